Context: an optimization exercise on an open-source flow, tuned for small area, a short achievable clock period and few clock cycles. The choices shown serve that exercise and are no tape-out recipe. At most, simulation tests tie the RTL to the original design; equivalence was not proved. The runs stand in the order in which they began. Some may have run side by side, so a run need not build on the results above it, and the first need not be the original design. Not every run is shown, and edits may drop behaviour that the tests do not exercise. No functional check of the RTL was part of runs 2 to 7, 11, 16, 17, 19 to 21, 30, 34 and 38. Power and IR drop assume default switching activity.

## flow/design.v

```verilog
package mrhm_pkg;
   localparam int COUNT_BITS = 32;
   localparam int DEBOUNCE_BITS = 10;
   localparam int TIMEOUT_BITS  = 32;
   localparam int SECONDS_BITS  = 32;
   localparam int TICKS_BITS    = 32;
   localparam int CSR_DATA_BITS = 32;
   localparam logic [DEBOUNCE_BITS-1:0] DEBOUNCE_RESET = 10'd50;
   localparam logic [TIMEOUT_BITS-1:0]  TIMEOUT_RESET  = 32'd60000;
   typedef enum logic [0:0] {
      CSR_DEBOUNCE = 1'b0,
      CSR_TIMEOUT  = 1'b1
   } csr_index_type;
   typedef enum logic [1:0] {
      MODE_IDLE  = 2'd0,
      MODE_RUN   = 2'd1,
      MODE_PAUSE = 2'd2
   } mode_type;
   typedef enum logic [2:0] {
      EV_NONE   = 3'd0,
      EV_START  = 3'd1,
      EV_PAUSE  = 3'd2,
      EV_RESUME = 3'd3,
      EV_FINISH = 3'd4
   } event_type;
   typedef struct packed {
      logic [DEBOUNCE_BITS-1:0] debounce_ticks;
      logic [TIMEOUT_BITS-1:0]  timeout_ticks;
   } cfg_type;
   typedef struct packed {
      logic                     qualified_level;
      logic [DEBOUNCE_BITS-1:0] stable_count;
      mode_type                 run_mode;
      logic [COUNT_BITS-1:0]    elapsed;
      logic [COUNT_BITS-1:0]    on_total;
      logic [COUNT_BITS-1:0]    off_total;
      logic [SECONDS_BITS-1:0]  start_stamp;
      logic [SECONDS_BITS-1:0]  end_stamp;
   } meter_state_type;
endpackage
module mrhm_step
(
   input  mrhm_pkg::meter_state_type                  cur_state,
   input  mrhm_pkg::cfg_type                          cfg,
   input  logic                                       motor_forward,
   input  logic                                       motor_reverse,
   input  logic [mrhm_pkg::SECONDS_BITS-1:0]          wall_seconds,
   output mrhm_pkg::meter_state_type                  nxt_state,
   output mrhm_pkg::event_type                        tick_event
);
   logic                  raw_level;
   logic                  timed_out;
   logic [mrhm_pkg::COUNT_BITS-1:0] elapsed_inc;
   assign raw_level = motor_forward | motor_reverse;
   always_comb begin
      nxt_state  = cur_state;
      tick_event = mrhm_pkg::EV_NONE;
      if (raw_level == cur_state.qualified_level) begin
         nxt_state.stable_count = '0;
      end else if (cur_state.stable_count >= cfg.debounce_ticks) begin
         nxt_state.qualified_level = raw_level;
         nxt_state.stable_count    = '0;
      end else begin
         nxt_state.stable_count = cur_state.stable_count + 1'b1;
      end
      if (cur_state.elapsed != {mrhm_pkg::COUNT_BITS{1'b1}}) begin
         elapsed_inc = cur_state.elapsed + 1'b1;
      end else begin
         elapsed_inc = cur_state.elapsed;
      end
      nxt_state.elapsed = elapsed_inc;
      timed_out = 64'(elapsed_inc) >= 64'(cfg.timeout_ticks);
      unique case (cur_state.run_mode)
         mrhm_pkg::MODE_RUN: begin
            if (!nxt_state.qualified_level) begin
               nxt_state.run_mode  = mrhm_pkg::MODE_PAUSE;
               nxt_state.end_stamp = wall_seconds;
               nxt_state.on_total  = cur_state.on_total + elapsed_inc;
               nxt_state.elapsed   = '0;
               tick_event          = mrhm_pkg::EV_PAUSE;
            end
         end
         mrhm_pkg::MODE_PAUSE: begin
            if (nxt_state.qualified_level) begin
               nxt_state.run_mode  = mrhm_pkg::MODE_RUN;
               nxt_state.off_total = cur_state.off_total + elapsed_inc;
               nxt_state.elapsed   = '0;
               tick_event          = mrhm_pkg::EV_RESUME;
            end else if (timed_out) begin
               nxt_state.run_mode = mrhm_pkg::MODE_IDLE;
               tick_event         = mrhm_pkg::EV_FINISH;
            end
         end
         default: begin
            nxt_state.run_mode = mrhm_pkg::MODE_IDLE;
            if (nxt_state.qualified_level) begin
               nxt_state.run_mode    = mrhm_pkg::MODE_RUN;
               nxt_state.start_stamp = wall_seconds;
               nxt_state.elapsed     = '0;
               nxt_state.on_total    = '0;
               nxt_state.off_total   = '0;
               tick_event            = mrhm_pkg::EV_START;
            end
         end
      endcase
   end
endmodule
module machine_run_hour_meter
(
   input  logic         clock,
   input  logic         reset,
   input  logic         req_tvalid,
   output logic         req_tready,
   input  logic [39:0]  req_tdata,    
   output logic         rsp_tvalid,
   input  logic         rsp_tready,
   output logic [135:0] rsp_tdata,
   input  logic                               csr_we,
   input  mrhm_pkg::csr_index_type            csr_index,
   input  logic [mrhm_pkg::CSR_DATA_BITS-1:0] csr_wdata
);
   mrhm_pkg::cfg_type                 cfg_ff, cfg_in;
   mrhm_pkg::meter_state_type         state_ff, state_in;
   mrhm_pkg::event_type               tick_event;
   logic                    s1_valid_ff, s1_valid_in;
   logic                    s1_forward_ff, s1_reverse_ff;
   logic [mrhm_pkg::SECONDS_BITS-1:0] s1_seconds_ff;
   logic                    rsp_valid_ff, rsp_valid_in;
   mrhm_pkg::event_type               rsp_event_ff;
   mrhm_pkg::mode_type                rsp_mode_ff;
   logic [mrhm_pkg::TICKS_BITS-1:0]   rsp_on_ff, rsp_off_ff;
   logic [mrhm_pkg::SECONDS_BITS-1:0] rsp_start_ff, rsp_end_ff;
   logic                    out_free;
   logic                    advance;
   logic                    req_accept;
   logic [63:0]             on_ext, off_ext;
   assign out_free   = !rsp_valid_ff || rsp_tready;
   assign advance    = s1_valid_ff && out_free;
   assign req_tready = !s1_valid_ff || out_free;
   assign req_accept = req_tvalid && req_tready;
   always_comb begin
      cfg_in = cfg_ff;
      if (csr_we) begin
         unique case (csr_index)
            mrhm_pkg::CSR_DEBOUNCE: cfg_in.debounce_ticks = csr_wdata[mrhm_pkg::DEBOUNCE_BITS-1:0];
            mrhm_pkg::CSR_TIMEOUT:  cfg_in.timeout_ticks  = csr_wdata[mrhm_pkg::TIMEOUT_BITS-1:0];
            default:      cfg_in = cfg_ff;
         endcase
      end
   end
   always_ff @(posedge clock) begin
      if (reset) begin
         cfg_ff.debounce_ticks <= mrhm_pkg::DEBOUNCE_RESET;
         cfg_ff.timeout_ticks  <= mrhm_pkg::TIMEOUT_RESET;
      end else begin
         cfg_ff <= cfg_in;
      end
   end
   always_comb begin
      if (req_accept) begin
         s1_valid_in = 1'b1;
      end else if (advance) begin
         s1_valid_in = 1'b0;
      end else begin
         s1_valid_in = s1_valid_ff;
      end
   end
   always_ff @(posedge clock) begin
      if (reset) begin
         s1_valid_ff <= 1'b0;
      end else begin
         s1_valid_ff <= s1_valid_in;
      end
   end
   always_ff @(posedge clock) begin
      if (req_accept) begin
         s1_forward_ff <= req_tdata[0];
         s1_reverse_ff <= req_tdata[1];
         s1_seconds_ff <= req_tdata[33:2];
      end
   end
   mrhm_step u_step (
      .cur_state     (state_ff),
      .cfg           (cfg_ff),
      .motor_forward (s1_forward_ff),
      .motor_reverse (s1_reverse_ff),
      .wall_seconds  (s1_seconds_ff),
      .nxt_state     (state_in),
      .tick_event    (tick_event)
   );
   always_ff @(posedge clock) begin
      if (reset) begin
         state_ff.qualified_level <= 1'b0;
         state_ff.stable_count    <= '0;
         state_ff.run_mode        <= mrhm_pkg::MODE_IDLE;
         state_ff.elapsed         <= '0;
         state_ff.on_total        <= '0;
         state_ff.off_total       <= '0;
         state_ff.start_stamp     <= '0;
         state_ff.end_stamp       <= '0;
      end else if (advance) begin
         state_ff <= state_in;
      end
   end
   assign on_ext  = 64'(state_in.on_total);
   assign off_ext = 64'(state_in.off_total);
   always_comb begin
      if (advance) begin
         rsp_valid_in = 1'b1;
      end else if (rsp_tready) begin
         rsp_valid_in = 1'b0;
      end else begin
         rsp_valid_in = rsp_valid_ff;
      end
   end
   always_ff @(posedge clock) begin
      if (reset) begin
         rsp_valid_ff <= 1'b0;
      end else begin
         rsp_valid_ff <= rsp_valid_in;
      end
   end
   always_ff @(posedge clock) begin
      if (advance) begin
         rsp_event_ff <= tick_event;
         rsp_mode_ff  <= state_in.run_mode;
         rsp_on_ff    <= on_ext[mrhm_pkg::TICKS_BITS-1:0];
         rsp_off_ff   <= off_ext[mrhm_pkg::TICKS_BITS-1:0];
         rsp_start_ff <= state_in.start_stamp;
         rsp_end_ff   <= state_in.end_stamp;
      end
   end
   assign rsp_tvalid = rsp_valid_ff;
   assign rsp_tdata  = {3'b000, rsp_end_ff, rsp_start_ff, rsp_off_ff, rsp_on_ff,
                        rsp_mode_ff, rsp_event_ff};
endmodule
```

## flow/run.sh

```bash
#!/bin/bash
# synth_recipe.tcl (not shown) runs the flow's synth.tcl, then flattens the netlist and writes it again
# the make line also repeats each setting of config.mk as NAME=value (left out here)
make -C /OpenROAD-flow-scripts/flow DESIGN_CONFIG=/design/flow/config.mk WORK_HOME=/design/flow/orfs CLKGATE_MAP_FILE= SYNTH_SCRIPT=/design/flow/synth_recipe.tcl finish
```

## flow/config.mk

```make
export PLATFORM = sky130hd
export DESIGN_NAME = machine_run_hour_meter
export DESIGN_NICKNAME = machine_run_hour_meter
export VERILOG_FILES = /design/flow/design.v
export SDC_FILE = /design/flow/constraint.sdc
export NUM_CORES = 4
export LEC_CHECK = 0
export CAP_MARGIN = 20
export CORE_MARGIN = 2
export CORE_UTILIZATION = 40
export SLEW_MARGIN = 20
```

## flow/constraint.sdc

```tcl
create_clock -name core_clock -period 5.0 [get_ports {clock}]
set_input_delay 1.0000 -clock core_clock [delete_from_list [all_inputs] [get_ports {clock}]]
set_output_delay 1.0000 -clock core_clock [all_outputs]
set_load 0.01 [all_outputs]
```

==> flow_metrics.tcl, run 1 <==
set metrics [dict create \
    fin_util 0.5184 \
    postCtsHoldBufs 0 \
    die_y_um 223.2 \
    ys_async_sr_fraction 0 \
    io_pins 216 \
    hold_viol_final 0 \
    detail_route.wl_per_cell_um 17.68 \
    worstSkewPairLatency_ns 0.58 \
    num_rows 80 \
    syn_area_um2 19220 \
    p_leak_nw 10.05 \
    cts_buffer_depth 3 \
    arrival_ns 5.04 \
    htree_num_levels 2 \
    avgSynthCellArea_um2 9.547 \
    diodes 0 \
    grt.overflow.total 0 \
    drive_gt1_frac 0.1534 \
    crit_path_end_kind "flop" \
    min_path_type "reg2reg" \
    crit_fanout 6 \
    fill_cells 4265 \
    start_kind "flop" \
    die_w_um 223.2 \
    antenna_left 0 \
    antenna_found_initial 0 \
    grt_pass1_vias 15430 \
    drc 0 \
    initial_core_util 0.4042 \
    yosys_warnings 2 \
    rsz0062_at_grt "false" \
    ys.flop_type "dfxtp_1" \
    nets 2539 \
    root_buffer "clkbuf_16" \
    cts_tree "built" \
    vias_per_cell 5.355 \
    ys_seq_elements 384 \
    dp_hpwl_mm 36.97 \
    reg2reg_slack_ns 0.28 \
    grt_usage 0.2096 \
    crit_type "reg2reg" \
    drt-initial-drc-count 1032 \
    drv_cap 0 \
    syn-instance-count 2013 \
    finalSetupTns_ns 0 \
    finalInstanceArea_um2 24650 \
    min_period_over_period 0.9436 \
    syn_to_final_growth_pct 28.26 \
    vdd_drop_max_mv 0.1994 \
    grt_start_max_net_pins 164 \
    synth-seq-area-share 0.4870 \
    slew_violations 0 \
    die-area_um2 49810 \
    powerDensity_nw_per_um2 285.0 \
    synth_cell_types 72 \
    portBuffers 206 \
    max_freq_mhz 211.9 \
    grt_pass1_wl_mm 83.04 \
    postPlaceCellArea_um2 23140 \
    cts_setup_buffers 0 \
    core_um2 47550 \
    synth_edf_count 167 \
    tightestPinTransition_ns 1.084 \
    numCtsBuffers 43 \
    crit_required_ns 5.32 \
    setup_viol 0 \
    finalCriticalPeriod_ns 4.718 \
    clk_pin_slew_ns 0.06 \
    outcome "complete, no violations" \
    finalClockSkew_ns 0.02084 \
    slew_headroom 0.2776 \
    wl_mm 53.06 \
    place_congestion 0.8694 \
    vias 16070 \
    cts.sinks 384 \
    first_pass_iters 5 \
]
## logic make-up after synthesis
| logic type | count (synthesis) | share of synthesized area |
|---|---|---|
| compound gates | 526 | 0.1714 |
| xor+xnor | 81 | 0.03692 |
| fa+ha+maj | 110 | 0.07240 |
| buf+inv | 170 | 0.03438 |
| flops | 384 | 0.4870 |
| mux | 68 | 0.04095 |
| other cells | 1 | 0.0001951 |
| simple gates | 673 | 0.1568 |
## cells in the final DEF, fill, tap and decap left out, drive strengths merged, types with 50 or more instances in the layout
| cell | n |
|---|---|
| a21o | 50 |
| a21oi | 223 |
| buf | 191 |
| clkbuf | 56 |
| clkdlybuf4s50 | 205 |
| dfxtp | 217 |
| edfxtp | 167 |
| ha | 108 |
| inv | 67 |
| mux2 | 65 |
| nand2 | 379 |
| nor2 | 112 |
| o21ai | 86 |
| xnor2 | 53 |
## layer usage
metal / wire length, um / vias up / GRT usage / part of all wire
met5: 0 / - / 0 / 0
met4: 1758 / 0 / 0.07989 / 0.033
met3: 2827 / 92 / 0.02911 / 0.053
met2: 24240 / 419 / 0.3387 / 0.46
met1: 24230 / 7668 / 0.2857 / 0.46
li1: - / 7892 / - / -
## layout make-up
cell class	count	area (um2)	share of cell area
Timing Repair Buffer	396	3527	0.1431
Clock inverter	24	222.7	0.009036
Sequential cell	384	9360	0.3798
Clock buffer	56	1197	0.04858
Inverter	65	251.5	0.01020
Multi-Input combinational cell	1461	9319	0.3781
Tap cell	615	769.5	0.03122
## state kept, by name, indices dropped and copies added, names as in the netlist
signal	cells
rsp_start_ff	32
rsp_on_ff	32
rsp_end_ff	32
s1_valid_ff	1
cfg_ff	42
s1_forward_ff	1
rsp_off_ff	32
s1_reverse_ff	1
rsp_mode_ff	2
rsp_valid_ff	1
s1_seconds_ff	32
rsp_event_ff	3
state_ff	173
## where the power goes
| part | internal (mW) | total (mW) | switching (mW) |
|---|---|---|---|
| Sequential | 3.36 | 3.40 | 0.0391 |
| Clock | 1.82 | 3.16 | 1.35 |
| Combinational | 0.198 | 0.462 | 0.264 |
| Total | 5.37 | 7.02 | 1.65 |
## synth_stat cells (24+ instances only)
cell type	instances	area [um2]
xor2_1	28	245.2
a21oi_1	223	1116
a21o_1	50	375.4
xnor2_1	53	464.2
edfxtp_1	167	5015
ha_1	108	1351
inv_1	64	240.2
o21ai_0	85	425.4
nor2_1	112	420.4
dfxtp_1	217	4344
clkbuf_1	87	326.6
a22o_1	28	245.2
nand3_1	24	120.1
mux2_2	65	732.0
nand2_1	378	1419
nor3_1	26	130.1
## per-stage QoR
stage	hold WS [ns]	power (mW)	worst slack [ns]	instances
after floorplan	0.4329	3.686	0.3343	2015
final	0.4495	7.023	0.2818	3001
after CTS	0.4518	7.103	0.04517	3001
after global placement	0.4379	3.921	0.003143	2921
after global routing	0.4674	7.280	0.01811	3001
after detailed placement	0.4435	3.927	-0.02811	2921
## worst paths after layout
| kind | start | to | cells after the start |
|---|---|---|---|
| setup / recovery | state_ff[134]$_SDFFE_PP0P_ | rsp_off_ff[30]$_DFFE_PP_ | 19 |
| hold / removal | state_ff[61]$_SDFFE_PP0P_ | state_ff[61]$_SDFFE_PP0P_ | 2 |
| setup reg to reg | state_ff[134]$_SDFFE_PP0P_ | rsp_off_ff[30]$_DFFE_PP_ | 19 |
| hold reg to reg | state_ff[61]$_SDFFE_PP0P_ | state_ff[61]$_SDFFE_PP0P_ | 2 |
## what timing repair did
item	CTS	global route
gates cloned	0	0
pin swaps	0	8
hold endpoints to repair	0	0
gates resized for setup	2	17
endpoints found under the setup margin	3	27
## critical path, stage by stage, from the launching register on
cell,delay [ns]
dfxtp_2,0.35
nand3_2,0.09
or4_4,0.56
nor3_4,0.18
nand3_2,0.13
buf_4,0.18
xor2_2,0.17
buf_4,0.15
ha_1,0.21
fa_1,0.40
a21o_1,0.20
and4_1,0.22
o211ai_1,0.25
a21o_1,0.19
and2_1,0.16
o21ai_1,0.13
a2111o_1,0.40
a31oi_1,0.21
xor2_1,0.19
o21ai_0,0.09
Testbench counts, summed over its fixed seeds: cycles 24,090.
==> inputs of run 2 (changes only) <==
==> flow/design.v (replaced) <==
package mrhm_pkg;
   localparam int COUNT_BITS = 32;
   localparam int DEBOUNCE_BITS = 10;
   localparam int TIMEOUT_BITS  = 32;
   localparam int SECONDS_BITS  = 32;
   localparam int TICKS_BITS    = 32;
   localparam int CSR_DATA_BITS = 32;
   localparam logic [DEBOUNCE_BITS-1:0] DEBOUNCE_RESET = 10'd50;
   localparam logic [TIMEOUT_BITS-1:0]  TIMEOUT_RESET  = 32'd60000;
   typedef enum logic [0:0] {
      CSR_DEBOUNCE = 1'b0,
      CSR_TIMEOUT  = 1'b1
   } csr_index_type;
   typedef enum logic [1:0] {
      MODE_IDLE  = 2'd0,
      MODE_RUN   = 2'd1,
      MODE_PAUSE = 2'd2
   } mode_type;
   typedef enum logic [2:0] {
      EV_NONE   = 3'd0,
      EV_START  = 3'd1,
      EV_PAUSE  = 3'd2,
      EV_RESUME = 3'd3,
      EV_FINISH = 3'd4
   } event_type;
   typedef struct packed {
      logic [DEBOUNCE_BITS-1:0] debounce_ticks;
      logic [TIMEOUT_BITS-1:0]  timeout_ticks;
   } cfg_type;
   typedef struct packed {
      logic                     qualified_level;
      logic [DEBOUNCE_BITS-1:0] stable_count;
      mode_type                 run_mode;
      logic [COUNT_BITS-1:0]    elapsed;
      logic [COUNT_BITS-1:0]    on_total;
      logic [COUNT_BITS-1:0]    off_total;
      logic [SECONDS_BITS-1:0]  start_stamp;
      logic [SECONDS_BITS-1:0]  end_stamp;
   } meter_state_type;
endpackage
module mrhm_step
(
   input  logic                                       cur_run,
   input  logic                                       cur_pause,
   input  logic [mrhm_pkg::DEBOUNCE_BITS-1:0]         cur_stable,
   input  logic [mrhm_pkg::COUNT_BITS-1:0]            cur_elapsed1,
   input  logic [mrhm_pkg::TICKS_BITS-1:0]            cur_on,
   input  logic [mrhm_pkg::TICKS_BITS-1:0]            cur_off,
   input  logic [mrhm_pkg::SECONDS_BITS-1:0]          cur_start,
   input  logic [mrhm_pkg::SECONDS_BITS-1:0]          cur_end,
   input  mrhm_pkg::cfg_type                          cfg,
   input  logic                                       raw_level,
   input  logic [mrhm_pkg::SECONDS_BITS-1:0]          wall_seconds,
   output logic                                       nxt_run,
   output logic                                       nxt_pause,
   output logic [mrhm_pkg::DEBOUNCE_BITS-1:0]         nxt_stable,
   output logic [mrhm_pkg::COUNT_BITS-1:0]            nxt_elapsed1,
   output logic [mrhm_pkg::TICKS_BITS-1:0]            nxt_on,
   output logic [mrhm_pkg::TICKS_BITS-1:0]            nxt_off,
   output logic [mrhm_pkg::SECONDS_BITS-1:0]          nxt_start,
   output logic [mrhm_pkg::SECONDS_BITS-1:0]          nxt_end,
   output mrhm_pkg::event_type                        tick_event
);
   logic                            cur_idle;
   logic                            differs, stable_ge, flip, timed_out;
   logic                            ev_start, ev_pause, ev_resume, ev_finish;
   logic [mrhm_pkg::TICKS_BITS-1:0] addend, sum;
   assign cur_idle  = !cur_run && !cur_pause;
   assign differs   = raw_level ^ cur_run;
   assign stable_ge = cur_stable >= cfg.debounce_ticks;
   assign flip      = differs && stable_ge;
   assign nxt_stable = (differs && !stable_ge) ? cur_stable + 1'b1 : '0;
   assign timed_out = cur_elapsed1 >= cfg.timeout_ticks;
   assign ev_start  = cur_idle  && flip;
   assign ev_pause  = cur_run   && flip;
   assign ev_resume = cur_pause && flip;
   assign ev_finish = cur_pause && !flip && timed_out;
   assign nxt_run   = cur_run ^ flip;
   assign nxt_pause = ev_pause || (cur_pause && !flip && !timed_out);
   assign nxt_elapsed1 = (flip) ? mrhm_pkg::COUNT_BITS'(1)
                        : (&cur_elapsed1) ? cur_elapsed1 : cur_elapsed1 + 1'b1;
   assign addend = ({mrhm_pkg::TICKS_BITS{cur_run}} & cur_on)
                 | ({mrhm_pkg::TICKS_BITS{cur_pause}} & cur_off);
   assign sum    = addend + cur_elapsed1;
   assign nxt_on    = ev_start ? '0 : ev_pause  ? sum : cur_on;
   assign nxt_off   = ev_start ? '0 : ev_resume ? sum : cur_off;
   assign nxt_start = ev_start ? wall_seconds : cur_start;
   assign nxt_end   = ev_pause ? wall_seconds : cur_end;
   assign tick_event = mrhm_pkg::event_type'({ev_finish, ev_pause | ev_resume,
                                              ev_start | ev_resume});
endmodule
module machine_run_hour_meter
(
   input  logic         clock,
   input  logic         reset,
   input  logic         req_tvalid,
   output logic         req_tready,
   input  logic [39:0]  req_tdata,    
   output logic         rsp_tvalid,
   input  logic         rsp_tready,
   output logic [135:0] rsp_tdata,
   input  logic                               csr_we,
   input  mrhm_pkg::csr_index_type            csr_index,
   input  logic [mrhm_pkg::CSR_DATA_BITS-1:0] csr_wdata
);
   mrhm_pkg::cfg_type                 cfg_ff;
   logic                              run_ff, pause_ff;
   logic [mrhm_pkg::DEBOUNCE_BITS-1:0] stable_ff;
   logic [mrhm_pkg::COUNT_BITS-1:0]   elapsed1_ff;
   logic [mrhm_pkg::TICKS_BITS-1:0]   on_ff, off_ff;
   logic [mrhm_pkg::SECONDS_BITS-1:0] start_ff, end_ff;
   mrhm_pkg::event_type               event_ff;
   logic                              rsp_valid_ff;
   logic                              nxt_run, nxt_pause;
   logic [mrhm_pkg::DEBOUNCE_BITS-1:0] nxt_stable;
   logic [mrhm_pkg::COUNT_BITS-1:0]   nxt_elapsed1;
   logic [mrhm_pkg::TICKS_BITS-1:0]   nxt_on, nxt_off;
   logic [mrhm_pkg::SECONDS_BITS-1:0] nxt_start, nxt_end;
   mrhm_pkg::event_type               tick_event;
   logic                              req_accept;
   assign req_tready = !rsp_valid_ff || rsp_tready;
   assign req_accept = req_tvalid && req_tready;
   always_ff @(posedge clock) begin
      if (reset) begin
         cfg_ff.debounce_ticks <= mrhm_pkg::DEBOUNCE_RESET;
         cfg_ff.timeout_ticks  <= mrhm_pkg::TIMEOUT_RESET;
      end else if (csr_we) begin
         if (csr_index == mrhm_pkg::CSR_DEBOUNCE)
            cfg_ff.debounce_ticks <= csr_wdata[mrhm_pkg::DEBOUNCE_BITS-1:0];
         else
            cfg_ff.timeout_ticks  <= csr_wdata[mrhm_pkg::TIMEOUT_BITS-1:0];
      end
   end
   mrhm_step u_step (
      .cur_run      (run_ff),
      .cur_pause    (pause_ff),
      .cur_stable   (stable_ff),
      .cur_elapsed1 (elapsed1_ff),
      .cur_on       (on_ff),
      .cur_off      (off_ff),
      .cur_start    (start_ff),
      .cur_end      (end_ff),
      .cfg          (cfg_ff),
      .raw_level    (req_tdata[0] | req_tdata[1]),
      .wall_seconds (req_tdata[33:2]),
      .nxt_run      (nxt_run),
      .nxt_pause    (nxt_pause),
      .nxt_stable   (nxt_stable),
      .nxt_elapsed1 (nxt_elapsed1),
      .nxt_on       (nxt_on),
      .nxt_off      (nxt_off),
      .nxt_start    (nxt_start),
      .nxt_end      (nxt_end),
      .tick_event   (tick_event)
   );
   always_ff @(posedge clock) begin
      if (reset) begin
         run_ff      <= 1'b0;
         pause_ff    <= 1'b0;
         stable_ff   <= '0;
         elapsed1_ff <= mrhm_pkg::COUNT_BITS'(1);
         on_ff       <= '0;
         off_ff      <= '0;
         start_ff    <= '0;
         end_ff      <= '0;
      end else if (req_accept) begin
         run_ff      <= nxt_run;
         pause_ff    <= nxt_pause;
         stable_ff   <= nxt_stable;
         elapsed1_ff <= nxt_elapsed1;
         on_ff       <= nxt_on;
         off_ff      <= nxt_off;
         start_ff    <= nxt_start;
         end_ff      <= nxt_end;
      end
   end
   always_ff @(posedge clock) begin
      if (req_accept) begin
         event_ff <= tick_event;
      end
   end
   always_ff @(posedge clock) begin
      if (reset) begin
         rsp_valid_ff <= 1'b0;
      end else if (req_accept) begin
         rsp_valid_ff <= 1'b1;
      end else if (rsp_tready) begin
         rsp_valid_ff <= 1'b0;
      end
   end
   assign rsp_tvalid = rsp_valid_ff;
   assign rsp_tdata  = {3'b000, end_ff, start_ff, off_ff, on_ff,
                        pause_ff, run_ff, event_ff};
endmodule
==> flow_metrics.tcl, run 2 <==
set metrics [dict create \
    clk_pin_slew_ns 0.06 \
    crit_path_end_kind "flop" \
    grt_usage 0.2187 \
    grt.overflow.total 0 \
    yosys.cell_count.top_type "nand2_1" \
    drv_cap 0 \
    tightestPinTransition_ns 0.9471 \
    rsz0062_at_grt "false" \
    top_usage_layer "met2" \
    crit_buf_inv 0 \
    grtUsageMet3 0.03133 \
    syn_to_final_growth_pct 28.95 \
    num_rows 60 \
    vias 9870 \
    finalCriticalPeriod_ns 4.015 \
    ys_async_sr_fraction 0 \
    yosys_warnings 1 \
    detail_route.wl_per_cell_um 17.09 \
    fill_cells 2558 \
    top_register "cfg_ff" \
    postCtsHoldBufs 0 \
    min_path_type "reg2reg" \
    use_met2 0.3612 \
    finalSetupTns_ns 0 \
    cts_setup_buffers 0 \
    io_pins 216 \
    fin_util 0.5227 \
    yosys-top-cells-count "nand2_1, dfxtp_1, a21oi_1" \
    die-area_um2 28570 \
    largest_reg_flops 42 \
    nets 1659 \
    htree_num_levels 1 \
    synth_edf_count 3 \
    p_leak_nw 5.550 \
    root_buffer "clkbuf_16" \
    vdd_drop_max_mv 0.1900 \
    hold_viol_final 0 \
    layout_commonest_cell "nand2_1" \
    antenna_found_initial 0 \
    powerDensity_nw_per_um2 267.2 \
    max_freq_mhz 249.1 \
    hold_slack_ns 0.4510 \
    core_um2 26880 \
    max_stage_delay_ns 0.90 \
    finalClockSkew_ns 0.01170 \
    crit_top_cell "o31ai_1" \
    diodes 0 \
    setup_viol 0 \
    ys_seq_elements 218 \
    crit_fanout 19 \
    drive_gt1_frac 0.05155 \
    vias_per_cell 5.324 \
    die_y_um 169.0 \
    place_congestion 0.8858 \
    drt-initial-drc-count 593 \
    synth_cell_types 69 \
    use_met1 0.2991 \
    crit_slowest_cell "dfxtp_1" \
    cts_tree "built" \
    outcome "complete, no violations" \
    synthTopCellsByArea "dfxtp_1, ha_1, nand2_1, a21oi_1, a22o_1" \
    syn_area_um2 10890 \
    numCtsBuffers 25 \
    avgSynthCellArea_um2 8.304 \
    cts.sinks 218 \
    worstSkewPairLatency_ns 0.52 \
    slew_violations 0 \
    first_pass_iters 5 \
    synth_top_area_frac 0.3951 \
    portBuffers 206 \
    drc 0 \
    start_kind "flop" \
    initial_core_util 0.4054 \
    die_w_um 169.0 \
    synth-seq-area-share 0.4034 \
    grt_pass1_wl_mm 50.60 \
    arrival_ns 4.38 \
    wl_mm 31.68 \
    grt_pass1_vias 9423 \
    syn-instance-count 1312 \
    crit_type "reg2reg" \
    cts_buffer_depth 3 \
    slew_headroom 0.3603 \
    layout_common_cells "nand2_1, dfxtp_1, clkdlybuf4s50_1, a21oi_1, nor2_1" \
    dp_hpwl_mm 22.95 \
    antenna_left 0 \
    grt_start_max_net_pins 76 \
    crit_chain "a22o_1 > ha_1 > nand4_1 > or2_2 > o41ai_1 > o31ai_1 > o31ai_1 > xnor2_1 > a22oi_1 > nor2_1" \
    crit_required_ns 5.37 \
    min_period_over_period 0.8030 \
    cts_resized 0 \
    synth_top_cell_by_area "dfxtp_1" \
    critPathTopFamily "compound AO/OA/AOI/OAI gates" \
    ys.flop_type "dfxtp_1" \
]
[run 2: cells by family after synthesis]
family,count (synthesis),share of synthesized area
DFF,218,0.4034
AOI/OAI and AO/OA,328,0.1981
other,1,0.0003442
buffers and inverters,127,0.04628
xor gates and xnor gates,72,0.05788
muxes,2,0.001952
and+or+nand+nor,480,0.1949
adders and majority gates,84,0.09716
[run 2: worst reg2reg max path, stage by stage, from the launching register on]
cell,delay [ns]
dfxtp_1,0.90
a22o_1,0.26
ha_1,0.25
nand4_1,0.23
or2_2,0.35
o41ai_1,0.88
o31ai_1,0.27
o31ai_1,0.36
xnor2_1,0.14
a22oi_1,0.16
nor2_1,0.06
[run 2: worst paths after layout]
kind                            slack [ns]                       from                         to  cells after the start
worst max-delay path                  0.98        run_ff$_SDFFE_PP0P_     on_ff[31]$_SDFFE_PP0P_                     10
worst min-delay path                  0.45  start_ff[16]$_SDFFE_PP0P_  start_ff[16]$_SDFFE_PP0P_                      2
worst max register to register        0.98        run_ff$_SDFFE_PP0P_     on_ff[31]$_SDFFE_PP0P_                     10
worst min register to register        0.45  start_ff[16]$_SDFFE_PP0P_  start_ff[16]$_SDFFE_PP0P_                      2
[run 2: routing by layer]
metal / up-vias / share of wire
met5: - / 0
met4: 0 / 0.027
met3: 58 / 0.046
met2: 227 / 0.46
met1: 4644 / 0.47
li1: 4941 / -
[run 2: where the power goes]
part	internal [mW]	switching [mW]
Sequential	1.76	0.0160
Combinational	0.0969	0.110
Clock	1.05	0.713
Total	2.91	0.839
[run 2: metrics by stage]
| step | cells | cell area [um2] | power, mW | worst slack [ns] |
|---|---|---|---|---|
| finish | 1854 | 14050 | 3.754 | 0.9850 |
| global route | 1854 | 14050 | 3.898 | 0.8613 |
| CTS | 1854 | 14050 | 3.797 | 1.083 |
| detailed placement | 1811 | 13260 | 2.026 | 1.031 |
| global placement | 1811 | 13250 | 2.023 | 0.9777 |
| floorplan | 1314 | 10900 | 1.923 | 1.640 |
[run 2: layout make-up]
type / count / area [um2] / area share
multi-input cells: 969 / 6012 / 0.4279
well taps: 341 / 426.7 / 0.03037
clock buffers: 34 / 720.7 / 0.05130
inverters: 58 / 220.2 / 0.01568
flip-flops and latches: 218 / 4394 / 0.3128
clock inverters: 9 / 72.57 / 0.005166
repair buffers: 225 / 2202 / 0.1568
==> inputs of run 3 (changes only) <==
--- a/flow/config.mk
+++ b/flow/config.mk
@@ -8,4 +8,5 @@
 export CAP_MARGIN = 20
 export CORE_MARGIN = 2
 export CORE_UTILIZATION = 40
+export SETUP_SLACK_MARGIN = 2.0
 export SLEW_MARGIN = 20
==> flow_metrics.tcl, run 3 <==
set metrics [dict create \
    cts.sinks 218 \
    portBuffers 206 \
    hold_slack_ns 0.4513 \
    fin_cells 1905 \
    crit_type "reg2reg" \
    max_freq_mhz 315.3 \
    outcome "complete, no violations" \
    drc 0 \
    min_period_over_period 0.6342 \
    avgSynthCellArea_um2 8.304 \
    finalInstanceArea_um2 15460 \
    syn-instance-count 1312 \
    reg2reg_from "pause_ff$_SDFFE_PP0P_" \
    num_rows 60 \
    drv_cap 0 \
    crit_required_ns 5.45 \
    synth_edf_count 3 \
    synth-seq-area-share 0.4034 \
    antenna_left 0 \
    powerDensity_nw_per_um2 246.9 \
    p_leak_nw 6.026 \
    layout_commonest_cell "nand2_1" \
    die_w_um 169.0 \
    drt-initial-drc-count 587 \
    synth_top_area_frac 0.3951 \
    crit_fanout 5 \
    slew_headroom 0.4101 \
    tightestPinTransition_ns 0.8827 \
    finalCriticalPeriod_ns 3.171 \
    yosys_warnings 1 \
    worstSkewPairLatency_ns 0.54 \
    fill_cells 2403 \
    first_pass_iters 6 \
    crit_path_end_kind "flop" \
    cts_tree "built" \
    vias 10230 \
    seq_area_um2 4405 \
    grt_usage 0.2234 \
    postPlaceCellArea_um2 13300 \
    cp-startpoint "pause_ff$_SDFFE_PP0P_" \
    arrival_ns 3.62 \
    clk_pin_slew_ns 0.06 \
    core_um2 26880 \
    synth_cell_types 69 \
    clockPowerShare 0.476 \
    yosys.cell_count.top_type "nand2_1" \
    root_buffer "clkbuf_16" \
    ys.flop_type "dfxtp_1" \
    die_y_um 169.0 \
    rsz0062_at_grt "true" \
    dp.cells 1810 \
    htree_num_levels 1 \
    syn_to_final_growth_pct 41.92 \
    dp_hpwl_mm 22.93 \
    die-area_um2 28570 \
    power_frac_seq 0.466 \
    ys_seq_elements 218 \
    cts_buffer_depth 3 \
    p_sw_mw 0.8653 \
    diodes 0 \
    syn_area_um2 10890 \
    top_register "cfg_ff" \
    antenna_found_initial 0 \
    pwr-share-comb 0.057 \
    initial_core_util 0.4054 \
    place_congestion 0.8823 \
    wl_mm 33.55 \
    slew_violations 0 \
    drive_gt1_frac 0.1432 \
    min-delay-start "start_ff[9]$_SDFFE_PP0P_" \
    finalSetupTns_ns 0 \
    postCtsHoldBufs 0 \
    finalWorstSetupSlack_ns 1.829 \
    grt_start_max_net_pins 70 \
    finalClockSkew_ns 0.01706 \
    layout_common_cells "nand2_1, dfxtp_1, clkdlybuf4s50_1, a21oi_1, nor2_1" \
    start_kind "flop" \
    yosys-top-cells-count "nand2_1, dfxtp_1, a21oi_1" \
    io_pins 216 \
    finalPower_mw 3.817 \
    p_int_mw 2.952 \
    largest_reg_flops 42 \
    synth_top_cell_by_area "dfxtp_1" \
    grt.overflow.total 0 \
    multi_input_area_um2 6770 \
    fin_util 0.5753 \
    numCtsBuffers 26 \
    nets 1712 \
    hold_viol_final 0 \
    vias_per_cell 5.367 \
    grt_pass1_vias 9965 \
    setup_viol 0 \
    grt_pass1_wl_mm 51.85 \
    min_path_type "reg2reg" \
    vdd_drop_max_mv 0.2332 \
    swShare 0.2267 \
    detail_route.wl_per_cell_um 17.61 \
    dp_slack_ns 0.9292 \
    ys_async_sr_fraction 0 \
    synthTopCellsByArea "dfxtp_1, ha_1, nand2_1, a21oi_1, a22o_1" \
]
-- run 3: cell counts after synthesis --
No cell type changed its count.
-- run 3: area by class of cell --
| type | count | area share |
|---|---|---|
| Sequential cell | 218 | 0.2849 |
| Timing Repair Buffer | 277 | 0.1821 |
| Tap cell | 341 | 0.02760 |
| Clock buffer | 35 | 0.04815 |
| Multi-Input combinational cell | 969 | 0.4379 |
| Inverter | 58 | 0.01449 |
| Clock inverter | 7 | 0.004856 |
-- run 3: critical path, stage by stage, from the launching register on --
cell and delay (ns):
dfxtp_4 0.37, buf_12 0.14, buf_12 0.12, a22o_4 0.26
ha_4 0.29, nand4_1 0.23, or2_4 0.34, o41ai_4 0.31
or3_4 0.22, a221oi_4 0.08, buf_4 0.16, or4_1 0.39
a31oi_1 0.16
-- run 3: cells by family after synthesis --
family / synth area share
xor gates and xnor gates: 0.05788
and+or+nand+nor: 0.1949
other: 0.0003442
buffers and inverters: 0.04628
muxes: 0.001952
DFF: 0.4034
adders and majority gates: 0.09716
AOI/OAI and AO/OA: 0.1981
-- run 3: metal layers --
metal  GRT usage  wire length (um)  part of all wire  up-vias
met4     0.05574               829             0.025        0
met5           0                 0                 0        -
met2      0.3917             16310              0.49      307
li1            -                 -                 -     5025
met3     0.06827              2619             0.078       65
met1      0.2669             13790              0.41     4828
-- run 3: final timing paths --
path | end | slack [ns] | cells past startpoint
worst max-delay path | on_ff[29]$_SDFFE_PP0P_ | 1.83 | 12
worst min-delay path | start_ff[9]$_SDFFE_PP0P_ | 0.45 | 2
worst max register to register | on_ff[29]$_SDFFE_PP0P_ | 1.83 | 12
worst min register to register | start_ff[9]$_SDFFE_PP0P_ | 0.45 | 2
-- run 3: power groups by stage --
stage / clock network, mW / registers, mW / logic [mW]
CTS: 1.86 / 1.78 / 0.214
global route: 1.94 / 1.78 / 0.245
global placement: 0 / 1.82 / 0.207
finish: 1.82 / 1.78 / 0.219
detailed placement: 0 / 1.82 / 0.210
floorplan: 0 / 1.81 / 0.109
-- run 3: what timing repair did --
action	in CTS	in global routing
gates cloned	2	3
gates resized for setup	65	85
setup buffers	20	28
pin swaps	30	62
setup endpoints to repair	87	118
==> inputs of run 4 (changes only) <==
--- a/flow/config.mk
+++ b/flow/config.mk
@@ -5,6 +5,7 @@
 export SDC_FILE = /design/flow/constraint.sdc
 export NUM_CORES = 4
 export LEC_CHECK = 0
+export ABC_CLOCK_PERIOD_IN_PS = 2500
 export CAP_MARGIN = 20
 export CORE_MARGIN = 2
 export CORE_UTILIZATION = 40
==> flow_metrics.tcl, run 4 <==
set metrics [dict create \
    synthTopCellsByArea "dfxtp_1, ha_1, nand2_1, a21oi_1, a22o_1" \
    dp_slack_ns 0.9292 \
    antenna_found_initial 0 \
    grt_pass1_wl_mm 51.85 \
    place_congestion 0.8823 \
    dp_hpwl_mm 22.93 \
    avgSynthCellArea_um2 8.304 \
    max_freq_mhz 315.3 \
    ys_seq_elements 218 \
    htree_num_levels 1 \
    p_leak_nw 6.026 \
    synth_top_cell_by_area "dfxtp_1" \
    powerDensity_nw_per_um2 246.9 \
    yosys.cell_count.top_type "nand2_1" \
    postCtsHoldBufs 0 \
    wl_mm 33.55 \
    finalSetupTns_ns 0 \
    core_um2 26880 \
    layout_commonest_cell "nand2_1" \
    crit_fanout 5 \
    synth_edf_count 3 \
    swShare 0.2267 \
    cts_tree "built" \
    holdPathEnd "start_ff[9]$_SDFFE_PP0P_" \
    antenna_left 0 \
    detail_route.wl_per_cell_um 17.61 \
    finalPower_mw 3.817 \
    yosys_warnings 1 \
    grt.overflow.total 0 \
    finalWorstSetupSlack_ns 1.829 \
    synth-seq-area-share 0.4034 \
    synth_cell_types 69 \
    io_pins 216 \
    hold_slack_ns 0.4513 \
    nets 1712 \
    syn_area_um2 10890 \
    rsz0062_at_grt "true" \
    min_period_over_period 0.6342 \
    root_buffer "clkbuf_16" \
    hold_viol_final 0 \
    setup_viol 0 \
    grt_usage 0.2234 \
    crit_slowest_cell "or4_1" \
    crit_type "reg2reg" \
    die_y_um 169.0 \
    holdPathStages 2 \
    timing.rr.end "on_ff[29]$_SDFFE_PP0P_" \
    syn-instance-count 1312 \
    worstSkewPairLatency_ns 0.54 \
    cp.depth 12 \
    power_frac_seq 0.466 \
    crit_buf_inv 3 \
    cts.sinks 218 \
    tightestPinTransition_ns 0.8827 \
    initial_core_util 0.4054 \
    arrival_ns 3.62 \
    rr_worst_depth 12 \
    p_sw_mw 0.8653 \
    drv_cap 0 \
    yosys-top-cells-count "nand2_1, dfxtp_1, a21oi_1" \
    diodes 0 \
    portBuffers 206 \
    crit_path_end_kind "flop" \
    syn_to_final_growth_pct 41.92 \
    reg2reg_slack_ns 1.83 \
    ys_async_sr_fraction 0 \
    crit_chain "buf_12 > buf_12 > a22o_4 > ha_4 > nand4_1 > or2_4 > o41ai_4 > or3_4 > a221oi_4 > buf_4 > or4_1 > a31oi_1" \
    outcome "complete, no violations" \
    min_path_type "reg2reg" \
    reg2reg_from "pause_ff$_SDFFE_PP0P_" \
    crit_top_cell "buf_12" \
    drive_gt1_frac 0.1432 \
    vias 10230 \
    finalCriticalPeriod_ns 3.171 \
    finalClockSkew_ns 0.01706 \
    fill_cells 2403 \
    cts_buffer_depth 3 \
    numCtsBuffers 26 \
    max_stage_delay_ns 0.39 \
    vdd_drop_max_mv 0.2332 \
    pwr-share-comb 0.057 \
    grt_pass1_vias 9965 \
    die-area_um2 28570 \
    top_register "cfg_ff" \
    slew_headroom 0.4101 \
    crit_required_ns 5.45 \
    first_pass_iters 6 \
    finalInstanceArea_um2 15460 \
    drt-initial-drc-count 587 \
    clk_pin_slew_ns 0.06 \
    postPlaceCellArea_um2 13300 \
    critPathTopFamily "simple AND/OR/NAND/NOR gates" \
    largest_reg_flops 42 \
    drc 0 \
    synth_top_area_frac 0.3951 \
    num_rows 60 \
    vias_per_cell 5.367 \
    clockPowerShare 0.476 \
    start_kind "flop" \
    p_int_mw 2.952 \
    ys.flop_type "dfxtp_1" \
    layout_common_cells "nand2_1, dfxtp_1, clkdlybuf4s50_1, a21oi_1, nor2_1" \
    die_w_um 169.0 \
    min-delay-start "start_ff[9]$_SDFFE_PP0P_" \
    slew_violations 0 \
    grt_start_max_net_pins 70 \
]
==> run 4: worst max path at each step <==
stage,start,endpoint,slack (ns)
finish,pause_ff$_SDFFE_PP0P_,on_ff[29]$_SDFFE_PP0P_,1.83
global route,pause_ff$_SDFFE_PP0P_,on_ff[28]$_SDFFE_PP0P_,1.74
CTS,pause_ff$_SDFFE_PP0P_,on_ff[28]$_SDFFE_PP0P_,1.88
detailed placement,req_tdata[1],on_ff[22]$_SDFFE_PP0P_,0.93
global placement,req_tdata[1],on_ff[28]$_SDFFE_PP0P_,0.98
floorplan,run_ff$_SDFFE_PP0P_,on_ff[20]$_SDFFE_PP0P_,2.00
==> run 4: logic make-up (layout without fill, tap and decap cells) <==
group / Yosys count / after routing / share of synthesized area
xor+xnor: 72 / 72 / 0.05788
fa+ha+maj: 84 / 84 / 0.09716
compound gates: 328 / 328 / 0.1981
mux: 2 / 2 / 0.001952
simple gates: 480 / 480 / 0.1949
other cells: 1 / 3 / 0.0003442
buf+inv: 127 / 377 / 0.04628
flops: 218 / 218 / 0.4034
==> run 4: power groups by stage <==
stage / Clock, mW / Sequential (mW) / Combinational, mW
floorplan: 0 / 1.81 / 0.109
global placement: 0 / 1.82 / 0.207
detailed placement: 0 / 1.82 / 0.210
CTS: 1.86 / 1.78 / 0.214
global route: 1.94 / 1.78 / 0.245
finish: 1.82 / 1.78 / 0.219
==> run 4: worst register-to-register path, delay by kind of cell (launching register included) <==
| family | cells | cell delay, ns |
|---|---|---|
| AND/OR/NAND/NOR | 4 | 1.18 |
| AO/OA/AOI/OAI | 4 | 0.81 |
| buffers and inverters | 3 | 0.42 |
| flip-flops | 1 | 0.37 |
| adder cells (fa/ha/maj) | 1 | 0.29 |
==> run 4: final cells by class <==
class / count / area, um2 / area share
Inverter: 58 / 224.0 / 0.01449
Multi-Input combinational cell: 969 / 6770 / 0.4379
Tap cell: 341 / 426.7 / 0.02760
Sequential cell: 218 / 4405 / 0.2849
Timing Repair Buffer: 277 / 2815 / 0.1821
Clock inverter: 7 / 75.07 / 0.004856
Clock buffer: 35 / 744.5 / 0.04815
==> run 4: routing by layer <==
| metal | GRT usage | part of all wire |
|---|---|---|
| met5 | 0 | 0 |
| met4 | 0.05574 | 0.025 |
| met3 | 0.06827 | 0.078 |
| met2 | 0.3917 | 0.49 |
| met1 | 0.2669 | 0.41 |
==> run 4: timing repair <==
action / in CTS / in global routing
pin swaps: 30 / 62
endpoints found under the setup margin: 87 / 118
resized for setup: 65 / 85
gates cloned: 2 / 3
setup buffers: 20 / 28
==> run 4: per-stage QoR <==
| step | cells | utilization |
|---|---|---|
| detailed placement | 1810 | 0.4950 |
| finish | 1905 | 0.5753 |
| global route | 1905 | 0.5753 |
| global placement | 1810 | 0.4950 |
| CTS | 1874 | 0.5476 |
| floorplan | 1314 | - |
==> inputs of run 5 (changes only) <==
==> flow/flow/run.sh (new file) <==
#!/bin/bash
export BUFFER_PORTS_ARGS="-buffer_cell sky130_fd_sc_hd__buf_1"
bash standard.sh finish > standard.log 2>&1
==> flow/standard.sh (new file) <==
#!/bin/bash
# synth_recipe.tcl (not shown) runs the flow's synth.tcl, then flattens the netlist and writes it again
# the make line also repeats each setting of config.mk as NAME=value (left out here)
make -C /OpenROAD-flow-scripts/flow DESIGN_CONFIG=/design/flow/config.mk WORK_HOME=/design/flow/orfs CLKGATE_MAP_FILE= SYNTH_SCRIPT=/design/flow/synth_recipe.tcl "${@:-finish}"
--- a/flow/config.mk
+++ b/flow/config.mk
@@ -5,7 +5,6 @@
 export SDC_FILE = /design/flow/constraint.sdc
 export NUM_CORES = 4
 export LEC_CHECK = 0
-export ABC_CLOCK_PERIOD_IN_PS = 2500
 export CAP_MARGIN = 20
 export CORE_MARGIN = 2
 export CORE_UTILIZATION = 40
removed: flow/run.sh
==> flow_metrics.tcl, run 5 <==
set metrics [dict create \
    syn_to_final_growth_pct 27.71 \
    postCtsHoldBufs 0 \
    synth-seq-area-share 0.4034 \
    hold_viol_final 0 \
    synth_top_area_frac 0.3951 \
    fin_cells 1901 \
    postPlaceCellArea_um2 12010 \
    clk_pin_slew_ns 0.06 \
    worstSkewPairLatency_ns 0.53 \
    core_um2 26880 \
    synth_top_cell_by_area "dfxtp_1" \
    largest_reg_flops 42 \
    finalWorstSetupSlack_ns 1.958 \
    drt-initial-drc-count 534 \
    finalInstanceArea_um2 13910 \
    portBuffers 206 \
    root_buffer "clkbuf_16" \
    crit_slowest_cell "or3_4" \
    arrival_ns 3.46 \
    die-area_um2 28570 \
    cts_tree "built" \
    fin_util 0.5177 \
    critPathTopFamily "compound AO/OA/AOI/OAI gates" \
    crit_required_ns 5.42 \
    cts.sinks 218 \
    ys_seq_elements 218 \
    min_path_type "reg2reg" \
    antenna_left 0 \
    start_kind "flop" \
    wl_mm 32.68 \
    vdd_drop_max_mv 0.2446 \
    drc 0 \
    numCtsBuffers 25 \
    yosys.cell_count.top_type "nand2_1" \
    htree_num_levels 1 \
    dp.cells 1810 \
    grt.overflow.total 0 \
    crit_fanout 10 \
    synth_edf_count 3 \
    diodes 0 \
    dp_slack_ns 1.293 \
    slew_violations 0 \
    setup_viol 0 \
    place_congestion 0.8917 \
    finalSetupTns_ns 0 \
    tightestPinTransition_ns 0.9072 \
    yosys_warnings 1 \
    grt_usage 0.2209 \
    max_freq_mhz 328.8 \
    layout_commonest_cell "nand2_1" \
    max_stage_delay_ns 0.43 \
    nets 1703 \
    avgSynthCellArea_um2 8.304 \
    drive_gt1_frac 0.1333 \
    num_rows 60 \
    min_period_over_period 0.6084 \
    synth_cell_types 69 \
    antenna_found_initial 0 \
    hold_slack_ns 0.4511 \
    slew_headroom 0.3938 \
    die_w_um 169.0 \
    cts_buffer_depth 3 \
    crit_path_end_kind "flop" \
    rsz0062_at_grt "true" \
    p_leak_nw 5.430 \
    vias_per_cell 5.376 \
    finalClockSkew_ns 0.008166 \
    dp_hpwl_mm 22.24 \
    vias 10220 \
    first_pass_iters 5 \
    detail_route.wl_per_cell_um 17.19 \
    yosys-top-cells-count "nand2_1, dfxtp_1, a21oi_1" \
    grt_start_max_net_pins 84 \
    grt_pass1_vias 10030 \
    initial_core_util 0.4054 \
    io_pins 216 \
    synthTopCellsByArea "dfxtp_1, ha_1, nand2_1, a21oi_1, a22o_1" \
    crit_type "reg2reg" \
    grt_pass1_wl_mm 51.39 \
    drv_cap 0 \
    syn_area_um2 10890 \
    die_y_um 169.0 \
    crit_buf_inv 3 \
    finalCriticalPeriod_ns 3.042 \
    ys_async_sr_fraction 0 \
    syn-instance-count 1312 \
    powerDensity_nw_per_um2 276.1 \
    finalPower_mw 3.842 \
    outcome "complete, no violations" \
    top_register "cfg_ff" \
    crit_top_cell "buf_4" \
    layout_common_cells "nand2_1, dfxtp_1, buf_1, a21oi_1, nor2_1" \
    crit_chain "buf_6 > a22o_4 > ha_4 > nand4_1 > buf_4 > nor4_2 > a21oi_2 > o41ai_4 > or3_4 > a221oi_4 > buf_4 > xnor2_1 > a32o_1" \
    ys.flop_type "dfxtp_1" \
]
==> run 5: power by group <==
group	internal [mW]	switching, mW	leakage [nW]	total [mW]
combinational	0.0662	0.116	3.24	0.182
sequential	1.76	0.0172	1.77	1.78
clock	1.12	0.761	0.416	1.88
total	2.95	0.893	5.43	3.84
==> run 5: cell families (layout without fill, tap and decap cells) <==
group / Yosys count / in the layout / synth area share
adders and majority gates: 84 / 84 / 0.09716
xor gates and xnor gates: 72 / 72 / 0.05788
other: 1 / 3 / 0.0003442
DFF: 218 / 218 / 0.4034
muxes: 2 / 2 / 0.001952
and+or+nand+nor: 480 / 481 / 0.1949
AOI/OAI and AO/OA: 328 / 328 / 0.1981
buffers and inverters: 127 / 372 / 0.04628
==> run 5: repair_timing <==
action / CTS / global route
endpoints found under the setup margin: 54 / 84
gates resized for setup: 58 / 63
pin swaps: 22 / 32
gates cloned: 2 / 3
hold endpoints to repair: 0 / 0
setup buffers: 19 / 21
==> run 5: worst paths after layout <==
path         cells after the start                 startpoint                   endpoint  slack [ns]
max reg2reg                     13      pause_ff$_SDFFE_PP0P_     on_ff[27]$_SDFFE_PP0P_        1.96
max                             13      pause_ff$_SDFFE_PP0P_     on_ff[27]$_SDFFE_PP0P_        1.96
min reg2reg                      2  start_ff[16]$_SDFFE_PP0P_  start_ff[16]$_SDFFE_PP0P_        0.45
min                              2  start_ff[16]$_SDFFE_PP0P_  start_ff[16]$_SDFFE_PP0P_        0.45
==> run 5: worst reg2reg max path, stage by stage, from the launching register on <==
cell,delay [ns]
dfxtp_4,0.39
buf_6,0.16
a22o_4,0.28
ha_4,0.23
nand4_1,0.15
buf_4,0.15
nor4_2,0.05
a21oi_2,0.18
o41ai_4,0.13
or3_4,0.43
a221oi_4,0.34
buf_4,0.18
xnor2_1,0.07
a32o_1,0.21
==> run 5: layout make-up <==
class,instances,area [um2]
Clock buffer,31,678.2
Timing Repair Buffer,268,1443
Clock inverter,15,158.9
Multi-Input combinational cell,970,6576
Fill cell,2599,12960
Sequential cell,218,4408
Tap cell,341,426.7
Inverter,58,222.7
==> run 5: layer usage <==
layer,global-route usage,vias up,wire length (um)
met2,0.3876,300,15630
met5,0,-,0
met3,0.05307,70,2087
li1,-,5036,-
met4,0.07023,0,1005
met1,0.2668,4814,13960
==> inputs of run 6 (changes only) <==
--- a/flow/config.mk
+++ b/flow/config.mk
@@ -8,5 +8,5 @@
 export CAP_MARGIN = 20
 export CORE_MARGIN = 2
 export CORE_UTILIZATION = 40
-export SETUP_SLACK_MARGIN = 2.0
+export SETUP_SLACK_MARGIN = 2.5
 export SLEW_MARGIN = 20
==> flow_metrics.tcl, run 6 <==
set metrics [dict create \
    outcome "complete, no violations" \
    critPathTopFamily "compound AO/OA/AOI/OAI gates" \
    crit_type "reg2reg" \
    portBuffers 206 \
    nets 1748 \
    wl_mm 36.02 \
    place_congestion 0.9077 \
    initial_core_util 0.4054 \
    grt_start_max_net_pins 102 \
    numCtsBuffers 25 \
    synth_top_cell_by_area "dfxtp_1" \
    cts_tree "built" \
    num_rows 60 \
    ys.flop_type "dfxtp_1" \
    syn_to_final_growth_pct 38.98 \
    slew_violations 0 \
    drt-initial-drc-count 672 \
    max_freq_mhz 320.0 \
    cp-startpoint "pause_ff$_SDFFE_PP0P_" \
    antenna_found_initial 0 \
    synth_edf_count 3 \
    vias 10610 \
    synth-seq-area-share 0.4034 \
    finalClockSkew_ns 0.006604 \
    grt_usage 0.2304 \
    die_w_um 169.0 \
    endpoint "on_ff[16]$_SDFFE_PP0P_" \
    top_register "cfg_ff" \
    yosys-top-cells-count "nand2_1, dfxtp_1, a21oi_1" \
    postCtsHoldBufs 0 \
    synth_cell_types 69 \
    clk_pin_slew_ns 0.06 \
    grt_pass1_vias 9955 \
    largest_reg_flops 42 \
    crit_path_end_kind "flop" \
    grt_pass1_wl_mm 52.83 \
    die-area_um2 28570 \
    arrival_ns 3.55 \
    rr_worst_depth 15 \
    hold_viol_final 0 \
    core_um2 26880 \
    io_pins 216 \
    fin_util 0.5634 \
    vdd_drop_max_mv 0.2764 \
    ys_async_sr_fraction 0 \
    diodes 0 \
    yosys_warnings 1 \
    crit_fanout 7 \
    synth_top_area_frac 0.3951 \
    layout_commonest_cell "nand2_1" \
    htree_num_levels 1 \
    rsz0062_at_grt "true" \
    min_path_type "reg2reg" \
    crit_slowest_cell "fa_2" \
    vias_per_cell 5.456 \
    detail_route.wl_per_cell_um 18.52 \
    root_buffer "clkbuf_16" \
    finalCriticalPeriod_ns 3.125 \
    yosys.cell_count.top_type "nand2_1" \
    min_period_over_period 0.6250 \
    powerDensity_nw_per_um2 253.2 \
    timing.rr.end "on_ff[16]$_SDFFE_PP0P_" \
    fill_cells 2445 \
    start_kind "flop" \
    worstSkewPairLatency_ns 0.53 \
    antenna_left 0 \
    finalInstanceArea_um2 15140 \
    slew_headroom 0.4347 \
    layout_common_cells "nand2_1, buf_1, dfxtp_1, a21oi_1, nor2_1" \
    ys_seq_elements 218 \
    reg2reg_slack_ns 1.88 \
    reg2reg_from "pause_ff$_SDFFE_PP0P_" \
    grt.overflow.total 0 \
    first_pass_iters 5 \
    crit_chain "buf_6 > a22o_4 > ha_4 > fa_2 > nand3_2 > a21oi_2 > o211ai_1 > o21ai_2 > buf_4 > buf_4 > a31oi_4 > o21bai_1 > a21oi_2 > xnor2_2 > a22o_1" \
    setup_viol 0 \
    p_leak_nw 5.969 \
    cts.sinks 218 \
    tightestPinTransition_ns 0.8459 \
    synthTopCellsByArea "dfxtp_1, ha_1, nand2_1, a21oi_1, a22o_1" \
    postPlaceCellArea_um2 12100 \
    crit_required_ns 5.42 \
    avgSynthCellArea_um2 8.304 \
    die_y_um 169.0 \
    dp_hpwl_mm 21.77 \
    max_stage_delay_ns 0.37 \
    drv_cap 0 \
    finalSetupTns_ns 0 \
    crit_buf_inv 3 \
    cts_buffer_depth 3 \
    syn_area_um2 10890 \
    cp.depth 15 \
    syn-instance-count 1312 \
    drc 0 \
    drive_gt1_frac 0.2226 \
]
[run 6: cell counts after synthesis]
Identical to the previous run, type by type.
[run 6: cell type report]
type,instances,area [um2],share of cell area
Clock inverter,9,73.82,0.004876
Inverter,58,225.2,0.01487
Tap cell,341,426.7,0.02818
Sequential cell,218,4422,0.2920
Clock buffer,36,758.2,0.05008
Timing Repair Buffer,314,2167,0.1431
Multi-Input combinational cell,969,7068,0.4668
[run 6: how the worst min path moves through the flow]
stage               depth (start not counted)                   endpoint  slack [ns]                       from
finish                                      2    cfg_ff[28]$_SDFFE_PP0P_        0.45    cfg_ff[28]$_SDFFE_PP0P_
global route                                2  start_ff[18]$_SDFFE_PP0P_        0.47  start_ff[18]$_SDFFE_PP0P_
CTS                                         2    end_ff[26]$_SDFFE_PP0P_        0.45    end_ff[26]$_SDFFE_PP0P_
detailed placement                          2  start_ff[18]$_SDFFE_PP0P_        0.45  start_ff[18]$_SDFFE_PP0P_
global placement                            2  start_ff[12]$_SDFFE_PP0P_        0.44  start_ff[12]$_SDFFE_PP0P_
floorplan                                   2    cfg_ff[10]$_SDFFE_PP0P_        0.44    cfg_ff[10]$_SDFFE_PP0P_
[run 6: stage by stage]
| step | total power, mW | hold slack [ns] | worst slack (ns) | std cells |
|---|---|---|---|---|
| floorplan | 1.924 | 0.4363 | 2.025 | 1314 |
| global placement | 1.986 | 0.4407 | 1.117 | 1808 |
| detailed placement | 1.988 | 0.4451 | 1.130 | 1808 |
| CTS | 3.838 | 0.4528 | 1.928 | 1911 |
| global route | 3.964 | 0.4682 | 1.764 | 1945 |
| finish | 3.833 | 0.4510 | 1.875 | 1945 |
[run 6: per-layer routing]
layer  wire length (um)  vias up  share of wire  track usage
met2              17940      334           0.50       0.4063
met4               1147        0          0.032      0.08027
met3               2153       77          0.060      0.04302
met5                  0        -              0            0
met1              14780     5069           0.41       0.2817
li1                   -     5131              -            -
[run 6: repair_timing]
item | 4_1_cts | 5_1_grt
resized for setup | 124 | 185
gates cloned | 8 | 8
setup buffers | 50 | 26
pin swaps | 46 | 72
setup endpoints to repair | 161 | 164
[run 6: worst register-to-register path, cell delays in order, from the launching register on]
cell and delay (ns):
dfxtp_4 0.36, buf_6 0.15, a22o_4 0.26, ha_4 0.16
fa_2 0.37, nand3_2 0.10, a21oi_2 0.06, o211ai_1 0.29
o21ai_2 0.11, buf_4 0.14, buf_4 0.15, a31oi_4 0.21
o21bai_1 0.12, a21oi_2 0.21, xnor2_2 0.13, a22o_1 0.21
[run 6: logic make-up after synthesis]
| family | Yosys count | synth area share |
|---|---|---|
| AOI/OAI and AO/OA | 328 | 0.1981 |
| xor gates and xnor gates | 72 | 0.05788 |
| adders and majority gates | 84 | 0.09716 |
| buffers and inverters | 127 | 0.04628 |
| DFF | 218 | 0.4034 |
| muxes | 2 | 0.001952 |
| other | 1 | 0.0003442 |
| and+or+nand+nor | 480 | 0.1949 |
[run 6: report_power, final]
group / internal [mW] / switching [mW]
Combinational: 0.0791 / 0.130
Clock: 1.10 / 0.743
Sequential: 1.76 / 0.0168
==> inputs of run 7 (changes only) <==
--- a/flow/config.mk
+++ b/flow/config.mk
@@ -7,6 +7,7 @@
 export LEC_CHECK = 0
 export CAP_MARGIN = 20
 export CORE_MARGIN = 2
-export CORE_UTILIZATION = 40
+export CORE_UTILIZATION = 60
+export CTS_BUF_LIST = sky130_fd_sc_hd__clkbuf_4 sky130_fd_sc_hd__clkbuf_8
 export SETUP_SLACK_MARGIN = 2.5
 export SLEW_MARGIN = 20
==> flow_metrics.tcl, run 7 <==
set metrics [dict create \
    crit_top_cell "a31oi_1" \
    layout_commonest_cell "buf_1" \
    grt_pass1_vias 10930 \
    layout_common_cells "buf_1, nand2_1, dfxtp_1, a21oi_1, nor2_1" \
    top_register "cfg_ff" \
    cts_buffer_depth 3 \
    setup_viol 0 \
    num_rows 49 \
    die_y_um 138.7 \
    fin_cells 1897 \
    clk_pin_slew_ns 0.06 \
    finalSetupTns_ns 0 \
    syn-instance-count 1312 \
    grt_start_max_net_pins 86 \
    rsz0062_at_grt "true" \
    cts_tree "built" \
    portBuffers 206 \
    initial_core_util 0.6085 \
    diodes 0 \
    crit_type "reg2reg" \
    start_kind "flop" \
    wl_mm 45.28 \
    die_w_um 138.7 \
    vias 12370 \
    nets 1801 \
    grt.overflow.total 0 \
    root_buffer "clkbuf_8" \
    io_pins 216 \
    finalPower_mw 3.858 \
    grt_usage 0.3474 \
    crit_fanout 6 \
    yosys.cell_count.top_type "nand2_1" \
    crit_slowest_cell "dfxtp_4" \
    crit_required_ns 5.44 \
    drc 0 \
    dp_slack_ns 1.431 \
    critPathTopFamily "compound AO/OA/AOI/OAI gates" \
    crit_path_end_kind "flop" \
    hold_slack_ns 0.4519 \
    hold_viol_final 0 \
    avgSynthCellArea_um2 8.304 \
    worstSkewPairLatency_ns 0.58 \
    synth_edf_count 3 \
    synth_top_cell_by_area "dfxtp_1" \
    ys_seq_elements 218 \
    max_stage_delay_ns 0.40 \
    finalWorstSetupSlack_ns 1.659 \
    slew_violations 0 \
    finalClockSkew_ns 0.02469 \
    finalCriticalPeriod_ns 3.341 \
    detail_route.wl_per_cell_um 23.87 \
    synth-seq-area-share 0.4034 \
    max_freq_mhz 299.3 \
    numCtsBuffers 39 \
    yosys_warnings 1 \
    postCtsHoldBufs 0 \
    drv_cap 0 \
    dp_hpwl_mm 20.60 \
    drive_gt1_frac 0.3022 \
    min-delay-start "start_ff[2]$_SDFFE_PP0P_" \
    reg2reg_from "pause_ff$_SDFFE_PP0P_" \
    dp.cells 1695 \
    crit_chain "buf_12 > buf_16 > a22o_4 > ha_1 > a21o_1 > a31oi_1 > o221ai_2 > or3_4 > a221oi_4 > buf_6 > nand4_1 > a31oi_1" \
    min_path_type "reg2reg" \
    synth_top_area_frac 0.3951 \
    outcome "complete, no violations" \
    largest_reg_flops 42 \
    vdd_drop_max_mv 0.3036 \
    tightestPinTransition_ns 1.144 \
    syn_area_um2 10890 \
    antenna_found_initial 0 \
    grt_pass1_wl_mm 54.94 \
    cp-startpoint "pause_ff$_SDFFE_PP0P_" \
    die-area_um2 19250 \
    finalInstanceArea_um2 15930 \
    first_pass_iters 6 \
    ys_async_sr_fraction 0 \
    p_leak_nw 6.449 \
    crit_buf_inv 3 \
    min_period_over_period 0.6681 \
    yosys-top-cells-count "nand2_1, dfxtp_1, a21oi_1" \
    antenna_left 0 \
    ys.flop_type "dfxtp_1" \
    slew_headroom 0.2374 \
    synthTopCellsByArea "dfxtp_1, ha_1, nand2_1, a21oi_1, a22o_1" \
    place_congestion 0.9432 \
    core_um2 17900 \
    fin_util 0.8899 \
    postPlaceCellArea_um2 11940 \
    htree_num_levels 2 \
    vias_per_cell 6.521 \
    powerDensity_nw_per_um2 242.2 \
    synth_cell_types 69 \
    arrival_ns 3.79 \
    syn_to_final_growth_pct 46.24 \
    cts.sinks 218 \
    drt-initial-drc-count 1306 \
]
==> run 7: what timing repair did <==
item	4_1_cts	5_1_grt
pin swaps	98	90
endpoints found under the setup margin	163	165
hold endpoints to repair	0	0
gates resized for setup	222	196
setup buffers	70	48
cloned	6	8
==> run 7: path summary, 6_finish.rpt <==
path,endpoint,slack [ns],cells after the start
max,on_ff[29]$_SDFFE_PP0P_,1.66,12
min,start_ff[2]$_SDFFE_PP0P_,0.45,2
max reg2reg,on_ff[29]$_SDFFE_PP0P_,1.66,12
min reg2reg,start_ff[2]$_SDFFE_PP0P_,0.45,2
==> run 7: layer usage <==
metal / global-route usage / part of all wire
met5: 0 / 0
met1: 0.4253 / 0.35
met2: 0.5847 / 0.46
met4: 0.1728 / 0.086
met3: 0.07182 / 0.11
==> run 7: where the power goes <==
group	switching [mW]	internal (mW)
clock	0.789	1.02
combinational	0.166	0.107
sequential	0.0179	1.76
==> run 7: layout make-up <==
cell class / instances / area, um2
clock buffer: 68 / 810.8
multi-input combinational: 970 / 7600
timing repair buffer: 352 / 2556
clock inverter: 2 / 16.27
inverter: 58 / 229.0
tap: 229 / 286.5
sequential: 218 / 4433
fill: 785 / 1971
==> run 7: tightest hold or removal path: stages (launching register included) <==
cell	delay, ns
dfxtp_1	0.31
nand2_1	0.05
a21oi_1	0.05
==> run 7: cells by family (layout without fill, tap and decap cells) <==
| family | after synthesis | count (layout) | share of synthesized area |
|---|---|---|---|
| adders and majority gates | 84 | 84 | 0.09716 |
| muxes | 2 | 2 | 0.001952 |
| AOI/OAI and AO/OA | 328 | 328 | 0.1981 |
| xor gates and xnor gates | 72 | 72 | 0.05788 |
| DFF | 218 | 218 | 0.4034 |
| and+or+nand+nor | 480 | 481 | 0.1949 |
| other | 1 | 3 | 0.0003442 |
| buffers and inverters | 127 | 480 | 0.04628 |
==> inputs of run 8 (changes only) <==
--- a/flow/design.v
+++ b/flow/design.v
@@ -43,7 +43,10 @@
    input  logic                                       cur_run,
    input  logic                                       cur_pause,
    input  logic [mrhm_pkg::DEBOUNCE_BITS-1:0]         cur_stable,
+   input  logic                                       cur_stable_ge,
    input  logic [mrhm_pkg::COUNT_BITS-1:0]            cur_elapsed1,
+   input  logic                                       cur_elapsed_max,
+   input  logic [mrhm_pkg::TICKS_BITS-1:0]            cur_run_sum,
    input  logic [mrhm_pkg::TICKS_BITS-1:0]            cur_on,
    input  logic [mrhm_pkg::TICKS_BITS-1:0]            cur_off,
    input  logic [mrhm_pkg::SECONDS_BITS-1:0]          cur_start,
@@ -54,22 +57,30 @@
    output logic                                       nxt_run,
    output logic                                       nxt_pause,
    output logic [mrhm_pkg::DEBOUNCE_BITS-1:0]         nxt_stable,
+   output logic                                       nxt_stable_ge,
    output logic [mrhm_pkg::COUNT_BITS-1:0]            nxt_elapsed1,
+   output logic                                       nxt_elapsed_max,
+   output logic [mrhm_pkg::TICKS_BITS-1:0]            nxt_run_sum,
    output logic [mrhm_pkg::TICKS_BITS-1:0]            nxt_on,
    output logic [mrhm_pkg::TICKS_BITS-1:0]            nxt_off,
    output logic [mrhm_pkg::SECONDS_BITS-1:0]          nxt_start,
    output logic [mrhm_pkg::SECONDS_BITS-1:0]          nxt_end,
    output mrhm_pkg::event_type                        tick_event
 );
-   logic                            cur_idle;
-   logic                            differs, stable_ge, flip, timed_out;
-   logic                            ev_start, ev_pause, ev_resume, ev_finish;
-   logic [mrhm_pkg::TICKS_BITS-1:0] addend, sum;
+   logic                             cur_idle;
+   logic                             differs, counting, flip, timed_out;
+   logic                             ev_start, ev_pause, ev_resume, ev_finish;
+   logic [mrhm_pkg::DEBOUNCE_BITS:0] stable_inc;
+   logic                             elapsed1_max;
+   logic [mrhm_pkg::TICKS_BITS-1:0]  sum, other;
    assign cur_idle  = !cur_run && !cur_pause;
-   assign differs   = raw_level ^ cur_run;
-   assign stable_ge = cur_stable >= cfg.debounce_ticks;
-   assign flip      = differs && stable_ge;
-   assign nxt_stable = (differs && !stable_ge) ? cur_stable + 1'b1 : '0;
+   assign differs    = raw_level ^ cur_run;
+   assign counting   = differs && !cur_stable_ge;
+   assign flip       = differs && cur_stable_ge;
+   assign stable_inc = {1'b0, cur_stable} + 1'b1;
+   assign nxt_stable = counting ? stable_inc[mrhm_pkg::DEBOUNCE_BITS-1:0] : '0;
+   assign nxt_stable_ge = counting ? (stable_inc >= {1'b0, cfg.debounce_ticks})
+                                   : (cfg.debounce_ticks == '0);
    assign timed_out = cur_elapsed1 >= cfg.timeout_ticks;
    assign ev_start  = cur_idle  && flip;
    assign ev_pause  = cur_run   && flip;
@@ -77,11 +88,13 @@
    assign ev_finish = cur_pause && !flip && timed_out;
    assign nxt_run   = cur_run ^ flip;
    assign nxt_pause = ev_pause || (cur_pause && !flip && !timed_out);
-   assign nxt_elapsed1 = (flip) ? mrhm_pkg::COUNT_BITS'(1)
-                        : (&cur_elapsed1) ? cur_elapsed1 : cur_elapsed1 + 1'b1;
-   assign addend = ({mrhm_pkg::TICKS_BITS{cur_run}} & cur_on)
-                 | ({mrhm_pkg::TICKS_BITS{cur_pause}} & cur_off);
-   assign sum    = addend + cur_elapsed1;
+   assign elapsed1_max    = &cur_elapsed1;
+   assign nxt_elapsed1    = flip ? mrhm_pkg::COUNT_BITS'(1)
+                          : elapsed1_max ? cur_elapsed1 : cur_elapsed1 + 1'b1;
+   assign nxt_elapsed_max = !flip && elapsed1_max;
+   assign sum   = cur_elapsed_max ? cur_run_sum : cur_run_sum + 1'b1;
+   assign other = cur_run ? cur_off : cur_on;
+   assign nxt_run_sum = !flip ? sum : cur_idle ? '0 : other;
    assign nxt_on    = ev_start ? '0 : ev_pause  ? sum : cur_on;
    assign nxt_off   = ev_start ? '0 : ev_resume ? sum : cur_off;
    assign nxt_start = ev_start ? wall_seconds : cur_start;
@@ -106,14 +119,21 @@
    mrhm_pkg::cfg_type                 cfg_ff;
    logic                              run_ff, pause_ff;
    logic [mrhm_pkg::DEBOUNCE_BITS-1:0] stable_ff;
+   logic                              stable_ge_ff;
    logic [mrhm_pkg::COUNT_BITS-1:0]   elapsed1_ff;
+   logic                              elapsed_max_ff;
+   logic [mrhm_pkg::TICKS_BITS-1:0]   run_sum_ff;
    logic [mrhm_pkg::TICKS_BITS-1:0]   on_ff, off_ff;
    logic [mrhm_pkg::SECONDS_BITS-1:0] start_ff, end_ff;
    mrhm_pkg::event_type               event_ff;
    logic                              rsp_valid_ff;
    logic                              nxt_run, nxt_pause;
    logic [mrhm_pkg::DEBOUNCE_BITS-1:0] nxt_stable;
+   logic                              nxt_stable_ge;
    logic [mrhm_pkg::COUNT_BITS-1:0]   nxt_elapsed1;
+   logic                              nxt_elapsed_max;
+   logic [mrhm_pkg::TICKS_BITS-1:0]   nxt_run_sum;
+   logic [mrhm_pkg::DEBOUNCE_BITS-1:0] debounce_in;
    logic [mrhm_pkg::TICKS_BITS-1:0]   nxt_on, nxt_off;
    logic [mrhm_pkg::SECONDS_BITS-1:0] nxt_start, nxt_end;
    mrhm_pkg::event_type               tick_event;
@@ -131,11 +151,16 @@
             cfg_ff.timeout_ticks  <= csr_wdata[mrhm_pkg::TIMEOUT_BITS-1:0];
       end
    end
+   assign debounce_in = (csr_we && csr_index == mrhm_pkg::CSR_DEBOUNCE)
+                      ? csr_wdata[mrhm_pkg::DEBOUNCE_BITS-1:0] : cfg_ff.debounce_ticks;
    mrhm_step u_step (
       .cur_run      (run_ff),
       .cur_pause    (pause_ff),
       .cur_stable   (stable_ff),
+      .cur_stable_ge (stable_ge_ff),
       .cur_elapsed1 (elapsed1_ff),
+      .cur_elapsed_max (elapsed_max_ff),
+      .cur_run_sum  (run_sum_ff),
       .cur_on       (on_ff),
       .cur_off      (off_ff),
       .cur_start    (start_ff),
@@ -146,7 +171,10 @@
       .nxt_run      (nxt_run),
       .nxt_pause    (nxt_pause),
       .nxt_stable   (nxt_stable),
+      .nxt_stable_ge (nxt_stable_ge),
       .nxt_elapsed1 (nxt_elapsed1),
+      .nxt_elapsed_max (nxt_elapsed_max),
+      .nxt_run_sum  (nxt_run_sum),
       .nxt_on       (nxt_on),
       .nxt_off      (nxt_off),
       .nxt_start    (nxt_start),
@@ -159,6 +187,8 @@
          pause_ff    <= 1'b0;
          stable_ff   <= '0;
          elapsed1_ff <= mrhm_pkg::COUNT_BITS'(1);
+         elapsed_max_ff <= 1'b0;
+         run_sum_ff  <= '0;
          on_ff       <= '0;
          off_ff      <= '0;
          start_ff    <= '0;
@@ -168,10 +198,21 @@
          pause_ff    <= nxt_pause;
          stable_ff   <= nxt_stable;
          elapsed1_ff <= nxt_elapsed1;
+         elapsed_max_ff <= nxt_elapsed_max;
+         run_sum_ff  <= nxt_run_sum;
          on_ff       <= nxt_on;
          off_ff      <= nxt_off;
          start_ff    <= nxt_start;
          end_ff      <= nxt_end;
+      end
+   end
+   always_ff @(posedge clock) begin
+      if (reset) begin
+         stable_ge_ff <= 1'b0;
+      end else if (req_accept) begin
+         stable_ge_ff <= nxt_stable_ge;
+      end else begin
+         stable_ge_ff <= stable_ff >= debounce_in;
       end
    end
    always_ff @(posedge clock) begin
--- a/flow/config.mk
+++ b/flow/config.mk
@@ -7,7 +7,6 @@
 export LEC_CHECK = 0
 export CAP_MARGIN = 20
 export CORE_MARGIN = 2
-export CORE_UTILIZATION = 60
-export CTS_BUF_LIST = sky130_fd_sc_hd__clkbuf_4 sky130_fd_sc_hd__clkbuf_8
-export SETUP_SLACK_MARGIN = 2.5
+export CORE_UTILIZATION = 40
+export SETUP_SLACK_MARGIN = 2.0
 export SLEW_MARGIN = 20
==> flow_metrics.tcl, run 8 <==
set metrics [dict create \
    portBuffers 206 \
    syn_area_um2 12060 \
    cts_setup_buffers 0 \
    drive_gt1_frac 0.05565 \
    yosys-top-cells-count "nand2_1, dfxtp_1, a21oi_1" \
    antenna_left 0 \
    crit_chain "buf_1 > nand2b_1 > nand2_2 > buf_4 > inv_1 > buf_6 > nand2_1 > nor2_1 > a221oi_1 > nor2_1" \
    io_pins 216 \
    crit_required_ns 5.40 \
    worstSkewPairLatency_ns 0.54 \
    grt.overflow.total 0 \
    min_path_type "reg2reg" \
    dp_hpwl_mm 23.76 \
    crit_type "in2reg" \
    num_rows 63 \
    yosys.area_share.adder 0.05811 \
    syn_to_final_growth_pct 16.21 \
    swShare 0.2367 \
    rsz0062_at_grt "true" \
    finalSetupTns_ns 0 \
    syn-instance-count 1512 \
    fill_cells 3066 \
    setup_viol 0 \
    crit_slowest_cell "buf_4" \
    drc 0 \
    ys_seq_elements 252 \
    grt_pass1_wl_mm 54.69 \
    synth-simple-area-share 0.2305 \
    reg2reg_from "run_sum_ff[0]$_SDFFE_PP0P_" \
    clk_pin_slew_ns 0.06 \
    clockPowerShare 0.466 \
    tightestPinTransition_ns 0.9703 \
    first_pass_iters 5 \
    die_w_um 177.6 \
    p_leak_nw 4.866 \
    cts_tree "built" \
    finalInstanceArea_um2 14010 \
    max_stage_delay_ns 0.45 \
    synthXorXnorAreaFrac 0.04784 \
    crit_path_end_kind "flop" \
    muxShareOfSynthArea 0.02127 \
    wl_mm 34.90 \
    grt_pass1_vias 10340 \
    antenna_found_initial 1 \
    powerDensity_nw_per_um2 308.5 \
    postCtsHoldBufs 0 \
    numCtsBuffers 29 \
    drt-initial-drc-count 665 \
    vdd_drop_max_mv 0.2520 \
    avgSynthCellArea_um2 7.975 \
    slew_headroom 0.3502 \
    crit_buf_inv 4 \
    cp-startpoint "rsp_tready" \
    layout_common_cells "nand2_1, dfxtp_1, buf_1, a21oi_1, nor2_1" \
    p_int_mw 3.300 \
    layout_commonest_cell "nand2_1" \
    drv_cap 0 \
    yosys.cell_count.top_type "nand2_1" \
    synth-seq-area-share 0.4209 \
    synth_cell_types 65 \
    detail_route.wl_per_cell_um 16.78 \
    nets 1804 \
    vias 11070 \
    cts_buffer_depth 3 \
    synthTopCellsByArea "dfxtp_1, nand2_1, a21oi_1, ha_1, o21ai_0" \
    power_frac_seq 0.477 \
    min-delay-start "end_ff[2]$_SDFFE_PP0P_" \
    arrival_ns 3.27 \
    synth_comb_area_leader "simple AND/OR/NAND/NOR gates" \
    finalClockSkew_ns 0.01034 \
    p_sw_mw 1.023 \
    synth_edf_count 3 \
    start_kind "primary input" \
    outcome "complete, no violations" \
    root_buffer "clkbuf_16" \
    max_freq_mhz 348.3 \
    finalCriticalPeriod_ns 2.871 \
    hold_slack_ns 0.4520 \
    postPlaceCellArea_um2 13070 \
    top_register "cfg_ff" \
    vias_per_cell 5.322 \
    cts.sinks 252 \
    critPathTopFamily "buffers and inverters" \
    crit_top_cell "nor2_1" \
    ys.flop_type "dfxtp_1" \
    core_um2 29640 \
    grt_usage 0.2136 \
    die-area_um2 31550 \
    initial_core_util 0.4068 \
    min_period_over_period 0.5742 \
    ys_async_sr_fraction 0 \
    place_congestion 0.7871 \
    slew_violations 0 \
    synth_top_cell_by_area "dfxtp_1" \
    die_y_um 177.6 \
    crit_fanout 49 \
    largest_reg_flops 42 \
    pwr-share-comb 0.057 \
    yosys_warnings 1 \
    finalPower_mw 4.323 \
    grt_start_max_net_pins 91 \
    synth_top_area_frac 0.4134 \
    synth-compound-area-share 0.1720 \
    hold_viol_final 0 \
    htree_num_levels 1 \
]
run 8: changes by cell type after synthesis, moves of 22 or more:
cell / change
a22o_1: -48
ha_1: -27
xor2_1: -22
nand2_1: +47
clkbuf_1: +23
o21ai_0: +67
dfxtp_1: +34
run 8: what timing repair did:
item,4_1_cts,5_1_grt
gates resized for setup,5,11
gates cloned,0,0
endpoints found under the hold margin,0,0
setup endpoints to repair,40,74
run 8: cell families after synthesis:
kind of cell    Yosys count
simple gates            607
fa+ha+maj                56
buf+inv                 149
flops                   252
compound gates          357
mux                      25
other cells               1
xor+xnor                 65
run 8: cell type report:
class	instances	area, um2	share of cell area
flip-flops and latches	252	5081	0.3626
diodes	1	2.502	0.0001786
multi-input cells	1113	6459	0.4609
repair buffers	220	885.9	0.06322
well taps	390	488.0	0.03482
clock inverters	9	72.57	0.005179
inverters	54	202.7	0.01447
clock buffers	41	820.8	0.05858
run 8: power groups by stage:
stage                     Combinational (mW)  Clock (mW)  Sequential (mW)
after detailed placement               0.244           0             2.11
after global routing                   0.277        2.15             2.06
after global placement                 0.239           0             2.10
final                                  0.246        2.02             2.06
after CTS                              0.245        2.07             2.06
after floorplan                        0.162           0             2.10
run 8: path summary, 6_finish.rpt:
| path | to | slack (ns) | cells past startpoint |
|---|---|---|---|
| worst max-delay path | run_sum_ff[29]$_SDFFE_PP0P_ | 2.13 | 10 |
| worst min-delay path | end_ff[2]$_SDFFE_PP0P_ | 0.45 | 2 |
| worst max register to register | on_ff[22]$_SDFFE_PP0P_ | 2.20 | 7 |
| worst min register to register | end_ff[2]$_SDFFE_PP0P_ | 0.45 | 2 |
run 8: per-layer routing:
layer	up-vias	track usage	routed length [um]
met5	-	0	0
li1	5563	-	-
met3	50	0.04006	1939
met1	5187	0.2824	15530
met2	270	0.3535	16550
met4	0	0.06318	867
run 8: tightest hold or removal path: stages (launching register included):
cell	delay (ns)
dfxtp_1	0.31
nand2_1	0.05
a21oi_1	0.05
run 8: metrics by stage:
step                      utilization  std cells  setup WS (ns)
after detailed placement       0.4409       2029         0.9580
final                          0.4728       2080          2.129
after floorplan                     -       1514          2.017
after CTS                      0.4714       2079          2.050
after global placement         0.4409       2029          1.094
after global routing           0.4727       2079          1.948
Testbench counts for the RTL of run 8, summed over its fixed seeds: cycles 24,082.
==> inputs of run 9 (changes only) <==
--- a/flow/config.mk
+++ b/flow/config.mk
@@ -8,5 +8,5 @@
 export CAP_MARGIN = 20
 export CORE_MARGIN = 2
 export CORE_UTILIZATION = 40
-export SETUP_SLACK_MARGIN = 2.0
+export SETUP_SLACK_MARGIN = 2.5
 export SLEW_MARGIN = 20
==> flow_metrics.tcl, run 9 <==
set metrics [dict create \
    grt_pass1_vias 10470 \
    htree_num_levels 1 \
    slew_headroom 0.3665 \
    ys_async_sr_fraction 0 \
    hold_viol_final 0 \
    min_path_type "reg2reg" \
    finalWorstSetupSlack_ns 2.455 \
    setup_viol 0 \
    top_register "cfg_ff" \
    root_buffer "clkbuf_16" \
    power_frac_seq 0.455 \
    rsz0062_at_grt "true" \
    crit_top_cell "and3_4" \
    synth_top_cell_by_area "dfxtp_1" \
    max_freq_mhz 392.9 \
    crit_fanout 6 \
    ys.flop_type "dfxtp_1" \
    initial_core_util 0.4068 \
    outcome "complete, no violations" \
    largest_reg_flops 42 \
    dp_slack_ns 1.570 \
    synth_top_area_frac 0.4134 \
    powerDensity_nw_per_um2 311.8 \
    numCtsBuffers 29 \
    crit_chain "ha_4 > and3_4 > and3_4 > and3_4 > xor2_1 > ha_1 > and4_4 > a211oi_2 > o2111ai_1 > a32o_2" \
    num_rows 63 \
    grt_usage 0.2162 \
    drv_cap 0 \
    crit_path_end_kind "flop" \
    place_congestion 0.8284 \
    nets 1817 \
    portBuffers 206 \
    crit_slowest_cell "dfxtp_4" \
    fill_cells 2997 \
    grt_pass1_wl_mm 55.44 \
    finalCriticalPeriod_ns 2.545 \
    finalSetupTns_ns 0 \
    antenna_found_initial 0 \
    detail_route.wl_per_cell_um 17.03 \
    cts.sinks 252 \
    grt_start_max_net_pins 174 \
    drt-initial-drc-count 742 \
    yosys-top-cells-count "nand2_1, dfxtp_1, a21oi_1" \
    io_pins 216 \
    core_um2 29640 \
    vdd_drop_max_mv 0.2745 \
    ys_seq_elements 252 \
    synth-seq-area-share 0.4209 \
    yosys_warnings 1 \
    max_stage_delay_ns 0.38 \
    slew_violations 0 \
    pwr-share-comb 0.060 \
    synthTopCellsByArea "dfxtp_1, nand2_1, a21oi_1, ha_1, o21ai_0" \
    min_period_over_period 0.5090 \
    die_w_um 177.6 \
    syn_area_um2 12060 \
    tightestPinTransition_ns 0.9480 \
    layout_commonest_cell "nand2_1" \
    clk_pin_slew_ns 0.06 \
    vias 11200 \
    p_leak_nw 5.084 \
    cts_buffer_depth 3 \
    layout_common_cells "nand2_1, dfxtp_1, buf_1, a21oi_1, nor2_1" \
    syn-instance-count 1512 \
    first_pass_iters 6 \
    p_sw_mw 1.047 \
    cts_tree "built" \
    p_int_mw 3.480 \
    drive_gt1_frac 0.08221 \
    die_y_um 177.6 \
    yosys.cell_count.top_type "nand2_1" \
    finalClockSkew_ns 0.02370 \
    antenna_left 0 \
    grt.overflow.total 0 \
    crit_type "reg2reg" \
    syn_to_final_growth_pct 20.44 \
    swShare 0.2313 \
    start_kind "flop" \
    avgSynthCellArea_um2 7.975 \
    arrival_ns 2.99 \
    synth_edf_count 3 \
    synth_cell_types 65 \
    clockPowerShare 0.485 \
    die-area_um2 31550 \
    wl_mm 35.65 \
    diodes 0 \
    drc 0 \
    dp_hpwl_mm 23.42 \
    vias_per_cell 5.349 \
    worstSkewPairLatency_ns 0.57 \
    crit_required_ns 5.44 \
]
run 9: layout make-up:
cell class / instances / area [um2] / area share
clock buffer: 44 / 872.1 / 0.06005
timing repair inverter: 1 / 8.758 / 0.0006031
inverter: 54 / 219.0 / 0.01508
tap: 390 / 488.0 / 0.03360
clock inverter: 7 / 125.1 / 0.008615
multi-input combinational: 1113 / 6678 / 0.4598
timing repair buffer: 232 / 1046 / 0.07203
sequential: 252 / 5086 / 0.3502
run 9: worst paths after layout:
path,cells after the start,slack [ns],endpoint,from
min reg2reg,2,0.45,end_ff[20]$_SDFFE_PP0P_,end_ff[20]$_SDFFE_PP0P_
max,10,2.45,stable_ge_ff$_SDFF_PP0_,stable_ff[0]$_SDFFE_PP0P_
max reg2reg,10,2.45,stable_ge_ff$_SDFF_PP0_,stable_ff[0]$_SDFFE_PP0P_
min,2,0.45,end_ff[20]$_SDFFE_PP0P_,end_ff[20]$_SDFFE_PP0P_
run 9: cells by family (layout without fill, tap and decap cells):
logic type	after synthesis	after routing	synth area share
compound gates	357	357	0.1720
buf+inv	149	338	0.04908
xor+xnor	65	65	0.04784
simple gates	607	607	0.2305
other cells	1	3	0.0003110
mux	25	25	0.02127
fa+ha+maj	56	56	0.05811
flops	252	252	0.4209
run 9: per-stage QoR:
step,instance area [um2],hold slack (ns),total power [mW],utilization,instances
finish,14520,0.4515,4.528,0.4900,2093
global route,14520,0.4670,4.707,0.4900,2093
CTS,14340,0.4530,4.569,0.4840,2084
detailed placement,13220,0.4451,2.362,0.4459,2029
global placement,13220,0.4417,2.355,0.4459,2029
floorplan,12360,0.4363,2.274,-,1514
run 9: layer usage:
metal	vias up	part of all wire	GRT usage	wire [um]
met3	61	0.052	0.03042	1863
met1	5230	0.45	0.2909	16030
met4	0	0.030	0.05908	1058
met2	307	0.47	0.3614	16700
li1	5597	-	-	-
met5	-	0	0	0
run 9: critical path: cells and delay by family, from the launching register on:
kind / cells / cell delay, ns
AOI/OAI and AO/OA: 3 / 0.65
xor gates and xnor gates: 1 / 0.17
adders and majority gates: 2 / 0.41
DFF: 1 / 0.38
and+or+nand+nor: 4 / 0.82
run 9: timing repair:
item                                   in CTS  in global routing
setup buffers                               4                  7
hold buffers                                0                  0
gates cloned                                0                  2
setup endpoints to repair                 105                135
endpoints found under the hold margin       0                  0
gates resized for setup                    22                 23
pin swaps                                   3                  6
run 9: power by group through the flow:
stage	Sequential, mW	Clock, mW	Combinational, mW
floorplan	2.10	0	0.174
global placement	2.10	0	0.253
detailed placement	2.10	0	0.258
CTS	2.06	2.25	0.262
global route	2.06	2.34	0.307
finish	2.06	2.20	0.272
==> inputs of run 10 (changes only) <==
--- a/flow/config.mk
+++ b/flow/config.mk
@@ -8,5 +8,5 @@
 export CAP_MARGIN = 20
 export CORE_MARGIN = 2
 export CORE_UTILIZATION = 40
-export SETUP_SLACK_MARGIN = 2.5
+export SETUP_SLACK_MARGIN = 3.0
 export SLEW_MARGIN = 20
==> flow_metrics.tcl, run 10 <==
set metrics [dict create \
    grt.overflow.total 0 \
    detail_route.wl_per_cell_um 19.69 \
    crit_chain "ha_4 > and3_4 > and3_4 > and3_4 > xor2_1 > ha_1 > and4_4 > a211oi_2 > o2111ai_1 > a32o_2" \
    ys_async_sr_fraction 0 \
    synth_edf_count 3 \
    postPlaceCellArea_um2 13540 \
    vdd_drop_max_mv 0.2698 \
    dp_hpwl_mm 23.75 \
    nets 2014 \
    initial_core_util 0.4068 \
    ys_seq_elements 252 \
    slew_headroom 0.3517 \
    powerDensity_nw_per_um2 227.4 \
    drt-initial-drc-count 774 \
    htree_num_levels 1 \
    crit_required_ns 5.44 \
    io_pins 216 \
    syn-instance-count 1512 \
    arrival_ns 2.84 \
    finalClockSkew_ns 0.009012 \
    crit_type "reg2reg" \
    portBuffers 206 \
    grt_usage 0.2554 \
    vias 12720 \
    min_path_type "reg2reg" \
    largest_reg_flops 42 \
    slew_violations 0 \
    cts.sinks 252 \
    grt_pass1_vias 11830 \
    grt_pass1_wl_mm 64.49 \
    setup_viol 0 \
    crit_slowest_cell "dfxtp_4" \
    core_um2 29640 \
    holdPathStages 2 \
    outcome "complete, no violations" \
    crit_top_cell "and3_4" \
    layout_common_cells "nand2_1, buf_6, dfxtp_2, buf_4, a21oi_1" \
    worstSkewPairLatency_ns 0.56 \
    top_register "cfg_ff" \
    grt_start_max_net_pins 97 \
    syn_area_um2 12060 \
    synth_top_area_frac 0.4134 \
    rsz0062_at_grt "true" \
    yosys.cell_count.top_type "nand2_1" \
    synthTopCellsByArea "dfxtp_1, nand2_1, a21oi_1, ha_1, o21ai_0" \
    fill_cells 2270 \
    finalSetupTns_ns 0 \
    drc 0 \
    crit_fanout 5 \
    synth-seq-area-share 0.4209 \
    cts_tree "built" \
    die_y_um 177.6 \
    ys.flop_type "dfxtp_1" \
    start_kind "flop" \
    yosys_warnings 1 \
    cts_buffer_depth 3 \
    num_rows 63 \
    wl_mm 44.99 \
    max_stage_delay_ns 0.37 \
    antenna_found_initial 0 \
    tightestPinTransition_ns 0.9701 \
    p_leak_nw 7.624 \
    antenna_left 0 \
    hold_viol_final 0 \
    die-area_um2 31550 \
    rr_worst_depth 10 \
    place_congestion 0.8247 \
    finalCriticalPeriod_ns 2.397 \
    die_w_um 177.6 \
    multi_input_area_um2 8414 \
    min_period_over_period 0.4793 \
    diodes 0 \
    finalInstanceArea_um2 19450 \
    drv_cap 0 \
    seq_area_um2 5323 \
    root_buffer "clkbuf_16" \
    vias_per_cell 5.568 \
    syn_to_final_growth_pct 61.32 \
    drive_gt1_frac 0.4580 \
    clk_pin_slew_ns 0.06 \
    synth_top_cell_by_area "dfxtp_1" \
    crit_path_end_kind "flop" \
    avgSynthCellArea_um2 7.975 \
    layout_commonest_cell "nand2_1" \
    max_freq_mhz 417.3 \
    numCtsBuffers 29 \
    yosys-top-cells-count "nand2_1, dfxtp_1, a21oi_1" \
    first_pass_iters 5 \
    synth_cell_types 65 \
]
==> run 10: final cells by class <==
| type | count | area share |
|---|---|---|
| repair buffers | 419 | 0.2130 |
| clock buffers | 39 | 0.04130 |
| repair inverters | 1 | 0.0004503 |
| inverters | 54 | 0.01171 |
| flip-flops and latches | 252 | 0.2736 |
| multi-input cells | 1123 | 0.4326 |
| clock inverters | 7 | 0.002187 |
| well taps | 390 | 0.02509 |
==> run 10: routing by layer <==
| layer | share of wire | GRT usage |
|---|---|---|
| met1 | 0.40 | 0.3191 |
| met2 | 0.49 | 0.4546 |
| met3 | 0.060 | 0.03235 |
| met4 | 0.048 | 0.08026 |
| met5 | 0 | 0 |
==> run 10: kinds of logic after synthesis <==
group,count (synthesis),synth area share
xor+xnor,65,0.04784
flops,252,0.4209
simple gates,607,0.2305
compound gates,357,0.1720
fa+ha+maj,56,0.05811
other cells,1,0.0003110
mux,25,0.02127
buf+inv,149,0.04908
==> run 10: worst paths after layout <==
| check | to | slack, ns | startpoint |
|---|---|---|---|
| worst min register to register | cfg_ff[1]$_SDFFE_PP0P_ | 0.45 | cfg_ff[1]$_SDFFE_PP0P_ |
| worst min-delay path | cfg_ff[1]$_SDFFE_PP0P_ | 0.45 | cfg_ff[1]$_SDFFE_PP0P_ |
| worst max-delay path | stable_ge_ff$_SDFF_PP0_ | 2.60 | stable_ff[0]$_SDFFE_PP0P_ |
| worst max register to register | stable_ge_ff$_SDFF_PP0_ | 2.60 | stable_ff[0]$_SDFFE_PP0P_ |
==> run 10: stage by stage <==
step                      setup slack, ns  hold slack (ns)  utilization  power (mW)  cells
final                               2.603           0.4538       0.6563       4.423   2285
after CTS                           2.597           0.4505       0.6049       4.376   2230
after global placement              1.194           0.4416       0.4568       2.361   2028
after floorplan                     2.307           0.4363            -       2.289   1514
after detailed placement            1.142           0.4453       0.4568       2.367   2028
after global routing                2.516           0.4744       0.6563       4.557   2285
==> run 10: power breakdown <==
part	switching (mW)	internal [mW]
logic	0.242	0.163
clock network	0.853	1.11
registers	0.0224	2.03
total	1.12	3.30
==> run 10: critical path: cells and delay by family (launching register included) <==
kind            cells  cell delay [ns]
compound gates      3             0.64
xor+xnor            1             0.14
fa+ha+maj           2             0.44
flops               1             0.37
simple gates        4             0.70
==> run 10: what timing repair did <==
item / CTS / global route
resized for setup: 652 / 243
gates cloned: 18 / 8
setup buffers: 138 / 47
pin swaps: 90 / 108
endpoints found under the setup margin: 336 / 313
hold buffers: 0 / 0
endpoints found under the hold margin: 0 / 0
==> inputs of run 11 (changes only) <==
--- a/flow/design.v
+++ b/flow/design.v
@@ -70,16 +70,19 @@
    logic                             cur_idle;
    logic                             differs, counting, flip, timed_out;
    logic                             ev_start, ev_pause, ev_resume, ev_finish;
-   logic [mrhm_pkg::DEBOUNCE_BITS:0] stable_inc;
+   logic [mrhm_pkg::DEBOUNCE_BITS-1:0] stable_inc;
    logic                             elapsed1_max;
    logic [mrhm_pkg::TICKS_BITS-1:0]  sum, other;
    assign cur_idle  = !cur_run && !cur_pause;
    assign differs    = raw_level ^ cur_run;
    assign counting   = differs && !cur_stable_ge;
    assign flip       = differs && cur_stable_ge;
-   assign stable_inc = {1'b0, cur_stable} + 1'b1;
-   assign nxt_stable = counting ? stable_inc[mrhm_pkg::DEBOUNCE_BITS-1:0] : '0;
-   assign nxt_stable_ge = counting ? (stable_inc >= {1'b0, cfg.debounce_ticks})
+   assign stable_inc = cur_stable + 1'b1;
+   assign nxt_stable = counting ? stable_inc : '0;
+   logic [mrhm_pkg::DEBOUNCE_BITS-1:0] carry_in;
+   assign carry_in = {cur_stable[mrhm_pkg::DEBOUNCE_BITS-2:0]
+                      & ~cfg.debounce_ticks[mrhm_pkg::DEBOUNCE_BITS-2:0], 1'b1};
+   assign nxt_stable_ge = counting ? ((cur_stable ^ cfg.debounce_ticks) == carry_in)
                                    : (cfg.debounce_ticks == '0);
    assign timed_out = cur_elapsed1 >= cfg.timeout_ticks;
    assign ev_start  = cur_idle  && flip;
--- a/flow/config.mk
+++ b/flow/config.mk
@@ -8,5 +8,5 @@
 export CAP_MARGIN = 20
 export CORE_MARGIN = 2
 export CORE_UTILIZATION = 40
-export SETUP_SLACK_MARGIN = 3.0
+export SETUP_SLACK_MARGIN = 2.5
 export SLEW_MARGIN = 20
==> flow_metrics.tcl, run 11 <==
set metrics [dict create \
    synth-seq-area-share 0.4051 \
    postCtsHoldBufs 0 \
    ys.flop_type "dfxtp_1" \
    timing.rr.end "off_ff[26]$_SDFFE_PP0P_" \
    dp_hpwl_mm 25.49 \
    synth_edf_count 3 \
    setup_viol 0 \
    drv_cap 0 \
    max_freq_mhz 404.4 \
    start_kind "flop" \
    min-delay-start "end_ff[7]$_SDFFE_PP0P_" \
    antenna_left 0 \
    crit_type "reg2reg" \
    finalSetupTns_ns 0 \
    nets 1902 \
    rr_worst_depth 5 \
    vdd_drop_max_mv 0.2628 \
    die_y_um 181.0 \
    place_congestion 0.8559 \
    initial_core_util 0.4074 \
    crit_fanout 10 \
    crit_required_ns 5.45 \
    grt_start_max_net_pins 72 \
    synth_top_area_frac 0.3979 \
    arrival_ns 2.92 \
    layout_common_cells "nand2_1, dfxtp_1, buf_1, a21oi_1" \
    grt_usage 0.2309 \
    synthTopCellsByArea "dfxtp_1, nand2_1, a21oi_1, ha_1, o21ai_0" \
    hold_slack_ns 0.4511 \
    worstSkewPairLatency_ns 0.57 \
    holdPathEnd "end_ff[7]$_SDFFE_PP0P_" \
    ys_seq_elements 252 \
    vias_per_cell 5.609 \
    yosys_warnings 1 \
    core_um2 30750 \
    numCtsBuffers 29 \
    clk_pin_slew_ns 0.06 \
    cts_buffer_depth 3 \
    min_path_type "reg2reg" \
    vias 12270 \
    drive_gt1_frac 0.07705 \
    synth_top_cell_by_area "dfxtp_1" \
    syn-instance-count 1604 \
    syn_to_final_growth_pct 19.54 \
    yosys.cell_count.top_type "nand2_1" \
    slew_violations 0 \
    detail_route.wl_per_cell_um 17.77 \
    dp.cells 2117 \
    die-area_um2 32750 \
    reg2reg_from "run_sum_ff[17]$_SDFFE_PP0P_" \
    first_pass_iters 5 \
    htree_num_levels 1 \
    reg2reg_slack_ns 2.53 \
    root_buffer "clkbuf_16" \
    drt-initial-drc-count 807 \
    wl_mm 38.87 \
    cts.sinks 252 \
    grt_pass1_vias 11800 \
    antenna_found_initial 0 \
    avgSynthCellArea_um2 7.810 \
    ys_async_sr_fraction 0 \
    holdPathStages 2 \
    min_period_over_period 0.4945 \
    drc 0 \
    syn_area_um2 12530 \
    grt_pass1_wl_mm 62.33 \
    die_w_um 181.0 \
    largest_reg_flops 42 \
    outcome "complete, no violations" \
    hold_viol_final 0 \
    fin_cells 2187 \
    p_leak_nw 5.070 \
    io_pins 216 \
    rsz0062_at_grt "true" \
    yosys-top-cells-count "nand2_1, dfxtp_1, a21oi_1" \
    finalClockSkew_ns 0.03194 \
    num_rows 64 \
    portBuffers 206 \
    powerDensity_nw_per_um2 312.0 \
    slew_headroom 0.4402 \
    cts_tree "built" \
    finalCriticalPeriod_ns 2.473 \
    synth_cell_types 75 \
    fin_util 0.4870 \
    diodes 0 \
    crit_path_end_kind "flop" \
    top_register "cfg_ff" \
    layout_commonest_cell "nand2_1" \
    grt.overflow.total 0 \
    tightestPinTransition_ns 0.8377 \
]
## run 11: cell count changes in the layout (fill, tap and decap cells not counted), sizes merged, moves of 22 or more
cell   delta
nor2     -47
nand4    +24
buf     -169
nand2    +52
a21oi    +23
a22oi    -22
xnor2    -30
o21ai    -22
## run 11: routing by layer
metal | GRT usage | share of wire | vias to the layer above | routed length [um]
li1 | - | - | 6014 | -
met1 | 0.2960 | 0.44 | 5802 | 17010
met5 | 0 | 0 | - | 0
met3 | 0.06148 | 0.078 | 63 | 3021
met2 | 0.3834 | 0.46 | 388 | 17950
met4 | 0.06439 | 0.023 | 0 | 888
## run 11: report_power, final
part	leakage [nW]	internal, mW	switching, mW	total [mW]
Sequential	2.04	2.05	0.0283	2.07
Combinational	2.53	0.109	0.220	0.329
Clock	0.497	1.40	0.865	2.27
## run 11: how the worst max path moves through the flow
stage / endpoint / slack (ns) / cells past startpoint / start
finish: off_ff[26]$_SDFFE_PP0P_ / 2.53 / 5 / run_sum_ff[17]$_SDFFE_PP0P_
global route: off_ff[26]$_SDFFE_PP0P_ / 2.38 / 5 / run_sum_ff[17]$_SDFFE_PP0P_
CTS: off_ff[31]$_SDFFE_PP0P_ / 2.46 / 7 / req_tdata[0]
detailed placement: off_ff[31]$_SDFFE_PP0P_ / 1.44 / 6 / req_tvalid
global placement: on_ff[25]$_SDFFE_PP0P_ / 1.52 / 9 / req_tdata[0]
floorplan: on_ff[21]$_SDFFE_PP0P_ / 2.04 / 12 / req_tdata[0]
## run 11: final cells by class
cell class                 instances  area, um2
timing repair buffer             243       1157
inverter                          58      230.2
multi-input combinational       1185       6998
fill                            3118      15780
clock inverter                     9      185.2
sequential                       252       5076
tap                              396      495.5
clock buffer                      44      832.0
## run 11: metrics by stage
stage | instance area (um2) | setup slack [ns] | power [mW]
after global routing | 14970 | 2.382 | 4.838
after global placement | 13580 | 1.523 | 2.418
after CTS | 14770 | 2.464 | 4.704
final | 14970 | 2.527 | 4.672
after floorplan | 12670 | 2.037 | 2.319
after detailed placement | 13580 | 1.444 | 2.423
## run 11: what timing repair did
action | 4_1_cts | 5_1_grt
gates cloned | 1 | 1
gates resized for setup | 25 | 23
pin swaps | 2 | 2
setup buffers | 8 | 7
endpoints found under the setup margin | 120 | 80
## run 11: critical path, cell delays in order (launching register included)
cell	delay, ns
dfxtp_1	0.54
and4_1	0.30
nand4_1	0.44
nor3_1	0.66
nor4_1	0.12
a311o_1	0.33
## run 11: cells by family after synthesis
| group | after synthesis | synth area share |
|---|---|---|
| simple gates | 687 | 0.2586 |
| other cells | 1 | 0.0002994 |
| xor+xnor | 35 | 0.02557 |
| fa+ha+maj | 55 | 0.05493 |
| flops | 252 | 0.4051 |
| buf+inv | 170 | 0.05513 |
| compound gates | 393 | 0.1914 |
| mux | 11 | 0.008989 |
==> inputs of run 12 (changes only) <==
--- a/flow/design.v
+++ b/flow/design.v
@@ -70,19 +70,16 @@
    logic                             cur_idle;
    logic                             differs, counting, flip, timed_out;
    logic                             ev_start, ev_pause, ev_resume, ev_finish;
-   logic [mrhm_pkg::DEBOUNCE_BITS-1:0] stable_inc;
+   logic [mrhm_pkg::DEBOUNCE_BITS:0] stable_inc;
    logic                             elapsed1_max;
    logic [mrhm_pkg::TICKS_BITS-1:0]  sum, other;
    assign cur_idle  = !cur_run && !cur_pause;
    assign differs    = raw_level ^ cur_run;
    assign counting   = differs && !cur_stable_ge;
    assign flip       = differs && cur_stable_ge;
-   assign stable_inc = cur_stable + 1'b1;
-   assign nxt_stable = counting ? stable_inc : '0;
-   logic [mrhm_pkg::DEBOUNCE_BITS-1:0] carry_in;
-   assign carry_in = {cur_stable[mrhm_pkg::DEBOUNCE_BITS-2:0]
-                      & ~cfg.debounce_ticks[mrhm_pkg::DEBOUNCE_BITS-2:0], 1'b1};
-   assign nxt_stable_ge = counting ? ((cur_stable ^ cfg.debounce_ticks) == carry_in)
+   assign stable_inc = {1'b0, cur_stable} + 1'b1;
+   assign nxt_stable = counting ? stable_inc[mrhm_pkg::DEBOUNCE_BITS-1:0] : '0;
+   assign nxt_stable_ge = counting ? (stable_inc >= {1'b0, cfg.debounce_ticks})
                                    : (cfg.debounce_ticks == '0);
    assign timed_out = cur_elapsed1 >= cfg.timeout_ticks;
    assign ev_start  = cur_idle  && flip;
--- a/flow/config.mk
+++ b/flow/config.mk
@@ -8,5 +8,6 @@
 export CAP_MARGIN = 20
 export CORE_MARGIN = 2
 export CORE_UTILIZATION = 40
-export SETUP_SLACK_MARGIN = 2.5
+export SETUP_SLACK_MARGIN = 3.0
 export SLEW_MARGIN = 20
+export TNS_END_PERCENT = 5
==> flow_metrics.tcl, run 12 <==
set metrics [dict create \
    top_register "cfg_ff" \
    crit_path_end_kind "flop" \
    ys.flop_type "dfxtp_1" \
    synth_cell_types 65 \
    synthTopCellsByArea "dfxtp_1, nand2_1, a21oi_1, ha_1, o21ai_0" \
    syn-instance-count 1512 \
    min_path_type "reg2reg" \
    rsz0062_at_grt "true" \
    finalInstanceArea_um2 15170 \
    num_rows 63 \
    drc 0 \
    crit_chain "ha_4 > and3_4 > and3_4 > and3_4 > xor2_2 > ha_1 > and4_4 > a211oi_2 > o2111ai_2 > a32o_2" \
    first_pass_iters 7 \
    setup_viol 0 \
    ys_seq_elements 252 \
    diodes 0 \
    detail_route.wl_per_cell_um 17.24 \
    max_stage_delay_ns 0.37 \
    postCtsHoldBufs 0 \
    layout_commonest_cell "nand2_1" \
    crit_required_ns 5.43 \
    hold_viol_final 0 \
    p_leak_nw 5.434 \
    synth-seq-area-share 0.4209 \
    fill_cells 2887 \
    cts.sinks 252 \
    grt_usage 0.2241 \
    yosys-top-cells-count "nand2_1, dfxtp_1, a21oi_1" \
    outcome "complete, no violations" \
    crit_type "reg2reg" \
    start_kind "flop" \
    tightestPinTransition_ns 0.9035 \
    worstSkewPairLatency_ns 0.56 \
    die-area_um2 31550 \
    synth_top_cell_by_area "dfxtp_1" \
    slew_headroom 0.3962 \
    hold_slack_ns 0.4533 \
    vias 11560 \
    portBuffers 206 \
    grt_pass1_vias 10860 \
    ys_async_sr_fraction 0 \
    wl_mm 36.95 \
    vdd_drop_max_mv 0.2439 \
    dp_hpwl_mm 23.76 \
    antenna_found_initial 0 \
    postPlaceCellArea_um2 13150 \
    die_y_um 177.6 \
    dp.cells 2031 \
    critPathTopFamily "simple AND/OR/NAND/NOR gates" \
    fin_cells 2143 \
    largest_reg_flops 42 \
    syn_area_um2 12060 \
    crit_buf_inv 0 \
    syn_to_final_growth_pct 25.84 \
    finalClockSkew_ns 0.02782 \
    place_congestion 0.8162 \
    drt-initial-drc-count 754 \
    cts_tree "built" \
    cts_buffer_depth 3 \
    synth_top_area_frac 0.4134 \
    yosys_warnings 1 \
    crit_slowest_cell "dfxtp_4" \
    drv_cap 0 \
    finalSetupTns_ns 0 \
    crit_top_cell "and3_4" \
    nets 1865 \
    grt_start_max_net_pins 93 \
    max_freq_mhz 411.7 \
    fin_util 0.5119 \
    synth_edf_count 3 \
    root_buffer "clkbuf_16" \
    layout_common_cells "nand2_1, dfxtp_1, buf_1, a21oi_1, nor2_1" \
    io_pins 216 \
    vias_per_cell 5.393 \
    grt_pass1_wl_mm 57.46 \
    grt.overflow.total 0 \
    slew_violations 0 \
    arrival_ns 2.86 \
    core_um2 29640 \
    yosys.cell_count.top_type "nand2_1" \
    die_w_um 177.6 \
    finalCriticalPeriod_ns 2.429 \
    clk_pin_slew_ns 0.06 \
    min_period_over_period 0.4858 \
    crit_fanout 6 \
    initial_core_util 0.4068 \
    drive_gt1_frac 0.1358 \
    powerDensity_nw_per_um2 309.0 \
    htree_num_levels 1 \
    numCtsBuffers 30 \
    antenna_left 0 \
    avgSynthCellArea_um2 7.975 \
]
-- run 12: cell count changes after synthesis, sizes merged, moves of 13 or more --
cell     before  now
o2bb2ai      17    0
a22oi         9   31
a21oi       191  168
nand3        53   38
o21ai        67   89
nor2         68  115
nand2       361  303
nand4        51   27
or3          26   13
xnor2        14   44
-- run 12: path summary, 6_finish.rpt --
path,from,end,slack [ns],cells after the start
max,stable_ff[0]$_SDFFE_PP0P_,stable_ge_ff$_SDFF_PP0_,2.57,10
min,end_ff[18]$_SDFFE_PP0P_,end_ff[18]$_SDFFE_PP0P_,0.45,2
max reg2reg,stable_ff[0]$_SDFFE_PP0P_,stable_ge_ff$_SDFF_PP0_,2.57,10
min reg2reg,end_ff[18]$_SDFFE_PP0P_,end_ff[18]$_SDFFE_PP0P_,0.45,2
-- run 12: stage by stage --
| stage | power [mW] | worst slack (ns) |
|---|---|---|
| floorplan | 2.271 | 2.307 |
| global placement | 2.352 | 0.8123 |
| detailed placement | 2.358 | 0.7993 |
| CTS | 4.711 | 2.587 |
| global route | 4.866 | 2.524 |
| finish | 4.688 | 2.571 |
-- run 12: routing by layer --
layer / wire length (um) / GRT usage / part of all wire / vias up
met5: 0 / 0 / 0 / -
li1: - / - / - / 5708
met3: 2105 / 0.03513 / 0.057 / 64
met2: 17260 / 0.3703 / 0.47 / 323
met1: 16540 / 0.2995 / 0.45 / 5463
met4: 1057 / 0.07001 / 0.029 / 0
-- run 12: worst min-delay path, stage by stage (launching register included) --
cell and delay, ns:
dfxtp_1 0.31, nand2_1 0.05, a21oi_1 0.05
-- run 12: what timing repair did --
item / 4_1_cts / 5_1_grt
gates resized for setup: 83 / 51
gates cloned: 4 / 4
setup buffers: 29 / 21
pin swaps: 23 / 6
setup endpoints to repair: 342 / 345
-- run 12: cells by family (layout without fill, tap and decap cells) --
group	after synthesis	count (layout)	synth area share
AO/OA/AOI/OAI	357	357	0.1720
buffers and inverters	149	384	0.04908
flip-flops	252	252	0.4209
XOR/XNOR	65	65	0.04784
AND/OR/NAND/NOR	607	611	0.2305
adder cells (fa/ha/maj)	56	56	0.05811
multiplexers	25	25	0.02127
other	1	3	0.0003110
-- run 12: power by group --
group / internal (mW) / switching [mW] / leakage [nW]
sequential: 2.04 / 0.0219 / 2.06
combinational: 0.110 / 0.190 / 2.84
clock: 1.46 / 0.870 / 0.539
total: 3.61 / 1.08 / 5.43
-- run 12: area by class of cell --
| class | instances | area [um2] | area share |
|---|---|---|---|
| clock buffers | 40 | 899.6 | 0.05929 |
| clock inverters | 14 | 180.2 | 0.01187 |
| inverters | 54 | 219.0 | 0.01443 |
| multi-input cells | 1117 | 6810 | 0.4488 |
| flip-flops and latches | 252 | 5124 | 0.3377 |
| well taps | 390 | 488.0 | 0.03216 |
| repair buffers | 275 | 1444 | 0.09516 |
| repair inverters | 1 | 8.758 | 0.0005772 |
Testbench counts for the RTL of run 12, summed over its fixed seeds: cycles 24,082.
==> inputs of run 13 (changes only) <==
--- a/flow/config.mk
+++ b/flow/config.mk
@@ -8,6 +8,6 @@
 export CAP_MARGIN = 20
 export CORE_MARGIN = 2
 export CORE_UTILIZATION = 40
-export SETUP_SLACK_MARGIN = 3.0
+export SETUP_SLACK_MARGIN = 2.5
 export SLEW_MARGIN = 20
 export TNS_END_PERCENT = 5
==> flow_metrics.tcl, run 13 <==
set metrics [dict create \
    clk_pin_slew_ns 0.06 \
    layout_commonest_cell "nand2_1" \
    cp.depth 3 \
    crit_chain "buf_1 > nand2b_1 > buf_1" \
    postCtsHoldBufs 0 \
    grt_pass1_wl_mm 55.76 \
    holdPathStages 2 \
    min_path_type "reg2reg" \
    initial_core_util 0.4068 \
    arrival_ns 1.61 \
    yosys_warnings 1 \
    synth_top_cell_by_area "dfxtp_1" \
    ys_seq_elements 252 \
    grt.overflow.total 0 \
    grt_usage 0.2172 \
    dp_hpwl_mm 23.75 \
    layout_common_cells "nand2_1, dfxtp_1, buf_1, a21oi_1, nor2_1" \
    crit_buf_inv 2 \
    synth_top_area_frac 0.4134 \
    crit_top_cell "buf_1" \
    hold_viol_final 0 \
    numCtsBuffers 30 \
    p_leak_nw 5.027 \
    drc 0 \
    die_w_um 177.6 \
    crit_path_end_kind "primary output" \
    vias_per_cell 5.390 \
    rsz0062_at_grt "true" \
    cts_buffer_depth 3 \
    rr_worst_depth 5 \
    crit_required_ns 4.00 \
    io_pins 216 \
    cts.sinks 252 \
    top_register "cfg_ff" \
    fill_cells 3023 \
    place_congestion 0.8252 \
    syn-instance-count 1512 \
    root_buffer "clkbuf_16" \
    synth_edf_count 3 \
    detail_route.wl_per_cell_um 16.84 \
    powerDensity_nw_per_um2 305.2 \
    finalSetupTns_ns 0 \
    syn_area_um2 12060 \
    ys.flop_type "dfxtp_1" \
    die-area_um2 31550 \
    crit_slowest_cell "nand2b_1" \
    critPathTopFamily "simple AND/OR/NAND/NOR gates" \
    crit_type "in2out" \
    core_um2 29640 \
    vdd_drop_max_mv 0.2400 \
    slew_violations 0 \
    dp.cells 2031 \
    max_freq_mhz 382.9 \
    largest_reg_flops 42 \
    cts_tree "built" \
    slew_headroom 0.3406 \
    antenna_found_initial 0 \
    finalCriticalPeriod_ns 2.611 \
    grt_start_max_net_pins 71 \
    avgSynthCellArea_um2 7.975 \
    drive_gt1_frac 0.07845 \
    synthTopCellsByArea "dfxtp_1, nand2_1, a21oi_1, ha_1, o21ai_0" \
    yosys.cell_count.top_type "nand2_1" \
    nets 1822 \
    fin_cells 2098 \
    vias 11310 \
    grt_pass1_vias 10700 \
    outcome "complete, no violations" \
    max_stage_delay_ns 0.33 \
    syn_to_final_growth_pct 18.72 \
    diodes 0 \
    finalPower_mw 4.369 \
    fin_util 0.4830 \
    tightestPinTransition_ns 0.9801 \
    synth-seq-area-share 0.4209 \
    drt-initial-drc-count 695 \
    synth_cell_types 65 \
    first_pass_iters 5 \
    die_y_um 177.6 \
    setup_viol 0 \
    portBuffers 206 \
    ys_async_sr_fraction 0 \
    yosys-top-cells-count "nand2_1, dfxtp_1, a21oi_1" \
    htree_num_levels 1 \
    antenna_left 0 \
    num_rows 63 \
    start_kind "primary input" \
    wl_mm 35.33 \
    crit_fanout 6 \
    drv_cap 0 \
    worstSkewPairLatency_ns 0.57 \
    min_period_over_period 0.5223 \
    finalClockSkew_ns 0.02177 \
]
-- run 13: final timing paths --
path	startpoint	slack (ns)	end
min	end_ff[24]$_SDFFE_PP0P_	0.45	end_ff[24]$_SDFFE_PP0P_
max reg2reg	run_sum_ff[12]$_SDFFE_PP0P_	2.47	run_sum_ff[28]$_SDFFE_PP0P_
max	rsp_tready	2.39	req_tready
min reg2reg	end_ff[24]$_SDFFE_PP0P_	0.45	end_ff[24]$_SDFFE_PP0P_
-- run 13: worst reg2reg max path, stage by stage (launching register included) --
cell	delay (ns)
dfxtp_1	0.50
nand4_1	0.17
or4_1	0.67
or3_1	0.53
o311ai_0	0.41
a21oi_1	0.11
-- run 13: logic make-up after synthesis --
logic type	after synthesis	synth area share
AOI/OAI and AO/OA	357	0.1720
muxes	25	0.02127
other	1	0.0003110
adders and majority gates	56	0.05811
xor gates and xnor gates	65	0.04784
and+or+nand+nor	607	0.2305
buffers and inverters	149	0.04908
DFF	252	0.4209
-- run 13: repair_timing --
action,4_1_cts,5_1_grt
endpoints found under the setup margin,88,135
pin swaps,1,8
setup buffers,2,13
gates cloned,0,0
resized for setup,10,35
-- run 13: where the power goes --
group	switching (mW)	internal (mW)	total (mW)
Clock	0.857	1.19	2.04
Combinational	0.177	0.0893	0.266
Sequential	0.0206	2.04	2.06
Total	1.05	3.32	4.37
-- run 13: cell type report --
| cell class | count | area, um2 | share of cell area |
|---|---|---|---|
| Multi-Input combinational cell | 1113 | 6584 | 0.4599 |
| Sequential cell | 252 | 5090 | 0.3556 |
| Timing Repair Buffer | 237 | 1021 | 0.07132 |
| Clock buffer | 43 | 859.6 | 0.06005 |
| Tap cell | 390 | 488.0 | 0.03409 |
| Inverter | 54 | 210.2 | 0.01468 |
| Clock inverter | 9 | 62.56 | 0.004370 |
-- run 13: metal layers --
layer / up-vias / global-route usage / share of wire
li1: 5604 / - / -
met1: 5381 / 0.2909 / 0.45
met2: 268 / 0.3616 / 0.47
met3: 56 / 0.03320 / 0.052
met4: 0 / 0.06182 / 0.025
met5: - / 0 / 0
-- run 13: stage by stage --
step	setup slack [ns]	hold slack, ns	cell area, um2
floorplan	2.290	0.4363	12180
global placement	0.9536	0.4418	13140
detailed placement	0.8583	0.4451	13140
CTS	2.172	0.4535	14100
global route	2.319	0.4702	14320
finish	2.389	0.4523	14320
==> inputs of run 14 (changes only) <==
--- a/flow/config.mk
+++ b/flow/config.mk
@@ -8,6 +8,7 @@
 export CAP_MARGIN = 20
 export CORE_MARGIN = 2
 export CORE_UTILIZATION = 40
+export CTS_CLUSTER_DIAMETER = 100
+export CTS_CLUSTER_SIZE = 30
 export SETUP_SLACK_MARGIN = 2.5
 export SLEW_MARGIN = 20
-export TNS_END_PERCENT = 5
==> flow_metrics.tcl, run 14 <==
set metrics [dict create \
    outcome "complete, no violations" \
    vdd_drop_max_mv 0.1784 \
    syn_to_final_growth_pct 16.42 \
    fin_cells 2074 \
    hold_viol_final 0 \
    grt_start_max_net_pins 174 \
    crit_type "reg2reg" \
    vias_per_cell 5.392 \
    setup_viol 0 \
    antenna_left 0 \
    slew_headroom 0.3542 \
    drc 0 \
    synth-seq-area-share 0.4209 \
    diodes 0 \
    max_freq_mhz 401.0 \
    fill_cells 3064 \
    crit_required_ns 5.41 \
    cts.sinks 252 \
    ys.flop_type "dfxtp_1" \
    pwr-share-comb 0.078 \
    wl_mm 35.33 \
    portBuffers 206 \
    largest_reg_flops 42 \
    grt_usage 0.2135 \
    dp_hpwl_mm 23.42 \
    drive_gt1_frac 0.07660 \
    max_stage_delay_ns 0.39 \
    top_register "cfg_ff" \
    finalCriticalPeriod_ns 2.494 \
    drt-initial-drc-count 798 \
    ys_async_sr_fraction 0 \
    p_leak_nw 4.877 \
    clockPowerShare 0.343 \
    crit_path_end_kind "flop" \
    min_path_type "reg2reg" \
    io_pins 216 \
    hold_slack_ns 0.4601 \
    ys_seq_elements 252 \
    layout_commonest_cell "nand2_1" \
    worstSkewPairLatency_ns 0.50 \
    crit_slowest_cell "dfxtp_4" \
    grt_pass1_vias 10340 \
    root_buffer "clkbuf_16" \
    finalSetupTns_ns 0 \
    yosys-top-cells-count "nand2_1, dfxtp_1, a21oi_1" \
    syn-instance-count 1512 \
    rsz0062_at_grt "true" \
    cts_tree "built" \
    die_y_um 177.6 \
    nets 1813 \
    htree_num_levels 1 \
    finalClockSkew_ns 0.02121 \
    p_sw_mw 0.9122 \
    p_int_mw 2.641 \
    swShare 0.2567 \
    grt.overflow.total 0 \
    crit_fanout 4 \
    die-area_um2 31550 \
    clk_pin_slew_ns 0.12 \
    grt_pass1_wl_mm 54.68 \
    dp.cells 2029 \
    first_pass_iters 5 \
    arrival_ns 2.90 \
    postCtsHoldBufs 0 \
    crit_buf_inv 0 \
    crit_top_cell "and3_4" \
    tightestPinTransition_ns 0.9664 \
    num_rows 63 \
    finalPower_mw 3.553 \
    synth_top_area_frac 0.4134 \
    synth_cell_types 65 \
    layout_common_cells "nand2_1, dfxtp_1, buf_1, a21oi_1, nor2_1" \
    synth_edf_count 3 \
    cts_buffer_depth 3 \
    crit_chain "ha_4 > and3_4 > and3_4 > and3_4 > xor2_1 > ha_1 > and4_4 > a211oi_2 > o2111ai_1 > a32o_2" \
    place_congestion 0.8284 \
    vias 11180 \
    core_um2 29640 \
    detail_route.wl_per_cell_um 17.04 \
    critPathTopFamily "simple AND/OR/NAND/NOR gates" \
    avgSynthCellArea_um2 7.975 \
    yosys_warnings 1 \
    synthTopCellsByArea "dfxtp_1, nand2_1, a21oi_1, ha_1, o21ai_0" \
    initial_core_util 0.4068 \
    slew_violations 0 \
    start_kind "flop" \
    die_w_um 177.6 \
    yosys.cell_count.top_type "nand2_1" \
    numCtsBuffers 13 \
    antenna_found_initial 0 \
    syn_area_um2 12060 \
    min_period_over_period 0.4988 \
    drv_cap 0 \
    powerDensity_nw_per_um2 253.1 \
    power_frac_seq 0.579 \
    synth_top_cell_by_area "dfxtp_1" \
]
-- run 14: cell count changes in the layout (fill, tap and decap cells not counted), moves of 3 or more --
cell / previous run / this run
a22oi_1: 31 / 24
a22oi_2: 0 / 7
buf_12: 0 / 5
clkinv_2: 7 / 0
buf_6: 1 / 4
clkbuf_8: 6 / 0
clkbuf_1: 7 / 2
clkbuf_16: 30 / 13
-- run 14: logic make-up (layout without fill, tap and decap cells) --
group / Yosys count / after routing / synth area share
buffers and inverters: 149 / 318 / 0.04908
AOI/OAI and AO/OA: 357 / 357 / 0.1720
muxes: 25 / 25 / 0.02127
xor gates and xnor gates: 65 / 65 / 0.04784
DFF: 252 / 252 / 0.4209
and+or+nand+nor: 607 / 608 / 0.2305
other: 1 / 3 / 0.0003110
adders and majority gates: 56 / 56 / 0.05811
-- run 14: final timing paths --
path,slack (ns),start,to,cells past startpoint
hold / removal,0.46,start_ff[16]$_SDFFE_PP0P_,start_ff[16]$_SDFFE_PP0P_,2
setup reg to reg,2.51,stable_ff[1]$_SDFFE_PP0P_,stable_ge_ff$_SDFF_PP0_,10
hold reg to reg,0.46,start_ff[16]$_SDFFE_PP0P_,start_ff[16]$_SDFFE_PP0P_,2
setup / recovery,2.51,stable_ff[1]$_SDFFE_PP0P_,stable_ge_ff$_SDFF_PP0_,10
-- run 14: area by class of cell --
cell class	count	area (um2)	share of cell area
clock buffers	15	332.8	0.02371
clock inverters	5	63.81	0.004546
inverters	54	217.7	0.01551
multi-input cells	1114	6695	0.4770
flip-flops and latches	252	5091	0.3627
well taps	390	488.0	0.03476
repair buffers	243	1140	0.08120
repair inverters	1	8.758	0.0006239
-- run 14: routing by layer --
metal | GRT usage | up-vias | share of wire
met5 | 0 | - | 0
met1 | 0.2867 | 5275 | 0.45
met3 | 0.02785 | 40 | 0.051
met2 | 0.3601 | 299 | 0.48
li1 | - | 5568 | -
met4 | 0.05669 | 0 | 0.024
-- run 14: tightest hold or removal path: stages (launching register included) --
cell     delay, ns
dfxtp_1       0.32
nand2_1       0.05
a21oi_1       0.05
-- run 14: repair_timing --
item                                    CTS  global route
resized for setup                        27            26
setup buffers                             8            15
pin swaps                                 4             8
endpoints found under the setup margin  119           108
cloned                                    0             2
-- run 14: power by group through the flow --
stage / Clock, mW / Combinational, mW / Sequential, mW
4_1_cts: 1.27 / 0.270 / 2.06
6_report: 1.22 / 0.278 / 2.06
3_5_place_dp: 0 / 0.258 / 2.10
2_1_floorplan: 0 / 0.174 / 2.10
5_1_grt: 1.34 / 0.312 / 2.06
3_3_place_gp: 0 / 0.253 / 2.10
-- run 14: per-stage QoR --
stage | cell area (um2) | setup slack, ns | utilization
after floorplan | 12360 | 2.307 | -
after global placement | 13220 | 1.621 | 0.4459
after detailed placement | 13220 | 1.570 | 0.4459
after CTS | 13800 | 2.347 | 0.4658
after global routing | 14040 | 2.434 | 0.4736
final | 14040 | 2.506 | 0.4736
==> inputs of run 15 (changes only) <==
--- a/flow/design.v
+++ b/flow/design.v
@@ -64,28 +64,26 @@
    output logic [mrhm_pkg::TICKS_BITS-1:0]            nxt_on,
    output logic [mrhm_pkg::TICKS_BITS-1:0]            nxt_off,
    output logic [mrhm_pkg::SECONDS_BITS-1:0]          nxt_start,
-   output logic [mrhm_pkg::SECONDS_BITS-1:0]          nxt_end,
-   output mrhm_pkg::event_type                        tick_event
+   output logic [mrhm_pkg::SECONDS_BITS-1:0]          nxt_end
 );
    logic                             cur_idle;
    logic                             differs, counting, flip, timed_out;
-   logic                             ev_start, ev_pause, ev_resume, ev_finish;
-   logic [mrhm_pkg::DEBOUNCE_BITS:0] stable_inc;
+   logic                             ev_start, ev_pause, ev_resume;
+   logic [mrhm_pkg::DEBOUNCE_BITS-1:0] stable_inc;
    logic                             elapsed1_max;
    logic [mrhm_pkg::TICKS_BITS-1:0]  sum, other;
    assign cur_idle  = !cur_run && !cur_pause;
    assign differs    = raw_level ^ cur_run;
    assign counting   = differs && !cur_stable_ge;
    assign flip       = differs && cur_stable_ge;
-   assign stable_inc = {1'b0, cur_stable} + 1'b1;
-   assign nxt_stable = counting ? stable_inc[mrhm_pkg::DEBOUNCE_BITS-1:0] : '0;
-   assign nxt_stable_ge = counting ? (stable_inc >= {1'b0, cfg.debounce_ticks})
+   assign stable_inc = cur_stable + 1'b1;
+   assign nxt_stable = counting ? stable_inc : '0;
+   assign nxt_stable_ge = counting ? (cur_stable == cfg.debounce_ticks - 1'b1)
                                    : (cfg.debounce_ticks == '0);
    assign timed_out = cur_elapsed1 >= cfg.timeout_ticks;
    assign ev_start  = cur_idle  && flip;
    assign ev_pause  = cur_run   && flip;
    assign ev_resume = cur_pause && flip;
-   assign ev_finish = cur_pause && !flip && timed_out;
    assign nxt_run   = cur_run ^ flip;
    assign nxt_pause = ev_pause || (cur_pause && !flip && !timed_out);
    assign elapsed1_max    = &cur_elapsed1;
@@ -99,8 +97,6 @@
    assign nxt_off   = ev_start ? '0 : ev_resume ? sum : cur_off;
    assign nxt_start = ev_start ? wall_seconds : cur_start;
    assign nxt_end   = ev_pause ? wall_seconds : cur_end;
-   assign tick_event = mrhm_pkg::event_type'({ev_finish, ev_pause | ev_resume,
-                                              ev_start | ev_resume});
 endmodule
 module machine_run_hour_meter
 (
@@ -125,7 +121,8 @@
    logic [mrhm_pkg::TICKS_BITS-1:0]   run_sum_ff;
    logic [mrhm_pkg::TICKS_BITS-1:0]   on_ff, off_ff;
    logic [mrhm_pkg::SECONDS_BITS-1:0] start_ff, end_ff;
-   mrhm_pkg::event_type               event_ff;
+   logic                              prev_run_ff, prev_pause_ff;
+   mrhm_pkg::event_type               rsp_event;
    logic                              rsp_valid_ff;
    logic                              nxt_run, nxt_pause;
    logic [mrhm_pkg::DEBOUNCE_BITS-1:0] nxt_stable;
@@ -136,7 +133,6 @@
    logic [mrhm_pkg::DEBOUNCE_BITS-1:0] debounce_in;
    logic [mrhm_pkg::TICKS_BITS-1:0]   nxt_on, nxt_off;
    logic [mrhm_pkg::SECONDS_BITS-1:0] nxt_start, nxt_end;
-   mrhm_pkg::event_type               tick_event;
    logic                              req_accept;
    assign req_tready = !rsp_valid_ff || rsp_tready;
    assign req_accept = req_tvalid && req_tready;
@@ -178,8 +174,7 @@
       .nxt_on       (nxt_on),
       .nxt_off      (nxt_off),
       .nxt_start    (nxt_start),
-      .nxt_end      (nxt_end),
-      .tick_event   (tick_event)
+      .nxt_end      (nxt_end)
    );
    always_ff @(posedge clock) begin
       if (reset) begin
@@ -217,9 +212,14 @@
    end
    always_ff @(posedge clock) begin
       if (req_accept) begin
-         event_ff <= tick_event;
-      end
-   end
+         prev_run_ff   <= run_ff;
+         prev_pause_ff <= pause_ff;
+      end
+   end
+   assign rsp_event = mrhm_pkg::event_type'({
+      prev_pause_ff && !run_ff && !pause_ff,
+      (prev_run_ff && pause_ff) || (prev_pause_ff && run_ff),
+      run_ff && !prev_run_ff});
    always_ff @(posedge clock) begin
       if (reset) begin
          rsp_valid_ff <= 1'b0;
@@ -231,5 +231,5 @@
    end
    assign rsp_tvalid = rsp_valid_ff;
    assign rsp_tdata  = {3'b000, end_ff, start_ff, off_ff, on_ff,
-                        pause_ff, run_ff, event_ff};
+                        pause_ff, run_ff, rsp_event};
 endmodule
--- a/flow/config.mk
+++ b/flow/config.mk
@@ -10,5 +10,6 @@
 export CORE_UTILIZATION = 40
 export CTS_CLUSTER_DIAMETER = 100
 export CTS_CLUSTER_SIZE = 30
-export SETUP_SLACK_MARGIN = 2.5
+export SETUP_SLACK_MARGIN = 3.0
 export SLEW_MARGIN = 20
+export TNS_END_PERCENT = 5
==> flow_metrics.tcl, run 15 <==
set metrics [dict create \
    outcome "complete, no violations" \
    crit_slowest_cell "nor2b_2" \
    vias_per_cell 5.431 \
    worstSkewPairLatency_ns 0.51 \
    detail_route.wl_per_cell_um 17.39 \
    finalCriticalPeriod_ns 2.499 \
    reg2reg_from "run_ff$_SDFFE_PP0P_" \
    crit_type "in2out" \
    max_stage_delay_ns 0.19 \
    layout_commonest_cell "nand2_1" \
    slew_violations 0 \
    synth_cell_types 75 \
    yosys_warnings 1 \
    die-area_um2 31570 \
    endpoint "req_tready" \
    finalSetupTns_ns 0 \
    fill_cells 2947 \
    synth_top_cell_by_area "dfxtp_1" \
    cts.sinks 251 \
    min_period_over_period 0.4998 \
    synth_edf_count 2 \
    crit_path_end_kind "primary output" \
    ys_seq_elements 251 \
    grt_usage 0.2211 \
    seq_area_um2 5081 \
    postCtsHoldBufs 0 \
    clk_pin_slew_ns 0.11 \
    synth_top_area_frac 0.4131 \
    numCtsBuffers 13 \
    grt.overflow.total 0 \
    ys_async_sr_fraction 0 \
    crit_required_ns 4.00 \
    grt_start_max_net_pins 88 \
    rsz0062_at_grt "true" \
    hold_slack_ns 0.4599 \
    tightestPinTransition_ns 0.9810 \
    root_buffer "clkbuf_16" \
    syn-instance-count 1490 \
    rr_worst_depth 8 \
    max_freq_mhz 400.2 \
    layout_common_cells "nand2_1, dfxtp_1, buf_1, a21oi_1, nor2_1" \
    cp.depth 4 \
    drt-initial-drc-count 693 \
    timing.rr.end "run_sum_ff[28]$_SDFFE_PP0P_" \
    syn_to_final_growth_pct 23.11 \
    die_w_um 177.7 \
    cts_tree "built" \
    hold_viol_final 0 \
    yosys-top-cells-count "nand2_1, dfxtp_1, a21oi_1" \
    top_register "cfg_ff" \
    reg2reg_slack_ns 2.58 \
    p_leak_nw 5.242 \
    synthTopCellsByArea "dfxtp_1, nand2_1, a21oi_1, ha_1, xnor2_1" \
    grt_pass1_wl_mm 56.18 \
    syn_area_um2 12070 \
    antenna_left 0 \
    wl_mm 36.53 \
    initial_core_util 0.4071 \
    yosys.cell_count.top_type "nand2_1" \
    drive_gt1_frac 0.1380 \
    core_um2 29640 \
    powerDensity_nw_per_um2 254.1 \
    ys.flop_type "dfxtp_1" \
    fin_util 0.5012 \
    largest_reg_flops 42 \
    num_rows 63 \
    diodes 0 \
    critPathTopFamily "buffers and inverters" \
    place_congestion 0.8075 \
    first_pass_iters 5 \
    slew_headroom 0.3460 \
    crit_fanout 4 \
    avgSynthCellArea_um2 8.098 \
    arrival_ns 1.50 \
    finalPower_mw 3.775 \
    nets 1830 \
    multi_input_area_um2 6963 \
    setup_viol 0 \
    cp-startpoint "rsp_tready" \
    grt_pass1_vias 10320 \
    portBuffers 206 \
    htree_num_levels 1 \
    vias 11410 \
    drv_cap 0 \
    die_y_um 177.7 \
    crit_buf_inv 3 \
    cts_buffer_depth 3 \
    crit_chain "buf_1 > nor2b_2 > inv_2 > buf_6" \
    finalClockSkew_ns 0.02513 \
    min_path_type "reg2reg" \
    vdd_drop_max_mv 0.1829 \
    antenna_found_initial 0 \
    start_kind "primary input" \
    synth-seq-area-share 0.4181 \
    dp_hpwl_mm 23.38 \
    io_pins 216 \
    drc 0 \
]
## run 15: cell count changes after synthesis, sizes merged, moves of 6 or more
cell	before	now
a21o	5	11
a31oi	5	16
buf	22	15
clkbuf	73	83
ha	56	48
nand2	303	314
nand4	27	16
nor2	115	102
nor3	30	20
nor4	25	11
o21ai	89	53
o2bb2ai	0	18
o32ai	2	10
## run 15: layout make-up
| type | count | area share |
|---|---|---|
| Inverter | 49 | 0.01314 |
| Tap cell | 390 | 0.03285 |
| Clock inverter | 7 | 0.007918 |
| Multi-Input combinational cell | 1095 | 0.4688 |
| Sequential cell | 251 | 0.3421 |
| Clock buffer | 14 | 0.02358 |
| Timing Repair inverter | 3 | 0.001179 |
| Timing Repair Buffer | 291 | 0.1105 |
## run 15: metrics by stage
stage                     cells  instance area [um2]  setup WS, ns
after floorplan            1492                12190         2.212
after global placement     2006                13140        0.7521
after detailed placement   2006                13140        0.6908
after CTS                  2070                14300         2.515
after global routing       2100                14850         2.469
final                      2100                14850         2.501
## run 15: timing repair
| item | in CTS | in global routing |
|---|---|---|
| setup buffers | 38 | 29 |
| endpoints found under the hold margin | 0 | 0 |
| gates cloned | 5 | 1 |
| gates resized for setup | 79 | 82 |
| endpoints found under the setup margin | 341 | 349 |
| pin swaps | 14 | 23 |
## run 15: worst min-delay path by stage
| stage | from | to | cells past startpoint |
|---|---|---|---|
| final | end_ff[6]$_SDFFE_PP0P_ | end_ff[6]$_SDFFE_PP0P_ | 2 |
| after global routing | cfg_ff[19]$_SDFFE_PP0P_ | cfg_ff[19]$_SDFFE_PP0P_ | 2 |
| after CTS | start_ff[7]$_SDFFE_PP0P_ | start_ff[7]$_SDFFE_PP0P_ | 2 |
| after detailed placement | start_ff[7]$_SDFFE_PP0P_ | start_ff[7]$_SDFFE_PP0P_ | 2 |
| after global placement | start_ff[31]$_SDFFE_PP0P_ | start_ff[31]$_SDFFE_PP0P_ | 2 |
| after floorplan | cfg_ff[10]$_SDFFE_PP0P_ | cfg_ff[10]$_SDFFE_PP0P_ | 2 |
## run 15: cells by family after synthesis
| group | after synthesis | synth area share |
|---|---|---|
| other | 1 | 0.0003108 |
| XOR/XNOR | 75 | 0.05444 |
| buffers and inverters | 147 | 0.04760 |
| multiplexers | 29 | 0.02489 |
| AO/OA/AOI/OAI | 360 | 0.1856 |
| AND/OR/NAND/NOR | 579 | 0.2192 |
| adder cells (fa/ha/maj) | 48 | 0.04978 |
| flip-flops | 251 | 0.4181 |
## run 15: per-layer routing
metal	share of wire	routed length (um)	global-route usage
met2	0.47	17000	0.3548
met1	0.44	16250	0.3026
met3	0.060	2186	0.03685
met4	0.030	1086	0.06967
met5	0	0	0
## run 15: power breakdown
group | total, mW | switching [mW] | internal [mW]
Combinational | 0.346 | 0.215 | 0.131
Sequential | 2.06 | 0.0300 | 2.03
Clock | 1.37 | 0.728 | 0.638
## run 15: worst reg2reg max path, delay by kind of cell, from the launching register on
family | cells | cell delay (ns)
compound gates | 1 | 0.18
buf+inv | 3 | 0.59
flops | 1 | 0.39
simple gates | 4 | 1.17
Testbench counts for the RTL of run 15, summed over its fixed seeds: cycles 24,082.
==> inputs of run 16 (changes only) <==
--- a/flow/design.v
+++ b/flow/design.v
@@ -181,9 +181,6 @@
          run_ff      <= 1'b0;
          pause_ff    <= 1'b0;
          stable_ff   <= '0;
-         elapsed1_ff <= mrhm_pkg::COUNT_BITS'(1);
-         elapsed_max_ff <= 1'b0;
-         run_sum_ff  <= '0;
          on_ff       <= '0;
          off_ff      <= '0;
          start_ff    <= '0;
@@ -192,13 +189,17 @@
          run_ff      <= nxt_run;
          pause_ff    <= nxt_pause;
          stable_ff   <= nxt_stable;
-         elapsed1_ff <= nxt_elapsed1;
-         elapsed_max_ff <= nxt_elapsed_max;
-         run_sum_ff  <= nxt_run_sum;
          on_ff       <= nxt_on;
          off_ff      <= nxt_off;
          start_ff    <= nxt_start;
          end_ff      <= nxt_end;
+      end
+   end
+   always_ff @(posedge clock) begin
+      if (req_accept) begin
+         elapsed1_ff    <= nxt_elapsed1;
+         elapsed_max_ff <= nxt_elapsed_max;
+         run_sum_ff     <= nxt_run_sum;
       end
    end
    always_ff @(posedge clock) begin
--- a/flow/config.mk
+++ b/flow/config.mk
@@ -10,6 +10,5 @@
 export CORE_UTILIZATION = 40
 export CTS_CLUSTER_DIAMETER = 100
 export CTS_CLUSTER_SIZE = 30
-export SETUP_SLACK_MARGIN = 3.0
+export SETUP_SLACK_MARGIN = 2.5
 export SLEW_MARGIN = 20
-export TNS_END_PERCENT = 5
==> flow_metrics.tcl, run 16 <==
set metrics [dict create \
    numCtsBuffers 13 \
    outcome "complete, no violations" \
    synthTopCellsByArea "dfxtp_1, edfxtp_1, nand2_1, a21oi_1, ha_1" \
    yosys.area_share.adder 0.05140 \
    crit_buf_inv 1 \
    layout_common_cells "nand2_1, buf_1, dfxtp_1, a21oi_1, nor2_1" \
    min_period_over_period 0.4951 \
    yosys-top-cells-count "nand2_1, dfxtp_1, a21oi_1" \
    crit_path_end_kind "flop" \
    min_path_type "reg2reg" \
    crit_fanout 4 \
    place_congestion 0.8257 \
    grt_pass1_wl_mm 51.47 \
    use_met1 0.2779 \
    vias_per_cell 5.240 \
    largest_reg_flops 42 \
    synth-simple-area-share 0.2123 \
    tightestPinTransition_ns 1.091 \
    top_register "cfg_ff" \
    finalCriticalPeriod_ns 2.475 \
    die-area_um2 30600 \
    crit_required_ns 5.33 \
    htree_num_levels 1 \
    synth_cell_types 55 \
    hold_slack_ns 0.4582 \
    drv_cap 0 \
    arrival_ns 2.80 \
    grtUsageMet3 0.03024 \
    vdd_drop_max_mv 0.1842 \
    top_usage_layer "met2" \
    fin_util 0.4886 \
    synth_comb_area_leader "simple AND/OR/NAND/NOR gates" \
    ys_seq_elements 251 \
    die_y_um 174.9 \
    synth_edf_count 67 \
    worstSkewPairLatency_ns 0.49 \
    finalClockSkew_ns 0.02314 \
    start_kind "primary input" \
    p_leak_nw 5.056 \
    wl_mm 33.23 \
    clk_pin_slew_ns 0.11 \
    drive_gt1_frac 0.08974 \
    ys_async_sr_fraction 0 \
    synthXorXnorAreaFrac 0.05697 \
    initial_core_util 0.4071 \
    postCtsHoldBufs 0 \
    synth-compound-area-share 0.1378 \
    fin_cells 1944 \
    grt_usage 0.2078 \
    grt_pass1_vias 9376 \
    cts.sinks 251 \
    hold_viol_final 0 \
    synth-seq-area-share 0.4874 \
    muxShareOfSynthArea 0.01135 \
    use_met2 0.3447 \
    io_pins 216 \
    first_pass_iters 5 \
    finalWorstSetupSlack_ns 2.525 \
    antenna_found_initial 0 \
    max_freq_mhz 404.0 \
    rsz0062_at_grt "true" \
    dp.cells 1874 \
    setup_viol 0 \
    nets 1680 \
    grt.overflow.total 0 \
    crit_slowest_cell "mux2_4" \
    die_w_um 174.9 \
    syn-instance-count 1349 \
    max_stage_delay_ns 0.33 \
    slew_violations 0 \
    drt-initial-drc-count 725 \
    drc 0 \
    core_um2 28700 \
    vias 10190 \
    dp_slack_ns 0.8810 \
    diodes 0 \
    synth_top_cell_by_area "dfxtp_1" \
    yosys.cell_count.top_type "nand2_1" \
    antenna_left 0 \
    cts_buffer_depth 3 \
    cts_tree "built" \
    avgSynthCellArea_um2 8.662 \
    slew_headroom 0.2710 \
    critPathTopFamily "compound AO/OA/AOI/OAI gates" \
    yosys_warnings 1 \
    powerDensity_nw_per_um2 279.8 \
    root_buffer "clkbuf_16" \
    ys.flop_type "dfxtp_1" \
    syn_to_final_growth_pct 20.02 \
    syn_area_um2 11680 \
    num_rows 62 \
    crit_top_cell "nand2b_4" \
    dp_hpwl_mm 20.87 \
    layout_commonest_cell "nand2_1" \
    portBuffers 206 \
    crit_chain "buf_8 > nand2b_4 > mux2_4 > ha_4 > nand2b_4 > a2111oi_4 > o21a_1 > o21ai_1 > a31oi_1 > nor3_1" \
    synth_top_area_frac 0.3152 \
    crit_type "in2reg" \
    grt_start_max_net_pins 75 \
    finalSetupTns_ns 0 \
    detail_route.wl_per_cell_um 17.09 \
]
==> run 16: changes by cell type after synthesis, moves of 12 or more <==
| cell | previous run | this run |
|---|---|---|
| xor2_1 | 26 | 54 |
| dfxtp_1 | 249 | 184 |
| xnor2_1 | 49 | 22 |
| nand2_1 | 312 | 298 |
| edfxtp_1 | 2 | 67 |
| o211ai_1 | 16 | 3 |
| clkbuf_1 | 83 | 63 |
| o2bb2ai_1 | 18 | 0 |
| a31oi_1 | 16 | 3 |
| a221oi_1 | 2 | 14 |
==> run 16: final timing paths <==
kind	slack, ns	depth (start not counted)	from	endpoint
worst max-delay path	2.52	10	csr_index[0]	stable_ge_ff$_SDFF_PP0_
worst min-delay path	0.46	2	start_ff[24]$_SDFFE_PP0P_	start_ff[24]$_SDFFE_PP0P_
worst max register to register	2.61	7	run_sum_ff[0]$_DFFE_PP_	run_sum_ff[20]$_DFFE_PP_
worst min register to register	0.46	2	start_ff[24]$_SDFFE_PP0P_	start_ff[24]$_SDFFE_PP0P_
==> run 16: area by class of cell <==
cell class	instances	area, um2
tap	384	480.5
sequential	251	5703
timing repair buffer	261	1406
clock buffer	16	336.6
fill	2861	14680
timing repair inverter	1	6.256
inverter	46	192.7
clock inverter	5	61.31
multi-input combinational	980	5838
==> run 16: stage by stage <==
step | instance area (um2) | power (mW)
global route | 14020 | 4.096
finish | 14020 | 3.924
CTS | 13770 | 3.949
global placement | 12830 | 2.678
floorplan | 11890 | 2.566
detailed placement | 12830 | 2.692
==> run 16: cell families after synthesis <==
kind of cell	Yosys count
mux	13
buf+inv	126
fa+ha+maj	48
simple gates	550
other cells	1
flops	251
xor+xnor	76
compound gates	284
==> run 16: timing repair <==
item | in CTS | in global routing
cloned | 10 | 2
pin swaps | 9 | 7
setup buffers | 23 | 14
resized for setup | 42 | 30
endpoints found under the setup margin | 203 | 132
==> run 16: layer usage <==
metal	share of wire	up-vias	wire length (um)
li1	-	5027	-
met2	0.47	270	15680
met3	0.053	54	1762
met4	0.031	0	1024
met1	0.44	4835	14760
met5	0	-	0
==> run 16: worst min-delay path: stages, from the launching register on <==
cell and delay (ns):
dfxtp_1 0.32, nand2_1 0.05, a21oi_1 0.05
==> run 16: power by group <==
part           internal [mW]  total, mW  switching [mW]  leakage (nW)
registers               2.18       2.25          0.0738          2.14
logic                  0.183      0.454           0.271          2.72
clock network          0.512       1.22           0.709         0.193
total                   2.87       3.92            1.05          5.06
==> inputs of run 17 (changes only) <==
--- a/flow/config.mk
+++ b/flow/config.mk
@@ -7,8 +7,9 @@
 export LEC_CHECK = 0
 export CAP_MARGIN = 20
 export CORE_MARGIN = 2
-export CORE_UTILIZATION = 40
+export CORE_UTILIZATION = 60
 export CTS_CLUSTER_DIAMETER = 100
 export CTS_CLUSTER_SIZE = 30
+export PLACE_DENSITY = 0.75
 export SETUP_SLACK_MARGIN = 2.5
 export SLEW_MARGIN = 20
==> flow_metrics.tcl, run 17 <==
set metrics [dict create \
    fin_util 0.7067 \
    grt_start_max_net_pins 83 \
    wl_mm 30.34 \
    io_pins 216 \
    yosys.area_share.adder 0.05140 \
    slew_violations 0 \
    holdPathEnd "start_ff[14]$_SDFFE_PP0P_" \
    initial_core_util 0.6063 \
    grt_pass1_vias 9057 \
    numCtsBuffers 12 \
    portBuffers 206 \
    slew_headroom 0.2781 \
    crit_chain "buf_1 > o21a_1 > or3b_4 > inv_12 > ha_4 > and3_4 > buf_12 > nor3_4 > buf_2 > nand2_1 > o21ai_1" \
    muxShareOfSynthArea 0.01135 \
    worstSkewPairLatency_ns 0.49 \
    detail_route.wl_per_cell_um 16.79 \
    vdd_drop_max_mv 0.1856 \
    yosys.cell_count.top_type "nand2_1" \
    grt_usage 0.2730 \
    finalClockSkew_ns 0.01814 \
    crit_buf_inv 4 \
    tightestPinTransition_ns 1.080 \
    syn_to_final_growth_pct 16.55 \
    vias 10150 \
    drive_gt1_frac 0.06809 \
    layout_common_cells "nand2_1, buf_1, dfxtp_1, a21oi_1, nor2_1" \
    min_period_over_period 0.5021 \
    max_stage_delay_ns 0.44 \
    fin_cells 1807 \
    drt-initial-drc-count 669 \
    arrival_ns 2.89 \
    setup_viol 0 \
    diodes 0 \
    crit_type "in2reg" \
    cts_buffer_depth 3 \
    root_buffer "clkbuf_16" \
    place_congestion 0.8338 \
    hold_viol_final 0 \
    antenna_left 0 \
    dp.cells 1756 \
    drv_cap 0 \
    outcome "complete, no violations" \
    holdPathStages 2 \
    rr_worst_depth 7 \
    grt.overflow.total 0 \
    cts.sinks 251 \
    crit_path_end_kind "flop" \
    synth-seq-area-share 0.4874 \
    ys.flop_type "dfxtp_1" \
    largest_reg_flops 42 \
    synth_top_area_frac 0.3152 \
    yosys_warnings 1 \
    synth_comb_area_leader "simple AND/OR/NAND/NOR gates" \
    synth-simple-area-share 0.2123 \
    dp_slack_ns 1.251 \
    core_um2 19270 \
    num_rows 51 \
    cp-startpoint "req_tdata[1]" \
    grt_pass1_wl_mm 45.35 \
    top_register "cfg_ff" \
    synth_cell_types 55 \
    min-delay-start "start_ff[14]$_SDFFE_PP0P_" \
    timing.rr.end "elapsed1_ff[8]$_SDFFCE_PP0P_" \
    start_kind "primary input" \
    synthTopCellsByArea "dfxtp_1, edfxtp_1, nand2_1, a21oi_1, ha_1" \
    powerDensity_nw_per_um2 283.0 \
    synth_top_cell_by_area "dfxtp_1" \
    syn-instance-count 1349 \
    die_w_um 143.6 \
    cts_tree "built" \
    crit_fanout 17 \
    max_freq_mhz 398.3 \
    die_y_um 143.6 \
    ys_async_sr_fraction 0 \
    reg2reg_slack_ns 2.59 \
    p_leak_nw 4.946 \
    finalWorstSetupSlack_ns 2.490 \
    synthXorXnorAreaFrac 0.05697 \
    avgSynthCellArea_um2 8.662 \
    vias_per_cell 5.616 \
    synth-compound-area-share 0.1378 \
    dp_hpwl_mm 19.26 \
    rsz0062_at_grt "true" \
    die-area_um2 20610 \
    reg2reg_from "elapsed1_ff[2]$_SDFFCE_PP0P_" \
    antenna_found_initial 0 \
    crit_required_ns 5.38 \
    htree_num_levels 1 \
    critPathTopFamily "simple AND/OR/NAND/NOR gates" \
    synth_edf_count 67 \
    nets 1662 \
    layout_commonest_cell "nand2_1" \
    finalSetupTns_ns 0 \
    ys_seq_elements 251 \
    clk_pin_slew_ns 0.11 \
    drc 0 \
    finalCriticalPeriod_ns 2.510 \
    first_pass_iters 5 \
    syn_area_um2 11680 \
    crit_slowest_cell "or3b_4" \
    yosys-top-cells-count "nand2_1, dfxtp_1, a21oi_1" \
    min_path_type "reg2reg" \
]
-- run 17: cell types whose count changed in the layout (fill, tap and decap cells not counted), sizes merged --
cell | previous run | this run
buf | 255 | 239
clkbuf | 19 | 23
clkinv | 3 | 2
inv | 49 | 47
or3 | 11 | 10
or3b | 3 | 1
-- run 17: power by group --
| part | leakage [nW] | switching [mW] | internal (mW) |
|---|---|---|---|
| Combinational | 2.62 | 0.265 | 0.175 |
| Clock | 0.180 | 0.663 | 0.502 |
| Sequential | 2.14 | 0.0730 | 2.18 |
| Total | 4.95 | 1.00 | 2.85 |
-- run 17: cells by family (layout without fill, tap and decap cells) --
kind of cell	after synthesis	after routing
simple gates	550	553
compound gates	284	284
flops	251	251
buf+inv	126	314
xor+xnor	76	76
fa+ha+maj	48	48
mux	13	13
other cells	1	3
-- run 17: repair_timing --
| item | 4_1_cts | 5_1_grt |
|---|---|---|
| setup endpoints to repair | 154 | 110 |
| setup buffers | 5 | 15 |
| pin swaps | 6 | 9 |
| gates cloned | 6 | 5 |
| gates resized for setup | 40 | 17 |
| hold buffers | 0 | 0 |
-- run 17: metrics by stage --
step | hold WS [ns] | total power, mW | cell area [um2]
after floorplan | 0.4295 | 2.566 | 11890
after global placement | 0.4410 | 2.670 | 12680
after detailed placement | 0.4451 | 2.686 | 12680
after CTS | 0.4605 | 3.837 | 13390
after global routing | 0.4738 | 3.995 | 13620
final | 0.4587 | 3.854 | 13620
-- run 17: final cells by class --
cell class              instances  area [um2]
repair inverters                2       13.76
inverters                      46       190.2
well taps                     265       331.6
repair buffers                246        1272
clock buffers                  19       349.1
multi-input cells             977        5739
fillers                      1598        5652
flip-flops and latches        251        5703
clock inverters                 1       20.02
-- run 17: layer usage --
| metal | global-route usage | routed length [um] |
|---|---|---|
| met1 | 0.3657 | 12870 |
| met2 | 0.4622 | 14770 |
| met3 | 0.03232 | 1992 |
| met5 | 0 | 0 |
| met4 | 0.09030 | 708 |
-- run 17: tightest hold or removal path, stage by stage, from the launching register on --
cell and delay (ns):
dfxtp_1 0.32, nand2_1 0.05, a21oi_1 0.05
-- run 17: how the worst max path moves through the flow --
stage	endpoint	slack (ns)	depth (start not counted)
after floorplan	on_ff[15]$_SDFFE_PP0P_	2.21	10
final	on_ff[26]$_SDFFE_PP0P_	2.49	11
after global placement	on_ff[3]$_SDFFE_PP0P_	1.31	9
after detailed placement	on_ff[1]$_SDFFE_PP0P_	1.25	9
after global routing	on_ff[13]$_SDFFE_PP0P_	2.44	11
after CTS	off_ff[6]$_SDFFE_PP0P_	2.50	8
==> inputs of run 18 (changes only) <==
--- a/flow/design.v
+++ b/flow/design.v
@@ -181,6 +181,9 @@
          run_ff      <= 1'b0;
          pause_ff    <= 1'b0;
          stable_ff   <= '0;
+         elapsed1_ff <= mrhm_pkg::COUNT_BITS'(1);
+         elapsed_max_ff <= 1'b0;
+         run_sum_ff  <= '0;
          on_ff       <= '0;
          off_ff      <= '0;
          start_ff    <= '0;
@@ -189,17 +192,13 @@
          run_ff      <= nxt_run;
          pause_ff    <= nxt_pause;
          stable_ff   <= nxt_stable;
+         elapsed1_ff <= nxt_elapsed1;
+         elapsed_max_ff <= nxt_elapsed_max;
+         run_sum_ff  <= nxt_run_sum;
          on_ff       <= nxt_on;
          off_ff      <= nxt_off;
          start_ff    <= nxt_start;
          end_ff      <= nxt_end;
-      end
-   end
-   always_ff @(posedge clock) begin
-      if (req_accept) begin
-         elapsed1_ff    <= nxt_elapsed1;
-         elapsed_max_ff <= nxt_elapsed_max;
-         run_sum_ff     <= nxt_run_sum;
       end
    end
    always_ff @(posedge clock) begin
--- a/flow/config.mk
+++ b/flow/config.mk
@@ -7,9 +7,8 @@
 export LEC_CHECK = 0
 export CAP_MARGIN = 20
 export CORE_MARGIN = 2
-export CORE_UTILIZATION = 60
+export CORE_UTILIZATION = 40
 export CTS_CLUSTER_DIAMETER = 100
 export CTS_CLUSTER_SIZE = 30
-export PLACE_DENSITY = 0.75
 export SETUP_SLACK_MARGIN = 2.5
 export SLEW_MARGIN = 20
==> flow_metrics.tcl, run 18 <==
set metrics [dict create \
    slew_headroom 0.2885 \
    die_y_um 177.7 \
    wl_mm 34.93 \
    crit_fanout 9 \
    finalSetupTns_ns 0 \
    crit_required_ns 5.38 \
    dp.cells 2006 \
    yosys_warnings 1 \
    drive_gt1_frac 0.08454 \
    postCtsHoldBufs 0 \
    worstSkewPairLatency_ns 0.50 \
    synth_top_cell_by_area "dfxtp_1" \
    finalInstanceArea_um2 14050 \
    yosys.cell_count.top_type "nand2_1" \
    io_pins 216 \
    tightestPinTransition_ns 1.067 \
    synth_cell_types 75 \
    postPlaceCellArea_um2 13260 \
    crit_type "in2reg" \
    yosys-top-cells-count "nand2_1, dfxtp_1, a21oi_1" \
    drc 0 \
    ys.flop_type "dfxtp_1" \
    drt-initial-drc-count 709 \
    crit_slowest_cell "o41a_1" \
    synthTopCellsByArea "dfxtp_1, nand2_1, a21oi_1, ha_1, xnor2_1" \
    slew_violations 0 \
    hold_viol_final 0 \
    powerDensity_nw_per_um2 256.9 \
    finalCriticalPeriod_ns 2.458 \
    start_kind "primary input" \
    htree_num_levels 1 \
    max_freq_mhz 406.8 \
    vias 11060 \
    grt_pass1_wl_mm 54.27 \
    synth_top_area_frac 0.4131 \
    antenna_found_initial 0 \
    die-area_um2 31570 \
    setup_viol 0 \
    arrival_ns 2.84 \
    die_w_um 177.7 \
    first_pass_iters 5 \
    ys_async_sr_fraction 0 \
    numCtsBuffers 13 \
    syn_area_um2 12070 \
    cts_tree "built" \
    drv_cap 0 \
    detail_route.wl_per_cell_um 17.06 \
    synth-seq-area-share 0.4181 \
    core_um2 29640 \
    rsz0062_at_grt "true" \
    outcome "complete, no violations" \
    reg2reg_slack_ns 2.62 \
    grt_pass1_vias 10060 \
    layout_commonest_cell "nand2_1" \
    crit_buf_inv 2 \
    synth_edf_count 2 \
    layout_common_cells "nand2_1, dfxtp_1, buf_1, a21oi_1, nor2_1" \
    syn-instance-count 1490 \
    min_path_type "reg2reg" \
    finalClockSkew_ns 0.02607 \
    crit_path_end_kind "flop" \
    cts.sinks 251 \
    ys_seq_elements 251 \
    vdd_drop_max_mv 0.2006 \
    syn_to_final_growth_pct 16.48 \
    num_rows 63 \
    grt_usage 0.2128 \
    fill_cells 3080 \
    critPathTopFamily "simple AND/OR/NAND/NOR gates" \
    root_buffer "clkbuf_16" \
    max_stage_delay_ns 0.45 \
    dp_hpwl_mm 23.27 \
    place_congestion 0.7965 \
    initial_core_util 0.4071 \
    vias_per_cell 5.402 \
    largest_reg_flops 42 \
    crit_chain "buf_1 > or3_4 > nand3_4 > inv_6 > or3b_4 > o41a_1 > a31o_2" \
    nets 1779 \
    portBuffers 206 \
    p_leak_nw 4.828 \
    avgSynthCellArea_um2 8.098 \
    top_register "cfg_ff" \
    hold_slack_ns 0.4579 \
    grt_start_max_net_pins 92 \
    clk_pin_slew_ns 0.09 \
    fin_cells 2047 \
    antenna_left 0 \
    grt.overflow.total 0 \
    min_period_over_period 0.4916 \
    cts_buffer_depth 3 \
]
==> run 18: layer usage <==
metal	GRT usage	vias up	share of wire
met2	0.3621	281	0.49
met1	0.2849	5233	0.44
met5	0	-	0
li1	-	5498	-
met4	0.05669	0	0.024
met3	0.02506	45	0.046
==> run 18: report_power, final <==
part	switching, mW	internal (mW)
sequential	0.0290	2.03
clock	0.723	0.507
combinational	0.205	0.111
==> run 18: worst reg2reg max path, delay by kind of cell, from the launching register on <==
family                 cells  cell delay, ns
flip-flops                 1            0.45
AO/OA/AOI/OAI              1            0.17
buffers and inverters      1            0.19
AND/OR/NAND/NOR            5            1.51
==> run 18: kinds of logic (layout without fill, tap and decap cells) <==
group / after synthesis / count (layout) / synth area share
xor gates and xnor gates: 75 / 75 / 0.05444
and+or+nand+nor: 579 / 580 / 0.2192
AOI/OAI and AO/OA: 360 / 360 / 0.1856
other: 1 / 4 / 0.0003108
buffers and inverters: 147 / 310 / 0.04760
muxes: 29 / 29 / 0.02489
adders and majority gates: 48 / 48 / 0.04978
DFF: 251 / 251 / 0.4181
==> run 18: path summary, 6_finish.rpt <==
path / startpoint / endpoint / cells after the start
hold / removal: cfg_ff[8]$_SDFFE_PP0P_ / cfg_ff[8]$_SDFFE_PP0P_ / 2
hold reg to reg: cfg_ff[8]$_SDFFE_PP0P_ / cfg_ff[8]$_SDFFE_PP0P_ / 2
setup reg to reg: run_sum_ff[13]$_SDFFE_PP0P_ / off_ff[27]$_SDFFE_PP0P_ / 7
setup / recovery: req_tdata[1] / elapsed1_ff[9]$_SDFFE_PP0P_ / 7
==> run 18: layout make-up <==
| type | instances | area, um2 | share of cell area |
|---|---|---|---|
| clock buffers | 14 | 329.1 | 0.02342 |
| inverters | 49 | 188.9 | 0.01344 |
| flip-flops and latches | 251 | 5047 | 0.3592 |
| clock inverters | 4 | 57.56 | 0.004095 |
| diodes | 1 | 2.502 | 0.0001781 |
| multi-input cells | 1095 | 6787 | 0.4829 |
| repair buffers | 243 | 1154 | 0.08209 |
| well taps | 390 | 488.0 | 0.03472 |
==> run 18: through the flow <==
stage	power (mW)	utilization	setup slack (ns)
after CTS	3.637	0.4670	2.436
after global placement	2.397	0.4474	1.183
after global routing	3.750	0.4741	2.483
after detailed placement	2.402	0.4475	1.114
after floorplan	2.307	-	2.224
final	3.610	0.4742	2.542
==> run 18: repair_timing <==
item / in CTS / in global routing
resized for setup: 29 / 23
pin swaps: 4 / 4
setup buffers: 7 / 13
endpoints found under the setup margin: 106 / 112
gates cloned: 0 / 2
Testbench counts for the RTL of run 18, summed over its fixed seeds: cycles 24,082.
==> inputs of run 19 (changes only) <==
--- a/flow/design.v
+++ b/flow/design.v
@@ -181,9 +181,6 @@
          run_ff      <= 1'b0;
          pause_ff    <= 1'b0;
          stable_ff   <= '0;
-         elapsed1_ff <= mrhm_pkg::COUNT_BITS'(1);
-         elapsed_max_ff <= 1'b0;
-         run_sum_ff  <= '0;
          on_ff       <= '0;
          off_ff      <= '0;
          start_ff    <= '0;
@@ -192,13 +189,17 @@
          run_ff      <= nxt_run;
          pause_ff    <= nxt_pause;
          stable_ff   <= nxt_stable;
-         elapsed1_ff <= nxt_elapsed1;
-         elapsed_max_ff <= nxt_elapsed_max;
-         run_sum_ff  <= nxt_run_sum;
          on_ff       <= nxt_on;
          off_ff      <= nxt_off;
          start_ff    <= nxt_start;
          end_ff      <= nxt_end;
+      end
+   end
+   always_ff @(posedge clock) begin
+      if (req_accept) begin
+         elapsed1_ff    <= nxt_elapsed1;
+         elapsed_max_ff <= nxt_elapsed_max;
+         run_sum_ff     <= nxt_run_sum;
       end
    end
    always_ff @(posedge clock) begin
--- a/flow/config.mk
+++ b/flow/config.mk
@@ -10,5 +10,5 @@
 export CORE_UTILIZATION = 40
 export CTS_CLUSTER_DIAMETER = 100
 export CTS_CLUSTER_SIZE = 30
-export SETUP_SLACK_MARGIN = 2.5
+export SETUP_SLACK_MARGIN = 2.2
 export SLEW_MARGIN = 20
==> flow_metrics.tcl, run 19 <==
set metrics [dict create \
    outcome "complete, no violations" \
    synthTopCellsByArea "dfxtp_1, edfxtp_1, nand2_1, a21oi_1, ha_1" \
    clk_pin_slew_ns 0.12 \
    finalInstanceArea_um2 13460 \
    syn_area_um2 11680 \
    grt.overflow.total 0 \
    ys.flop_type "dfxtp_1" \
    max_freq_mhz 373.4 \
    postPlaceCellArea_um2 12860 \
    synth_top_cell_by_area "dfxtp_1" \
    cts_tree "built" \
    grt_pass1_wl_mm 49.35 \
    vdd_drop_max_mv 0.1736 \
    initial_core_util 0.4071 \
    grt_pass1_vias 9242 \
    cts.sinks 251 \
    finalSetupTns_ns 0 \
    postCtsHoldBufs 0 \
    max_stage_delay_ns 0.48 \
    syn_to_final_growth_pct 15.15 \
    dp_hpwl_mm 21.02 \
    drive_gt1_frac 0.05370 \
    worstSkewPairLatency_ns 0.50 \
    synth_edf_count 67 \
    setup_viol 0 \
    numCtsBuffers 13 \
    tightestPinTransition_ns 1.035 \
    cp-startpoint "run_ff$_SDFFE_PP0P_" \
    drv_cap 0 \
    diodes 0 \
    hold_viol_final 0 \
    cp.depth 3 \
    layout_commonest_cell "nand2_1" \
    largest_reg_flops 42 \
    finalCriticalPeriod_ns 2.678 \
    ys_async_sr_fraction 0 \
    die_y_um 174.9 \
    yosys-top-cells-count "nand2_1, dfxtp_1, a21oi_1" \
    yosys_warnings 1 \
    reg2reg_from "elapsed1_ff[0]$_SDFFCE_PP1P_" \
    timing.rr.end "elapsed1_ff[31]$_SDFFCE_PP0P_" \
    p_leak_nw 4.807 \
    wl_mm 31.81 \
    crit_buf_inv 2 \
    die-area_um2 30600 \
    slew_headroom 0.3089 \
    synth-seq-area-share 0.4874 \
    crit_required_ns 4.00 \
    core_um2 28700 \
    powerDensity_nw_per_um2 287.8 \
    yosys.cell_count.top_type "nand2_1" \
    rr_worst_depth 7 \
    crit_type "reg2out" \
    htree_num_levels 1 \
    crit_slowest_cell "dfxtp_2" \
    reg2reg_slack_ns 2.36 \
    antenna_left 0 \
    num_rows 62 \
    io_pins 216 \
    detail_route.wl_per_cell_um 16.65 \
    finalClockSkew_ns 0.03643 \
    root_buffer "clkbuf_16" \
    portBuffers 206 \
    start_kind "flop" \
    die_w_um 174.9 \
    synth_cell_types 55 \
    antenna_found_initial 0 \
    vias_per_cell 5.216 \
    layout_common_cells "nand2_1, buf_1, dfxtp_1, a21oi_1, nor2_1" \
    drc 0 \
    arrival_ns 1.68 \
    min_period_over_period 0.5356 \
    place_congestion 0.8231 \
    vias 9968 \
    ys_seq_elements 251 \
    rsz0062_at_grt "false" \
    top_register "cfg_ff" \
    cts_buffer_depth 3 \
    first_pass_iters 5 \
    nets 1647 \
    min_path_type "reg2reg" \
    crit_fanout 30 \
    critPathTopFamily "flip-flops" \
    slew_violations 0 \
    drt-initial-drc-count 582 \
    crit_chain "buf_12 > nor2b_1 > buf_1" \
    grt_usage 0.1972 \
    synth_top_area_frac 0.3152 \
    avgSynthCellArea_um2 8.662 \
    syn-instance-count 1349 \
    endpoint "rsp_tdata[0]" \
    crit_path_end_kind "primary output" \
    grt_start_max_net_pins 61 \
]
run 19: per-stage QoR:
stage          setup slack (ns)  power, mW  cells    util  hold slack, ns
6_report                  2.322      3.872   1911  0.4688          0.4590
5_1_grt                   2.205      4.057   1911  0.4688          0.4773
4_1_cts                   2.187      3.913   1906  0.4641          0.4614
3_5_place_dp              1.247      2.687   1881  0.4480          0.4451
3_3_place_gp              1.308      2.672   1880  0.4469          0.4418
2_1_floorplan             2.179      2.558   1351       -          0.4295
run 19: worst min path at each step:
stage / to / start / slack, ns / cells past startpoint
2_1_floorplan: prev_pause_ff$_DFFE_PP_ / pause_ff$_SDFFE_PP0P_ / 0.43 / 0
3_3_place_gp: start_ff[13]$_SDFFE_PP0P_ / start_ff[13]$_SDFFE_PP0P_ / 0.44 / 2
3_5_place_dp: end_ff[31]$_SDFFE_PP0P_ / end_ff[31]$_SDFFE_PP0P_ / 0.45 / 2
4_1_cts: start_ff[30]$_SDFFE_PP0P_ / start_ff[30]$_SDFFE_PP0P_ / 0.46 / 2
5_1_grt: cfg_ff[18]$_SDFFE_PP0P_ / cfg_ff[18]$_SDFFE_PP0P_ / 0.48 / 2
6_report: cfg_ff[17]$_SDFFE_PP0P_ / cfg_ff[17]$_SDFFE_PP0P_ / 0.46 / 2
run 19: area by class of cell:
class | instances | area [um2]
fill | 2865 | 15250
sequential | 251 | 5698
multi-input combinational | 979 | 5658
timing repair buffer | 230 | 1045
tap | 384 | 480.5
clock buffer | 15 | 332.8
inverter | 46 | 177.7
clock inverter | 6 | 63.81
run 19: kinds of logic (layout without fill, tap and decap cells):
group / Yosys count / after routing / share of synthesized area
and+or+nand+nor: 550 / 555 / 0.2123
AOI/OAI and AO/OA: 284 / 284 / 0.1378
DFF: 251 / 251 / 0.4874
buffers and inverters: 126 / 297 / 0.04240
xor gates and xnor gates: 76 / 76 / 0.05696
adders and majority gates: 48 / 48 / 0.05140
muxes: 13 / 13 / 0.01135
other: 1 / 3 / 0.0003209
run 19: routing by layer:
layer,track usage,share of wire,vias to the layer above
met2,0.3322,0.47,223
met5,0,0,-
met1,0.2641,0.46,4737
met3,0.03198,0.048,38
met4,0.05069,0.019,0
li1,-,-,4970
run 19: repair_timing:
item                       CTS  global route
cloned                       2             5
gates resized for setup      9            17
setup endpoints to repair  152            82
setup buffers                2             0
pin swaps                    2             2
run 19: worst min-delay path, stage by stage (launching register included):
cell	delay, ns
dfxtp_1	0.32
nand2_1	0.05
a21oi_1	0.05
run 19: where the power goes:
group	switching (mW)	leakage, nW	internal, mW
registers	0.0758	2.14	2.18
logic	0.248	2.47	0.154
clock network	0.712	0.190	0.507
==> inputs of run 20 (changes only) <==
--- a/flow/config.mk
+++ b/flow/config.mk
@@ -10,5 +10,5 @@
 export CORE_UTILIZATION = 40
 export CTS_CLUSTER_DIAMETER = 100
 export CTS_CLUSTER_SIZE = 30
-export SETUP_SLACK_MARGIN = 2.2
+export SETUP_SLACK_MARGIN = 2.7
 export SLEW_MARGIN = 20
==> flow_metrics.tcl, run 20 <==
set metrics [dict create \
    tightestPinTransition_ns 1.141 \
    htree_num_levels 1 \
    num_rows 62 \
    crit_chain "buf_6 > nand2b_4 > mux2_4 > ha_4 > nand2b_4 > a2111oi_4 > o21a_1 > o21ai_1 > a31oi_1 > nor3_1" \
    die-area_um2 30600 \
    cts.sinks 251 \
    critPathTopFamily "compound AO/OA/AOI/OAI gates" \
    dp_slack_ns 1.273 \
    ys.flop_type "dfxtp_1" \
    synth_edf_count 67 \
    crit_buf_inv 1 \
    cts_buffer_depth 3 \
    finalCriticalPeriod_ns 2.395 \
    clk_pin_slew_ns 0.11 \
    crit_fanout 5 \
    hold_viol_final 0 \
    root_buffer "clkbuf_16" \
    synth-simple-area-share 0.2123 \
    drive_gt1_frac 0.1169 \
    synth_top_cell_by_area "dfxtp_1" \
    muxShareOfSynthArea 0.01135 \
    antenna_found_initial 0 \
    min_path_type "reg2reg" \
    hold_slack_ns 0.4600 \
    drv_cap 0 \
    dp_hpwl_mm 20.52 \
    max_stage_delay_ns 0.33 \
    setup_viol 0 \
    layout_commonest_cell "nand2_1" \
    synthXorXnorAreaFrac 0.05697 \
    avgSynthCellArea_um2 8.662 \
    synthTopCellsByArea "dfxtp_1, edfxtp_1, nand2_1, a21oi_1, ha_1" \
    vdd_drop_max_mv 0.1764 \
    crit_top_cell "nand2b_4" \
    crit_required_ns 5.35 \
    drt-initial-drc-count 650 \
    slew_headroom 0.2377 \
    p_int_mw 2.902 \
    syn_to_final_growth_pct 23.97 \
    diodes 0 \
    pwr-share-comb 0.127 \
    finalSetupTns_ns 0 \
    nets 1711 \
    top_register "cfg_ff" \
    die_w_um 174.9 \
    syn-instance-count 1349 \
    core_um2 28700 \
    power_frac_seq 0.563 \
    antenna_left 0 \
    synth_top_area_frac 0.3152 \
    layout_common_cells "nand2_1, buf_1, dfxtp_1, a21oi_1, nor2_1" \
    detail_route.wl_per_cell_um 17.09 \
    crit_slowest_cell "mux2_4" \
    outcome "complete, no violations" \
    slew_violations 0 \
    crit_path_end_kind "flop" \
    clockPowerShare 0.310 \
    grt_pass1_vias 9794 \
    finalWorstSetupSlack_ns 2.605 \
    ys_seq_elements 251 \
    rsz0062_at_grt "true" \
    grt.overflow.total 0 \
    cts_tree "built" \
    swShare 0.2710 \
    finalInstanceArea_um2 14490 \
    first_pass_iters 5 \
    io_pins 216 \
    synth_comb_area_leader "simple AND/OR/NAND/NOR gates" \
    grt_usage 0.2115 \
    wl_mm 33.74 \
    max_freq_mhz 417.6 \
    vias 10350 \
    powerDensity_nw_per_um2 274.8 \
    synth-compound-area-share 0.1378 \
    p_sw_mw 1.079 \
    synth_cell_types 55 \
    p_leak_nw 5.327 \
    crit_type "in2reg" \
    grt_pass1_wl_mm 52.52 \
    grt_start_max_net_pins 97 \
    finalClockSkew_ns 0.02131 \
    min_period_over_period 0.4790 \
    start_kind "primary input" \
    synth-seq-area-share 0.4874 \
    syn_area_um2 11680 \
    initial_core_util 0.4071 \
    die_y_um 174.9 \
    worstSkewPairLatency_ns 0.50 \
    yosys-top-cells-count "nand2_1, dfxtp_1, a21oi_1" \
    arrival_ns 2.74 \
    portBuffers 206 \
    numCtsBuffers 13 \
    vias_per_cell 5.239 \
    ys_async_sr_fraction 0 \
    drc 0 \
    place_congestion 0.8323 \
    yosys_warnings 1 \
    yosys.cell_count.top_type "nand2_1" \
    largest_reg_flops 42 \
    postPlaceCellArea_um2 12830 \
    yosys.area_share.adder 0.05140 \
]
==> run 20: cell types whose count changed in the layout (fill, tap and decap cells not counted), moves of 9 or more <==
cell and delta:
o21ai_0 -23, nand2_2 +15, buf_4 +48, o21ai_1 +20, buf_6 +9, nand2_1 -17
==> run 20: layout make-up <==
| type | instances | area [um2] |
|---|---|---|
| Inverter | 46 | 206.4 |
| Timing Repair Buffer | 293 | 1793 |
| Timing Repair inverter | 2 | 17.52 |
| Tap cell | 384 | 480.5 |
| Fill cell | 2763 | 14220 |
| Clock buffer | 16 | 336.6 |
| Clock inverter | 5 | 66.31 |
| Multi-Input combinational cell | 978 | 5883 |
| Sequential cell | 251 | 5703 |
==> run 20: power by group through the flow <==
stage | clock, mW | combinational (mW) | sequential (mW)
2_1_floorplan | 0 | 0.293 | 2.28
3_3_place_gp | 0 | 0.383 | 2.29
3_5_place_dp | 0 | 0.391 | 2.30
4_1_cts | 1.28 | 0.474 | 2.24
5_1_grt | 1.34 | 0.561 | 2.25
6_report | 1.23 | 0.505 | 2.24
==> run 20: kinds of logic after synthesis <==
logic type	after synthesis
simple gates	550
xor+xnor	76
mux	13
flops	251
compound gates	284
other cells	1
buf+inv	126
fa+ha+maj	48
==> run 20: worst register-to-register path, cell delays in order (launching register included) <==
cell,delay (ns)
edfxtp_1,0.45
nand4_4,0.14
nor3_4,0.27
nand3_2,0.14
or3_4,0.44
nor3_4,0.35
nor2_4,0.10
clkbuf_16,0.18
==> run 20: per-stage QoR <==
step / utilization / std cells / power (mW)
final: 0.5047 / 1975 / 3.981
after detailed placement: 0.4469 / 1873 / 2.687
after global placement: 0.4469 / 1873 / 2.678
after CTS: 0.4922 / 1946 / 3.998
after global routing: 0.5047 / 1975 / 4.159
after floorplan: - / 1351 / 2.571
==> run 20: per-layer routing <==
| layer | global-route usage | up-vias | routed length, um |
|---|---|---|---|
| met5 | 0 | - | 0 |
| met4 | 0.06771 | 0 | 1094 |
| met3 | 0.02437 | 63 | 1408 |
| met2 | 0.3605 | 276 | 16100 |
| met1 | 0.2806 | 4907 | 15140 |
| li1 | - | 5102 | - |
==> run 20: worst paths after layout <==
check                                startpoint                             to  slack [ns]  cells past startpoint
hold / removal        start_ff[24]$_SDFFE_PP0P_      start_ff[24]$_SDFFE_PP0P_        0.46                      2
setup / recovery                   csr_index[0]        stable_ge_ff$_SDFF_PP0_        2.61                     10
setup reg to reg  elapsed1_ff[10]$_SDFFCE_PP0P_  elapsed1_ff[27]$_SDFFCE_PP0P_        2.70                      7
hold reg to reg       start_ff[24]$_SDFFE_PP0P_      start_ff[24]$_SDFFE_PP0P_        0.46                      2
==> run 20: timing repair <==
item	in CTS	in global routing
pin swaps	23	23
endpoints found under the setup margin	192	156
hold buffers	0	0
gates resized for setup	77	36
setup buffers	38	27
cloned	14	2
==> inputs of run 21 (changes only) <==
--- a/flow/design.v
+++ b/flow/design.v
@@ -123,7 +123,7 @@
    logic [mrhm_pkg::SECONDS_BITS-1:0] start_ff, end_ff;
    logic                              prev_run_ff, prev_pause_ff;
    mrhm_pkg::event_type               rsp_event;
-   logic                              rsp_valid_ff;
+   logic                              rsp_valid_ff, rsp_valid_out_ff;
    logic                              nxt_run, nxt_pause;
    logic [mrhm_pkg::DEBOUNCE_BITS-1:0] nxt_stable;
    logic                              nxt_stable_ge;
@@ -134,8 +134,8 @@
    logic [mrhm_pkg::TICKS_BITS-1:0]   nxt_on, nxt_off;
    logic [mrhm_pkg::SECONDS_BITS-1:0] nxt_start, nxt_end;
    logic                              req_accept;
-   assign req_tready = !rsp_valid_ff || rsp_tready;
-   assign req_accept = req_tvalid && req_tready;
+   assign req_tready = !rsp_valid_out_ff || rsp_tready;
+   assign req_accept = req_tvalid && (!rsp_valid_ff || rsp_tready);
    always_ff @(posedge clock) begin
       if (reset) begin
          cfg_ff.debounce_ticks <= mrhm_pkg::DEBOUNCE_RESET;
@@ -230,7 +230,16 @@
          rsp_valid_ff <= 1'b0;
       end
    end
-   assign rsp_tvalid = rsp_valid_ff;
+   always_ff @(posedge clock) begin
+      if (reset) begin
+         rsp_valid_out_ff <= 1'b0;
+      end else if (req_tvalid && req_tready) begin
+         rsp_valid_out_ff <= 1'b1;
+      end else if (rsp_tready) begin
+         rsp_valid_out_ff <= 1'b0;
+      end
+   end
+   assign rsp_tvalid = rsp_valid_out_ff;
    assign rsp_tdata  = {3'b000, end_ff, start_ff, off_ff, on_ff,
                         pause_ff, run_ff, rsp_event};
 endmodule
--- a/flow/config.mk
+++ b/flow/config.mk
@@ -10,5 +10,5 @@
 export CORE_UTILIZATION = 40
 export CTS_CLUSTER_DIAMETER = 100
 export CTS_CLUSTER_SIZE = 30
-export SETUP_SLACK_MARGIN = 2.7
+export SETUP_SLACK_MARGIN = 2.5
 export SLEW_MARGIN = 20
==> flow_metrics.tcl, run 21 <==
set metrics [dict create \
    ys.flop_type "dfxtp_1" \
    antenna_found_initial 0 \
    vias_per_cell 5.233 \
    numCtsBuffers 13 \
    die_w_um 175.1 \
    powerDensity_nw_per_um2 288.8 \
    setup_viol 0 \
    start_kind "primary input" \
    initial_core_util 0.4070 \
    htree_num_levels 1 \
    crit_required_ns 5.35 \
    fill_cells 2827 \
    p_leak_nw 4.960 \
    synth_top_area_frac 0.3162 \
    num_rows 62 \
    hold_viol_final 0 \
    grtUsageMet3 0.02285 \
    crit_type "in2reg" \
    io_pins 216 \
    grt_start_max_net_pins 71 \
    syn_to_final_growth_pct 17.46 \
    cts_buffer_depth 3 \
    min_period_over_period 0.4940 \
    endpoint "stable_ge_ff$_SDFF_PP0_" \
    tightestPinTransition_ns 1.015 \
    drt-initial-drc-count 747 \
    nets 1660 \
    grt_usage 0.2008 \
    arrival_ns 2.82 \
    min-delay-start "end_ff[0]$_SDFFE_PP0P_" \
    avgSynthCellArea_um2 8.702 \
    synth-seq-area-share 0.4880 \
    max_freq_mhz 404.9 \
    slew_headroom 0.3222 \
    slew_violations 0 \
    finalWorstSetupSlack_ns 2.530 \
    finalPower_mw 3.973 \
    use_met1 0.2667 \
    syn-instance-count 1346 \
    layout_commonest_cell "nand2_1" \
    grt.overflow.total 0 \
    fin_util 0.4780 \
    outcome "complete, no violations" \
    max_stage_delay_ns 0.34 \
    grt_pass1_wl_mm 50.05 \
    postCtsHoldBufs 0 \
    synth_top_cell_by_area "dfxtp_1" \
    grt_pass1_vias 9274 \
    layout_common_cells "nand2_1, buf_1, dfxtp_1, a21oi_1, nor2_1" \
    finalSetupTns_ns 0 \
    vdd_drop_max_mv 0.2766 \
    top_usage_layer "met2" \
    synthTopCellsByArea "dfxtp_1, edfxtp_1, nand2_1, a21oi_1, ha_1" \
    detail_route.wl_per_cell_um 16.66 \
    rsz0062_at_grt "true" \
    crit_top_cell "buf_6" \
    wl_mm 32.05 \
    crit_fanout 4 \
    worstSkewPairLatency_ns 0.50 \
    crit_slowest_cell "a2111oi_4" \
    antenna_left 0 \
    yosys_warnings 1 \
    cp-startpoint "csr_index[0]" \
    root_buffer "clkbuf_16" \
    ys_seq_elements 252 \
    yosys.cell_count.top_type "nand2_1" \
    cts.sinks 252 \
    rr_worst_depth 8 \
    synth_edf_count 67 \
    min_path_type "reg2reg" \
    drv_cap 0 \
    timing.rr.end "stable_ge_ff$_SDFF_PP0_" \
    vias 10070 \
    largest_reg_flops 42 \
    drc 0 \
    dp.cells 1875 \
    place_congestion 0.8012 \
    dp_hpwl_mm 21.42 \
    first_pass_iters 5 \
    yosys-top-cells-count "nand2_1, dfxtp_1, a21oi_1" \
    ys_async_sr_fraction 0 \
    die_y_um 175.1 \
    diodes 0 \
    cts_tree "built" \
    finalClockSkew_ns 0.02793 \
    use_met2 0.3425 \
    crit_path_end_kind "flop" \
    dp_slack_ns 1.145 \
    reg2reg_from "cfg_ff[32]$_SDFFE_PP0N_" \
    portBuffers 206 \
    fin_cells 1924 \
    top_register "cfg_ff" \
    syn_area_um2 11710 \
    die-area_um2 30670 \
    crit_chain "buf_6 > nand2b_4 > buf_6 > buf_6 > mux2i_4 > ha_2 > a21o_1 > a2111oi_4 > o21ai_1 > a311oi_2 > a211oi_2" \
    drive_gt1_frac 0.06883 \
    reg2reg_slack_ns 2.62 \
    finalCriticalPeriod_ns 2.470 \
    synth_cell_types 61 \
    clk_pin_slew_ns 0.11 \
    core_um2 28780 \
]
-- run 21: cell types whose count changed in the layout (fill, tap and decap cells not counted), sizes merged, moves of 5 or more --
cell	delta
buf	-45
nand2	-5
nand3b	-8
nand3	+7
and3	+5
o211ai	+5
inv	-6
a22oi	-8
a21o	+7
-- run 21: report_power, final --
part | internal, mW | switching [mW] | leakage (nW)
Clock | 0.572 | 0.703 | 0.209
Sequential | 2.19 | 0.0754 | 2.15
Combinational | 0.176 | 0.259 | 2.60
-- run 21: timing repair --
item,CTS,global route
gates cloned,3,2
resized for setup,37,22
pin swaps,10,8
setup buffers,17,6
setup endpoints to repair,147,94
-- run 21: cell families (layout without fill, tap and decap cells) --
family	count (synthesis)	count (layout)	synth area share
multiplexers	13	13	0.01122
XOR/XNOR	75	75	0.05608
buffers and inverters	119	309	0.04177
AO/OA/AOI/OAI	293	293	0.1453
flip-flops	252	252	0.4880
AND/OR/NAND/NOR	545	547	0.2061
adder cells (fa/ha/maj)	48	48	0.05128
other	1	3	0.0003202
-- run 21: area by class of cell --
class                      count  area (um2)  area share
clock inverter                 5       80.08    0.005821
multi-input combinational    979        5715      0.4155
tap                          384       480.5     0.03493
timing repair buffer         246        1241     0.09022
sequential                   252        5723      0.4160
inverter                      42       170.2     0.01237
clock buffer                  16       346.6     0.02519
-- run 21: worst min-delay path by stage --
stage | end | slack (ns) | cells after the start
finish | end_ff[0]$_SDFFE_PP0P_ | 0.46 | 2
detailed placement | end_ff[15]$_SDFFE_PP0P_ | 0.45 | 2
floorplan | prev_pause_ff$_DFFE_PP_ | 0.43 | 0
global placement | end_ff[24]$_SDFFE_PP0P_ | 0.44 | 2
CTS | end_ff[15]$_SDFFE_PP0P_ | 0.46 | 2
global route | end_ff[15]$_SDFFE_PP0P_ | 0.48 | 2
-- run 21: layer usage --
layer	up-vias	wire length [um]	part of all wire
li1	5000	-	-
met1	4766	14460	0.45
met2	248	15320	0.48
met3	55	1333	0.042
met4	0	932	0.029
met5	-	0	0
-- run 21: critical path: cells and delay by family --
family / cells / cell delay (ns)
AND/OR/NAND/NOR: 1 / 0.16
AO/OA/AOI/OAI: 5 / 0.94
multiplexers: 1 / 0.17
buffers and inverters: 3 / 0.35
adder cells (fa/ha/maj): 1 / 0.19
-- run 21: metrics by stage --
| step | instance area (um2) | hold slack, ns |
|---|---|---|
| floorplan | 11830 | 0.4295 |
| CTS | 13560 | 0.4597 |
| global placement | 12790 | 0.4417 |
| global route | 13760 | 0.4753 |
| finish | 13760 | 0.4562 |
| detailed placement | 12800 | 0.4456 |
==> inputs of run 22 (changes only) <==
--- a/flow/design.v
+++ b/flow/design.v
@@ -130,7 +130,6 @@
    logic [mrhm_pkg::COUNT_BITS-1:0]   nxt_elapsed1;
    logic                              nxt_elapsed_max;
    logic [mrhm_pkg::TICKS_BITS-1:0]   nxt_run_sum;
-   logic [mrhm_pkg::DEBOUNCE_BITS-1:0] debounce_in;
    logic [mrhm_pkg::TICKS_BITS-1:0]   nxt_on, nxt_off;
    logic [mrhm_pkg::SECONDS_BITS-1:0] nxt_start, nxt_end;
    logic                              req_accept;
@@ -147,8 +146,6 @@
             cfg_ff.timeout_ticks  <= csr_wdata[mrhm_pkg::TIMEOUT_BITS-1:0];
       end
    end
-   assign debounce_in = (csr_we && csr_index == mrhm_pkg::CSR_DEBOUNCE)
-                      ? csr_wdata[mrhm_pkg::DEBOUNCE_BITS-1:0] : cfg_ff.debounce_ticks;
    mrhm_step u_step (
       .cur_run      (run_ff),
       .cur_pause    (pause_ff),
@@ -207,8 +204,8 @@
          stable_ge_ff <= 1'b0;
       end else if (req_accept) begin
          stable_ge_ff <= nxt_stable_ge;
-      end else begin
-         stable_ge_ff <= stable_ff >= debounce_in;
+      end else if (csr_we && csr_index == mrhm_pkg::CSR_DEBOUNCE) begin
+         stable_ge_ff <= stable_ff >= csr_wdata[mrhm_pkg::DEBOUNCE_BITS-1:0];
       end
    end
    always_ff @(posedge clock) begin
--- a/flow/config.mk
+++ b/flow/config.mk
@@ -9,6 +9,6 @@
 export CORE_MARGIN = 2
 export CORE_UTILIZATION = 40
 export CTS_CLUSTER_DIAMETER = 100
-export CTS_CLUSTER_SIZE = 30
+export CTS_CLUSTER_SIZE = 25
 export SETUP_SLACK_MARGIN = 2.5
 export SLEW_MARGIN = 20
==> flow_metrics.tcl, run 22 <==
set metrics [dict create \
    rr_worst_depth 7 \
    cts_buffer_depth 3 \
    min_period_over_period 0.4923 \
    die-area_um2 31010 \
    antenna_found_initial 0 \
    tightestPinTransition_ns 0.9536 \
    dp_hpwl_mm 20.63 \
    numCtsBuffers 14 \
    finalInstanceArea_um2 13800 \
    die_w_um 176.1 \
    synthTopCellsByArea "dfxtp_1, edfxtp_1, nand2_1, a21oi_1, ha_1" \
    synth_edf_count 67 \
    cts_tree "built" \
    synth-seq-area-share 0.4825 \
    crit_required_ns 4.00 \
    antenna_left 0 \
    grt_pass1_vias 9426 \
    grt_start_max_net_pins 68 \
    finalClockSkew_ns 0.02024 \
    slew_headroom 0.3630 \
    yosys.cell_count.top_type "nand2_1" \
    initial_core_util 0.4029 \
    vias 10150 \
    postCtsHoldBufs 0 \
    syn_to_final_growth_pct 16.52 \
    rsz0062_at_grt "true" \
    drive_gt1_frac 0.06246 \
    grt_usage 0.1959 \
    top_register "cfg_ff" \
    outcome "complete, no violations" \
    grt_pass1_wl_mm 49.51 \
    min_path_type "reg2reg" \
    arrival_ns 1.46 \
    drv_cap 0 \
    seq_area_um2 5723 \
    dp_slack_ns 1.598 \
    clk_pin_slew_ns 0.11 \
    layout_common_cells "nand2_1, buf_1, dfxtp_1, a21oi_1, nor2_1" \
    largest_reg_flops 42 \
    setup_viol 0 \
    io_pins 216 \
    vias_per_cell 5.179 \
    yosys-top-cells-count "nand2_1, dfxtp_1, a21oi_1" \
    reg2reg_slack_ns 2.64 \
    avgSynthCellArea_um2 8.571 \
    hold_viol_final 0 \
    ys.flop_type "dfxtp_1" \
    ys_async_sr_fraction 0 \
    cp-startpoint "pause_ff$_SDFFE_PP0P_" \
    postPlaceCellArea_um2 12910 \
    core_um2 29400 \
    timing.rr.end "elapsed1_ff[6]$_SDFFCE_PP0P_" \
    portBuffers 206 \
    num_rows 63 \
    worstSkewPairLatency_ns 0.50 \
    synth_top_area_frac 0.3127 \
    wl_mm 31.96 \
    ys_seq_elements 252 \
    layout_commonest_cell "nand2_1" \
    nets 1687 \
    grt.overflow.total 0 \
    finalWorstSetupSlack_ns 2.538 \
    finalSetupTns_ns 0 \
    holdPathStages 2 \
    syn_area_um2 11850 \
    reg2reg_from "elapsed1_ff[14]$_SDFFCE_PP0P_" \
    vdd_drop_max_mv 0.2259 \
    endpoint "rsp_tdata[2]" \
    crit_path_end_kind "primary output" \
    multi_input_area_um2 5713 \
    crit_fanout 13 \
    root_buffer "clkbuf_16" \
    crit_type "reg2out" \
    drc 0 \
    first_pass_iters 5 \
    finalCriticalPeriod_ns 2.462 \
    start_kind "flop" \
    p_leak_nw 4.981 \
    htree_num_levels 1 \
    die_y_um 176.1 \
    syn-instance-count 1382 \
    synth_cell_types 63 \
    fill_cells 2940 \
    cts.sinks 252 \
    detail_route.wl_per_cell_um 16.31 \
    powerDensity_nw_per_um2 284.6 \
    place_congestion 0.8138 \
    max_freq_mhz 406.2 \
    slew_violations 0 \
    yosys_warnings 1 \
    drt-initial-drc-count 765 \
    diodes 0 \
    synth_top_cell_by_area "dfxtp_1" \
]
==> run 22: per-stage QoR <==
step                total power, mW  std cells    util  hold WS (ns)
detailed placement            2.662       1908  0.4392        0.4457
CTS                           3.964       1943  0.4616        0.4590
finish                        3.928       1959  0.4694        0.4578
global placement              2.651       1908  0.4392        0.4411
floorplan                     2.541       1384       -        0.4260
global route                  4.102       1959  0.4694        0.4723
==> run 22: final cells by class <==
cell class / count / area share
multi-input cells: 1000 / 0.4139
repair buffers: 243 / 0.08766
clock inverters: 3 / 0.002085
flip-flops and latches: 252 / 0.4146
repair inverters: 2 / 0.001632
inverters: 48 / 0.01514
clock buffers: 21 / 0.02955
well taps: 390 / 0.03535
==> run 22: kinds of logic after synthesis <==
logic type | share of synthesized area
other | 0.0003166
AO/OA/AOI/OAI | 0.1386
AND/OR/NAND/NOR | 0.2201
adder cells (fa/ha/maj) | 0.05070
multiplexers | 0.003380
flip-flops | 0.4825
XOR/XNOR | 0.05693
buffers and inverters | 0.04743
==> run 22: how the worst min path moves through the flow <==
stage	startpoint	end	slack (ns)
floorplan	pause_ff$_SDFFE_PP0P_	prev_pause_ff$_DFFE_PP_	0.43
global placement	start_ff[1]$_SDFFE_PP0P_	start_ff[1]$_SDFFE_PP0P_	0.44
detailed placement	start_ff[30]$_SDFFE_PP0P_	start_ff[30]$_SDFFE_PP0P_	0.45
CTS	start_ff[30]$_SDFFE_PP0P_	start_ff[30]$_SDFFE_PP0P_	0.46
global route	end_ff[0]$_SDFFE_PP0P_	end_ff[0]$_SDFFE_PP0P_	0.47
finish	start_ff[14]$_SDFFE_PP0P_	start_ff[14]$_SDFFE_PP0P_	0.46
==> run 22: what timing repair did <==
item                                   CTS  global route
endpoints found under the hold margin    0             0
pin swaps                                3             4
setup endpoints to repair              133            64
setup buffers                            7            12
gates resized for setup                 26            19
cloned                                   4             4
==> run 22: metal layers <==
layer	vias up	GRT usage	routed length [um]
met2	249	0.3374	15130
met5	-	0	0
met3	44	0.03101	1657
li1	5089	-	-
met4	0	0.05751	739
met1	4764	0.2537	14430
==> run 22: report_power, final <==
part	switching (mW)	internal, mW	leakage (nW)
sequential	0.0718	2.18	2.15
combinational	0.236	0.156	2.62
clock	0.702	0.583	0.211
total	1.01	2.92	4.98
==> run 22: worst max-delay path, stage by stage (launching register included) <==
cell,delay [ns]
dfxtp_4,0.39
buf_12,0.16
nor2_4,0.12
and2_1,0.13
buf_2,0.16
Testbench counts for the RTL of run 22, summed over its fixed seeds: cycles 24,082.
==> inputs of run 23 (changes only) <==
--- a/flow/config.mk
+++ b/flow/config.mk
@@ -9,6 +9,6 @@
 export CORE_MARGIN = 2
 export CORE_UTILIZATION = 40
 export CTS_CLUSTER_DIAMETER = 100
-export CTS_CLUSTER_SIZE = 25
+export CTS_CLUSTER_SIZE = 30
 export SETUP_SLACK_MARGIN = 2.5
 export SLEW_MARGIN = 20
==> flow_metrics.tcl, run 23 <==
set metrics [dict create \
    hold_viol_final 0 \
    htree_num_levels 1 \
    ys.flop_type "dfxtp_1" \
    io_pins 216 \
    syn-instance-count 1382 \
    finalClockSkew_ns 0.01572 \
    synth_cell_types 63 \
    root_buffer "clkbuf_16" \
    synth_top_area_frac 0.3127 \
    start_kind "flop" \
    detail_route.wl_per_cell_um 16.22 \
    grt_usage 0.1944 \
    cp-startpoint "pause_ff$_SDFFE_PP0P_" \
    yosys_warnings 1 \
    place_congestion 0.8138 \
    vias 10200 \
    seq_area_um2 5723 \
    max_freq_mhz 409.8 \
    diodes 0 \
    syn_to_final_growth_pct 16.09 \
    die_w_um 176.1 \
    postCtsHoldBufs 0 \
    first_pass_iters 5 \
    synthTopCellsByArea "dfxtp_1, edfxtp_1, nand2_1, a21oi_1, ha_1" \
    clk_pin_slew_ns 0.11 \
    drt-initial-drc-count 754 \
    grt_start_max_net_pins 68 \
    powerDensity_nw_per_um2 281.8 \
    portBuffers 206 \
    initial_core_util 0.4029 \
    rsz0062_at_grt "true" \
    finalSetupTns_ns 0 \
    drv_cap 0 \
    cts.sinks 252 \
    avgSynthCellArea_um2 8.571 \
    crit_path_end_kind "primary output" \
    yosys.cell_count.top_type "nand2_1" \
    grt.overflow.total 0 \
    crit_type "reg2out" \
    worstSkewPairLatency_ns 0.49 \
    finalInstanceArea_um2 13750 \
    cts_buffer_depth 3 \
    outcome "complete, no violations" \
    dp_slack_ns 1.598 \
    reg2reg_from "elapsed1_ff[14]$_SDFFCE_PP0P_" \
    synth_top_cell_by_area "dfxtp_1" \
    layout_common_cells "nand2_1, buf_1, dfxtp_1, a21oi_1, nor2_1" \
    multi_input_area_um2 5708 \
    wl_mm 31.70 \
    synth-seq-area-share 0.4825 \
    fill_cells 2937 \
    finalWorstSetupSlack_ns 2.560 \
    crit_required_ns 4.00 \
    synth_edf_count 67 \
    grt_pass1_vias 9390 \
    finalCriticalPeriod_ns 2.440 \
    antenna_left 0 \
    syn_area_um2 11850 \
    setup_viol 0 \
    vias_per_cell 5.222 \
    crit_fanout 13 \
    ys_seq_elements 252 \
    layout_commonest_cell "nand2_1" \
    largest_reg_flops 42 \
    cts_tree "built" \
    hold_slack_ns 0.4588 \
    p_leak_nw 4.949 \
    min_period_over_period 0.4881 \
    min_path_type "reg2reg" \
    drc 0 \
    fin_util 0.4677 \
    drive_gt1_frac 0.06202 \
    ys_async_sr_fraction 0 \
    grt_pass1_wl_mm 49.21 \
    nets 1684 \
    top_register "cfg_ff" \
    core_um2 29400 \
    dp_hpwl_mm 20.63 \
    vdd_drop_max_mv 0.2244 \
    tightestPinTransition_ns 0.9517 \
    antenna_found_initial 0 \
    postPlaceCellArea_um2 12910 \
    yosys-top-cells-count "nand2_1, dfxtp_1, a21oi_1" \
    arrival_ns 1.44 \
    numCtsBuffers 13 \
    die_y_um 176.1 \
    num_rows 63 \
    slew_headroom 0.3642 \
    die-area_um2 31010 \
    slew_violations 0 \
    min-delay-start "end_ff[21]$_SDFFE_PP0P_" \
]
[run 23: changes by cell type in the layout (fill, tap and decap cells not counted), moves of 2 or more]
cell       previous run  this run
clkbuf_1              5         2
inv_6                 1         3
clkbuf_16            17        14
buf_6                 2         4
buf_4                27        24
[run 23: final timing paths]
check | endpoint | slack [ns] | depth (start not counted)
worst max-delay path | rsp_tdata[2] | 2.56 | 4
worst min-delay path | end_ff[21]$_SDFFE_PP0P_ | 0.46 | 2
worst max register to register | elapsed1_ff[20]$_SDFFCE_PP0P_ | 2.61 | 7
worst min register to register | end_ff[21]$_SDFFE_PP0P_ | 0.46 | 2
[run 23: cell type report]
class                   count  share of cell area
repair buffers            241             0.08726
inverters                  48             0.01520
repair inverters            2            0.001638
clock inverters             5            0.003913
multi-input cells        1000              0.4151
clock buffers              16             0.02520
flip-flops and latches    252              0.4162
well taps                 390             0.03549
[run 23: cells by family after synthesis]
| group | synth area share |
|---|---|
| compound gates | 0.1386 |
| fa+ha+maj | 0.05070 |
| simple gates | 0.2201 |
| xor+xnor | 0.05693 |
| flops | 0.4825 |
| mux | 0.003380 |
| other cells | 0.0003166 |
| buf+inv | 0.04743 |
[run 23: worst max-delay path, stage by stage (launching register included)]
cell and delay [ns]:
dfxtp_4 0.39, buf_12 0.16, nor2_4 0.12, and2_1 0.13
buf_4 0.14
[run 23: repair_timing]
action | in CTS | in global routing
endpoints found under the hold margin | 0 | 0
setup buffers | 8 | 10
resized for setup | 25 | 21
pin swaps | 3 | 4
setup endpoints to repair | 133 | 63
cloned | 4 | 3
[run 23: power breakdown]
part	leakage [nW]	internal, mW	switching (mW)
clock network	0.197	0.524	0.710
registers	2.15	2.18	0.0717
logic	2.60	0.155	0.235
[run 23: metrics by stage]
stage                     power [mW]  std cells
after detailed placement       2.662       1908
after global placement         2.651       1908
after floorplan                2.541       1384
after global routing           4.046       1954
final                          3.875       1954
after CTS                      3.912       1941
[run 23: metal layers]
metal / vias to the layer above / share of wire / GRT usage
met5: - / 0 / 0
met4: 0 / 0.025 / 0.05510
met3: 40 / 0.055 / 0.03058
met2: 279 / 0.47 / 0.3312
met1: 4801 / 0.45 / 0.2557
li1: 5084 / - / -
==> inputs of run 24 (changes only) <==
==> flow/flow/run.sh (replaced) <==
#!/bin/bash
export BUFFER_PORTS_ARGS="-buffer_cell sky130_fd_sc_hd__buf_1"
export RECOVER_POWER=100
bash standard.sh finish > standard.log 2>&1
==> flow_metrics.tcl, run 24 <==
set metrics [dict create \
    syn_area_um2 11850 \
    max_freq_mhz 286.7 \
    fin_cells 1954 \
    synth_comb_area_leader "simple AND/OR/NAND/NOR gates" \
    setup_viol 0 \
    portBuffers 206 \
    powerDensity_nw_per_um2 286.2 \
    clk_pin_slew_ns 0.10 \
    synth-seq-area-share 0.4825 \
    io_pins 216 \
    ys_seq_elements 252 \
    grt_usage 0.1944 \
    vias_per_cell 5.212 \
    pwr-share-comb 0.097 \
    place_congestion 0.8138 \
    dp.cells 1908 \
    arrival_ns 2.49 \
    grt.overflow.total 0 \
    drt-initial-drc-count 730 \
    die-area_um2 31010 \
    cts.sinks 252 \
    crit_chain "clkbuf_1 > a22o_1 > buf_1" \
    first_pass_iters 5 \
    finalInstanceArea_um2 13500 \
    slew_headroom -0.7426 \
    drc 0 \
    synthXorXnorAreaFrac 0.05693 \
    top_register "cfg_ff" \
    core_um2 29400 \
    dp_slack_ns 1.598 \
    ys_async_sr_fraction 0 \
    drv_cap 2 \
    grt_pass1_vias 9390 \
    synth-compound-area-share 0.1386 \
    detail_route.wl_per_cell_um 16.27 \
    nets 1684 \
    dp_hpwl_mm 20.63 \
    num_rows 63 \
    slew_violations 89 \
    rr_worst_depth 6 \
    multi_input_area_um2 5620 \
    crit_type "reg2out" \
    vias 10180 \
    numCtsBuffers 13 \
    layout_commonest_cell "nand2_1" \
    synth_cell_types 63 \
    min_path_type "reg2reg" \
    rsz0062_at_grt "true" \
    finalCriticalPeriod_ns 3.488 \
    syn_to_final_growth_pct 13.96 \
    fin_util 0.4591 \
    postPlaceCellArea_um2 12910 \
    synth_edf_count 67 \
    layout_common_cells "nand2_1, buf_1, dfxtp_1, a21oi_1, nor2_1" \
    ys.flop_type "dfxtp_1" \
    timing.rr.end "end_ff[8]$_SDFFE_PP0P_" \
    hold_viol_final 0 \
    antenna_found_initial 0 \
    crit_required_ns 4.00 \
    min_period_over_period 0.6976 \
    power_frac_seq 0.583 \
    yosys.cell_count.top_type "nand2_1" \
    outcome "complete, but fails checks" \
    reg2reg_from "run_ff$_SDFFE_PP0P_" \
    seq_area_um2 5715 \
    synth_top_area_frac 0.3127 \
    cts_buffer_depth 3 \
    root_buffer "clkbuf_16" \
    synth-simple-area-share 0.2201 \
    diodes 0 \
    yosys.area_share.adder 0.05070 \
    swShare 0.2624 \
    drive_gt1_frac 0.04220 \
    max_stage_delay_ns 1.18 \
    synth_top_cell_by_area "dfxtp_1" \
    initial_core_util 0.4029 \
    reg2reg_slack_ns 1.54 \
    vdd_drop_max_mv 0.2245 \
    finalWorstSetupSlack_ns 1.512 \
    avgSynthCellArea_um2 8.571 \
    crit_slowest_cell "clkbuf_1" \
    fill_cells 2974 \
    crit_buf_inv 2 \
    yosys_warnings 1 \
    cts_tree "built" \
    cp.depth 3 \
    crit_path_end_kind "primary output" \
    worstSkewPairLatency_ns 0.49 \
    tightestPinTransition_ns 2.614 \
    critPathTopFamily "buffers and inverters" \
    wl_mm 31.79 \
    grt_pass1_wl_mm 49.21 \
    endpoint "rsp_tdata[1]" \
    synthTopCellsByArea "dfxtp_1, edfxtp_1, nand2_1, a21oi_1, ha_1" \
    die_w_um 176.1 \
    htree_num_levels 1 \
    syn-instance-count 1382 \
    failed_checks "capacitance limit, slew limit" \
    muxShareOfSynthArea 0.003380 \
    antenna_left 0 \
    p_int_mw 2.849 \
    cp-startpoint "run_ff$_SDFFE_PP0P_" \
    finalClockSkew_ns 0.01636 \
    largest_reg_flops 42 \
    postCtsHoldBufs 0 \
    p_leak_nw 4.830 \
    crit_fanout 26 \
    grt_start_max_net_pins 68 \
    die_y_um 176.1 \
    yosys-top-cells-count "nand2_1, dfxtp_1, a21oi_1" \
    clockPowerShare 0.320 \
    p_sw_mw 1.014 \
    start_kind "flop" \
    finalSetupTns_ns 0 \
]
[run 24: cell counts after synthesis]
Identical to the previous run, type by type.
[run 24: power by group through the flow]
stage	clock network, mW	registers, mW	logic, mW
global placement	0	2.30	0.354
CTS	1.28	2.25	0.383
floorplan	0	2.28	0.261
detailed placement	0	2.30	0.362
global route	1.34	2.27	0.426
finish	1.24	2.25	0.374
[run 24: routing by layer]
metal / global-route usage / share of wire
met1: 0.2557 / 0.45
met2: 0.3312 / 0.47
met3: 0.03058 / 0.050
met4: 0.05510 / 0.026
met5: 0 / 0
[run 24: cell type report]
type,count,share of cell area
inverters,48,0.01539
clock inverters,5,0.003986
well taps,390,0.03615
flip-flops and latches,252,0.4234
clock buffers,16,0.02567
repair inverters,2,0.0007415
repair buffers,241,0.07832
multi-input cells,1000,0.4163
[run 24: worst min path at each step]
stage                                   start                         to  depth (start not counted)
floorplan               pause_ff$_SDFFE_PP0P_    prev_pause_ff$_DFFE_PP_                          0
global placement     start_ff[1]$_SDFFE_PP0P_   start_ff[1]$_SDFFE_PP0P_                          2
detailed placement  start_ff[30]$_SDFFE_PP0P_  start_ff[30]$_SDFFE_PP0P_                          2
CTS                 start_ff[30]$_SDFFE_PP0P_  start_ff[30]$_SDFFE_PP0P_                          2
global route           end_ff[0]$_SDFFE_PP0P_     end_ff[0]$_SDFFE_PP0P_                          2
finish               start_ff[2]$_SDFFE_PP0P_   start_ff[2]$_SDFFE_PP0P_                          2
[run 24: worst min-delay path: cells and delay by family (launching register included)]
kind	cells	cell delay [ns]
compound gates	1	0.05
flops	1	0.32
simple gates	1	0.05
[run 24: cells by family (layout without fill, tap and decap cells)]
kind of cell | after synthesis | in the layout
AND/OR/NAND/NOR | 573 | 575
AO/OA/AOI/OAI | 293 | 293
flip-flops | 252 | 252
buffers and inverters | 134 | 312
XOR/XNOR | 77 | 77
adder cells (fa/ha/maj) | 48 | 48
multiplexers | 4 | 4
other | 1 | 3
[run 24: timing repair]
item / CTS / global route
gates cloned: 4 / 3
resized for setup: 25 / 21
pin swaps: 3 / 4
setup buffers: 8 / 10
setup endpoints to repair: 133 / 63
[run 24: stage by stage]
stage	power (mW)	hold WS, ns
after global routing	4.031	0.4766
after floorplan	2.541	0.4260
final	3.863	0.4593
after detailed placement	2.662	0.4457
after CTS	3.912	0.4599
after global placement	2.651	0.4411
==> inputs of run 25 (changes only) <==
==> flow/flow/run.sh (replaced) <==
#!/bin/bash
export BUFFER_PORTS_ARGS="-buffer_cell sky130_fd_sc_hd__buf_1"
bash standard.sh finish > standard.log 2>&1
--- a/flow/config.mk
+++ b/flow/config.mk
@@ -7,8 +7,9 @@
 export LEC_CHECK = 0
 export CAP_MARGIN = 20
 export CORE_MARGIN = 2
-export CORE_UTILIZATION = 40
+export CORE_UTILIZATION = 60
 export CTS_CLUSTER_DIAMETER = 100
 export CTS_CLUSTER_SIZE = 30
+export PLACE_DENSITY = 0.75
 export SETUP_SLACK_MARGIN = 2.5
 export SLEW_MARGIN = 20
==> flow_metrics.tcl, run 25 <==
set metrics [dict create \
    reg2reg_slack_ns 2.62 \
    grt_pass1_wl_mm 46.28 \
    layout_commonest_cell "nand2_1" \
    finalSetupTns_ns 0 \
    syn_area_um2 11850 \
    grt_pass1_vias 9268 \
    numCtsBuffers 12 \
    slew_violations 0 \
    layout_common_cells "nand2_1, buf_1, dfxtp_1, a21oi_1, nor2_1" \
    fin_cells 1814 \
    die_w_um 144.5 \
    finalPower_mw 3.847 \
    p_int_mw 2.875 \
    min_period_over_period 0.4861 \
    vdd_drop_max_mv 0.2298 \
    portBuffers 206 \
    crit_slowest_cell "dfxtp_4" \
    min-delay-start "end_ff[17]$_SDFFE_PP0P_" \
    drive_gt1_frac 0.05100 \
    root_buffer "clkbuf_16" \
    yosys.cell_count.top_type "nand2_1" \
    ys_async_sr_fraction 0 \
    largest_reg_flops 42 \
    io_pins 216 \
    yosys-top-cells-count "nand2_1, dfxtp_1, a21oi_1" \
    crit_fanout 14 \
    crit_chain "nor2_2 > and2_1 > buf_1" \
    start_kind "flop" \
    ys.flop_type "dfxtp_1" \
    syn_to_final_growth_pct 12.98 \
    place_congestion 0.8509 \
    postPlaceCellArea_um2 12740 \
    crit_required_ns 4.00 \
    nets 1669 \
    synth_edf_count 67 \
    syn-instance-count 1382 \
    num_rows 51 \
    detail_route.wl_per_cell_um 16.48 \
    clk_pin_slew_ns 0.11 \
    initial_core_util 0.6106 \
    timing.rr.end "elapsed1_ff[13]$_SDFFCE_PP0P_" \
    power_frac_seq 0.586 \
    antenna_left 0 \
    rsz0062_at_grt "true" \
    avgSynthCellArea_um2 8.571 \
    synth_top_cell_by_area "dfxtp_1" \
    finalClockSkew_ns 0.01290 \
    cts_tree "built" \
    clockPowerShare 0.315 \
    drt-initial-drc-count 622 \
    worstSkewPairLatency_ns 0.49 \
    cts.sinks 252 \
    max_freq_mhz 411.4 \
    critPathTopFamily "flip-flops" \
    vias 10110 \
    reg2reg_from "elapsed1_ff[0]$_SDFFCE_PP1P_" \
    drv_cap 0 \
    holdPathStages 2 \
    pwr-share-comb 0.099 \
    finalInstanceArea_um2 13380 \
    arrival_ns 1.43 \
    core_um2 19400 \
    swShare 0.2527 \
    finalCriticalPeriod_ns 2.430 \
    wl_mm 29.89 \
    setup_viol 0 \
    grt_usage 0.2750 \
    slew_headroom 0.3814 \
    hold_viol_final 0 \
    grt_start_max_net_pins 85 \
    min_path_type "reg2reg" \
    max_stage_delay_ns 0.44 \
    yosys_warnings 1 \
    powerDensity_nw_per_um2 287.5 \
    first_pass_iters 5 \
    tightestPinTransition_ns 0.9259 \
    p_sw_mw 0.9722 \
    synth-seq-area-share 0.4825 \
    ys_seq_elements 252 \
    crit_type "reg2out" \
    synthTopCellsByArea "dfxtp_1, edfxtp_1, nand2_1, a21oi_1, ha_1" \
    antenna_found_initial 0 \
    postCtsHoldBufs 0 \
    crit_path_end_kind "primary output" \
    p_leak_nw 4.838 \
    vias_per_cell 5.574 \
    cts_buffer_depth 3 \
    diodes 0 \
    fin_util 0.6899 \
    crit_buf_inv 1 \
    outcome "complete, no violations" \
    synth_cell_types 63 \
    finalWorstSetupSlack_ns 2.570 \
    htree_num_levels 1 \
    grt.overflow.total 0 \
    top_register "cfg_ff" \
    dp.cells 1780 \
    holdPathEnd "end_ff[17]$_SDFFE_PP0P_" \
    dp_slack_ns 1.395 \
    synth_top_area_frac 0.3127 \
    die-area_um2 20880 \
    drc 0 \
    rr_worst_depth 7 \
    hold_slack_ns 0.4613 \
    dp_hpwl_mm 19.44 \
    die_y_um 144.5 \
]
[run 25: cell counts after synthesis]
Identical to the previous run, type by type.
[run 25: worst reg2reg max path, stage by stage (launching register included)]
cell and delay (ns):
edfxtp_1 0.50, ha_1 0.30, nand3_1 0.18, nor2_1 0.33
and3_1 0.25, and4_1 0.37, nor2_4 0.09, buf_12 0.15
[run 25: final cells by class]
cell class	instances	area, um2
clock buffers	17	340.3
repair inverters	2	17.52
well taps	265	331.6
fillers	1671	6016
inverters	48	197.7
clock inverters	3	51.30
repair buffers	227	1008
flip-flops and latches	252	5723
multi-input cells	1000	5713
[run 25: power groups by stage]
stage | clock network [mW] | logic, mW | registers [mW]
after floorplan | 0 | 0.261 | 2.28
after global placement | 0 | 0.342 | 2.30
after detailed placement | 0 | 0.355 | 2.30
after CTS | 1.23 | 0.373 | 2.25
after global routing | 1.29 | 0.431 | 2.26
final | 1.21 | 0.382 | 2.25
[run 25: timing repair]
| item | 4_1_cts | 5_1_grt |
|---|---|---|
| endpoints found under the setup margin | 100 | 37 |
| gates resized for setup | 19 | 12 |
| pin swaps | 3 | 2 |
| cloned | 3 | 2 |
| setup buffers | 6 | 2 |
[run 25: cells by family after synthesis]
family                   synth area share
AO/OA/AOI/OAI                      0.1386
XOR/XNOR                          0.05693
adder cells (fa/ha/maj)           0.05070
buffers and inverters             0.04743
flip-flops                         0.4825
multiplexers                     0.003380
other                           0.0003166
AND/OR/NAND/NOR                    0.2201
[run 25: worst max-delay path by stage]
stage	slack, ns	start	end	cells after the start
global route	2.50	rsp_tready	on_ff[20]$_SDFFE_PP0P_	11
global placement	1.50	rsp_tready	on_ff[20]$_SDFFE_PP0P_	11
detailed placement	1.40	rsp_tready	on_ff[24]$_SDFFE_PP0P_	11
floorplan	2.26	req_tdata[0]	pause_ff$_SDFFE_PP0P_	11
CTS	2.49	run_ff$_SDFFE_PP0P_	rsp_tdata[2]	3
finish	2.57	pause_ff$_SDFFE_PP0P_	rsp_tdata[2]	3
[run 25: per-layer routing]
metal | wire length, um | vias to the layer above | global-route usage
li1 | - | 5043 | -
met1 | 13130 | 4732 | 0.3712
met2 | 14340 | 303 | 0.4615
met3 | 1954 | 33 | 0.04868
met4 | 469 | 0 | 0.06643
met5 | 0 | - | 0
==> inputs of run 26 (changes only) <==
--- a/flow/config.mk
+++ b/flow/config.mk
@@ -11,5 +11,5 @@
 export CTS_CLUSTER_DIAMETER = 100
 export CTS_CLUSTER_SIZE = 30
 export PLACE_DENSITY = 0.75
-export SETUP_SLACK_MARGIN = 2.5
+export SETUP_SLACK_MARGIN = 2.6
 export SLEW_MARGIN = 20
==> flow_metrics.tcl, run 26 <==
set metrics [dict create \
    layout_commonest_cell "nand2_1" \
    p_leak_nw 4.962 \
    arrival_ns 1.40 \
    cts_tree "built" \
    grt.overflow.total 0 \
    vdd_drop_max_mv 0.2809 \
    start_kind "flop" \
    wl_mm 30.45 \
    ys.flop_type "dfxtp_1" \
    clk_pin_slew_ns 0.12 \
    grt_start_max_net_pins 79 \
    top_register "cfg_ff" \
    max_freq_mhz 417.3 \
    antenna_found_initial 0 \
    synth_edf_count 67 \
    cts_buffer_depth 3 \
    slew_violations 0 \
    powerDensity_nw_per_um2 279.3 \
    rsz0062_at_grt "true" \
    vias 10410 \
    drt-initial-drc-count 751 \
    grt_pass1_vias 9432 \
    dr_wl_met3_mm 2.397 \
    numCtsBuffers 12 \
    drive_gt1_frac 0.06641 \
    avgSynthCellArea_um2 8.571 \
    finalInstanceArea_um2 13590 \
    postCtsHoldBufs 0 \
    ys_seq_elements 252 \
    yosys.cell_count.top_type "nand2_1" \
    htree_num_levels 1 \
    finalSetupTns_ns 0 \
    crit_chain "buf_12 > nor2_4 > and2_1 > clkbuf_2" \
    max_stage_delay_ns 0.39 \
    outcome "complete, no violations" \
    crit_required_ns 4.00 \
    hold_viol_final 0 \
    drv_cap 0 \
    detail_route.wl_per_cell_um 16.63 \
    crit_type "reg2out" \
    synth-seq-area-share 0.4825 \
    wl_met1_mm 12.84 \
    setup_viol 0 \
    synth_top_area_frac 0.3127 \
    initial_core_util 0.6106 \
    yosys_warnings 1 \
    crit_slowest_cell "dfxtp_4" \
    layout_common_cells "nand2_1, buf_1, dfxtp_1, a21oi_1, nor2_1" \
    syn_to_final_growth_pct 14.71 \
    num_rows 51 \
    diodes 0 \
    root_buffer "clkbuf_16" \
    tightestPinTransition_ns 0.9662 \
    ys_async_sr_fraction 0 \
    first_pass_iters 6 \
    synth_cell_types 63 \
    largest_reg_flops 42 \
    grt_usage 0.2844 \
    min_path_type "reg2reg" \
    die_y_um 144.5 \
    finalClockSkew_ns 0.02704 \
    synthTopCellsByArea "dfxtp_1, edfxtp_1, nand2_1, a21oi_1, ha_1" \
    finalCriticalPeriod_ns 2.396 \
    crit_fanout 8 \
    crit_path_end_kind "primary output" \
    yosys-top-cells-count "nand2_1, dfxtp_1, a21oi_1" \
    vias_per_cell 5.687 \
    hold_slack_ns 0.4584 \
    min_period_over_period 0.4792 \
    dp_hpwl_mm 19.13 \
    nets 1686 \
    syn-instance-count 1382 \
    postPlaceCellArea_um2 12730 \
    portBuffers 206 \
    fin_util 0.7005 \
    met2_length_mm 14.53 \
    die_w_um 144.5 \
    syn_area_um2 11850 \
    die-area_um2 20880 \
    worstSkewPairLatency_ns 0.50 \
    grt_pass1_wl_mm 47.68 \
    io_pins 216 \
    place_congestion 0.8647 \
    slew_headroom 0.3545 \
    cts.sinks 252 \
    antenna_left 0 \
    routed.top_layer "met4" \
    drc 0 \
    core_um2 19400 \
    synth_top_cell_by_area "dfxtp_1" \
]
-- run 26: area by class of cell --
class,count,area (um2)
timing repair buffer,243,1215
sequential,252,5723
fill,1636,5811
timing repair inverter,2,17.52
inverter,48,192.7
multi-input combinational,1001,5742
clock inverter,2,22.52
tap,265,331.6
clock buffer,18,344.1
-- run 26: critical path: cells and delay by family (launching register included) --
family / cells / cell delay [ns]
buffers and inverters: 2 / 0.27
flip-flops: 1 / 0.39
AND/OR/NAND/NOR: 2 / 0.25
-- run 26: layer usage --
| layer | vias to the layer above | track usage |
|---|---|---|
| met5 | - | 0 |
| met4 | 0 | 0.06592 |
| met3 | 46 | 0.05894 |
| met2 | 383 | 0.4832 |
| met1 | 4907 | 0.3746 |
| li1 | 5077 | - |
-- run 26: path summary, 6_finish.rpt --
| kind | depth (start not counted) | startpoint | to | slack (ns) |
|---|---|---|---|---|
| setup / recovery | 4 | run_ff$_SDFFE_PP0P_ | rsp_tdata[2] | 2.60 |
| hold reg to reg | 2 | end_ff[23]$_SDFFE_PP0P_ | end_ff[23]$_SDFFE_PP0P_ | 0.46 |
| setup reg to reg | 7 | elapsed1_ff[14]$_SDFFCE_PP0P_ | elapsed1_ff[30]$_SDFFCE_PP0P_ | 2.74 |
| hold / removal | 2 | end_ff[23]$_SDFFE_PP0P_ | end_ff[23]$_SDFFE_PP0P_ | 0.46 |
-- run 26: what timing repair did --
item / 4_1_cts / 5_1_grt
cloned: 10 / 0
setup endpoints to repair: 168 / 46
resized for setup: 34 / 17
setup buffers: 7 / 13
pin swaps: 3 / 6
-- run 26: cells by family (layout without fill, tap and decap cells) --
kind of cell	after synthesis	count (layout)	synth area share
multiplexers	4	4	0.003380
adder cells (fa/ha/maj)	48	48	0.05070
other	1	3	0.0003166
flip-flops	252	252	0.4825
AO/OA/AOI/OAI	293	293	0.1386
buffers and inverters	134	313	0.04743
AND/OR/NAND/NOR	573	576	0.2201
XOR/XNOR	77	77	0.05693
-- run 26: stage by stage --
stage                     instances  total power [mW]  setup WS, ns
after floorplan                1384             2.541         2.256
after global placement         1780             2.638         1.667
after detailed placement       1780             2.654         1.594
after CTS                      1817             3.801         2.479
after global routing           1831             3.940         2.538
final                          1831             3.795         2.604
-- run 26: where the power goes --
part / switching (mW) / internal [mW]
logic: 0.237 / 0.159
registers: 0.0720 / 2.18
clock network: 0.651 / 0.495
==> inputs of run 27 (changes only) <==
--- a/flow/design.v
+++ b/flow/design.v
@@ -67,25 +67,25 @@
    output logic [mrhm_pkg::SECONDS_BITS-1:0]          nxt_end
 );
    logic                             cur_idle;
-   logic                             differs, counting, flip, timed_out;
+   logic                             counting, flip, timed_out;
    logic                             ev_start, ev_pause, ev_resume;
    logic [mrhm_pkg::DEBOUNCE_BITS-1:0] stable_inc;
    logic                             elapsed1_max;
    logic [mrhm_pkg::TICKS_BITS-1:0]  sum, other;
    assign cur_idle  = !cur_run && !cur_pause;
-   assign differs    = raw_level ^ cur_run;
-   assign counting   = differs && !cur_stable_ge;
-   assign flip       = differs && cur_stable_ge;
+   assign ev_pause  = cur_run   && !raw_level && cur_stable_ge;
+   assign ev_start  = cur_idle  &&  raw_level && cur_stable_ge;
+   assign ev_resume = cur_pause &&  raw_level && cur_stable_ge;
+   assign flip      = ev_pause || ev_start || ev_resume;
+   assign counting  = (cur_run && !raw_level && !cur_stable_ge)
+                   || (!cur_run && raw_level && !cur_stable_ge);
    assign stable_inc = cur_stable + 1'b1;
    assign nxt_stable = counting ? stable_inc : '0;
    assign nxt_stable_ge = counting ? (cur_stable == cfg.debounce_ticks - 1'b1)
                                    : (cfg.debounce_ticks == '0);
    assign timed_out = cur_elapsed1 >= cfg.timeout_ticks;
-   assign ev_start  = cur_idle  && flip;
-   assign ev_pause  = cur_run   && flip;
-   assign ev_resume = cur_pause && flip;
-   assign nxt_run   = cur_run ^ flip;
-   assign nxt_pause = ev_pause || (cur_pause && !flip && !timed_out);
+   assign nxt_run   = ev_start || ev_resume || (cur_run && !ev_pause);
+   assign nxt_pause = ev_pause || (cur_pause && !ev_resume && !timed_out);
    assign elapsed1_max    = &cur_elapsed1;
    assign nxt_elapsed1    = flip ? mrhm_pkg::COUNT_BITS'(1)
                           : elapsed1_max ? cur_elapsed1 : cur_elapsed1 + 1'b1;
--- a/flow/config.mk
+++ b/flow/config.mk
@@ -11,5 +11,5 @@
 export CTS_CLUSTER_DIAMETER = 100
 export CTS_CLUSTER_SIZE = 30
 export PLACE_DENSITY = 0.75
-export SETUP_SLACK_MARGIN = 2.6
+export SETUP_SLACK_MARGIN = 2.5
 export SLEW_MARGIN = 20
==> flow_metrics.tcl, run 27 <==
set metrics [dict create \
    synthTopCellsByArea "dfxtp_1, edfxtp_1, nand2_1, a21oi_1, ha_1" \
    numCtsBuffers 12 \
    dp_hpwl_mm 19.36 \
    top_usage_layer "met2" \
    arrival_ns 1.40 \
    portBuffers 206 \
    cts.sinks 252 \
    hold_viol_final 0 \
    pwr-share-comb 0.096 \
    p_int_mw 2.810 \
    die_w_um 144.2 \
    muxShareOfSynthArea 0.001696 \
    drt-initial-drc-count 782 \
    initial_core_util 0.6084 \
    syn_to_final_growth_pct 11.75 \
    ys.flop_type "dfxtp_1" \
    p_sw_mw 0.9376 \
    min_period_over_period 0.4809 \
    top_register "cfg_ff" \
    grt_usage 0.2629 \
    antenna_found_initial 2 \
    num_rows 51 \
    finalPower_mw 3.748 \
    avgSynthCellArea_um2 8.646 \
    layout_common_cells "nand2_1, buf_1, dfxtp_1, a21oi_1, nor2_1" \
    io_pins 216 \
    crit_required_ns 4.00 \
    layout_commonest_cell "nand2_1" \
    rsz0062_at_grt "false" \
    vdd_drop_max_mv 0.2385 \
    yosys-top-cells-count "nand2_1, dfxtp_1, a21oi_1" \
    hold_slack_ns 0.4588 \
    slew_headroom 0.3498 \
    synth-seq-area-share 0.4843 \
    grt_start_max_net_pins 74 \
    ys_seq_elements 252 \
    die_y_um 144.2 \
    drive_gt1_frac 0.04188 \
    syn_area_um2 11800 \
    htree_num_levels 1 \
    cts_buffer_depth 3 \
    max_freq_mhz 415.9 \
    vias_per_cell 5.629 \
    grt_pass1_vias 8953 \
    ys_async_sr_fraction 0 \
    syn-instance-count 1365 \
    power_frac_seq 0.598 \
    wl_mm 28.46 \
    synth_top_cell_by_area "dfxtp_1" \
    detail_route.wl_per_cell_um 15.86 \
    yosys_warnings 1 \
    cts_tree "built" \
    drc 0 \
    powerDensity_nw_per_um2 284.2 \
    synth-compound-area-share 0.1468 \
    postPlaceCellArea_um2 12660 \
    slew_violations 0 \
    fill_cells 1673 \
    crit_slowest_cell "dfxtp_1" \
    clk_pin_slew_ns 0.12 \
    tightestPinTransition_ns 0.9730 \
    p_leak_nw 4.642 \
    synth_top_area_frac 0.3138 \
    clockPowerShare 0.305 \
    min_path_type "reg2reg" \
    nets 1648 \
    use_met2 0.4414 \
    crit_path_end_kind "primary output" \
    grt_pass1_wl_mm 44.40 \
    crit_chain "buf_6 > a22o_1 > buf_1" \
    outcome "complete, no violations" \
    root_buffer "clkbuf_16" \
    max_stage_delay_ns 0.37 \
    antenna_left 0 \
    synth-simple-area-share 0.2091 \
    synthXorXnorAreaFrac 0.05789 \
    postCtsHoldBufs 0 \
    vias 10100 \
    synth_edf_count 67 \
    start_kind "flop" \
    crit_fanout 23 \
    synth_cell_types 64 \
    yosys.cell_count.top_type "nand2_1" \
    finalClockSkew_ns 0.01868 \
    finalInstanceArea_um2 13190 \
    grtUsageMet3 0.03742 \
    swShare 0.2502 \
    finalCriticalPeriod_ns 2.404 \
    finalSetupTns_ns 0 \
    setup_viol 0 \
    grt.overflow.total 0 \
    die-area_um2 20810 \
    core_um2 19400 \
    first_pass_iters 5 \
    drv_cap 0 \
    use_met1 0.3608 \
    worstSkewPairLatency_ns 0.49 \
    synth_comb_area_leader "simple AND/OR/NAND/NOR gates" \
    place_congestion 0.8566 \
    yosys.area_share.adder 0.04983 \
    largest_reg_flops 42 \
    crit_type "reg2out" \
]
[run 27: cell count changes in the layout (fill, tap and decap cells not counted), moves of 7 or more]
cell      previous run  this run
nand3_1             29        22
inv_1               46        58
o21ai_0             55        48
nor2_1             102        91
nand3b_1             8         1
o211ai_1             2        11
xor2_1              52        37
o21ai_1              5        16
xnor2_1             25        41
buf_4               26        10
[run 27: worst paths after layout]
kind                                       from                       endpoint  slack [ns]  depth (start not counted)
setup / recovery          pause_ff$_SDFFE_PP0P_                   rsp_tdata[1]        2.60                          3
hold / removal          end_ff[31]$_SDFFE_PP0P_        end_ff[31]$_SDFFE_PP0P_        0.46                          2
setup reg to reg  elapsed1_ff[18]$_SDFFCE_PN0P_  elapsed1_ff[19]$_SDFFCE_PN0P_        2.66                          6
hold reg to reg         end_ff[31]$_SDFFE_PP0P_        end_ff[31]$_SDFFE_PP0P_        0.46                          2
[run 27: cell type report]
type,count,area (um2),area share
flip-flops and latches,252,5719,0.4337
multi-input cells,975,5605,0.4250
repair buffers,221,925.9,0.07021
clock buffers,17,340.3,0.02581
well taps,265,331.6,0.02514
inverters,61,237.7,0.01803
clock inverters,2,25.02,0.001898
diodes,1,2.502,0.0001898
[run 27: metrics by stage]
stage / utilization / worst slack [ns] / cells
global route: 0.6797 / 2.501 / 1793
global placement: 0.6527 / 1.667 / 1768
finish: 0.6798 / 2.596 / 1794
CTS: 0.6736 / 2.501 / 1788
floorplan: - / 2.361 / 1367
detailed placement: 0.6527 / 1.508 / 1768
[run 27: power by group through the flow]
| stage | Clock [mW] | Combinational, mW | Sequential (mW) |
|---|---|---|---|
| 2_1_floorplan | 0 | 0.256 | 2.27 |
| 3_3_place_gp | 0 | 0.335 | 2.29 |
| 3_5_place_dp | 0 | 0.345 | 2.29 |
| 4_1_cts | 1.17 | 0.351 | 2.24 |
| 5_1_grt | 1.23 | 0.412 | 2.25 |
| 6_report | 1.14 | 0.362 | 2.24 |
[run 27: kinds of logic (layout without fill, tap and decap cells)]
logic type / Yosys count / after routing
buffers and inverters: 141 / 301
xor gates and xnor gates: 78 / 78
and+or+nand+nor: 543 / 544
other: 1 / 4
adders and majority gates: 47 / 47
AOI/OAI and AO/OA: 301 / 301
DFF: 252 / 252
muxes: 2 / 2
[run 27: routing by layer]
metal | vias up | wire length, um | share of wire
li1 | 5001 | - | -
met1 | 4741 | 12420 | 0.44
met2 | 323 | 13620 | 0.48
met3 | 34 | 1899 | 0.067
met4 | 0 | 520 | 0.018
met5 | - | 0 | 0
[run 27: repair_timing]
action | in CTS | in global routing
gates resized for setup | 8 | 22
endpoints found under the setup margin | 97 | 108
gates cloned | 0 | 1
pin swaps | 2 | 2
hold endpoints to repair | 0 | 0
setup buffers | 1 | 4
[run 27: critical path, delay by kind of cell (launching register included)]
kind,cells,cell delay [ns]
DFF,1,0.37
buffers and inverters,2,0.38
AOI/OAI and AO/OA,1,0.15
Testbench counts for the RTL of run 27, summed over its fixed seeds: cycles 24,082.
==> inputs of run 28 (changes only) <==
--- a/flow/config.mk
+++ b/flow/config.mk
@@ -11,5 +11,5 @@
 export CTS_CLUSTER_DIAMETER = 100
 export CTS_CLUSTER_SIZE = 30
 export PLACE_DENSITY = 0.75
-export SETUP_SLACK_MARGIN = 2.5
+export SETUP_SLACK_MARGIN = 2.6
 export SLEW_MARGIN = 20
==> flow_metrics.tcl, run 28 <==
set metrics [dict create \
    synthTopCellsByArea "dfxtp_1, edfxtp_1, nand2_1, a21oi_1, ha_1" \
    num_rows 51 \
    syn_to_final_growth_pct 12.96 \
    synth_top_area_frac 0.3138 \
    portBuffers 206 \
    crit_path_end_kind "primary output" \
    ys_async_sr_fraction 0 \
    die_w_um 144.2 \
    die_y_um 144.2 \
    first_pass_iters 5 \
    detail_route.wl_per_cell_um 16.02 \
    vias 10160 \
    die-area_um2 20810 \
    synth_edf_count 67 \
    wl_mm 28.87 \
    clk_pin_slew_ns 0.11 \
    powerDensity_nw_per_um2 282.0 \
    drive_gt1_frac 0.05010 \
    core_um2 19400 \
    hold_viol_final 0 \
    root_buffer "clkbuf_16" \
    cts_buffer_depth 3 \
    antenna_left 0 \
    tightestPinTransition_ns 1.049 \
    seq_area_um2 5723 \
    synth_cell_types 64 \
    top_register "cfg_ff" \
    yosys_warnings 1 \
    grt_start_max_net_pins 95 \
    vdd_drop_max_mv 0.2287 \
    fill_cells 1700 \
    drt-initial-drc-count 748 \
    nets 1657 \
    cts_tree "built" \
    finalClockSkew_ns 0.02041 \
    grt_pass1_vias 9145 \
    arrival_ns 1.37 \
    syn_area_um2 11800 \
    numCtsBuffers 12 \
    fin_util 0.6872 \
    syn-instance-count 1365 \
    layout_commonest_cell "nand2_1" \
    max_freq_mhz 422.8 \
    ys_seq_elements 252 \
    cts.sinks 252 \
    vias_per_cell 5.639 \
    initial_core_util 0.6084 \
    worstSkewPairLatency_ns 0.49 \
    layout_common_cells "nand2_1, buf_1, dfxtp_1, a21oi_1, nor2_1" \
    finalCriticalPeriod_ns 2.365 \
    drv_cap 0 \
    slew_violations 0 \
    slew_headroom 0.2992 \
    finalPower_mw 3.759 \
    outcome "complete, no violations" \
    crit_type "in2out" \
    multi_input_area_um2 5610 \
    start_kind "primary input" \
    avgSynthCellArea_um2 8.646 \
    drc 0 \
    yosys-top-cells-count "nand2_1, dfxtp_1, a21oi_1" \
    grt_usage 0.2687 \
    largest_reg_flops 42 \
    finalSetupTns_ns 0 \
    dp_hpwl_mm 19.32 \
    min_period_over_period 0.4731 \
    io_pins 216 \
    grt_pass1_wl_mm 45.44 \
    rsz0062_at_grt "true" \
    synth-seq-area-share 0.4843 \
    grt.overflow.total 0 \
    diodes 0 \
    min_path_type "reg2reg" \
    setup_viol 0 \
    crit_fanout 2 \
    p_leak_nw 4.711 \
    antenna_found_initial 0 \
    ys.flop_type "dfxtp_1" \
    yosys.cell_count.top_type "nand2_1" \
    htree_num_levels 1 \
    synth_top_cell_by_area "dfxtp_1" \
    place_congestion 0.8366 \
    crit_required_ns 4.00 \
]
run 28: cell counts after synthesis:
Identical to the previous run, type by type.
run 28: path summary, 6_finish.rpt:
path                                                  end                       from  cells past startpoint  slack [ns]
worst max-delay path                           req_tready                 rsp_tready                      3        2.63
worst min-delay path            start_ff[25]$_SDFFE_PP0P_  start_ff[25]$_SDFFE_PP0P_                      2        0.46
worst max register to register   run_sum_ff[30]$_DFFE_PP_   elapsed_max_ff$_DFFE_PP_                      6        2.72
worst min register to register  start_ff[25]$_SDFFE_PP0P_  start_ff[25]$_SDFFE_PP0P_                      2        0.46
run 28: kinds of logic after synthesis:
group,share of synthesized area
and+or+nand+nor,0.2091
AOI/OAI and AO/OA,0.1468
buffers and inverters,0.05004
muxes,0.001696
xor gates and xnor gates,0.05789
DFF,0.4843
adders and majority gates,0.04983
other,0.0003178
run 28: per-stage QoR:
| step | area [um2] | setup slack, ns | cells | hold WS (ns) |
|---|---|---|---|---|
| 2_1_floorplan | 11850 | 2.361 | 1367 | 0.4260 |
| 3_3_place_gp | 12670 | 1.773 | 1768 | 0.4397 |
| 3_5_place_dp | 12690 | 1.700 | 1769 | 0.4451 |
| 4_1_cts | 13240 | 2.574 | 1795 | 0.4607 |
| 5_1_grt | 13330 | 2.529 | 1802 | 0.4788 |
| 6_report | 13330 | 2.635 | 1802 | 0.4603 |
run 28: final cells by class:
type | instances | share of cell area
sequential | 252 | 0.4293
multi-input combinational | 975 | 0.4209
timing repair buffer | 230 | 0.08053
clock buffer | 17 | 0.02553
tap | 265 | 0.02487
inverter | 61 | 0.01718
clock inverter | 2 | 0.001690
run 28: per-layer routing:
metal | track usage | share of wire | vias up
li1 | - | - | 5002
met1 | 0.3661 | 0.44 | 4778
met2 | 0.4569 | 0.48 | 337
met3 | 0.02781 | 0.059 | 45
met4 | 0.07818 | 0.022 | 0
met5 | 0 | 0 | -
run 28: worst max-delay path, stage by stage:
cell and delay [ns]:
buf_1 0.08, nand2b_1 0.15, clkbuf_2 0.13
run 28: where the power goes:
group	total [mW]	switching, mW	internal, mW
clock	1.15	0.654	0.494
sequential	2.24	0.0655	2.18
combinational	0.369	0.225	0.145
total	3.76	0.944	2.81
run 28: repair_timing:
item,in CTS,in global routing
pin swaps,3,3
gates resized for setup,20,16
hold buffers,0,0
setup buffers,4,7
endpoints found under the setup margin,122,124
endpoints found under the hold margin,0,0
cloned,3,0
==> inputs of run 29 (changes only) <==
--- a/flow/config.mk
+++ b/flow/config.mk
@@ -11,5 +11,5 @@
 export CTS_CLUSTER_DIAMETER = 100
 export CTS_CLUSTER_SIZE = 30
 export PLACE_DENSITY = 0.75
-export SETUP_SLACK_MARGIN = 2.6
+export SETUP_SLACK_MARGIN = 2.75
 export SLEW_MARGIN = 20
==> flow_metrics.tcl, run 29 <==
set metrics [dict create \
    multi_input_area_um2 5764 \
    portBuffers 206 \
    outcome "complete, no violations" \
    layout_commonest_cell "nand2_1" \
    rsz0062_at_grt "true" \
    root_buffer "clkbuf_16" \
    reg2reg_slack_ns 2.80 \
    ys_seq_elements 252 \
    cts.sinks 252 \
    finalInstanceArea_um2 13780 \
    seq_area_um2 5723 \
    setup_viol 0 \
    crit_fanout 2 \
    dp.cells 1768 \
    slew_violations 0 \
    crit_required_ns 4.00 \
    syn_to_final_growth_pct 16.73 \
    holdPathEnd "start_ff[9]$_SDFFE_PP0P_" \
    layout_common_cells "nand2_1, buf_1, dfxtp_1, a21oi_1, nor2_1" \
    min_path_type "reg2reg" \
    drive_gt1_frac 0.08429 \
    drc 0 \
    min-delay-start "start_ff[9]$_SDFFE_PP0P_" \
    finalCriticalPeriod_ns 2.370 \
    yosys.cell_count.top_type "nand2_1" \
    grt_pass1_wl_mm 46.67 \
    p_leak_nw 4.872 \
    syn-instance-count 1365 \
    grt_usage 0.2784 \
    min_period_over_period 0.4740 \
    crit_type "in2out" \
    yosys_warnings 1 \
    cts_buffer_depth 3 \
    vias 10370 \
    syn_area_um2 11800 \
    synth-seq-area-share 0.4843 \
    drt-initial-drc-count 709 \
    crit_chain "buf_8 > nand2b_4 > buf_6" \
    ys.flop_type "dfxtp_1" \
    synthTopCellsByArea "dfxtp_1, edfxtp_1, nand2_1, a21oi_1, ha_1" \
    synth_top_area_frac 0.3138 \
    cts_tree "built" \
    vdd_drop_max_mv 0.2738 \
    antenna_left 0 \
    dp_hpwl_mm 19.56 \
    grt_pass1_vias 9231 \
    synth_edf_count 67 \
    vias_per_cell 5.658 \
    powerDensity_nw_per_um2 277.2 \
    postCtsHoldBufs 0 \
    clk_pin_slew_ns 0.11 \
    max_stage_delay_ns 0.14 \
    wl_mm 30.48 \
    num_rows 51 \
    tightestPinTransition_ns 0.9823 \
    slew_headroom 0.3436 \
    first_pass_iters 5 \
    ys_async_sr_fraction 0 \
    crit_path_end_kind "primary output" \
    numCtsBuffers 12 \
    rr_worst_depth 10 \
    synth_cell_types 64 \
    die-area_um2 20810 \
    fill_cells 1613 \
    die_y_um 144.2 \
    drv_cap 0 \
    core_um2 19400 \
    worstSkewPairLatency_ns 0.49 \
    yosys-top-cells-count "nand2_1, dfxtp_1, a21oi_1" \
    io_pins 216 \
    grt.overflow.total 0 \
    nets 1685 \
    start_kind "primary input" \
    synth_top_cell_by_area "dfxtp_1" \
    holdPathStages 2 \
    htree_num_levels 1 \
    finalSetupTns_ns 0 \
    crit_slowest_cell "nand2b_4" \
    initial_core_util 0.6084 \
    finalClockSkew_ns 0.02200 \
    antenna_found_initial 1 \
    arrival_ns 1.37 \
    detail_route.wl_per_cell_um 16.64 \
    top_register "cfg_ff" \
    avgSynthCellArea_um2 8.646 \
    timing.rr.end "elapsed1_ff[20]$_SDFFCE_PN0P_" \
    largest_reg_flops 42 \
    grt_start_max_net_pins 65 \
    place_congestion 0.8803 \
    max_freq_mhz 422.0 \
    hold_viol_final 0 \
    die_w_um 144.2 \
    fin_cells 1832 \
    postPlaceCellArea_um2 12750 \
    reg2reg_from "run_ff$_SDFFE_PP0P_" \
]
## run 29: cell counts after synthesis
Identical to the previous run, type by type.
## run 29: what timing repair did
item	in CTS	in global routing
pin swaps	8	9
resized for setup	44	25
setup endpoints to repair	204	139
hold endpoints to repair	0	0
setup buffers	22	16
gates cloned	4	1
## run 29: stage by stage
stage | power [mW] | util | worst slack, ns | hold slack [ns]
final | 3.818 | 0.7101 | 2.630 | 0.4605
after global routing | 3.957 | 0.7101 | 2.626 | 0.4764
after CTS | 3.816 | 0.6988 | 2.632 | 0.4605
after detailed placement | 2.645 | 0.6572 | 1.773 | 0.4456
after global placement | 2.628 | 0.6572 | 1.849 | 0.4407
after floorplan | 2.537 | - | 2.361 | 0.4260
## run 29: worst max path at each step
stage | from | depth (start not counted) | end | slack [ns]
3_5_place_dp | req_tdata[1] | 5 | on_ff[30]$_SDFFE_PP0P_ | 1.77
4_1_cts | rsp_tready | 3 | req_tready | 2.63
3_3_place_gp | req_tdata[1] | 5 | on_ff[28]$_SDFFE_PP0P_ | 1.85
5_1_grt | rsp_tready | 3 | req_tready | 2.63
6_report | rsp_tready | 3 | req_tready | 2.63
2_1_floorplan | req_tdata[1] | 6 | elapsed1_ff[0]$_SDFFCE_PN1P_ | 2.36
## run 29: layer usage
layer,routed length (um),part of all wire,track usage
met2,14740,0.48,0.4677
met3,1883,0.062,0.04139
met1,13290,0.44,0.3805
met4,569,0.019,0.07001
met5,0,0,0
## run 29: kinds of logic (layout without fill, tap and decap cells)
logic type,after synthesis,after routing,share of synthesized area
xor gates and xnor gates,78,78,0.05789
and+or+nand+nor,543,546,0.2091
muxes,2,2,0.001696
DFF,252,252,0.4843
other,1,4,0.0003178
buffers and inverters,141,337,0.05004
adders and majority gates,47,47,0.04983
AOI/OAI and AO/OA,301,301,0.1468
## run 29: final cells by class
type,instances,share of cell area
Clock buffer,19,0.02525
Sequential cell,252,0.4154
Clock inverter,1,0.001453
Inverter,61,0.01771
Timing Repair Buffer,256,0.09746
Antenna cell,1,0.0001817
Tap cell,265,0.02407
Multi-Input combinational cell,977,0.4184
## run 29: worst max-delay path: cells and delay by family
kind,cells,cell delay (ns)
buf+inv,2,0.22
simple gates,1,0.14
## run 29: report_power, final
group | switching (mW) | leakage, nW | total [mW] | internal [mW]
Sequential | 0.0670 | 2.15 | 2.24 | 2.18
Clock | 0.666 | 0.177 | 1.17 | 0.500
Combinational | 0.241 | 2.54 | 0.409 | 0.168
Total | 0.974 | 4.87 | 3.82 | 2.84
==> inputs of run 30 (changes only) <==
--- a/flow/design.v
+++ b/flow/design.v
@@ -64,7 +64,8 @@
    output logic [mrhm_pkg::TICKS_BITS-1:0]            nxt_on,
    output logic [mrhm_pkg::TICKS_BITS-1:0]            nxt_off,
    output logic [mrhm_pkg::SECONDS_BITS-1:0]          nxt_start,
-   output logic [mrhm_pkg::SECONDS_BITS-1:0]          nxt_end
+   output logic [mrhm_pkg::SECONDS_BITS-1:0]          nxt_end,
+   output mrhm_pkg::event_type                        tick_event
 );
    logic                             cur_idle;
    logic                             counting, flip, timed_out;
@@ -97,6 +98,10 @@
    assign nxt_off   = ev_start ? '0 : ev_resume ? sum : cur_off;
    assign nxt_start = ev_start ? wall_seconds : cur_start;
    assign nxt_end   = ev_pause ? wall_seconds : cur_end;
+   assign tick_event = mrhm_pkg::event_type'({
+      cur_pause && !ev_resume && timed_out,    
+      ev_pause || ev_resume,
+      ev_start || ev_resume});
 endmodule
 module machine_run_hour_meter
 (
@@ -121,8 +126,7 @@
    logic [mrhm_pkg::TICKS_BITS-1:0]   run_sum_ff;
    logic [mrhm_pkg::TICKS_BITS-1:0]   on_ff, off_ff;
    logic [mrhm_pkg::SECONDS_BITS-1:0] start_ff, end_ff;
-   logic                              prev_run_ff, prev_pause_ff;
-   mrhm_pkg::event_type               rsp_event;
+   mrhm_pkg::event_type               event_ff, tick_event;
    logic                              rsp_valid_ff, rsp_valid_out_ff;
    logic                              nxt_run, nxt_pause;
    logic [mrhm_pkg::DEBOUNCE_BITS-1:0] nxt_stable;
@@ -171,7 +175,8 @@
       .nxt_on       (nxt_on),
       .nxt_off      (nxt_off),
       .nxt_start    (nxt_start),
-      .nxt_end      (nxt_end)
+      .nxt_end      (nxt_end),
+      .tick_event   (tick_event)
    );
    always_ff @(posedge clock) begin
       if (reset) begin
@@ -210,14 +215,9 @@
    end
    always_ff @(posedge clock) begin
       if (req_accept) begin
-         prev_run_ff   <= run_ff;
-         prev_pause_ff <= pause_ff;
-      end
-   end
-   assign rsp_event = mrhm_pkg::event_type'({
-      prev_pause_ff && !run_ff && !pause_ff,
-      (prev_run_ff && pause_ff) || (prev_pause_ff && run_ff),
-      run_ff && !prev_run_ff});
+         event_ff <= tick_event;
+      end
+   end
    always_ff @(posedge clock) begin
       if (reset) begin
          rsp_valid_ff <= 1'b0;
@@ -238,5 +238,5 @@
    end
    assign rsp_tvalid = rsp_valid_out_ff;
    assign rsp_tdata  = {3'b000, end_ff, start_ff, off_ff, on_ff,
-                        pause_ff, run_ff, rsp_event};
+                        pause_ff, run_ff, event_ff};
 endmodule
--- a/flow/config.mk
+++ b/flow/config.mk
@@ -11,5 +11,5 @@
 export CTS_CLUSTER_DIAMETER = 100
 export CTS_CLUSTER_SIZE = 30
 export PLACE_DENSITY = 0.75
-export SETUP_SLACK_MARGIN = 2.75
+export SETUP_SLACK_MARGIN = 2.6
 export SLEW_MARGIN = 20
==> flow_metrics.tcl, run 30 <==
set metrics [dict create \
    synth_cell_types 59 \
    antenna_found_initial 0 \
    max_freq_mhz 419.0 \
    drc 0 \
    clockPowerShare 0.298 \
    top_usage_layer "met2" \
    crit_chain "buf_1 > nand2b_1 > nand2_4 > inv_6 > nand4_1 > buf_4 > or3_4 > o21ai_0" \
    finalPower_mw 3.878 \
    finalWorstSetupSlack_ns 2.614 \
    power_frac_seq 0.589 \
    timing.rr.end "stable_ge_ff$_SDFFE_PP0P_" \
    drive_gt1_frac 0.04948 \
    root_buffer "clkbuf_16" \
    rsz0062_at_grt "true" \
    holdPathEnd "end_ff[12]$_SDFFE_PP0P_" \
    grtUsageMet3 0.04967 \
    finalCriticalPeriod_ns 2.386 \
    start_kind "primary input" \
    numCtsBuffers 12 \
    portBuffers 206 \
    initial_core_util 0.6082 \
    reg2reg_slack_ns 2.73 \
    synth_top_area_frac 0.3139 \
    cts_buffer_depth 3 \
    grt_pass1_wl_mm 47.27 \
    synth-seq-area-share 0.4870 \
    cts.sinks 253 \
    synthTopCellsByArea "dfxtp_1, edfxtp_1, nand2_1, a21oi_1, ha_1" \
    top_register "cfg_ff" \
    outcome "complete, no violations" \
    grt_start_max_net_pins 70 \
    vias 10240 \
    use_met1 0.3878 \
    die-area_um2 20800 \
    grt_pass1_vias 9373 \
    ys.flop_type "dfxtp_1" \
    yosys_warnings 1 \
    place_congestion 0.8425 \
    die_y_um 144.2 \
    dp_hpwl_mm 20.11 \
    crit_path_end_kind "flop" \
    p_int_mw 2.869 \
    die_w_um 144.2 \
    use_met2 0.4729 \
    diodes 0 \
    vias_per_cell 5.684 \
    largest_reg_flops 42 \
    yosys-top-cells-count "nand2_1, dfxtp_1, a21oi_1" \
    finalSetupTns_ns 0 \
    p_leak_nw 4.747 \
    cp-startpoint "rsp_tready" \
    antenna_left 0 \
    cts_tree "built" \
    htree_num_levels 1 \
    postPlaceCellArea_um2 12770 \
    yosys.cell_count.top_type "nand2_1" \
    avgSynthCellArea_um2 8.669 \
    reg2reg_from "cfg_ff[32]$_SDFFE_PP0P_" \
    crit_buf_inv 3 \
    min-delay-start "end_ff[12]$_SDFFE_PP0P_" \
    min_path_type "reg2reg" \
    arrival_ns 2.80 \
    core_um2 19400 \
    max_stage_delay_ns 0.54 \
    nets 1655 \
    rr_worst_depth 8 \
    ys_seq_elements 253 \
    finalInstanceArea_um2 13440 \
    detail_route.wl_per_cell_um 16.88 \
    synth_top_cell_by_area "dfxtp_1" \
    crit_fanout 44 \
    drv_cap 0 \
    holdPathStages 2 \
    hold_viol_final 0 \
    finalClockSkew_ns 0.01770 \
    first_pass_iters 5 \
    crit_type "in2reg" \
    crit_slowest_cell "or3_4" \
    slew_violations 0 \
    layout_commonest_cell "nand2_1" \
    ys_async_sr_fraction 0 \
    swShare 0.2602 \
    syn_area_um2 11800 \
    vdd_drop_max_mv 0.3021 \
    num_rows 51 \
    grt.overflow.total 0 \
    postCtsHoldBufs 0 \
    slew_headroom 0.3929 \
    drt-initial-drc-count 636 \
    grt_usage 0.2837 \
    synth_edf_count 68 \
    min_period_over_period 0.4773 \
    tightestPinTransition_ns 0.9106 \
    layout_common_cells "nand2_1, buf_1, dfxtp_1, a21oi_1, nor2_1" \
    worstSkewPairLatency_ns 0.49 \
    syn-instance-count 1361 \
    clk_pin_slew_ns 0.11 \
    io_pins 216 \
    wl_mm 30.40 \
    crit_required_ns 5.41 \
    critPathTopFamily "simple AND/OR/NAND/NOR gates" \
    dp_slack_ns 1.225 \
    powerDensity_nw_per_um2 288.6 \
    setup_viol 0 \
    p_sw_mw 1.009 \
    syn_to_final_growth_pct 13.87 \
    pwr-share-comb 0.113 \
]
## run 30: layout make-up
type | instances | area, um2
clock buffers | 19 | 347.8
clock inverters | 1 | 20.02
fillers | 1647 | 5963
inverters | 52 | 205.2
multi-input cells | 985 | 5734
flip-flops and latches | 253 | 5753
well taps | 265 | 331.6
repair buffers | 226 | 1044
## run 30: worst min-delay path, stage by stage (launching register included)
cell and delay [ns]:
dfxtp_1 0.32, nand2_1 0.05, a21oi_1 0.05
## run 30: routing by layer
layer	share of wire	routed length (um)	vias to the layer above
met1	0.44	13300	4836
met4	0.022	665	0
met2	0.47	14230	349
li1	-	-	5006
met5	0	0	-
met3	0.072	2203	46
## run 30: how the worst max path moves through the flow
stage | slack, ns | end | cells after the start
CTS | 2.60 | run_sum_ff[18]$_DFFE_PP_ | 7
global route | 2.45 | pause_ff$_SDFFE_PP0P_ | 7
floorplan | 2.39 | elapsed1_ff[0]$_SDFFCE_PN1P_ | 6
global placement | 1.24 | elapsed1_ff[28]$_SDFFCE_PN0P_ | 8
detailed placement | 1.22 | elapsed1_ff[28]$_SDFFCE_PN0P_ | 8
finish | 2.61 | on_ff[11]$_SDFFE_PP0P_ | 8
## run 30: per-stage QoR
step	cells	utilization	hold slack, ns
2_1_floorplan	1363	-	0.4354
3_3_place_gp	1768	0.6582	0.4410
3_5_place_dp	1768	0.6582	0.4451
4_1_cts	1798	0.6876	0.4608
5_1_grt	1801	0.6926	0.4761
6_report	1801	0.6926	0.4610
## run 30: what timing repair did
| item | CTS | global route |
|---|---|---|
| endpoints found under the hold margin | 0 | 0 |
| setup buffers | 4 | 2 |
| gates cloned | 6 | 1 |
| setup endpoints to repair | 169 | 135 |
| pin swaps | 4 | 4 |
| resized for setup | 20 | 14 |
## run 30: logic make-up after synthesis
logic type	Yosys count	synth area share
other cells	1	0.0003178
simple gates	553	0.2121
compound gates	273	0.1277
mux	26	0.02216
flops	253	0.4870
fa+ha+maj	47	0.04984
buf+inv	130	0.04305
xor+xnor	78	0.05790
## run 30: power groups by stage
stage	logic, mW	registers, mW	clock network, mW
6_report	0.436	2.29	1.16
5_1_grt	0.486	2.30	1.24
4_1_cts	0.426	2.28	1.18
3_5_place_dp	0.407	2.33	0
3_3_place_gp	0.393	2.32	0
2_1_floorplan	0.288	2.31	0
==> inputs of run 31 (changes only) <==
==> flow/design.v: back to that of run 27 <==
--- a/flow/config.mk
+++ b/flow/config.mk
@@ -5,11 +5,11 @@
 export SDC_FILE = /design/flow/constraint.sdc
 export NUM_CORES = 4
 export LEC_CHECK = 0
-export CAP_MARGIN = 20
+export CAP_MARGIN = 5
 export CORE_MARGIN = 2
 export CORE_UTILIZATION = 60
 export CTS_CLUSTER_DIAMETER = 100
 export CTS_CLUSTER_SIZE = 30
 export PLACE_DENSITY = 0.75
 export SETUP_SLACK_MARGIN = 2.6
-export SLEW_MARGIN = 20
+export SLEW_MARGIN = 5
==> flow_metrics.tcl, run 31 <==
set metrics [dict create \
    cts.sinks 252 \
    crit_required_ns 4.00 \
    outcome "complete, no violations" \
    grt_pass1_wl_mm 45.22 \
    clk_pin_slew_ns 0.11 \
    root_buffer "clkbuf_16" \
    syn_area_um2 11800 \
    rsz0062_at_grt "true" \
    ys_async_sr_fraction 0 \
    finalCriticalPeriod_ns 2.368 \
    largest_reg_flops 42 \
    cts_buffer_depth 3 \
    drt-initial-drc-count 630 \
    min_path_type "reg2reg" \
    vias 10140 \
    hold_slack_ns 0.4607 \
    layout_commonest_cell "nand2_1" \
    finalClockSkew_ns 0.02309 \
    finalSetupTns_ns 0 \
    htree_num_levels 1 \
    detail_route.wl_per_cell_um 15.99 \
    yosys.cell_count.top_type "nand2_1" \
    min_period_over_period 0.4736 \
    synthTopCellsByArea "dfxtp_1, edfxtp_1, nand2_1, a21oi_1, ha_1" \
    drc 0 \
    synth-seq-area-share 0.4843 \
    layout_common_cells "nand2_1, buf_1, dfxtp_1, a21oi_1, nor2_1" \
    reg2reg_slack_ns 2.72 \
    powerDensity_nw_per_um2 281.9 \
    synth_cell_types 64 \
    reg2reg_from "elapsed_max_ff$_DFFE_PP_" \
    yosys-top-cells-count "nand2_1, dfxtp_1, a21oi_1" \
    holdPathStages 2 \
    crit_type "reg2out" \
    diodes 0 \
    arrival_ns 1.37 \
    core_um2 19400 \
    cp-startpoint "run_ff$_SDFFE_PP0P_" \
    yosys_warnings 1 \
    syn_to_final_growth_pct 13.17 \
    timing.rr.end "run_sum_ff[31]$_DFFE_PP_" \
    grt.overflow.total 0 \
    avgSynthCellArea_um2 8.646 \
    cts_tree "built" \
    fin_cells 1807 \
    top_register "cfg_ff" \
    slew_violations 0 \
    dp.cells 1768 \
    die_y_um 144.2 \
    setup_viol 0 \
    first_pass_iters 5 \
    holdPathEnd "end_ff[4]$_SDFFE_PP0P_" \
    slew_headroom 0.2119 \
    numCtsBuffers 12 \
    die_w_um 144.2 \
    die-area_um2 20810 \
    antenna_left 0 \
    max_freq_mhz 422.3 \
    ys.flop_type "dfxtp_1" \
    finalInstanceArea_um2 13360 \
    crit_path_end_kind "primary output" \
    rr_worst_depth 6 \
    tightestPinTransition_ns 1.182 \
    p_leak_nw 4.719 \
    vias_per_cell 5.610 \
    syn-instance-count 1365 \
    min-delay-start "end_ff[4]$_SDFFE_PP0P_" \
    initial_core_util 0.6084 \
    worstSkewPairLatency_ns 0.50 \
    grt_start_max_net_pins 95 \
    drive_gt1_frac 0.05253 \
    synth_top_cell_by_area "dfxtp_1" \
    ys_seq_elements 252 \
    synth_edf_count 67 \
    wl_mm 28.90 \
    fin_util 0.6885 \
    antenna_found_initial 0 \
    grt_usage 0.2660 \
    nets 1661 \
    vdd_drop_max_mv 0.1714 \
    hold_viol_final 0 \
    portBuffers 206 \
    io_pins 216 \
    synth_top_area_frac 0.3138 \
    num_rows 51 \
    postPlaceCellArea_um2 12670 \
    crit_fanout 13 \
    grt_pass1_vias 8993 \
    fill_cells 1666 \
    place_congestion 0.8366 \
    dp_hpwl_mm 19.26 \
    start_kind "flop" \
    drv_cap 0 \
    postCtsHoldBufs 0 \
]
-- run 31: critical path, cell delays in order (launching register included) --
cell and delay, ns:
dfxtp_4 0.38, buf_12 0.15, nor3b_2 0.18, buf_2 0.15
-- run 31: cell families after synthesis --
kind of cell | share of synthesized area
AO/OA/AOI/OAI | 0.1468
XOR/XNOR | 0.05789
adder cells (fa/ha/maj) | 0.04983
buffers and inverters | 0.05004
flip-flops | 0.4843
multiplexers | 0.001696
other | 0.0003178
AND/OR/NAND/NOR | 0.2091
-- run 31: metrics by stage --
stage | power, mW | setup WS, ns
finish | 3.764 | 2.632
global route | 3.910 | 2.545
CTS | 3.776 | 2.584
detailed placement | 2.636 | 1.680
global placement | 2.622 | 1.773
floorplan | 2.528 | 2.361
-- run 31: worst max-delay path by stage --
stage / endpoint / slack (ns) / cells after the start
detailed placement: on_ff[26]$_SDFFE_PP0P_ / 1.68 / 6
finish: rsp_tdata[2] / 2.63 / 3
CTS: on_ff[7]$_SDFFE_PP0P_ / 2.58 / 9
floorplan: elapsed1_ff[0]$_SDFFCE_PN1P_ / 2.36 / 6
global placement: on_ff[28]$_SDFFE_PP0P_ / 1.77 / 6
global route: on_ff[8]$_SDFFE_PP0P_ / 2.54 / 9
-- run 31: layout make-up --
class | count | area, um2 | area share
flip-flops and latches | 252 | 5723 | 0.4285
multi-input cells | 975 | 5607 | 0.4198
repair buffers | 234 | 1092 | 0.08179
clock buffers | 18 | 344.1 | 0.02576
well taps | 265 | 331.6 | 0.02483
inverters | 61 | 232.7 | 0.01743
clock inverters | 2 | 25.02 | 0.001874
-- run 31: repair_timing --
action / 4_1_cts / 5_1_grt
pin swaps: 3 / 3
gates resized for setup: 20 / 16
setup buffers: 5 / 11
gates cloned: 2 / 1
endpoints found under the setup margin: 115 / 123
-- run 31: power breakdown --
group / total (mW) / switching (mW) / internal, mW / leakage, nW
clock: 1.15 / 0.658 / 0.496 / 0.178
combinational: 0.369 / 0.224 / 0.145 / 2.39
sequential: 2.24 / 0.0659 / 2.18 / 2.15
total: 3.76 / 0.948 / 2.82 / 4.72
-- run 31: routing by layer --
| metal | GRT usage | wire (um) | vias to the layer above |
|---|---|---|---|
| met5 | 0 | 0 | - |
| li1 | - | - | 5023 |
| met3 | 0.03046 | 1958 | 51 |
| met2 | 0.4441 | 13710 | 333 |
| met1 | 0.3708 | 12470 | 4730 |
| met4 | 0.06949 | 758 | 0 |
Testbench counts for the RTL of run 31, summed over its fixed seeds: cycles 24,082.
==> inputs of run 32 (changes only) <==
--- a/flow/config.mk
+++ b/flow/config.mk
@@ -5,11 +5,12 @@
 export SDC_FILE = /design/flow/constraint.sdc
 export NUM_CORES = 4
 export LEC_CHECK = 0
-export CAP_MARGIN = 5
+export CAP_MARGIN = 20
 export CORE_MARGIN = 2
 export CORE_UTILIZATION = 60
 export CTS_CLUSTER_DIAMETER = 100
 export CTS_CLUSTER_SIZE = 30
 export PLACE_DENSITY = 0.75
 export SETUP_SLACK_MARGIN = 2.6
-export SLEW_MARGIN = 5
+export SLEW_MARGIN = 20
+export TNS_END_PERCENT = 50
==> flow_metrics.tcl, run 32 <==
set metrics [dict create \
    setup_viol 0 \
    grt_start_max_net_pins 97 \
    synth_top_area_frac 0.3138 \
    synth_top_cell_by_area "dfxtp_1" \
    finalSetupTns_ns 0 \
    synth-seq-area-share 0.4843 \
    io_pins 216 \
    p_sw_mw 0.9482 \
    cts_buffer_depth 3 \
    wl_mm 28.75 \
    pwr-share-comb 0.100 \
    seq_area_um2 5723 \
    reg2reg_from "elapsed1_ff[0]$_SDFFCE_PN1P_" \
    root_buffer "clkbuf_16" \
    drt-initial-drc-count 741 \
    syn-instance-count 1365 \
    die_w_um 144.2 \
    postCtsHoldBufs 0 \
    die-area_um2 20810 \
    grt_pass1_wl_mm 44.41 \
    antenna_found_initial 1 \
    swShare 0.2515 \
    synth_comb_area_leader "simple AND/OR/NAND/NOR gates" \
    detail_route.wl_per_cell_um 15.85 \
    dp.cells 1768 \
    reg2reg_slack_ns 2.71 \
    timing.rr.end "elapsed1_ff[22]$_SDFFCE_PN0P_" \
    numCtsBuffers 12 \
    yosys-top-cells-count "nand2_1, dfxtp_1, a21oi_1" \
    synth_edf_count 67 \
    rr_worst_depth 7 \
    antenna_left 0 \
    cts.sinks 252 \
    tightestPinTransition_ns 0.9691 \
    crit_fanout 28 \
    finalCriticalPeriod_ns 2.395 \
    cts_tree "built" \
    largest_reg_flops 42 \
    worstSkewPairLatency_ns 0.49 \
    layout_common_cells "nand2_1, buf_1, dfxtp_1, a21oi_1, nor2_1" \
    crit_required_ns 4.00 \
    powerDensity_nw_per_um2 282.1 \
    syn_area_um2 11800 \
    synthTopCellsByArea "dfxtp_1, edfxtp_1, nand2_1, a21oi_1, ha_1" \
    portBuffers 206 \
    clk_pin_slew_ns 0.12 \
    layout_commonest_cell "nand2_1" \
    multi_input_area_um2 5600 \
    fill_cells 1663 \
    outcome "complete, no violations" \
    endpoint "rsp_tdata[0]" \
    cp-startpoint "run_ff$_SDFFE_PP0P_" \
    yosys.cell_count.top_type "nand2_1" \
    synth-simple-area-share 0.2091 \
    initial_core_util 0.6084 \
    p_int_mw 2.822 \
    synth_cell_types 64 \
    grt.overflow.total 0 \
    vias 10180 \
    rsz0062_at_grt "true" \
    place_congestion 0.8979 \
    dp_hpwl_mm 19.07 \
    drc 0 \
    drive_gt1_frac 0.05491 \
    syn_to_final_growth_pct 13.27 \
    grt_pass1_vias 9011 \
    power_frac_seq 0.594 \
    synthXorXnorAreaFrac 0.05789 \
    max_freq_mhz 417.6 \
    ys_seq_elements 252 \
    finalPower_mw 3.771 \
    slew_headroom 0.3524 \
    drv_cap 0 \
    crit_type "reg2out" \
    num_rows 51 \
    avgSynthCellArea_um2 8.646 \
    arrival_ns 1.39 \
    vdd_drop_max_mv 0.2580 \
    synth-compound-area-share 0.1468 \
    yosys.area_share.adder 0.04983 \
    vias_per_cell 5.611 \
    htree_num_levels 1 \
    ys.flop_type "dfxtp_1" \
    grt_usage 0.2606 \
    muxShareOfSynthArea 0.001696 \
    fin_cells 1814 \
    core_um2 19400 \
    yosys_warnings 1 \
    hold_slack_ns 0.4606 \
    start_kind "flop" \
    first_pass_iters 5 \
    min_path_type "reg2reg" \
    min_period_over_period 0.4790 \
    crit_path_end_kind "primary output" \
    clockPowerShare 0.306 \
    top_register "cfg_ff" \
    die_y_um 144.2 \
    p_leak_nw 4.730 \
    slew_violations 0 \
    ys_async_sr_fraction 0 \
    nets 1667 \
    hold_viol_final 0 \
    finalClockSkew_ns 0.01731 \
]
==> run 32: cell counts after synthesis <==
Identical to the previous run, type by type.
==> run 32: cell type report <==
class,count,share of cell area
clock inverters,2,0.001872
inverters,61,0.01713
clock buffers,18,0.02574
diodes,1,0.0001872
multi-input cells,976,0.4189
well taps,265,0.02480
repair buffers,239,0.08321
flip-flops and latches,252,0.4281
==> run 32: timing repair <==
item	CTS	global route
pin swaps	2	4
endpoints found under the setup margin	107	138
setup buffers	2	20
endpoints found under the hold margin	0	0
gates cloned	1	2
gates resized for setup	15	21
==> run 32: metrics by stage <==
stage | util | cell area [um2] | worst slack [ns]
after floorplan | - | 11830 | 2.361
after global placement | 0.6524 | 12660 | 1.831
after detailed placement | 0.6524 | 12660 | 1.759
after CTS | 0.6769 | 13130 | 2.506
after global routing | 0.6891 | 13370 | 2.543
final | 0.6891 | 13370 | 2.605
==> run 32: worst min-delay path by stage <==
| stage | startpoint | end | slack, ns | depth (start not counted) |
|---|---|---|---|---|
| after floorplan | run_ff$_SDFFE_PP0P_ | prev_run_ff$_DFFE_PP_ | 0.43 | 0 |
| after global placement | start_ff[9]$_SDFFE_PP0P_ | start_ff[9]$_SDFFE_PP0P_ | 0.44 | 2 |
| after detailed placement | end_ff[1]$_SDFFE_PP0P_ | end_ff[1]$_SDFFE_PP0P_ | 0.45 | 2 |
| after global routing | cfg_ff[1]$_SDFFE_PP0P_ | cfg_ff[1]$_SDFFE_PP0P_ | 0.48 | 2 |
| after CTS | end_ff[1]$_SDFFE_PP0P_ | end_ff[1]$_SDFFE_PP0P_ | 0.46 | 2 |
| final | end_ff[22]$_SDFFE_PP0P_ | end_ff[22]$_SDFFE_PP0P_ | 0.46 | 2 |
==> run 32: layer usage <==
metal | track usage | vias to the layer above | wire length [um]
met2 | 0.4301 | 331 | 13610
li1 | - | 5046 | -
met4 | 0.07869 | 0 | 773
met1 | 0.3634 | 4747 | 12630
met5 | 0 | - | 0
met3 | 0.02914 | 54 | 1742
==> run 32: critical path, stage by stage, from the launching register on <==
cell	delay [ns]
dfxtp_4	0.42
buf_12	0.19
nor2b_1	0.14
buf_1	0.16
==> run 32: logic make-up after synthesis <==
| family | after synthesis |
|---|---|
| simple gates | 543 |
| compound gates | 301 |
| buf+inv | 141 |
| fa+ha+maj | 47 |
| other cells | 1 |
| mux | 2 |
| xor+xnor | 78 |
| flops | 252 |
==> run 32: power by group through the flow <==
stage | Combinational, mW | Clock, mW | Sequential, mW
6_report | 0.377 | 1.15 | 2.24
2_1_floorplan | 0.256 | 0 | 2.27
3_5_place_dp | 0.346 | 0 | 2.29
3_3_place_gp | 0.335 | 0 | 2.29
5_1_grt | 0.424 | 1.24 | 2.25
4_1_cts | 0.354 | 1.17 | 2.24
==> inputs of run 33 (changes only) <==
--- a/flow/design.v
+++ b/flow/design.v
@@ -123,7 +123,7 @@
    logic [mrhm_pkg::SECONDS_BITS-1:0] start_ff, end_ff;
    logic                              prev_run_ff, prev_pause_ff;
    mrhm_pkg::event_type               rsp_event;
-   logic                              rsp_valid_ff, rsp_valid_out_ff;
+   logic                              rsp_valid_ff;
    logic                              nxt_run, nxt_pause;
    logic [mrhm_pkg::DEBOUNCE_BITS-1:0] nxt_stable;
    logic                              nxt_stable_ge;
@@ -133,8 +133,8 @@
    logic [mrhm_pkg::TICKS_BITS-1:0]   nxt_on, nxt_off;
    logic [mrhm_pkg::SECONDS_BITS-1:0] nxt_start, nxt_end;
    logic                              req_accept;
-   assign req_tready = !rsp_valid_out_ff || rsp_tready;
-   assign req_accept = req_tvalid && (!rsp_valid_ff || rsp_tready);
+   assign req_tready = rsp_tready;
+   assign req_accept = req_tvalid && rsp_tready;
    always_ff @(posedge clock) begin
       if (reset) begin
          cfg_ff.debounce_ticks <= mrhm_pkg::DEBOUNCE_RESET;
@@ -221,22 +221,11 @@
    always_ff @(posedge clock) begin
       if (reset) begin
          rsp_valid_ff <= 1'b0;
-      end else if (req_accept) begin
-         rsp_valid_ff <= 1'b1;
       end else if (rsp_tready) begin
-         rsp_valid_ff <= 1'b0;
-      end
-   end
-   always_ff @(posedge clock) begin
-      if (reset) begin
-         rsp_valid_out_ff <= 1'b0;
-      end else if (req_tvalid && req_tready) begin
-         rsp_valid_out_ff <= 1'b1;
-      end else if (rsp_tready) begin
-         rsp_valid_out_ff <= 1'b0;
-      end
-   end
-   assign rsp_tvalid = rsp_valid_out_ff;
+         rsp_valid_ff <= req_tvalid;
+      end
+   end
+   assign rsp_tvalid = rsp_valid_ff;
    assign rsp_tdata  = {3'b000, end_ff, start_ff, off_ff, on_ff,
                         pause_ff, run_ff, rsp_event};
 endmodule
--- a/flow/config.mk
+++ b/flow/config.mk
@@ -13,4 +13,3 @@
 export PLACE_DENSITY = 0.75
 export SETUP_SLACK_MARGIN = 2.6
 export SLEW_MARGIN = 20
-export TNS_END_PERCENT = 50
==> flow_metrics.tcl, run 33 <==
set metrics [dict create \
    outcome "complete, no violations" \
    start_kind "flop" \
    crit_type "reg2out" \
    yosys.cell_count.top_type "nand2_1" \
    syn_to_final_growth_pct 12.77 \
    worstSkewPairLatency_ns 0.49 \
    cts_tree "built" \
    finalClockSkew_ns 0.01638 \
    crit_fanout 14 \
    seq_area_um2 5703 \
    cts.sinks 251 \
    ys_seq_elements 251 \
    crit_required_ns 4.00 \
    clk_pin_slew_ns 0.11 \
    synth-compound-area-share 0.1484 \
    cts_buffer_depth 3 \
    grt_usage 0.2657 \
    core_um2 19330 \
    slew_violations 0 \
    pwr-share-comb 0.094 \
    yosys.area_share.adder 0.04993 \
    layout_commonest_cell "nand2_1" \
    powerDensity_nw_per_um2 278.1 \
    finalPower_mw 3.694 \
    numCtsBuffers 12 \
    grt_pass1_vias 9027 \
    first_pass_iters 5 \
    max_freq_mhz 426.7 \
    io_pins 216 \
    postCtsHoldBufs 0 \
    wl_mm 28.82 \
    finalCriticalPeriod_ns 2.344 \
    drv_cap 0 \
    drive_gt1_frac 0.05174 \
    power_frac_seq 0.597 \
    p_sw_mw 0.9181 \
    largest_reg_flops 42 \
    place_congestion 0.8450 \
    portBuffers 206 \
    detail_route.wl_per_cell_um 16.07 \
    crit_buf_inv 2 \
    synth_top_cell_by_area "dfxtp_1" \
    dp_slack_ns 1.440 \
    top_register "cfg_ff" \
    drt-initial-drc-count 644 \
    crit_path_end_kind "primary output" \
    grt_start_max_net_pins 88 \
    dp_hpwl_mm 19.22 \
    swShare 0.2485 \
    syn-instance-count 1361 \
    synth_cell_types 58 \
    hold_slack_ns 0.4592 \
    setup_viol 0 \
    p_leak_nw 4.727 \
    vias 10110 \
    htree_num_levels 1 \
    fill_cells 1619 \
    arrival_ns 1.34 \
    crit_slowest_cell "dfxtp_4" \
    multi_input_area_um2 5713 \
    min_period_over_period 0.4688 \
    avgSynthCellArea_um2 8.655 \
    die-area_um2 20770 \
    max_stage_delay_ns 0.37 \
    dp.cells 1763 \
    yosys_warnings 1 \
    initial_core_util 0.6092 \
    synth-simple-area-share 0.2140 \
    synthXorXnorAreaFrac 0.05502 \
    drc 0 \
    slew_headroom 0.3148 \
    ys.flop_type "dfxtp_1" \
    muxShareOfSynthArea 0.002762 \
    grt_pass1_wl_mm 44.84 \
    vias_per_cell 5.637 \
    synth_comb_area_leader "simple AND/OR/NAND/NOR gates" \
    die_w_um 144.1 \
    grt.overflow.total 0 \
    p_int_mw 2.776 \
    synth_edf_count 67 \
    postPlaceCellArea_um2 12690 \
    synthTopCellsByArea "dfxtp_1, edfxtp_1, nand2_1, a21oi_1, ha_1" \
    antenna_left 0 \
    fin_util 0.6870 \
    num_rows 51 \
    synth-seq-area-share 0.4835 \
    crit_chain "buf_12 > a22o_1 > buf_1" \
    synth_top_area_frac 0.3127 \
    finalInstanceArea_um2 13280 \
    rsz0062_at_grt "false" \
    tightestPinTransition_ns 1.028 \
    hold_viol_final 0 \
    syn_area_um2 11780 \
    yosys-top-cells-count "nand2_1, dfxtp_1, a21oi_1" \
    vdd_drop_max_mv 0.1869 \
    nets 1646 \
    antenna_found_initial 1 \
    die_y_um 144.1 \
    ys_async_sr_fraction 0 \
    finalSetupTns_ns 0 \
    fin_cells 1793 \
    min_path_type "reg2reg" \
    critPathTopFamily "flip-flops" \
    clockPowerShare 0.309 \
    root_buffer "clkbuf_16" \
    layout_common_cells "nand2_1, buf_1, dfxtp_1, a21oi_1, nor2_1" \
    finalWorstSetupSlack_ns 2.656 \
]
[run 33: layout make-up]
type,count,share of cell area
clock buffer,18,0.02590
multi-input combinational,979,0.4301
tap,265,0.02496
timing repair buffer,223,0.07197
sequential,251,0.4294
antenna,1,0.0001884
clock inverter,2,0.001696
inverter,54,0.01583
[run 33: worst register-to-register path, delay by kind of cell (launching register included)]
kind	cells	cell delay, ns
fa+ha+maj	1	0.24
flops	1	0.46
buf+inv	1	0.16
simple gates	5	1.20
[run 33: path summary, 6_finish.rpt]
check / from / end / slack (ns) / cells past startpoint
hold / removal: start_ff[24]$_SDFFE_PP0P_ / start_ff[24]$_SDFFE_PP0P_ / 0.46 / 2
hold reg to reg: start_ff[24]$_SDFFE_PP0P_ / start_ff[24]$_SDFFE_PP0P_ / 0.46 / 2
setup / recovery: pause_ff$_SDFFE_PP0P_ / rsp_tdata[1] / 2.66 / 3
setup reg to reg: elapsed1_ff[0]$_SDFFCE_PN1P_ / elapsed1_ff[24]$_SDFFCE_PN0P_ / 2.70 / 7
[run 33: power groups by stage]
stage	combinational (mW)	clock (mW)	sequential (mW)
final	0.347	1.14	2.20
after global routing	0.388	1.24	2.21
after CTS	0.342	1.17	2.20
after detailed placement	0.333	0	2.25
after global placement	0.324	0	2.25
after floorplan	0.238	0	2.24
[run 33: logic make-up (layout without fill, tap and decap cells)]
kind of cell,Yosys count,count (layout)
XOR/XNOR,74,74
buffers and inverters,135,297
AND/OR/NAND/NOR,553,555
other,1,4
flip-flops,251,251
AO/OA/AOI/OAI,297,297
adder cells (fa/ha/maj),47,47
multiplexers,3,3
[run 33: metal layers]
metal	up-vias	GRT usage	wire length, um
met2	333	0.4501	13880
li1	4991	-	-
met1	4750	0.3636	12460
met3	33	0.03775	1980
met4	0	0.05882	502
met5	-	0	0
[run 33: repair_timing]
item,CTS,global route
gates resized for setup,18,17
gates cloned,2,1
pin swaps,5,2
setup buffers,3,3
endpoints found under the setup margin,153,115
Testbench counts for the RTL of run 33, summed over its fixed seeds: cycles 24,082.
==> inputs of run 34 (changes only) <==
--- a/flow/design.v
+++ b/flow/design.v
@@ -64,7 +64,8 @@
    output logic [mrhm_pkg::TICKS_BITS-1:0]            nxt_on,
    output logic [mrhm_pkg::TICKS_BITS-1:0]            nxt_off,
    output logic [mrhm_pkg::SECONDS_BITS-1:0]          nxt_start,
-   output logic [mrhm_pkg::SECONDS_BITS-1:0]          nxt_end
+   output logic [mrhm_pkg::SECONDS_BITS-1:0]          nxt_end,
+   output mrhm_pkg::event_type                        tick_event
 );
    logic                             cur_idle;
    logic                             counting, flip, timed_out;
@@ -97,6 +98,10 @@
    assign nxt_off   = ev_start ? '0 : ev_resume ? sum : cur_off;
    assign nxt_start = ev_start ? wall_seconds : cur_start;
    assign nxt_end   = ev_pause ? wall_seconds : cur_end;
+   assign tick_event = mrhm_pkg::event_type'({
+      cur_pause && !ev_resume && timed_out,    
+      ev_pause || ev_resume,
+      ev_start || ev_resume});
 endmodule
 module machine_run_hour_meter
 (
@@ -121,8 +126,7 @@
    logic [mrhm_pkg::TICKS_BITS-1:0]   run_sum_ff;
    logic [mrhm_pkg::TICKS_BITS-1:0]   on_ff, off_ff;
    logic [mrhm_pkg::SECONDS_BITS-1:0] start_ff, end_ff;
-   logic                              prev_run_ff, prev_pause_ff;
-   mrhm_pkg::event_type               rsp_event;
+   mrhm_pkg::event_type               event_ff, tick_event;
    logic                              rsp_valid_ff;
    logic                              nxt_run, nxt_pause;
    logic [mrhm_pkg::DEBOUNCE_BITS-1:0] nxt_stable;
@@ -171,7 +175,8 @@
       .nxt_on       (nxt_on),
       .nxt_off      (nxt_off),
       .nxt_start    (nxt_start),
-      .nxt_end      (nxt_end)
+      .nxt_end      (nxt_end),
+      .tick_event   (tick_event)
    );
    always_ff @(posedge clock) begin
       if (reset) begin
@@ -210,14 +215,9 @@
    end
    always_ff @(posedge clock) begin
       if (req_accept) begin
-         prev_run_ff   <= run_ff;
-         prev_pause_ff <= pause_ff;
-      end
-   end
-   assign rsp_event = mrhm_pkg::event_type'({
-      prev_pause_ff && !run_ff && !pause_ff,
-      (prev_run_ff && pause_ff) || (prev_pause_ff && run_ff),
-      run_ff && !prev_run_ff});
+         event_ff <= tick_event;
+      end
+   end
    always_ff @(posedge clock) begin
       if (reset) begin
          rsp_valid_ff <= 1'b0;
@@ -227,5 +227,5 @@
    end
    assign rsp_tvalid = rsp_valid_ff;
    assign rsp_tdata  = {3'b000, end_ff, start_ff, off_ff, on_ff,
-                        pause_ff, run_ff, rsp_event};
+                        pause_ff, run_ff, event_ff};
 endmodule
==> flow_metrics.tcl, run 34 <==
set metrics [dict create \
    layout_common_cells "nand2_1, buf_1, dfxtp_1, a21oi_1, nor2_1" \
    yosys.cell_count.top_type "nand2_1" \
    clk_pin_slew_ns 0.11 \
    hold_viol_final 0 \
    slew_headroom 0.3650 \
    synth_top_area_frac 0.3119 \
    slew_violations 0 \
    root_buffer "clkbuf_16" \
    ys.flop_type "dfxtp_1" \
    drt-initial-drc-count 701 \
    vdd_drop_max_mv 0.3220 \
    htree_num_levels 1 \
    finalWorstSetupSlack_ns 2.657 \
    powerDensity_nw_per_um2 271.4 \
    die_y_um 144.3 \
    dp_slack_ns 1.501 \
    diodes 0 \
    wl_mm 29.48 \
    antenna_found_initial 0 \
    synth-seq-area-share 0.4847 \
    dp_hpwl_mm 19.73 \
    ys_async_sr_fraction 0 \
    grt_start_max_net_pins 73 \
    max_freq_mhz 426.7 \
    drive_gt1_frac 0.05898 \
    postCtsHoldBufs 0 \
    seq_area_um2 5727 \
    synth_top_cell_by_area "dfxtp_1" \
    max_stage_delay_ns 0.44 \
    grt_pass1_wl_mm 46.74 \
    place_congestion 0.8365 \
    die_w_um 144.3 \
    yosys_warnings 1 \
    crit_slowest_cell "or3_4" \
    syn_area_um2 11810 \
    crit_type "in2reg" \
    crit_path_end_kind "flop" \
    io_pins 216 \
    top_register "cfg_ff" \
    syn_to_final_growth_pct 13.91 \
    syn-instance-count 1360 \
    crit_fanout 33 \
    tightestPinTransition_ns 0.9501 \
    rsz0062_at_grt "false" \
    min_period_over_period 0.4687 \
    layout_commonest_cell "nand2_1" \
    yosys-top-cells-count "nand2_1, dfxtp_1, a21oi_1" \
    worstSkewPairLatency_ns 0.49 \
    largest_reg_flops 42 \
    synthTopCellsByArea "dfxtp_1, edfxtp_1, nand2_1, a21oi_1, ha_1" \
    outcome "complete, no violations" \
    finalClockSkew_ns 0.01551 \
    start_kind "primary input" \
    synth_cell_types 61 \
    ys_seq_elements 252 \
    numCtsBuffers 12 \
    p_leak_nw 4.687 \
    drc 0 \
    core_um2 19400 \
    cts_tree "built" \
    crit_chain "buf_2 > o21ai_4 > or3_4 > nor2_2 > buf_8 > nor3_2 > buf_4 > a22o_1" \
    grt_pass1_vias 9560 \
    finalCriticalPeriod_ns 2.343 \
    die-area_um2 20820 \
    setup_viol 0 \
    grt_usage 0.2751 \
    vias_per_cell 5.589 \
    grt.overflow.total 0 \
    vias 10110 \
    antenna_left 0 \
    num_rows 51 \
    drv_cap 0 \
    portBuffers 206 \
    first_pass_iters 5 \
    nets 1662 \
    synth_edf_count 68 \
    initial_core_util 0.6089 \
    finalSetupTns_ns 0 \
    arrival_ns 2.73 \
    cts.sinks 252 \
    multi_input_area_um2 5695 \
    cts_buffer_depth 3 \
    fill_cells 1602 \
    crit_required_ns 5.38 \
    avgSynthCellArea_um2 8.685 \
    detail_route.wl_per_cell_um 16.31 \
    min_path_type "reg2reg" \
]
==> run 34: changes by cell type after synthesis, moves of 9 or more <==
| cell | change |
|---|---|
| xor2_1 | +9 |
| o2bb2ai_1 | -19 |
| nand2_1 | +28 |
| a221oi_1 | -14 |
| o21ai_0 | +27 |
| nor2_1 | -28 |
| o22ai_1 | +17 |
| a21oi_1 | -44 |
| buf_2 | -9 |
| mux2i_1 | +31 |
==> run 34: what timing repair did <==
item	CTS	global route
cloned	2	1
resized for setup	24	12
setup buffers	10	9
endpoints found under the setup margin	164	103
pin swaps	6	2
endpoints found under the hold margin	0	0
==> run 34: worst max-delay path: cells and delay by family <==
family / cells / cell delay (ns)
compound gates: 2 / 0.34
simple gates: 3 / 0.67
buf+inv: 3 / 0.70
==> run 34: layout make-up <==
cell class / instances / share of cell area
Inverter: 54 / 0.01525
Clock inverter: 2 / 0.001674
Clock buffer: 18 / 0.02557
Timing Repair Buffer: 240 / 0.08388
Tap cell: 265 / 0.02464
Sequential cell: 252 / 0.4256
Multi-Input combinational cell: 977 / 0.4233
==> run 34: path summary, 6_finish.rpt <==
kind                                                   start                            end  slack (ns)  cells after the start
worst min register to register       cfg_ff[20]$_SDFFE_PP0P_        cfg_ff[20]$_SDFFE_PP0P_        0.46                      2
worst min-delay path                 cfg_ff[20]$_SDFFE_PP0P_        cfg_ff[20]$_SDFFE_PP0P_        0.46                      2
worst max register to register  elapsed1_ff[0]$_SDFFCE_PN1P_  elapsed1_ff[22]$_SDFFCE_PN0P_        2.67                      8
worst max-delay path                            req_tdata[1]         on_ff[10]$_SDFFE_PP0P_        2.66                      8
==> run 34: cells by family after synthesis <==
logic type,synth area share
muxes,0.02712
DFF,0.4847
adders and majority gates,0.04979
other,0.0003175
xor gates and xnor gates,0.06081
and+or+nand+nor,0.2083
buffers and inverters,0.04597
AOI/OAI and AO/OA,0.1230
==> run 34: metal layers <==
| layer | wire length (um) | part of all wire | vias to the layer above | global-route usage |
|---|---|---|---|---|
| li1 | - | - | 4981 | - |
| met1 | 12970 | 0.44 | 4819 | 0.3592 |
| met2 | 14350 | 0.49 | 263 | 0.4837 |
| met4 | 544 | 0.018 | 0 | 0.05979 |
| met5 | 0 | 0 | - | 0 |
| met3 | 1619 | 0.055 | 42 | 0.04305 |
==> run 34: through the flow <==
stage | power, mW | area (um2) | util | cells | hold WS (ns)
6_report | 3.652 | 13450 | 0.6936 | 1808 | 0.4601
2_1_floorplan | 2.429 | 11900 | - | 1362 | 0.4363
3_5_place_dp | 2.525 | 12740 | 0.6570 | 1766 | 0.4451
5_1_grt | 3.784 | 13450 | 0.6936 | 1808 | 0.4844
3_3_place_gp | 2.513 | 12740 | 0.6570 | 1766 | 0.4414
4_1_cts | 3.668 | 13330 | 0.6871 | 1798 | 0.4629
==> run 34: where the power goes <==
part | switching (mW) | internal, mW
Combinational | 0.190 | 0.114
Sequential | 0.0463 | 2.15
Clock | 0.655 | 0.498
==> inputs of run 35 (changes only) <==
==> flow/design.v: back to that of run 33 <==
--- a/flow/config.mk
+++ b/flow/config.mk
@@ -11,5 +11,5 @@
 export CTS_CLUSTER_DIAMETER = 100
 export CTS_CLUSTER_SIZE = 30
 export PLACE_DENSITY = 0.75
-export SETUP_SLACK_MARGIN = 2.6
+export SETUP_SLACK_MARGIN = 2.8
 export SLEW_MARGIN = 20
==> flow_metrics.tcl, run 35 <==
set metrics [dict create \
    crit_fanout 5 \
    tightestPinTransition_ns 1.030 \
    crit_type "reg2out" \
    drive_gt1_frac 0.09149 \
    reg2reg_from "elapsed_max_ff$_DFFE_PP_" \
    diodes 0 \
    reg2reg_slack_ns 2.74 \
    layout_common_cells "nand2_1, buf_1, dfxtp_1, a21oi_1, nor2_1" \
    yosys.cell_count.top_type "nand2_1" \
    finalClockSkew_ns 0.02611 \
    worstSkewPairLatency_ns 0.50 \
    io_pins 216 \
    cts_tree "built" \
    synth_top_area_frac 0.3127 \
    fin_cells 1828 \
    die_y_um 144.1 \
    crit_path_end_kind "primary output" \
    yosys_warnings 1 \
    htree_num_levels 1 \
    vdd_drop_max_mv 0.2199 \
    layout_commonest_cell "nand2_1" \
    synth_edf_count 67 \
    min-delay-start "start_ff[18]$_SDFFE_PP0P_" \
    drv_cap 0 \
    min_period_over_period 0.4652 \
    ys.flop_type "dfxtp_1" \
    vias_per_cell 5.591 \
    rr_worst_depth 8 \
    grt_pass1_vias 9047 \
    vias 10220 \
    root_buffer "clkbuf_16" \
    cts_buffer_depth 3 \
    finalSetupTns_ns 0 \
    ys_async_sr_fraction 0 \
    numCtsBuffers 12 \
    min_path_type "reg2reg" \
    hold_viol_final 0 \
    num_rows 51 \
    holdPathStages 2 \
    detail_route.wl_per_cell_um 16.16 \
    synth_cell_types 58 \
    grt.overflow.total 0 \
    top_register "cfg_ff" \
    synthTopCellsByArea "dfxtp_1, edfxtp_1, nand2_1, a21oi_1, ha_1" \
    place_congestion 0.8479 \
    rsz0062_at_grt "true" \
    start_kind "flop" \
    slew_violations 0 \
    wl_mm 29.53 \
    avgSynthCellArea_um2 8.655 \
    setup_viol 0 \
    core_um2 19330 \
    initial_core_util 0.6092 \
    outcome "complete, no violations" \
    finalCriticalPeriod_ns 2.326 \
    syn_area_um2 11780 \
    die_w_um 144.1 \
    yosys-top-cells-count "nand2_1, dfxtp_1, a21oi_1" \
    powerDensity_nw_per_um2 270.5 \
    syn-instance-count 1361 \
    antenna_left 0 \
    antenna_found_initial 0 \
    crit_required_ns 4.00 \
    portBuffers 206 \
    max_freq_mhz 429.9 \
    synth_top_cell_by_area "dfxtp_1" \
    dp_hpwl_mm 19.06 \
    grt_usage 0.2662 \
    grt_pass1_wl_mm 44.99 \
    fill_cells 1563 \
    ys_seq_elements 251 \
    p_leak_nw 4.996 \
    syn_to_final_growth_pct 17.57 \
    drc 0 \
    arrival_ns 1.33 \
    timing.rr.end "run_sum_ff[15]$_DFFE_PP_" \
    cts.sinks 251 \
    holdPathEnd "start_ff[18]$_SDFFE_PP0P_" \
    grt_start_max_net_pins 74 \
    drt-initial-drc-count 577 \
    die-area_um2 20770 \
    clk_pin_slew_ns 0.11 \
    slew_headroom 0.3131 \
    dp.cells 1763 \
    synth-seq-area-share 0.4835 \
    largest_reg_flops 42 \
    first_pass_iters 5 \
    nets 1682 \
]
run 35: critical path, cell delays in order, from the launching register on:
cell and delay (ns):
dfxtp_4 0.38, buf_12 0.13, a22o_1 0.19, buf_2 0.13
run 35: cells by family after synthesis:
logic type,share of synthesized area
simple gates,0.2140
compound gates,0.1484
flops,0.4835
buf+inv,0.04600
xor+xnor,0.05502
fa+ha+maj,0.04993
mux,0.002762
other cells,0.0003184
run 35: final cells by class:
| type | instances | area [um2] | area share |
|---|---|---|---|
| tap | 265 | 331.6 | 0.02394 |
| clock inverter | 1 | 20.02 | 0.001446 |
| multi-input combinational | 980 | 5881 | 0.4246 |
| clock buffer | 19 | 357.8 | 0.02584 |
| sequential | 251 | 5703 | 0.4118 |
| timing repair buffer | 258 | 1345 | 0.09713 |
| inverter | 54 | 210.2 | 0.01518 |
run 35: how the worst max path moves through the flow:
stage,from,end,slack [ns],cells after the start
final,run_ff$_SDFFE_PP0P_,rsp_tdata[1],2.67,3
after global routing,run_ff$_SDFFE_PP0P_,rsp_tdata[1],2.64,3
after CTS,run_ff$_SDFFE_PP0P_,rsp_tdata[1],2.67,3
after detailed placement,rsp_tready,off_ff[17]$_SDFFE_PP0P_,1.66,5
after global placement,rsp_tready,off_ff[23]$_SDFFE_PP0P_,1.70,5
after floorplan,req_tdata[1],elapsed1_ff[0]$_SDFFCE_PN1P_,2.42,6
run 35: power by group:
group | internal [mW] | switching [mW] | leakage (nW)
clock network | 0.513 | 0.653 | 0.183
registers | 2.15 | 0.0552 | 2.12
logic | 0.147 | 0.227 | 2.69
run 35: timing repair:
action,in CTS,in global routing
pin swaps,7,20
gates resized for setup,46,42
cloned,3,4
hold buffers,0,0
setup endpoints to repair,187,194
setup buffers,17,21
run 35: metrics by stage:
step           total power, mW  hold slack, ns  area (um2)  worst slack (ns)    util
5_1_grt                  3.887          0.4793       13850             2.637  0.7162
4_1_cts                  3.741          0.4607       13450             2.670  0.6956
3_3_place_gp             2.572          0.4403       12710             1.696  0.6572
6_report                 3.746          0.4596       13850             2.674  0.7162
2_1_floorplan            2.484          0.4295       11930             2.422       -
3_5_place_dp             2.584          0.4451       12710             1.659  0.6572
run 35: routing by layer:
layer / track usage / wire length (um) / vias up
met5: 0 / 0 / -
met2: 0.4536 / 14480 / 323
met4: 0.06760 / 584 / 0
met3: 0.02914 / 1664 / 43
li1: - / - / 5066
met1: 0.3639 / 12810 / 4788
Testbench counts for the RTL of run 35, summed over its fixed seeds: cycles 24,082.
==> inputs of run 36 (changes only) <==
--- a/flow/config.mk
+++ b/flow/config.mk
@@ -11,5 +11,5 @@
 export CTS_CLUSTER_DIAMETER = 100
 export CTS_CLUSTER_SIZE = 30
 export PLACE_DENSITY = 0.75
-export SETUP_SLACK_MARGIN = 2.8
+export SETUP_SLACK_MARGIN = 2.7
 export SLEW_MARGIN = 20
==> flow_metrics.tcl, run 36 <==
set metrics [dict create \
    cts_tree "built" \
    yosys-top-cells-count "nand2_1, dfxtp_1, a21oi_1" \
    synth-seq-area-share 0.4835 \
    hold_viol_final 0 \
    powerDensity_nw_per_um2 275.5 \
    crit_path_end_kind "primary output" \
    first_pass_iters 5 \
    yosys_warnings 1 \
    portBuffers 206 \
    hold_slack_ns 0.4593 \
    grtUsageMet3 0.03775 \
    core_um2 19330 \
    grt.overflow.total 0 \
    layout_commonest_cell "nand2_1" \
    use_met2 0.4627 \
    top_usage_layer "met2" \
    finalClockSkew_ns 0.03097 \
    drv_cap 0 \
    io_pins 216 \
    synth_cell_types 58 \
    drc 0 \
    layout_common_cells "nand2_1, buf_1, dfxtp_1, a21oi_1, nor2_1" \
    arrival_ns 1.27 \
    syn-instance-count 1361 \
    start_kind "flop" \
    finalCriticalPeriod_ns 2.270 \
    multi_input_area_um2 5779 \
    grt_pass1_vias 9043 \
    ys.flop_type "dfxtp_1" \
    diodes 0 \
    numCtsBuffers 12 \
    reg2reg_from "run_ff$_SDFFE_PP0P_" \
    swShare 0.2509 \
    nets 1668 \
    drive_gt1_frac 0.07230 \
    yosys.cell_count.top_type "nand2_1" \
    tightestPinTransition_ns 1.023 \
    min_period_over_period 0.4541 \
    postCtsHoldBufs 0 \
    place_congestion 0.8486 \
    antenna_left 0 \
    die_y_um 144.1 \
    drt-initial-drc-count 638 \
    clk_pin_slew_ns 0.12 \
    crit_required_ns 4.00 \
    finalSetupTns_ns 0 \
    slew_violations 0 \
    crit_fanout 2 \
    vias 10210 \
    vias_per_cell 5.630 \
    die_w_um 144.1 \
    grt_pass1_wl_mm 45.28 \
    seq_area_um2 5700 \
    min_path_type "reg2reg" \
    num_rows 51 \
    crit_chain "a22o_1 > buf_1" \
    synthTopCellsByArea "dfxtp_1, edfxtp_1, nand2_1, a21oi_1, ha_1" \
    syn_to_final_growth_pct 14.58 \
    crit_type "reg2out" \
    initial_core_util 0.6092 \
    synth_top_area_frac 0.3127 \
    avgSynthCellArea_um2 8.655 \
    max_stage_delay_ns 0.41 \
    dp_hpwl_mm 19.36 \
    max_freq_mhz 440.5 \
    clockPowerShare 0.309 \
    rsz0062_at_grt "true" \
    htree_num_levels 1 \
    largest_reg_flops 42 \
    crit_slowest_cell "edfxtp_1" \
    p_int_mw 2.785 \
    vdd_drop_max_mv 0.2914 \
    root_buffer "clkbuf_16" \
    grt_start_max_net_pins 81 \
    grt_usage 0.2702 \
    setup_viol 0 \
    cp-startpoint "prev_pause_ff$_DFFE_PP_" \
    use_met1 0.3628 \
    ys_async_sr_fraction 0 \
    antenna_found_initial 0 \
    p_sw_mw 0.9327 \
    synth_edf_count 67 \
    ys_seq_elements 251 \
    p_leak_nw 4.861 \
    detail_route.wl_per_cell_um 16.22 \
    syn_area_um2 11780 \
    die-area_um2 20770 \
    fill_cells 1611 \
    wl_mm 29.43 \
    cts.sinks 251 \
    synth_top_cell_by_area "dfxtp_1" \
    outcome "complete, no violations" \
    pwr-share-comb 0.098 \
    min-delay-start "start_ff[15]$_SDFFE_PP0P_" \
    cts_buffer_depth 3 \
    worstSkewPairLatency_ns 0.50 \
    top_register "cfg_ff" \
    slew_headroom 0.3182 \
    power_frac_seq 0.593 \
]
[run 36: final timing paths]
check / endpoint / slack [ns] / depth (start not counted)
worst min-delay path: start_ff[15]$_SDFFE_PP0P_ / 0.46 / 2
worst min register to register: start_ff[15]$_SDFFE_PP0P_ / 0.46 / 2
worst max register to register: elapsed1_ff[23]$_SDFFCE_PN0P_ / 2.75 / 7
worst max-delay path: rsp_tdata[1] / 2.73 / 2
[run 36: layout make-up]
class | count | area share
multi-input combinational | 980 | 0.4282
sequential | 251 | 0.4224
timing repair buffer | 244 | 0.08223
clock buffer | 18 | 0.02549
tap | 265 | 0.02457
inverter | 54 | 0.01557
clock inverter | 2 | 0.001576
[run 36: power groups by stage]
stage | clock network [mW] | registers [mW] | logic (mW)
2_1_floorplan | 0 | 2.24 | 0.241
3_3_place_gp | 0 | 2.25 | 0.322
3_5_place_dp | 0 | 2.25 | 0.331
4_1_cts | 1.17 | 2.20 | 0.351
5_1_grt | 1.24 | 2.21 | 0.407
6_report | 1.15 | 2.21 | 0.363
[run 36: kinds of logic after synthesis]
logic type	synth area share
multiplexers	0.002762
AND/OR/NAND/NOR	0.2140
XOR/XNOR	0.05502
adder cells (fa/ha/maj)	0.04993
buffers and inverters	0.04600
other	0.0003184
AO/OA/AOI/OAI	0.1484
flip-flops	0.4835
[run 36: layer usage]
metal,routed length (um),vias to the layer above
li1,-,5042
met1,12610,4792
met2,14400,334
met3,1802,45
met4,617,0
met5,0,-
[run 36: worst max-delay path, delay by kind of cell, from the launching register on]
family / cells / cell delay, ns
compound gates: 1 / 0.24
buf+inv: 1 / 0.13
flops: 1 / 0.41
[run 36: metrics by stage]
stage	cell area, um2	instances	power (mW)	util	worst slack (ns)
4_1_cts	13290	1797	3.720	0.6872	2.656
3_3_place_gp	12690	1761	2.571	0.6562	1.481
3_5_place_dp	12690	1761	2.583	0.6564	1.411
5_1_grt	13500	1814	3.857	0.6981	2.669
6_report	13500	1814	3.718	0.6981	2.730
2_1_floorplan	11870	1363	2.480	-	2.422
[run 36: timing repair]
item	CTS	global route
endpoints found under the setup margin	207	113
cloned	3	0
setup buffers	13	17
pin swaps	6	5
resized for setup	21	22
==> inputs of run 37 (changes only) <==
--- a/flow/config.mk
+++ b/flow/config.mk
@@ -7,9 +7,9 @@
 export LEC_CHECK = 0
 export CAP_MARGIN = 20
 export CORE_MARGIN = 2
-export CORE_UTILIZATION = 60
+export CORE_UTILIZATION = 50
 export CTS_CLUSTER_DIAMETER = 100
 export CTS_CLUSTER_SIZE = 30
-export PLACE_DENSITY = 0.75
+export PLACE_DENSITY = 0.7
 export SETUP_SLACK_MARGIN = 2.7
 export SLEW_MARGIN = 20
==> flow_metrics.tcl, run 37 <==
set metrics [dict create \
    cts_buffer_depth 3 \
    synth-seq-area-share 0.4835 \
    initial_core_util 0.5048 \
    synth_cell_types 58 \
    ys_seq_elements 251 \
    power_frac_seq 0.589 \
    grt_pass1_vias 9090 \
    ys_async_sr_fraction 0 \
    dp_hpwl_mm 20.10 \
    dp.cells 1817 \
    die_w_um 157.5 \
    crit_path_end_kind "primary output" \
    min_period_over_period 0.4683 \
    multi_input_area_um2 5728 \
    crit_fanout 8 \
    arrival_ns 1.34 \
    num_rows 56 \
    grt_pass1_wl_mm 47.01 \
    nets 1670 \
    powerDensity_nw_per_um2 274.7 \
    io_pins 216 \
    antenna_left 0 \
    max_freq_mhz 427.1 \
    vias_per_cell 5.474 \
    worstSkewPairLatency_ns 0.50 \
    synth_top_area_frac 0.3127 \
    finalPower_mw 3.745 \
    htree_num_levels 1 \
    slew_headroom 0.2631 \
    crit_type "reg2out" \
    grt.overflow.total 0 \
    fin_cells 1870 \
    cts_tree "built" \
    syn_area_um2 11780 \
    top_register "cfg_ff" \
    diodes 0 \
    postPlaceCellArea_um2 12770 \
    largest_reg_flops 42 \
    p_leak_nw 4.898 \
    reg2reg_slack_ns 2.72 \
    p_int_mw 2.799 \
    place_congestion 0.8353 \
    finalSetupTns_ns 0 \
    first_pass_iters 5 \
    drt-initial-drc-count 800 \
    antenna_found_initial 0 \
    ys.flop_type "dfxtp_1" \
    drive_gt1_frac 0.07157 \
    core_um2 23330 \
    clk_pin_slew_ns 0.11 \
    rsz0062_at_grt "true" \
    swShare 0.2526 \
    drv_cap 0 \
    yosys_warnings 1 \
    layout_common_cells "nand2_1, buf_1, dfxtp_1, a21oi_1, nor2_1" \
    syn-instance-count 1361 \
    pwr-share-comb 0.097 \
    crit_required_ns 4.00 \
    hold_viol_final 0 \
    finalCriticalPeriod_ns 2.342 \
    yosys.cell_count.top_type "nand2_1" \
    cts.sinks 251 \
    start_kind "flop" \
    seq_area_um2 5703 \
    synth_top_cell_by_area "dfxtp_1" \
    synth_edf_count 67 \
    tightestPinTransition_ns 1.103 \
    grt_usage 0.2345 \
    synthTopCellsByArea "dfxtp_1, edfxtp_1, nand2_1, a21oi_1, ha_1" \
    syn_to_final_growth_pct 15.74 \
    setup_viol 0 \
    yosys-top-cells-count "nand2_1, dfxtp_1, a21oi_1" \
    fill_cells 2109 \
    drc 0 \
    finalClockSkew_ns 0.01846 \
    postCtsHoldBufs 0 \
    p_sw_mw 0.9459 \
    layout_commonest_cell "nand2_1" \
    grt_start_max_net_pins 65 \
    numCtsBuffers 12 \
    slew_violations 0 \
    finalInstanceArea_um2 13630 \
    root_buffer "clkbuf_16" \
    clockPowerShare 0.314 \
    avgSynthCellArea_um2 8.655 \
    die-area_um2 24800 \
    vias 10240 \
    min_path_type "reg2reg" \
    portBuffers 206 \
    detail_route.wl_per_cell_um 16.36 \
    hold_slack_ns 0.4597 \
    vdd_drop_max_mv 0.1988 \
    outcome "complete, no violations" \
    die_y_um 157.5 \
    wl_mm 30.60 \
]
==> run 37: cell counts after synthesis <==
Identical to the previous run, type by type.
==> run 37: final timing paths <==
| path | depth (start not counted) | startpoint | endpoint |
|---|---|---|---|
| max | 3 | run_ff$_SDFFE_PP0P_ | rsp_tdata[1] |
| max reg2reg | 7 | elapsed1_ff[1]$_SDFFCE_PN0P_ | elapsed1_ff[4]$_SDFFCE_PN0P_ |
| min | 2 | end_ff[13]$_SDFFE_PP0P_ | end_ff[13]$_SDFFE_PP0P_ |
| min reg2reg | 2 | end_ff[13]$_SDFFE_PP0P_ | end_ff[13]$_SDFFE_PP0P_ |
==> run 37: metal layers <==
metal	track usage	vias to the layer above	wire length, um
li1	-	5037	-
met5	0	-	0
met1	0.3280	4861	13820
met3	0.02340	37	1640
met4	0.05541	0	625
met2	0.3924	302	14520
==> run 37: layout make-up <==
cell class,instances,share of cell area
clock inverter,2,0.001468
inverter,54,0.01542
tap,319,0.02928
multi-input combinational,979,0.4202
timing repair buffer,247,0.08939
clock buffer,18,0.02597
sequential,251,0.4183
==> run 37: cell families (layout without fill, tap and decap cells) <==
logic type,count (synthesis),in the layout,synth area share
xor+xnor,74,74,0.05502
simple gates,553,555,0.2140
flops,251,251,0.4835
mux,3,3,0.002762
compound gates,297,297,0.1484
buf+inv,135,321,0.04600
other cells,1,3,0.0003184
fa+ha+maj,47,47,0.04993
==> run 37: critical path: stages, from the launching register on <==
cell and delay, ns:
dfxtp_4 0.38, buf_12 0.14, a22o_1 0.21, clkbuf_2 0.13
==> run 37: what timing repair did <==
item,CTS,global route
endpoints found under the setup margin,215,149
cloned,4,1
setup buffers,7,21
pin swaps,6,6
resized for setup,25,18
==> run 37: through the flow <==
stage               setup WS (ns)  utilization
floorplan                   2.422            -
CTS                         2.584       0.5739
finish                      2.659       0.5843
detailed placement          1.628       0.5471
global placement            1.686       0.5471
global route                2.617       0.5843
==> run 37: power by group through the flow <==
| stage | logic (mW) | clock network [mW] | registers (mW) |
|---|---|---|---|
| detailed placement | 0.337 | 0 | 2.25 |
| finish | 0.365 | 1.18 | 2.20 |
| global placement | 0.327 | 0 | 2.25 |
| CTS | 0.355 | 1.20 | 2.20 |
| global route | 0.410 | 1.27 | 2.21 |
| floorplan | 0.241 | 0 | 2.24 |
==> inputs of run 38 (changes only) <==
--- a/flow/design.v
+++ b/flow/design.v
@@ -178,6 +178,9 @@
          run_ff      <= 1'b0;
          pause_ff    <= 1'b0;
          stable_ff   <= '0;
+         elapsed1_ff <= mrhm_pkg::COUNT_BITS'(1);
+         elapsed_max_ff <= 1'b0;
+         run_sum_ff  <= '0;
          on_ff       <= '0;
          off_ff      <= '0;
          start_ff    <= '0;
@@ -186,17 +189,13 @@
          run_ff      <= nxt_run;
          pause_ff    <= nxt_pause;
          stable_ff   <= nxt_stable;
+         elapsed1_ff <= nxt_elapsed1;
+         elapsed_max_ff <= nxt_elapsed_max;
+         run_sum_ff  <= nxt_run_sum;
          on_ff       <= nxt_on;
          off_ff      <= nxt_off;
          start_ff    <= nxt_start;
          end_ff      <= nxt_end;
-      end
-   end
-   always_ff @(posedge clock) begin
-      if (req_accept) begin
-         elapsed1_ff    <= nxt_elapsed1;
-         elapsed_max_ff <= nxt_elapsed_max;
-         run_sum_ff     <= nxt_run_sum;
       end
    end
    always_ff @(posedge clock) begin
--- a/flow/config.mk
+++ b/flow/config.mk
@@ -7,9 +7,9 @@
 export LEC_CHECK = 0
 export CAP_MARGIN = 20
 export CORE_MARGIN = 2
-export CORE_UTILIZATION = 50
+export CORE_UTILIZATION = 60
 export CTS_CLUSTER_DIAMETER = 100
 export CTS_CLUSTER_SIZE = 30
-export PLACE_DENSITY = 0.7
+export PLACE_DENSITY = 0.75
 export SETUP_SLACK_MARGIN = 2.7
 export SLEW_MARGIN = 20
==> flow_metrics.tcl, run 38 <==
set metrics [dict create \
    drc 0 \
    rsz0062_at_grt "true" \
    syn-instance-count 1566 \
    die_w_um 146.3 \
    finalClockSkew_ns 0.01470 \
    worstSkewPairLatency_ns 0.49 \
    synth-compound-area-share 0.1899 \
    syn_area_um2 12150 \
    vdd_drop_max_mv 0.3031 \
    root_buffer "clkbuf_16" \
    start_kind "primary input" \
    syn_to_final_growth_pct 13.57 \
    numCtsBuffers 12 \
    synth_cell_types 68 \
    grt_pass1_vias 10520 \
    ys_seq_elements 251 \
    vias 11480 \
    cts.sinks 251 \
    synth-simple-area-share 0.2449 \
    holdPathStages 2 \
    layout_common_cells "nand2_1, dfxtp_1, buf_1, a21oi_1, nor2_1" \
    dp_hpwl_mm 21.37 \
    ys.flop_type "dfxtp_1" \
    grt_pass1_wl_mm 51.79 \
    synthTopCellsByArea "dfxtp_1, nand2_1, a21oi_1, ha_1, nor2_1" \
    synth_comb_area_leader "simple AND/OR/NAND/NOR gates" \
    antenna_found_initial 0 \
    detail_route.wl_per_cell_um 16.18 \
    synthXorXnorAreaFrac 0.04902 \
    finalPower_mw 3.383 \
    top_register "cfg_ff" \
    diodes 0 \
    grt_usage 0.2882 \
    io_pins 216 \
    fin_cells 1990 \
    powerDensity_nw_per_um2 245.2 \
    synth-seq-area-share 0.4152 \
    crit_chain "buf_2 > nand2_2 > buf_4 > nor2_2 > nand4_1 > nor3_1 > o2111ai_1 > o211ai_1" \
    antenna_left 0 \
    initial_core_util 0.6063 \
    cts_buffer_depth 3 \
    yosys.cell_count.top_type "nand2_1" \
    yosys_warnings 1 \
    muxShareOfSynthArea 0.001648 \
    first_pass_iters 5 \
    synth_top_cell_by_area "dfxtp_1" \
    synth_edf_count 2 \
    p_leak_nw 4.737 \
    max_stage_delay_ns 0.45 \
    grt.overflow.total 0 \
    wl_mm 32.19 \
    max_freq_mhz 430.4 \
    dp.cells 1955 \
    drt-initial-drc-count 656 \
    cts_tree "built" \
    min_period_over_period 0.4647 \
    dp_slack_ns 1.880 \
    tightestPinTransition_ns 0.9775 \
    nets 1842 \
    die-area_um2 21410 \
    slew_headroom 0.3467 \
    outcome "complete, no violations" \
    yosys.area_share.adder 0.04840 \
    place_congestion 0.8547 \
    drv_cap 0 \
    min_path_type "reg2reg" \
    num_rows 52 \
    die_y_um 146.3 \
    grt_start_max_net_pins 81 \
    drive_gt1_frac 0.07035 \
    crit_slowest_cell "nor2_2" \
    hold_viol_final 0 \
    htree_num_levels 1 \
    crit_path_end_kind "flop" \
    slew_violations 0 \
    clk_pin_slew_ns 0.12 \
    crit_fanout 45 \
    crit_type "in2reg" \
    crit_required_ns 5.40 \
    ys_async_sr_fraction 0 \
    core_um2 20040 \
    rr_worst_depth 6 \
    largest_reg_flops 42 \
    arrival_ns 2.72 \
    finalSetupTns_ns 0 \
    yosys-top-cells-count "nand2_1, dfxtp_1, a21oi_1" \
    finalWorstSetupSlack_ns 2.677 \
    synth_top_area_frac 0.4103 \
    vias_per_cell 5.768 \
    setup_viol 0 \
    layout_commonest_cell "nand2_1" \
    finalCriticalPeriod_ns 2.323 \
    avgSynthCellArea_um2 7.759 \
    portBuffers 206 \
]
## run 38: cell types whose count changed in the layout (fill, tap and decap cells not counted), sizes merged, moves of 10 or more
cell and delta:
a31oi +14, nand2 +31, a22oi +10, o21a +14, o21ai +65, o211ai +15, edfxtp -65, dfxtp +65
nor4 +16, nor2 +24, nor3 +12, o2bb2ai -19, a221oi -13
## run 38: metrics by stage
step           area (um2)  hold slack (ns)    util
5_1_grt             13800           0.4761  0.6886
4_1_cts             13610           0.4604  0.6791
3_5_place_dp        13060           0.4451  0.6519
2_1_floorplan       12300           0.4295       -
6_report            13800           0.4586  0.6886
3_3_place_gp        13060           0.4410  0.6518
## run 38: kinds of logic (layout without fill, tap and decap cells)
family,after synthesis,after routing
compound gates,394,394
xor+xnor,68,68
fa+ha+maj,47,47
buf+inv,154,305
flops,251,251
mux,2,2
other cells,1,3
simple gates,649,650
## run 38: repair_timing
action / in CTS / in global routing
endpoints found under the setup margin: 116 / 87
gates cloned: 1 / 1
setup buffers: 6 / 10
pin swaps: 3 / 7
resized for setup: 31 / 28
hold buffers: 0 / 0
## run 38: report_power, final
part / switching [mW] / internal [mW] / leakage, nW
combinational: 0.134 / 0.0699 / 2.53
clock: 0.655 / 0.485 / 0.175
sequential: 0.0187 / 2.02 / 2.03
total: 0.807 / 2.58 / 4.74
## run 38: path summary, 6_finish.rpt
| check | to | from | slack [ns] |
|---|---|---|---|
| setup / recovery | stable_ge_ff$_SDFFE_PP0P_ | rsp_tready | 2.68 |
| hold reg to reg | end_ff[11]$_SDFFE_PP0P_ | end_ff[11]$_SDFFE_PP0P_ | 0.46 |
| hold / removal | end_ff[11]$_SDFFE_PP0P_ | end_ff[11]$_SDFFE_PP0P_ | 0.46 |
| setup reg to reg | on_ff[23]$_SDFFE_PP0P_ | run_sum_ff[7]$_SDFFE_PP0P_ | 2.78 |
## run 38: critical path: cells and delay by family
family | cells | cell delay (ns)
buf+inv | 2 | 0.46
compound gates | 2 | 0.31
simple gates | 4 | 0.95
## run 38: layout make-up
class | instances | area (um2)
clock inverter | 3 | 25.02
inverter | 51 | 195.2
timing repair buffer | 237 | 1112
clock buffer | 14 | 329.1
multi-input combinational | 1164 | 6744
fill | 1796 | 6240
sequential | 251 | 5056
tap | 270 | 337.8
## run 38: routing by layer
layer | GRT usage | routed length, um | part of all wire | up-vias
met2 | 0.5002 | 15810 | 0.49 | 315
met4 | 0.09757 | 984 | 0.031 | 0
met3 | 0.04125 | 1646 | 0.051 | 67
met1 | 0.3696 | 13760 | 0.43 | 5412
met5 | 0 | 0 | 0 | -
li1 | - | - | - | 5685
==> inputs of run 39 (changes only) <==
--- a/flow/design.v
+++ b/flow/design.v
@@ -178,9 +178,6 @@
          run_ff      <= 1'b0;
          pause_ff    <= 1'b0;
          stable_ff   <= '0;
-         elapsed1_ff <= mrhm_pkg::COUNT_BITS'(1);
-         elapsed_max_ff <= 1'b0;
-         run_sum_ff  <= '0;
          on_ff       <= '0;
          off_ff      <= '0;
          start_ff    <= '0;
@@ -189,13 +186,17 @@
          run_ff      <= nxt_run;
          pause_ff    <= nxt_pause;
          stable_ff   <= nxt_stable;
-         elapsed1_ff <= nxt_elapsed1;
-         elapsed_max_ff <= nxt_elapsed_max;
-         run_sum_ff  <= nxt_run_sum;
          on_ff       <= nxt_on;
          off_ff      <= nxt_off;
          start_ff    <= nxt_start;
          end_ff      <= nxt_end;
+      end
+   end
+   always_ff @(posedge clock) begin
+      if (req_accept) begin
+         elapsed1_ff    <= nxt_elapsed1;
+         elapsed_max_ff <= nxt_elapsed_max;
+         run_sum_ff     <= nxt_run_sum;
       end
    end
    always_ff @(posedge clock) begin
--- a/flow/config.mk
+++ b/flow/config.mk
@@ -11,5 +11,5 @@
 export CTS_CLUSTER_DIAMETER = 100
 export CTS_CLUSTER_SIZE = 30
 export PLACE_DENSITY = 0.75
-export SETUP_SLACK_MARGIN = 2.7
+export SETUP_SLACK_MARGIN = 2.65
 export SLEW_MARGIN = 20
==> flow_metrics.tcl, run 39 <==
set metrics [dict create \
    finalClockSkew_ns 0.02804 \
    clk_pin_slew_ns 0.11 \
    syn_to_final_growth_pct 13.62 \
    antenna_left 0 \
    num_rows 51 \
    vias 10090 \
    grt.overflow.total 0 \
    nets 1655 \
    initial_core_util 0.6092 \
    outcome "complete, no violations" \
    p_sw_mw 0.9196 \
    finalSetupTns_ns 0 \
    fin_util 0.6922 \
    vias_per_cell 5.601 \
    min-delay-start "start_ff[17]$_SDFFE_PP0P_" \
    arrival_ns 2.57 \
    drv_cap 0 \
    cts_tree "built" \
    avgSynthCellArea_um2 8.655 \
    dp_hpwl_mm 19.21 \
    syn-instance-count 1361 \
    start_kind "primary input" \
    yosys-top-cells-count "nand2_1, dfxtp_1, a21oi_1" \
    reg2reg_from "elapsed1_ff[0]$_SDFFCE_PN1P_" \
    p_leak_nw 4.789 \
    powerDensity_nw_per_um2 276.4 \
    portBuffers 206 \
    grt_pass1_vias 9137 \
    power_frac_seq 0.596 \
    finalCriticalPeriod_ns 2.321 \
    grt_start_max_net_pins 71 \
    cts.sinks 251 \
    synth_top_cell_by_area "dfxtp_1" \
    io_pins 216 \
    worstSkewPairLatency_ns 0.50 \
    synth_cell_types 58 \
    diodes 0 \
    cp-startpoint "req_tdata[1]" \
    yosys.cell_count.top_type "nand2_1" \
    place_congestion 0.8399 \
    synthTopCellsByArea "dfxtp_1, edfxtp_1, nand2_1, a21oi_1, ha_1" \
    htree_num_levels 1 \
    drive_gt1_frac 0.05924 \
    clockPowerShare 0.309 \
    synth_edf_count 67 \
    wl_mm 28.85 \
    core_um2 19330 \
    root_buffer "clkbuf_16" \
    syn_area_um2 11780 \
    numCtsBuffers 12 \
    rsz0062_at_grt "true" \
    layout_common_cells "nand2_1, buf_1, dfxtp_1, a21oi_1, nor2_1" \
    crit_chain "buf_1 > or2_4 > o21ai_1 > a21o_1 > nand3_1 > nor3_4 > nor2_4 > buf_12" \
    ys.flop_type "dfxtp_1" \
    drc 0 \
    die-area_um2 20770 \
    vdd_drop_max_mv 0.2358 \
    die_y_um 144.1 \
    ys_seq_elements 251 \
    tightestPinTransition_ns 0.9988 \
    swShare 0.2486 \
    hold_slack_ns 0.4599 \
    first_pass_iters 5 \
    pwr-share-comb 0.095 \
    fill_cells 1633 \
    drt-initial-drc-count 610 \
    finalPower_mw 3.699 \
    slew_headroom 0.3341 \
    hold_viol_final 0 \
    detail_route.wl_per_cell_um 16.02 \
    max_freq_mhz 430.9 \
    crit_fanout 16 \
    crit_path_end_kind "flop" \
    grt_pass1_wl_mm 45.57 \
    layout_commonest_cell "nand2_1" \
    setup_viol 0 \
    synth-seq-area-share 0.4835 \
    cts_buffer_depth 3 \
    ys_async_sr_fraction 0 \
    antenna_found_initial 0 \
    slew_violations 0 \
    yosys_warnings 1 \
    top_register "cfg_ff" \
    die_w_um 144.1 \
    min_period_over_period 0.4642 \
    p_int_mw 2.780 \
    crit_required_ns 5.25 \
    max_stage_delay_ns 0.36 \
    critPathTopFamily "simple AND/OR/NAND/NOR gates" \
    crit_slowest_cell "nor3_4" \
    postCtsHoldBufs 0 \
    synth_top_area_frac 0.3127 \
    crit_buf_inv 2 \
    min_path_type "reg2reg" \
    grt_usage 0.2699 \
    crit_type "in2reg" \
    largest_reg_flops 42 \
]
## run 39: cell types whose count changed in the layout (fill, tap and decap cells not counted), moves of 13 or more
cell       before  now
o21a_1         14    0
dfxtp_1       244  182
nor2_1        128  101
o2bb2ai_1       1   20
nand2_1       324  294
o21ai_0        88   33
a31oi_1        17    3
edfxtp_1        2   67
nor3_1         22    8
o211ai_1       17    3
a221oi_1        1   14
## run 39: power by group through the flow
stage          registers [mW]  logic (mW)  clock network, mW
3_3_place_gp             2.25       0.323                  0
2_1_floorplan            2.24       0.239                  0
3_5_place_dp             2.25       0.332                  0
5_1_grt                  2.21       0.399               1.24
4_1_cts                  2.20       0.344               1.17
6_report                 2.20       0.353               1.14
## run 39: what timing repair did
item / in CTS / in global routing
resized for setup: 28 / 10
endpoints found under the setup margin: 179 / 100
cloned: 2 / 1
setup buffers: 3 / 10
pin swaps: 3 / 7
## run 39: path summary, 6_finish.rpt
path / endpoint / depth (start not counted) / slack (ns)
setup / recovery: elapsed1_ff[22]$_SDFFCE_PN0P_ / 8 / 2.68
hold / removal: start_ff[17]$_SDFFE_PP0P_ / 2 / 0.46
setup reg to reg: elapsed1_ff[22]$_SDFFCE_PN0P_ / 7 / 2.72
hold reg to reg: start_ff[17]$_SDFFE_PP0P_ / 2 / 0.46
## run 39: metal layers
layer / GRT usage / vias up / wire, um
li1: - / 5016 / -
met2: 0.4536 / 306 / 13720
met3: 0.03543 / 33 / 1814
met4: 0.07276 / 0 / 547
met5: 0 / - / 0
met1: 0.3685 / 4732 / 12770
## run 39: cells by family (layout without fill, tap and decap cells)
kind of cell    Yosys count  count (layout)  synth area share
simple gates            553             554            0.2140
compound gates          297             297            0.1484
flops                   251             251            0.4835
buf+inv                 135             307           0.04600
xor+xnor                 74              74           0.05502
fa+ha+maj                47              47           0.04993
mux                       3               3          0.002762
other cells               1               3         0.0003184
## run 39: cell type report
cell class                 count  area [um2]  share of cell area
sequential                   251        5700              0.4260
clock buffer                  18       344.1             0.02571
inverter                      54       207.7             0.01552
timing repair buffer         233        1082             0.08087
multi-input combinational    978        5692              0.4253
clock inverter                 2       25.02            0.001870
tap                          265       331.6             0.02478
## run 39: worst min-delay path, delay by kind of cell (launching register included)
| kind | cells | cell delay (ns) |
|---|---|---|
| AOI/OAI and AO/OA | 1 | 0.05 |
| DFF | 1 | 0.32 |
| and+or+nand+nor | 1 | 0.05 |
## run 39: stage by stage
| step | instance area (um2) | setup slack, ns | cells |
|---|---|---|---|
| CTS | 13240 | 2.536 | 1790 |
| detailed placement | 12700 | 1.686 | 1765 |
| global placement | 12700 | 1.735 | 1765 |
| finish | 13380 | 2.679 | 1801 |
| global route | 13380 | 2.597 | 1801 |
| floorplan | 11840 | 2.422 | 1363 |
Testbench counts for the RTL of run 39, summed over its fixed seeds: cycles 24,082.
==> inputs of run 40 (changes only) <==
--- a/flow/config.mk
+++ b/flow/config.mk
@@ -9,7 +9,7 @@
 export CORE_MARGIN = 2
 export CORE_UTILIZATION = 60
 export CTS_CLUSTER_DIAMETER = 100
-export CTS_CLUSTER_SIZE = 30
+export CTS_CLUSTER_SIZE = 25
 export PLACE_DENSITY = 0.75
-export SETUP_SLACK_MARGIN = 2.65
+export SETUP_SLACK_MARGIN = 2.7
 export SLEW_MARGIN = 20
==> flow_metrics.tcl, run 40 <==
set metrics [dict create \
    ys.flop_type "dfxtp_1" \
    crit_path_end_kind "primary output" \
    slew_headroom 0.3205 \
    synth_top_area_frac 0.3127 \
    grt_pass1_vias 9011 \
    synth_edf_count 67 \
    drv_cap 0 \
    top_register "cfg_ff" \
    postCtsHoldBufs 0 \
    crit_type "reg2out" \
    max_freq_mhz 439.2 \
    wl_mm 29.39 \
    finalSetupTns_ns 0 \
    rr_worst_depth 8 \
    tightestPinTransition_ns 1.019 \
    antenna_left 0 \
    postPlaceCellArea_um2 12690 \
    numCtsBuffers 14 \
    start_kind "flop" \
    root_buffer "clkbuf_16" \
    yosys.cell_count.top_type "nand2_1" \
    synth-seq-area-share 0.4835 \
    io_pins 216 \
    reg2reg_slack_ns 2.79 \
    avgSynthCellArea_um2 8.655 \
    synthTopCellsByArea "dfxtp_1, edfxtp_1, nand2_1, a21oi_1, ha_1" \
    first_pass_iters 5 \
    dp_hpwl_mm 19.36 \
    syn_area_um2 11780 \
    initial_core_util 0.6092 \
    grt_pass1_wl_mm 45.53 \
    hold_viol_final 0 \
    grt_usage 0.2716 \
    cts.sinks 251 \
    diodes 0 \
    largest_reg_flops 42 \
    holdPathStages 2 \
    nets 1668 \
    cts_buffer_depth 3 \
    powerDensity_nw_per_um2 282.1 \
    yosys_warnings 1 \
    p_leak_nw 4.882 \
    slew_violations 0 \
    drc 0 \
    rsz0062_at_grt "true" \
    synth_cell_types 58 \
    core_um2 19330 \
    finalInstanceArea_um2 13550 \
    detail_route.wl_per_cell_um 16.19 \
    setup_viol 0 \
    grt_start_max_net_pins 81 \
    finalClockSkew_ns 0.02157 \
    die_y_um 144.1 \
    syn-instance-count 1361 \
    vias 10170 \
    crit_fanout 2 \
    ys_seq_elements 251 \
    vias_per_cell 5.605 \
    drive_gt1_frac 0.07290 \
    ys_async_sr_fraction 0 \
    vdd_drop_max_mv 0.3054 \
    die_w_um 144.1 \
    portBuffers 206 \
    place_congestion 0.8486 \
    htree_num_levels 1 \
    clk_pin_slew_ns 0.10 \
    layout_commonest_cell "nand2_1" \
    syn_to_final_growth_pct 15.01 \
    die-area_um2 20770 \
    outcome "complete, no violations" \
    arrival_ns 1.28 \
    fin_util 0.7006 \
    grt.overflow.total 0 \
    drt-initial-drc-count 663 \
    synth_top_cell_by_area "dfxtp_1" \
    num_rows 51 \
    min_period_over_period 0.4554 \
    min_path_type "reg2reg" \
    antenna_found_initial 0 \
    layout_common_cells "nand2_1, buf_1, dfxtp_1, a21oi_1, nor2_1" \
    finalPower_mw 3.822 \
    cts_tree "built" \
    finalCriticalPeriod_ns 2.277 \
    worstSkewPairLatency_ns 0.49 \
    crit_required_ns 4.00 \
    yosys-top-cells-count "nand2_1, dfxtp_1, a21oi_1" \
]
[run 40: cell types whose count changed in the layout (fill, tap and decap cells not counted), sizes merged]
cell and delta:
inv +2, clkbuf +4, bufbuf -1, buf +9
nor3 +1, clkinv -2, nor2 +1
[run 40: path summary, 6_finish.rpt]
| kind | from | to |
|---|---|---|
| min reg2reg | cfg_ff[10]$_SDFFE_PP0P_ | cfg_ff[10]$_SDFFE_PP0P_ |
| max | prev_pause_ff$_DFFE_PP_ | rsp_tdata[1] |
| max reg2reg | run_sum_ff[0]$_DFFE_PP_ | run_sum_ff[21]$_DFFE_PP_ |
| min | cfg_ff[10]$_SDFFE_PP0P_ | cfg_ff[10]$_SDFFE_PP0P_ |
[run 40: power breakdown]
part           total (mW)  switching (mW)  internal, mW  leakage, nW
Clock                1.26           0.684         0.573        0.206
Combinational       0.361           0.225         0.137         2.55
Sequential           2.20          0.0536          2.15         2.12
[run 40: kinds of logic (layout without fill, tap and decap cells)]
group	after synthesis	count (layout)	synth area share
xor gates and xnor gates	74	74	0.05502
buffers and inverters	135	319	0.04600
AOI/OAI and AO/OA	297	297	0.1484
and+or+nand+nor	553	556	0.2140
adders and majority gates	47	47	0.04993
muxes	3	3	0.002762
other	1	3	0.0003184
DFF	251	251	0.4835
[run 40: worst max-delay path: stages (launching register included)]
cell and delay, ns:
edfxtp_1 0.41, a22o_1 0.24, buf_1 0.13
[run 40: repair_timing]
action                     in CTS  in global routing
setup buffers                  11                 17
resized for setup              21                 22
setup endpoints to repair     208                122
pin swaps                       6                  8
gates cloned                    3                  0
[run 40: layout make-up]
cell class	instances	area, um2
repair buffers	242	1091
flip-flops and latches	251	5700
fillers	1623	5788
multi-input cells	980	5787
inverters	54	210.2
well taps	265	331.6
clock inverters	2	28.78
clock buffers	21	397.9
[run 40: metal layers]
layer | share of wire | wire length [um] | GRT usage | up-vias
met3 | 0.065 | 1898 | 0.03841 | 50
met1 | 0.43 | 12630 | 0.3650 | 4765
met4 | 0.021 | 603 | 0.06244 | 0
li1 | - | - | - | 5034
met5 | 0 | 0 | 0 | -
met2 | 0.48 | 14250 | 0.4669 | 324
[run 40: through the flow]
stage | setup WS (ns) | instances | hold WS [ns]
2_1_floorplan | 2.422 | 1363 | 0.4295
3_3_place_gp | 1.481 | 1761 | 0.4408
3_5_place_dp | 1.411 | 1761 | 0.4451
4_1_cts | 2.656 | 1798 | 0.4584
5_1_grt | 2.689 | 1815 | 0.4727
6_report | 2.723 | 1815 | 0.4565
==> inputs of run 41 (changes only) <==
--- a/flow/config.mk
+++ b/flow/config.mk
@@ -9,7 +9,8 @@
 export CORE_MARGIN = 2
 export CORE_UTILIZATION = 60
 export CTS_CLUSTER_DIAMETER = 100
-export CTS_CLUSTER_SIZE = 25
+export CTS_CLUSTER_SIZE = 30
+export GPL_TIMING_DRIVEN = 0
 export PLACE_DENSITY = 0.75
 export SETUP_SLACK_MARGIN = 2.7
 export SLEW_MARGIN = 20
==> flow_metrics.tcl, run 41 <==
set metrics [dict create \
    drv_cap 0 \
    fin_util 0.7135 \
    syn_to_final_growth_pct 17.12 \
    crit_buf_inv 4 \
    worstSkewPairLatency_ns 0.50 \
    finalWorstSetupSlack_ns 2.406 \
    finalClockSkew_ns 0.02771 \
    powerDensity_nw_per_um2 271.8 \
    top_register "cfg_ff" \
    grt_usage 0.2948 \
    root_buffer "clkbuf_16" \
    holdPathStages 2 \
    synth_cell_types 58 \
    detail_route.wl_per_cell_um 16.88 \
    drt-initial-drc-count 709 \
    fin_cells 1878 \
    synth_top_cell_by_area "dfxtp_1" \
    ys.flop_type "dfxtp_1" \
    rr_worst_depth 8 \
    grt_pass1_vias 9694 \
    vias_per_cell 5.623 \
    grt_pass1_wl_mm 49.02 \
    die_w_um 144.1 \
    finalPower_mw 3.750 \
    yosys.cell_count.top_type "nand2_1" \
    antenna_found_initial 0 \
    max_freq_mhz 385.5 \
    grt.overflow.total 0 \
    core_um2 19330 \
    crit_chain "buf_8 > clkbuf_16 > clkbuf_16 > a22o_1 > buf_6" \
    use_met2 0.4952 \
    slew_headroom 0.5016 \
    vias 10560 \
    dp_slack_ns 1.864 \
    crit_required_ns 4.00 \
    outcome "complete, no violations" \
    dp_hpwl_mm 22.58 \
    syn_area_um2 11780 \
    synth_top_area_frac 0.3127 \
    tightestPinTransition_ns 0.7460 \
    die_y_um 144.1 \
    grt_start_max_net_pins 44 \
    hold_slack_ns 0.4602 \
    hold_viol_final 0 \
    synth_edf_count 67 \
    max_stage_delay_ns 0.36 \
    top_usage_layer "met2" \
    numCtsBuffers 12 \
    holdPathEnd "start_ff[21]$_SDFFE_PP0P_" \
    reg2reg_from "elapsed_max_ff$_DFFE_PP_" \
    finalInstanceArea_um2 13800 \
    portBuffers 206 \
    crit_path_end_kind "primary output" \
    finalCriticalPeriod_ns 2.594 \
    diodes 0 \
    crit_slowest_cell "dfxtp_2" \
    grtUsageMet3 0.04834 \
    crit_top_cell "clkbuf_16" \
    setup_viol 0 \
    nets 1732 \
    first_pass_iters 6 \
    min-delay-start "start_ff[21]$_SDFFE_PP0P_" \
    slew_violations 0 \
    avgSynthCellArea_um2 8.655 \
    use_met1 0.3853 \
    min_path_type "reg2reg" \
    synth-seq-area-share 0.4835 \
    ys_seq_elements 251 \
    min_period_over_period 0.5188 \
    antenna_left 0 \
    ys_async_sr_fraction 0 \
    critPathTopFamily "buffers and inverters" \
    cts_tree "built" \
    cts.sinks 251 \
    timing.rr.end "run_sum_ff[17]$_DFFE_PP_" \
    initial_core_util 0.6092 \
    rsz0062_at_grt "true" \
    drc 0 \
    die-area_um2 20770 \
    synthTopCellsByArea "dfxtp_1, edfxtp_1, nand2_1, a21oi_1, ha_1" \
    drive_gt1_frac 0.07936 \
    crit_fanout 4 \
    finalSetupTns_ns 0 \
    postPlaceCellArea_um2 12970 \
    reg2reg_slack_ns 2.74 \
    start_kind "flop" \
    syn-instance-count 1361 \
    vdd_drop_max_mv 0.3084 \
    layout_common_cells "nand2_1, buf_1, dfxtp_1, a21oi_1, nor2_1" \
    clk_pin_slew_ns 0.12 \
    yosys-top-cells-count "nand2_1, dfxtp_1, a21oi_1" \
    p_leak_nw 5.024 \
    layout_commonest_cell "nand2_1" \
    htree_num_levels 1 \
    num_rows 51 \
    crit_type "reg2out" \
    cts_buffer_depth 3 \
    place_congestion 0.8853 \
    io_pins 216 \
    dp.cells 1834 \
    arrival_ns 1.59 \
    yosys_warnings 1 \
    wl_mm 31.71 \
    largest_reg_flops 42 \
]
run 41: how the worst max path moves through the flow:
stage / from / endpoint / slack [ns] / cells after the start
floorplan: req_tdata[1] / elapsed1_ff[0]$_SDFFCE_PN1P_ / 2.42 / 6
global placement: req_tdata[1] / on_ff[8]$_SDFFE_PP0P_ / 1.92 / 7
detailed placement: rsp_tready / off_ff[20]$_SDFFE_PP0P_ / 1.86 / 8
CTS: run_ff$_SDFFE_PP0P_ / rsp_tdata[1] / 2.39 / 5
global route: run_ff$_SDFFE_PP0P_ / rsp_tdata[1] / 2.38 / 5
finish: run_ff$_SDFFE_PP0P_ / rsp_tdata[1] / 2.41 / 5
run 41: report_power, final:
group | leakage (nW) | internal, mW | total, mW | switching (mW)
Sequential | 2.12 | 2.15 | 2.20 | 0.0529
Clock | 0.174 | 0.497 | 1.16 | 0.663
Combinational | 2.73 | 0.147 | 0.386 | 0.238
run 41: routing by layer:
metal  wire length (um)  part of all wire  vias up
li1                   -                 -     5162
met1              13210              0.42     4918
met2              14970              0.47      413
met3               2362             0.074       67
met4               1164             0.037        0
met5                  0                 0        -
run 41: repair_timing:
item	in CTS	in global routing
setup buffers	11	12
cloned	1	0
pin swaps	4	10
gates resized for setup	46	41
setup endpoints to repair	213	150
hold buffers	0	0
run 41: cells by family after synthesis:
kind of cell    after synthesis  synth area share
xor+xnor                     74           0.05502
other cells                   1         0.0003184
simple gates                553            0.2140
fa+ha+maj                    47           0.04993
flops                       251            0.4835
buf+inv                     135           0.04600
mux                           3          0.002762
compound gates              297            0.1484
run 41: cell type report:
type,count,area (um2)
Buffer,81,489.2
Clock buffer,18,344.1
Clock inverter,2,23.77
Fill cell,1656,5539
Inverter,54,219.0
Multi-Input combinational cell,978,5682
Sequential cell,251,5698
Tap cell,265,331.6
Timing Repair Buffer,229,1008
run 41: worst min-delay path: cells and delay by family, from the launching register on:
family / cells / cell delay, ns
flip-flops: 1 / 0.32
AND/OR/NAND/NOR: 1 / 0.05
AO/OA/AOI/OAI: 1 / 0.05
==> inputs of run 42 (changes only) <==
--- a/flow/config.mk
+++ b/flow/config.mk
@@ -8,9 +8,9 @@
 export CAP_MARGIN = 20
 export CORE_MARGIN = 2
 export CORE_UTILIZATION = 60
+export CTS_BUF_LIST = sky130_fd_sc_hd__clkbuf_8 sky130_fd_sc_hd__clkbuf_16
 export CTS_CLUSTER_DIAMETER = 100
 export CTS_CLUSTER_SIZE = 30
-export GPL_TIMING_DRIVEN = 0
 export PLACE_DENSITY = 0.75
 export SETUP_SLACK_MARGIN = 2.7
 export SLEW_MARGIN = 20
==> flow_metrics.tcl, run 42 <==
set metrics [dict create \
    outcome "complete, no violations" \
    synth_comb_area_leader "simple AND/OR/NAND/NOR gates" \
    cts_tree "built" \
    ys.flop_type "dfxtp_1" \
    drv_cap 0 \
    muxShareOfSynthArea 0.002762 \
    synth_edf_count 67 \
    setup_viol 0 \
    max_stage_delay_ns 0.41 \
    p_int_mw 2.773 \
    place_congestion 0.8486 \
    finalSetupTns_ns 0 \
    wl_mm 29.21 \
    top_usage_layer "met2" \
    initial_core_util 0.6092 \
    slew_headroom 0.3282 \
    syn-instance-count 1361 \
    antenna_found_initial 0 \
    antenna_left 0 \
    postCtsHoldBufs 0 \
    syn_to_final_growth_pct 14.12 \
    min_path_type "reg2reg" \
    min_period_over_period 0.4542 \
    crit_path_end_kind "primary output" \
    rsz0062_at_grt "true" \
    p_leak_nw 4.854 \
    p_sw_mw 0.9311 \
    nets 1663 \
    use_met1 0.3626 \
    pwr-share-comb 0.097 \
    io_pins 216 \
    ys_async_sr_fraction 0 \
    diodes 0 \
    reg2reg_from "run_ff$_SDFFE_PP0P_" \
    grt_pass1_vias 8998 \
    htree_num_levels 1 \
    rr_worst_depth 7 \
    dp_slack_ns 1.411 \
    cp-startpoint "prev_pause_ff$_DFFE_PP_" \
    avgSynthCellArea_um2 8.655 \
    yosys_warnings 1 \
    die_y_um 144.1 \
    clockPowerShare 0.308 \
    cts.sinks 251 \
    start_kind "flop" \
    largest_reg_flops 42 \
    synthXorXnorAreaFrac 0.05502 \
    crit_fanout 2 \
    layout_common_cells "nand2_1, buf_1, dfxtp_1, a21oi_1, nor2_1" \
    synth-compound-area-share 0.1484 \
    core_um2 19330 \
    grt_pass1_wl_mm 45.04 \
    clk_pin_slew_ns 0.12 \
    num_rows 51 \
    numCtsBuffers 12 \
    yosys.cell_count.top_type "nand2_1" \
    multi_input_area_um2 5774 \
    synth-seq-area-share 0.4835 \
    finalClockSkew_ns 0.03140 \
    crit_required_ns 4.00 \
    fin_util 0.6952 \
    slew_violations 0 \
    grt_start_max_net_pins 81 \
    synth_cell_types 58 \
    crit_chain "a22o_1 > buf_1" \
    worstSkewPairLatency_ns 0.50 \
    arrival_ns 1.27 \
    die-area_um2 20770 \
    synth_top_cell_by_area "dfxtp_1" \
    ys_seq_elements 251 \
    endpoint "rsp_tdata[1]" \
    root_buffer "clkbuf_16" \
    grt.overflow.total 0 \
    cts_buffer_depth 3 \
    layout_commonest_cell "nand2_1" \
    fill_cells 1617 \
    tightestPinTransition_ns 1.008 \
    dp_hpwl_mm 19.36 \
    finalWorstSetupSlack_ns 2.729 \
    holdPathStages 2 \
    seq_area_um2 5700 \
    swShare 0.2514 \
    die_w_um 144.1 \
    drc 0 \
    max_freq_mhz 440.4 \
    vdd_drop_max_mv 0.2920 \
    portBuffers 206 \
    reg2reg_slack_ns 2.76 \
    crit_slowest_cell "edfxtp_1" \
    top_register "cfg_ff" \
    drt-initial-drc-count 636 \
    drive_gt1_frac 0.06801 \
    synth-simple-area-share 0.2140 \
    power_frac_seq 0.595 \
    grt_usage 0.2685 \
    vias_per_cell 5.635 \
    powerDensity_nw_per_um2 275.6 \
    crit_type "reg2out" \
    finalCriticalPeriod_ns 2.271 \
    synth_top_area_frac 0.3127 \
    synthTopCellsByArea "dfxtp_1, edfxtp_1, nand2_1, a21oi_1, ha_1" \
    vias 10190 \
    yosys.area_share.adder 0.04993 \
    detail_route.wl_per_cell_um 16.15 \
    timing.rr.end "elapsed1_ff[0]$_SDFFCE_PN1P_" \
    syn_area_um2 11780 \
    grtUsageMet3 0.03874 \
    hold_viol_final 0 \
    finalPower_mw 3.704 \
    use_met2 0.4566 \
    yosys-top-cells-count "nand2_1, dfxtp_1, a21oi_1" \
    first_pass_iters 5 \
]
-- run 42: through the flow --
step,std cells,hold WS [ns],instance area [um2]
after floorplan,1363,0.4295,11870
after global placement,1761,0.4408,12690
after detailed placement,1761,0.4451,12690
after CTS,1796,0.4605,13270
after global routing,1809,0.4755,13440
final,1809,0.4592,13440
-- run 42: kinds of logic (layout without fill, tap and decap cells) --
group / Yosys count / in the layout
AOI/OAI and AO/OA: 297 / 297
xor gates and xnor gates: 74 / 74
adders and majority gates: 47 / 47
buffers and inverters: 135 / 313
DFF: 251 / 251
muxes: 3 / 3
other: 1 / 3
and+or+nand+nor: 553 / 556
-- run 42: repair_timing --
action | 4_1_cts | 5_1_grt
endpoints found under the setup margin | 207 | 113
pin swaps | 6 | 4
setup buffers | 12 | 13
cloned | 3 | 0
gates resized for setup | 21 | 20
-- run 42: cell type report --
type / instances / share of cell area
Multi-Input combinational cell: 980 / 0.4296
Sequential cell: 251 / 0.4241
Timing Repair Buffer: 239 / 0.07884
Tap cell: 265 / 0.02467
Clock buffer: 13 / 0.02420
Inverter: 54 / 0.01564
Clock inverter: 7 / 0.002979
-- run 42: critical path, delay by kind of cell (launching register included) --
kind            cells  cell delay (ns)
compound gates      1             0.24
buf+inv             1             0.13
flops               1             0.41
-- run 42: worst min path at each step --
stage                                   start                         to  slack [ns]
floorplan               pause_ff$_SDFFE_PP0P_    prev_pause_ff$_DFFE_PP_        0.43
global placement    start_ff[24]$_SDFFE_PP0P_  start_ff[24]$_SDFFE_PP0P_        0.44
detailed placement  start_ff[18]$_SDFFE_PP0P_  start_ff[18]$_SDFFE_PP0P_        0.45
CTS                 start_ff[18]$_SDFFE_PP0P_  start_ff[18]$_SDFFE_PP0P_        0.46
global route          cfg_ff[16]$_SDFFE_PP0P_    cfg_ff[16]$_SDFFE_PP0P_        0.48
finish              start_ff[15]$_SDFFE_PP0P_  start_ff[15]$_SDFFE_PP0P_        0.46
-- run 42: power groups by stage --
stage          clock network (mW)  logic [mW]  registers (mW)
6_report                     1.14       0.360            2.20
3_3_place_gp                    0       0.322            2.25
4_1_cts                      1.16       0.349            2.20
2_1_floorplan                   0       0.241            2.24
3_5_place_dp                    0       0.331            2.25
5_1_grt                      1.23       0.404            2.21
-- run 42: layer usage --
layer / vias up / wire (um)
met5: - / 0
met4: 0 / 578
met3: 39 / 1929
met2: 323 / 14270
met1: 4795 / 12430
li1: 5037 / -

## port drivers added, routing unchanged
How much do the figures lean on ideal ports? The routed layouts below were timed once more, with nothing changed but the port constraints. Step 1 sets driving cells, clkbuf_16 on the clock port and buf_2 on the other inputs (assumed; they add their load-dependent delay and slew). Step 2 adds t to the input delays and takes it off the output delays; t is the mean of the earliest and latest rising clock arrival at the registers after step 1. Input paths then give back, and output paths get back, about the clock's delay inside the block. Three values: ideal ports, drivers, drivers and shift; two values: the first two.
run	t, ns	slack for setup (ns)	worst hold slack (ns)	worst setup path at the end	cell pins on the clock port's net
run 1	0.629	0.282 / 0.282 / 0.282	0.450 / 0.450 / 0.450	register to register	1
run 2	0.559	0.985 / 0.985 / 0.983	0.451 / 0.451 / 0.451	input to register	1
run 3	0.577	1.829 / 1.829 / 1.572	0.451 / 0.451 / 0.451	input to register	1
run 4	0.577	1.829 / 1.829 / 1.572	0.451 / 0.451 / 0.451	input to register	1
run 5	0.572	1.958 / 1.958 / 1.811	0.451 / 0.451 / 0.451	input to register	1
run 6	0.581	1.875 / 1.875 / 1.658	0.451 / 0.451 / 0.451	input to register	1
run 7	0.617	1.659 / 1.659 / 1.538	0.452 / 0.452 / 0.452	input to register	1
run 8	0.590	2.129 / 2.162 / 1.572	0.452 / 0.452 / 0.452	input to register	1
run 9	0.609	2.455 / 2.455 / 1.976	0.452 / 0.452 / 0.452	input to register	1
run 10	0.604	2.603 / 2.603 / 2.087	0.454 / 0.454 / 0.454	input to register	1
run 11	0.603	2.527 / 2.512 / 2.007	0.451 / 0.451 / 0.451	input to register	1
run 12	0.604	2.571 / 2.553 / 2.030	0.453 / 0.453 / 0.453	input to register	1
run 13	0.609	2.389 / 2.327 / 1.876	0.452 / 0.452 / 0.452	input to register	1
run 14	0.548	2.506 / 2.506 / 2.044	0.460 / 0.460 / 0.460	input to register	1
run 15	0.557	2.501 / 2.481 / 1.991	0.460 / 0.460 / 0.460	input to register	1
run 16	0.530	2.525 / 2.525 / 2.004	0.458 / 0.458 / 0.458	input to register	1
run 17	0.530	2.490 / 2.505 / 1.981	0.459 / 0.459 / 0.459	input to register	1
run 18	0.540	2.542 / 2.519 / 2.035	0.458 / 0.458 / 0.458	input to register	1
run 19	0.536	2.322 / 2.272 / 1.819	0.459 / 0.459 / 0.459	input to register	1
run 20	0.538	2.605 / 2.598 / 2.086	0.460 / 0.460 / 0.460	input to register	1
run 21	0.536	2.530 / 2.526 / 2.016	0.456 / 0.456 / 0.456	input to register	1
run 22	0.540	2.538 / 2.491 / 2.034	0.458 / 0.458 / 0.458	input to register	1
run 23	0.534	2.560 / 2.513 / 2.050	0.459 / 0.459 / 0.459	input to register	1
run 24	0.534	1.512 / 1.465 / 1.101	0.459 / 0.459 / 0.459	input to register	1
run 25	0.536	2.570 / 2.520 / 2.050	0.461 / 0.461 / 0.461	input to register	1
run 26	0.534	2.604 / 2.555 / 2.118	0.458 / 0.458 / 0.458	input to register	1
run 27	0.524	2.596 / 2.550 / 2.097	0.459 / 0.459 / 0.459	input to register	1
run 28	0.527	2.635 / 2.593 / 2.185	0.460 / 0.460 / 0.460	input to register	1
run 29	0.528	2.630 / 2.592 / 2.291	0.460 / 0.460 / 0.460	input to register	1
run 30	0.530	2.614 / 2.611 / 2.108	0.461 / 0.461 / 0.461	input to register	1
run 31	0.534	2.632 / 2.588 / 2.155	0.461 / 0.461 / 0.461	input to register	1
run 32	0.530	2.605 / 2.556 / 2.164	0.461 / 0.461 / 0.461	input to register	1
run 33	0.527	2.656 / 2.609 / 2.210	0.459 / 0.459 / 0.459	input to register	1
run 34	0.526	2.657 / 2.641 / 2.152	0.460 / 0.460 / 0.460	input to register	1
run 35	0.536	2.674 / 2.623 / 2.233	0.460 / 0.460 / 0.460	input to register	1
run 36	0.528	2.730 / 2.682 / 2.242	0.459 / 0.459 / 0.459	input to register	1
run 37	0.538	2.658 / 2.608 / 2.173	0.460 / 0.460 / 0.460	input to register	1
run 38	0.529	2.677 / 2.654 / 2.134	0.459 / 0.459 / 0.459	input to register	1
run 39	0.530	2.679 / 2.638 / 2.174	0.460 / 0.460 / 0.460	input to register	1
run 40	0.529	2.723 / 2.677 / 2.260	0.456 / 0.456 / 0.456	input to register	1
run 41	0.530	2.406 / 2.359 / 2.236	0.460 / 0.460 / 0.460	input to register	1
run 42	0.527	2.729 / 2.682 / 2.250	0.459 / 0.459 / 0.459	input to register	1
For run 8, which loses most, drivers alone change the setup slack by +0.033 ns; drivers and shift together by -0.557 ns.
